This is an optimization exercise on Yosys and OpenROAD, whose aim is small area, a short achievable clock period and few clock cycles, not a production implementation. RTL that was checked went through simulation tests only; none was proved equivalent to the original. Order is by start time. A run may have started before the one above it ended, and the first run may already hold edits. Some runs may be left out. An edit can pass the tests and still lose a function that they never use. No functional check of the RTL was part of runs 3 to 10 and 12 to 18. Power is estimated from default activity; no workload was simulated.

[design/flow/design.v]
`timescale 1ns / 1ps
package yrs_pkg;
  localparam int LUMA_W    = 8;
  localparam int CHROMA_W  = 8;
  localparam int COLOR_W   = 8;
  localparam int COEF_W    = 16;
  localparam int STEP_W    = 21;
  localparam int FRAC_W    = 16;
  localparam int CFG_W     = 21;
  localparam int CFG_IDX_W = 3;
  localparam int MAX_UPSCALE_DEF = 16;
  localparam logic [CFG_IDX_W-1:0] REG_X_STEP     = 3'd0;
  localparam logic [CFG_IDX_W-1:0] REG_LUMA_GAIN  = 3'd1;
  localparam logic [CFG_IDX_W-1:0] REG_U_TO_BLUE  = 3'd2;
  localparam logic [CFG_IDX_W-1:0] REG_U_TO_GREEN = 3'd3;
  localparam logic [CFG_IDX_W-1:0] REG_V_TO_GREEN = 3'd4;
  localparam logic [CFG_IDX_W-1:0] REG_V_TO_RED   = 3'd5;
  localparam logic [STEP_W-1:0]        X_STEP_RST     = 21'h010000;
  localparam logic signed [COEF_W-1:0] LUMA_GAIN_RST  = 16'sd9535;
  localparam logic signed [COEF_W-1:0] U_TO_BLUE_RST  = 16'sd16531;
  localparam logic signed [COEF_W-1:0] U_TO_GREEN_RST = -16'sd3203;
  localparam logic signed [COEF_W-1:0] V_TO_GREEN_RST = -16'sd6660;
  localparam logic signed [COEF_W-1:0] V_TO_RED_RST   = 16'sd13074;
  typedef enum logic [1:0] {
    ST_IDLE,
    ST_MUL,
    ST_SUM,
    ST_EMIT
  } state_t;
  typedef struct packed {
    logic load;
    logic mul_en;
    logic sum_en;
    logic emit_step;
  } cmd_t;
  typedef struct packed {
    logic cnt_zero;
    logic cnt_last;
  } dp_flag_t;
endpackage
`timescale 1ns / 1ps
module yrs_ctrl (
  input  logic              clk,
  input  logic              rst_n,
  input  logic              in_valid,
  output logic              in_ready,
  output logic              out_valid,
  input  logic              out_ready,
  input  yrs_pkg::dp_flag_t status,
  output yrs_pkg::cmd_t     cmd
);
  yrs_pkg::state_t state_r, state_nxt;
  always_comb begin
    state_nxt = state_r;
    case (state_r)
      yrs_pkg::ST_IDLE: begin
        if (in_valid) state_nxt = yrs_pkg::ST_MUL;
      end
      yrs_pkg::ST_MUL: begin
        state_nxt = yrs_pkg::ST_SUM;
      end
      yrs_pkg::ST_SUM: begin
        state_nxt = status.cnt_zero ? yrs_pkg::ST_IDLE : yrs_pkg::ST_EMIT;
      end
      yrs_pkg::ST_EMIT: begin
        if (out_ready && status.cnt_last) state_nxt = yrs_pkg::ST_IDLE;
      end
      default: begin
        state_nxt = yrs_pkg::ST_IDLE;
      end
    endcase
  end
  always_comb begin
    in_ready      = 1'b0;
    out_valid     = 1'b0;
    cmd.load      = 1'b0;
    cmd.mul_en    = 1'b0;
    cmd.sum_en    = 1'b0;
    cmd.emit_step = 1'b0;
    case (state_r)
      yrs_pkg::ST_IDLE: begin
        in_ready = 1'b1;
        cmd.load = in_valid;
      end
      yrs_pkg::ST_MUL: begin
        cmd.mul_en = 1'b1;
      end
      yrs_pkg::ST_SUM: begin
        cmd.sum_en = 1'b1;
      end
      yrs_pkg::ST_EMIT: begin
        out_valid     = 1'b1;
        cmd.emit_step = out_ready;
      end
      default: begin
        in_ready = 1'b0;
      end
    endcase
  end
  always_ff @(posedge clk) begin
    if (!rst_n) begin
      state_r <= yrs_pkg::ST_IDLE;
    end else begin
      state_r <= state_nxt;
    end
  end
endmodule
`timescale 1ns / 1ps
module yrs_datapath #(
  parameter int MAX_UPSCALE = yrs_pkg::MAX_UPSCALE_DEF
) (
  input  logic                            clk,
  input  logic                            rst_n,
  input  logic                            cfg_we,
  input  logic [yrs_pkg::CFG_IDX_W-1:0]   cfg_index,
  input  logic [yrs_pkg::CFG_W-1:0]       cfg_data,
  input  logic [yrs_pkg::LUMA_W-1:0]      in_luma,
  input  logic [yrs_pkg::CHROMA_W-1:0]    in_chroma_u,
  input  logic [yrs_pkg::CHROMA_W-1:0]    in_chroma_v,
  input  logic                            in_row_start,
  input  yrs_pkg::cmd_t                   cmd,
  output yrs_pkg::dp_flag_t               status,
  output logic [yrs_pkg::COLOR_W-1:0]     out_red,
  output logic [yrs_pkg::COLOR_W-1:0]     out_green,
  output logic [yrs_pkg::COLOR_W-1:0]     out_blue,
  output logic                            out_last_copy
);
  localparam int FW   = yrs_pkg::FRAC_W;
  localparam int CW   = $clog2(MAX_UPSCALE + 1);
  localparam int AW   = FW + CW;
  localparam int CMPW = (yrs_pkg::STEP_W > AW) ? yrs_pkg::STEP_W : AW;
  localparam int OPW  = 12;                    
  localparam int PW   = OPW + yrs_pkg::COEF_W;  
  localparam int SW   = OPW + 2;               
  localparam logic [CMPW-1:0] STEP_LIMIT = CMPW'(MAX_UPSCALE) << FW;
  localparam int CLW  = yrs_pkg::COLOR_W;
  logic [yrs_pkg::STEP_W-1:0]        x_step_r;
  logic signed [yrs_pkg::COEF_W-1:0] luma_gain_r, u_to_blue_r, u_to_green_r;
  logic signed [yrs_pkg::COEF_W-1:0] v_to_green_r, v_to_red_r;
  logic [FW-1:0] xacc_r, xacc_nxt;
  logic [CW-1:0] cnt_r, cnt_nxt;
  logic signed [OPW-1:0] ya_r, ua_r, va_r;
  logic signed [OPW-1:0] ya_nxt, ua_nxt, va_nxt;
  logic signed [OPW-1:0] yp_r, ub_r, ug_r, vg_r, vr_r;
  logic signed [OPW-1:0] yp_nxt, ub_nxt, ug_nxt, vg_nxt, vr_nxt;
  logic [yrs_pkg::COLOR_W-1:0] red_r, green_r, blue_r;
  logic [yrs_pkg::COLOR_W-1:0] red_nxt, green_nxt, blue_nxt;
  logic [CMPW-1:0]         step_ext, step_lim;
  logic [AW-1:0]           acc;
  logic [yrs_pkg::LUMA_W-1:0]   y_off;
  logic [yrs_pkg::CHROMA_W-1:0] u_off, v_off;
  logic signed [PW-1:0]    p_y, p_ub, p_ug, p_vg, p_vr;
  logic signed [OPW:0]     g_chroma;
  logic signed [SW-1:0]    r_sum, g_sum, b_sum;
  function automatic logic [CLW-1:0] clamp_u8(input logic signed [SW-1:0] v);
    logic [CLW-1:0] res;
    if (v < 0) res = '0;
    else if (v > SW'(255)) res = '1;
    else res = v[CLW-1:0];
    clamp_u8 = res;
  endfunction
  always_comb begin
    step_ext = CMPW'(x_step_r);
    step_lim = (step_ext > STEP_LIMIT) ? STEP_LIMIT : step_ext;
    acc      = AW'(in_row_start ? '0 : xacc_r) + AW'(step_lim);
  end
  always_comb begin
    y_off  = (in_luma > 8'd16) ? (in_luma - 8'd16) : '0;
    u_off  = {~in_chroma_u[7], in_chroma_u[6:0]};
    v_off  = {~in_chroma_v[7], in_chroma_v[6:0]};
    ya_nxt = {1'b0, y_off, 3'b000};
    ua_nxt = {u_off[7], u_off, 3'b000};
    va_nxt = {v_off[7], v_off, 3'b000};
  end
  always_comb begin
    p_y    = ya_r * luma_gain_r;
    p_ub   = ua_r * u_to_blue_r;
    p_ug   = ua_r * u_to_green_r;
    p_vg   = va_r * v_to_green_r;
    p_vr   = va_r * v_to_red_r;
    yp_nxt = p_y[PW-1:FW];
    ub_nxt = p_ub[PW-1:FW];
    ug_nxt = p_ug[PW-1:FW];
    vg_nxt = p_vg[PW-1:FW];
    vr_nxt = p_vr[PW-1:FW];
  end
  always_comb begin
    g_chroma  = {ug_r[OPW-1], ug_r} + {vg_r[OPW-1], vg_r};
    r_sum     = {{2{yp_r[OPW-1]}}, yp_r} + {{2{vr_r[OPW-1]}}, vr_r};
    b_sum     = {{2{yp_r[OPW-1]}}, yp_r} + {{2{ub_r[OPW-1]}}, ub_r};
    g_sum     = {{2{yp_r[OPW-1]}}, yp_r} + {g_chroma[OPW], g_chroma};
    red_nxt   = clamp_u8(r_sum);
    green_nxt = clamp_u8(g_sum);
    blue_nxt  = clamp_u8(b_sum);
  end
  always_comb begin
    xacc_nxt = xacc_r;
    cnt_nxt  = cnt_r;
    if (cmd.load) begin
      xacc_nxt = acc[FW-1:0];
      cnt_nxt  = acc[AW-1:FW];
    end else if (cmd.emit_step) begin
      cnt_nxt = cnt_r - CW'(1);
    end
  end
  always_ff @(posedge clk) begin
    if (!rst_n) begin
      x_step_r     <= yrs_pkg::X_STEP_RST;
      luma_gain_r  <= yrs_pkg::LUMA_GAIN_RST;
      u_to_blue_r  <= yrs_pkg::U_TO_BLUE_RST;
      u_to_green_r <= yrs_pkg::U_TO_GREEN_RST;
      v_to_green_r <= yrs_pkg::V_TO_GREEN_RST;
      v_to_red_r   <= yrs_pkg::V_TO_RED_RST;
      xacc_r       <= '0;
      cnt_r        <= '0;
    end else begin
      xacc_r <= xacc_nxt;
      cnt_r  <= cnt_nxt;
      if (cfg_we) begin
        case (cfg_index)
          yrs_pkg::REG_X_STEP:     x_step_r     <= cfg_data[yrs_pkg::STEP_W-1:0];
          yrs_pkg::REG_LUMA_GAIN:  luma_gain_r  <= cfg_data[yrs_pkg::COEF_W-1:0];
          yrs_pkg::REG_U_TO_BLUE:  u_to_blue_r  <= cfg_data[yrs_pkg::COEF_W-1:0];
          yrs_pkg::REG_U_TO_GREEN: u_to_green_r <= cfg_data[yrs_pkg::COEF_W-1:0];
          yrs_pkg::REG_V_TO_GREEN: v_to_green_r <= cfg_data[yrs_pkg::COEF_W-1:0];
          yrs_pkg::REG_V_TO_RED:   v_to_red_r   <= cfg_data[yrs_pkg::COEF_W-1:0];
          default: ;
        endcase
      end
    end
  end
  always_ff @(posedge clk) begin
    if (cmd.load) begin
      ya_r <= ya_nxt;
      ua_r <= ua_nxt;
      va_r <= va_nxt;
    end
    if (cmd.mul_en) begin
      yp_r <= yp_nxt;
      ub_r <= ub_nxt;
      ug_r <= ug_nxt;
      vg_r <= vg_nxt;
      vr_r <= vr_nxt;
    end
    if (cmd.sum_en) begin
      red_r   <= red_nxt;
      green_r <= green_nxt;
      blue_r  <= blue_nxt;
    end
  end
  assign status.cnt_zero = (cnt_r == '0);
  assign status.cnt_last = (cnt_r == CW'(1));
  assign out_red       = red_r;
  assign out_green     = green_r;
  assign out_blue      = blue_r;
  assign out_last_copy = status.cnt_last;
endmodule
`timescale 1ns / 1ps
module yuv_to_rgb32_horizontal_scaler_top #(
  parameter int MAX_UPSCALE = yrs_pkg::MAX_UPSCALE_DEF
) (
  input  logic                            clk,
  input  logic                            rst_n,
  input  logic                            cfg_we,
  input  logic [yrs_pkg::CFG_IDX_W-1:0]   cfg_index,
  input  logic [yrs_pkg::CFG_W-1:0]       cfg_data,
  input  logic                            in_valid,
  output logic                            in_ready,
  input  logic [yrs_pkg::LUMA_W-1:0]      in_luma,
  input  logic [yrs_pkg::CHROMA_W-1:0]    in_chroma_u,
  input  logic [yrs_pkg::CHROMA_W-1:0]    in_chroma_v,
  input  logic                            in_row_start,
  output logic                            out_valid,
  input  logic                            out_ready,
  output logic [yrs_pkg::COLOR_W-1:0]     out_red,
  output logic [yrs_pkg::COLOR_W-1:0]     out_green,
  output logic [yrs_pkg::COLOR_W-1:0]     out_blue,
  output logic                            out_last_copy
);
  yrs_pkg::cmd_t     cmd;
  yrs_pkg::dp_flag_t status;
  yrs_ctrl u_ctrl (
    .clk       (clk),
    .rst_n     (rst_n),
    .in_valid  (in_valid),
    .in_ready  (in_ready),
    .out_valid (out_valid),
    .out_ready (out_ready),
    .status    (status),
    .cmd       (cmd)
  );
  yrs_datapath #(
    .MAX_UPSCALE (MAX_UPSCALE)
  ) u_datapath (
    .clk           (clk),
    .rst_n         (rst_n),
    .cfg_we        (cfg_we),
    .cfg_index     (cfg_index),
    .cfg_data      (cfg_data),
    .in_luma       (in_luma),
    .in_chroma_u   (in_chroma_u),
    .in_chroma_v   (in_chroma_v),
    .in_row_start  (in_row_start),
    .cmd           (cmd),
    .status        (status),
    .out_red       (out_red),
    .out_green     (out_green),
    .out_blue      (out_blue),
    .out_last_copy (out_last_copy)
  );
endmodule
[design/flow/run.sh]
#!/bin/bash
# synth_recipe.tcl (not shown) runs the flow's synth.tcl, then flattens the netlist and writes it again
# the make line also repeats each setting of config.mk as NAME=value (left out here)
make -C /OpenROAD-flow-scripts/flow DESIGN_CONFIG=/design/flow/config.mk WORK_HOME=/design/flow/orfs CLKGATE_MAP_FILE= SYNTH_SCRIPT=/design/flow/synth_recipe.tcl finish
[design/flow/constraint.sdc]
create_clock -name core_clock -period 6.0 [get_ports {clk}]
set_input_delay 1.2000 -clock core_clock [delete_from_list [all_inputs] [get_ports {clk}]]
set_output_delay 1.2000 -clock core_clock [all_outputs]
set_load 0.01 [all_outputs]
[design/flow/config.mk]
export PLATFORM = sky130hd
export DESIGN_NAME = yuv_to_rgb32_horizontal_scaler_top
export DESIGN_NICKNAME = yuv_to_rgb32_horizontal_scaler_top
export VERILOG_FILES = /design/flow/design.v
export SDC_FILE = /design/flow/constraint.sdc
export NUM_CORES = 4
export LEC_CHECK = 0
export CAP_MARGIN = 20
export CORE_MARGIN = 2
export CORE_UTILIZATION = 40
export SLEW_MARGIN = 20
==> run notes, run 1 <==
outcome=finished clean; Yosys top cell area share=0.319; DR WL/cell=16.3 microns; CTS max path bufs=3; Synth Cell Area=0.0320 sq mm; Compound-Gate Fraction of Synth Area=0.0768; largest family of logic cells by synthesized area=adder cells; CTS buffer count=31; required time of the critical path=6.35 ns; largest net degree at the start of global routing=68; Post-CTS Hold Buffers=0; Worst Hold Class=reg -> reg; commonest non-fill, non-tap cells in the layout=inv_1 (657), fa_1 (510), nand2_1 (451); Distinct cells, synth=75; GR Overflow Total=0; RSZ-0062 raised after global routing=no; Worst-path clk slew=0.06 ns; Syn Nets=4,349; maximum vdd drop=0.404 mV; WHS Path Cells=2; WP data arrival=5.85 ns; vias in the first global route=23,333; critical path cell sequence=buf_4 -> and2_1 -> fa_1 -> inv_1 -> fa_1 -> fa_1 -> fa_1 -> inv_1 -> ha_1 -> a21oi_1 -> o21a_1 -> o211ai_1 -> a2111oi_0 -> buf_4 -> o22ai_1 -> o41ai_4 -> mux2i_1 -> nand4_1; final worst-path cycle share=0.917; CTS tree=built; cells on worst reg2reg path=18; die height=287 microns; element type at the critical path end=register; final setup fails=0; crit-path max FO=21; clock root buffer=clkbuf_16; GP Congestion=0.827; WS Path Type=reg -> reg; Worst R2R End=u_datapath.vg_r[10]$_DFFE_PN_; Die Width=287 microns; Port Buffer Count=80; kind of cell adding the most delay to the critical path=adder cells; fill count=7,757; P per Cell Area=406 mW/mm^2; Synth Instances=3,499; mux share of post-synthesis cell area=0.00161; share of layout cells above drive strength 1=0.0323; commonest non-fill, non-tap cell in the layout=inv_1; adder-cell share of the synthesized area=0.432; Post-Syn Area per Cell=9.13 sq um; Clock Sinks=228; dpl hpwl=59,500 microns; drt first pass iters=5; asr flop ratio synth=0; Hold Fails Final Rpt=0; Leak=16.5 nW; number of H-tree levels=1; routed via count=22,538; Total GRT Usage=0.189; Setup crit start kind=register; Worst Skew=0.0289 ns; max-cap viol count=0; num rows=103; Slew Limit Headroom=0.286; xor/xnor share of the synthesized area=0.0318; post-synthesis sequential area ratio=0.175; worst path bufs/invs=4; final core area utilization=0.443; cell mode on critical path=fa_1; CP max stage cell=edfxtp_1; synth-to-layout area growth=9.53%; Vias/cell=4.88; Warnings, synthesis=2; Yosys top cell by area=fa_1; Main synth FF type=dfxtp_1; Resize count post-CTS=0; die area=0.0822 sq mm; CP max stage delay=0.59 ns; final setup TNS=0 ns; EDFF count, synth=104; WL final=75,100 microns; reg2reg start=u_datapath.va_r[5]$_DFFE_PP_; Final min period=5.50 ns; Least-Margin Pin Slew=1.07 ns; #FFs+latches synth=228; f_max=182 MHz; Antenna Violating Nets Remaining=0; IO Pins=81; Hold Path Sink=u_datapath.xacc_r[0]$_SDFFE_PN0P_; # DRC=0; # diodes=0; Starting Density=0.405; DRT iter0 DRCs=1,017; Pwr Total=14.2 mW; reg2reg setup slack=0.50 ns; net total in the final layout=4,389; Synth area leaders=fa_1 (32%), ha_1 (11%), edfxtp_1 (9.8%); max-slew violations=0; hold path startpoint=u_datapath.xacc_r[0]$_SDFFE_PN0P_; first-pass GRT wire length=125,000 microns; Clock Latency Late Sink=0.61 ns; total core area=0.0790 sq mm; Simple-Gate Fraction of Synth Area=0.191; setup bufs post-CTS=0; initial antenna violation count=0
## per-layer routing
| layer | vias up | global-route usage | share of wire |
|---|---|---|---|
| li1 | 10968 | - | - |
| met1 | 11130 | 0.278 | 0.49 |
| met2 | 377 | 0.301 | 0.44 |
| met3 | 63 | 0.0290 | 0.053 |
| met4 | 0 | 0.0253 | 0.013 |
| met5 | - | 0 | 0 |
## tightest hold or removal path, delay by kind of cell, from the launching register on
| kind | cells | cell delay [ns] |
|---|---|---|
| AOI/OAI and AO/OA | 1 | 0.06 |
| DFF | 1 | 0.30 |
| and+or+nand+nor | 1 | 0.04 |
## Yosys cell counts (37+ instances only)
cell and count:
ha_1 286, dfxtp_1 124, nor3_1 44, fa_1 510, a21boi_0 68, xnor2_1 79
nand3_1 76, and2_1 386, clkbuf_1 99, edfxtp_1 104, xor2_1 37, a21oi_1 99
nor2_1 108, nand2b_1 38, o21ai_0 47, inv_1 659, nand2_1 451, nor2b_1 43
## worst max path at each step
stage                                     to  cells after the start                         start  slack [ns]
6_report       u_datapath.vg_r[10]$_DFFE_PN_                     18  u_datapath.va_r[5]$_DFFE_PP_        0.50
5_1_grt        u_datapath.vg_r[10]$_DFFE_PN_                     18  u_datapath.va_r[5]$_DFFE_PP_        0.25
4_1_cts        u_datapath.vg_r[10]$_DFFE_PN_                     18  u_datapath.va_r[5]$_DFFE_PP_        0.50
3_5_place_dp   u_datapath.vg_r[10]$_DFFE_PN_                     18  u_datapath.va_r[5]$_DFFE_PP_        0.52
3_3_place_gp   u_datapath.vg_r[10]$_DFFE_PN_                     18  u_datapath.va_r[5]$_DFFE_PP_        0.57
2_1_floorplan  u_datapath.vg_r[10]$_DFFE_PN_                     18  u_datapath.va_r[5]$_DFFE_PP_        0.93
## logic make-up after synthesis
kind of cell    count (synthesis)
fa+ha+maj                     797
mux                             5
flops                         228
xor+xnor                      116
compound gates                360
buf+inv                       776
simple gates                 1217
## final cells by class
| type | instances | area [sq um] | share of cell area |
|---|---|---|---|
| clock inverters | 14 | 171 | 0.00490 |
| well taps | 1050 | 1310 | 0.0375 |
| repair buffers | 124 | 1130 | 0.0322 |
| flip-flops and latches | 228 | 5610 | 0.160 |
| inverters | 659 | 2470 | 0.0707 |
| multi-input cells | 2495 | 23400 | 0.670 |
| clock buffers | 44 | 867 | 0.0248 |
## sequential cells by signal (all words and copies together), names as in the netlist
| register | flops |
|---|---|
| u_datapath.blue_r | 8 |
| u_datapath.u_to_blue_r | 16 |
| u_datapath.green_r | 8 |
| u_datapath.va_r | 8 |
| u_datapath.cnt_r | 5 |
| u_datapath.red_r | 8 |
| u_datapath.vr_r | 11 |
| u_datapath.ua_r | 8 |
| u_datapath.vg_r | 11 |
| u_datapath.luma_gain_r | 16 |
| u_datapath.ub_r | 11 |
| u_datapath.ug_r | 11 |
| u_datapath.v_to_red_r | 16 |
| u_datapath.xacc_r | 16 |
| u_ctrl.state_r | 2 |
| u_datapath.x_step_r | 21 |
| u_datapath.ya_r | 8 |
| u_datapath.v_to_green_r | 16 |
| u_datapath.u_to_green_r | 16 |
| u_datapath.yp_r | 12 |
## power by group
| part | internal (mW) | total, mW | switching (mW) |
|---|---|---|---|
| Combinational | 4.20 | 9.88 | 5.67 |
| Sequential | 2.22 | 2.43 | 0.212 |
| Clock | 1.14 | 1.89 | 0.747 |
| Total | 7.56 | 14.2 | 6.63 |
## through the flow
stage	instances	worst slack, ns	hold slack [ns]	cell area (sq um)
global placement	4555	0.570	0.446	34000
finish	4614	0.498	0.459	35000
CTS	4613	0.500	0.460	35000
floorplan	3499	0.929	0.436	32000
global route	4614	0.248	0.496	35000
detailed placement	4555	0.520	0.452	34000
Testbench counts, summed over its fixed seeds: cycles 19,214.
==> run 2: changes to the inputs <==
==> design/flow/design.v (replaced) <==
`timescale 1ns / 1ps
package yrs_pkg;
  localparam int LUMA_W    = 8;
  localparam int CHROMA_W  = 8;
  localparam int COLOR_W   = 8;
  localparam int COEF_W    = 16;
  localparam int STEP_W    = 21;
  localparam int FRAC_W    = 16;
  localparam int CFG_W     = 21;
  localparam int CFG_IDX_W = 3;
  localparam int MAX_UPSCALE_DEF = 16;
  localparam logic [CFG_IDX_W-1:0] REG_X_STEP     = 3'd0;
  localparam logic [CFG_IDX_W-1:0] REG_LUMA_GAIN  = 3'd1;
  localparam logic [CFG_IDX_W-1:0] REG_U_TO_BLUE  = 3'd2;
  localparam logic [CFG_IDX_W-1:0] REG_U_TO_GREEN = 3'd3;
  localparam logic [CFG_IDX_W-1:0] REG_V_TO_GREEN = 3'd4;
  localparam logic [CFG_IDX_W-1:0] REG_V_TO_RED   = 3'd5;
  localparam logic [STEP_W-1:0]        X_STEP_RST     = 21'h010000;
  localparam logic signed [COEF_W-1:0] LUMA_GAIN_RST  = 16'sd9535;
  localparam logic signed [COEF_W-1:0] U_TO_BLUE_RST  = 16'sd16531;
  localparam logic signed [COEF_W-1:0] U_TO_GREEN_RST = -16'sd3203;
  localparam logic signed [COEF_W-1:0] V_TO_GREEN_RST = -16'sd6660;
  localparam logic signed [COEF_W-1:0] V_TO_RED_RST   = 16'sd13074;
endpackage
`timescale 1ns / 1ps
module yrs_ctrl (
  input  logic               clk,
  input  logic               rst_n,
  input  logic               cfg_we,
  input  logic [2:0]         cfg_index,
  input  logic [20:0]        cfg_data,
  input  logic               in_valid,
  output logic               in_ready,
  input  logic [7:0]         in_luma,
  input  logic [7:0]         in_chroma_u,
  input  logic [7:0]         in_chroma_v,
  input  logic               in_row_start,
  output logic               out_valid,
  input  logic               out_ready,
  output logic [7:0]         out_red,
  output logic [7:0]         out_green,
  output logic [7:0]         out_blue,
  output logic               out_last_copy,
  output logic               adv,
  output logic [7:0]         s0_y,
  output logic [7:0]         s0_u,
  output logic [7:0]         s0_v,
  output logic signed [15:0] lg,
  output logic signed [15:0] ub,
  output logic signed [15:0] ug,
  output logic signed [15:0] vg,
  output logic signed [15:0] vr,
  input  logic [7:0]         red,
  input  logic [7:0]         green,
  input  logic [7:0]         blue
);
  logic [4:0]  step_int;
  logic [15:0] step_frac;
  logic [15:0] pos;
  logic        v0, v1;
  logic [4:0]  c0, c1;
  logic        o_valid, o_last;
  logic [4:0]  o_cnt;
  logic [7:0]  o_r, o_g, o_b;
  logic        k_full;
  logic [4:0]  k_cnt;
  logic [7:0]  k_r, k_g, k_b;
  logic        accept, o_free;
  logic [16:0] pos_sum;
  logic [4:0]  copies;
  logic [15:0] pos_nxt;
  assign adv      = !k_full;
  assign in_ready = adv;
  assign accept   = in_valid && adv;
  always_comb begin
    pos_sum = {1'b0, pos} + {1'b0, step_frac};
    if (in_row_start) begin
      copies  = step_int;
      pos_nxt = step_frac;
    end else begin
      copies  = step_int + 5'(pos_sum[16]);
      pos_nxt = pos_sum[15:0];
    end
  end
  always_ff @(posedge clk) begin
    if (!rst_n) begin
      step_int  <= 5'd1;
      step_frac <= 16'd0;
      lg        <= yrs_pkg::LUMA_GAIN_RST;
      ub        <= yrs_pkg::U_TO_BLUE_RST;
      ug        <= yrs_pkg::U_TO_GREEN_RST;
      vg        <= yrs_pkg::V_TO_GREEN_RST;
      vr        <= yrs_pkg::V_TO_RED_RST;
    end else if (cfg_we) begin
      case (cfg_index)
        yrs_pkg::REG_X_STEP: begin
          if (cfg_data[20]) begin
            step_int  <= 5'd16;
            step_frac <= 16'd0;
          end else begin
            step_int  <= {1'b0, cfg_data[19:16]};
            step_frac <= cfg_data[15:0];
          end
        end
        yrs_pkg::REG_LUMA_GAIN:  lg <= cfg_data[15:0];
        yrs_pkg::REG_U_TO_BLUE:  ub <= cfg_data[15:0];
        yrs_pkg::REG_U_TO_GREEN: ug <= cfg_data[15:0];
        yrs_pkg::REG_V_TO_GREEN: vg <= cfg_data[15:0];
        yrs_pkg::REG_V_TO_RED:   vr <= cfg_data[15:0];
        default: ;
      endcase
    end
  end
  always_ff @(posedge clk) begin
    if (!rst_n) begin
      pos <= 16'd0;
      v0  <= 1'b0;
      v1  <= 1'b0;
    end else begin
      if (accept) pos <= pos_nxt;
      if (adv) begin
        v0 <= accept && (copies != 5'd0);
        v1 <= v0;
      end
    end
  end
  always_ff @(posedge clk) begin
    if (adv) begin
      s0_y <= in_luma;
      s0_u <= in_chroma_u;
      s0_v <= in_chroma_v;
      c0   <= copies;
      c1   <= c0;
    end
  end
  assign o_free = !o_valid || (o_last && out_ready);
  always_ff @(posedge clk) begin
    if (!rst_n) begin
      o_valid <= 1'b0;
      o_last  <= 1'b0;
      o_cnt   <= 5'd0;
      k_full  <= 1'b0;
    end else begin
      if (o_free) begin
        if (k_full) begin
          o_valid <= 1'b1;
          o_cnt   <= k_cnt;
          o_last  <= (k_cnt == 5'd1);
        end else begin
          o_valid <= v1;
          o_cnt   <= c1;
          o_last  <= (c1 == 5'd1);
        end
      end else if (out_ready) begin
        o_cnt  <= o_cnt - 5'd1;
        o_last <= (o_cnt == 5'd2);
      end
      if (k_full) k_full <= !o_free;
      else        k_full <= v1 && !o_free;
    end
  end
  always_ff @(posedge clk) begin
    if (o_free) begin
      if (k_full) begin
        o_r <= k_r;
        o_g <= k_g;
        o_b <= k_b;
      end else begin
        o_r <= red;
        o_g <= green;
        o_b <= blue;
      end
    end
    if (adv) begin
      k_cnt <= c1;
      k_r   <= red;
      k_g   <= green;
      k_b   <= blue;
    end
  end
  assign out_valid     = o_valid;
  assign out_last_copy = o_last;
  assign out_red       = o_r;
  assign out_green     = o_g;
  assign out_blue      = o_b;
endmodule
`timescale 1ns / 1ps
module yrs_datapath (
  input  logic               clk,
  input  logic               adv,
  input  logic [7:0]         s0_y,
  input  logic [7:0]         s0_u,
  input  logic [7:0]         s0_v,
  input  logic signed [15:0] lg,
  input  logic signed [15:0] ub,
  input  logic signed [15:0] ug,
  input  logic signed [15:0] vg,
  input  logic signed [15:0] vr,
  output logic [7:0]         red,
  output logic [7:0]         green,
  output logic [7:0]         blue
);
  logic [7:0]         y_off;
  logic signed [8:0]  ys;
  logic signed [7:0]  us, vs;
  logic signed [24:0] p_y;
  logic signed [23:0] p_ub, p_ug, p_vg, p_vr;
  logic signed [10:0] yt_r, ub_r, ug_r, vg_r, vr_r;
  logic signed [12:0] r_sum, g_sum, b_sum;
  function automatic logic [7:0] clamp8(input logic signed [12:0] v);
    logic [7:0] res;
    if (v[12]) res = 8'd0;
    else if (|v[11:8]) res = 8'hff;
    else res = v[7:0];
    clamp8 = res;
  endfunction
  always_comb begin
    y_off = (s0_y > 8'd16) ? (s0_y - 8'd16) : 8'd0;
    ys    = {1'b0, y_off};
    us    = {~s0_u[7], s0_u[6:0]};
    vs    = {~s0_v[7], s0_v[6:0]};
    p_y   = ys * lg;
    p_ub  = us * ub;
    p_ug  = us * ug;
    p_vg  = vs * vg;
    p_vr  = vs * vr;
  end
  always_ff @(posedge clk) begin
    if (adv) begin
      yt_r <= p_y[23:13];
      ub_r <= p_ub[23:13];
      ug_r <= p_ug[23:13];
      vg_r <= p_vg[23:13];
      vr_r <= p_vr[23:13];
    end
  end
  always_comb begin
    r_sum = 13'(yt_r) + 13'(vr_r);
    b_sum = 13'(yt_r) + 13'(ub_r);
    g_sum = 13'(yt_r) + 13'(ug_r) + 13'(vg_r);
    red   = clamp8(r_sum);
    green = clamp8(g_sum);
    blue  = clamp8(b_sum);
  end
endmodule
`timescale 1ns / 1ps
module yuv_to_rgb32_horizontal_scaler_top #(
  parameter int MAX_UPSCALE = yrs_pkg::MAX_UPSCALE_DEF
) (
  input  logic                            clk,
  input  logic                            rst_n,
  input  logic                            cfg_we,
  input  logic [yrs_pkg::CFG_IDX_W-1:0]   cfg_index,
  input  logic [yrs_pkg::CFG_W-1:0]       cfg_data,
  input  logic                            in_valid,
  output logic                            in_ready,
  input  logic [yrs_pkg::LUMA_W-1:0]      in_luma,
  input  logic [yrs_pkg::CHROMA_W-1:0]    in_chroma_u,
  input  logic [yrs_pkg::CHROMA_W-1:0]    in_chroma_v,
  input  logic                            in_row_start,
  output logic                            out_valid,
  input  logic                            out_ready,
  output logic [yrs_pkg::COLOR_W-1:0]     out_red,
  output logic [yrs_pkg::COLOR_W-1:0]     out_green,
  output logic [yrs_pkg::COLOR_W-1:0]     out_blue,
  output logic                            out_last_copy
);
  logic               adv;
  logic [7:0]         s0_y, s0_u, s0_v;
  logic signed [15:0] lg, ub, ug, vg, vr;
  logic [7:0]         red, green, blue;
  yrs_ctrl u_ctrl (
    .clk           (clk),
    .rst_n         (rst_n),
    .cfg_we        (cfg_we),
    .cfg_index     (cfg_index),
    .cfg_data      (cfg_data),
    .in_valid      (in_valid),
    .in_ready      (in_ready),
    .in_luma       (in_luma),
    .in_chroma_u   (in_chroma_u),
    .in_chroma_v   (in_chroma_v),
    .in_row_start  (in_row_start),
    .out_valid     (out_valid),
    .out_ready     (out_ready),
    .out_red       (out_red),
    .out_green     (out_green),
    .out_blue      (out_blue),
    .out_last_copy (out_last_copy),
    .adv           (adv),
    .s0_y          (s0_y),
    .s0_u          (s0_u),
    .s0_v          (s0_v),
    .lg            (lg),
    .ub            (ub),
    .ug            (ug),
    .vg            (vg),
    .vr            (vr),
    .red           (red),
    .green         (green),
    .blue          (blue)
  );
  yrs_datapath u_datapath (
    .clk   (clk),
    .adv   (adv),
    .s0_y  (s0_y),
    .s0_u  (s0_u),
    .s0_v  (s0_v),
    .lg    (lg),
    .ub    (ub),
    .ug    (ug),
    .vg    (vg),
    .vr    (vr),
    .red   (red),
    .green (green),
    .blue  (blue)
  );
endmodule
==> run 2 against run 1 <==
Register-to-register slack got worse by 0.22 ns. Sequential share of layout area increased by 1.9 points. Fmax decreased by 3.8%. Die area increased by 2.1%. Wire length increased by 2.5%. Critical path depth increased by 5. Setup slack got worse by 0.22 ns. Combinational power decreased by 15%. Final cell count increased by 0.52%. Critical path type unchanged. Largest cell class unchanged.
==> run notes, run 2 <==
outcome=finished clean; share of layout cells above drive strength 1=0.0590 (+0.0267); CTS tree=built; reg2reg start=u_ctrl.s0_y[4]$_DFFE_PN_; Leak=16.9 nW (+2.5%); Clock Latency Late Sink=0.57 ns (-0.04 ns); required time of the critical path=6.31 ns (-0.04 ns); Yosys top cell area share=0.318 (-0.00161); routed via count=22,782 (+1.1%); CP max stage cell=fa_1; Worst Setup SP=u_ctrl.s0_y[4]$_DFFE_PN_; drt first pass iters=5 (unchanged); hold slack=0.421 ns (-0.0382 ns); Post-CTS Hold Buffers=0 (unchanged); largest net degree at the start of global routing=74 (+8.8%); num rows=104 (+0.97%); Slew Limit Headroom=0.310 (+0.0242); # DRC=0 (unchanged); Post-Syn Area per Cell=9.40 sq um (+2.9%); Starting Density=0.404 (about the same); first-pass GRT wire length=126,000 microns (+1.2%); die height=290 microns (+1.0%); DP Area=0.0349 sq mm (+2.8%); clock root buffer=clkbuf_16; Syn Nets=4,312 (-0.85%); Main synth FF type=dfxtp_1; dpl hpwl=58,700 microns (-1.2%); Die Width=290 microns (+1.0%); kind of cell adding the most delay to the critical path=adder cells; maximum vdd drop=0.398 mV (-1.5%); number of H-tree levels=2 (+1); Synth area leaders=fa_1 (32%), edfxtp_1 (10%), ha_1 (10%); Total GRT Usage=0.192 (+0.00282); post-synthesis sequential area ratio=0.200 (+0.0243); Antenna Violating Nets Remaining=0 (unchanged); Yosys top cell by area=fa_1; asr flop ratio synth=0 (unchanged); initial antenna violation count=8 (+8); final setup fails=0 (unchanged); Setup crit start kind=register; vias in the first global route=23,519 (+0.80%); sequential cell area=0.00652 sq mm (+16%); Least-Margin Pin Slew=1.03 ns (-0.0401 ns); Synth Instances=3,470 (-0.83%); final worst-path cycle share=0.954 (+0.0366); EDFF count, synth=113 (+8.7%); Worst Hold Class=reg -> reg; Distinct cells, synth=70 (-6.7%); Worst Skew=0.0258 ns (-0.00310 ns); CP max stage delay=0.54 ns (-0.05 ns); Vias/cell=4.91 (+0.56%); synth-to-layout area growth=11.2%; max-cap viol count=0 (unchanged); worst path bufs/invs=6 (+2); Design Area, Final=0.0363 sq mm (+3.7%); placed insts=4,562 (+0.15%); Synth Cell Area=0.0326 sq mm (+2.1%); Port Buffer Count=80 (unchanged); P per Cell Area=376 mW/mm^2 (-7.4%); Warnings, synthesis=2 (unchanged); f_max=175 MHz (-3.8%); crit-path max FO=7 (-67%); commonest non-fill, non-tap cell in the layout=inv_1; critical path cell sequence=inv_1 -> ha_1 -> buf_4 -> or3b_1 -> and2_4 -> nand2_1 -> fa_1 -> inv_1 -> fa_1 -> fa_1 -> inv_1 -> fa_1 -> inv_1 -> ha_1 -> a21o_1 -> a221oi_4 -> o21ai_1 -> a31o_1 -> o41a_1 -> a41oi_2 -> buf_4 -> a21oi_1 -> xnor2_1; fill count=7,886 (+1.7%); CTS max path bufs=3 (unchanged); WL final=77,000 microns (+2.5%); element type at the critical path end=register; Worst-path clk slew=0.06 ns (about the same); WS Path Type=reg -> reg; DRT iter0 DRCs=1,264 (+24%); total core area=0.0807 sq mm (+2.1%); final setup TNS=0 ns (unchanged); die area=0.0839 sq mm (+2.1%); net total in the final layout=4,392 (+0.068%); IO Pins=81 (unchanged); GR Overflow Total=0 (unchanged); # diodes=0 (unchanged); max-slew violations=0 (unchanged); Final min period=5.72 ns (+0.220 ns); RSZ-0062 raised after global routing=yes; WP data arrival=6.03 ns (+0.18 ns); Clock Sinks=269 (+18%); top-count cell post-synth=inv_1; CTS buffer count=37 (+19%); GP Congestion=0.830 (+0.42%); synth cell count leaders=inv_1 (694), fa_1 (518), nand2_1 (409); hold path startpoint=u_ctrl.c0[1]$_DFFE_PN_; Multi-input gate area=0.0232 sq mm (-1.1%); Final Instance Count excl. Fillers=4,638 (+0.52%); commonest non-fill, non-tap cells in the layout=inv_1 (693), fa_1 (518), nand2_1 (408); DR WL/cell=16.6 microns (+2.0%); Hold Fails Final Rpt=0 (unchanged); #FFs+latches synth=269 (+18%)
==> run 2: changes by cell type after synthesis, sizes merged, moves of 28 or more <==
| cell | previous run | this run |
|---|---|---|
| nand2 | 451 | 409 |
| or2 | 6 | 42 |
| inv | 659 | 694 |
| dfxtp | 124 | 156 |
| and2 | 387 | 357 |
| nor2b | 43 | 71 |
==> run 2: cell families after synthesis <==
| logic type | synth area share |
|---|---|
| multiplexers | 0.00445 |
| buffers and inverters | 0.0934 |
| AND/OR/NAND/NOR | 0.177 |
| XOR/XNOR | 0.0314 |
| AO/OA/AOI/OAI | 0.0724 |
| adder cells (fa/ha/maj) | 0.421 |
| flip-flops | 0.200 |
==> run 2: worst paths after layout <==
| path | slack (ns) | to | cells past startpoint |
|---|---|---|---|
| setup / recovery | 0.28 | u_datapath.yt_r[10]$_DFFE_PN_ | 23 |
| hold / removal | 0.42 | u_ctrl.c1[1]$_DFFE_PN_ | 0 |
| setup reg to reg | 0.28 | u_datapath.yt_r[10]$_DFFE_PN_ | 23 |
| hold reg to reg | 0.42 | u_ctrl.c1[1]$_DFFE_PN_ | 0 |
==> run 2: metrics by stage <==
stage          total power, mW  utilization  setup slack [ns]
2_1_floorplan             9.05            -            0.0766
4_1_cts                   13.6        0.448            0.0293
3_5_place_dp              11.3        0.433            -0.222
6_report                  13.6        0.450             0.278
3_3_place_gp              11.2        0.433            -0.174
5_1_grt                   15.0        0.450           -0.0264
==> run 2: what timing repair did <==
action                                  CTS  global route
pin swaps                                 1             9
endpoints found under the setup margin    4             5
cloned                                    0             1
resized for setup                         7            17
setup buffers                             1             7
==> run 2: cell type report <==
type | count | area share
clock buffer | 51 | 0.0302
sequential | 269 | 0.180
clock inverter | 16 | 0.00303
tap | 1060 | 0.0365
multi-input combinational | 2390 | 0.639
inverter | 694 | 0.0719
timing repair buffer | 158 | 0.0400
==> run 2: metal layers <==
| layer | track usage | share of wire |
|---|---|---|
| met1 | 0.271 | 0.47 |
| met2 | 0.311 | 0.45 |
| met3 | 0.0302 | 0.058 |
| met4 | 0.0423 | 0.020 |
| met5 | 0 | 0 |
==> run 2: power by group <==
group	switching (mW)	total (mW)	internal [mW]	leakage, nW
clock network	0.916	2.21	1.29	0.603
logic	4.65	8.40	3.75	13.8
registers	0.338	3.03	2.69	2.47
total	5.90	13.6	7.73	16.9
Testbench counts for the RTL of run 2, summed over its fixed seeds: cycles 6,019.
==> run 3: changes to the inputs <==
--- a/design/flow/design.v
+++ b/design/flow/design.v
@@ -46,8 +46,8 @@
   output logic [7:0]         s0_u,
-  output logic [7:0]         s0_v,
-  output logic signed [15:0] lg,
-  output logic signed [15:0] ub,
-  output logic signed [15:0] ug,
-  output logic signed [15:0] vg,
-  output logic signed [15:0] vr,
+  output logic [7:0]         s0_v,    
+  output logic [15:0] lg,
+  output logic [15:0] ub,
+  output logic [15:0] ug,
+  output logic [15:0] vg,
+  output logic [15:0] vr,
   input  logic [7:0]         red,
@@ -128,5 +128,5 @@
     if (adv) begin
-      s0_y <= in_luma;
-      s0_u <= in_chroma_u;
-      s0_v <= in_chroma_v;
+      s0_y <= (in_luma[7:4] != 4'd0) ? {in_luma[7:4] - 4'd1, in_luma[3:0]} : 8'd0;
+      s0_u <= {~in_chroma_u[7], in_chroma_u[6:0]};
+      s0_v <= {~in_chroma_v[7], in_chroma_v[6:0]};
       c0   <= copies;
@@ -190,10 +190,10 @@
   input  logic               adv,
-  input  logic [7:0]         s0_y,
-  input  logic [7:0]         s0_u,
-  input  logic [7:0]         s0_v,
-  input  logic signed [15:0] lg,
-  input  logic signed [15:0] ub,
-  input  logic signed [15:0] ug,
-  input  logic signed [15:0] vg,
-  input  logic signed [15:0] vr,
+  input  logic [7:0]         y_off,
+  input  logic [7:0]         us,
+  input  logic [7:0]         vs,
+  input  logic [15:0]        lg,
+  input  logic [15:0]        ub,
+  input  logic [15:0]        ug,
+  input  logic [15:0]        vg,
+  input  logic [15:0]        vr,
   output logic [7:0]         red,
@@ -202,44 +202,2252 @@
 );
-  logic [7:0]         y_off;
-  logic signed [8:0]  ys;
-  logic signed [7:0]  us, vs;
-  logic signed [24:0] p_y;
-  logic signed [23:0] p_ub, p_ug, p_vg, p_vr;
-  logic signed [10:0] yt_r, ub_r, ug_r, vg_r, vr_r;
-  logic signed [12:0] r_sum, g_sum, b_sum;
-  function automatic logic [7:0] clamp8(input logic signed [12:0] v);
-    logic [7:0] res;
-    if (v[12]) res = 8'd0;
-    else if (|v[11:8]) res = 8'hff;
-    else res = v[7:0];
-    clamp8 = res;
-  endfunction
-  always_comb begin
-    y_off = (s0_y > 8'd16) ? (s0_y - 8'd16) : 8'd0;
-    ys    = {1'b0, y_off};
-    us    = {~s0_u[7], s0_u[6:0]};
-    vs    = {~s0_v[7], s0_v[6:0]};
-    p_y   = ys * lg;
-    p_ub  = us * ub;
-    p_ug  = us * ug;
-    p_vg  = vs * vg;
-    p_vr  = vs * vr;
-  end
+  logic n1;
+  logic n2;
+  logic n3;
+  logic n4;
+  logic n5;
+  logic n6;
+  logic n7;
+  logic n8;
+  logic n9;
+  logic n10;
+  logic n11;
+  logic n12;
+  logic n13;
+  logic n14;
+  logic n15;
+  logic n16;
+  logic n17;
+  logic n18;
+  logic n19;
+  logic n20;
+  logic n21;
+  logic n22;
+  logic n23;
+  logic n24;
+  logic n25;
+  logic n26;
+  logic n27;
+  logic n28;
+  logic n29;
+  logic n30;
+  logic n31;
+  logic n32;
+  logic n33;
+  logic n34;
+  logic n35;
+  logic n36;
+  logic n37;
+  logic n38;
+  logic n39;
+  logic n40;
+  logic n41;
+  logic n42;
+  logic n43;
+  logic n44;
+  logic n45;
+  logic n46;
+  logic n47;
+  logic n48;
+  logic n49;
+  logic n50;
+  logic n51;
+  logic n52;
+  logic n53;
+  logic n54;
+  logic n55;
+  logic n56;
+  logic n57;
+  logic n58;
+  logic n59;
+  logic n60;
+  logic n61;
+  logic n62;
+  logic n63;
+  logic n64;
+  logic n65;
+  logic n66;
+  logic n67;
+  logic n68;
+  logic n69;
+  logic n70;
+  logic n71;
+  logic n72;
+  logic n73;
+  logic n74;
+  logic n75;
+  logic n76;
+  logic n77;
+  logic n78;
+  logic n79;
+  logic n80;
+  logic n81;
+  logic n82;
+  logic n83;
+  logic n84;
+  logic n85;
+  logic n86;
+  logic n87;
+  logic n88;
+  logic n89;
+  logic n90;
+  logic n91;
+  logic n92;
+  logic n93;
+  logic n94;
+  logic n95;
+  logic n96;
+  logic n97;
+  logic n98;
+  logic n99;
+  logic n100;
+  logic n101;
+  logic n102;
+  logic n103;
+  logic n104;
+  logic n105;
+  logic n106;
+  logic n107;
+  logic n108;
+  logic n109;
+  logic n110;
+  logic n111;
+  logic n112;
+  logic n113;
+  logic n114;
+  logic n115;
+  logic n116;
+  logic n117;
+  logic n118;
+  logic n119;
+  logic n120;
+  logic n121;
+  logic n122;
+  logic n123;
+  logic n124;
+  logic n125;
+  logic n126;
+  logic n127;
+  logic n128;
+  logic n129;
+  logic n130;
+  logic n131;
+  logic n132;
+  logic n133;
+  logic n134;
+  logic n135;
+  logic n136;
+  logic n137;
+  logic n138;
+  logic n139;
+  logic n140;
+  logic n141;
+  logic n142;
+  logic n143;
+  logic n144;
+  logic n145;
+  logic n146;
+  logic n147;
+  logic n148;
+  logic n149;
+  logic n150;
+  logic n151;
+  logic [12:0] n152;
+  logic [12:0] n153;
+  logic [13:0] n154;
+  logic n155;
+  logic n156;
+  logic n157;
+  logic n158;
+  logic n159;
+  logic n160;
+  logic n161;
+  logic n162;
+  logic n163;
+  logic n164;
+  logic n165;
+  logic n166;
+  logic n167;
+  logic n168;
+  logic n169;
+  logic n170;
+  logic n171;
+  logic n172;
+  logic n173;
+  logic n174;
+  logic n175;
+  logic n176;
+  logic n177;
+  logic n178;
+  logic n179;
+  logic n180;
+  logic n181;
+  logic n182;
+  logic n183;
+  logic n184;
+  logic n185;
+  logic n186;
+  logic n187;
+  logic n188;
+  logic n189;
+  logic n190;
+  logic n191;
+  logic n192;
+  logic n193;
+  logic n194;
+  logic n195;
+  logic n196;
+  logic n197;
+  logic n198;
+  logic n199;
+  logic n200;
+  logic n201;
+  logic n202;
+  logic n203;
+  logic n204;
+  logic n205;
+  logic n206;
+  logic n207;
+  logic n208;
+  logic n209;
+  logic n210;
+  logic n211;
+  logic n212;
+  logic n213;
+  logic n214;
+  logic n215;
+  logic n216;
+  logic n217;
+  logic n218;
+  logic n219;
+  logic n220;
+  logic n221;
+  logic n222;
+  logic n223;
+  logic n224;
+  logic n225;
+  logic n226;
+  logic n227;
+  logic n228;
+  logic n229;
+  logic n230;
+  logic n231;
+  logic n232;
+  logic n233;
+  logic n234;
+  logic n235;
+  logic n236;
+  logic n237;
+  logic n238;
+  logic n239;
+  logic n240;
+  logic n241;
+  logic n242;
+  logic n243;
+  logic n244;
+  logic n245;
+  logic n246;
+  logic n247;
+  logic n248;
+  logic n249;
+  logic n250;
+  logic n251;
+  logic n252;
+  logic n253;
+  logic n254;
+  logic n255;
+  logic n256;
+  logic n257;
+  logic n258;
+  logic n259;
+  logic n260;
+  logic n261;
+  logic n262;
+  logic n263;
+  logic n264;
+  logic n265;
+  logic n266;
+  logic n267;
+  logic n268;
+  logic n269;
+  logic n270;
+  logic n271;
+  logic n272;
+  logic n273;
+  logic n274;
+  logic n275;
+  logic n276;
+  logic n277;
+  logic n278;
+  logic n279;
+  logic n280;
+  logic n281;
+  logic n282;
+  logic n283;
+  logic n284;
+  logic n285;
+  logic n286;
+  logic n287;
+  logic n288;
+  logic n289;
+  logic [12:0] n290;
+  logic [12:0] n291;
+  logic [13:0] n292;
+  logic n293;
+  logic n294;
+  logic n295;
+  logic n296;
+  logic n297;
+  logic n298;
+  logic n299;
+  logic n300;
+  logic n301;
+  logic n302;
+  logic n303;
+  logic n304;
+  logic n305;
+  logic n306;
+  logic n307;
+  logic n308;
+  logic n309;
+  logic n310;
+  logic n311;
+  logic n312;
+  logic n313;
+  logic n314;
+  logic n315;
+  logic n316;
+  logic n317;
+  logic n318;
+  logic n319;
+  logic n320;
+  logic n321;
+  logic n322;
+  logic n323;
+  logic n324;
+  logic n325;
+  logic n326;
+  logic n327;
+  logic n328;
+  logic n329;
+  logic n330;
+  logic n331;
+  logic n332;
+  logic n333;
+  logic n334;
+  logic n335;
+  logic n336;
+  logic n337;
+  logic n338;
+  logic n339;
+  logic n340;
+  logic n341;
+  logic n342;
+  logic n343;
+  logic n344;
+  logic n345;
+  logic n346;
+  logic n347;
+  logic n348;
+  logic n349;
+  logic n350;
+  logic n351;
+  logic n352;
+  logic n353;
+  logic n354;
+  logic n355;
+  logic n356;
+  logic n357;
+  logic n358;
+  logic n359;
+  logic n360;
+  logic n361;
+  logic n362;
+  logic n363;
+  logic n364;
+  logic n365;
+  logic n366;
+  logic n367;
+  logic n368;
+  logic n369;
+  logic n370;
+  logic n371;
+  logic n372;
+  logic n373;
+  logic n374;
+  logic n375;
+  logic n376;
+  logic n377;
+  logic n378;
+  logic n379;
+  logic n380;
+  logic n381;
+  logic n382;
+  logic n383;
+  logic n384;
+  logic n385;
+  logic n386;
+  logic n387;
+  logic n388;
+  logic n389;
+  logic n390;
+  logic n391;
+  logic n392;
+  logic n393;
+  logic n394;
+  logic n395;
+  logic n396;
+  logic n397;
+  logic n398;
+  logic n399;
+  logic n400;
+  logic n401;
+  logic n402;
+  logic n403;
+  logic n404;
+  logic n405;
+  logic n406;
+  logic n407;
+  logic n408;
+  logic n409;
+  logic n410;
+  logic n411;
+  logic n412;
+  logic n413;
+  logic n414;
+  logic n415;
+  logic n416;
+  logic n417;
+  logic n418;
+  logic n419;
+  logic n420;
+  logic n421;
+  logic n422;
+  logic n423;
+  logic n424;
+  logic n425;
+  logic n426;
+  logic n427;
+  logic [12:0] n428;
+  logic [12:0] n429;
+  logic [13:0] n430;
+  logic n431;
+  logic n432;
+  logic n433;
+  logic n434;
+  logic n435;
+  logic n436;
+  logic n437;
+  logic n438;
+  logic n439;
+  logic n440;
+  logic n441;
+  logic n442;
+  logic n443;
+  logic n444;
+  logic n445;
+  logic n446;
+  logic n447;
+  logic n448;
+  logic n449;
+  logic n450;
+  logic n451;
+  logic n452;
+  logic n453;
+  logic n454;
+  logic n455;
+  logic n456;
+  logic n457;
+  logic n458;
+  logic n459;
+  logic n460;
+  logic n461;
+  logic n462;
+  logic n463;
+  logic n464;
+  logic n465;
+  logic n466;
+  logic n467;
+  logic n468;
+  logic n469;
+  logic n470;
+  logic n471;
+  logic n472;
+  logic n473;
+  logic n474;
+  logic n475;
+  logic n476;
+  logic n477;
+  logic n478;
+  logic n479;
+  logic n480;
+  logic n481;
+  logic n482;
+  logic n483;
+  logic n484;
+  logic n485;
+  logic n486;
+  logic n487;
+  logic n488;
+  logic n489;
+  logic n490;
+  logic n491;
+  logic n492;
+  logic n493;
+  logic n494;
+  logic n495;
+  logic n496;
+  logic n497;
+  logic n498;
+  logic n499;
+  logic n500;
+  logic n501;
+  logic n502;
+  logic n503;
+  logic n504;
+  logic n505;
+  logic n506;
+  logic n507;
+  logic n508;
+  logic n509;
+  logic n510;
+  logic n511;
+  logic n512;
+  logic n513;
+  logic n514;
+  logic n515;
+  logic n516;
+  logic n517;
+  logic n518;
+  logic n519;
+  logic n520;
+  logic n521;
+  logic n522;
+  logic n523;
+  logic n524;
+  logic n525;
+  logic n526;
+  logic n527;
+  logic n528;
+  logic n529;
+  logic n530;
+  logic n531;
+  logic n532;
+  logic n533;
+  logic n534;
+  logic n535;
+  logic n536;
+  logic n537;
+  logic n538;
+  logic n539;
+  logic n540;
+  logic n541;
+  logic n542;
+  logic n543;
+  logic n544;
+  logic n545;
+  logic n546;
+  logic n547;
+  logic n548;
+  logic n549;
+  logic n550;
+  logic n551;
+  logic n552;
+  logic n553;
+  logic n554;
+  logic n555;
+  logic n556;
+  logic n557;
+  logic n558;
+  logic n559;
+  logic n560;
+  logic n561;
+  logic n562;
+  logic n563;
+  logic n564;
+  logic n565;
+  logic [12:0] n566;
+  logic [12:0] n567;
+  logic [13:0] n568;
+  logic n569;
+  logic n570;
+  logic n571;
+  logic n572;
+  logic n573;
+  logic n574;
+  logic n575;
+  logic n576;
+  logic n577;
+  logic n578;
+  logic n579;
+  logic n580;
+  logic n581;
+  logic n582;
+  logic n583;
+  logic n584;
+  logic n585;
+  logic n586;
+  logic n587;
+  logic n588;
+  logic n589;
+  logic n590;
+  logic n591;
+  logic n592;
+  logic n593;
+  logic n594;
+  logic n595;
+  logic n596;
+  logic n597;
+  logic n598;
+  logic n599;
+  logic n600;
+  logic n601;
+  logic n602;
+  logic n603;
+  logic n604;
+  logic n605;
+  logic n606;
+  logic n607;
+  logic n608;
+  logic n609;
+  logic n610;
+  logic n611;
+  logic n612;
+  logic n613;
+  logic n614;
+  logic n615;
+  logic n616;
+  logic n617;
+  logic n618;
+  logic n619;
+  logic n620;
+  logic n621;
+  logic n622;
+  logic n623;
+  logic n624;
+  logic n625;
+  logic n626;
+  logic n627;
+  logic n628;
+  logic n629;
+  logic n630;
+  logic n631;
+  logic n632;
+  logic n633;
+  logic n634;
+  logic n635;
+  logic n636;
+  logic n637;
+  logic n638;
+  logic n639;
+  logic n640;
+  logic n641;
+  logic n642;
+  logic n643;
+  logic n644;
+  logic n645;
+  logic n646;
+  logic n647;
+  logic n648;
+  logic n649;
+  logic n650;
+  logic n651;
+  logic n652;
+  logic n653;
+  logic n654;
+  logic n655;
+  logic n656;
+  logic n657;
+  logic n658;
+  logic n659;
+  logic n660;
+  logic n661;
+  logic n662;
+  logic n663;
+  logic n664;
+  logic n665;
+  logic n666;
+  logic n667;
+  logic n668;
+  logic n669;
+  logic n670;
+  logic n671;
+  logic n672;
+  logic n673;
+  logic n674;
+  logic n675;
+  logic n676;
+  logic n677;
+  logic n678;
+  logic n679;
+  logic n680;
+  logic n681;
+  logic n682;
+  logic n683;
+  logic n684;
+  logic n685;
+  logic n686;
+  logic n687;
+  logic n688;
+  logic n689;
+  logic n690;
+  logic n691;
+  logic n692;
+  logic n693;
+  logic n694;
+  logic n695;
+  logic n696;
+  logic n697;
+  logic n698;
+  logic n699;
+  logic n700;
+  logic n701;
+  logic n702;
+  logic n703;
+  logic [12:0] n704;
+  logic [12:0] n705;
+  logic [13:0] n706;
+  logic n707;
+  logic n708;
+  logic n709;
+  logic n710;
+  logic n711;
+  logic n712;
+  logic n713;
+  logic n714;
+  logic n715;
+  logic n716;
+  logic n717;
+  logic n718;
+  logic n719;
+  logic n720;
+  logic n721;
+  logic n722;
+  logic n723;
+  logic n724;
+  logic n725;
+  logic n726;
+  logic n727;
+  logic n728;
+  logic n729;
+  logic n730;
+  logic n731;
+  logic n732;
+  logic n733;
+  logic n734;
+  logic n735;
+  logic n736;
+  logic n737;
+  logic n738;
+  logic n739;
+  logic n740;
+  logic n741;
+  logic n742;
+  logic n743;
+  logic n744;
+  logic n745;
+  logic n746;
+  logic n747;
+  logic n748;
+  logic n749;
+  logic n750;
+  logic n751;
+  logic n752;
+  logic n753;
+  logic n754;
+  logic n755;
+  logic n756;
+  logic n757;
+  logic n758;
+  logic n759;
+  logic n760;
+  logic n761;
+  logic n762;
+  logic n763;
+  logic n764;
+  logic n765;
+  logic n766;
+  logic n767;
+  logic n768;
+  logic n769;
+  logic n770;
+  logic n771;
+  logic n772;
+  logic n773;
+  logic n774;
+  logic n775;
+  logic n776;
+  logic n777;
+  logic n778;
+  logic n779;
+  logic n780;
+  logic n781;
+  logic n782;
+  logic n783;
+  logic n784;
+  logic n785;
+  logic n786;
+  logic n787;
+  logic n788;
+  logic n789;
+  logic n790;
+  logic n791;
+  logic n792;
+  logic n793;
+  logic n794;
+  logic n795;
+  logic n796;
+  logic n797;
+  logic n798;
+  logic n799;
+  logic n800;
+  logic n801;
+  logic n802;
+  logic n803;
+  logic n804;
+  logic n805;
+  logic n806;
+  logic n807;
+  logic n808;
+  logic n809;
+  logic n810;
+  logic n811;
+  logic n812;
+  logic n813;
+  logic n814;
+  logic n815;
+  logic n816;
+  logic n817;
+  logic n818;
+  logic n819;
+  logic n820;
+  logic n821;
+  logic n822;
+  logic n823;
+  logic n824;
+  logic n825;
+  logic n826;
+  logic n827;
+  logic n828;
+  logic n829;
+  logic n830;
+  logic n831;
+  logic n832;
+  logic n833;
+  logic n834;
+  logic n835;
+  logic n836;
+  logic n837;
+  logic n838;
+  logic n839;
+  logic n840;
+  logic n841;
+  logic n842;
+  logic n843;
+  logic n844;
+  logic n845;
+  logic n846;
+  logic n847;
+  logic n848;
+  logic n849;
+  logic n850;
+  logic n851;
+  logic n852;
+  logic n853;
+  logic n854;
+  logic n855;
+  logic n856;
+  logic n857;
+  logic n858;
+  logic n859;
+  logic n860;
+  logic n861;
+  logic n862;
+  logic n863;
+  logic n864;
+  logic n865;
+  logic n866;
+  logic n867;
+  logic n868;
+  logic n869;
+  logic n870;
+  logic n871;
+  logic n872;
+  logic n873;
+  logic n874;
+  logic n875;
+  logic n876;
+  logic n877;
+  logic n878;
+  logic n879;
+  logic n880;
+  logic n881;
+  logic n882;
+  logic n883;
+  logic n884;
+  logic n885;
+  logic n886;
+  logic n887;
+  logic n888;
+  logic n889;
+  logic n890;
+  logic n891;
+  logic n892;
+  logic n893;
+  logic n894;
+  logic n895;
+  logic n896;
+  logic n897;
+  logic n898;
+  logic n899;
+  logic n900;
+  logic n901;
+  logic n902;
+  logic n903;
+  logic n904;
+  logic n905;
+  logic n906;
+  logic n907;
+  logic n908;
+  logic n909;
+  logic n910;
+  logic n911;
+  logic n912;
+  logic n913;
+  logic n914;
+  logic n915;
+  logic n916;
+  logic n917;
+  logic n918;
+  logic n919;
+  logic n920;
+  logic n921;
+  logic n922;
+  logic n923;
+  logic n924;
+  logic n925;
+  logic n926;
+  logic n927;
+  logic n928;
+  logic n929;
+  logic n930;
+  logic n931;
+  logic n932;
+  logic n933;
+  logic n934;
+  logic n935;
+  logic n936;
+  logic n937;
+  logic n938;
+  logic n939;
+  logic n940;
+  logic n941;
+  logic n942;
+  logic n943;
+  logic n944;
+  logic n945;
+  logic n946;
+  logic n947;
+  logic n948;
+  logic n949;
+  logic n950;
+  logic n951;
+  logic n952;
+  logic n953;
+  logic n954;
+  logic n955;
+  logic n956;
+  logic n957;
+  logic n958;
+  logic n959;
+  logic n960;
+  logic n961;
+  logic n962;
+  logic n963;
+  logic n964;
+  logic n965;
+  logic n966;
+  logic n967;
+  logic n968;
+  logic n969;
+  logic n970;
+  logic n971;
+  logic n972;
+  logic n973;
+  logic n974;
+  logic n975;
+  logic n976;
+  logic n977;
+  logic n978;
+  logic n979;
+  logic n980;
+  logic n981;
+  logic n982;
+  logic n983;
+  logic n984;
+  logic n985;
+  logic n986;
+  logic n987;
+  logic n988;
+  logic n989;
+  logic n990;
+  logic n991;
+  logic n992;
+  logic n993;
+  logic n994;
+  logic n995;
+  logic n996;
+  logic n997;
+  logic n998;
+  logic n999;
+  logic n1000;
+  logic n1001;
+  logic n1002;
+  logic n1003;
+  logic n1004;
+  logic n1005;
+  logic n1006;
+  logic n1007;
+  logic n1008;
+  logic n1009;
+  logic n1010;
+  logic n1011;
+  logic n1012;
+  logic n1013;
+  logic n1014;
+  logic n1015;
+  logic n1016;
+  logic n1017;
+  logic n1018;
+  logic n1019;
+  logic n1020;
+  logic n1021;
+  logic n1022;
+  logic n1023;
+  logic n1024;
+  logic n1025;
+  logic n1026;
+  logic n1027;
+  logic n1028;
+  logic n1029;
+  logic n1030;
+  logic n1031;
+  logic n1032;
+  logic n1033;
+  logic n1034;
+  logic n1035;
+  logic n1036;
+  logic n1037;
+  logic n1038;
+  logic n1039;
+  logic n1040;
+  logic n1041;
+  logic n1042;
+  logic n1043;
+  logic n1044;
+  logic n1045;
+  logic n1046;
+  logic n1047;
+  logic n1048;
+  logic n1049;
+  logic n1050;
+  logic n1051;
+  logic n1052;
+  logic n1053;
+  logic n1054;
+  logic n1055;
+  logic n1056;
+  logic n1057;
+  logic n1058;
+  logic n1059;
+  logic n1060;
+  logic n1061;
+  logic n1062;
+  logic n1063;
+  logic n1064;
+  logic n1065;
+  logic n1066;
+  logic n1067;
+  logic n1068;
+  logic n1069;
+  logic n1070;
+  logic n1071;
+  logic n1072;
+  logic n1073;
+  logic n1074;
+  logic n1075;
+  logic n1076;
+  logic n1077;
+  logic n1078;
+  logic n1079;
+  logic n1080;
+  logic n1081;
+  logic n1082;
+  logic n1083;
+  logic n1084;
+  logic n1085;
+  logic n1086;
+  logic n1087;
+  logic n1088;
+  logic n1089;
+  logic n1090;
+  logic n1091;
+  logic n1092;
+  logic n1093;
+  logic n1094;
+  logic n1095;
+  logic n1096;
+  logic n1097;
+  logic n1098;
+  logic n1099;
+  logic n1100;
+  logic n1101;
+  logic n1102;
+  logic n1103;
+  logic n1104;
+  logic n1105;
+  logic n1106;
+  logic n1107;
+  logic n1108;
+  logic n1109;
+  logic n1110;
+  logic n1111;
+  assign n1 = y_off[1];
+  assign n2 = y_off[0] ^ 1'b0;
+  assign n3 = (y_off[1] & ~y_off[0] & ~1'b0) | (~y_off[1] & y_off[0] & 1'b0);
+  assign n4 = (n2 & lg[0]) ^ n1;
+  assign n5 = ((n2 & lg[1]) | (n3 & lg[0])) ^ n1;
+  assign n6 = ((n2 & lg[2]) | (n3 & lg[1])) ^ n1;
+  assign n7 = ((n2 & lg[3]) | (n3 & lg[2])) ^ n1;
+  assign n8 = ((n2 & lg[4]) | (n3 & lg[3])) ^ n1;
+  assign n9 = ((n2 & lg[5]) | (n3 & lg[4])) ^ n1;
+  assign n10 = ((n2 & lg[6]) | (n3 & lg[5])) ^ n1;
+  assign n11 = ((n2 & lg[7]) | (n3 & lg[6])) ^ n1;
+  assign n12 = ((n2 & lg[8]) | (n3 & lg[7])) ^ n1;
+  assign n13 = ((n2 & lg[9]) | (n3 & lg[8])) ^ n1;
+  assign n14 = ((n2 & lg[10]) | (n3 & lg[9])) ^ n1;
+  assign n15 = ((n2 & lg[11]) | (n3 & lg[10])) ^ n1;
+  assign n16 = ((n2 & lg[12]) | (n3 & lg[11])) ^ n1;
+  assign n17 = ((n2 & lg[13]) | (n3 & lg[12])) ^ n1;
+  assign n18 = ((n2 & lg[14]) | (n3 & lg[13])) ^ n1;
+  assign n19 = ((n2 & lg[15]) | (n3 & lg[14])) ^ n1;
+  assign n20 = ~(((n2 | n3) & lg[15]) ^ n1);
+  assign n21 = y_off[3];
+  assign n22 = y_off[2] ^ y_off[1];
+  assign n23 = (y_off[3] & ~y_off[2] & ~y_off[1]) | (~y_off[3] & y_off[2] & y_off[1]);
+  assign n24 = (n22 & lg[0]) ^ n21;
+  assign n25 = ((n22 & lg[1]) | (n23 & lg[0])) ^ n21;
+  assign n26 = ((n22 & lg[2]) | (n23 & lg[1])) ^ n21;
+  assign n27 = ((n22 & lg[3]) | (n23 & lg[2])) ^ n21;
+  assign n28 = ((n22 & lg[4]) | (n23 & lg[3])) ^ n21;
+  assign n29 = ((n22 & lg[5]) | (n23 & lg[4])) ^ n21;
+  assign n30 = ((n22 & lg[6]) | (n23 & lg[5])) ^ n21;
+  assign n31 = ((n22 & lg[7]) | (n23 & lg[6])) ^ n21;
+  assign n32 = ((n22 & lg[8]) | (n23 & lg[7])) ^ n21;
+  assign n33 = ((n22 & lg[9]) | (n23 & lg[8])) ^ n21;
+  assign n34 = ((n22 & lg[10]) | (n23 & lg[9])) ^ n21;
+  assign n35 = ((n22 & lg[11]) | (n23 & lg[10])) ^ n21;
+  assign n36 = ((n22 & lg[12]) | (n23 & lg[11])) ^ n21;
+  assign n37 = ((n22 & lg[13]) | (n23 & lg[12])) ^ n21;
+  assign n38 = ((n22 & lg[14]) | (n23 & lg[13])) ^ n21;
+  assign n39 = ((n22 & lg[15]) | (n23 & lg[14])) ^ n21;
+  assign n40 = ~(((n22 | n23) & lg[15]) ^ n21);
+  assign n41 = y_off[5];
+  assign n42 = y_off[4] ^ y_off[3];
+  assign n43 = (y_off[5] & ~y_off[4] & ~y_off[3]) | (~y_off[5] & y_off[4] & y_off[3]);
+  assign n44 = (n42 & lg[0]) ^ n41;
+  assign n45 = ((n42 & lg[1]) | (n43 & lg[0])) ^ n41;
+  assign n46 = ((n42 & lg[2]) | (n43 & lg[1])) ^ n41;
+  assign n47 = ((n42 & lg[3]) | (n43 & lg[2])) ^ n41;
+  assign n48 = ((n42 & lg[4]) | (n43 & lg[3])) ^ n41;
+  assign n49 = ((n42 & lg[5]) | (n43 & lg[4])) ^ n41;
+  assign n50 = ((n42 & lg[6]) | (n43 & lg[5])) ^ n41;
+  assign n51 = ((n42 & lg[7]) | (n43 & lg[6])) ^ n41;
+  assign n52 = ((n42 & lg[8]) | (n43 & lg[7])) ^ n41;
+  assign n53 = ((n42 & lg[9]) | (n43 & lg[8])) ^ n41;
+  assign n54 = ((n42 & lg[10]) | (n43 & lg[9])) ^ n41;
+  assign n55 = ((n42 & lg[11]) | (n43 & lg[10])) ^ n41;
+  assign n56 = ((n42 & lg[12]) | (n43 & lg[11])) ^ n41;
+  assign n57 = ((n42 & lg[13]) | (n43 & lg[12])) ^ n41;
+  assign n58 = ((n42 & lg[14]) | (n43 & lg[13])) ^ n41;
+  assign n59 = ((n42 & lg[15]) | (n43 & lg[14])) ^ n41;
+  assign n60 = ~(((n42 | n43) & lg[15]) ^ n41);
+  assign n61 = y_off[7];
+  assign n62 = y_off[6] ^ y_off[5];
+  assign n63 = (y_off[7] & ~y_off[6] & ~y_off[5]) | (~y_off[7] & y_off[6] & y_off[5]);
+  assign n64 = (n62 & lg[0]) ^ n61;
+  assign n65 = ((n62 & lg[1]) | (n63 & lg[0])) ^ n61;
+  assign n66 = ((n62 & lg[2]) | (n63 & lg[1])) ^ n61;
+  assign n67 = ((n62 & lg[3]) | (n63 & lg[2])) ^ n61;
+  assign n68 = ((n62 & lg[4]) | (n63 & lg[3])) ^ n61;
+  assign n69 = ((n62 & lg[5]) | (n63 & lg[4])) ^ n61;
+  assign n70 = ((n62 & lg[6]) | (n63 & lg[5])) ^ n61;
+  assign n71 = ((n62 & lg[7]) | (n63 & lg[6])) ^ n61;
+  assign n72 = ((n62 & lg[8]) | (n63 & lg[7])) ^ n61;
+  assign n73 = ((n62 & lg[9]) | (n63 & lg[8])) ^ n61;
+  assign n74 = ((n62 & lg[10]) | (n63 & lg[9])) ^ n61;
+  assign n75 = ((n62 & lg[11]) | (n63 & lg[10])) ^ n61;
+  assign n76 = ((n62 & lg[12]) | (n63 & lg[11])) ^ n61;
+  assign n77 = ((n62 & lg[13]) | (n63 & lg[12])) ^ n61;
+  assign n78 = ((n62 & lg[14]) | (n63 & lg[13])) ^ n61;
+  assign n79 = ((n62 & lg[15]) | (n63 & lg[14])) ^ n61;
+  assign n80 = ~(((n62 | n63) & lg[15]) ^ n61);
+  assign n81 = y_off[7] & lg[0];
+  assign n82 = y_off[7] & lg[1];
+  assign n83 = y_off[7] & lg[2];
+  assign n84 = y_off[7] & lg[3];
+  assign n85 = y_off[7] & lg[4];
+  assign n86 = y_off[7] & lg[5];
+  assign n87 = y_off[7] & lg[6];
+  assign n88 = y_off[7] & lg[7];
+  assign n89 = y_off[7] & lg[8];
+  assign n90 = y_off[7] & lg[9];
+  assign n91 = y_off[7] & lg[10];
+  assign n92 = y_off[7] & lg[11];
+  assign n93 = y_off[7] & lg[12];
+  assign n94 = y_off[7] & lg[13];
+  assign n95 = y_off[7] & lg[14];
+  assign n96 = y_off[7] & lg[15];
+  assign n97 = ~n96;
+  assign n98 = n61 ^ n10;
+  assign n99 = n61 & n10;
+  assign n100 = n11 ^ n29;
+  assign n101 = n11 & n29;
+  assign n102 = n81 ^ n12 ^ n30;
+  assign n103 = (n81 & n12) | (n81 & n30) | (n12 & n30);
+  assign n104 = n82 ^ n13 ^ n31;
+  assign n105 = (n82 & n13) | (n82 & n31) | (n13 & n31);
+  assign n106 = n83 ^ n14 ^ n32;
+  assign n107 = (n83 & n14) | (n83 & n32) | (n14 & n32);
+  assign n108 = n84 ^ n15 ^ n33;
+  assign n109 = (n84 & n15) | (n84 & n33) | (n15 & n33);
+  assign n110 = n85 ^ n16 ^ n34;
+  assign n111 = (n85 & n16) | (n85 & n34) | (n16 & n34);
+  assign n112 = n41 ^ n8;
+  assign n113 = n41 & n8;
+  assign n114 = n9 ^ n27;
+  assign n115 = n9 & n27;
+  assign n116 = n28 ^ n46 ^ n64;
+  assign n117 = (n28 & n46) | (n28 & n64) | (n46 & n64);
+  assign n118 = n47 ^ n65 ^ n99;
+  assign n119 = (n47 & n65) | (n47 & n99) | (n65 & n99);
+  assign n120 = n48 ^ n66 ^ n101;
+  assign n121 = (n48 & n66) | (n48 & n101) | (n66 & n101);
+  assign n122 = n49 ^ n67 ^ n103;
+  assign n123 = (n49 & n67) | (n49 & n103) | (n67 & n103);
+  assign n124 = n50 ^ n68 ^ n105;
+  assign n125 = (n50 & n68) | (n50 & n105) | (n68 & n105);
+  assign n126 = n51 ^ n69 ^ n107;
+  assign n127 = (n51 & n69) | (n51 & n107) | (n69 & n107);
+  assign n128 = n52 ^ n70 ^ n109;
+  assign n129 = (n52 & n70) | (n52 & n109) | (n70 & n109);
+  assign n130 = n21 ^ n6;
+  assign n131 = n21 & n6;
+  assign n132 = n7 ^ n25;
+  assign n133 = n7 & n25;
+  assign n134 = n26 ^ n44 ^ n112;
+  assign n135 = (n26 & n44) | (n26 & n112) | (n44 & n112);
+  assign n136 = n45 ^ n113 ^ n114;
+  assign n137 = (n45 & n113) | (n45 & n114) | (n113 & n114);
+  assign n138 = n115 ^ n98 ^ n116;
+  assign n139 = (n115 & n98) | (n115 & n116) | (n98 & n116);
+  assign n140 = n100 ^ n117 ^ n118;
+  assign n141 = (n100 & n117) | (n100 & n118) | (n117 & n118);
+  assign n142 = n102 ^ n119 ^ n120;
+  assign n143 = (n102 & n119) | (n102 & n120) | (n119 & n120);
+  assign n144 = n104 ^ n121 ^ n122;
+  assign n145 = (n104 & n121) | (n104 & n122) | (n121 & n122);
+  assign n146 = n106 ^ n123 ^ n124;
+  assign n147 = (n106 & n123) | (n106 & n124) | (n123 & n124);
+  assign n148 = n108 ^ n125 ^ n126;
+  assign n149 = (n108 & n125) | (n108 & n126) | (n125 & n126);
+  assign n150 = n110 ^ n127 ^ n128;
+  assign n151 = (n110 & n127) | (n110 & n128) | (n127 & n128);
+  assign n152 = {n149, n147, n145, n143, n141, n139, n137, n135, n133, n131, n24, n5, n1};
+  assign n153 = {n150, n148, n146, n144, n142, n140, n138, n136, n134, n132, n130, 1'b0, n4};
+  assign n154 = {1'b0, n152} + {1'b0, n153};
+  assign n155 = n154[13];
+  assign n156 = us[1];
+  assign n157 = us[0] ^ 1'b0;
+  assign n158 = (us[1] & ~us[0] & ~1'b0) | (~us[1] & us[0] & 1'b0);
+  assign n159 = (n157 & ub[0]) ^ n156;
+  assign n160 = ((n157 & ub[1]) | (n158 & ub[0])) ^ n156;
+  assign n161 = ((n157 & ub[2]) | (n158 & ub[1])) ^ n156;
+  assign n162 = ((n157 & ub[3]) | (n158 & ub[2])) ^ n156;
+  assign n163 = ((n157 & ub[4]) | (n158 & ub[3])) ^ n156;
+  assign n164 = ((n157 & ub[5]) | (n158 & ub[4])) ^ n156;
+  assign n165 = ((n157 & ub[6]) | (n158 & ub[5])) ^ n156;
+  assign n166 = ((n157 & ub[7]) | (n158 & ub[6])) ^ n156;
+  assign n167 = ((n157 & ub[8]) | (n158 & ub[7])) ^ n156;
+  assign n168 = ((n157 & ub[9]) | (n158 & ub[8])) ^ n156;
+  assign n169 = ((n157 & ub[10]) | (n158 & ub[9])) ^ n156;
+  assign n170 = ((n157 & ub[11]) | (n158 & ub[10])) ^ n156;
+  assign n171 = ((n157 & ub[12]) | (n158 & ub[11])) ^ n156;
+  assign n172 = ((n157 & ub[13]) | (n158 & ub[12])) ^ n156;
+  assign n173 = ((n157 & ub[14]) | (n158 & ub[13])) ^ n156;
+  assign n174 = ((n157 & ub[15]) | (n158 & ub[14])) ^ n156;
+  assign n175 = ~(((n157 | n158) & ub[15]) ^ n156);
+  assign n176 = us[3];
+  assign n177 = us[2] ^ us[1];
+  assign n178 = (us[3] & ~us[2] & ~us[1]) | (~us[3] & us[2] & us[1]);
+  assign n179 = (n177 & ub[0]) ^ n176;
+  assign n180 = ((n177 & ub[1]) | (n178 & ub[0])) ^ n176;
+  assign n181 = ((n177 & ub[2]) | (n178 & ub[1])) ^ n176;
+  assign n182 = ((n177 & ub[3]) | (n178 & ub[2])) ^ n176;
+  assign n183 = ((n177 & ub[4]) | (n178 & ub[3])) ^ n176;
+  assign n184 = ((n177 & ub[5]) | (n178 & ub[4])) ^ n176;
+  assign n185 = ((n177 & ub[6]) | (n178 & ub[5])) ^ n176;
+  assign n186 = ((n177 & ub[7]) | (n178 & ub[6])) ^ n176;
+  assign n187 = ((n177 & ub[8]) | (n178 & ub[7])) ^ n176;
+  assign n188 = ((n177 & ub[9]) | (n178 & ub[8])) ^ n176;
+  assign n189 = ((n177 & ub[10]) | (n178 & ub[9])) ^ n176;
+  assign n190 = ((n177 & ub[11]) | (n178 & ub[10])) ^ n176;
+  assign n191 = ((n177 & ub[12]) | (n178 & ub[11])) ^ n176;
+  assign n192 = ((n177 & ub[13]) | (n178 & ub[12])) ^ n176;
+  assign n193 = ((n177 & ub[14]) | (n178 & ub[13])) ^ n176;
+  assign n194 = ((n177 & ub[15]) | (n178 & ub[14])) ^ n176;
+  assign n195 = ~(((n177 | n178) & ub[15]) ^ n176);
+  assign n196 = us[5];
+  assign n197 = us[4] ^ us[3];
+  assign n198 = (us[5] & ~us[4] & ~us[3]) | (~us[5] & us[4] & us[3]);
+  assign n199 = (n197 & ub[0]) ^ n196;
+  assign n200 = ((n197 & ub[1]) | (n198 & ub[0])) ^ n196;
+  assign n201 = ((n197 & ub[2]) | (n198 & ub[1])) ^ n196;
+  assign n202 = ((n197 & ub[3]) | (n198 & ub[2])) ^ n196;
+  assign n203 = ((n197 & ub[4]) | (n198 & ub[3])) ^ n196;
+  assign n204 = ((n197 & ub[5]) | (n198 & ub[4])) ^ n196;
+  assign n205 = ((n197 & ub[6]) | (n198 & ub[5])) ^ n196;
+  assign n206 = ((n197 & ub[7]) | (n198 & ub[6])) ^ n196;
+  assign n207 = ((n197 & ub[8]) | (n198 & ub[7])) ^ n196;
+  assign n208 = ((n197 & ub[9]) | (n198 & ub[8])) ^ n196;
+  assign n209 = ((n197 & ub[10]) | (n198 & ub[9])) ^ n196;
+  assign n210 = ((n197 & ub[11]) | (n198 & ub[10])) ^ n196;
+  assign n211 = ((n197 & ub[12]) | (n198 & ub[11])) ^ n196;
+  assign n212 = ((n197 & ub[13]) | (n198 & ub[12])) ^ n196;
+  assign n213 = ((n197 & ub[14]) | (n198 & ub[13])) ^ n196;
+  assign n214 = ((n197 & ub[15]) | (n198 & ub[14])) ^ n196;
+  assign n215 = ~(((n197 | n198) & ub[15]) ^ n196);
+  assign n216 = us[7];
+  assign n217 = us[6] ^ us[5];
+  assign n218 = (us[7] & ~us[6] & ~us[5]) | (~us[7] & us[6] & us[5]);
+  assign n219 = (n217 & ub[0]) ^ n216;
+  assign n220 = ((n217 & ub[1]) | (n218 & ub[0])) ^ n216;
+  assign n221 = ((n217 & ub[2]) | (n218 & ub[1])) ^ n216;
+  assign n222 = ((n217 & ub[3]) | (n218 & ub[2])) ^ n216;
+  assign n223 = ((n217 & ub[4]) | (n218 & ub[3])) ^ n216;
+  assign n224 = ((n217 & ub[5]) | (n218 & ub[4])) ^ n216;
+  assign n225 = ((n217 & ub[6]) | (n218 & ub[5])) ^ n216;
+  assign n226 = ((n217 & ub[7]) | (n218 & ub[6])) ^ n216;
+  assign n227 = ((n217 & ub[8]) | (n218 & ub[7])) ^ n216;
+  assign n228 = ((n217 & ub[9]) | (n218 & ub[8])) ^ n216;
+  assign n229 = ((n217 & ub[10]) | (n218 & ub[9])) ^ n216;
+  assign n230 = ((n217 & ub[11]) | (n218 & ub[10])) ^ n216;
+  assign n231 = ((n217 & ub[12]) | (n218 & ub[11])) ^ n216;
+  assign n232 = ((n217 & ub[13]) | (n218 & ub[12])) ^ n216;
+  assign n233 = ((n217 & ub[14]) | (n218 & ub[13])) ^ n216;
+  assign n234 = ((n217 & ub[15]) | (n218 & ub[14])) ^ n216;
+  assign n235 = ~(((n217 | n218) & ub[15]) ^ n216);
+  assign n236 = n216 ^ n165;
+  assign n237 = n216 & n165;
+  assign n238 = n166 ^ n184;
+  assign n239 = n166 & n184;
+  assign n240 = n167 ^ n185;
+  assign n241 = n167 & n185;
+  assign n242 = n168 ^ n186;
+  assign n243 = n168 & n186;
+  assign n244 = n169 ^ n187;
+  assign n245 = n169 & n187;
+  assign n246 = n170 ^ n188;
+  assign n247 = n170 & n188;
+  assign n248 = n171 ^ n189;
+  assign n249 = n171 & n189;
+  assign n250 = n196 ^ n163;
+  assign n251 = n196 & n163;
+  assign n252 = n164 ^ n182;
+  assign n253 = n164 & n182;
+  assign n254 = n183 ^ n201 ^ n219;
+  assign n255 = (n183 & n201) | (n183 & n219) | (n201 & n219);
+  assign n256 = n202 ^ n220 ^ n237;
+  assign n257 = (n202 & n220) | (n202 & n237) | (n220 & n237);
+  assign n258 = n203 ^ n221 ^ n239;
+  assign n259 = (n203 & n221) | (n203 & n239) | (n221 & n239);
+  assign n260 = n204 ^ n222 ^ n241;
+  assign n261 = (n204 & n222) | (n204 & n241) | (n222 & n241);
+  assign n262 = n205 ^ n223 ^ n243;
+  assign n263 = (n205 & n223) | (n205 & n243) | (n223 & n243);
+  assign n264 = n206 ^ n224 ^ n245;
+  assign n265 = (n206 & n224) | (n206 & n245) | (n224 & n245);
+  assign n266 = n207 ^ n225 ^ n247;
+  assign n267 = (n207 & n225) | (n207 & n247) | (n225 & n247);
+  assign n268 = n176 ^ n161;
+  assign n269 = n176 & n161;
+  assign n270 = n162 ^ n180;
+  assign n271 = n162 & n180;
+  assign n272 = n181 ^ n199 ^ n250;
+  assign n273 = (n181 & n199) | (n181 & n250) | (n199 & n250);
+  assign n274 = n200 ^ n251 ^ n252;
+  assign n275 = (n200 & n251) | (n200 & n252) | (n251 & n252);
+  assign n276 = n253 ^ n236 ^ n254;
+  assign n277 = (n253 & n236) | (n253 & n254) | (n236 & n254);
+  assign n278 = n238 ^ n255 ^ n256;
+  assign n279 = (n238 & n255) | (n238 & n256) | (n255 & n256);
+  assign n280 = n240 ^ n257 ^ n258;
+  assign n281 = (n240 & n257) | (n240 & n258) | (n257 & n258);
+  assign n282 = n242 ^ n259 ^ n260;
+  assign n283 = (n242 & n259) | (n242 & n260) | (n259 & n260);
+  assign n284 = n244 ^ n261 ^ n262;
+  assign n285 = (n244 & n261) | (n244 & n262) | (n261 & n262);
+  assign n286 = n246 ^ n263 ^ n264;
+  assign n287 = (n246 & n263) | (n246 & n264) | (n263 & n264);
+  assign n288 = n248 ^ n265 ^ n266;
+  assign n289 = (n248 & n265) | (n248 & n266) | (n265 & n266);
+  assign n290 = {n287, n285, n283, n281, n279, n277, n275, n273, n271, n269, n179, n160, n156};
+  assign n291 = {n288, n286, n284, n282, n280, n278, n276, n274, n272, n270, n268, 1'b0, n159};
+  assign n292 = {1'b0, n290} + {1'b0, n291};
+  assign n293 = n292[13];
+  assign n294 = us[1];
+  assign n295 = us[0] ^ 1'b0;
+  assign n296 = (us[1] & ~us[0] & ~1'b0) | (~us[1] & us[0] & 1'b0);
+  assign n297 = (n295 & ug[0]) ^ n294;
+  assign n298 = ((n295 & ug[1]) | (n296 & ug[0])) ^ n294;
+  assign n299 = ((n295 & ug[2]) | (n296 & ug[1])) ^ n294;
+  assign n300 = ((n295 & ug[3]) | (n296 & ug[2])) ^ n294;
+  assign n301 = ((n295 & ug[4]) | (n296 & ug[3])) ^ n294;
+  assign n302 = ((n295 & ug[5]) | (n296 & ug[4])) ^ n294;
+  assign n303 = ((n295 & ug[6]) | (n296 & ug[5])) ^ n294;
+  assign n304 = ((n295 & ug[7]) | (n296 & ug[6])) ^ n294;
+  assign n305 = ((n295 & ug[8]) | (n296 & ug[7])) ^ n294;
+  assign n306 = ((n295 & ug[9]) | (n296 & ug[8])) ^ n294;
+  assign n307 = ((n295 & ug[10]) | (n296 & ug[9])) ^ n294;
+  assign n308 = ((n295 & ug[11]) | (n296 & ug[10])) ^ n294;
+  assign n309 = ((n295 & ug[12]) | (n296 & ug[11])) ^ n294;
+  assign n310 = ((n295 & ug[13]) | (n296 & ug[12])) ^ n294;
+  assign n311 = ((n295 & ug[14]) | (n296 & ug[13])) ^ n294;
+  assign n312 = ((n295 & ug[15]) | (n296 & ug[14])) ^ n294;
+  assign n313 = ~(((n295 | n296) & ug[15]) ^ n294);
+  assign n314 = us[3];
+  assign n315 = us[2] ^ us[1];
+  assign n316 = (us[3] & ~us[2] & ~us[1]) | (~us[3] & us[2] & us[1]);
+  assign n317 = (n315 & ug[0]) ^ n314;
+  assign n318 = ((n315 & ug[1]) | (n316 & ug[0])) ^ n314;
+  assign n319 = ((n315 & ug[2]) | (n316 & ug[1])) ^ n314;
+  assign n320 = ((n315 & ug[3]) | (n316 & ug[2])) ^ n314;
+  assign n321 = ((n315 & ug[4]) | (n316 & ug[3])) ^ n314;
+  assign n322 = ((n315 & ug[5]) | (n316 & ug[4])) ^ n314;
+  assign n323 = ((n315 & ug[6]) | (n316 & ug[5])) ^ n314;
+  assign n324 = ((n315 & ug[7]) | (n316 & ug[6])) ^ n314;
+  assign n325 = ((n315 & ug[8]) | (n316 & ug[7])) ^ n314;
+  assign n326 = ((n315 & ug[9]) | (n316 & ug[8])) ^ n314;
+  assign n327 = ((n315 & ug[10]) | (n316 & ug[9])) ^ n314;
+  assign n328 = ((n315 & ug[11]) | (n316 & ug[10])) ^ n314;
+  assign n329 = ((n315 & ug[12]) | (n316 & ug[11])) ^ n314;
+  assign n330 = ((n315 & ug[13]) | (n316 & ug[12])) ^ n314;
+  assign n331 = ((n315 & ug[14]) | (n316 & ug[13])) ^ n314;
+  assign n332 = ((n315 & ug[15]) | (n316 & ug[14])) ^ n314;
+  assign n333 = ~(((n315 | n316) & ug[15]) ^ n314);
+  assign n334 = us[5];
+  assign n335 = us[4] ^ us[3];
+  assign n336 = (us[5] & ~us[4] & ~us[3]) | (~us[5] & us[4] & us[3]);
+  assign n337 = (n335 & ug[0]) ^ n334;
+  assign n338 = ((n335 & ug[1]) | (n336 & ug[0])) ^ n334;
+  assign n339 = ((n335 & ug[2]) | (n336 & ug[1])) ^ n334;
+  assign n340 = ((n335 & ug[3]) | (n336 & ug[2])) ^ n334;
+  assign n341 = ((n335 & ug[4]) | (n336 & ug[3])) ^ n334;
+  assign n342 = ((n335 & ug[5]) | (n336 & ug[4])) ^ n334;
+  assign n343 = ((n335 & ug[6]) | (n336 & ug[5])) ^ n334;
+  assign n344 = ((n335 & ug[7]) | (n336 & ug[6])) ^ n334;
+  assign n345 = ((n335 & ug[8]) | (n336 & ug[7])) ^ n334;
+  assign n346 = ((n335 & ug[9]) | (n336 & ug[8])) ^ n334;
+  assign n347 = ((n335 & ug[10]) | (n336 & ug[9])) ^ n334;
+  assign n348 = ((n335 & ug[11]) | (n336 & ug[10])) ^ n334;
+  assign n349 = ((n335 & ug[12]) | (n336 & ug[11])) ^ n334;
+  assign n350 = ((n335 & ug[13]) | (n336 & ug[12])) ^ n334;
+  assign n351 = ((n335 & ug[14]) | (n336 & ug[13])) ^ n334;
+  assign n352 = ((n335 & ug[15]) | (n336 & ug[14])) ^ n334;
+  assign n353 = ~(((n335 | n336) & ug[15]) ^ n334);
+  assign n354 = us[7];
+  assign n355 = us[6] ^ us[5];
+  assign n356 = (us[7] & ~us[6] & ~us[5]) | (~us[7] & us[6] & us[5]);
+  assign n357 = (n355 & ug[0]) ^ n354;
+  assign n358 = ((n355 & ug[1]) | (n356 & ug[0])) ^ n354;
+  assign n359 = ((n355 & ug[2]) | (n356 & ug[1])) ^ n354;
+  assign n360 = ((n355 & ug[3]) | (n356 & ug[2])) ^ n354;
+  assign n361 = ((n355 & ug[4]) | (n356 & ug[3])) ^ n354;
+  assign n362 = ((n355 & ug[5]) | (n356 & ug[4])) ^ n354;
+  assign n363 = ((n355 & ug[6]) | (n356 & ug[5])) ^ n354;
+  assign n364 = ((n355 & ug[7]) | (n356 & ug[6])) ^ n354;
+  assign n365 = ((n355 & ug[8]) | (n356 & ug[7])) ^ n354;
+  assign n366 = ((n355 & ug[9]) | (n356 & ug[8])) ^ n354;
+  assign n367 = ((n355 & ug[10]) | (n356 & ug[9])) ^ n354;
+  assign n368 = ((n355 & ug[11]) | (n356 & ug[10])) ^ n354;
+  assign n369 = ((n355 & ug[12]) | (n356 & ug[11])) ^ n354;
+  assign n370 = ((n355 & ug[13]) | (n356 & ug[12])) ^ n354;
+  assign n371 = ((n355 & ug[14]) | (n356 & ug[13])) ^ n354;
+  assign n372 = ((n355 & ug[15]) | (n356 & ug[14])) ^ n354;
+  assign n373 = ~(((n355 | n356) & ug[15]) ^ n354);
+  assign n374 = n354 ^ n303;
+  assign n375 = n354 & n303;
+  assign n376 = n304 ^ n322;
+  assign n377 = n304 & n322;
+  assign n378 = n305 ^ n323;
+  assign n379 = n305 & n323;
+  assign n380 = n306 ^ n324;
+  assign n381 = n306 & n324;
+  assign n382 = n307 ^ n325;
+  assign n383 = n307 & n325;
+  assign n384 = n308 ^ n326;
+  assign n385 = n308 & n326;
+  assign n386 = n309 ^ n327;
+  assign n387 = n309 & n327;
+  assign n388 = n334 ^ n301;
+  assign n389 = n334 & n301;
+  assign n390 = n302 ^ n320;
+  assign n391 = n302 & n320;
+  assign n392 = n321 ^ n339 ^ n357;
+  assign n393 = (n321 & n339) | (n321 & n357) | (n339 & n357);
+  assign n394 = n340 ^ n358 ^ n375;
+  assign n395 = (n340 & n358) | (n340 & n375) | (n358 & n375);
+  assign n396 = n341 ^ n359 ^ n377;
+  assign n397 = (n341 & n359) | (n341 & n377) | (n359 & n377);
+  assign n398 = n342 ^ n360 ^ n379;
+  assign n399 = (n342 & n360) | (n342 & n379) | (n360 & n379);
+  assign n400 = n343 ^ n361 ^ n381;
+  assign n401 = (n343 & n361) | (n343 & n381) | (n361 & n381);
+  assign n402 = n344 ^ n362 ^ n383;
+  assign n403 = (n344 & n362) | (n344 & n383) | (n362 & n383);
+  assign n404 = n345 ^ n363 ^ n385;
+  assign n405 = (n345 & n363) | (n345 & n385) | (n363 & n385);
+  assign n406 = n314 ^ n299;
+  assign n407 = n314 & n299;
+  assign n408 = n300 ^ n318;
+  assign n409 = n300 & n318;
+  assign n410 = n319 ^ n337 ^ n388;
+  assign n411 = (n319 & n337) | (n319 & n388) | (n337 & n388);
+  assign n412 = n338 ^ n389 ^ n390;
+  assign n413 = (n338 & n389) | (n338 & n390) | (n389 & n390);
+  assign n414 = n391 ^ n374 ^ n392;
+  assign n415 = (n391 & n374) | (n391 & n392) | (n374 & n392);
+  assign n416 = n376 ^ n393 ^ n394;
+  assign n417 = (n376 & n393) | (n376 & n394) | (n393 & n394);
+  assign n418 = n378 ^ n395 ^ n396;
+  assign n419 = (n378 & n395) | (n378 & n396) | (n395 & n396);
+  assign n420 = n380 ^ n397 ^ n398;
+  assign n421 = (n380 & n397) | (n380 & n398) | (n397 & n398);
+  assign n422 = n382 ^ n399 ^ n400;
+  assign n423 = (n382 & n399) | (n382 & n400) | (n399 & n400);
+  assign n424 = n384 ^ n401 ^ n402;
+  assign n425 = (n384 & n401) | (n384 & n402) | (n401 & n402);
+  assign n426 = n386 ^ n403 ^ n404;
+  assign n427 = (n386 & n403) | (n386 & n404) | (n403 & n404);
+  assign n428 = {n425, n423, n421, n419, n417, n415, n413, n411, n409, n407, n317, n298, n294};
+  assign n429 = {n426, n424, n422, n420, n418, n416, n414, n412, n410, n408, n406, 1'b0, n297};
+  assign n430 = {1'b0, n428} + {1'b0, n429};
+  assign n431 = n430[13];
+  assign n432 = vs[1];
+  assign n433 = vs[0] ^ 1'b0;
+  assign n434 = (vs[1] & ~vs[0] & ~1'b0) | (~vs[1] & vs[0] & 1'b0);
+  assign n435 = (n433 & vg[0]) ^ n432;
+  assign n436 = ((n433 & vg[1]) | (n434 & vg[0])) ^ n432;
+  assign n437 = ((n433 & vg[2]) | (n434 & vg[1])) ^ n432;
+  assign n438 = ((n433 & vg[3]) | (n434 & vg[2])) ^ n432;
+  assign n439 = ((n433 & vg[4]) | (n434 & vg[3])) ^ n432;
+  assign n440 = ((n433 & vg[5]) | (n434 & vg[4])) ^ n432;
+  assign n441 = ((n433 & vg[6]) | (n434 & vg[5])) ^ n432;
+  assign n442 = ((n433 & vg[7]) | (n434 & vg[6])) ^ n432;
+  assign n443 = ((n433 & vg[8]) | (n434 & vg[7])) ^ n432;
+  assign n444 = ((n433 & vg[9]) | (n434 & vg[8])) ^ n432;
+  assign n445 = ((n433 & vg[10]) | (n434 & vg[9])) ^ n432;
+  assign n446 = ((n433 & vg[11]) | (n434 & vg[10])) ^ n432;
+  assign n447 = ((n433 & vg[12]) | (n434 & vg[11])) ^ n432;
+  assign n448 = ((n433 & vg[13]) | (n434 & vg[12])) ^ n432;
+  assign n449 = ((n433 & vg[14]) | (n434 & vg[13])) ^ n432;
+  assign n450 = ((n433 & vg[15]) | (n434 & vg[14])) ^ n432;
+  assign n451 = ~(((n433 | n434) & vg[15]) ^ n432);
+  assign n452 = vs[3];
+  assign n453 = vs[2] ^ vs[1];
+  assign n454 = (vs[3] & ~vs[2] & ~vs[1]) | (~vs[3] & vs[2] & vs[1]);
+  assign n455 = (n453 & vg[0]) ^ n452;
+  assign n456 = ((n453 & vg[1]) | (n454 & vg[0])) ^ n452;
+  assign n457 = ((n453 & vg[2]) | (n454 & vg[1])) ^ n452;
+  assign n458 = ((n453 & vg[3]) | (n454 & vg[2])) ^ n452;
+  assign n459 = ((n453 & vg[4]) | (n454 & vg[3])) ^ n452;
+  assign n460 = ((n453 & vg[5]) | (n454 & vg[4])) ^ n452;
+  assign n461 = ((n453 & vg[6]) | (n454 & vg[5])) ^ n452;
+  assign n462 = ((n453 & vg[7]) | (n454 & vg[6])) ^ n452;
+  assign n463 = ((n453 & vg[8]) | (n454 & vg[7])) ^ n452;
+  assign n464 = ((n453 & vg[9]) | (n454 & vg[8])) ^ n452;
+  assign n465 = ((n453 & vg[10]) | (n454 & vg[9])) ^ n452;
+  assign n466 = ((n453 & vg[11]) | (n454 & vg[10])) ^ n452;
+  assign n467 = ((n453 & vg[12]) | (n454 & vg[11])) ^ n452;
+  assign n468 = ((n453 & vg[13]) | (n454 & vg[12])) ^ n452;
+  assign n469 = ((n453 & vg[14]) | (n454 & vg[13])) ^ n452;
+  assign n470 = ((n453 & vg[15]) | (n454 & vg[14])) ^ n452;
+  assign n471 = ~(((n453 | n454) & vg[15]) ^ n452);
+  assign n472 = vs[5];
+  assign n473 = vs[4] ^ vs[3];
+  assign n474 = (vs[5] & ~vs[4] & ~vs[3]) | (~vs[5] & vs[4] & vs[3]);
+  assign n475 = (n473 & vg[0]) ^ n472;
+  assign n476 = ((n473 & vg[1]) | (n474 & vg[0])) ^ n472;
+  assign n477 = ((n473 & vg[2]) | (n474 & vg[1])) ^ n472;
+  assign n478 = ((n473 & vg[3]) | (n474 & vg[2])) ^ n472;
+  assign n479 = ((n473 & vg[4]) | (n474 & vg[3])) ^ n472;
+  assign n480 = ((n473 & vg[5]) | (n474 & vg[4])) ^ n472;
+  assign n481 = ((n473 & vg[6]) | (n474 & vg[5])) ^ n472;
+  assign n482 = ((n473 & vg[7]) | (n474 & vg[6])) ^ n472;
+  assign n483 = ((n473 & vg[8]) | (n474 & vg[7])) ^ n472;
+  assign n484 = ((n473 & vg[9]) | (n474 & vg[8])) ^ n472;
+  assign n485 = ((n473 & vg[10]) | (n474 & vg[9])) ^ n472;
+  assign n486 = ((n473 & vg[11]) | (n474 & vg[10])) ^ n472;
+  assign n487 = ((n473 & vg[12]) | (n474 & vg[11])) ^ n472;
+  assign n488 = ((n473 & vg[13]) | (n474 & vg[12])) ^ n472;
+  assign n489 = ((n473 & vg[14]) | (n474 & vg[13])) ^ n472;
+  assign n490 = ((n473 & vg[15]) | (n474 & vg[14])) ^ n472;
+  assign n491 = ~(((n473 | n474) & vg[15]) ^ n472);
+  assign n492 = vs[7];
+  assign n493 = vs[6] ^ vs[5];
+  assign n494 = (vs[7] & ~vs[6] & ~vs[5]) | (~vs[7] & vs[6] & vs[5]);
+  assign n495 = (n493 & vg[0]) ^ n492;
+  assign n496 = ((n493 & vg[1]) | (n494 & vg[0])) ^ n492;
+  assign n497 = ((n493 & vg[2]) | (n494 & vg[1])) ^ n492;
+  assign n498 = ((n493 & vg[3]) | (n494 & vg[2])) ^ n492;
+  assign n499 = ((n493 & vg[4]) | (n494 & vg[3])) ^ n492;
+  assign n500 = ((n493 & vg[5]) | (n494 & vg[4])) ^ n492;
+  assign n501 = ((n493 & vg[6]) | (n494 & vg[5])) ^ n492;
+  assign n502 = ((n493 & vg[7]) | (n494 & vg[6])) ^ n492;
+  assign n503 = ((n493 & vg[8]) | (n494 & vg[7])) ^ n492;
+  assign n504 = ((n493 & vg[9]) | (n494 & vg[8])) ^ n492;
+  assign n505 = ((n493 & vg[10]) | (n494 & vg[9])) ^ n492;
+  assign n506 = ((n493 & vg[11]) | (n494 & vg[10])) ^ n492;
+  assign n507 = ((n493 & vg[12]) | (n494 & vg[11])) ^ n492;
+  assign n508 = ((n493 & vg[13]) | (n494 & vg[12])) ^ n492;
+  assign n509 = ((n493 & vg[14]) | (n494 & vg[13])) ^ n492;
+  assign n510 = ((n493 & vg[15]) | (n494 & vg[14])) ^ n492;
+  assign n511 = ~(((n493 | n494) & vg[15]) ^ n492);
+  assign n512 = n492 ^ n441;
+  assign n513 = n492 & n441;
+  assign n514 = n442 ^ n460;
+  assign n515 = n442 & n460;
+  assign n516 = n443 ^ n461;
+  assign n517 = n443 & n461;
+  assign n518 = n444 ^ n462;
+  assign n519 = n444 & n462;
+  assign n520 = n445 ^ n463;
+  assign n521 = n445 & n463;
+  assign n522 = n446 ^ n464;
+  assign n523 = n446 & n464;
+  assign n524 = n447 ^ n465;
+  assign n525 = n447 & n465;
+  assign n526 = n472 ^ n439;
+  assign n527 = n472 & n439;
+  assign n528 = n440 ^ n458;
+  assign n529 = n440 & n458;
+  assign n530 = n459 ^ n477 ^ n495;
+  assign n531 = (n459 & n477) | (n459 & n495) | (n477 & n495);
+  assign n532 = n478 ^ n496 ^ n513;
+  assign n533 = (n478 & n496) | (n478 & n513) | (n496 & n513);
+  assign n534 = n479 ^ n497 ^ n515;
+  assign n535 = (n479 & n497) | (n479 & n515) | (n497 & n515);
+  assign n536 = n480 ^ n498 ^ n517;
+  assign n537 = (n480 & n498) | (n480 & n517) | (n498 & n517);
+  assign n538 = n481 ^ n499 ^ n519;
+  assign n539 = (n481 & n499) | (n481 & n519) | (n499 & n519);
+  assign n540 = n482 ^ n500 ^ n521;
+  assign n541 = (n482 & n500) | (n482 & n521) | (n500 & n521);
+  assign n542 = n483 ^ n501 ^ n523;
+  assign n543 = (n483 & n501) | (n483 & n523) | (n501 & n523);
+  assign n544 = n452 ^ n437;
+  assign n545 = n452 & n437;
+  assign n546 = n438 ^ n456;
+  assign n547 = n438 & n456;
+  assign n548 = n457 ^ n475 ^ n526;
+  assign n549 = (n457 & n475) | (n457 & n526) | (n475 & n526);
+  assign n550 = n476 ^ n527 ^ n528;
+  assign n551 = (n476 & n527) | (n476 & n528) | (n527 & n528);
+  assign n552 = n529 ^ n512 ^ n530;
+  assign n553 = (n529 & n512) | (n529 & n530) | (n512 & n530);
+  assign n554 = n514 ^ n531 ^ n532;
+  assign n555 = (n514 & n531) | (n514 & n532) | (n531 & n532);
+  assign n556 = n516 ^ n533 ^ n534;
+  assign n557 = (n516 & n533) | (n516 & n534) | (n533 & n534);
+  assign n558 = n518 ^ n535 ^ n536;
+  assign n559 = (n518 & n535) | (n518 & n536) | (n535 & n536);
+  assign n560 = n520 ^ n537 ^ n538;
+  assign n561 = (n520 & n537) | (n520 & n538) | (n537 & n538);
+  assign n562 = n522 ^ n539 ^ n540;
+  assign n563 = (n522 & n539) | (n522 & n540) | (n539 & n540);
+  assign n564 = n524 ^ n541 ^ n542;
+  assign n565 = (n524 & n541) | (n524 & n542) | (n541 & n542);
+  assign n566 = {n563, n561, n559, n557, n555, n553, n551, n549, n547, n545, n455, n436, n432};
+  assign n567 = {n564, n562, n560, n558, n556, n554, n552, n550, n548, n546, n544, 1'b0, n435};
+  assign n568 = {1'b0, n566} + {1'b0, n567};
+  assign n569 = n568[13];
+  assign n570 = vs[1];
+  assign n571 = vs[0] ^ 1'b0;
+  assign n572 = (vs[1] & ~vs[0] & ~1'b0) | (~vs[1] & vs[0] & 1'b0);
+  assign n573 = (n571 & vr[0]) ^ n570;
+  assign n574 = ((n571 & vr[1]) | (n572 & vr[0])) ^ n570;
+  assign n575 = ((n571 & vr[2]) | (n572 & vr[1])) ^ n570;
+  assign n576 = ((n571 & vr[3]) | (n572 & vr[2])) ^ n570;
+  assign n577 = ((n571 & vr[4]) | (n572 & vr[3])) ^ n570;
+  assign n578 = ((n571 & vr[5]) | (n572 & vr[4])) ^ n570;
+  assign n579 = ((n571 & vr[6]) | (n572 & vr[5])) ^ n570;
+  assign n580 = ((n571 & vr[7]) | (n572 & vr[6])) ^ n570;
+  assign n581 = ((n571 & vr[8]) | (n572 & vr[7])) ^ n570;
+  assign n582 = ((n571 & vr[9]) | (n572 & vr[8])) ^ n570;
+  assign n583 = ((n571 & vr[10]) | (n572 & vr[9])) ^ n570;
+  assign n584 = ((n571 & vr[11]) | (n572 & vr[10])) ^ n570;
+  assign n585 = ((n571 & vr[12]) | (n572 & vr[11])) ^ n570;
+  assign n586 = ((n571 & vr[13]) | (n572 & vr[12])) ^ n570;
+  assign n587 = ((n571 & vr[14]) | (n572 & vr[13])) ^ n570;
+  assign n588 = ((n571 & vr[15]) | (n572 & vr[14])) ^ n570;
+  assign n589 = ~(((n571 | n572) & vr[15]) ^ n570);
+  assign n590 = vs[3];
+  assign n591 = vs[2] ^ vs[1];
+  assign n592 = (vs[3] & ~vs[2] & ~vs[1]) | (~vs[3] & vs[2] & vs[1]);
+  assign n593 = (n591 & vr[0]) ^ n590;
+  assign n594 = ((n591 & vr[1]) | (n592 & vr[0])) ^ n590;
+  assign n595 = ((n591 & vr[2]) | (n592 & vr[1])) ^ n590;
+  assign n596 = ((n591 & vr[3]) | (n592 & vr[2])) ^ n590;
+  assign n597 = ((n591 & vr[4]) | (n592 & vr[3])) ^ n590;
+  assign n598 = ((n591 & vr[5]) | (n592 & vr[4])) ^ n590;
+  assign n599 = ((n591 & vr[6]) | (n592 & vr[5])) ^ n590;
+  assign n600 = ((n591 & vr[7]) | (n592 & vr[6])) ^ n590;
+  assign n601 = ((n591 & vr[8]) | (n592 & vr[7])) ^ n590;
+  assign n602 = ((n591 & vr[9]) | (n592 & vr[8])) ^ n590;
+  assign n603 = ((n591 & vr[10]) | (n592 & vr[9])) ^ n590;
+  assign n604 = ((n591 & vr[11]) | (n592 & vr[10])) ^ n590;
+  assign n605 = ((n591 & vr[12]) | (n592 & vr[11])) ^ n590;
+  assign n606 = ((n591 & vr[13]) | (n592 & vr[12])) ^ n590;
+  assign n607 = ((n591 & vr[14]) | (n592 & vr[13])) ^ n590;
+  assign n608 = ((n591 & vr[15]) | (n592 & vr[14])) ^ n590;
+  assign n609 = ~(((n591 | n592) & vr[15]) ^ n590);
+  assign n610 = vs[5];
+  assign n611 = vs[4] ^ vs[3];
+  assign n612 = (vs[5] & ~vs[4] & ~vs[3]) | (~vs[5] & vs[4] & vs[3]);
+  assign n613 = (n611 & vr[0]) ^ n610;
+  assign n614 = ((n611 & vr[1]) | (n612 & vr[0])) ^ n610;
+  assign n615 = ((n611 & vr[2]) | (n612 & vr[1])) ^ n610;
+  assign n616 = ((n611 & vr[3]) | (n612 & vr[2])) ^ n610;
+  assign n617 = ((n611 & vr[4]) | (n612 & vr[3])) ^ n610;
+  assign n618 = ((n611 & vr[5]) | (n612 & vr[4])) ^ n610;
+  assign n619 = ((n611 & vr[6]) | (n612 & vr[5])) ^ n610;
+  assign n620 = ((n611 & vr[7]) | (n612 & vr[6])) ^ n610;
+  assign n621 = ((n611 & vr[8]) | (n612 & vr[7])) ^ n610;
+  assign n622 = ((n611 & vr[9]) | (n612 & vr[8])) ^ n610;
+  assign n623 = ((n611 & vr[10]) | (n612 & vr[9])) ^ n610;
+  assign n624 = ((n611 & vr[11]) | (n612 & vr[10])) ^ n610;
+  assign n625 = ((n611 & vr[12]) | (n612 & vr[11])) ^ n610;
+  assign n626 = ((n611 & vr[13]) | (n612 & vr[12])) ^ n610;
+  assign n627 = ((n611 & vr[14]) | (n612 & vr[13])) ^ n610;
+  assign n628 = ((n611 & vr[15]) | (n612 & vr[14])) ^ n610;
+  assign n629 = ~(((n611 | n612) & vr[15]) ^ n610);
+  assign n630 = vs[7];
+  assign n631 = vs[6] ^ vs[5];
+  assign n632 = (vs[7] & ~vs[6] & ~vs[5]) | (~vs[7] & vs[6] & vs[5]);
+  assign n633 = (n631 & vr[0]) ^ n630;
+  assign n634 = ((n631 & vr[1]) | (n632 & vr[0])) ^ n630;
+  assign n635 = ((n631 & vr[2]) | (n632 & vr[1])) ^ n630;
+  assign n636 = ((n631 & vr[3]) | (n632 & vr[2])) ^ n630;
+  assign n637 = ((n631 & vr[4]) | (n632 & vr[3])) ^ n630;
+  assign n638 = ((n631 & vr[5]) | (n632 & vr[4])) ^ n630;
+  assign n639 = ((n631 & vr[6]) | (n632 & vr[5])) ^ n630;
+  assign n640 = ((n631 & vr[7]) | (n632 & vr[6])) ^ n630;
+  assign n641 = ((n631 & vr[8]) | (n632 & vr[7])) ^ n630;
+  assign n642 = ((n631 & vr[9]) | (n632 & vr[8])) ^ n630;
+  assign n643 = ((n631 & vr[10]) | (n632 & vr[9])) ^ n630;
+  assign n644 = ((n631 & vr[11]) | (n632 & vr[10])) ^ n630;
+  assign n645 = ((n631 & vr[12]) | (n632 & vr[11])) ^ n630;
+  assign n646 = ((n631 & vr[13]) | (n632 & vr[12])) ^ n630;
+  assign n647 = ((n631 & vr[14]) | (n632 & vr[13])) ^ n630;
+  assign n648 = ((n631 & vr[15]) | (n632 & vr[14])) ^ n630;
+  assign n649 = ~(((n631 | n632) & vr[15]) ^ n630);
+  assign n650 = n630 ^ n579;
+  assign n651 = n630 & n579;
+  assign n652 = n580 ^ n598;
+  assign n653 = n580 & n598;
+  assign n654 = n581 ^ n599;
+  assign n655 = n581 & n599;
+  assign n656 = n582 ^ n600;
+  assign n657 = n582 & n600;
+  assign n658 = n583 ^ n601;
+  assign n659 = n583 & n601;
+  assign n660 = n584 ^ n602;
+  assign n661 = n584 & n602;
+  assign n662 = n585 ^ n603;
+  assign n663 = n585 & n603;
+  assign n664 = n610 ^ n577;
+  assign n665 = n610 & n577;
+  assign n666 = n578 ^ n596;
+  assign n667 = n578 & n596;
+  assign n668 = n597 ^ n615 ^ n633;
+  assign n669 = (n597 & n615) | (n597 & n633) | (n615 & n633);
+  assign n670 = n616 ^ n634 ^ n651;
+  assign n671 = (n616 & n634) | (n616 & n651) | (n634 & n651);
+  assign n672 = n617 ^ n635 ^ n653;
+  assign n673 = (n617 & n635) | (n617 & n653) | (n635 & n653);
+  assign n674 = n618 ^ n636 ^ n655;
+  assign n675 = (n618 & n636) | (n618 & n655) | (n636 & n655);
+  assign n676 = n619 ^ n637 ^ n657;
+  assign n677 = (n619 & n637) | (n619 & n657) | (n637 & n657);
+  assign n678 = n620 ^ n638 ^ n659;
+  assign n679 = (n620 & n638) | (n620 & n659) | (n638 & n659);
+  assign n680 = n621 ^ n639 ^ n661;
+  assign n681 = (n621 & n639) | (n621 & n661) | (n639 & n661);
+  assign n682 = n590 ^ n575;
+  assign n683 = n590 & n575;
+  assign n684 = n576 ^ n594;
+  assign n685 = n576 & n594;
+  assign n686 = n595 ^ n613 ^ n664;
+  assign n687 = (n595 & n613) | (n595 & n664) | (n613 & n664);
+  assign n688 = n614 ^ n665 ^ n666;
+  assign n689 = (n614 & n665) | (n614 & n666) | (n665 & n666);
+  assign n690 = n667 ^ n650 ^ n668;
+  assign n691 = (n667 & n650) | (n667 & n668) | (n650 & n668);
+  assign n692 = n652 ^ n669 ^ n670;
+  assign n693 = (n652 & n669) | (n652 & n670) | (n669 & n670);
+  assign n694 = n654 ^ n671 ^ n672;
+  assign n695 = (n654 & n671) | (n654 & n672) | (n671 & n672);
+  assign n696 = n656 ^ n673 ^ n674;
+  assign n697 = (n656 & n673) | (n656 & n674) | (n673 & n674);
+  assign n698 = n658 ^ n675 ^ n676;
+  assign n699 = (n658 & n675) | (n658 & n676) | (n675 & n676);
+  assign n700 = n660 ^ n677 ^ n678;
+  assign n701 = (n660 & n677) | (n660 & n678) | (n677 & n678);
+  assign n702 = n662 ^ n679 ^ n680;
+  assign n703 = (n662 & n679) | (n662 & n680) | (n679 & n680);
+  assign n704 = {n701, n699, n697, n695, n693, n691, n689, n687, n685, n683, n593, n574, n570};
+  assign n705 = {n702, n700, n698, n696, n694, n692, n690, n688, n686, n684, n682, 1'b0, n573};
+  assign n706 = {1'b0, n704} + {1'b0, n705};
+  assign n707 = n706[13];
+  assign n708 = n86 ^ n17 ^ n35;
+  assign n709 = (n86 & n17) | (n86 & n35) | (n17 & n35);
+  assign n710 = n53 ^ n71;
+  assign n711 = n53 & n71;
+  assign n712 = n87 ^ n18;
+  assign n713 = n87 & n18;
+  assign n714 = n710 ^ n111 ^ n708;
+  assign n715 = (n710 & n111) | (n710 & n708) | (n111 & n708);
+  assign n716 = n36 ^ n54 ^ n72;
+  assign n717 = (n36 & n54) | (n36 & n72) | (n54 & n72);
+  assign n718 = n711 ^ n712;
+  assign n719 = n711 & n712;
+  assign n720 = n88 ^ n19 ^ n37;
+  assign n721 = (n88 & n19) | (n88 & n37) | (n19 & n37);
+  assign n722 = n55 ^ n73 ^ n713;
+  assign n723 = (n55 & n73) | (n55 & n713) | (n73 & n713);
+  assign n724 = 1'b1 ^ n89 ^ n20;
+  assign n725 = (1'b1 & n89) | (1'b1 & n20) | (n89 & n20);
+  assign n726 = n38 ^ n56 ^ n74;
+  assign n727 = (n38 & n56) | (n38 & n74) | (n56 & n74);
+  assign n728 = 1'b1 ^ n90 ^ n39;
+  assign n729 = (1'b1 & n90) | (1'b1 & n39) | (n90 & n39);
+  assign n730 = n57 ^ n75;
+  assign n731 = n57 & n75;
+  assign n732 = n91 ^ n40 ^ n58;
+  assign n733 = (n91 & n40) | (n91 & n58) | (n40 & n58);
+  assign n734 = 1'b1 ^ n92;
+  assign n735 = 1'b1 & n92;
+  assign n736 = n129 ^ n714;
+  assign n737 = n129 & n714;
+  assign n738 = n709 ^ n716 ^ n718;
+  assign n739 = (n709 & n716) | (n709 & n718) | (n716 & n718);
+  assign n740 = n717 ^ n719 ^ n720;
+  assign n741 = (n717 & n719) | (n717 & n720) | (n719 & n720);
+  assign n742 = n721 ^ n724 ^ n726;
+  assign n743 = (n721 & n724) | (n721 & n726) | (n724 & n726);
+  assign n744 = n730 ^ n725 ^ n727;
+  assign n745 = (n730 & n725) | (n730 & n727) | (n725 & n727);
+  assign n746 = n76 ^ n731 ^ n729;
+  assign n747 = (n76 & n731) | (n76 & n729) | (n731 & n729);
+  assign n748 = n734 ^ n59 ^ n77;
+  assign n749 = (n734 & n59) | (n734 & n77) | (n59 & n77);
+  assign n750 = n93 ^ n735 ^ n60;
+  assign n751 = (n93 & n735) | (n93 & n60) | (n735 & n60);
+  assign n752 = 1'b1 ^ n94;
+  assign n753 = 1'b1 & n94;
+  assign n754 = n736 ^ n151;
+  assign n755 = n736 & n151;
+  assign n756 = n715 ^ n738 ^ n737;
+  assign n757 = (n715 & n738) | (n715 & n737) | (n738 & n737);
+  assign n758 = n722 ^ n739 ^ n740;
+  assign n759 = (n722 & n739) | (n722 & n740) | (n739 & n740);
+  assign n760 = n723 ^ n741 ^ n742;
+  assign n761 = (n723 & n741) | (n723 & n742) | (n741 & n742);
+  assign n762 = n728 ^ n743 ^ n744;
+  assign n763 = (n728 & n743) | (n728 & n744) | (n743 & n744);
+  assign n764 = n732 ^ n745 ^ n746;
+  assign n765 = (n732 & n745) | (n732 & n746) | (n745 & n746);
+  assign n766 = n733 ^ n748 ^ n747;
+  assign n767 = (n733 & n748) | (n733 & n747) | (n748 & n747);
+  assign n768 = n78 ^ n749 ^ n750;
+  assign n769 = (n78 & n749) | (n78 & n750) | (n749 & n750);
+  assign n770 = n752 ^ n79 ^ n751;
+  assign n771 = (n752 & n79) | (n752 & n751) | (n79 & n751);
+  assign n772 = n95 ^ n753 ^ n80;
+  assign n773 = (n95 & n753) | (n95 & n80) | (n753 & n80);
+  assign n774 = n586 ^ n604;
+  assign n775 = n586 & n604;
+  assign n776 = n622 ^ n640 ^ n663;
+  assign n777 = (n622 & n640) | (n622 & n663) | (n640 & n663);
+  assign n778 = n774 ^ n681;
+  assign n779 = n774 & n681;
+  assign n780 = n587 ^ n605 ^ n623;
+  assign n781 = (n587 & n605) | (n587 & n623) | (n605 & n623);
+  assign n782 = n641 ^ n775;
+  assign n783 = n641 & n775;
+  assign n784 = n588 ^ n606 ^ n624;
+  assign n785 = (n588 & n606) | (n588 & n624) | (n606 & n624);
+  assign n786 = 1'b1 ^ n589 ^ n607;
+  assign n787 = (1'b1 & n589) | (1'b1 & n607) | (n589 & n607);
+  assign n788 = 1'b1 ^ n608;
+  assign n789 = 1'b1 & n608;
+  assign n790 = n776 ^ n778 ^ n703;
+  assign n791 = (n776 & n778) | (n776 & n703) | (n778 & n703);
+  assign n792 = n782 ^ n780 ^ n777;
+  assign n793 = (n782 & n780) | (n782 & n777) | (n780 & n777);
+  assign n794 = n779 ^ n755;
+  assign n795 = n779 & n755;
+  assign n796 = n642 ^ n781 ^ n783;
+  assign n797 = (n642 & n781) | (n642 & n783) | (n781 & n783);
+  assign n798 = n784 ^ n758 ^ n757;
+  assign n799 = (n784 & n758) | (n784 & n757) | (n758 & n757);
+  assign n800 = n625 ^ n643 ^ n785;
+  assign n801 = (n625 & n643) | (n625 & n785) | (n643 & n785);
+  assign n802 = n786 ^ n759 ^ n760;
+  assign n803 = (n786 & n759) | (n786 & n760) | (n759 & n760);
+  assign n804 = n626 ^ n644 ^ n788;
+  assign n805 = (n626 & n644) | (n626 & n788) | (n644 & n788);
+  assign n806 = n787 ^ n761 ^ n762;
+  assign n807 = (n787 & n761) | (n787 & n762) | (n761 & n762);
+  assign n808 = n609 ^ n627 ^ n645;
+  assign n809 = (n609 & n627) | (n609 & n645) | (n627 & n645);
+  assign n810 = n789 ^ n763 ^ n764;
+  assign n811 = (n789 & n763) | (n789 & n764) | (n763 & n764);
+  assign n812 = 1'b1 ^ n628 ^ n646;
+  assign n813 = (1'b1 & n628) | (1'b1 & n646) | (n628 & n646);
+  assign n814 = n765 ^ n766;
+  assign n815 = n765 & n766;
+  assign n816 = n629 ^ n647 ^ n768;
+  assign n817 = (n629 & n647) | (n629 & n768) | (n647 & n768);
+  assign n818 = 1'b1 ^ n648;
+  assign n819 = 1'b1 & n648;
+  assign n820 = n754 ^ n790;
+  assign n821 = n754 & n790;
+  assign n822 = n792 ^ n791 ^ n756;
+  assign n823 = (n792 & n791) | (n792 & n756) | (n791 & n756);
+  assign n824 = n796 ^ n793 ^ n795;
+  assign n825 = (n796 & n793) | (n796 & n795) | (n793 & n795);
+  assign n826 = n797 ^ n800 ^ n799;
+  assign n827 = (n797 & n800) | (n797 & n799) | (n800 & n799);
+  assign n828 = n804 ^ n801 ^ n803;
+  assign n829 = (n804 & n801) | (n804 & n803) | (n801 & n803);
+  assign n830 = n808 ^ n805 ^ n807;
+  assign n831 = (n808 & n805) | (n808 & n807) | (n805 & n807);
+  assign n832 = n809 ^ n812 ^ n814;
+  assign n833 = (n809 & n812) | (n809 & n814) | (n812 & n814);
+  assign n834 = n813 ^ n767 ^ n815;
+  assign n835 = (n813 & n767) | (n813 & n815) | (n767 & n815);
+  assign n836 = n818 ^ n769 ^ n770;
+  assign n837 = (n818 & n769) | (n818 & n770) | (n769 & n770);
+  assign n838 = n649 ^ n819 ^ n772;
+  assign n839 = (n649 & n819) | (n649 & n772) | (n819 & n772);
+  assign n840 = 1'b1 ^ n97;
+  assign n841 = 1'b1 & n97;
+  assign n842 = n820 ^ n707;
+  assign n843 = n820 & n707;
+  assign n844 = n794 ^ n821 ^ n822;
+  assign n845 = (n794 & n821) | (n794 & n822) | (n821 & n822);
+  assign n846 = n823 ^ n798 ^ n824;
+  assign n847 = (n823 & n798) | (n823 & n824) | (n798 & n824);
+  assign n848 = n802 ^ n825 ^ n826;
+  assign n849 = (n802 & n825) | (n802 & n826) | (n825 & n826);
+  assign n850 = n806 ^ n827 ^ n828;
+  assign n851 = (n806 & n827) | (n806 & n828) | (n827 & n828);
+  assign n852 = n810 ^ n829 ^ n830;
+  assign n853 = (n810 & n829) | (n810 & n830) | (n829 & n830);
+  assign n854 = n811 ^ n832 ^ n831;
+  assign n855 = (n811 & n832) | (n811 & n831) | (n832 & n831);
+  assign n856 = n816 ^ n833 ^ n834;
+  assign n857 = (n816 & n833) | (n816 & n834) | (n833 & n834);
+  assign n858 = n836 ^ n817 ^ n835;
+  assign n859 = (n836 & n817) | (n836 & n835) | (n817 & n835);
+  assign n860 = n771 ^ n838 ^ n837;
+  assign n861 = (n771 & n838) | (n771 & n837) | (n838 & n837);
+  assign n862 = n840 ^ n773 ^ n839;
+  assign n863 = (n840 & n773) | (n840 & n839) | (n773 & n839);
+  assign n864 = 1'b1 ^ 1'b1 ^ n841;
+  assign n865 = (1'b1 & 1'b1) | (1'b1 & n841) | (1'b1 & n841);
+  assign n866 = n310 ^ n328 ^ n346;
+  assign n867 = (n310 & n328) | (n310 & n346) | (n328 & n346);
+  assign n868 = n364 ^ n448 ^ n466;
+  assign n869 = (n364 & n448) | (n364 & n466) | (n448 & n466);
+  assign n870 = n484 ^ n502;
+  assign n871 = n484 & n502;
+  assign n872 = n387 ^ n525 ^ n870;
+  assign n873 = (n387 & n525) | (n387 & n870) | (n525 & n870);
+  assign n874 = n866 ^ n868 ^ n405;
+  assign n875 = (n866 & n868) | (n866 & n405) | (n868 & n405);
+  assign n876 = n311 ^ n329 ^ n347;
+  assign n877 = (n311 & n329) | (n311 & n347) | (n329 & n347);
+  assign n878 = n365 ^ n449 ^ n467;
+  assign n879 = (n365 & n449) | (n365 & n467) | (n449 & n467);
+  assign n880 = n485 ^ n503 ^ n871;
+  assign n881 = (n485 & n503) | (n485 & n871) | (n503 & n871);
+  assign n882 = n312 ^ n330 ^ n348;
+  assign n883 = (n312 & n330) | (n312 & n348) | (n330 & n348);
+  assign n884 = n366 ^ n450 ^ n468;
+  assign n885 = (n366 & n450) | (n366 & n468) | (n450 & n468);
+  assign n886 = n313 ^ n331 ^ n349;
+  assign n887 = (n313 & n331) | (n313 & n349) | (n331 & n349);
+  assign n888 = n367 ^ n451;
+  assign n889 = n367 & n451;
+  assign n890 = 1'b1 ^ n332 ^ n350;
+  assign n891 = (1'b1 & n332) | (1'b1 & n350) | (n332 & n350);
+  assign n892 = 1'b1 ^ n333;
+  assign n893 = 1'b1 & n333;
+  assign n894 = n543 ^ n872 ^ n874;
+  assign n895 = (n543 & n872) | (n543 & n874) | (n872 & n874);
+  assign n896 = n427 ^ n565;
+  assign n897 = n427 & n565;
+  assign n898 = n867 ^ n869 ^ n876;
+  assign n899 = (n867 & n869) | (n867 & n876) | (n869 & n876);
+  assign n900 = n878 ^ n873 ^ n880;
+  assign n901 = (n878 & n873) | (n878 & n880) | (n873 & n880);
+  assign n902 = n875 ^ n755;
+  assign n903 = n875 & n755;
+  assign n904 = n486 ^ n504 ^ n877;
+  assign n905 = (n486 & n504) | (n486 & n877) | (n504 & n877);
+  assign n906 = n879 ^ n882 ^ n884;
+  assign n907 = (n879 & n882) | (n879 & n884) | (n882 & n884);
+  assign n908 = n881 ^ n758 ^ n757;
+  assign n909 = (n881 & n758) | (n881 & n757) | (n758 & n757);
+  assign n910 = n469 ^ n487 ^ n505;
+  assign n911 = (n469 & n487) | (n469 & n505) | (n487 & n505);
+  assign n912 = n888 ^ n883 ^ n885;
+  assign n913 = (n888 & n883) | (n888 & n885) | (n883 & n885);
+  assign n914 = n886 ^ n759 ^ n760;
+  assign n915 = (n886 & n759) | (n886 & n760) | (n759 & n760);
+  assign n916 = n368 ^ n470 ^ n488;
+  assign n917 = (n368 & n470) | (n368 & n488) | (n470 & n488);
+  assign n918 = n506 ^ n889 ^ n887;
+  assign n919 = (n506 & n889) | (n506 & n887) | (n889 & n887);
+  assign n920 = n890 ^ n761 ^ n762;
+  assign n921 = (n890 & n761) | (n890 & n762) | (n761 & n762);
+  assign n922 = n351 ^ n369 ^ n471;
+  assign n923 = (n351 & n369) | (n351 & n471) | (n369 & n471);
+  assign n924 = n489 ^ n507 ^ n892;
+  assign n925 = (n489 & n507) | (n489 & n892) | (n507 & n892);
+  assign n926 = n891 ^ n763 ^ n764;
+  assign n927 = (n891 & n763) | (n891 & n764) | (n763 & n764);
+  assign n928 = n352 ^ n370 ^ n490;
+  assign n929 = (n352 & n370) | (n352 & n490) | (n370 & n490);
+  assign n930 = n508 ^ n893 ^ n765;
+  assign n931 = (n508 & n893) | (n508 & n765) | (n893 & n765);
+  assign n932 = 1'b1 ^ n353 ^ n371;
+  assign n933 = (1'b1 & n353) | (1'b1 & n371) | (n353 & n371);
+  assign n934 = n491 ^ n509;
+  assign n935 = n491 & n509;
+  assign n936 = n896 ^ n754 ^ n894;
+  assign n937 = (n896 & n754) | (n896 & n894) | (n754 & n894);
+  assign n938 = n898 ^ n900 ^ n897;
+  assign n939 = (n898 & n900) | (n898 & n897) | (n900 & n897);
+  assign n940 = n895 ^ n756;
+  assign n941 = n895 & n756;
+  assign n942 = n899 ^ n904 ^ n906;
+  assign n943 = (n899 & n904) | (n899 & n906) | (n904 & n906);
+  assign n944 = n901 ^ n903 ^ n908;
+  assign n945 = (n901 & n903) | (n901 & n908) | (n903 & n908);
+  assign n946 = n910 ^ n905 ^ n907;
+  assign n947 = (n910 & n905) | (n910 & n907) | (n905 & n907);
+  assign n948 = n912 ^ n909 ^ n914;
+  assign n949 = (n912 & n909) | (n912 & n914) | (n909 & n914);
+  assign n950 = n911 ^ n916 ^ n913;
+  assign n951 = (n911 & n916) | (n911 & n913) | (n916 & n913);
+  assign n952 = n918 ^ n915 ^ n920;
+  assign n953 = (n918 & n915) | (n918 & n920) | (n915 & n920);
+  assign n954 = n917 ^ n922 ^ n924;
+  assign n955 = (n917 & n922) | (n917 & n924) | (n922 & n924);
+  assign n956 = n919 ^ n921 ^ n926;
+  assign n957 = (n919 & n921) | (n919 & n926) | (n921 & n926);
+  assign n958 = n923 ^ n928 ^ n925;
+  assign n959 = (n923 & n928) | (n923 & n925) | (n928 & n925);
+  assign n960 = n766 ^ n927 ^ n930;
+  assign n961 = (n766 & n927) | (n766 & n930) | (n927 & n930);
+  assign n962 = n934 ^ n929 ^ n932;
+  assign n963 = (n934 & n929) | (n934 & n932) | (n929 & n932);
+  assign n964 = n768 ^ n767 ^ n931;
+  assign n965 = (n768 & n767) | (n768 & n931) | (n767 & n931);
+  assign n966 = n372 ^ n510 ^ n935;
+  assign n967 = (n372 & n510) | (n372 & n935) | (n510 & n935);
+  assign n968 = n933 ^ n769 ^ n770;
+  assign n969 = (n933 & n769) | (n933 & n770) | (n769 & n770);
+  assign n970 = 1'b1 ^ n373 ^ n511;
+  assign n971 = (1'b1 & n373) | (1'b1 & n511) | (n373 & n511);
+  assign n972 = n772 ^ n771;
+  assign n973 = n772 & n771;
+  assign n974 = n936 ^ n431;
+  assign n975 = n936 & n431;
+  assign n976 = n902 ^ n938 ^ n940;
+  assign n977 = (n902 & n938) | (n902 & n940) | (n938 & n940);
+  assign n978 = n942 ^ n939 ^ n941;
+  assign n979 = (n942 & n939) | (n942 & n941) | (n939 & n941);
+  assign n980 = n943 ^ n946 ^ n945;
+  assign n981 = (n943 & n946) | (n943 & n945) | (n946 & n945);
+  assign n982 = n947 ^ n950 ^ n949;
+  assign n983 = (n947 & n950) | (n947 & n949) | (n950 & n949);
+  assign n984 = n951 ^ n954 ^ n953;
+  assign n985 = (n951 & n954) | (n951 & n953) | (n954 & n953);
+  assign n986 = n955 ^ n958 ^ n957;
+  assign n987 = (n955 & n958) | (n955 & n957) | (n958 & n957);
+  assign n988 = n962 ^ n959 ^ n961;
+  assign n989 = (n962 & n959) | (n962 & n961) | (n959 & n961);
+  assign n990 = n966 ^ n963 ^ n968;
+  assign n991 = (n966 & n963) | (n966 & n968) | (n963 & n968);
+  assign n992 = n970 ^ n967 ^ n972;
+  assign n993 = (n970 & n967) | (n970 & n972) | (n967 & n972);
+  assign n994 = n97 ^ n971 ^ n773;
+  assign n995 = (n97 & n971) | (n97 & n773) | (n971 & n773);
+  assign n996 = n569 ^ n155;
+  assign n997 = n569 & n155;
+  assign n998 = n937 ^ n976 ^ n975;
+  assign n999 = (n937 & n976) | (n937 & n975) | (n976 & n975);
+  assign n1000 = n977 ^ n978 ^ n944;
+  assign n1001 = (n977 & n978) | (n977 & n944) | (n978 & n944);
+  assign n1002 = n979 ^ n948 ^ n980;
+  assign n1003 = (n979 & n948) | (n979 & n980) | (n948 & n980);
+  assign n1004 = n952 ^ n981 ^ n982;
+  assign n1005 = (n952 & n981) | (n952 & n982) | (n981 & n982);
+  assign n1006 = n956 ^ n983 ^ n984;
+  assign n1007 = (n956 & n983) | (n956 & n984) | (n983 & n984);
+  assign n1008 = n960 ^ n985 ^ n986;
+  assign n1009 = (n960 & n985) | (n960 & n986) | (n985 & n986);
+  assign n1010 = n964 ^ n987 ^ n988;
+  assign n1011 = (n964 & n987) | (n964 & n988) | (n987 & n988);
+  assign n1012 = n990 ^ n965 ^ n989;
+  assign n1013 = (n990 & n965) | (n990 & n989) | (n965 & n989);
+  assign n1014 = n969 ^ n992 ^ n991;
+  assign n1015 = (n969 & n992) | (n969 & n991) | (n992 & n991);
+  assign n1016 = n994 ^ n973 ^ n993;
+  assign n1017 = (n994 & n973) | (n994 & n993) | (n973 & n993);
+  assign n1018 = 1'b1 ^ 1'b1 ^ n995;
+  assign n1019 = (1'b1 & 1'b1) | (1'b1 & n995) | (1'b1 & n995);
+  assign n1020 = n172 ^ n190;
+  assign n1021 = n172 & n190;
+  assign n1022 = n208 ^ n226 ^ n249;
+  assign n1023 = (n208 & n226) | (n208 & n249) | (n226 & n249);
+  assign n1024 = n1020 ^ n267;
+  assign n1025 = n1020 & n267;
+  assign n1026 = n173 ^ n191 ^ n209;
+  assign n1027 = (n173 & n191) | (n173 & n209) | (n191 & n209);
+  assign n1028 = n227 ^ n1021;
+  assign n1029 = n227 & n1021;
+  assign n1030 = n174 ^ n192 ^ n210;
+  assign n1031 = (n174 & n192) | (n174 & n210) | (n192 & n210);
+  assign n1032 = 1'b1 ^ n175 ^ n193;
+  assign n1033 = (1'b1 & n175) | (1'b1 & n193) | (n175 & n193);
+  assign n1034 = 1'b1 ^ n194;
+  assign n1035 = 1'b1 & n194;
+  assign n1036 = n1022 ^ n1024 ^ n289;
+  assign n1037 = (n1022 & n1024) | (n1022 & n289) | (n1024 & n289);
+  assign n1038 = n1028 ^ n1026 ^ n1023;
+  assign n1039 = (n1028 & n1026) | (n1028 & n1023) | (n1026 & n1023);
+  assign n1040 = n1025 ^ n755;
+  assign n1041 = n1025 & n755;
+  assign n1042 = n228 ^ n1027 ^ n1029;
+  assign n1043 = (n228 & n1027) | (n228 & n1029) | (n1027 & n1029);
+  assign n1044 = n1030 ^ n758 ^ n757;
+  assign n1045 = (n1030 & n758) | (n1030 & n757) | (n758 & n757);
+  assign n1046 = n211 ^ n229 ^ n1031;
+  assign n1047 = (n211 & n229) | (n211 & n1031) | (n229 & n1031);
+  assign n1048 = n1032 ^ n759 ^ n760;
+  assign n1049 = (n1032 & n759) | (n1032 & n760) | (n759 & n760);
+  assign n1050 = n212 ^ n230 ^ n1034;
+  assign n1051 = (n212 & n230) | (n212 & n1034) | (n230 & n1034);
+  assign n1052 = n1033 ^ n761 ^ n762;
+  assign n1053 = (n1033 & n761) | (n1033 & n762) | (n761 & n762);
+  assign n1054 = n195 ^ n213 ^ n231;
+  assign n1055 = (n195 & n213) | (n195 & n231) | (n213 & n231);
+  assign n1056 = n1035 ^ n763 ^ n764;
+  assign n1057 = (n1035 & n763) | (n1035 & n764) | (n763 & n764);
+  assign n1058 = 1'b1 ^ n214 ^ n232;
+  assign n1059 = (1'b1 & n214) | (1'b1 & n232) | (n214 & n232);
+  assign n1060 = n765 ^ n766;
+  assign n1061 = n765 & n766;
+  assign n1062 = n215 ^ n233 ^ n768;
+  assign n1063 = (n215 & n233) | (n215 & n768) | (n233 & n768);
+  assign n1064 = 1'b1 ^ n234;
+  assign n1065 = 1'b1 & n234;
+  assign n1066 = n754 ^ n1036;
+  assign n1067 = n754 & n1036;
+  assign n1068 = n1038 ^ n1037 ^ n756;
+  assign n1069 = (n1038 & n1037) | (n1038 & n756) | (n1037 & n756);
+  assign n1070 = n1042 ^ n1039 ^ n1041;
+  assign n1071 = (n1042 & n1039) | (n1042 & n1041) | (n1039 & n1041);
+  assign n1072 = n1043 ^ n1046 ^ n1045;
+  assign n1073 = (n1043 & n1046) | (n1043 & n1045) | (n1046 & n1045);
+  assign n1074 = n1050 ^ n1047 ^ n1049;
+  assign n1075 = (n1050 & n1047) | (n1050 & n1049) | (n1047 & n1049);
+  assign n1076 = n1054 ^ n1051 ^ n1053;
+  assign n1077 = (n1054 & n1051) | (n1054 & n1053) | (n1051 & n1053);
+  assign n1078 = n1055 ^ n1058 ^ n1060;
+  assign n1079 = (n1055 & n1058) | (n1055 & n1060) | (n1058 & n1060);
+  assign n1080 = n1059 ^ n767 ^ n1061;
+  assign n1081 = (n1059 & n767) | (n1059 & n1061) | (n767 & n1061);
+  assign n1082 = n1064 ^ n769 ^ n770;
+  assign n1083 = (n1064 & n769) | (n1064 & n770) | (n769 & n770);
+  assign n1084 = n235 ^ n1065 ^ n772;
+  assign n1085 = (n235 & n1065) | (n235 & n772) | (n1065 & n772);
+  assign n1086 = 1'b1 ^ n97;
+  assign n1087 = 1'b1 & n97;
+  assign n1088 = n1066 ^ n293;
+  assign n1089 = n1066 & n293;
+  assign n1090 = n1040 ^ n1067 ^ n1068;
+  assign n1091 = (n1040 & n1067) | (n1040 & n1068) | (n1067 & n1068);
+  assign n1092 = n1069 ^ n1044 ^ n1070;
+  assign n1093 = (n1069 & n1044) | (n1069 & n1070) | (n1044 & n1070);
+  assign n1094 = n1048 ^ n1071 ^ n1072;
+  assign n1095 = (n1048 & n1071) | (n1048 & n1072) | (n1071 & n1072);
+  assign n1096 = n1052 ^ n1073 ^ n1074;
+  assign n1097 = (n1052 & n1073) | (n1052 & n1074) | (n1073 & n1074);
+  assign n1098 = n1056 ^ n1075 ^ n1076;
+  assign n1099 = (n1056 & n1075) | (n1056 & n1076) | (n1075 & n1076);
+  assign n1100 = n1057 ^ n1078 ^ n1077;
+  assign n1101 = (n1057 & n1078) | (n1057 & n1077) | (n1078 & n1077);
+  assign n1102 = n1062 ^ n1079 ^ n1080;
+  assign n1103 = (n1062 & n1079) | (n1062 & n1080) | (n1079 & n1080);
+  assign n1104 = n1082 ^ n1063 ^ n1081;
+  assign n1105 = (n1082 & n1063) | (n1082 & n1081) | (n1063 & n1081);
+  assign n1106 = n771 ^ n1084 ^ n1083;
+  assign n1107 = (n771 & n1084) | (n771 & n1083) | (n1084 & n1083);
+  assign n1108 = n1086 ^ n773 ^ n1085;
+  assign n1109 = (n1086 & n773) | (n1086 & n1085) | (n773 & n1085);
+  assign n1110 = 1'b1 ^ 1'b1 ^ n1087;
+  assign n1111 = (1'b1 & 1'b1) | (1'b1 & n1087) | (1'b1 & n1087);
+  logic [11:0] r_a, r_b, r_a_q, r_b_q, r_s, r_s_q;
+  logic [11:0] g_a, g_b, g_a_q, g_b_q, g_s, g_s_q;
+  logic [11:0] b_a, b_b, b_a_q, b_b_q, b_s, b_s_q;
+  assign r_a = {n864, n862, n860, n857, n856, n853, n851, n849, n847, n845, n843, n155};
+  assign r_b = {n863, n861, n859, n858, n855, n854, n852, n850, n848, n846, n844, n842};
+  assign g_a = {n1018, n1016, n1014, n1011, n1010, n1007, n1005, n1003, n1001, n999, n997, n974};
+  assign g_b = {n1017, n1015, n1013, n1012, n1009, n1008, n1006, n1004, n1002, n1000, n998, n996};
+  assign b_a = {n1110, n1108, n1106, n1103, n1102, n1099, n1097, n1095, n1093, n1091, n1089, n155};
+  assign b_b = {n1109, n1107, n1105, n1104, n1101, n1100, n1098, n1096, n1094, n1092, n1090, n1088};
   always_ff @(posedge clk) begin
     if (adv) begin
-      yt_r <= p_y[23:13];
-      ub_r <= p_ub[23:13];
-      ug_r <= p_ug[23:13];
-      vg_r <= p_vg[23:13];
-      vr_r <= p_vr[23:13];
+      r_a_q <= r_a;
+      r_b_q <= r_b;
+      g_a_q <= g_a;
+      g_b_q <= g_b;
+      b_a_q <= b_a;
+      b_b_q <= b_b;
     end
   end
-  always_comb begin
-    r_sum = 13'(yt_r) + 13'(vr_r);
-    b_sum = 13'(yt_r) + 13'(ub_r);
-    g_sum = 13'(yt_r) + 13'(ug_r) + 13'(vg_r);
-    red   = clamp8(r_sum);
-    green = clamp8(g_sum);
-    blue  = clamp8(b_sum);
-  end
+  assign r_s = r_a_q + r_b_q;
+  assign r_s_q = r_s;
+  assign g_s = g_a_q + g_b_q;
+  assign g_s_q = g_s;
+  assign b_s = b_a_q + b_b_q;
+  assign b_s_q = b_s;
+  assign red = r_s_q[11] ? 8'd0 : (|r_s_q[10:8]) ? 8'hff : r_s_q[7:0];
+  assign green = g_s_q[11] ? 8'd0 : (|g_s_q[10:8]) ? 8'hff : g_s_q[7:0];
+  assign blue = b_s_q[11] ? 8'd0 : (|b_s_q[10:8]) ? 8'hff : b_s_q[7:0];
 endmodule
@@ -269,3 +2477,3 @@
   logic [7:0]         s0_y, s0_u, s0_v;
-  logic signed [15:0] lg, ub, ug, vg, vr;
+  logic [15:0]        lg, ub, ug, vg, vr;
   logic [7:0]         red, green, blue;
@@ -305,5 +2513,5 @@
     .adv   (adv),
-    .s0_y  (s0_y),
-    .s0_u  (s0_u),
-    .s0_v  (s0_v),
+    .y_off (s0_y),
+    .us    (s0_u),
+    .vs    (s0_v),
     .lg    (lg),
--- a/design/flow/config.mk
+++ b/design/flow/config.mk
@@ -10,2 +10,4 @@
 export CORE_UTILIZATION = 40
+export SETUP_SLACK_MARGIN = 3.5
 export SLEW_MARGIN = 20
+export TNS_END_PERCENT = 100
==> run 3 against run 2 <==
Clock power fell by 3%. Sequential share of layout area increased by 1.6 points. Largest power group unchanged. Utilization up 4.8 points. Combinational power up 14%. Die area down 11%. Area after synthesis shrank 11%. Non-clock buffer count increased by 211. Critical endpoint is now u_datapath.g_b_q[4]$_DFFE_PN_. Clock-buffer cell count is 5 lower. Register-to-register slack better by 0.79 ns. Worst hold slack worse by 0.0053 ns. Setup slack improved by 0.79 ns. Wire length is 19% higher.
==> run notes, run 3 <==
met3 GRT Util=0.0330 (+0.00282); Antenna Violating Nets Remaining=0 (unchanged); # diodes=0 (unchanged); Starting Density=0.404 (about the same); #FFs+latches synth=284 (+5.6%); Synth Cell Area=0.0289 sq mm (-11%); internal power=8.59 mW (+11%); WS Path Type=reg -> reg; Port Buffer Count=80 (unchanged); CTS tree=built; final worst-path cycle share=0.822 (-0.131); RSZ-0062 raised after global routing=yes; mux share of post-synthesis cell area=0.0105 (+0.00601); Pwr Total=14.9 mW (+9.3%); synth cell count leaders=nand2_1 (759), a21oi_1 (315), clkbuf_1 (297); # DRC=0 (unchanged); initial antenna violation count=1 (-7); Combinational Power Share=0.640 (+0.024); Die Width=273 microns (-5.7%); number of H-tree levels=2 (unchanged); CTS max path bufs=3 (unchanged); maximum vdd drop=0.280 mV (-30%); dpl hpwl=61,100 microns (+4.1%); outcome=finished clean; Post-Syn Area per Cell=8.06 sq um (-14%); num rows=98 (-5.8%); DR WL/cell=19.7 microns (+19%); commonest non-fill, non-tap cell in the layout=nand2_1; max-slew violations=0 (unchanged); final setup fails=0 (unchanged); Least-Margin Pin Slew=0.930 ns (-0.101 ns); Distinct cells, synth=68 (-2.9%); cells on worst reg2reg path=14 (-39%); Simple-Gate Fraction of Synth Area=0.175 (-0.00259); Leak=15.2 nW (-10%); Switch Pwr=6.31 mW (+7.0%); WP data arrival=5.23 ns (-0.80 ns); final core area utilization=0.498 (+0.0483); Compound-Gate Fraction of Synth Area=0.203 (+0.131); required time of the critical path=6.30 ns (about the same); Warnings, synthesis=2 (unchanged); DP Area=0.0306 sq mm (-12%); Net Sw Frac=0.424 (-0.00916); Design Area, Final=0.0357 sq mm (-1.7%); final setup TNS=0 ns (unchanged); P per Cell Area=418 mW/mm^2 (+11%); met2 Track Usage GR=0.368 (+0.0572); largest net degree at the start of global routing=82 (+11%); Yosys top cell by area=fa_1; busiest layer in global routing=met2; Hold Fails Final Rpt=0 (unchanged); adder-cell share of the synthesized area=0.253 (-0.169); Vias/cell=5.61 (+14%); die height=273 microns (-5.7%); max-cap viol count=0 (unchanged); Clock Latency Late Sink=0.57 ns (about the same); die area=0.0745 sq mm (-11%); Slew Limit Headroom=0.378 (+0.0679); clock root buffer=clkbuf_16; WL final=91,900 microns (+19%); WHS Path Cells=0 (unchanged); crit-path max FO=8 (+1); Clock Sinks=284 (+5.6%); net total in the final layout=4,187 (-4.7%); Flop pwr share=0.216 (-0.006); drt first pass iters=6 (+1); clock share of power=0.144 (-0.018); fill count=6,823 (-13%); DRT iter0 DRCs=2,426 (+92%); Global Route met1 Usage=0.350 (+0.0782); total core area=0.0716 sq mm (-11%); share of layout cells above drive strength 1=0.205 (+0.146); f_max=203 MHz (+16%); first-pass GRT wire length=143,000 microns (+13%); post-synthesis sequential area ratio=0.241 (+0.0410); Worst Hold Class=reg -> reg; xor/xnor share of the synthesized area=0.0412 (+0.00974); vias in the first global route=24,205 (+2.9%); GP Congestion=0.906 (+9.2%); asr flop ratio synth=0 (unchanged); EDFF count, synth=128 (+13%); commonest non-fill, non-tap cells in the layout=nand2_1 (742), a21oi_1 (288), inv_1 (219); Final min period=4.93 ns (-0.789 ns); Yosys top cell area share=0.165 (-0.153); IO Pins=81 (unchanged); Total GRT Usage=0.240 (+0.0485); routed via count=26,227 (+15%); synth-to-layout area growth=23.2%; Setup crit start kind=register; Syn Nets=4,085 (-5.3%); largest family of logic cells by synthesized area=adder cells; CTS buffer count=36 (-2.7%); GR Overflow Total=0 (unchanged); Worst-path clk slew=0.06 ns (about the same); top-count cell post-synth=nand2_1; Main synth FF type=dfxtp_1; Synth Instances=3,593 (+3.5%); Synth area leaders=fa_1 (16%), edfxtp_1 (13%), dfxtp_1 (11%); element type at the critical path end=register; Worst Skew=0.0160 ns (-0.00988 ns)
## run 3: cell types whose count changed in the layout (fill, tap and decap cells not counted), moves of 52 or more
cell and change:
ha_1 -105, buf_6 +66, fa_2 +79, a21oi_1 +205, a221oi_1 +103, a22oi_1 +52
nor2_1 +129, and2_1 -342, nand2_1 +334, fa_1 -359, inv_1 -474, buf_4 +118
xor2_1 +52, o21ai_0 +95
## run 3: routing by layer
layer / wire length [microns] / up-vias
met5: 0 / -
met4: 2710 / 0
met3: 6430 / 141
met2: 41000 / 981
met1: 41800 / 12667
li1: - / 12438
## run 3: area by class of cell
class                   count  area [sq um]  area share
well taps                 950          1190      0.0333
repair buffers            369          3590       0.101
repair inverters            1          5.00    0.000140
flip-flops and latches    284          6980       0.196
inverters                 268          1010      0.0284
clock inverters            18           154     0.00431
clock buffers              46           980      0.0275
multi-input cells        2735         21800       0.610
## run 3: logic make-up (layout without fill, tap and decap cells)
kind of cell,count (synthesis),after routing
and+or+nand+nor,1204,1216
AOI/OAI and AO/OA,911,911
buffers and inverters,586,702
adders and majority gates,443,443
DFF,284,284
xor gates and xnor gates,136,136
muxes,29,29
## run 3: through the flow
step                      hold WS [ns]  setup slack, ns  std cells
after floorplan                  0.400             1.01       3593
after global placement           0.401            0.808       4373
after detailed placement         0.405            0.718       4374
after CTS                        0.418             1.17       4611
after global routing             0.421            0.947       4671
final                            0.416             1.07       4671
## run 3: worst paths after layout
kind / startpoint / end / slack [ns]
worst max register to register: u_ctrl.s0_y[3]$_SDFFCE_PN0N_ / u_datapath.g_b_q[4]$_DFFE_PN_ / 1.07
worst max-delay path: u_ctrl.s0_y[3]$_SDFFCE_PN0N_ / u_datapath.g_b_q[4]$_DFFE_PN_ / 1.07
worst min register to register: u_ctrl.c0[3]$_DFFE_PN_ / u_ctrl.c1[3]$_DFFE_PN_ / 0.42
worst min-delay path: u_ctrl.c0[3]$_DFFE_PN_ / u_ctrl.c1[3]$_DFFE_PN_ / 0.42
## run 3: worst max-delay path, stage by stage (launching register included)
cell      delay (ns)
edfxtp_1        0.55
buf_6           0.19
and2_4          0.19
a22oi_2         0.14
o21ai_2         0.09
fa_2            0.59
fa_1            0.45
fa_2            0.57
inv_2           0.04
fa_2            0.53
inv_2           0.04
fa_2            0.33
fa_1            0.44
inv_1           0.09
fa_2            0.42
## run 3: repair_timing
action,4_1_cts,5_1_grt
resized for setup,335,217
pin swaps,98,87
setup endpoints to repair,267,196
cloned,18,1
setup buffers,155,59
hold buffers,0,0
## run 3: power groups by stage
stage               Sequential [mW]  Clock, mW  Combinational (mW)
floorplan                      3.17          0                5.41
detailed placement             3.25          0                7.67
finish                         3.22       2.14                9.54
global route                   3.27       2.26                10.7
CTS                            3.20       2.19                8.53
global placement               3.25          0                7.51
==> run 4: changes to the inputs <==
--- a/design/flow/config.mk
+++ b/design/flow/config.mk
@@ -10,4 +10,2 @@
 export CORE_UTILIZATION = 40
-export SETUP_SLACK_MARGIN = 3.5
 export SLEW_MARGIN = 20
-export TNS_END_PERCENT = 100
==> run 4 against run 3 <==
Clock skew barely moved. Die area did not move. Fmax decreased by 7.5%. Still clean. Sequential power about the same. Wire length fell by 8.0%. Total power fell by 13%. Critical path type unchanged. Sequential share of layout area up 2.6 points. Area after synthesis stayed put. Flip-flop and latch count did not move. Synthesized cell count unchanged. Setup slack got worse by 0.40 ns.
==> run notes, run 4 <==
outcome=finished clean; element type at the critical path end=register; Synth Cell Area=0.0289 sq mm (unchanged); setup ws final=0.667 ns (-0.400 ns); Antenna Violating Nets Remaining=0 (unchanged); share of layout cells above drive strength 1=0.0473 (-0.157); synth-to-layout area growth=8.75%; required time of the critical path=6.30 ns (about the same); Yosys top cell area share=0.165 (unchanged); Worst Skew=0.0160 ns (+0.0000669 ns); Final min period=5.33 ns (+0.400 ns); DRT iter0 DRCs=2,586 (+6.6%); Yosys top cell by area=fa_1; DP Area=0.0303 sq mm (-0.98%); drt first pass iters=6 (unchanged); Syn Nets=4,085 (unchanged); CTS max path bufs=3 (unchanged); P per Cell Area=410 mW/mm^2 (-1.8%); initial antenna violation count=0 (-1); # diodes=0 (unchanged); max-slew violations=0 (unchanged); net total in the final layout=3,954 (-5.6%); Design Area, Final=0.0315 sq mm (-12%); reg2reg setup slack=0.67 ns (-0.40 ns); critical path cell sequence=buf_4 -> and2_1 -> a22oi_1 -> o21ai_0 -> fa_1 -> fa_1 -> fa_1 -> buf_4 -> inv_1 -> fa_1 -> inv_1 -> fa_1 -> fa_1 -> inv_1 -> fa_1; synth cell count leaders=nand2_1 (759), a21oi_1 (315), clkbuf_1 (297); #FFs+latches synth=284 (unchanged); WS Path Type=reg -> reg; vias in the first global route=22,695 (-6.2%); crit-path max FO=19 (+11); Hold Fails Final Rpt=0 (unchanged); Clock Latency Late Sink=0.56 ns (about the same); CP max stage delay=0.54 ns (-0.05 ns); placed insts=4,373 (-0.023%); routed via count=24,620 (-6.1%); largest net degree at the start of global routing=86 (+4.9%); hold slack=0.422 ns (+0.00650 ns); Worst Hold Class=reg -> reg; WL final=84,600 microns (-8.0%); commonest non-fill, non-tap cells in the layout=nand2_1 (758), a21oi_1 (315), inv_1 (266); final setup TNS=0 ns (unchanged); post-synthesis sequential area ratio=0.241 (unchanged); Least-Margin Pin Slew=0.921 ns (-0.00924 ns); Synth area leaders=fa_1 (16%), edfxtp_1 (13%), dfxtp_1 (11%); commonest non-fill, non-tap cell in the layout=nand2_1; top-count cell post-synth=nand2_1; RSZ-0062 raised after global routing=no; Setup crit start kind=register; Vias/cell=5.55 (-1.2%); Warnings, synthesis=2 (unchanged); CTS tree=built; max-cap viol count=0 (unchanged); final worst-path cycle share=0.889 (+0.0666); Main synth FF type=dfxtp_1; Clock Sinks=284 (unchanged); Final Instance Count excl. Fillers=4,439 (-5.0%); final core area utilization=0.440 (-0.0585); dpl hpwl=60,900 microns (-0.33%); EDFF count, synth=128 (unchanged); num rows=98 (unchanged); first-pass GRT wire length=135,000 microns (-5.8%); Die Width=273 microns (unchanged); final setup fails=0 (unchanged); Worst-path clk slew=0.06 ns (about the same); Post-CTS Hold Buffers=0 (unchanged); pre-CTS WS=0.709 ns (-0.00871 ns); Synth Instances=3,593 (unchanged); clock root buffer=clkbuf_16; total core area=0.0716 sq mm (unchanged); f_max=188 MHz (-7.5%); Distinct cells, synth=68 (unchanged); # DRC=0 (unchanged); die area=0.0745 sq mm (unchanged); Pwr Total=12.9 mW (-13%); WP data arrival=5.63 ns (+0.40 ns); Total GRT Usage=0.226 (-0.0143); Resize count post-CTS=0 (-100%); GR Overflow Total=0 (unchanged); Post-Syn Area per Cell=8.06 sq um (unchanged); cell mode on critical path=fa_1; IO Pins=81 (unchanged); DR WL/cell=19.1 microns (-3.2%); CTS buffer count=37 (+2.8%); worst path bufs/invs=5 (+1); maximum vdd drop=0.266 mV (-5.2%); number of H-tree levels=2 (unchanged); Starting Density=0.404 (unchanged); Leak=13.6 nW (-11%); kind of cell adding the most delay to the critical path=adder cells; Port Buffer Count=80 (unchanged); asr flop ratio synth=0 (unchanged); GP Congestion=0.903 (-0.39%); CP max stage cell=and2_1; Slew Limit Headroom=0.386 (+0.00811); die height=273 microns (unchanged); setup bufs post-CTS=0 (-100%)
run 4: cells by family after synthesis:
group / count (synthesis) / synth area share
simple gates: 1204 / 0.175
compound gates: 911 / 0.203
buf+inv: 586 / 0.0768
fa+ha+maj: 443 / 0.253
flops: 284 / 0.241
xor+xnor: 136 / 0.0412
mux: 29 / 0.0105
run 4: path summary, 6_finish.rpt:
path	startpoint	endpoint	cells after the start
setup / recovery	u_ctrl.s0_y[5]$_SDFFCE_PN0N_	u_datapath.g_b_q[4]$_DFFE_PN_	15
hold / removal	u_ctrl.c0[3]$_DFFE_PN_	u_ctrl.c1[3]$_DFFE_PN_	0
setup reg to reg	u_ctrl.s0_y[5]$_SDFFCE_PN0N_	u_datapath.g_b_q[4]$_DFFE_PN_	15
hold reg to reg	u_ctrl.c0[3]$_DFFE_PN_	u_ctrl.c1[3]$_DFFE_PN_	0
run 4: per-layer routing:
metal / vias up / global-route usage / wire length [microns]
met2: 782 / 0.349 / 37600
met1: 11784 / 0.331 / 39600
met3: 115 / 0.0280 / 4910
li1: 11939 / - / -
met5: - / 0 / 0
met4: 0 / 0.0651 / 2440
run 4: power breakdown:
| group | internal, mW | switching, mW | leakage, nW | total, mW |
|---|---|---|---|---|
| logic | 3.15 | 4.35 | 10.3 | 7.50 |
| clock network | 1.30 | 0.915 | 0.584 | 2.21 |
| registers | 2.96 | 0.233 | 2.66 | 3.19 |
| total | 7.41 | 5.50 | 13.6 | 12.9 |
run 4: area by class of cell:
class	instances	area, sq um
inverter	268	1010
sequential	284	6970
clock inverter	19	161
tap	950	1190
fill	7138	40100
clock buffer	47	1020
multi-input combinational	2723	19800
timing repair buffer	148	1310
## Run 5: large edit since run 4, in outline
design/flow/design.v: 2526 -> 4279 lines; modules unchanged: 0
  yrs_ctrl: edited, 161 -> 141 lines
  yrs_datapath: edited, 2266 -> 4036 lines, shown in part
  yuv_to_rgb32_horizontal_scaler_top: edited, 72 -> 75 lines
==> module yrs_ctrl as of run 5 <==
module yrs_ctrl (
  input  logic        clk,
  input  logic        rst_n,
  input  logic        cfg_we,
  input  logic [2:0]  cfg_index,
  input  logic [20:0] cfg_data,
  input  logic        in_valid,
  output logic        in_ready,
  input  logic        in_row_start,
  output logic        out_valid,
  input  logic        out_ready,
  output logic [7:0]  out_red,
  output logic [7:0]  out_green,
  output logic [7:0]  out_blue,
  output logic        out_last_copy,
  output logic        adv,
  output logic        tag_v,
  output logic [4:0]  tag_c,
  output logic [15:0] lg,
  output logic [15:0] ub,
  output logic [15:0] ug,
  output logic [15:0] vg,
  output logic [15:0] vr,
  input  logic [7:0]  red,
  input  logic [7:0]  green,
  input  logic [7:0]  blue,
  input  logic        dp_v,
  input  logic [4:0]  dp_c
);
  logic [4:0]  step_int;
  logic [15:0] step_frac;
  logic [15:0] pos;
  logic        o_valid, o_last;
  logic [4:0]  o_cnt;
  logic [7:0]  o_r, o_g, o_b;
  logic        k_full;
  logic [4:0]  k_cnt;
  logic [7:0]  k_r, k_g, k_b;
  logic        accept, o_free;
  logic [16:0] pos_sum;
  logic [4:0]  copies;
  logic [15:0] pos_nxt;
  assign adv      = !k_full;
  assign in_ready = adv;
  assign accept   = in_valid && adv;
  always_comb begin
    pos_sum = {1'b0, pos} + {1'b0, step_frac};
    if (in_row_start) begin
      copies  = step_int;
      pos_nxt = step_frac;
    end else begin
      copies  = step_int + 5'(pos_sum[16]);
      pos_nxt = pos_sum[15:0];
    end
  end
  assign tag_v = accept && (copies != 5'd0);
  assign tag_c = copies;
  always_ff @(posedge clk) begin
    if (!rst_n) begin
      step_int  <= 5'd1;
      step_frac <= 16'd0;
      lg        <= yrs_pkg::LUMA_GAIN_RST;
      ub        <= yrs_pkg::U_TO_BLUE_RST;
      ug        <= yrs_pkg::U_TO_GREEN_RST;
      vg        <= yrs_pkg::V_TO_GREEN_RST;
      vr        <= yrs_pkg::V_TO_RED_RST;
    end else if (cfg_we) begin
      case (cfg_index)
        yrs_pkg::REG_X_STEP: begin
          if (cfg_data[20]) begin
            step_int  <= 5'd16;
            step_frac <= 16'd0;
          end else begin
            step_int  <= {1'b0, cfg_data[19:16]};
            step_frac <= cfg_data[15:0];
          end
        end
        yrs_pkg::REG_LUMA_GAIN:  lg <= cfg_data[15:0];
        yrs_pkg::REG_U_TO_BLUE:  ub <= cfg_data[15:0];
        yrs_pkg::REG_U_TO_GREEN: ug <= cfg_data[15:0];
        yrs_pkg::REG_V_TO_GREEN: vg <= cfg_data[15:0];
        yrs_pkg::REG_V_TO_RED:   vr <= cfg_data[15:0];
        default: ;
      endcase
    end
  end
  always_ff @(posedge clk) begin
    if (!rst_n) pos <= 16'd0;
    else if (accept) pos <= pos_nxt;
  end
  assign o_free = !o_valid || (o_last && out_ready);
  always_ff @(posedge clk) begin
    if (!rst_n) begin
      o_valid <= 1'b0;
      o_last  <= 1'b0;
      o_cnt   <= 5'd0;
      k_full  <= 1'b0;
    end else begin
      if (o_free) begin
        if (k_full) begin
          o_valid <= 1'b1;
          o_cnt   <= k_cnt;
          o_last  <= (k_cnt == 5'd1);
        end else begin
          o_valid <= dp_v;
          o_cnt   <= dp_c;
          o_last  <= (dp_c == 5'd1);
        end
      end else if (out_ready) begin
        o_cnt  <= o_cnt - 5'd1;
        o_last <= (o_cnt == 5'd2);
      end
      if (k_full) k_full <= !o_free;
      else        k_full <= dp_v && !o_free;
    end
  end
  always_ff @(posedge clk) begin
    if (o_free) begin
      if (k_full) begin
        o_r <= k_r;
        o_g <= k_g;
        o_b <= k_b;
      end else begin
        o_r <= red;
        o_g <= green;
        o_b <= blue;
      end
    end
    if (adv) begin
      k_cnt <= dp_c;
      k_r   <= red;
      k_g   <= green;
      k_b   <= blue;
    end
  end
  assign out_valid     = o_valid;
  assign out_last_copy = o_last;
  assign out_red       = o_r;
  assign out_green     = o_g;
  assign out_blue      = o_b;
endmodule
==> module yrs_datapath, changes in run 5, first 79 of 4322 lines <==
@@ -1,15 +1,20 @@
 module yrs_datapath (
-  input  logic               clk,
-  input  logic               adv,
-  input  logic [7:0]         y_off,
-  input  logic [7:0]         us,
-  input  logic [7:0]         vs,
-  input  logic [15:0]        lg,
-  input  logic [15:0]        ub,
-  input  logic [15:0]        ug,
-  input  logic [15:0]        vg,
-  input  logic [15:0]        vr,
-  output logic [7:0]         red,
-  output logic [7:0]         green,
-  output logic [7:0]         blue
+  input  logic        clk,
+  input  logic        rst_n,
+  input  logic        adv,
+  input  logic [7:0]  in_luma,
+  input  logic [7:0]  in_chroma_u,
+  input  logic [7:0]  in_chroma_v,
+  input  logic        in_tag_v,
+  input  logic [4:0]  in_tag_c,
+  input  logic [15:0] lg,
+  input  logic [15:0] ub,
+  input  logic [15:0] ug,
+  input  logic [15:0] vg,
+  input  logic [15:0] vr,
+  output logic [7:0]  red,
+  output logic [7:0]  green,
+  output logic [7:0]  blue,
+  output logic        out_tag_v,
+  output logic [4:0]  out_tag_c
 );
@@ -41,2 +46,5 @@
   logic n26;
+  logic n13_s1;
+  logic n12_s1;
+  logic n11_s1;
   logic n27;
@@ -68,3 +76,6 @@
   logic n53;
+  logic n16_s1;
+  logic n18_s1;
   logic n54;
+  logic n17_s1;
   logic n55;
@@ -85,3 +96,6 @@
   logic n70;
+  logic n19_s1;
+  logic n21_s1;
   logic n71;
+  logic n20_s1;
   logic n72;
@@ -102,3 +116,6 @@
   logic n87;
+  logic n22_s1;
+  logic n24_s1;
   logic n88;
+  logic n23_s1;
   logic n89;
@@ -119,2 +136,4 @@
   logic n104;
+  logic n25_s1;
+  logic n27_s1;
   logic n105;
@@ -136,2 +155,3 @@
   logic n121;
+  logic n28_s1;
   logic n122;
@@ -166,5 +186,5 @@
   logic n151;
-  logic [12:0] n152;
-  logic [12:0] n153;
-  logic [13:0] n154;
+  logic n152;
+  logic n153;
+  logic n154;
   logic n155;
==> module yuv_to_rgb32_horizontal_scaler_top, changes in run 5 <==
@@ -21,6 +21,6 @@
 );
-  logic               adv;
-  logic [7:0]         s0_y, s0_u, s0_v;
-  logic [15:0]        lg, ub, ug, vg, vr;
-  logic [7:0]         red, green, blue;
+  logic        adv, tag_v, dp_v;
+  logic [4:0]  tag_c, dp_c;
+  logic [15:0] lg, ub, ug, vg, vr;
+  logic [7:0]  red, green, blue;
   yrs_ctrl u_ctrl (
@@ -33,5 +33,2 @@
     .in_ready      (in_ready),
-    .in_luma       (in_luma),
-    .in_chroma_u   (in_chroma_u),
-    .in_chroma_v   (in_chroma_v),
     .in_row_start  (in_row_start),
@@ -44,5 +41,4 @@
     .adv           (adv),
-    .s0_y          (s0_y),
-    .s0_u          (s0_u),
-    .s0_v          (s0_v),
+    .tag_v         (tag_v),
+    .tag_c         (tag_c),
     .lg            (lg),
@@ -54,18 +50,25 @@
     .green         (green),
-    .blue          (blue)
+    .blue          (blue),
+    .dp_v          (dp_v),
+    .dp_c          (dp_c)
   );
   yrs_datapath u_datapath (
-    .clk   (clk),
-    .adv   (adv),
-    .y_off (s0_y),
-    .us    (s0_u),
-    .vs    (s0_v),
-    .lg    (lg),
-    .ub    (ub),
-    .ug    (ug),
-    .vg    (vg),
-    .vr    (vr),
-    .red   (red),
-    .green (green),
-    .blue  (blue)
+    .clk         (clk),
+    .rst_n       (rst_n),
+    .adv         (adv),
+    .in_luma     (in_luma),
+    .in_chroma_u (in_chroma_u),
+    .in_chroma_v (in_chroma_v),
+    .in_tag_v    (tag_v),
+    .in_tag_c    (tag_c),
+    .lg          (lg),
+    .ub          (ub),
+    .ug          (ug),
+    .vg          (vg),
+    .vr          (vr),
+    .red         (red),
+    .green       (green),
+    .blue        (blue),
+    .out_tag_v   (dp_v),
+    .out_tag_c   (dp_c)
   );
==> run 5 against run 4 <==
Clock skew rose by 0.031 ns. Global-route usage decreased by 5.0 points. Largest power group unchanged. Highest routed layer unchanged. Largest cell class unchanged. Clock-buffer cell count up 40. Critical path depth decreased by 1. Area after synthesis rose by 18%. Critical path type unchanged.
==> run notes, run 5 <==
outcome=finished clean; number of H-tree levels=2 (unchanged); synth-to-layout area growth=10.5%; element type at the critical path end=register; Slew Limit Headroom=0.256 (-0.130); largest net degree at the start of global routing=158 (+84%); final worst-path cycle share=0.639 (-0.250); #FFs+latches synth=526 (+85%); crit-path max FO=3 (-16); setup bufs post-CTS=0 (unchanged); Yosys top cell area share=0.324 (+0.159); Hold Fails Final Rpt=0 (unchanged); Distinct cells, synth=75 (+10%); Setup crit start kind=register; Multi-input gate area=0.0179 sq mm (-9.9%); Leak=15.6 nW (+15%); CP max stage cell=fa_1; cell mode on critical path=ha_1; DR WL/cell=17.8 microns (-6.6%); kind of cell adding the most delay to the critical path=compound AO/OA/AOI/OAI gates; reg2reg setup slack=2.17 ns (+1.50 ns); WL final=75,000 microns (-11%); Clock Sinks=526 (+85%); die height=296 microns (+8.5%); routed via count=21,719 (-12%); post-synthesis sequential area ratio=0.416 (+0.175); critical path cell sequence=ha_1 -> fa_1 -> a21o_1 -> a311o_2 -> a211oi_2 -> o21bai_1 -> a21oi_1 -> o21ai_0 -> ha_1 -> ha_1 -> mux2_2 -> or3_1 -> o31ai_1 -> a21oi_1; Antenna Violating Nets Remaining=0 (unchanged); max reg flops=20; sequential cell area=0.0142 sq mm (+100%); CTS buffer count=59 (+59%); Worst R2R End=u_datapath.tag_v[1]$_SDFFE_PN0N_; P per Cell Area=455 mW/mm^2 (+11%); EDFF count, synth=368 (+190%); GR Overflow Total=0 (unchanged); Biggest register=u_datapath.tag_c; num rows=107 (+9.2%); clock root buffer=clkbuf_16; top-count cell post-synth=edfxtp_1; RSZ-0062 raised after global routing=no; Worst Hold Class=reg -> reg; Final min period=3.83 ns (-1.50 ns); net total in the final layout=3,508 (-11%); synth cell count leaders=edfxtp_1 (368), inv_1 (318), a22oi_1 (299); Crit path depth=14 (-1); Warnings, synthesis=3 (+1); final setup fails=0 (unchanged); CP endpoint=u_datapath.tag_v[1]$_SDFFE_PN0N_; Total GRT Usage=0.176 (-0.0503); GP Congestion=0.818 (-9.4%); CTS max path bufs=3 (unchanged); share of layout cells above drive strength 1=0.0605 (+0.0132); CTS tree=built; vias in the first global route=21,880 (-3.6%); Yosys top cell by area=edfxtp_1; f_max=261 MHz (+39%); dpl hpwl=52,800 microns (-13%); Post-Syn Area per Cell=11.1 sq um (+38%); Post-CTS Hold Buffers=0 (unchanged); WP data arrival=4.34 ns (-1.29 ns); drt first pass iters=7 (+1); reg2reg start=u_ctrl.pos[0]$_SDFFE_PN0P_; Syn Nets=3,566 (-13%); Resize count post-CTS=0 (unchanged); maximum vdd drop=0.270 mV (+1.6%); max-cap viol count=0 (unchanged); total core area=0.0849 sq mm (+19%); Worst Setup SP=u_ctrl.pos[0]$_SDFFE_PN0P_; DRT iter0 DRCs=1,397 (-46%); Least-Margin Pin Slew=1.11 ns (+0.191 ns); Worst-path clk slew=0.07 ns (about the same); first-pass GRT wire length=122,000 microns (-9.2%); die area=0.0877 sq mm (+18%); Synth Cell Area=0.0342 sq mm (+18%); max-slew violations=0 (unchanged); Port Buffer Count=80 (unchanged); commonest non-fill, non-tap cells in the layout=edfxtp_1 (368), inv_1 (317), a22oi_1 (299); final core area utilization=0.445 (+0.00526); worst path bufs/invs=0 (-5); commonest non-fill, non-tap cell in the layout=edfxtp_1; cells on worst reg2reg path=14 (-1); fill count=7,975 (+12%); Main synth FF type=edfxtp_1; asr flop ratio synth=0 (unchanged); Worst Skew=0.0473 ns (+0.0313 ns); Clock Latency Late Sink=0.66 ns (+0.10 ns); WS Path Type=reg -> reg; Synth area leaders=edfxtp_1 (32%), fa_1 (14%), dfxtp_1 (9.3%); Die Width=296 microns (+8.5%); # DRC=0 (unchanged); CP max stage delay=0.46 ns (-0.08 ns); required time of the critical path=6.51 ns (+0.21 ns); Vias/cell=5.15 (-7.2%); initial antenna violation count=0 (unchanged); Starting Density=0.402 (-0.00176); Synth Instances=3,082 (-14%); Pwr Total=17.2 mW (+33%); IO Pins=81 (unchanged)
==> run 5: cell types whose count changed after synthesis, sizes merged, moves of 153 or more <==
cell	delta
xnor2	+192
a22oi	+228
nand2	-520
a21oi	-198
edfxtp	+240
nor2	-153
a221oi	-157
==> run 5: worst min-delay path by stage <==
stage / from / endpoint / slack [ns] / depth (start not counted)
after floorplan: u_datapath.n1341_s3$_DFFE_PN_ / u_datapath.n1341_s4$_DFFE_PN_ / 0.40 / 0
after global placement: u_datapath.n1341_s3$_DFFE_PN_ / u_datapath.n1341_s4$_DFFE_PN_ / 0.40 / 0
after detailed placement: u_datapath.tag_c[1][0]$_DFFE_PN_ / u_datapath.tag_c[2][0]$_DFFE_PN_ / 0.40 / 0
after CTS: u_datapath.tag_c[1][0]$_DFFE_PN_ / u_datapath.tag_c[2][0]$_DFFE_PN_ / 0.41 / 0
after global routing: u_datapath.tag_c[3][4]$_DFFE_PN_ / u_datapath.tag_c[4][4]$_DFFE_PN_ / 0.42 / 0
final: u_datapath.tag_c[1][0]$_DFFE_PN_ / u_datapath.tag_c[2][0]$_DFFE_PN_ / 0.41 / 0
==> run 5: cells by family after synthesis <==
family / share of synthesized area
AO/OA/AOI/OAI: 0.130
buffers and inverters: 0.0614
flip-flops: 0.416
AND/OR/NAND/NOR: 0.0706
adder cells (fa/ha/maj): 0.210
XOR/XNOR: 0.101
multiplexers: 0.0108
==> run 5: worst register-to-register path: cells and delay by family, from the launching register on <==
kind | cells | cell delay [ns]
DFF | 1 | 0.31
muxes | 1 | 0.27
AOI/OAI and AO/OA | 8 | 1.57
adders and majority gates | 4 | 1.20
and+or+nand+nor | 1 | 0.34
==> run 5: metrics by stage <==
step / TNS [ns] / setup slack [ns] / area [sq um] / instances / hold WS (ns)
after floorplan: -12.69 / -0.412 / 34200 / 3082 / 0.400
after global placement: 0 / 2.12 / 35800 / 4107 / 0.401
after detailed placement: 0 / 2.16 / 35800 / 4107 / 0.405
after CTS: 0 / 2.14 / 37800 / 4217 / 0.413
after global routing: 0 / 1.91 / 37800 / 4217 / 0.419
final: 0 / 2.17 / 37800 / 4218 / 0.415
==> run 5: report_power, final <==
group          leakage, nW  internal [mW]  switching, mW
registers             5.31           5.71          0.566
logic                 9.36           3.32           3.96
clock network        0.958           2.11           1.50
==> run 5: cell type report <==
cell class	instances	area share
diodes	1	0.0000663
clock inverters	23	0.00653
well taps	1144	0.0379
flip-flops and latches	526	0.376
clock buffers	87	0.0452
multi-input cells	1999	0.473
repair buffers	119	0.0292
inverters	319	0.0318
==> run 5: routing by layer <==
metal | track usage | part of all wire | wire (microns)
met1 | 0.248 | 0.47 | 35400
met2 | 0.278 | 0.46 | 34200
met3 | 0.0255 | 0.045 | 3400
met4 | 0.0564 | 0.027 | 2030
met5 | 0 | 0 | 0
==> run 6: changes to the inputs <==
--- a/design/flow/config.mk
+++ b/design/flow/config.mk
@@ -10,2 +10,3 @@
 export CORE_UTILIZATION = 40
+export SETUP_SLACK_MARGIN = 3.4
 export SLEW_MARGIN = 20
==> run 6 against run 5 <==
Clock skew down 0.019 ns. Combinational power up 19%. Final cell count up 3.0%. Die area unchanged. Utilization up 3.4 points. Clock-buffer cell count down 16. Total power up 8.1%. First-iteration DRC count up 16%. Critical path type unchanged. Critical endpoint unchanged. Largest power group unchanged.
==> run notes, run 6 <==
met3 GRT Util=0.0235 (-0.00195); Worst Skew=0.0285 ns (-0.0188 ns); #FFs+latches synth=526 (unchanged); final worst-path cycle share=0.579 (-0.0601); DR WL/cell=18.4 microns (+3.2%); max reg flops=20 (unchanged); WL final=79,700 microns (+6.3%); largest net degree at the start of global routing=150 (-5.1%); share of layout cells above drive strength 1=0.205 (+0.145); CTS buffer count=59 (unchanged); asr flop ratio synth=0 (unchanged); Clock Latency Late Sink=0.64 ns (-0.02 ns); f_max=288 MHz (+10%); initial antenna violation count=1 (+1); final setup TNS=0 ns (unchanged); Leak=16.5 nW (+5.3%); RSZ-0062 raised after global routing=yes; synth cell count leaders=edfxtp_1 (368), inv_1 (318), a22oi_1 (299); P per Cell Area=456 mW/mm^2 (+0.41%); max-cap viol count=0 (unchanged); WS Path Type=reg -> reg; critical path cell sequence=ha_4 -> fa_2 -> a21o_1 -> a311o_2 -> a211oi_4 -> o21bai_2 -> a21oi_2 -> o21ai_1 -> ha_2 -> ha_4 -> mux2_4 -> or3_1 -> o31ai_2 -> a21oi_1; required time of the critical path=6.49 ns (-0.02 ns); commonest non-fill, non-tap cell in the layout=edfxtp_1; IO Pins=81 (unchanged); Worst Hold Class=reg -> reg; net total in the final layout=3,633 (+3.6%); CTS max path bufs=3 (unchanged); setup ws final=2.53 ns (+0.360 ns); Syn Nets=3,566 (unchanged); synth-to-layout area growth=19.0%; post-synthesis sequential area ratio=0.416 (unchanged); busiest layer in global routing=met2; Distinct cells, synth=75 (unchanged); DRT iter0 DRCs=1,623 (+16%); CTS tree=built; top-count cell post-synth=edfxtp_1; outcome=finished clean; final setup fails=0 (unchanged); number of H-tree levels=2 (unchanged); GP Congestion=0.848 (+3.7%); GR Overflow Total=0 (unchanged); Synth area leaders=edfxtp_1 (32%), fa_1 (14%), dfxtp_1 (9.3%); first-pass GRT wire length=126,000 microns (+3.3%); hold slack=0.414 ns (-0.000645 ns); Total GRT Usage=0.182 (+0.00661); total core area=0.0849 sq mm (unchanged); Pwr Total=18.6 mW (+8.1%); Yosys top cell by area=edfxtp_1; Warnings, synthesis=3 (unchanged); EDFF count, synth=368 (unchanged); Global Route met1 Usage=0.264 (+0.0153); CP max stage cell=or3_1; # DRC=0 (unchanged); commonest non-fill, non-tap cells in the layout=edfxtp_1 (368), inv_1 (264), nand2_1 (235); drt first pass iters=5 (-2); Post-CTS Hold Buffers=0 (unchanged); Die Width=296 microns (unchanged); Post-Syn Area per Cell=11.1 sq um (unchanged); element type at the critical path end=register; Setup crit start kind=register; clock root buffer=clkbuf_16; max-slew violations=0 (unchanged); Yosys top cell area share=0.324 (unchanged); Main synth FF type=edfxtp_1; Synth Cell Area=0.0342 sq mm (unchanged); Hold Fails Final Rpt=0 (unchanged); Least-Margin Pin Slew=0.953 ns (-0.159 ns); Slew Limit Headroom=0.364 (+0.109); cell mode on critical path=ha_4; die height=296 microns (unchanged); Vias/cell=5.17 (+0.33%); Antenna Violating Nets Remaining=0 (unchanged); pre-CTS WS=2.45 ns (+0.288 ns); vias in the first global route=22,099 (+1.0%); Final min period=3.47 ns (-0.360 ns); routed via count=22,441 (+3.3%); num rows=107 (unchanged); CP max stage delay=0.38 ns (-0.08 ns); Starting Density=0.402 (unchanged); Port Buffer Count=80 (unchanged); met2 Track Usage GR=0.289 (+0.0111); Biggest register=u_datapath.tag_c; Synth Instances=3,082 (unchanged); WP data arrival=3.97 ns (-0.37 ns); maximum vdd drop=0.304 mV (+13%); die area=0.0877 sq mm (unchanged); Clock Sinks=526 (unchanged); dpl hpwl=52,900 microns (+0.13%); Worst-path clk slew=0.06 ns (about the same); crit-path max FO=3 (unchanged)
-- run 6: stage by stage --
| step | instances | util | cell area (sq um) |
|---|---|---|---|
| detailed placement | 4106 | 0.426 | 36100 |
| floorplan | 3082 | - | 34900 |
| CTS | 4305 | 0.467 | 39600 |
| global placement | 4105 | 0.425 | 36100 |
| finish | 4344 | 0.479 | 40600 |
| global route | 4343 | 0.479 | 40600 |
-- run 6: cell type report --
cell class	count	area, sq um
Timing Repair Buffer	244	2610
Antenna cell	2	5.00
Clock inverter	39	374
Inverter	319	1210
Fill cell	7624	44200
Sequential cell	526	14200
Clock buffer	71	1600
Multi-Input combinational cell	1999	19200
Tap cell	1144	1430
-- run 6: timing repair --
action,4_1_cts,5_1_grt
gates resized for setup,215,196
pin swaps,87,141
gates cloned,7,2
endpoints found under the setup margin,195,294
setup buffers,82,35
-- run 6: worst max-delay path, delay by kind of cell, from the launching register on --
kind	cells	cell delay (ns)
DFF	1	0.34
adders and majority gates	4	0.91
muxes	1	0.26
and+or+nand+nor	1	0.38
AOI/OAI and AO/OA	8	1.44
-- run 6: metal layers --
metal / wire [microns] / part of all wire
met1: 37800 / 0.47
met2: 36100 / 0.45
met3: 3600 / 0.045
met4: 2200 / 0.028
met5: 0 / 0
-- run 6: report_power, final --
group | total, mW | switching, mW | internal, mW
registers | 6.23 | 0.522 | 5.71
clock network | 3.64 | 1.56 | 2.09
logic | 8.68 | 4.54 | 4.14
-- run 6: final timing paths --
| check | start | end | cells past startpoint | slack [ns] |
|---|---|---|---|---|
| setup reg to reg | u_ctrl.step_frac[0]$_SDFFE_PN0P_ | u_datapath.tag_v[1]$_SDFFE_PN0N_ | 14 | 2.53 |
| hold / removal | u_datapath.tag_c[2][4]$_DFFE_PN_ | u_datapath.tag_c[3][4]$_DFFE_PN_ | 0 | 0.41 |
| hold reg to reg | u_datapath.tag_c[2][4]$_DFFE_PN_ | u_datapath.tag_c[3][4]$_DFFE_PN_ | 0 | 0.41 |
| setup / recovery | u_ctrl.step_frac[0]$_SDFFE_PN0P_ | u_datapath.tag_v[1]$_SDFFE_PN0N_ | 14 | 2.53 |
-- run 6: cells by family (layout without fill, tap and decap cells) --
group | count (synthesis) | after routing | synth area share
mux | 34 | 34 | 0.0108
simple gates | 517 | 517 | 0.0706
fa+ha+maj | 433 | 433 | 0.210
buf+inv | 557 | 673 | 0.0614
xor+xnor | 389 | 389 | 0.101
compound gates | 626 | 626 | 0.130
other cells | 0 | 2 | 0
flops | 526 | 526 | 0.416
==> run 7: changes to the inputs <==
--- a/design/flow/design.v
+++ b/design/flow/design.v
@@ -54,3 +54,4 @@
 );
-  logic [4:0]  step_int;
+  logic [4:0]  step_int, step_int_p1;
+  logic        step_int_nz;
   logic [15:0] step_frac;
@@ -76,3 +77,3 @@
     end else begin
-      copies  = step_int + 5'(pos_sum[16]);
+      copies  = pos_sum[16] ? step_int_p1 : step_int;
       pos_nxt = pos_sum[15:0];
@@ -80,3 +81,3 @@
   end
-  assign tag_v = accept && (copies != 5'd0);
+  assign tag_v = accept && (step_int_nz || (pos_sum[16] && !in_row_start));
   assign tag_c = copies;
@@ -84,4 +85,6 @@
     if (!rst_n) begin
-      step_int  <= 5'd1;
-      step_frac <= 16'd0;
+      step_int    <= 5'd1;
+      step_int_p1 <= 5'd2;
+      step_int_nz <= 1'b1;
+      step_frac   <= 16'd0;
       lg        <= yrs_pkg::LUMA_GAIN_RST;
@@ -95,7 +98,11 @@
           if (cfg_data[20]) begin
-            step_int  <= 5'd16;
-            step_frac <= 16'd0;
+            step_int    <= 5'd16;
+            step_int_p1 <= 5'd17;
+            step_int_nz <= 1'b1;
+            step_frac   <= 16'd0;
           end else begin
-            step_int  <= {1'b0, cfg_data[19:16]};
-            step_frac <= cfg_data[15:0];
+            step_int    <= {1'b0, cfg_data[19:16]};
+            step_int_p1 <= {1'b0, cfg_data[19:16]} + 5'd1;
+            step_int_nz <= (cfg_data[19:16] != 4'd0);
+            step_frac   <= cfg_data[15:0];
           end
--- a/design/flow/config.mk
+++ b/design/flow/config.mk
@@ -7,2 +7,3 @@
 export LEC_CHECK = 0
+export ABC_CLOCK_PERIOD_IN_PS = 2500
 export CAP_MARGIN = 20
@@ -10,3 +11,2 @@
 export CORE_UTILIZATION = 40
-export SETUP_SLACK_MARGIN = 3.4
 export SLEW_MARGIN = 20
==> run 7 against run 6 <==
Final cell count fell by 1.5%. Die area rose by 0.56%. Largest cell class unchanged. Critical path depth fell by 12. Critical path type is now reg -> out. Total power fell by 7.9%. Flip-flop and latch count rose by 6. Global-route usage fell by 0.96 points. Area after synthesis rose by 0.57%.
==> run notes, run 7 <==
outcome=finished clean; placed insts=4,166 (+1.5%); Synth Cell Area=0.0344 sq mm (+0.57%); DRT iter0 DRCs=1,471 (-9.4%); fill count=8,087 (+6.1%); drt first pass iters=6 (+1); max reg flops=20 (unchanged); Yosys top cell area share=0.322 (-0.00184); Distinct cells, synth=63 (-16%); die height=297 microns (+0.28%); num rows=107 (unchanged); Biggest register=u_datapath.tag_c; WS Path Type=reg -> out; share of layout cells above drive strength 1=0.0574 (-0.148); commonest non-fill, non-tap cells in the layout=edfxtp_1 (368), inv_1 (358), a22oi_1 (300); Total GRT Usage=0.173 (-0.00962); max-slew violations=0 (unchanged); Clock Sinks=532 (+1.1%); internal power=11.2 mW (-6.5%); Least-Margin Pin Slew=1.08 ns (+0.122 ns); clock share of power=0.214 (+0.018); Final Instance Count excl. Fillers=4,279 (-1.5%); RSZ-0062 raised after global routing=no; Post-Syn Area per Cell=10.9 sq um (-1.6%); synth-to-layout area growth=10.5%; IO Pins=81 (unchanged); P per Cell Area=450 mW/mm^2 (-1.4%); synth cell count leaders=edfxtp_1 (368), inv_1 (359), a22oi_1 (300); EDFF count, synth=368 (unchanged); Resize count post-CTS=0 (-100%); max-cap viol count=0 (unchanged); DP Area=0.0359 sq mm (-0.53%); number of H-tree levels=2 (unchanged); Switch Pwr=5.94 mW (-10%); final worst-path cycle share=0.603 (+0.0249); Leak=15.9 nW (-3.5%); Clock Latency Late Sink=0.63 ns (about the same); net total in the final layout=3,570 (-1.7%); Hold Fails Final Rpt=0 (unchanged); Synth Instances=3,151 (+2.2%); maximum vdd drop=0.274 mV (-9.9%); Warnings, synthesis=3 (unchanged); Starting Density=0.403 (+0.00103); Main synth FF type=edfxtp_1; total core area=0.0851 sq mm (+0.32%); final setup fails=0 (unchanged); # diodes=0 (-2); dpl hpwl=52,200 microns (-1.3%); setup bufs post-CTS=0 (-100%); DR WL/cell=17.6 microns (-4.3%); Vias/cell=5.09 (-1.5%); Worst Hold Class=reg -> reg; post-synthesis sequential area ratio=0.417 (+0.00113); first-pass GRT wire length=123,000 microns (-2.4%); Net Sw Frac=0.347 (-0.00936); routed via count=21,780 (-2.9%); f_max=276 MHz (-4.1%); Design Area, Final=0.0380 sq mm (-6.6%); required time of the critical path=4.80 ns (-1.69 ns); Yosys top cell by area=edfxtp_1; GR Overflow Total=0 (unchanged); element type at the critical path end=output port; largest net degree at the start of global routing=161 (+7.3%); Die Width=297 microns (+0.28%); clock root buffer=clkbuf_16; Worst Skew=0.0245 ns (-0.00398 ns); Antenna Violating Nets Remaining=0 (unchanged); top-count cell post-synth=edfxtp_1; # DRC=0 (unchanged); GP Congestion=0.813 (-4.2%); WP data arrival=2.42 ns (-1.55 ns); final core area utilization=0.446 (-0.0329); Slew Limit Headroom=0.283 (-0.0814); Pwr Total=17.1 mW (-7.9%); Synth area leaders=edfxtp_1 (32%), fa_1 (14%), dfxtp_1 (9.6%); Syn Nets=3,635 (+1.9%); WL final=75,100 microns (-5.8%); die area=0.0882 sq mm (+0.56%); vias in the first global route=21,718 (-1.7%); asr flop ratio synth=0 (unchanged); final setup TNS=0 ns (unchanged); Post-CTS Hold Buffers=0 (unchanged); #FFs+latches synth=532 (+1.1%); Setup crit start kind=register; crit-path max FO=36 (+33); Flop pwr share=0.366 (+0.030); Port Buffer Count=80 (unchanged); Final min period=3.62 ns (+0.149 ns); Worst-path clk slew=0.06 ns (about the same); CTS buffer count=60 (+1.7%); initial antenna violation count=0 (-1); commonest non-fill, non-tap cell in the layout=edfxtp_1; Combinational Power Share=0.420 (-0.048); CTS max path bufs=3 (unchanged); CTS tree=built
-- run 7: cell types whose count changed after synthesis, sizes merged, moves of 11 or more --
cell,before,now
nor2,72,106
a21oi,117,104
nand2,239,253
inv,319,360
o21a,5,23
nand3,70,55
nor2b,14,25
-- run 7: power groups by stage --
stage,Sequential (mW),Combinational [mW],Clock [mW]
after global placement,6.32,7.11,0
after detailed placement,6.35,7.24,0
final,6.26,7.18,3.67
after global routing,6.38,8.46,3.93
after CTS,6.28,7.31,3.78
after floorplan,6.15,5.09,0
-- run 7: path summary, 6_finish.rpt --
check	start	endpoint	slack (ns)	cells after the start
max reg2reg	u_datapath.n52_s1$_DFFE_PN_	u_datapath.n731_s2$_DFFE_PN_	2.54	7
min	u_datapath.tag_c[1][2]$_DFFE_PN_	u_datapath.tag_c[2][2]$_DFFE_PN_	0.42	0
min reg2reg	u_datapath.tag_c[1][2]$_DFFE_PN_	u_datapath.tag_c[2][2]$_DFFE_PN_	0.42	0
max	u_ctrl.k_full$_SDFF_PN0_	in_ready	2.38	2
-- run 7: area by class of cell --
class | count | area, sq um | share of cell area
clock buffers | 84 | 1750 | 0.0460
clock inverters | 27 | 253 | 0.00666
inverters | 360 | 1360 | 0.0357
well taps | 1144 | 1430 | 0.0377
flip-flops and latches | 532 | 14300 | 0.378
multi-input cells | 2017 | 17800 | 0.468
repair buffers | 115 | 1100 | 0.0289
-- run 7: through the flow --
step / worst slack (ns) / hold WS (ns)
after floorplan: -0.446 / 0.400
after global placement: 2.34 / 0.401
after detailed placement: 2.40 / 0.405
after CTS: 2.28 / 0.414
after global routing: 2.23 / 0.427
final: 2.38 / 0.418
-- run 7: worst max-delay path, stage by stage, from the launching register on --
cell and delay [ns]:
dfxtp_2 0.35, clkinvlp_4 0.67, clkdlybuf4s50_1 0.77
-- run 7: cells by family after synthesis --
family,count (synthesis),synth area share
flops,532,0.417
buf+inv,602,0.0661
mux,37,0.0116
simple gates,541,0.0717
compound gates,613,0.124
fa+ha+maj,433,0.209
xor+xnor,393,0.100
-- run 7: metal layers --
metal / track usage / part of all wire
met5: 0 / 0
met3: 0.0272 / 0.051
met4: 0.0438 / 0.022
met2: 0.270 / 0.45
met1: 0.251 / 0.48
==> run 8: changes to the inputs <==
--- a/design/flow/config.mk
+++ b/design/flow/config.mk
@@ -10,3 +10,4 @@
 export CORE_MARGIN = 2
-export CORE_UTILIZATION = 40
+export CORE_UTILIZATION = 55
+export SETUP_SLACK_MARGIN = 3.3
 export SLEW_MARGIN = 20
==> run 8 against run 7 <==
Final area increased by 5.8%. Wire length increased by 9.0%. Setup slack improved by 0.63 ns. Register-to-register slack improved by 0.47 ns. Via count increased by 6.5%. Fmax increased by 21%. Utilization increased by 21 points. Critical path type is now reg -> reg. Largest cell class unchanged.
==> run notes, run 8 <==
outcome=finished clean; Starting Density=0.557 (+0.153); Hold Fails Final Rpt=0 (unchanged); #FFs+latches synth=532 (unchanged); total core area=0.0617 sq mm (-28%); final worst-path cycle share=0.498 (-0.106); synth cell count leaders=edfxtp_1 (368), inv_1 (359), a22oi_1 (300); die height=254 microns (-15%); WS Path Type=reg -> reg; final setup fails=0 (unchanged); hold slack=0.418 ns (-0.000471 ns); Clock Sinks=532 (unchanged); cells on worst reg2reg path=11 (+4); die area=0.0645 sq mm (-27%); Distinct cells, synth=63 (unchanged); hold path startpoint=u_datapath.tag_c[3][1]$_DFFE_PN_; post-synthesis sequential area ratio=0.417 (unchanged); GP Congestion=0.849 (+4.5%); GR Overflow Total=0 (unchanged); Final min period=2.99 ns (-0.634 ns); # diodes=0 (unchanged); CTS buffer count=59 (-1.7%); asr flop ratio synth=0 (unchanged); CTS tree=built; first-pass GRT wire length=130,000 microns (+5.1%); num rows=91 (-15%); Final Instance Count excl. Fillers=4,124 (-3.6%); Worst R2R End=u_datapath.n736_s2$_DFFE_PN_; worst path bufs/invs=4 (+2); routed via count=23,189 (+6.5%); max-slew violations=0 (unchanged); required time of the critical path=6.37 ns (+1.57 ns); share of layout cells above drive strength 1=0.176 (+0.119); Setup crit start kind=register; largest net degree at the start of global routing=174 (+8.1%); DRT iter0 DRCs=1,912 (+30%); # DRC=0 (unchanged); f_max=335 MHz (+21%); cell mode on critical path=inv_1; synth-to-layout area growth=17.0%; WHS Path Cells=0 (unchanged); fill count=4,899 (-39%); Biggest register=u_datapath.tag_c; reg2reg start=u_datapath.n45_s1$_DFFE_PN_; placed insts=3,861 (-7.3%); CTS max path bufs=3 (unchanged); kind of cell adding the most delay to the critical path=adder cells; reg2reg setup slack=3.01 ns (+0.47 ns); clock root buffer=clkbuf_16; Port Buffer Count=80 (unchanged); Main synth FF type=edfxtp_1; WP data arrival=3.36 ns (+0.94 ns); IO Pins=81 (unchanged); vias in the first global route=23,139 (+6.5%); max reg flops=20 (unchanged); Post-CTS Hold Buffers=0 (unchanged); top-count cell post-synth=edfxtp_1; number of H-tree levels=2 (unchanged); Worst-path clk slew=0.06 ns (about the same); drt first pass iters=6 (unchanged); net total in the final layout=3,720 (+4.2%); Warnings, synthesis=3 (unchanged); WL final=81,900 microns (+9.0%); commonest non-fill, non-tap cells in the layout=edfxtp_1 (368), inv_1 (308), nand2_1 (253); element type at the critical path end=register; Total GRT Usage=0.258 (+0.0848); maximum vdd drop=0.359 mV (+31%); Antenna Violating Nets Remaining=0 (unchanged); Vias/cell=5.62 (+10%); max-cap viol count=0 (unchanged); CP max stage delay=0.52 ns (-0.25 ns); Syn Nets=3,635 (unchanged); Die Width=254 microns (-15%); Post-Syn Area per Cell=10.9 sq um (unchanged); Least-Margin Pin Slew=0.967 ns (-0.108 ns); P per Cell Area=447 mW/mm^2 (-0.79%); Leak=16.8 nW (+6.0%); commonest non-fill, non-tap cell in the layout=edfxtp_1; critical path cell sequence=buf_4 -> buf_6 -> a22oi_2 -> xnor2_1 -> ha_2 -> inv_1 -> fa_2 -> fa_1 -> inv_1 -> ha_1 -> and2_1; Worst Hold Class=reg -> reg; Synth area leaders=edfxtp_1 (32%), fa_1 (14%), dfxtp_1 (9.6%); EDFF count, synth=368 (unchanged); CP max stage cell=fa_2; Synth Cell Area=0.0344 sq mm (unchanged); Slew Limit Headroom=0.353 (+0.0703); Yosys top cell by area=edfxtp_1; initial antenna violation count=0 (unchanged); DR WL/cell=19.9 microns (+13%); dpl hpwl=53,700 microns (+2.8%); crit-path max FO=6 (-83%); RSZ-0062 raised after global routing=yes; Synth Instances=3,151 (unchanged); Clock Latency Late Sink=0.64 ns (about the same); Yosys top cell area share=0.322 (unchanged); Hold Path Sink=u_datapath.tag_c[4][1]$_DFFE_PN_; Worst Skew=0.0322 ns (+0.00771 ns)
-- run 8: cell families (layout without fill, tap and decap cells) --
logic type                 Yosys count  count (layout)  synth area share
and+or+nand+nor                    541             541            0.0717
DFF                                532             532             0.417
buffers and inverters              602             738            0.0661
AOI/OAI and AO/OA                  613             613             0.124
xor gates and xnor gates           393             393             0.100
adders and majority gates          433             433             0.209
muxes                               37              37            0.0116
-- run 8: through the flow --
step / setup TNS (ns) / area [sq um] / worst slack [ns] / util / power (mW)
5_1_grt: 0 / 40200 / 2.93 / 0.651 / 19.5
3_3_place_gp: 0 / 35700 / 2.59 / 0.579 / 13.4
6_report: 0 / 40200 / 3.01 / 0.651 / 18.0
4_1_cts: 0 / 39400 / 3.08 / 0.638 / 17.7
3_5_place_dp: 0 / 35700 / 2.49 / 0.579 / 13.6
2_1_floorplan: -22.00 / 34800 / -0.446 / - / 11.3
-- run 8: worst max-delay path by stage --
stage                           startpoint                            to  slack, ns  depth (start not counted)
3_5_place_dp   u_datapath.n30_s1$_DFFE_PN_  u_datapath.n564_s2$_DFFE_PN_       2.49                          9
2_1_floorplan     u_ctrl.k_full$_SDFF_PN0_   u_ctrl.pos[13]$_SDFFE_PN0P_      -0.45                          7
3_3_place_gp   u_datapath.n30_s1$_DFFE_PN_  u_datapath.n391_s2$_DFFE_PN_       2.59                          9
4_1_cts        u_datapath.n45_s1$_DFFE_PN_  u_datapath.n906_s2$_DFFE_PN_       3.08                         11
6_report       u_datapath.n45_s1$_DFFE_PN_  u_datapath.n736_s2$_DFFE_PN_       3.01                         11
5_1_grt        u_datapath.n45_s1$_DFFE_PN_  u_datapath.n736_s2$_DFFE_PN_       2.93                         11
-- run 8: layout make-up --
| type | instances | area [sq um] | area share |
|---|---|---|---|
| Clock buffer | 78 | 1700 | 0.0424 |
| Clock inverter | 34 | 309 | 0.00769 |
| Inverter | 360 | 1370 | 0.0340 |
| Multi-Input combinational cell | 2017 | 18600 | 0.464 |
| Sequential cell | 532 | 14400 | 0.357 |
| Tap cell | 837 | 1050 | 0.0261 |
| Timing Repair Buffer | 265 | 2760 | 0.0686 |
| Timing Repair inverter | 1 | 5.00 | 0.000125 |
-- run 8: repair_timing --
action                     in CTS  in global routing
gates cloned                    9                  3
setup endpoints to repair     204                228
gates resized for setup       185                153
pin swaps                      67                119
setup buffers                 108                 31
-- run 8: power by group --
part,internal [mW],switching (mW)
Combinational,3.74,4.29
Clock,2.14,1.55
Sequential,5.74,0.483
Total,11.6,6.33
-- run 8: routing by layer --
metal | vias up | GRT usage | share of wire | routed length (microns)
met5 | - | 0.0116 | 0.0012 | 99
met2 | 716 | 0.409 | 0.46 | 37700
met4 | 2 | 0.0726 | 0.027 | 2180
met3 | 135 | 0.0370 | 0.056 | 4610
li1 | 10871 | - | - | -
met1 | 11465 | 0.369 | 0.45 | 37300
--- run 9: outline of the changes from run 8 ---
design/flow/design.v: 4286 -> 4564 lines; modules unchanged: 0
  yrs_ctrl: edited, 148 -> 143 lines
  yrs_datapath: edited, 4036 -> 4319 lines, shown in part
  yuv_to_rgb32_horizontal_scaler_top: edited, 75 -> 75 lines
==> module yrs_ctrl, changes in run 9 <==
@@ -17,3 +17,3 @@
   output logic        tag_v,
-  output logic [4:0]  tag_c,
+  output logic        tag_c,    
   output logic [15:0] lg,
@@ -27,3 +27,3 @@
   input  logic        dp_v,
-  input  logic [4:0]  dp_c
+  input  logic        dp_c
 );
@@ -41,3 +41,3 @@
   logic [16:0] pos_sum;
-  logic [4:0]  copies;
+  logic [4:0]  dp_cnt;
   logic [15:0] pos_nxt;
@@ -48,12 +48,6 @@
     pos_sum = {1'b0, pos} + {1'b0, step_frac};
-    if (in_row_start) begin
-      copies  = step_int;
-      pos_nxt = step_frac;
-    end else begin
-      copies  = pos_sum[16] ? step_int_p1 : step_int;
-      pos_nxt = pos_sum[15:0];
-    end
+    pos_nxt = in_row_start ? step_frac : pos_sum[15:0];
   end
   assign tag_v = accept && (step_int_nz || (pos_sum[16] && !in_row_start));
-  assign tag_c = copies;
+  assign tag_c = pos_sum[16] && !in_row_start;
   always_ff @(posedge clk) begin
@@ -97,2 +91,3 @@
   end
+  assign dp_cnt = dp_c ? step_int_p1 : step_int;
   assign o_free = !o_valid || (o_last && out_ready);
@@ -112,4 +107,4 @@
           o_valid <= dp_v;
-          o_cnt   <= dp_c;
-          o_last  <= (dp_c == 5'd1);
+          o_cnt   <= dp_cnt;
+          o_last  <= (dp_cnt == 5'd1);
         end
@@ -136,3 +131,3 @@
     if (adv) begin
-      k_cnt <= dp_c;
+      k_cnt <= dp_cnt;
       k_r   <= red;
==> module yrs_datapath, changes in run 9, first 100 of 2661 lines <==
@@ -8,3 +8,3 @@
   input  logic        in_tag_v,
-  input  logic [4:0]  in_tag_c,
+  input  logic [0:0]  in_tag_c,
   input  logic [15:0] lg,
@@ -18,3 +18,3 @@
   output logic        out_tag_v,
-  output logic [4:0]  out_tag_c
+  output logic [0:0]  out_tag_c
 );
@@ -214,12 +214,30 @@
   logic n179;
+  logic n139_s2;
+  logic n156_s2;
+  logic n157_s2;
   logic n180;
   logic n181;
+  logic n141_s2;
+  logic n158_s2;
+  logic n159_s2;
   logic n182;
   logic n183;
+  logic n143_s2;
+  logic n160_s2;
+  logic n161_s2;
   logic n184;
   logic n185;
+  logic n145_s2;
+  logic n162_s2;
+  logic n163_s2;
   logic n186;
   logic n187;
+  logic n147_s2;
+  logic n164_s2;
+  logic n165_s2;
   logic n188;
   logic n189;
+  logic n149_s2;
+  logic n166_s2;
+  logic n167_s2;
   logic n190;
@@ -236,2 +254,4 @@
   logic n201;
+  logic n176_s2;
+  logic n177_s2;
   logic n202;
@@ -239,23 +259,12 @@
   logic n178_s2;
-  logic n179_s2;
   logic n204;
   logic n205;
-  logic n180_s2;
-  logic n181_s2;
   logic n206;
   logic n207;
-  logic n182_s2;
-  logic n183_s2;
   logic n208;
   logic n209;
-  logic n184_s2;
-  logic n185_s2;
   logic n210;
   logic n211;
-  logic n186_s2;
-  logic n187_s2;
   logic n212;
   logic n213;
-  logic n188_s2;
-  logic n189_s2;
   logic n214;
@@ -266,10 +275,10 @@
   logic n219;
+  logic n200_s2;
+  logic n199_s2;
+  logic n198_s2;
   logic n220;
+  logic n197_s2;
   logic n221;
-  logic n204_s2;
-  logic n202_s2;
   logic n222;
-  logic n201_s2;
   logic n223;
-  logic n206_s2;
   logic n224;
@@ -280,5 +289,3 @@
   logic n229;
-  logic n219_s2;
   logic n230;
-  logic n220_s2;
   logic n231;
@@ -453,3 +460,2 @@
   logic n385;
-  logic n362_s1;
   logic n386;
@@ -460,7 +466,19 @@
   logic n391;
+  logic n374_s2;
+  logic n373_s2;
+  logic n372_s2;
==> module yuv_to_rgb32_horizontal_scaler_top, changes in run 9 <==
@@ -22,3 +22,3 @@
   logic        adv, tag_v, dp_v;
-  logic [4:0]  tag_c, dp_c;
+  logic        tag_c, dp_c;
   logic [15:0] lg, ub, ug, vg, vr;
--- a/design/flow/config.mk
+++ b/design/flow/config.mk
@@ -7,3 +7,3 @@
 export LEC_CHECK = 0
-export ABC_CLOCK_PERIOD_IN_PS = 2500
+export ABC_CLOCK_PERIOD_IN_PS = 2400
 export CAP_MARGIN = 20
@@ -11,3 +11,3 @@
 export CORE_UTILIZATION = 55
-export SETUP_SLACK_MARGIN = 3.3
+export SETUP_SLACK_MARGIN = 3.4
 export SLEW_MARGIN = 20
==> run 9 against run 8 <==
Flip-flop and latch count increased by 124. Critical path depth decreased by 3. Register-to-register slack improved by 0.25 ns. Clock-buffer cell count increased by 34. Non-clock buffer count decreased by 69. Worst hold slack about the same. Clock skew decreased by 0.014 ns. Final cell count increased by 3.7%. Fmax increased by 9.2%. Utilization decreased by 1.7 points. Synthesized cell count increased by 3.5%. Largest cell class unchanged.
==> run notes, run 9 <==
f_max=366 MHz (+9.2%); share of layout cells above drive strength 1=0.126 (-0.0498); initial antenna violation count=0 (unchanged); DRT iter0 DRCs=1,596 (-17%); final worst-path cycle share=0.456 (-0.0421); Worst-path clk slew=0.06 ns (about the same); Yosys top cell area share=0.385 (+0.0632); die height=268 microns (+5.5%); Distinct cells, synth=64 (+1.6%); placed insts=4,061 (+5.2%); final setup fails=0 (unchanged); number of H-tree levels=3 (+1); synth-to-layout area growth=13.9%; required time of the critical path=6.36 ns (about the same); Least-Margin Pin Slew=1.03 ns (+0.0623 ns); #FFs+latches synth=656 (+23%); top-count cell post-synth=edfxtp_1; outcome=finished clean; num rows=96 (+5.5%); element type at the critical path end=register; vias in the first global route=24,152 (+4.4%); synth cell count leaders=edfxtp_1 (491), inv_1 (334), a22oi_1 (296); # diodes=0 (unchanged); Main synth FF type=edfxtp_1; # DRC=0 (unchanged); Worst Skew=0.0184 ns (-0.0138 ns); max-slew violations=0 (unchanged); Leak=17.8 nW (+5.7%); die area=0.0718 sq mm (+11%); WL final=86,700 microns (+5.8%); Pwr Total=20.3 mW (+13%); CTS tree=built; P per Cell Area=464 mW/mm^2 (+3.9%); CTS max path bufs=3 (unchanged); commonest non-fill, non-tap cells in the layout=edfxtp_1 (491), inv_1 (318), nand2_1 (261); DR WL/cell=20.3 microns (+2.0%); DP Area=0.0398 sq mm (+11%); Post-Syn Area per Cell=11.7 sq um (+7.7%); Synth Instances=3,262 (+3.5%); Design Area, Final=0.0436 sq mm (+8.6%); largest net degree at the start of global routing=168 (-3.4%); total core area=0.0688 sq mm (+12%); Final Instance Count excl. Fillers=4,278 (+3.7%); Starting Density=0.557 (about the same); Clock Latency Late Sink=0.61 ns (-0.03 ns); Hold Fails Final Rpt=0 (unchanged); commonest non-fill, non-tap cell in the layout=edfxtp_1; WS Path Type=reg -> reg; RSZ-0062 raised after global routing=yes; Clock Sinks=656 (+23%); asr flop ratio synth=0 (unchanged); post-synthesis sequential area ratio=0.471 (+0.0539); Synth area leaders=edfxtp_1 (38%), fa_1 (12%), dfxtp_1 (8.6%); Worst Hold Class=reg -> reg; IO Pins=81 (unchanged); Die Width=268 microns (+5.5%); Final min period=2.73 ns (-0.253 ns); Warnings, synthesis=3 (unchanged); EDFF count, synth=491 (+33%); Synth Cell Area=0.0383 sq mm (+12%); routed via count=23,920 (+3.2%); first-pass GRT wire length=137,000 microns (+5.4%); GR Overflow Total=0 (unchanged); GP Congestion=0.861 (+1.4%); dpl hpwl=58,400 microns (+8.7%); maximum vdd drop=0.298 mV (-17%); Port Buffer Count=80 (unchanged); crit-path max FO=8 (+2); Post-CTS Hold Buffers=0 (unchanged); drt first pass iters=5 (-1); final core area utilization=0.634 (-0.0171); net total in the final layout=3,767 (+1.3%); Total GRT Usage=0.246 (-0.0120); Syn Nets=3,742 (+2.9%); WP data arrival=3.10 ns (-0.26 ns); hold slack=0.417 ns (-0.000257 ns); Antenna Violating Nets Remaining=0 (unchanged); clock root buffer=clkbuf_16; Slew Limit Headroom=0.312 (-0.0417); max-cap viol count=0 (unchanged); CTS buffer count=74 (+25%); Yosys top cell by area=edfxtp_1; Vias/cell=5.59 (-0.56%); Setup crit start kind=register
## run 9: cell types whose count changed after synthesis, moves of 15 or more
cell | previous run | this run
a21boi_0 | 5 | 28
a21oi_1 | 104 | 88
buf_1 | 34 | 18
buf_2 | 0 | 38
clkbuf_1 | 205 | 190
edfxtp_1 | 368 | 491
inv_1 | 359 | 334
nor2_1 | 106 | 37
nor2b_1 | 25 | 43
xnor2_1 | 234 | 251
## run 9: path summary, 6_finish.rpt
check                                                   start                       endpoint  slack (ns)  cells after the start
worst min register to register  u_datapath.tag_c[2]$_DFFE_PN_  u_datapath.tag_c[3]$_DFFE_PN_        0.42                      0
worst min-delay path            u_datapath.tag_c[2]$_DFFE_PN_  u_datapath.tag_c[3]$_DFFE_PN_        0.42                      0
worst max register to register    u_datapath.n45_s1$_DFFE_PN_  u_datapath.n1264_s2$_DFFE_PN_        3.27                      8
worst max-delay path              u_datapath.n45_s1$_DFFE_PN_  u_datapath.n1264_s2$_DFFE_PN_        3.27                      8
## run 9: critical path, cell delays in order (launching register included)
cell,delay (ns)
edfxtp_1,0.41
buf_6,0.15
buf_8,0.14
a22oi_2,0.19
xor2_1,0.22
fa_1,0.49
fa_2,0.56
inv_2,0.04
maj3_2,0.29
## run 9: area by class of cell
class,instances,area (sq um)
fillers,5403,25200
inverters,334,1260
multi-input cells,2025,18700
clock inverters,24,239
well taps,931,1160
repair buffers,196,2130
clock buffers,112,2120
flip-flops and latches,656,18100
## run 9: stage by stage
| stage | setup slack [ns] | TNS (ns) |
|---|---|---|
| floorplan | -2.14 | -948.68 |
| global placement | 2.68 | 0 |
| detailed placement | 2.60 | 0 |
| CTS | 3.23 | 0 |
| global route | 3.18 | 0 |
| finish | 3.27 | 0 |
## run 9: logic make-up (layout without fill, tap and decap cells)
logic type	Yosys count	after routing	share of synthesized area
AND/OR/NAND/NOR	513	513	0.0636
flip-flops	656	656	0.471
XOR/XNOR	409	409	0.0935
AO/OA/AOI/OAI	630	630	0.115
buffers and inverters	581	666	0.0583
adder cells (fa/ha/maj)	433	433	0.187
multiplexers	40	40	0.0113
## run 9: where the power goes
group	switching [mW]	internal, mW	total (mW)
Combinational	4.41	3.56	7.97
Sequential	0.647	7.27	7.91
Clock	1.80	2.58	4.38
## run 9: metal layers
| layer | global-route usage | share of wire | vias to the layer above |
|---|---|---|---|
| li1 | - | - | 11270 |
| met1 | 0.358 | 0.46 | 11941 |
| met3 | 0.0409 | 0.058 | 89 |
| met4 | 0.0500 | 0.013 | 0 |
| met5 | 0 | 0 | - |
| met2 | 0.390 | 0.47 | 620 |
## run 9: what timing repair did
item	in CTS	in global routing
cloned	5	3
setup buffers	46	26
pin swaps	40	52
endpoints found under the setup margin	286	241
gates resized for setup	115	103
## Run 10: large edit since run 9, in outline
design/flow/design.v: 4564 -> 4577 lines; modules unchanged: 2
  yrs_datapath: edited, 4319 -> 4332 lines, shown in part
==> module yrs_datapath, changes in run 10, first 108 of 4235 lines <==
@@ -37,14 +37,19 @@
   logic n17;
+  logic n3_s1;
+  logic n2_s1;
   logic n18;
   logic n19;
+  logic n4_s1;
   logic n20;
+  logic n5_s1;
   logic n21;
   logic n22;
+  logic n10_s1;
   logic n23;
+  logic n11_s1;
   logic n24;
   logic n25;
+  logic n12_s1;
   logic n26;
   logic n13_s1;
-  logic n12_s1;
-  logic n11_s1;
   logic n27;
@@ -79,3 +84,2 @@
   logic n54;
-  logic n17_s1;
   logic n55;
@@ -96,6 +100,4 @@
   logic n70;
-  logic n19_s1;
   logic n21_s1;
   logic n71;
-  logic n20_s1;
   logic n72;
@@ -116,6 +118,4 @@
   logic n87;
-  logic n22_s1;
   logic n24_s1;
   logic n88;
-  logic n23_s1;
   logic n89;
@@ -136,4 +136,2 @@
   logic n104;
-  logic n25_s1;
-  logic n27_s1;
   logic n105;
@@ -155,3 +153,2 @@
   logic n121;
-  logic n28_s1;
   logic n122;
@@ -212,2 +209,5 @@
   logic n177;
+  logic n154_s2;
+  logic n137_s2;
+  logic n155_s2;
   logic n178;
@@ -250,4 +250,8 @@
   logic n197;
+  logic n172_s2;
+  logic n173_s2;
   logic n198;
   logic n199;
+  logic n174_s2;
+  logic n175_s2;
   logic n200;
@@ -255,6 +259,4 @@
   logic n176_s2;
-  logic n177_s2;
   logic n202;
   logic n203;
-  logic n178_s2;
   logic n204;
@@ -275,7 +277,3 @@
   logic n219;
-  logic n200_s2;
-  logic n199_s2;
-  logic n198_s2;
   logic n220;
-  logic n197_s2;
   logic n221;
@@ -287,2 +285,5 @@
   logic n227;
+  logic n217_s2;
+  logic n218_s2;
+  logic n215_s2;
   logic n228;
@@ -293,3 +294,2 @@
   logic n233;
-  logic n227_s2;
   logic n234;
@@ -299,2 +299,5 @@
   logic n237;
+  logic n235_s3;
+  logic n236_s3;
+  logic n233_s3;
   logic n238;
@@ -448,12 +451,24 @@
   logic n373;
+  logic n348_s2;
+  logic n349_s2;
   logic n374;
   logic n375;
+  logic n350_s2;
+  logic n351_s2;
   logic n376;
   logic n377;
+  logic n352_s2;
+  logic n353_s2;
   logic n378;
==> run 10 against run 9 <==
Still clean on timing, DRC and antenna. Fmax increased by 0.70%. Clock power about the same. Clock skew increased by 0.0070 ns. Largest power group is now registers.
==> run notes, run 10 <==
WL final=97,200 microns (+12%); Warnings, synthesis=3 (unchanged); Switch Pwr=6.31 mW (-8.0%); Worst-path clk slew=0.06 ns (about the same); final worst-path cycle share=0.452 (-0.00316); CTS buffer count=69 (-6.8%); max-slew violations=0 (unchanged); Synth Instances=3,465 (+6.2%); commonest non-fill, non-tap cells in the layout=edfxtp_1 (441), nand2_1 (380), inv_1 (364); number of H-tree levels=3 (unchanged); sequential cell area=0.0165 sq mm (-8.5%); post-synthesis sequential area ratio=0.437 (-0.0340); CP max stage cell=dfxtp_2; GP Congestion=0.903 (+5.0%); largest net degree at the start of global routing=125 (-26%); Clock Sinks=605 (-7.8%); Vias/cell=5.79 (+3.5%); RSZ-0062 raised after global routing=yes; DP Area=0.0390 sq mm (-1.9%); fill count=5,502 (+1.8%); Antenna Violating Nets Remaining=0 (unchanged); kind of cell adding the most delay to the critical path=buffers and inverters; synth cell count leaders=edfxtp_1 (441), nand2_1 (383), inv_1 (367); CP max stage delay=0.40 ns (-0.16 ns); Yosys top cell area share=0.350 (-0.0346); CTS tree=built; internal power=12.2 mW (-9.1%); Main synth FF type=edfxtp_1; P per Cell Area=434 mW/mm^2 (-6.4%); Synth area leaders=edfxtp_1 (35%), fa_1 (15%), dfxtp_1 (8.7%); first-pass GRT wire length=150,000 microns (+10%); Clock Latency Late Sink=0.62 ns (about the same); final core area utilization=0.623 (-0.0112); cells on worst reg2reg path=8 (unchanged); CTS max path bufs=3 (unchanged); Flop pwr share=0.387 (-0.004); IO Pins=81 (unchanged); Worst Hold Class=reg -> reg; die area=0.0709 sq mm (-1.3%); vias in the first global route=25,312 (+4.8%); Net Sw Frac=0.341 (+0.00263); final setup fails=0 (unchanged); Syn Nets=3,982 (+6.4%); Design Area, Final=0.0426 sq mm (-2.5%); outcome=finished clean; Multi-input gate area=0.0194 sq mm (+3.8%); Least-Margin Pin Slew=1.02 ns (-0.00960 ns); DR WL/cell=22.2 microns (+9.6%); Worst R2R End=u_datapath.n881_s2$_DFFE_PN_; GR Overflow Total=0 (unchanged); reg2reg start=u_datapath.n47_s1$_DFFE_PN_; dpl hpwl=67,100 microns (+15%); synth-to-layout area growth=12.6%; clock root buffer=clkbuf_16; Yosys top cell by area=edfxtp_1; f_max=368 MHz (+0.70%); hold path startpoint=u_datapath.tag_c[2]$_DFFE_PN_; top-count cell post-synth=edfxtp_1; WS Path Type=reg -> out; reg2reg setup slack=3.40 ns (+0.13 ns); Port Buffer Count=80 (unchanged); final setup TNS=0 ns (unchanged); Starting Density=0.553 (-0.00337); num rows=96 (unchanged); EDFF count, synth=441 (-10%); routed via count=25,334 (+5.9%); Post-Syn Area per Cell=10.9 sq um (-7.1%); Distinct cells, synth=55 (-14%); net total in the final layout=3,957 (+5.0%); Hold Fails Final Rpt=0 (unchanged); DRT iter0 DRCs=2,367 (+48%); clock share of power=0.239 (+0.023); drt first pass iters=6 (+1); required time of the critical path=4.80 ns (-1.56 ns); # DRC=0 (unchanged); Total GRT Usage=0.278 (+0.0320); # diodes=0 (unchanged); initial antenna violation count=1 (+1); asr flop ratio synth=0 (unchanged); crit-path max FO=3 (-5); WP data arrival=1.51 ns (-1.59 ns); Leak=17.8 nW (+0.22%); Combinational Power Share=0.374 (-0.019); Die Width=266 microns (-0.64%); critical path cell sequence=clkinvlp_4 -> buf_6; maximum vdd drop=0.249 mV (-16%); WHS Path Cells=0 (unchanged); Setup crit start kind=register; commonest non-fill, non-tap cell in the layout=edfxtp_1; max-cap viol count=0 (unchanged); die height=266 microns (-0.64%); element type at the critical path end=output port; total core area=0.0683 sq mm (-0.70%); Worst Skew=0.0254 ns (+0.00698 ns); worst path bufs/invs=2 (-1); Hold Path Sink=u_datapath.tag_c[3]$_DFFE_PN_; #FFs+latches synth=605 (-7.8%); Final min period=2.71 ns (-0.0189 ns); hold slack=0.418 ns (+0.000491 ns); share of layout cells above drive strength 1=0.0904 (-0.0360); Synth Cell Area=0.0378 sq mm (-1.3%); Slew Limit Headroom=0.318 (+0.00642)
run 10: metal layers:
| metal | routed length, microns | vias up | track usage |
|---|---|---|---|
| li1 | - | 11709 | - |
| met1 | 41500 | 12546 | 0.382 |
| met2 | 45700 | 894 | 0.445 |
| met3 | 6460 | 185 | 0.0471 |
| met4 | 3530 | 0 | 0.100 |
| met5 | 0 | - | 0 |
run 10: logic make-up after synthesis:
| family | Yosys count | share of synthesized area |
|---|---|---|
| AO/OA/AOI/OAI | 668 | 0.120 |
| XOR/XNOR | 349 | 0.0808 |
| adder cells (fa/ha/maj) | 469 | 0.209 |
| buffers and inverters | 644 | 0.0642 |
| flip-flops | 605 | 0.437 |
| multiplexers | 16 | 0.00427 |
| AND/OR/NAND/NOR | 714 | 0.0843 |
run 10: worst max-delay path by stage:
stage,startpoint,end,slack [ns],cells past startpoint
2_1_floorplan,u_ctrl.k_full$_SDFF_PN0_,u_ctrl.o_last$_SDFFE_PN0P_,-1.31,7
3_3_place_gp,out_ready,u_ctrl.o_cnt[1]$_SDFFE_PN0P_,2.46,6
3_5_place_dp,out_ready,u_ctrl.o_cnt[1]$_SDFFE_PN0P_,2.39,6
4_1_cts,u_ctrl.k_full$_SDFF_PN0_,in_ready,3.08,2
5_1_grt,u_ctrl.k_full$_SDFF_PN0_,in_ready,3.25,2
6_report,u_ctrl.k_full$_SDFF_PN0_,in_ready,3.29,2
run 10: what timing repair did:
item / 4_1_cts / 5_1_grt
setup buffers: 33 / 21
endpoints found under the setup margin: 412 / 98
cloned: 2 / 3
pin swaps: 13 / 24
gates resized for setup: 110 / 93
hold buffers: 0 / 0
run 10: power groups by stage:
stage	Clock, mW	Sequential, mW	Combinational, mW
after global placement	0	7.23	6.58
after CTS	4.52	7.17	6.88
after detailed placement	0	7.27	6.78
after global routing	4.67	7.29	7.99
final	4.41	7.16	6.92
after floorplan	0	7.02	4.50
run 10: metrics by stage:
stage | total power [mW] | cells | setup slack, ns
6_report | 18.5 | 4378 | 3.29
2_1_floorplan | 11.5 | 3465 | -1.31
3_3_place_gp | 13.8 | 4192 | 2.46
5_1_grt | 19.9 | 4378 | 3.25
3_5_place_dp | 14.1 | 4192 | 2.39
4_1_cts | 18.6 | 4354 | 3.08
run 10: final cells by class:
class	count	share of cell area
repair inverters	2	0.000294
clock buffers	97	0.0476
flip-flops and latches	605	0.388
inverters	367	0.0325
repair buffers	178	0.0413
clock inverters	30	0.00876
multi-input cells	2217	0.455
well taps	882	0.0259
## Run 11: large edit since run 10, in outline
design/flow/design.v: 4577 -> 4437 lines; modules unchanged: 2
  yrs_datapath: edited, 4332 -> 4192 lines, shown in part
==> module yrs_datapath, changes in run 11, first 108 of 4090 lines <==
@@ -37,19 +37,14 @@
   logic n17;
-  logic n3_s1;
-  logic n2_s1;
   logic n18;
   logic n19;
-  logic n4_s1;
   logic n20;
-  logic n5_s1;
   logic n21;
   logic n22;
-  logic n10_s1;
   logic n23;
-  logic n11_s1;
   logic n24;
   logic n25;
-  logic n12_s1;
   logic n26;
   logic n13_s1;
+  logic n12_s1;
+  logic n11_s1;
   logic n27;
@@ -84,2 +79,3 @@
   logic n54;
+  logic n17_s1;
   logic n55;
@@ -100,4 +96,6 @@
   logic n70;
+  logic n19_s1;
   logic n21_s1;
   logic n71;
+  logic n20_s1;
   logic n72;
@@ -118,4 +116,6 @@
   logic n87;
+  logic n22_s1;
   logic n24_s1;
   logic n88;
+  logic n23_s1;
   logic n89;
@@ -136,2 +136,4 @@
   logic n104;
+  logic n25_s1;
+  logic n27_s1;
   logic n105;
@@ -153,2 +155,3 @@
   logic n121;
+  logic n28_s1;
   logic n122;
@@ -209,5 +212,2 @@
   logic n177;
-  logic n154_s2;
-  logic n137_s2;
-  logic n155_s2;
   logic n178;
@@ -250,8 +250,4 @@
   logic n197;
-  logic n172_s2;
-  logic n173_s2;
   logic n198;
   logic n199;
-  logic n174_s2;
-  logic n175_s2;
   logic n200;
@@ -259,8 +255,12 @@
   logic n176_s2;
+  logic n177_s2;
   logic n202;
   logic n203;
+  logic n178_s2;
   logic n204;
   logic n205;
+  logic n180_s2;
   logic n206;
   logic n207;
+  logic n182_s2;
   logic n208;
@@ -277,2 +277,5 @@
   logic n219;
+  logic n200_s2;
+  logic n199_s2;
+  logic n198_s2;
   logic n220;
@@ -285,5 +288,2 @@
   logic n227;
-  logic n217_s2;
-  logic n218_s2;
-  logic n215_s2;
   logic n228;
@@ -291,2 +291,3 @@
   logic n230;
+  logic n220_s2;
   logic n231;
@@ -294,2 +295,3 @@
   logic n233;
+  logic n227_s2;
   logic n234;
@@ -299,5 +301,2 @@
   logic n237;
-  logic n235_s3;
-  logic n236_s3;
-  logic n233_s3;
   logic n238;
@@ -451,24 +450,12 @@
   logic n373;
-  logic n348_s2;
-  logic n349_s2;
   logic n374;
--- a/design/flow/config.mk
+++ b/design/flow/config.mk
@@ -7,3 +7,3 @@
 export LEC_CHECK = 0
-export ABC_CLOCK_PERIOD_IN_PS = 2400
+export ABC_CLOCK_PERIOD_IN_PS = 2500
 export CAP_MARGIN = 20
@@ -11,3 +11,3 @@
 export CORE_UTILIZATION = 55
-export SETUP_SLACK_MARGIN = 3.4
+export SETUP_SLACK_MARGIN = 3.3
 export SLEW_MARGIN = 20
==> run 11 against run 10 <==
Register-to-register slack got worse by 0.22 ns. Synthesized cell count down 7.7%. Final area decreased by 3.8%. Via count is 9.2% lower. Sequential power about the same. Die area is 4.6% lower. Sequential share of layout area rose by 0.78 points. First-iteration DRC count is 24% lower. Critical endpoint is now u_ctrl.o_g[4]$_DFFE_PN_. Largest cell class unchanged. Highest routed layer unchanged.
==> run notes, run 11 <==
Clock Sinks=595 (-1.7%); Worst Hold Class=reg -> reg; Syn Nets=3,682 (-7.5%); P per Cell Area=465 mW/mm^2 (+7.0%); Starting Density=0.558 (+0.00518); vias in the first global route=23,229 (-8.2%); Synth Cell Area=0.0361 sq mm (-4.6%); CTS tree=built; Synth area leaders=edfxtp_1 (36%), fa_1 (13%), dfxtp_1 (9.1%); max-cap viol count=0 (unchanged); clock root buffer=clkbuf_16; setup ws final=3.16 ns (-0.126 ns); number of H-tree levels=3 (unchanged); WL met2=38,600 microns (-15%); outcome=finished clean; Clock Latency Late Sink=0.61 ns (about the same); Worst R2R End=u_datapath.n547_s2$_DFFE_PN_; CTS buffer count=69 (unchanged); DR WL/cell=20.3 microns (-8.7%); EDFF count, synth=431 (-2.3%); maximum vdd drop=0.319 mV (+28%); Worst Setup SP=out_ready; net total in the final layout=3,706 (-6.3%); Distinct cells, synth=74 (+35%); Final Instance Count excl. Fillers=4,128 (-5.7%); Port Buffer Count=80 (unchanged); synth cell count leaders=edfxtp_1 (431), inv_1 (339), a22oi_1 (295); final core area utilization=0.634 (+0.0114); # DRC=0 (unchanged); asr flop ratio synth=0 (unchanged); total core area=0.0646 sq mm (-5.5%); element type at the critical path end=register; Synth Instances=3,197 (-7.7%); num rows=93 (-3.1%); Worst Skew=0.0185 ns (-0.00690 ns); max-slew violations=0 (unchanged); WP data arrival=2.96 ns (+1.45 ns); post-synthesis sequential area ratio=0.450 (+0.0129); Die Width=260 microns (-2.3%); #FFs+latches synth=595 (-1.7%); Yosys top cell by area=edfxtp_1; f_max=352 MHz (-4.4%); routed via count=23,014 (-9.2%); synth-to-layout area growth=13.6%; IO Pins=81 (unchanged); share of layout cells above drive strength 1=0.118 (+0.0272); met3 wire len=5230 microns (-19%); initial antenna violation count=0 (-1); final worst-path cycle share=0.473 (+0.0210); Slew Limit Headroom=0.419 (+0.101); GR Overflow Total=0 (unchanged); DRT iter0 DRCs=1,800 (-24%); placed insts=3,923 (-6.4%); Worst-path clk slew=0.06 ns (about the same); GP Congestion=0.849 (-6.0%); Metal-1 WL=37,200 microns (-10%); Antenna Violating Nets Remaining=0 (unchanged); WL final=83,700 microns (-14%); Total GRT Usage=0.251 (-0.0261); commonest non-fill, non-tap cells in the layout=edfxtp_1 (431), inv_1 (316), nand2_1 (267); sequential cell area=0.0162 sq mm (-1.9%); Yosys top cell area share=0.359 (+0.00865); reg2reg setup slack=3.18 ns (-0.22 ns); drt first pass iters=6 (unchanged); final setup fails=0 (unchanged); cells on worst reg2reg path=10 (+2); fill count=5,142 (-6.5%); highest metal used=met4; RSZ-0062 raised after global routing=yes; # diodes=0 (unchanged); commonest non-fill, non-tap cell in the layout=edfxtp_1; Post-Syn Area per Cell=11.3 sq um (+3.4%); dpl hpwl=56,200 microns (-16%); Final min period=2.84 ns (+0.126 ns); crit-path max FO=27 (+24); Warnings, synthesis=3 (unchanged); Multi-input gate area=0.0181 sq mm (-6.8%); Vias/cell=5.58 (-3.7%); Setup crit start kind=input pin; Main synth FF type=edfxtp_1; Leak=16.9 nW (-5.1%); reg2reg start=u_datapath.n30_s1$_DFFE_PN_; pre-CTS WS=2.56 ns (+0.168 ns); Hold Fails Final Rpt=0 (unchanged); die area=0.0676 sq mm (-4.6%); Least-Margin Pin Slew=0.869 ns (-0.151 ns); CP endpoint=u_ctrl.o_g[4]$_DFFE_PN_; largest net degree at the start of global routing=181 (+45%); CTS max path bufs=3 (unchanged); required time of the critical path=6.12 ns (+1.32 ns); first-pass GRT wire length=132,000 microns (-12%); Post-CTS Hold Buffers=0 (unchanged); WS Path Type=in -> reg; die height=260 microns (-2.3%); top-count cell post-synth=edfxtp_1
==> run 11: cell count changes in the layout (fill, tap and decap cells not counted), moves of 21 or more <==
cell | previous run | this run
xor2_1 | 179 | 153
inv_1 | 364 | 316
ha_2 | 4 | 29
ha_1 | 185 | 162
a21boi_0 | 40 | 2
xnor2_1 | 163 | 240
nand2_1 | 380 | 267
a22oi_2 | 16 | 53
fa_1 | 265 | 210
nor2b_1 | 42 | 21
==> run 11: cell families (layout without fill, tap and decap cells) <==
| logic type | after synthesis | in the layout | share of synthesized area |
|---|---|---|---|
| XOR/XNOR | 396 | 396 | 0.0962 |
| multiplexers | 13 | 13 | 0.00364 |
| buffers and inverters | 586 | 662 | 0.0634 |
| AND/OR/NAND/NOR | 557 | 557 | 0.0707 |
| flip-flops | 595 | 595 | 0.450 |
| adder cells (fa/ha/maj) | 435 | 435 | 0.200 |
| AO/OA/AOI/OAI | 615 | 615 | 0.116 |
==> run 11: worst min-delay path by stage <==
| stage | from | endpoint | slack (ns) | depth (start not counted) |
|---|---|---|---|---|
| finish | u_datapath.tag_c[2]$_DFFE_PN_ | u_datapath.tag_c[3]$_DFFE_PN_ | 0.41 | 0 |
| global route | u_datapath.tag_c[1]$_DFFE_PN_ | u_datapath.tag_c[2]$_DFFE_PN_ | 0.42 | 0 |
| CTS | u_datapath.tag_c[2]$_DFFE_PN_ | u_datapath.tag_c[3]$_DFFE_PN_ | 0.42 | 0 |
| detailed placement | u_datapath.n1363_s3$_DFFE_PN_ | u_datapath.n1363_s4$_DFFE_PN_ | 0.41 | 0 |
| global placement | u_datapath.tag_c[2]$_DFFE_PN_ | u_datapath.tag_c[3]$_DFFE_PN_ | 0.40 | 0 |
| floorplan | u_datapath.n1099_s3$_DFFE_PN_ | u_datapath.n1099_s4$_DFFE_PN_ | 0.40 | 0 |
==> run 11: repair_timing <==
action / in CTS / in global routing
setup endpoints to repair: 478 / 219
cloned: 3 / 4
gates resized for setup: 97 / 123
setup buffers: 40 / 35
pin swaps: 32 / 35
==> run 11: worst max-delay path, stage by stage <==
cell	delay, ns
clkdlybuf4s50_1	0.54
nand2_1	0.11
and2_1	0.37
clkinvlp_4	0.70
==> run 11: final cells by class <==
type,count,share of cell area
clock buffers,98,0.0486
clock inverters,25,0.00513
inverters,339,0.0312
multi-input cells,2016,0.441
flip-flops and latches,595,0.396
well taps,855,0.0261
repair buffers,200,0.0520
==> run 11: routing by layer <==
| layer | vias up | global-route usage |
|---|---|---|
| li1 | 10958 | - |
| met3 | 131 | 0.0464 |
| met4 | 0 | 0.0875 |
| met2 | 611 | 0.396 |
| met1 | 11314 | 0.351 |
| met5 | - | 0 |
==> run 11: power by group <==
| part | internal [mW] | switching [mW] | total, mW | leakage, nW |
|---|---|---|---|---|
| sequential | 6.56 | 0.589 | 7.15 | 6.03 |
| combinational | 3.45 | 4.39 | 7.84 | 9.82 |
| clock | 2.37 | 1.68 | 4.05 | 1.08 |
==> run 11: metrics by stage <==
| stage | area (sq um) | total power [mW] | hold slack (ns) | setup TNS (ns) |
|---|---|---|---|---|
| after global placement | 37200 | 14.7 | 0.401 | 0 |
| after detailed placement | 37200 | 14.9 | 0.405 | 0 |
| after global routing | 41000 | 20.7 | 0.419 | 0 |
| final | 41000 | 19.0 | 0.414 | 0 |
| after CTS | 40200 | 19.2 | 0.418 | 0 |
| after floorplan | 36100 | 12.3 | 0.400 | -432.67 |
Testbench counts for the RTL of run 11, summed over its fixed seeds: cycles 6,115.
--- run 12: outline of the changes from run 11 ---
design/flow/design.v: 4437 -> 4568 lines; modules unchanged: 1
  yrs_ctrl: edited, 143 -> 144 lines
  yrs_datapath: edited, 4192 -> 4322 lines, shown in part
==> module yrs_ctrl, changes in run 12 <==
@@ -37,3 +37,3 @@
   logic        k_full;
-  logic [4:0]  k_cnt;
+  logic        k_inc;
   logic [7:0]  k_r, k_g, k_b;
@@ -41,3 +41,3 @@
   logic [16:0] pos_sum;
-  logic [4:0]  dp_cnt;
+  logic [4:0]  dp_cnt, k_cnt;
   logic [15:0] pos_nxt;
@@ -92,2 +92,3 @@
   assign dp_cnt = dp_c ? step_int_p1 : step_int;
+  assign k_cnt  = k_inc ? step_int_p1 : step_int;
   assign o_free = !o_valid || (o_last && out_ready);
@@ -131,3 +132,3 @@
     if (adv) begin
-      k_cnt <= dp_cnt;
+      k_inc <= dp_c;
       k_r   <= red;
==> module yrs_datapath, changes in run 12, first 109 of 4151 lines <==
@@ -37,14 +37,19 @@
   logic n17;
+  logic n3_s1;
+  logic n2_s1;
   logic n18;
   logic n19;
+  logic n4_s1;
   logic n20;
+  logic n5_s1;
   logic n21;
   logic n22;
+  logic n10_s1;
   logic n23;
+  logic n11_s1;
   logic n24;
   logic n25;
+  logic n12_s1;
   logic n26;
   logic n13_s1;
-  logic n12_s1;
-  logic n11_s1;
   logic n27;
@@ -79,3 +84,2 @@
   logic n54;
-  logic n17_s1;
   logic n55;
@@ -96,6 +100,4 @@
   logic n70;
-  logic n19_s1;
   logic n21_s1;
   logic n71;
-  logic n20_s1;
   logic n72;
@@ -116,6 +118,4 @@
   logic n87;
-  logic n22_s1;
   logic n24_s1;
   logic n88;
-  logic n23_s1;
   logic n89;
@@ -136,4 +136,2 @@
   logic n104;
-  logic n25_s1;
-  logic n27_s1;
   logic n105;
@@ -155,3 +153,2 @@
   logic n121;
-  logic n28_s1;
   logic n122;
@@ -212,2 +209,5 @@
   logic n177;
+  logic n154_s2;
+  logic n137_s2;
+  logic n155_s2;
   logic n178;
@@ -250,4 +250,8 @@
   logic n197;
+  logic n172_s2;
+  logic n173_s2;
   logic n198;
   logic n199;
+  logic n174_s2;
+  logic n175_s2;
   logic n200;
@@ -255,12 +259,8 @@
   logic n176_s2;
-  logic n177_s2;
   logic n202;
   logic n203;
-  logic n178_s2;
   logic n204;
   logic n205;
-  logic n180_s2;
   logic n206;
   logic n207;
-  logic n182_s2;
   logic n208;
@@ -277,5 +277,2 @@
   logic n219;
-  logic n200_s2;
-  logic n199_s2;
-  logic n198_s2;
   logic n220;
@@ -291,3 +288,2 @@
   logic n230;
-  logic n220_s2;
   logic n231;
@@ -301,2 +297,5 @@
   logic n237;
+  logic n235_s3;
+  logic n236_s3;
+  logic n233_s3;
   logic n238;
@@ -450,12 +449,24 @@
   logic n373;
+  logic n348_s2;
+  logic n349_s2;
   logic n374;
   logic n375;
+  logic n350_s2;
+  logic n351_s2;
   logic n376;
   logic n377;
+  logic n352_s2;
+  logic n353_s2;
   logic n378;
   logic n379;
+  logic n354_s2;
+  logic n355_s2;
--- a/design/flow/config.mk
+++ b/design/flow/config.mk
@@ -7,3 +7,3 @@
 export LEC_CHECK = 0
-export ABC_CLOCK_PERIOD_IN_PS = 2500
+export ABC_CLOCK_PERIOD_IN_PS = 2400
 export CAP_MARGIN = 20
@@ -11,3 +11,3 @@
 export CORE_UTILIZATION = 55
-export SETUP_SLACK_MARGIN = 3.3
+export SETUP_SLACK_MARGIN = 3.4
 export SLEW_MARGIN = 20
==> run 12 against run 11 <==
Combinational power down 11%. Final cell count up 5.1%. Sequential share of layout area down 0.56 points.
==> run notes, run 12 <==
#FFs+latches synth=596 (+0.17%); IO Pins=81 (unchanged); Setup crit start kind=register; post-synthesis sequential area ratio=0.435 (-0.0148); Total GRT Usage=0.272 (+0.0207); Hold Fails Final Rpt=0 (unchanged); Warnings, synthesis=3 (unchanged); fill count=5,370 (+4.4%); Post-CTS Hold Buffers=0 (unchanged); Worst Hold Class=reg -> reg; Multi-input gate area=0.0190 sq mm (+5.4%); maximum vdd drop=0.242 mV (-24%); commonest non-fill, non-tap cells in the layout=edfxtp_1 (437), inv_1 (387), nand2_1 (374); Clock Latency Late Sink=0.62 ns (about the same); max-slew violations=0 (unchanged); Post-Syn Area per Cell=10.9 sq um (-3.5%); num rows=95 (+2.2%); Leak=17.5 nW (+3.1%); Main synth FF type=edfxtp_1; worst path bufs/invs=0 (-2); P per Cell Area=438 mW/mm^2 (-5.8%); # DRC=0 (unchanged); WHS Path Cells=0 (unchanged); routed via count=25,068 (+8.9%); CTS max path bufs=3 (unchanged); cells on worst reg2reg path=8 (-2); synth cell count leaders=edfxtp_1 (437), inv_1 (390), nand2_1 (378); net total in the final layout=3,872 (+4.5%); die height=265 microns (+1.9%); Final min period=2.68 ns (-0.164 ns); first-pass GRT wire length=147,000 microns (+12%); Least-Margin Pin Slew=0.933 ns (+0.0645 ns); CTS tree=built; CP max stage cell=fa_1; CP max stage delay=0.54 ns (-0.16 ns); Worst-path clk slew=0.06 ns (about the same); Starting Density=0.557 (-0.00140); Flop pwr share=0.392 (+0.016); WP data arrival=3.04 ns (+0.08 ns); internal power=12.0 mW (-3.3%); commonest non-fill, non-tap cell in the layout=edfxtp_1; EDFF count, synth=437 (+1.4%); Synth Instances=3,443 (+7.7%); Synth area leaders=edfxtp_1 (35%), fa_1 (15%), dfxtp_1 (8.5%); clock share of power=0.226 (+0.013); max-cap viol count=0 (unchanged); WL final=93,900 microns (+12%); WS Path Type=reg -> reg; total core area=0.0673 sq mm (+4.2%); asr flop ratio synth=0 (unchanged); final setup TNS=0 ns (unchanged); Switch Pwr=6.31 mW (-5.2%); clock root buffer=clkbuf_16; initial antenna violation count=1 (+1); Clock Sinks=596 (+0.17%); synth-to-layout area growth=11.5%; final setup fails=0 (unchanged); Antenna Violating Nets Remaining=0 (unchanged); largest net degree at the start of global routing=164 (-9.4%); top-count cell post-synth=edfxtp_1; Worst Skew=0.0278 ns (+0.00930 ns); element type at the critical path end=register; f_max=374 MHz (+6.1%); dpl hpwl=66,500 microns (+18%); CTS buffer count=68 (-1.4%); Crit path depth=8 (+4); kind of cell adding the most delay to the critical path=compound AO/OA/AOI/OAI gates; GR Overflow Total=0 (unchanged); Vias/cell=5.78 (+3.7%); Die Width=265 microns (+1.9%); share of layout cells above drive strength 1=0.0880 (-0.0296); DR WL/cell=21.7 microns (+6.8%); critical path cell sequence=fa_1 -> fa_2 -> a21o_1 -> a21oi_2 -> nor2b_1 -> o21a_1 -> o41a_1 -> a31o_1; Pwr Total=18.3 mW (-4.0%); sequential cell area=0.0163 sq mm (+0.53%); outcome=finished clean; Port Buffer Count=80 (unchanged); die area=0.0702 sq mm (+3.9%); crit-path max FO=2 (-93%); Combinational Power Share=0.383 (-0.029); RSZ-0062 raised after global routing=yes; Synth Cell Area=0.0375 sq mm (+3.9%); Design Area, Final=0.0418 sq mm (+2.0%); required time of the critical path=6.37 ns (+0.25 ns); Slew Limit Headroom=0.378 (-0.0412); Yosys top cell area share=0.350 (-0.00871); GP Congestion=0.900 (+6.0%); Net Sw Frac=0.345 (-0.00434); drt first pass iters=5 (-1); vias in the first global route=25,061 (+7.9%); setup ws final=3.32 ns (+0.164 ns); number of H-tree levels=3 (unchanged); final worst-path cycle share=0.446 (-0.0274); DP Area=0.0386 sq mm (+3.7%); Distinct cells, synth=78 (+5.4%); DRT iter0 DRCs=2,353 (+31%); pre-CTS WS=2.28 ns (-0.275 ns); # diodes=0 (unchanged); Yosys top cell by area=edfxtp_1; Syn Nets=3,905 (+6.1%)
[run 12: cell count changes after synthesis, moves of 16 or more]
cell      change
a21boi_0     +32
a221oi_1     +36
a22oi_1      -49
fa_1         +37
ha_1         -60
inv_1        +51
maj3_1       +18
nand2_1     +111
nor2_1       +16
nor2b_1      +28
o21ai_0      -16
o31ai_1      +18
xnor2_1      -86
xor2_1       +33
[run 12: final timing paths]
kind                                 start                            end  slack (ns)
max          u_datapath.n1317_s3$_DFFE_PN_  u_datapath.n1443_s4$_DFFE_PN_        3.32
min reg2reg  u_datapath.tag_c[1]$_DFFE_PN_  u_datapath.tag_c[2]$_DFFE_PN_        0.42
min          u_datapath.tag_c[1]$_DFFE_PN_  u_datapath.tag_c[2]$_DFFE_PN_        0.42
max reg2reg  u_datapath.n1317_s3$_DFFE_PN_  u_datapath.n1443_s4$_DFFE_PN_        3.32
[run 12: metal layers]
layer | GRT usage | vias up | share of wire
li1 | - | 11638 | -
met2 | 0.445 | 870 | 0.48
met5 | 0 | - | 0.00014
met4 | 0.0907 | 2 | 0.031
met1 | 0.380 | 12417 | 0.43
met3 | 0.0345 | 141 | 0.061
[run 12: final cells by class]
type	instances	share of cell area
multi-input cells	2182	0.456
flip-flops and latches	596	0.391
clock buffers	100	0.0463
repair buffers	171	0.0395
inverters	391	0.0352
well taps	873	0.0262
clock inverters	24	0.00647
[run 12: logic make-up (layout without fill, tap and decap cells)]
group | after synthesis | count (layout) | synth area share
and+or+nand+nor | 704 | 704 | 0.0840
AOI/OAI and AO/OA | 689 | 689 | 0.131
buffers and inverters | 665 | 686 | 0.0681
DFF | 596 | 596 | 0.435
adders and majority gates | 434 | 434 | 0.198
xor gates and xnor gates | 343 | 343 | 0.0802
muxes | 12 | 12 | 0.00331
[run 12: metrics by stage]
step	hold slack [ns]	cells	utilization
2_1_floorplan	0.400	3443	-
3_3_place_gp	0.406	4161	0.574
3_5_place_dp	0.406	4161	0.574
4_1_cts	0.420	4313	0.614
5_1_grt	0.436	4337	0.621
6_report	0.421	4337	0.621
[run 12: power by group through the flow]
stage,combinational (mW),clock (mW),sequential [mW]
2_1_floorplan,4.55,0,6.99
3_3_place_gp,6.55,0,7.24
3_5_place_dp,6.76,0,7.28
4_1_cts,6.99,4.22,7.18
5_1_grt,7.97,4.38,7.30
6_report,7.00,4.12,7.16
[run 12: timing repair]
item | CTS | global route
setup buffers | 27 | 23
setup endpoints to repair | 251 | 93
pin swaps | 10 | 18
resized for setup | 91 | 74
cloned | 1 | 1
hold endpoints to repair | 0 | 0
==> run 13: changes to the inputs <==
--- a/design/flow/config.mk
+++ b/design/flow/config.mk
@@ -10,3 +10,3 @@
 export CORE_MARGIN = 2
-export CORE_UTILIZATION = 55
+export CORE_UTILIZATION = 70
 export SETUP_SLACK_MARGIN = 3.4
==> run 13 against run 12 <==
Wire length increased by 2.3%. Setup slack got worse by 0.13 ns. Sequential power increased by 1%. Critical endpoint unchanged. Largest cell class unchanged. Largest power group is now combinational cells.
==> run notes, run 13 <==
CTS tree=built; commonest non-fill, non-tap cell in the layout=edfxtp_1; Hold Fails Final Rpt=0 (unchanged); initial antenna violation count=1 (unchanged); Synth area leaders=edfxtp_1 (35%), fa_1 (15%), dfxtp_1 (8.5%); net total in the final layout=3,890 (+0.46%); Synth Instances=3,443 (unchanged); post-synthesis sequential area ratio=0.435 (unchanged); Warnings, synthesis=3 (unchanged); WP data arrival=3.14 ns (+0.10 ns); share of layout cells above drive strength 1=0.101 (+0.0129); f_max=356 MHz (-4.6%); die height=235 microns (-11%); Port Buffer Count=80 (unchanged); Post-Syn Area per Cell=10.9 sq um (unchanged); first-pass GRT wire length=148,000 microns (+0.85%); P per Cell Area=446 mW/mm^2 (+1.9%); CTS buffer count=66 (-2.9%); max-cap viol count=0 (unchanged); crit-path max FO=2 (unchanged); DP Area=0.0384 sq mm (-0.64%); Main synth FF type=edfxtp_1; Worst Setup SP=u_datapath.n1317_s3$_DFFE_PN_; Design Area, Final=0.0418 sq mm (+0.19%); final core area utilization=0.793 (+0.172); final setup fails=0 (unchanged); vias in the first global route=26,057 (+4.0%); Slew Limit Headroom=0.321 (-0.0567); largest net degree at the start of global routing=103 (-37%); Die Width=235 microns (-11%); DR WL/cell=23.1 microns (+6.6%); fill count=3,180 (-41%); Yosys top cell by area=edfxtp_1; final worst-path cycle share=0.468 (+0.0217); Total GRT Usage=0.346 (+0.0740); Yosys top cell area share=0.350 (unchanged); GR Overflow Total=0 (unchanged); Starting Density=0.710 (+0.153); reg2reg start=u_datapath.n1317_s3$_DFFE_PN_; Setup crit start kind=register; Distinct cells, synth=78 (unchanged); commonest non-fill, non-tap cells in the layout=edfxtp_1 (437), inv_1 (386), nand2_1 (375); maximum vdd drop=0.302 mV (+25%); Least-Margin Pin Slew=1.01 ns (+0.0783 ns); Clock Sinks=596 (unchanged); hold slack=0.422 ns (+0.000124 ns); max-slew violations=0 (unchanged); # DRC=0 (unchanged); WS Path Type=reg -> reg; WL final=96,100 microns (+2.3%); synth cell count leaders=edfxtp_1 (437), inv_1 (390), nand2_1 (378); Post-CTS Hold Buffers=0 (unchanged); dpl hpwl=64,800 microns (-2.5%); element type at the critical path end=register; hold path startpoint=u_datapath.n1381_s3$_DFFE_PN_; IO Pins=81 (unchanged); required time of the critical path=6.33 ns (-0.04 ns); number of H-tree levels=3 (unchanged); Syn Nets=3,905 (unchanged); Worst Skew=0.0244 ns (-0.00335 ns); Synth Cell Area=0.0375 sq mm (unchanged); Clock Latency Late Sink=0.60 ns (-0.02 ns); die area=0.0554 sq mm (-21%); #FFs+latches synth=596 (unchanged); drt first pass iters=7 (+2); GP Congestion=0.915 (+1.6%); clock root buffer=clkbuf_16; RSZ-0062 raised after global routing=yes; Worst-path clk slew=0.06 ns (about the same); CTS max path bufs=3 (unchanged); Leak=17.6 nW (+0.74%); # diodes=0 (unchanged); Vias/cell=6.28 (+8.7%); routed via count=26,182 (+4.4%); sequential cell area=0.0163 sq mm (about the same); Worst Hold Class=reg -> reg; num rows=84 (-12%); EDFF count, synth=437 (unchanged); DRT iter0 DRCs=3,038 (+29%); Antenna Violating Nets Remaining=0 (unchanged); Final min period=2.81 ns (+0.130 ns); outcome=finished clean; synth-to-layout area growth=11.7%; top-count cell post-synth=edfxtp_1; asr flop ratio synth=0 (unchanged); Multi-input gate area=0.0191 sq mm (+0.44%); total core area=0.0528 sq mm (-22%)
==> run 13: cell counts after synthesis <==
No cell type changed its count.
==> run 13: logic make-up (layout without fill, tap and decap cells) <==
group                      after synthesis  after routing  share of synthesized area
DFF                                    596            596                      0.435
xor gates and xnor gates               343            343                     0.0802
AOI/OAI and AO/OA                      689            689                      0.131
buffers and inverters                  665            699                     0.0681
muxes                                   12             12                    0.00331
and+or+nand+nor                        704            705                     0.0840
adders and majority gates              434            434                      0.198
==> run 13: area by class of cell <==
class,count,area share
Multi-Input combinational cell,2183,0.457
Sequential cell,596,0.390
Clock buffer,89,0.0460
Timing Repair Buffer,190,0.0437
Inverter,391,0.0352
Tap cell,688,0.0206
Clock inverter,29,0.00765
==> run 13: metrics by stage <==
stage                     worst slack, ns  power [mW]  std cells  setup TNS [ns]
after global placement               2.49        13.5       3970               0
after global routing                 3.13        19.7       4166               0
after CTS                            3.23        18.5       4139               0
final                                3.19        18.7       4166               0
after detailed placement             2.42        14.0       3973               0
after floorplan                     -1.69        11.5       3443         -505.17
==> run 13: worst paths after layout <==
path                            depth (start not counted)                             to  slack [ns]
worst max-delay path                                    8  u_datapath.n1443_s4$_DFFE_PN_        3.19
worst min-delay path                                    0  u_datapath.n1381_s4$_DFFE_PN_        0.42
worst max register to register                          8  u_datapath.n1443_s4$_DFFE_PN_        3.19
worst min register to register                          0  u_datapath.n1381_s4$_DFFE_PN_        0.42
==> run 13: repair_timing <==
action,in CTS,in global routing
cloned,0,1
endpoints found under the setup margin,376,96
setup buffers,48,25
pin swaps,13,19
resized for setup,89,94
==> run 13: critical path, cell delays in order, from the launching register on <==
cell and delay, ns:
edfxtp_1 0.40, fa_1 0.55, fa_2 0.38, a21o_1 0.19
a21oi_2 0.17, nor2b_1 0.08, o21a_1 0.19, o41a_1 0.35
a31o_1 0.24
==> run 13: report_power, final <==
part | internal [mW] | switching [mW] | leakage (nW) | total [mW]
clock network | 2.52 | 1.66 | 1.12 | 4.18
logic | 3.13 | 4.12 | 10.4 | 7.26
registers | 6.47 | 0.760 | 6.04 | 7.23
==> run 13: layer usage <==
| layer | wire, microns | up-vias | track usage |
|---|---|---|---|
| li1 | - | 11673 | - |
| met1 | 37300 | 12833 | 0.462 |
| met2 | 45600 | 1406 | 0.559 |
| met3 | 8410 | 268 | 0.0573 |
| met4 | 4850 | 2 | 0.166 |
| met5 | 13 | - | 0 |
==> run 14: changes to the inputs <==
--- a/design/flow/config.mk
+++ b/design/flow/config.mk
@@ -10,4 +10,4 @@
 export CORE_MARGIN = 2
-export CORE_UTILIZATION = 70
-export SETUP_SLACK_MARGIN = 3.4
+export CORE_UTILIZATION = 55
+export SETUP_SLACK_MARGIN = 3.7
 export SLEW_MARGIN = 20
==> run 14 against run 13 <==
Total power grew 4.5%. Global-route usage shrank 6.4 points. Highest routed layer is now met4. Flip-flop and latch count is the same. Area after synthesis is the same. Synthesized cell count is the same. Final area grew 11%. Clock-buffer cell count grew 3. Clock power grew 3%. Still clean on timing, DRC and antenna. Wire length grew 5.9%. Clock skew grew 0.0023 ns. Fmax grew 5.4%. Sequential share of layout area shrank 3.7 points.
==> run notes, run 14 <==
Die Width=265 microns (+13%); Least-Margin Pin Slew=1.09 ns (+0.0739 ns); share of layout cells above drive strength 1=0.296 (+0.196); Main synth FF type=edfxtp_1; Net Sw Frac=0.345 (-0.00533); Total GRT Usage=0.282 (-0.0641); drt first pass iters=6 (-1); busiest layer in global routing=met2; clock share of power=0.220 (-0.004); Clock Sinks=596 (unchanged); commonest non-fill, non-tap cells in the layout=edfxtp_1 (437), nand2_1 (354), inv_1 (298); GR Overflow Total=0 (unchanged); Clock Latency Late Sink=0.62 ns (+0.02 ns); asr flop ratio synth=0 (unchanged); final setup fails=0 (unchanged); Leak=18.7 nW (+6.5%); synth-to-layout area growth=23.6%; Yosys top cell by area=edfxtp_1; WP data arrival=3.03 ns (-0.11 ns); crit-path max FO=2 (unchanged); Synth area leaders=edfxtp_1 (35%), fa_1 (15%), dfxtp_1 (8.5%); Syn Nets=3,905 (unchanged); Port Buffer Count=80 (unchanged); EDFF count, synth=437 (unchanged); vias in the first global route=25,921 (-0.52%); top-count cell post-synth=edfxtp_1; synth cell count leaders=edfxtp_1 (437), inv_1 (390), nand2_1 (378); Distinct cells, synth=78 (unchanged); die area=0.0702 sq mm (+27%); max-cap viol count=0 (unchanged); CTS tree=built; element type at the critical path end=register; total core area=0.0673 sq mm (+28%); required time of the critical path=6.36 ns (+0.03 ns); net total in the final layout=4,029 (+3.6%); clock root buffer=clkbuf_16; Worst Skew=0.0268 ns (+0.00235 ns); Setup crit start kind=register; Post-CTS Hold Buffers=0 (unchanged); routed via count=26,244 (+0.24%); #FFs+latches synth=596 (unchanged); number of H-tree levels=3 (unchanged); Final Instance Count excl. Fillers=4,496 (+7.9%); hold slack=0.424 ns (+0.00202 ns); WL final=102,000 microns (+5.9%); dpl hpwl=65,900 microns (+1.6%); Vias/cell=5.84 (-7.1%); largest net degree at the start of global routing=83 (-19%); Antenna Violating Nets Remaining=0 (unchanged); P per Cell Area=421 mW/mm^2 (-5.6%); # diodes=0 (unchanged); DRT iter0 DRCs=2,362 (-22%); Warnings, synthesis=3 (unchanged); met3 GRT Util=0.0344 (-0.0229); Final min period=2.66 ns (-0.144 ns); Worst-path clk slew=0.06 ns (about the same); Worst Hold Class=reg -> reg; post-synthesis sequential area ratio=0.435 (unchanged); num rows=95 (+13%); initial antenna violation count=0 (-1); WS Path Type=reg -> reg; first-pass GRT wire length=152,000 microns (+2.7%); placed insts=4,165 (+4.8%); IO Pins=81 (unchanged); die height=265 microns (+13%); # DRC=0 (unchanged); DR WL/cell=22.6 microns (-1.9%); CTS max path bufs=3 (unchanged); max-slew violations=0 (unchanged); Yosys top cell area share=0.350 (unchanged); Post-Syn Area per Cell=10.9 sq um (unchanged); final worst-path cycle share=0.444 (-0.0239); Synth Instances=3,443 (unchanged); Combinational Power Share=0.412 (+0.023); Switch Pwr=6.74 mW (+2.9%); f_max=376 MHz (+5.4%); GP Congestion=0.884 (-3.4%); internal power=12.8 mW (+5.4%); met2 Track Usage GR=0.483 (-0.0761); Slew Limit Headroom=0.276 (-0.0448); outcome=finished clean; Synth Cell Area=0.0375 sq mm (unchanged); CTS buffer count=69 (+4.5%); RSZ-0062 raised after global routing=yes; Global Route met1 Usage=0.384 (-0.0783); fill count=4,861 (+53%); commonest non-fill, non-tap cell in the layout=edfxtp_1; Hold Fails Final Rpt=0 (unchanged); maximum vdd drop=0.280 mV (-7.4%); Flop pwr share=0.368 (-0.019); Starting Density=0.557 (-0.153)
[run 14: cells by family after synthesis]
group | Yosys count | synth area share
buffers and inverters | 665 | 0.0681
AO/OA/AOI/OAI | 689 | 0.131
AND/OR/NAND/NOR | 704 | 0.0840
XOR/XNOR | 343 | 0.0802
adder cells (fa/ha/maj) | 434 | 0.198
multiplexers | 12 | 0.00331
flip-flops | 596 | 0.435
[run 14: layer usage]
layer / vias up / part of all wire
li1: 11951 / -
met4: 0 / 0.030
met3: 198 / 0.062
met1: 13120 / 0.42
met5: - / 0
met2: 975 / 0.49
[run 14: worst paths after layout]
| path | cells after the start | slack (ns) | end | from |
|---|---|---|---|---|
| min | 0 | 0.42 | u_datapath.tag_c[4]$_DFFE_PN_ | u_datapath.tag_c[3]$_DFFE_PN_ |
| min reg2reg | 0 | 0.42 | u_datapath.tag_c[4]$_DFFE_PN_ | u_datapath.tag_c[3]$_DFFE_PN_ |
| max | 8 | 3.34 | u_datapath.n1443_s4$_DFFE_PN_ | u_datapath.n1317_s3$_DFFE_PN_ |
| max reg2reg | 8 | 3.34 | u_datapath.n1443_s4$_DFFE_PN_ | u_datapath.n1317_s3$_DFFE_PN_ |
[run 14: final cells by class]
type | instances | area [sq um] | share of cell area
multi-input cells | 2187 | 21400 | 0.462
clock inverters | 35 | 398 | 0.00859
inverters | 391 | 1470 | 0.0318
repair buffers | 322 | 3660 | 0.0790
clock buffers | 92 | 1930 | 0.0418
well taps | 873 | 1090 | 0.0236
flip-flops and latches | 596 | 16300 | 0.353
[run 14: critical path: stages (launching register included)]
cell	delay (ns)
edfxtp_1	0.40
fa_2	0.53
fa_2	0.36
a21o_1	0.17
a21oi_2	0.14
nor2b_1	0.06
o21a_1	0.18
o41a_1	0.34
a31o_1	0.23
[run 14: what timing repair did]
item	CTS	global route
setup buffers	137	44
pin swaps	213	216
setup endpoints to repair	667	436
hold endpoints to repair	0	0
gates cloned	13	10
gates resized for setup	571	392
[run 14: through the flow]
stage          setup WS (ns)  setup TNS, ns  area, sq um  utilization  total power [mW]
2_1_floorplan          -1.69        -505.17        38300            -              11.7
3_3_place_gp            2.57              0        39000        0.580              13.9
3_5_place_dp            2.54              0        39100        0.581              14.1
4_1_cts                 3.36              0        44400        0.659              19.2
5_1_grt                 3.27              0        46300        0.688              20.9
6_report                3.34              0        46300        0.688              19.5
[run 14: power groups by stage]
| stage | Combinational [mW] | Clock [mW] | Sequential (mW) |
|---|---|---|---|
| after floorplan | 4.67 | 0 | 6.99 |
| after global placement | 6.66 | 0 | 7.20 |
| after detailed placement | 6.83 | 0 | 7.25 |
| after CTS | 7.61 | 4.38 | 7.17 |
| after global routing | 9.00 | 4.55 | 7.31 |
| final | 8.04 | 4.30 | 7.18 |
==> run 15: changes to the inputs <==
--- a/design/flow/design.v
+++ b/design/flow/design.v
@@ -207,19 +207,14 @@
   logic n17;
-  logic n3_s1;
-  logic n2_s1;
   logic n18;
   logic n19;
-  logic n4_s1;
   logic n20;
-  logic n5_s1;
   logic n21;
   logic n22;
-  logic n10_s1;
   logic n23;
-  logic n11_s1;
   logic n24;
   logic n25;
-  logic n12_s1;
   logic n26;
   logic n13_s1;
+  logic n12_s1;
+  logic n11_s1;
   logic n27;
@@ -254,2 +249,3 @@
   logic n54;
+  logic n17_s1;
   logic n55;
@@ -270,4 +266,6 @@
   logic n70;
+  logic n19_s1;
   logic n21_s1;
   logic n71;
+  logic n20_s1;
   logic n72;
@@ -288,4 +286,6 @@
   logic n87;
+  logic n22_s1;
   logic n24_s1;
   logic n88;
+  logic n23_s1;
   logic n89;
@@ -306,2 +306,4 @@
   logic n104;
+  logic n25_s1;
+  logic n27_s1;
   logic n105;
@@ -323,2 +325,3 @@
   logic n121;
+  logic n28_s1;
   logic n122;
@@ -420,8 +423,4 @@
   logic n197;
-  logic n172_s2;
-  logic n173_s2;
   logic n198;
   logic n199;
-  logic n174_s2;
-  logic n175_s2;
   logic n200;
@@ -447,3 +446,7 @@
   logic n219;
+  logic n200_s2;
+  logic n199_s2;
+  logic n198_s2;
   logic n220;
+  logic n197_s2;
   logic n221;
@@ -1402,2 +1405,5 @@
   logic n1031;
+  logic n974_s3;
+  logic n1009_s3;
+  logic n1008_s3;
   logic n1032;
@@ -1406,2 +1412,5 @@
   logic n1035;
+  logic n982_s3;
+  logic n1012_s3;
+  logic n1013_s3;
   logic n1036;
@@ -1435,3 +1444,2 @@
   logic n1030_s3;
-  logic n1031_s3;
   logic n1054;
@@ -1443,3 +1451,2 @@
   logic n1034_s3;
-  logic n1035_s3;
   logic n1058;
@@ -1475,3 +1482,2 @@
   logic n1083;
-  logic n1062_s3;
   logic n1084;
@@ -1486,2 +1492,4 @@
   logic n1089;
+  logic n1068_s3;
+  logic n1067_s3;
   logic n1090;
@@ -1506,4 +1514,2 @@
   logic n1109;
-  logic n1089_s3;
-  logic n1090_s3;
   logic n1110;
@@ -1536,3 +1542,2 @@
   logic n1131;
-  logic n1116_s3;
   logic n1132;
@@ -1554,13 +1559,15 @@
   logic n1148;
-  logic n1067_s3;
   logic n1149;
   logic n1069_s3;
+  logic n1069_s4;
+  logic n1133_s4;
   logic n1150;
   logic n1071_s3;
+  logic n1071_s4;
+  logic n1135_s4;
   logic n1151;
   logic n1073_s3;
+  logic n1073_s4;
+  logic n1137_s4;
   logic n1152;
-  logic n1151_s4;
-  logic n1150_s4;
-  logic n1149_s4;
   logic n1148_s4;
@@ -1858,2 +1865,3 @@
   logic n1335_s2;
+  logic n1334_s2;
   logic n1358;
@@ -1874,3 +1882,2 @@
   logic n1373;
-  logic n1350_s3;
   logic n1351_s3;
@@ -1903,3 +1910,2 @@
   logic n1397;
-  logic n1376_s3;
   logic n1398;
@@ -1944,2 +1950,5 @@
   logic n1431;
+  logic n1415_s4;
+  logic n1416_s4;
+  logic n1407_s4;
   logic n1432;
@@ -1958,7 +1967,16 @@
   logic n1442;
+  logic n1359_s4;
   logic n1443;
+  logic n1435_s4;
+  logic n1436_s4;
+  logic n1383_s4;
   logic n1444;
   logic n1445;
+  logic n1437_s4;
+  logic n1438_s4;
+  logic n1405_s4;
   logic n1446;
   logic n1447;
+  logic n1439_s4;
+  logic n1440_s4;
   logic n1448;
@@ -1968,2 +1986,3 @@
   logic n1452;
+  logic n1367_s4;
   logic n1453;
@@ -1972,2 +1991,4 @@
   logic n1454;
+  logic n1371_s4;
+  logic n1427_s4;
   logic n1455;
@@ -1977,3 +1998,2 @@
   logic n1375_s4;
-  logic n1431_s4;
   logic n1457;
@@ -1982,3 +2002,2 @@
   logic n1379_s4;
-  logic n1443_s4;
   logic n1459;
@@ -1986,6 +2005,4 @@
   logic n1381_s4;
-  logic n1445_s4;
   logic n1460;
   logic n1461;
-  logic n1359_s4;
   logic n1462;
@@ -1997,6 +2014,4 @@
   logic n1465;
-  logic n1452_s4;
   logic n1466;
   logic n1467;
-  logic n1454_s4;
   logic n1468;
@@ -2151,2 +2166,5 @@
   logic n1581;
+  logic n1524_s3;
+  logic n1559_s3;
+  logic n1558_s3;
   logic n1582;
@@ -2155,2 +2173,5 @@
   logic n1585;
+  logic n1532_s3;
+  logic n1562_s3;
+  logic n1563_s3;
   logic n1586;
@@ -2184,3 +2205,2 @@
   logic n1580_s3;
-  logic n1581_s3;
   logic n1604;
@@ -2192,3 +2212,2 @@
   logic n1584_s3;
-  logic n1585_s3;
   logic n1608;
@@ -2224,3 +2243,2 @@
   logic n1633;
-  logic n1612_s3;
   logic n1634;
@@ -2235,2 +2253,4 @@
   logic n1639;
+  logic n1618_s3;
+  logic n1617_s3;
   logic n1640;
@@ -2255,4 +2275,2 @@
   logic n1659;
-  logic n1639_s3;
-  logic n1640_s3;
   logic n1660;
@@ -2285,3 +2303,2 @@
   logic n1681;
-  logic n1666_s3;
   logic n1682;
@@ -2303,13 +2320,15 @@
   logic n1698;
-  logic n1617_s3;
   logic n1699;
   logic n1619_s3;
+  logic n1619_s4;
+  logic n1683_s4;
   logic n1700;
   logic n1621_s3;
+  logic n1621_s4;
+  logic n1685_s4;
   logic n1701;
   logic n1623_s3;
+  logic n1623_s4;
+  logic n1687_s4;
   logic n1702;
-  logic n1701_s4;
-  logic n1700_s4;
-  logic n1699_s4;
   logic n1698_s4;
@@ -2349,14 +2368,14 @@
   assign n16 = n2;
-  assign n17 = n3_s1 & ~n2_s1;
+  assign n17 = n3 & ~n2;
   assign n18 = n3;
-  assign n19 = n4_s1 ^ n3_s1;
-  assign n20 = (n5_s1 & ~n4_s1 & ~n3_s1) | (~n5_s1 & n4_s1 & n3_s1);
+  assign n19 = n4 ^ n3;
+  assign n20 = (n5 & ~n4 & ~n3) | (~n5 & n4 & n3);
   assign n21 = n5;
-  assign n22 = n10_s1 ^ n5_s1;
-  assign n23 = (n11_s1 & ~n10_s1 & ~n5_s1) | (~n11_s1 & n10_s1 & n5_s1);
+  assign n22 = n10 ^ n5;
+  assign n23 = (n11 & ~n10 & ~n5) | (~n11 & n10 & n5);
   assign n24 = n11;
-  assign n25 = n12_s1 ^ n11_s1;
+  assign n25 = n12 ^ n11;
   assign n26 = (n13_s1 & ~n12_s1 & ~n11_s1) | (~n13_s1 & n12_s1 & n11_s1);
-  assign n27 = n13_s1;
-  assign n28 = n13_s1;
+  assign n27 = n13;
+  assign n28 = n13;
   assign n29 = in_chroma_u[0];
@@ -2386,87 +2405,87 @@
   assign n53 = (n16_s1 & lg[0]) ^ n18_s1;
-  assign n54 = ((n16_s1 & lg[1]) | (n17 & lg[0])) ^ n18_s1;
-  assign n55 = ((n16_s1 & lg[2]) | (n17 & lg[1])) ^ n18_s1;
-  assign n56 = ((n16_s1 & lg[3]) | (n17 & lg[2])) ^ n18_s1;
-  assign n57 = ((n16_s1 & lg[4]) | (n17 & lg[3])) ^ n18_s1;
-  assign n58 = ((n16_s1 & lg[5]) | (n17 & lg[4])) ^ n18_s1;
-  assign n59 = ((n16_s1 & lg[6]) | (n17 & lg[5])) ^ n18_s1;
-  assign n60 = ((n16_s1 & lg[7]) | (n17 & lg[6])) ^ n18_s1;
-  assign n61 = ((n16_s1 & lg[8]) | (n17 & lg[7])) ^ n18_s1;
-  assign n62 = ((n16_s1 & lg[9]) | (n17 & lg[8])) ^ n18_s1;
-  assign n63 = ((n16_s1 & lg[10]) | (n17 & lg[9])) ^ n18_s1;
-  assign n64 = ((n16_s1 & lg[11]) | (n17 & lg[10])) ^ n18_s1;
-  assign n65 = ((n16_s1 & lg[12]) | (n17 & lg[11])) ^ n18_s1;
-  assign n66 = ((n16_s1 & lg[13]) | (n17 & lg[12])) ^ n18_s1;
-  assign n67 = ((n16_s1 & lg[14]) | (n17 & lg[13])) ^ n18_s1;
-  assign n68 = ((n16_s1 & lg[15]) | (n17 & lg[14])) ^ n18_s1;
-  assign n69 = ~(((n16_s1 | n17) & lg[15]) ^ n18_s1);
-  assign n70 = (n19 & lg[0]) ^ n21_s1;
-  assign n71 = ((n19 & lg[1]) | (n20 & lg[0])) ^ n21_s1;
-  assign n72 = ((n19 & lg[2]) | (n20 & lg[1])) ^ n21_s1;
-  assign n73 = ((n19 & lg[3]) | (n20 & lg[2])) ^ n21_s1;
-  assign n74 = ((n19 & lg[4]) | (n20 & lg[3])) ^ n21_s1;
-  assign n75 = ((n19 & lg[5]) | (n20 & lg[4])) ^ n21_s1;
-  assign n76 = ((n19 & lg[6]) | (n20 & lg[5])) ^ n21_s1;
-  assign n77 = ((n19 & lg[7]) | (n20 & lg[6])) ^ n21_s1;
-  assign n78 = ((n19 & lg[8]) | (n20 & lg[7])) ^ n21_s1;
-  assign n79 = ((n19 & lg[9]) | (n20 & lg[8])) ^ n21_s1;
-  assign n80 = ((n19 & lg[10]) | (n20 & lg[9])) ^ n21_s1;
-  assign n81 = ((n19 & lg[11]) | (n20 & lg[10])) ^ n21_s1;
-  assign n82 = ((n19 & lg[12]) | (n20 & lg[11])) ^ n21_s1;
-  assign n83 = ((n19 & lg[13]) | (n20 & lg[12])) ^ n21_s1;
-  assign n84 = ((n19 & lg[14]) | (n20 & lg[13])) ^ n21_s1;
-  assign n85 = ((n19 & lg[15]) | (n20 & lg[14])) ^ n21_s1;
-  assign n86 = ~(((n19 | n20) & lg[15]) ^ n21_s1);
-  assign n87 = (n22 & lg[0]) ^ n24_s1;
-  assign n88 = ((n22 & lg[1]) | (n23 & lg[0])) ^ n24_s1;
-  assign n89 = ((n22 & lg[2]) | (n23 & lg[1])) ^ n24_s1;
-  assign n90 = ((n22 & lg[3]) | (n23 & lg[2])) ^ n24_s1;
-  assign n91 = ((n22 & lg[4]) | (n23 & lg[3])) ^ n24_s1;
-  assign n92 = ((n22 & lg[5]) | (n23 & lg[4])) ^ n24_s1;
-  assign n93 = ((n22 & lg[6]) | (n23 & lg[5])) ^ n24_s1;
-  assign n94 = ((n22 & lg[7]) | (n23 & lg[6])) ^ n24_s1;
-  assign n95 = ((n22 & lg[8]) | (n23 & lg[7])) ^ n24_s1;
-  assign n96 = ((n22 & lg[9]) | (n23 & lg[8])) ^ n24_s1;
-  assign n97 = ((n22 & lg[10]) | (n23 & lg[9])) ^ n24_s1;
-  assign n98 = ((n22 & lg[11]) | (n23 & lg[10])) ^ n24_s1;
-  assign n99 = ((n22 & lg[12]) | (n23 & lg[11])) ^ n24_s1;
-  assign n100 = ((n22 & lg[13]) | (n23 & lg[12])) ^ n24_s1;
-  assign n101 = ((n22 & lg[14]) | (n23 & lg[13])) ^ n24_s1;
-  assign n102 = ((n22 & lg[15]) | (n23 & lg[14])) ^ n24_s1;
-  assign n103 = ~(((n22 | n23) & lg[15]) ^ n24_s1);
-  assign n104 = (n25 & lg[0]) ^ n27;
-  assign n105 = ((n25 & lg[1]) | (n26 & lg[0])) ^ n27;
-  assign n106 = ((n25 & lg[2]) | (n26 & lg[1])) ^ n27;
-  assign n107 = ((n25 & lg[3]) | (n26 & lg[2])) ^ n27;
-  assign n108 = ((n25 & lg[4]) | (n26 & lg[3])) ^ n27;
-  assign n109 = ((n25 & lg[5]) | (n26 & lg[4])) ^ n27;
-  assign n110 = ((n25 & lg[6]) | (n26 & lg[5])) ^ n27;
-  assign n111 = ((n25 & lg[7]) | (n26 & lg[6])) ^ n27;
-  assign n112 = ((n25 & lg[8]) | (n26 & lg[7])) ^ n27;
-  assign n113 = ((n25 & lg[9]) | (n26 & lg[8])) ^ n27;
-  assign n114 = ((n25 & lg[10]) | (n26 & lg[9])) ^ n27;
-  assign n115 = ((n25 & lg[11]) | (n26 & lg[10])) ^ n27;
-  assign n116 = ((n25 & lg[12]) | (n26 & lg[11])) ^ n27;
-  assign n117 = ((n25 & lg[13]) | (n26 & lg[12])) ^ n27;
-  assign n118 = ((n25 & lg[14]) | (n26 & lg[13])) ^ n27;
-  assign n119 = ((n25 & lg[15]) | (n26 & lg[14])) ^ n27;
-  assign n120 = ~(((n25 | n26) & lg[15]) ^ n27);
-  assign n121 = n28 & lg[0];
-  assign n122 = n28 & lg[1];
-  assign n123 = n28 & lg[2];
-  assign n124 = n28 & lg[3];
-  assign n125 = n28 & lg[4];
-  assign n126 = n28 & lg[5];
-  assign n127 = n28 & lg[6];
-  assign n128 = n28 & lg[7];
-  assign n129 = n28 & lg[8];
-  assign n130 = n28 & lg[9];
-  assign n131 = n28 & lg[10];
-  assign n132 = n28 & lg[11];
-  assign n133 = n28 & lg[12];
-  assign n134 = n28 & lg[13];
-  assign n135 = n28 & lg[14];
-  assign n136 = ~(n28 & lg[15]);
-  assign n137 = n27 ^ n59;
-  assign n138 = n27 & n59;
+  assign n54 = ((n16_s1 & lg[1]) | (n17_s1 & lg[0])) ^ n18_s1;
+  assign n55 = ((n16_s1 & lg[2]) | (n17_s1 & lg[1])) ^ n18_s1;
+  assign n56 = ((n16_s1 & lg[3]) | (n17_s1 & lg[2])) ^ n18_s1;
+  assign n57 = ((n16_s1 & lg[4]) | (n17_s1 & lg[3])) ^ n18_s1;
+  assign n58 = ((n16_s1 & lg[5]) | (n17_s1 & lg[4])) ^ n18_s1;
+  assign n59 = ((n16_s1 & lg[6]) | (n17_s1 & lg[5])) ^ n18_s1;
+  assign n60 = ((n16_s1 & lg[7]) | (n17_s1 & lg[6])) ^ n18_s1;
+  assign n61 = ((n16_s1 & lg[8]) | (n17_s1 & lg[7])) ^ n18_s1;
+  assign n62 = ((n16_s1 & lg[9]) | (n17_s1 & lg[8])) ^ n18_s1;
+  assign n63 = ((n16_s1 & lg[10]) | (n17_s1 & lg[9])) ^ n18_s1;
+  assign n64 = ((n16_s1 & lg[11]) | (n17_s1 & lg[10])) ^ n18_s1;
+  assign n65 = ((n16_s1 & lg[12]) | (n17_s1 & lg[11])) ^ n18_s1;
+  assign n66 = ((n16_s1 & lg[13]) | (n17_s1 & lg[12])) ^ n18_s1;
+  assign n67 = ((n16_s1 & lg[14]) | (n17_s1 & lg[13])) ^ n18_s1;
+  assign n68 = ((n16_s1 & lg[15]) | (n17_s1 & lg[14])) ^ n18_s1;
+  assign n69 = ~(((n16_s1 | n17_s1) & lg[15]) ^ n18_s1);
+  assign n70 = (n19_s1 & lg[0]) ^ n21_s1;
+  assign n71 = ((n19_s1 & lg[1]) | (n20_s1 & lg[0])) ^ n21_s1;
+  assign n72 = ((n19_s1 & lg[2]) | (n20_s1 & lg[1])) ^ n21_s1;
+  assign n73 = ((n19_s1 & lg[3]) | (n20_s1 & lg[2])) ^ n21_s1;
+  assign n74 = ((n19_s1 & lg[4]) | (n20_s1 & lg[3])) ^ n21_s1;
+  assign n75 = ((n19_s1 & lg[5]) | (n20_s1 & lg[4])) ^ n21_s1;
+  assign n76 = ((n19_s1 & lg[6]) | (n20_s1 & lg[5])) ^ n21_s1;
+  assign n77 = ((n19_s1 & lg[7]) | (n20_s1 & lg[6])) ^ n21_s1;
+  assign n78 = ((n19_s1 & lg[8]) | (n20_s1 & lg[7])) ^ n21_s1;
+  assign n79 = ((n19_s1 & lg[9]) | (n20_s1 & lg[8])) ^ n21_s1;
+  assign n80 = ((n19_s1 & lg[10]) | (n20_s1 & lg[9])) ^ n21_s1;
+  assign n81 = ((n19_s1 & lg[11]) | (n20_s1 & lg[10])) ^ n21_s1;
+  assign n82 = ((n19_s1 & lg[12]) | (n20_s1 & lg[11])) ^ n21_s1;
+  assign n83 = ((n19_s1 & lg[13]) | (n20_s1 & lg[12])) ^ n21_s1;
+  assign n84 = ((n19_s1 & lg[14]) | (n20_s1 & lg[13])) ^ n21_s1;
+  assign n85 = ((n19_s1 & lg[15]) | (n20_s1 & lg[14])) ^ n21_s1;
+  assign n86 = ~(((n19_s1 | n20_s1) & lg[15]) ^ n21_s1);
+  assign n87 = (n22_s1 & lg[0]) ^ n24_s1;
+  assign n88 = ((n22_s1 & lg[1]) | (n23_s1 & lg[0])) ^ n24_s1;
+  assign n89 = ((n22_s1 & lg[2]) | (n23_s1 & lg[1])) ^ n24_s1;
+  assign n90 = ((n22_s1 & lg[3]) | (n23_s1 & lg[2])) ^ n24_s1;
+  assign n91 = ((n22_s1 & lg[4]) | (n23_s1 & lg[3])) ^ n24_s1;
+  assign n92 = ((n22_s1 & lg[5]) | (n23_s1 & lg[4])) ^ n24_s1;
+  assign n93 = ((n22_s1 & lg[6]) | (n23_s1 & lg[5])) ^ n24_s1;
+  assign n94 = ((n22_s1 & lg[7]) | (n23_s1 & lg[6])) ^ n24_s1;
+  assign n95 = ((n22_s1 & lg[8]) | (n23_s1 & lg[7])) ^ n24_s1;
+  assign n96 = ((n22_s1 & lg[9]) | (n23_s1 & lg[8])) ^ n24_s1;
+  assign n97 = ((n22_s1 & lg[10]) | (n23_s1 & lg[9])) ^ n24_s1;
+  assign n98 = ((n22_s1 & lg[11]) | (n23_s1 & lg[10])) ^ n24_s1;
+  assign n99 = ((n22_s1 & lg[12]) | (n23_s1 & lg[11])) ^ n24_s1;
+  assign n100 = ((n22_s1 & lg[13]) | (n23_s1 & lg[12])) ^ n24_s1;
+  assign n101 = ((n22_s1 & lg[14]) | (n23_s1 & lg[13])) ^ n24_s1;
+  assign n102 = ((n22_s1 & lg[15]) | (n23_s1 & lg[14])) ^ n24_s1;
+  assign n103 = ~(((n22_s1 | n23_s1) & lg[15]) ^ n24_s1);
+  assign n104 = (n25_s1 & lg[0]) ^ n27_s1;
+  assign n105 = ((n25_s1 & lg[1]) | (n26 & lg[0])) ^ n27_s1;
+  assign n106 = ((n25_s1 & lg[2]) | (n26 & lg[1])) ^ n27_s1;
+  assign n107 = ((n25_s1 & lg[3]) | (n26 & lg[2])) ^ n27_s1;
+  assign n108 = ((n25_s1 & lg[4]) | (n26 & lg[3])) ^ n27_s1;
+  assign n109 = ((n25_s1 & lg[5]) | (n26 & lg[4])) ^ n27_s1;
+  assign n110 = ((n25_s1 & lg[6]) | (n26 & lg[5])) ^ n27_s1;
+  assign n111 = ((n25_s1 & lg[7]) | (n26 & lg[6])) ^ n27_s1;
+  assign n112 = ((n25_s1 & lg[8]) | (n26 & lg[7])) ^ n27_s1;
+  assign n113 = ((n25_s1 & lg[9]) | (n26 & lg[8])) ^ n27_s1;
+  assign n114 = ((n25_s1 & lg[10]) | (n26 & lg[9])) ^ n27_s1;
+  assign n115 = ((n25_s1 & lg[11]) | (n26 & lg[10])) ^ n27_s1;
+  assign n116 = ((n25_s1 & lg[12]) | (n26 & lg[11])) ^ n27_s1;
+  assign n117 = ((n25_s1 & lg[13]) | (n26 & lg[12])) ^ n27_s1;
+  assign n118 = ((n25_s1 & lg[14]) | (n26 & lg[13])) ^ n27_s1;
+  assign n119 = ((n25_s1 & lg[15]) | (n26 & lg[14])) ^ n27_s1;
+  assign n120 = ~(((n25_s1 | n26) & lg[15]) ^ n27_s1);
+  assign n121 = n28_s1 & lg[0];
+  assign n122 = n28_s1 & lg[1];
+  assign n123 = n28_s1 & lg[2];
+  assign n124 = n28_s1 & lg[3];
+  assign n125 = n28_s1 & lg[4];
+  assign n126 = n28_s1 & lg[5];
+  assign n127 = n28_s1 & lg[6];
+  assign n128 = n28_s1 & lg[7];
+  assign n129 = n28_s1 & lg[8];
+  assign n130 = n28_s1 & lg[9];
+  assign n131 = n28_s1 & lg[10];
+  assign n132 = n28_s1 & lg[11];
+  assign n133 = n28_s1 & lg[12];
+  assign n134 = n28_s1 & lg[13];
+  assign n135 = n28_s1 & lg[14];
+  assign n136 = ~(n28_s1 & lg[15]);
+  assign n137 = n27_s1 ^ n59;
+  assign n138 = n27_s1 & n59;
   assign n139 = n60 ^ n75;
@@ -2529,6 +2548,6 @@
   assign n196 = n170 & n171;
-  assign n197 = n172_s2 | n173_s2;
-  assign n198 = n172_s2 & n173_s2;
-  assign n199 = n174_s2 | n175_s2;
-  assign n200 = n174_s2 & n175_s2;
+  assign n197 = n172 | n173;
+  assign n198 = n172 & n173;
+  assign n199 = n174 | n175;
+  assign n200 = n174 & n175;
   assign n201 = n176_s2 | n177;
@@ -2551,4 +2570,4 @@
   assign n218 = n195 & n193;
-  assign n219 = n200 | (n199 & n198);
-  assign n220 = n199 & n197;
+  assign n219 = n200_s2 | (n199_s2 & n198_s2);
+  assign n220 = n199_s2 & n197_s2;
   assign n221 = n204 | (n203 & n202);
@@ -3363,3 +3382,3 @@
   assign n1030 = n1007 & n917;
-  assign n1031 = n974 ^ n1009 ^ n1008;
+  assign n1031 = n974_s3 ^ n1009_s3 ^ n1008_s3;
   assign n1032 = (n974 & n1009) | (n974 & n1008) | (n1009 & n1008);
@@ -3367,3 +3386,3 @@
   assign n1034 = (n981 & n1011) | (n981 & n1010) | (n1011 & n1010);
-  assign n1035 = n982 ^ n1012 ^ n1013;
+  assign n1035 = n982_s3 ^ n1012_s3 ^ n1013_s3;
   assign n1036 = (n982 & n1012) | (n982 & n1013) | (n1012 & n1013);
@@ -3385,8 +3404,8 @@
   assign n1052 = n1029_s3 & n237;
-  assign n1053 = n1030_s3 ^ n1031_s3;
-  assign n1054 = n1030_s3 & n1031_s3;
+  assign n1053 = n1030_s3 ^ n1031;
+  assign n1054 = n1030_s3 & n1031;
   assign n1055 = n1032_s3 ^ n1033_s3;
   assign n1056 = n1032_s3 & n1033_s3;
-  assign n1057 = n1034_s3 ^ n1035_s3;
-  assign n1058 = n1034_s3 & n1035_s3;
+  assign n1057 = n1034_s3 ^ n1035;
+  assign n1058 = n1034_s3 & n1035;
   assign n1059 = n1036_s3 ^ n1037_s3;
@@ -3394,3 +3413,3 @@
   assign n1061 = n1038_s3 ^ n1039_s3;
-  assign n1062 = n1038 & n1039;
+  assign n1062 = n1038_s3 & n1039_s3;
   assign n1063 = n1040 ^ n1041;
@@ -3415,5 +3434,5 @@
   assign n1082 = n1059 & n1057;
-  assign n1083 = n1062_s3 | (n1061 & n1060);
+  assign n1083 = n1062 | (n1061 & n1060);
   assign n1084 = n1061 & n1059;
-  assign n1085 = n1064_s3 | (n1063_s3 & n1062_s3);
+  assign n1085 = n1064_s3 | (n1063_s3 & n1062);
   assign n1086 = n1063_s3 & n1061;
@@ -3421,4 +3440,4 @@
   assign n1088 = n1065_s3 & n1063_s3;
-  assign n1089 = n1068 | (n1067 & n1066);
-  assign n1090 = n1067 & n1065;
+  assign n1089 = n1068_s3 | (n1067_s3 & n1066_s3);
+  assign n1090 = n1067_s3 & n1065_s3;
   assign n1091 = n1070 | (n1069 & n1068);
@@ -3441,10 +3460,10 @@
   assign n1108 = n1088 & n1084;
-  assign n1109 = n1089_s3 | (n1090_s3 & n1085);
-  assign n1110 = n1090_s3 & n1086;
+  assign n1109 = n1089 | (n1090 & n1085);
+  assign n1110 = n1090 & n1086;
   assign n1111 = n1091_s3 | (n1092_s3 & n1087);
   assign n1112 = n1092_s3 & n1088;
-  assign n1113 = n1093_s3 | (n1094_s3 & n1089_s3);
-  assign n1114 = n1094_s3 & n1090_s3;
+  assign n1113 = n1093_s3 | (n1094_s3 & n1089);
+  assign n1114 = n1094_s3 & n1090;
   assign n1115 = n1095_s3 | (n1096_s3 & n1091_s3);
-  assign n1116 = n1096 & n1092;
+  assign n1116 = n1096_s3 & n1092_s3;
   assign n1117 = n1101 | (n1102 & n1052);
@@ -3463,4 +3482,4 @@
   assign n1130 = n1114 & n1106;
-  assign n1131 = n1115 | (n1116_s3 & n1107);
-  assign n1132 = n1116_s3 & n1108;
+  assign n1131 = n1115 | (n1116 & n1107);
+  assign n1132 = n1116 & n1108;
   assign n1133 = n1125 | (n1126 & n1052);
@@ -3481,14 +3500,14 @@
   assign n1148 = n1067_s3 ^ n1123;
-  assign n1149 = n1069_s3 ^ n1133;
-  assign n1150 = n1071_s3 ^ n1135;
-  assign n1151 = n1073_s3 ^ n1137;
-  assign n1152 = ~n1151_s4 & (n1150_s4 | n1149_s4 | n1148_s4);
-  assign n1153 = (n1051_s4 | n1152) & ~n1151_s4;
-  assign n1154 = (n1141_s4 | n1152) & ~n1151_s4;
-  assign n1155 = (n1142_s4 | n1152) & ~n1151_s4;
-  assign n1156 = (n1143_s4 | n1152) & ~n1151_s4;
-  assign n1157 = (n1144_s4 | n1152) & ~n1151_s4;
-  assign n1158 = (n1145_s4 | n1152) & ~n1151_s4;
-  assign n1159 = (n1146_s4 | n1152) & ~n1151_s4;
-  assign n1160 = (n1147_s4 | n1152) & ~n1151_s4;
+  assign n1149 = n1069_s4 ^ n1133_s4;
+  assign n1150 = n1071_s4 ^ n1135_s4;
+  assign n1151 = n1073_s4 ^ n1137_s4;
+  assign n1152 = ~n1151 & (n1150 | n1149 | n1148_s4);
+  assign n1153 = (n1051_s4 | n1152) & ~n1151;
+  assign n1154 = (n1141_s4 | n1152) & ~n1151;
+  assign n1155 = (n1142_s4 | n1152) & ~n1151;
+  assign n1156 = (n1143_s4 | n1152) & ~n1151;
+  assign n1157 = (n1144_s4 | n1152) & ~n1151;
+  assign n1158 = (n1145_s4 | n1152) & ~n1151;
+  assign n1159 = (n1146_s4 | n1152) & ~n1151;
+  assign n1160 = (n1147_s4 | n1152) & ~n1151;
   assign n1161 = n422 ^ n437 ^ n452;
@@ -3666,3 +3685,3 @@
   assign n1333 = n1311_s2 ^ n1313_s2 ^ n1308_s2;
-  assign n1334 = (n1311_s2 & n1313_s2) | (n1311_s2 & n1308_s2) | (n1313_s2 & n1308_s2);
+  assign n1334 = (n1311 & n1313) | (n1311 & n1308) | (n1313 & n1308);
   assign n1335 = 1'b1 ^ n136 ^ n1312;
@@ -3682,3 +3701,3 @@
   assign n1349 = n1298_s3 ^ n1327_s3 ^ n1326_s3;
-  assign n1350 = (n1298 & n1327) | (n1298 & n1326) | (n1327 & n1326);
+  assign n1350 = (n1298_s3 & n1327_s3) | (n1298_s3 & n1326_s3) | (n1327_s3 & n1326_s3);
   assign n1351 = n1302 ^ n1329 ^ n1328;
@@ -3689,4 +3708,4 @@
   assign n1356 = (n1310_s2 & n1333) | (n1310_s2 & n1332) | (n1333 & n1332);
-  assign n1357 = n1314_s2 ^ n1335_s2 ^ n1334;
-  assign n1358 = (n1314_s2 & n1335_s2) | (n1314_s2 & n1334) | (n1335_s2 & n1334);
+  assign n1357 = n1314_s2 ^ n1335_s2 ^ n1334_s2;
+  assign n1358 = (n1314_s2 & n1335_s2) | (n1314_s2 & n1334_s2) | (n1335_s2 & n1334_s2);
   assign n1359 = n1337 ^ n237;
@@ -3705,6 +3724,6 @@
   assign n1372 = n1348 & n1349;
-  assign n1373 = n1350_s3 ^ n1351_s3;
-  assign n1374 = n1350_s3 & n1351_s3;
+  assign n1373 = n1350 ^ n1351_s3;
+  assign n1374 = n1350 & n1351_s3;
   assign n1375 = n1352_s3 ^ n1353_s3;
-  assign n1376 = n1352 & n1353;
+  assign n1376 = n1352_s3 & n1353_s3;
   assign n1377 = n1354 ^ n1355;
@@ -3729,5 +3748,5 @@
   assign n1396 = n1373 & n1371;
-  assign n1397 = n1376_s3 | (n1375 & n1374);
+  assign n1397 = n1376 | (n1375 & n1374);
   assign n1398 = n1375 & n1373;
-  assign n1399 = n1378_s3 | (n1377_s3 & n1376_s3);
+  assign n1399 = n1378_s3 | (n1377_s3 & n1376);
   assign n1400 = n1377_s3 & n1375;
@@ -3763,3 +3782,3 @@
   assign n1430 = n1414 & n1406;
-  assign n1431 = n1415 | (n1416 & n1407);
+  assign n1431 = n1415_s4 | (n1416_s4 & n1407_s4);
   assign n1432 = n1416 & n1408;
@@ -3774,8 +3793,8 @@
   assign n1441 = n1433_s4 | (n1434_s4 & n1360_s4);
-  assign n1442 = n1434 & n1359;
-  assign n1443 = n1435 | (n1436 & n1383);
+  assign n1442 = n1434_s4 & n1359_s4;
+  assign n1443 = n1435_s4 | (n1436_s4 & n1383_s4);
   assign n1444 = n1436 & n1384;
-  assign n1445 = n1437 | (n1438 & n1405);
+  assign n1445 = n1437_s4 | (n1438_s4 & n1405_s4);
   assign n1446 = n1438 & n1406;
-  assign n1447 = n1439 | (n1440 & n1407);
+  assign n1447 = n1439_s4 | (n1440_s4 & n1407_s4);
   assign n1448 = n1440 & n1408;
@@ -3784,10 +3803,10 @@
   assign n1451 = n1365 ^ n1405;
-  assign n1452 = n1367 ^ n1407;
+  assign n1452 = n1367_s4 ^ n1407_s4;
   assign n1453 = n1369_s4 ^ n1425_s4;
-  assign n1454 = n1371 ^ n1427;
+  assign n1454 = n1371_s4 ^ n1427_s4;
   assign n1455 = n1373_s4 ^ n1429_s4;
-  assign n1456 = n1375_s4 ^ n1431_s4;
+  assign n1456 = n1375_s4 ^ n1431;
   assign n1457 = n1377_s4 ^ n1441;
-  assign n1458 = n1379_s4 ^ n1443_s4;
-  assign n1459 = n1381_s4 ^ n1445_s4;
+  assign n1458 = n1379_s4 ^ n1443;
+  assign n1459 = n1381_s4 ^ n1445;
   assign n1460 = ~n1459 & (n1458 | n1457 | n1456);
@@ -3797,5 +3816,5 @@
   assign n1464 = (n1451_s4 | n1460) & ~n1459;
-  assign n1465 = (n1452_s4 | n1460) & ~n1459;
+  assign n1465 = (n1452 | n1460) & ~n1459;
   assign n1466 = (n1453 | n1460) & ~n1459;
-  assign n1467 = (n1454_s4 | n1460) & ~n1459;
+  assign n1467 = (n1454 | n1460) & ~n1459;
   assign n1468 = (n1455 | n1460) & ~n1459;
@@ -3913,3 +3932,3 @@
   assign n1580 = n1557 & n407;
-  assign n1581 = n1524 ^ n1559 ^ n1558;
+  assign n1581 = n1524_s3 ^ n1559_s3 ^ n1558_s3;
   assign n1582 = (n1524 & n1559) | (n1524 & n1558) | (n1559 & n1558);
@@ -3917,3 +3936,3 @@
   assign n1584 = (n1531 & n1561) | (n1531 & n1560) | (n1561 & n1560);
-  assign n1585 = n1532 ^ n1562 ^ n1563;
+  assign n1585 = n1532_s3 ^ n1562_s3 ^ n1563_s3;
   assign n1586 = (n1532 & n1562) | (n1532 & n1563) | (n1562 & n1563);
@@ -3935,8 +3954,8 @@
   assign n1602 = n1579_s3 & n237;
-  assign n1603 = n1580_s3 ^ n1581_s3;
-  assign n1604 = n1580_s3 & n1581_s3;
+  assign n1603 = n1580_s3 ^ n1581;
+  assign n1604 = n1580_s3 & n1581;
   assign n1605 = n1582_s3 ^ n1583_s3;
   assign n1606 = n1582_s3 & n1583_s3;
-  assign n1607 = n1584_s3 ^ n1585_s3;
-  assign n1608 = n1584_s3 & n1585_s3;
+  assign n1607 = n1584_s3 ^ n1585;
+  assign n1608 = n1584_s3 & n1585;
   assign n1609 = n1586_s3 ^ n1587_s3;
@@ -3944,3 +3963,3 @@
   assign n1611 = n1588_s3 ^ n1589_s3;
-  assign n1612 = n1588 & n1589;
+  assign n1612 = n1588_s3 & n1589_s3;
   assign n1613 = n1590 ^ n1591;
@@ -3965,5 +3984,5 @@
   assign n1632 = n1609 & n1607;
-  assign n1633 = n1612_s3 | (n1611 & n1610);
+  assign n1633 = n1612 | (n1611 & n1610);
   assign n1634 = n1611 & n1609;
-  assign n1635 = n1614_s3 | (n1613_s3 & n1612_s3);
+  assign n1635 = n1614_s3 | (n1613_s3 & n1612);
   assign n1636 = n1613_s3 & n1611;
@@ -3971,4 +3990,4 @@
   assign n1638 = n1615_s3 & n1613_s3;
-  assign n1639 = n1618 | (n1617 & n1616);
-  assign n1640 = n1617 & n1615;
+  assign n1639 = n1618_s3 | (n1617_s3 & n1616_s3);
+  assign n1640 = n1617_s3 & n1615_s3;
   assign n1641 = n1620 | (n1619 & n1618);
@@ -3991,10 +4010,10 @@
   assign n1658 = n1638 & n1634;
-  assign n1659 = n1639_s3 | (n1640_s3 & n1635);
-  assign n1660 = n1640_s3 & n1636;
+  assign n1659 = n1639 | (n1640 & n1635);
+  assign n1660 = n1640 & n1636;
   assign n1661 = n1641_s3 | (n1642_s3 & n1637);
   assign n1662 = n1642_s3 & n1638;
-  assign n1663 = n1643_s3 | (n1644_s3 & n1639_s3);
-  assign n1664 = n1644_s3 & n1640_s3;
+  assign n1663 = n1643_s3 | (n1644_s3 & n1639);
+  assign n1664 = n1644_s3 & n1640;
   assign n1665 = n1645_s3 | (n1646_s3 & n1641_s3);
-  assign n1666 = n1646 & n1642;
+  assign n1666 = n1646_s3 & n1642_s3;
   assign n1667 = n1651 | (n1652 & n1602);
@@ -4013,4 +4032,4 @@
   assign n1680 = n1664 & n1656;
-  assign n1681 = n1665 | (n1666_s3 & n1657);
-  assign n1682 = n1666_s3 & n1658;
+  assign n1681 = n1665 | (n1666 & n1657);
+  assign n1682 = n1666 & n1658;
   assign n1683 = n1675 | (n1676 & n1602);
@@ -4031,14 +4050,14 @@
   assign n1698 = n1617_s3 ^ n1673;
-  assign n1699 = n1619_s3 ^ n1683;
-  assign n1700 = n1621_s3 ^ n1685;
-  assign n1701 = n1623_s3 ^ n1687;
-  assign n1702 = ~n1701_s4 & (n1700_s4 | n1699_s4 | n1698_s4);
-  assign n1703 = (n1601_s4 | n1702) & ~n1701_s4;
-  assign n1704 = (n1691_s4 | n1702) & ~n1701_s4;
-  assign n1705 = (n1692_s4 | n1702) & ~n1701_s4;
-  assign n1706 = (n1693_s4 | n1702) & ~n1701_s4;
-  assign n1707 = (n1694_s4 | n1702) & ~n1701_s4;
-  assign n1708 = (n1695_s4 | n1702) & ~n1701_s4;
-  assign n1709 = (n1696_s4 | n1702) & ~n1701_s4;
-  assign n1710 = (n1697_s4 | n1702) & ~n1701_s4;
+  assign n1699 = n1619_s4 ^ n1683_s4;
+  assign n1700 = n1621_s4 ^ n1685_s4;
+  assign n1701 = n1623_s4 ^ n1687_s4;
+  assign n1702 = ~n1701 & (n1700 | n1699 | n1698_s4);
+  assign n1703 = (n1601_s4 | n1702) & ~n1701;
+  assign n1704 = (n1691_s4 | n1702) & ~n1701;
+  assign n1705 = (n1692_s4 | n1702) & ~n1701;
+  assign n1706 = (n1693_s4 | n1702) & ~n1701;
+  assign n1707 = (n1694_s4 | n1702) & ~n1701;
+  assign n1708 = (n1695_s4 | n1702) & ~n1701;
+  assign n1709 = (n1696_s4 | n1702) & ~n1701;
+  assign n1710 = (n1697_s4 | n1702) & ~n1701;
   assign red = {n1160, n1159, n1158, n1157, n1156, n1155, n1154, n1153};
@@ -4048,14 +4067,17 @@
     if (adv) begin
-      n3_s1 <= n3;
-      n2_s1 <= n2;
-      n4_s1 <= n4;
-      n5_s1 <= n5;
-      n10_s1 <= n10;
-      n11_s1 <= n11;
-      n12_s1 <= n12;
       n13_s1 <= n13;
+      n12_s1 <= n12;
+      n11_s1 <= n11;
       n16_s1 <= n16;
       n18_s1 <= n18;
+      n17_s1 <= n17;
+      n19_s1 <= n19;
       n21_s1 <= n21;
+      n20_s1 <= n20;
+      n22_s1 <= n22;
       n24_s1 <= n24;
+      n23_s1 <= n23;
+      n25_s1 <= n25;
+      n27_s1 <= n27;
+      n28_s1 <= n28;
       n154_s2 <= n154;
@@ -4081,7 +4103,7 @@
       n167_s2 <= n167;
-      n172_s2 <= n172;
-      n173_s2 <= n173;
-      n174_s2 <= n174;
-      n175_s2 <= n175;
       n176_s2 <= n176;
+      n200_s2 <= n200;
+      n199_s2 <= n199;
+      n198_s2 <= n198;
+      n197_s2 <= n197;
       n227_s2 <= n227;
@@ -4229,2 +4251,8 @@
       n1001_s2 <= n1001;
+      n974_s3 <= n974;
+      n1009_s3 <= n1009;
+      n1008_s3 <= n1008;
+      n982_s3 <= n982;
+      n1012_s3 <= n1012;
+      n1013_s3 <= n1013;
       n998_s2 <= n998;
@@ -4240,3 +4268,2 @@
       n1030_s3 <= n1030;
-      n1031_s3 <= n1031;
       n1032_s3 <= n1032;
@@ -4244,3 +4271,2 @@
       n1034_s3 <= n1034;
-      n1035_s3 <= n1035;
       n1036_s3 <= n1036;
@@ -4250,3 +4276,2 @@
       n1028_s2 <= n1028;
-      n1062_s3 <= n1062;
       n1064_s3 <= n1064;
@@ -4255,4 +4280,4 @@
       n1065_s3 <= n1065;
-      n1089_s3 <= n1089;
-      n1090_s3 <= n1090;
+      n1068_s3 <= n1068;
+      n1067_s3 <= n1067;
       n1091_s3 <= n1091;
@@ -4263,10 +4288,11 @@
       n1096_s3 <= n1096;
-      n1116_s3 <= n1116;
-      n1067_s3 <= n1067;
       n1069_s3 <= n1069;
+      n1069_s4 <= n1069_s3;
+      n1133_s4 <= n1133;
       n1071_s3 <= n1071;
+      n1071_s4 <= n1071_s3;
+      n1135_s4 <= n1135;
       n1073_s3 <= n1073;
-      n1151_s4 <= n1151;
-      n1150_s4 <= n1150;
-      n1149_s4 <= n1149;
+      n1073_s4 <= n1073_s3;
+      n1137_s4 <= n1137;
       n1148_s4 <= n1148;
@@ -4359,3 +4385,3 @@
       n1335_s2 <= n1335;
-      n1350_s3 <= n1350;
+      n1334_s2 <= n1334;
       n1351_s3 <= n1351;
@@ -4364,3 +4390,2 @@
       n1336_s2 <= n1336;
-      n1376_s3 <= n1376;
       n1378_s3 <= n1378;
@@ -4371,2 +4396,5 @@
       n1404_s3 <= n1404;
+      n1415_s4 <= n1415;
+      n1416_s4 <= n1416;
+      n1407_s4 <= n1407;
       n1433_s4 <= n1433;
@@ -4374,4 +4402,16 @@
       n1360_s4 <= n1360;
+      n1359_s4 <= n1359;
+      n1435_s4 <= n1435;
+      n1436_s4 <= n1436;
+      n1383_s4 <= n1383;
+      n1437_s4 <= n1437;
+      n1438_s4 <= n1438;
+      n1405_s4 <= n1405;
+      n1439_s4 <= n1439;
+      n1440_s4 <= n1440;
+      n1367_s4 <= n1367;
       n1369_s4 <= n1369;
       n1425_s4 <= n1425;
+      n1371_s4 <= n1371;
+      n1427_s4 <= n1427;
       n1373_s4 <= n1373;
@@ -4379,10 +4419,6 @@
       n1375_s4 <= n1375;
-      n1431_s4 <= n1431;
       n1377_s4 <= n1377_s3;
       n1379_s4 <= n1379_s3;
-      n1443_s4 <= n1443;
       n1381_s3 <= n1381;
       n1381_s4 <= n1381_s3;
-      n1445_s4 <= n1445;
-      n1359_s4 <= n1359;
       n1449_s4 <= n1449;
@@ -4390,4 +4426,2 @@
       n1451_s4 <= n1451;
-      n1452_s4 <= n1452;
-      n1454_s4 <= n1454;
       n1471_s2 <= n1471;
@@ -4428,2 +4462,8 @@
       n1551_s2 <= n1551;
+      n1524_s3 <= n1524;
+      n1559_s3 <= n1559;
+      n1558_s3 <= n1558;
+      n1532_s3 <= n1532;
+      n1562_s3 <= n1562;
+      n1563_s3 <= n1563;
       n1548_s2 <= n1548;
@@ -4439,3 +4479,2 @@
       n1580_s3 <= n1580;
-      n1581_s3 <= n1581;
       n1582_s3 <= n1582;
@@ -4443,3 +4482,2 @@
       n1584_s3 <= n1584;
-      n1585_s3 <= n1585;
       n1586_s3 <= n1586;
@@ -4449,3 +4487,2 @@
       n1578_s2 <= n1578;
-      n1612_s3 <= n1612;
       n1614_s3 <= n1614;
@@ -4454,4 +4491,4 @@
       n1615_s3 <= n1615;
-      n1639_s3 <= n1639;
-      n1640_s3 <= n1640;
+      n1618_s3 <= n1618;
+      n1617_s3 <= n1617;
       n1641_s3 <= n1641;
@@ -4462,10 +4499,11 @@
       n1646_s3 <= n1646;
-      n1666_s3 <= n1666;
-      n1617_s3 <= n1617;
       n1619_s3 <= n1619;
+      n1619_s4 <= n1619_s3;
+      n1683_s4 <= n1683;
       n1621_s3 <= n1621;
+      n1621_s4 <= n1621_s3;
+      n1685_s4 <= n1685;
       n1623_s3 <= n1623;
-      n1701_s4 <= n1701;
-      n1700_s4 <= n1700;
-      n1699_s4 <= n1699;
+      n1623_s4 <= n1623_s3;
+      n1687_s4 <= n1687;
       n1698_s4 <= n1698;
--- a/design/flow/config.mk
+++ b/design/flow/config.mk
@@ -7,3 +7,3 @@
 export LEC_CHECK = 0
-export ABC_CLOCK_PERIOD_IN_PS = 2400
+export ABC_CLOCK_PERIOD_IN_PS = 2300
 export CAP_MARGIN = 20
@@ -11,3 +11,3 @@
 export CORE_UTILIZATION = 55
-export SETUP_SLACK_MARGIN = 3.7
+export SETUP_SLACK_MARGIN = 3.6
 export SLEW_MARGIN = 20
==> run 15 against run 14 <==
Critical path depth down 5. Critical path type is now reg -> out. Area after synthesis down 0.33%. Global-route usage down 0.99 points. Clock-buffer cell count up 8. Combinational power down 3.5%. Via count down 6.0%. Still clean. Critical endpoint is now in_ready. Flip-flop and latch count up 20. Clock skew down 0.012 ns. Largest cell class unchanged. Die area down 0.32%.
==> run notes, run 15 <==
final core area utilization=0.659 (-0.0295); Synth Instances=3,314 (-3.7%); max-slew violations=0 (unchanged); WS Path Type=reg -> out; number of H-tree levels=3 (unchanged); Clock Latency Late Sink=0.63 ns (about the same); GR Overflow Total=0 (unchanged); f_max=383 MHz (+2.0%); synth cell count leaders=edfxtp_1 (457), inv_1 (411), a22oi_1 (294); Vias/cell=5.70 (-2.3%); adder-cell share of the synthesized area=0.199 (+0.000316); die area=0.0700 sq mm (-0.32%); # DRC=0 (unchanged); DRT iter0 DRCs=2,016 (-15%); Synth area leaders=edfxtp_1 (37%), fa_1 (14%), dfxtp_1 (8.5%); Worst R2R End=u_datapath.n869_s2$_DFFE_PN_; WHS Path Cells=0 (unchanged); CTS buffer count=71 (+2.9%); Slew Limit Headroom=0.249 (-0.0275); Hold Fails Final Rpt=0 (unchanged); max-cap viol count=0 (unchanged); clock root buffer=clkbuf_16; synth-to-layout area growth=18.5%; required time of the critical path=4.80 ns (-1.56 ns); dpl hpwl=63,200 microns (-4.1%); Yosys top cell by area=edfxtp_1; post-synthesis sequential area ratio=0.453 (+0.0175); xor/xnor share of the synthesized area=0.0938 (+0.0136); Final Instance Count excl. Fillers=4,323 (-3.8%); Clock Sinks=616 (+3.4%); Post-CTS Hold Buffers=0 (unchanged); # diodes=0 (unchanged); outcome=finished clean; hold path startpoint=u_datapath.n1381_s3$_DFFE_PN_; setup ws final=3.39 ns (+0.0535 ns); Least-Margin Pin Slew=1.13 ns (+0.0413 ns); Hold Path Sink=u_datapath.n1381_s4$_DFFE_PN_; Worst-path clk slew=0.06 ns (about the same); top-count cell post-synth=edfxtp_1; Syn Nets=3,775 (-3.3%); #FFs+latches synth=616 (+3.4%); Compound-Gate Fraction of Synth Area=0.117 (-0.0143); GP Congestion=0.894 (+1.1%); RSZ-0062 raised after global routing=yes; IO Pins=81 (unchanged); num rows=95 (unchanged); drt first pass iters=6 (unchanged); Main synth FF type=edfxtp_1; cells on worst reg2reg path=9 (+1); placed insts=4,068 (-2.3%); commonest non-fill, non-tap cells in the layout=edfxtp_1 (457), inv_1 (343), nand2_1 (268); Yosys top cell area share=0.367 (+0.0172); commonest non-fill, non-tap cell in the layout=edfxtp_1; Leak=18.0 nW (-3.8%); crit-path max FO=2 (unchanged); Worst Skew=0.0151 ns (-0.0117 ns); reg2reg setup slack=3.45 ns (+0.11 ns); maximum vdd drop=0.299 mV (+7.0%); DR WL/cell=22.1 microns (-2.5%); Antenna Violating Nets Remaining=0 (unchanged); WL final=95,400 microns (-6.2%); die height=265 microns (-0.16%); Total GRT Usage=0.272 (-0.00990); CTS tree=built; Post-Syn Area per Cell=11.3 sq um (+3.6%); Simple-Gate Fraction of Synth Area=0.0677 (-0.0163); P per Cell Area=442 mW/mm^2 (+4.8%); Warnings, synthesis=3 (unchanged); routed via count=24,662 (-6.0%); Synth Cell Area=0.0373 sq mm (-0.33%); final setup TNS=0 ns (unchanged); Setup crit start kind=register; mux share of post-synthesis cell area=0.00385 (+0.000547); Distinct cells, synth=70 (-10%); share of layout cells above drive strength 1=0.215 (-0.0817); final worst-path cycle share=0.435 (-0.00891); total core area=0.0672 sq mm (-0.18%); reg2reg start=u_datapath.n41_s1$_DFFE_PN_; EDFF count, synth=457 (+4.6%); Port Buffer Count=80 (unchanged); first-pass GRT wire length=146,000 microns (-4.3%); WP data arrival=1.41 ns (-1.62 ns); CTS max path bufs=3 (unchanged); vias in the first global route=24,968 (-3.7%); final setup fails=0 (unchanged); largest family of logic cells by synthesized area=adder cells; asr flop ratio synth=0 (unchanged); Die Width=265 microns (-0.16%); element type at the critical path end=output port; largest net degree at the start of global routing=190 (+130%); Worst Hold Class=reg -> reg; net total in the final layout=3,853 (-4.4%); Final min period=2.61 ns (-0.0535 ns); pre-CTS WS=1.90 ns (-0.647 ns); initial antenna violation count=0 (unchanged); Starting Density=0.556 (-0.000840)
[run 15: changes by cell type after synthesis, moves of 11 or more]
cell and delta:
a22oi_1 +48, inv_1 +21, o31ai_1 -16, o21bai_1 -11, xnor2_1 +59, edfxtp_1 +20, nor2b_1 -22, buf_1 -12
clkbuf_1 -25, a21boi_0 -29, o21ai_0 +16, nand2_1 -105, a221oi_1 -40
[run 15: logic make-up (layout without fill, tap and decap cells)]
group,count (synthesis),in the layout
buffers and inverters,649,785
AOI/OAI and AO/OA,640,640
DFF,616,616
and+or+nand+nor,559,559
adders and majority gates,436,436
xor gates and xnor gates,400,400
muxes,14,14
[run 15: how the worst max path moves through the flow]
stage	startpoint	to	slack (ns)	cells past startpoint
after floorplan	u_ctrl.k_full$_SDFF_PN0_	u_ctrl.o_b[0]$_DFFE_PN_	-1.43	3
after global placement	u_ctrl.k_full$_SDFF_PN0_	in_ready	1.99	2
after detailed placement	u_ctrl.k_full$_SDFF_PN0_	in_ready	1.90	2
after CTS	u_ctrl.k_full$_SDFF_PN0_	in_ready	3.37	3
after global routing	u_ctrl.k_full$_SDFF_PN0_	in_ready	3.37	3
final	u_ctrl.k_full$_SDFF_PN0_	in_ready	3.39	3
[run 15: metrics by stage]
stage / hold slack [ns] / instance area, sq um / power [mW]
floorplan: 0.400 / 37400 / 12.0
global placement: 0.401 / 38600 / 14.2
detailed placement: 0.406 / 38600 / 14.4
CTS: 0.417 / 43000 / 19.3
global route: 0.425 / 44300 / 21.0
finish: 0.420 / 44300 / 19.5
[run 15: area by class of cell]
type / instances / area, sq um
Fill cell: 5048 / 22900
Clock inverter: 31 / 392
Inverter: 412 / 1560
Sequential cell: 616 / 16900
Timing Repair inverter: 1 / 5.00
Timing Repair Buffer: 241 / 2660
Tap cell: 873 / 1090
Clock buffer: 100 / 2000
Multi-Input combinational cell: 2049 / 19600
[run 15: timing repair]
| item | CTS | global route |
|---|---|---|
| cloned | 10 | 3 |
| resized for setup | 394 | 291 |
| setup buffers | 86 | 25 |
| pin swaps | 122 | 202 |
| endpoints found under the setup margin | 863 | 241 |
[run 15: worst max-delay path, stage by stage, from the launching register on]
cell and delay [ns]:
dfxtp_4 0.42, clkinvlp_4 0.11, buf_6 0.14, buf_6 0.11
[run 15: power breakdown]
| part | internal (mW) | leakage, nW | total [mW] | switching (mW) |
|---|---|---|---|---|
| Sequential | 6.73 | 6.25 | 7.39 | 0.654 |
| Combinational | 3.54 | 10.6 | 7.76 | 4.23 |
| Clock | 2.57 | 1.17 | 4.39 | 1.81 |
| Total | 12.8 | 18.0 | 19.5 | 6.69 |
[run 15: routing by layer]
| layer | GRT usage | routed length (microns) |
|---|---|---|
| met4 | 0.119 | 4400 |
| met1 | 0.369 | 40800 |
| met5 | 0 | 0 |
| met2 | 0.439 | 44700 |
| met3 | 0.0405 | 5490 |
==> run 16: changes to the inputs <==
==> design/flow/design.v: back to that of run 12 <==
--- a/design/flow/config.mk
+++ b/design/flow/config.mk
@@ -7,3 +7,3 @@
 export LEC_CHECK = 0
-export ABC_CLOCK_PERIOD_IN_PS = 2300
+export ABC_CLOCK_PERIOD_IN_PS = 2400
 export CAP_MARGIN = 20
@@ -11,3 +11,5 @@
 export CORE_UTILIZATION = 55
-export SETUP_SLACK_MARGIN = 3.6
+export CTS_CLUSTER_DIAMETER = 100
+export CTS_CLUSTER_SIZE = 20
+export SETUP_SLACK_MARGIN = 3.1
 export SLEW_MARGIN = 20
==> run 16 against run 15 <==
Die area up 0.33%. Clock-buffer cell count fell by 43. Via count fell by 0.11%. Sequential power is 3.2% lower. Sequential share of layout area rose by 2.4 points. Largest cell class unchanged. Synthesized cell count rose by 3.9%. First-iteration DRC count grew 2.3%. Utilization decreased by 6.3 points. Final cell count is 1.6% lower. Global-route usage fell by 0.35 points. Critical path depth is 5 higher. Clock skew up 0.0079 ns.
==> run notes, run 16 <==
worst path bufs/invs=0 (-3); CTS max path bufs=3 (unchanged); # DRC=0 (unchanged); Syn Nets=3,905 (+3.4%); first-pass GRT wire length=146,000 microns (+0.24%); commonest non-fill, non-tap cell in the layout=edfxtp_1; WS Path Type=reg -> reg; clock root buffer=clkbuf_16; Worst R2R End=u_datapath.n1443_s4$_DFFE_PN_; maximum vdd drop=0.238 mV (-21%); dpl hpwl=66,500 microns (+5.3%); Setup crit start kind=register; commonest non-fill, non-tap cells in the layout=edfxtp_1 (437), inv_1 (389), nand2_1 (374); drt first pass iters=7 (+1); Yosys top cell area share=0.350 (-0.0172); Synth area leaders=edfxtp_1 (35%), fa_1 (15%), dfxtp_1 (8.5%); Worst Skew=0.0230 ns (+0.00791 ns); Antenna Violating Nets Remaining=0 (unchanged); EDFF count, synth=437 (-4.4%); Final min period=2.80 ns (+0.192 ns); required time of the critical path=6.35 ns (+1.55 ns); Crit path depth=8 (+5); f_max=357 MHz (-6.8%); crit-path max FO=2 (unchanged); GR Overflow Total=0 (unchanged); element type at the critical path end=register; reg2reg start=u_datapath.n1316_s3$_DFFE_PN_; Post-CTS Hold Buffers=0 (unchanged); Main synth FF type=edfxtp_1; total core area=0.0673 sq mm (+0.18%); Synth Instances=3,443 (+3.9%); die height=265 microns (+0.16%); post-synthesis sequential area ratio=0.435 (-0.0175); Yosys top cell by area=edfxtp_1; met2 Track Usage GR=0.447 (+0.00857); net total in the final layout=3,815 (-0.99%); Starting Density=0.557 (+0.000840); synth cell count leaders=edfxtp_1 (437), inv_1 (390), nand2_1 (378); WL final=92,500 microns (-3.1%); asr flop ratio synth=0 (unchanged); max-slew violations=0 (unchanged); Worst Setup SP=u_datapath.n1316_s3$_DFFE_PN_; Clock Sinks=596 (-3.2%); Worst Hold Class=reg -> reg; vias in the first global route=24,948 (-0.080%); RSZ-0062 raised after global routing=yes; Distinct cells, synth=78 (+11%); IO Pins=81 (unchanged); Leak=16.6 nW (-7.9%); Multi-input gate area=0.0187 sq mm (-4.5%); Post-Syn Area per Cell=10.9 sq um (-3.4%); DRT iter0 DRCs=2,063 (+2.3%); #FFs+latches synth=596 (-3.2%); largest net degree at the start of global routing=176 (-7.4%); fill count=5,570 (+10%); top-count cell post-synth=edfxtp_1; cells on worst reg2reg path=8 (-1); Least-Margin Pin Slew=1.04 ns (-0.0875 ns); busiest layer in global routing=met2; Worst-path clk slew=0.08 ns (+0.02 ns); CP endpoint=u_datapath.n1443_s4$_DFFE_PN_; CTS buffer count=38 (-46%); Synth Cell Area=0.0375 sq mm (+0.33%); number of H-tree levels=2 (-1); Slew Limit Headroom=0.305 (+0.0562); Hold Fails Final Rpt=0 (unchanged); met3 GRT Util=0.0284 (-0.0121); final setup fails=0 (unchanged); Die Width=265 microns (+0.16%); outcome=finished clean; Vias/cell=5.79 (+1.5%); kind of cell adding the most delay to the critical path=compound AO/OA/AOI/OAI gates; num rows=95 (unchanged); share of layout cells above drive strength 1=0.0521 (-0.163); Total GRT Usage=0.269 (-0.00353); critical path cell sequence=fa_2 -> fa_1 -> a21o_1 -> a21oi_2 -> nor2b_1 -> o21a_1 -> o41a_1 -> a31o_1; Warnings, synthesis=3 (unchanged); WP data arrival=3.15 ns (+1.74 ns); final core area utilization=0.596 (-0.0629); GP Congestion=0.914 (+2.3%); Global Route met1 Usage=0.379 (+0.0102); DR WL/cell=21.7 microns (-1.6%); routed via count=24,636 (-0.11%); final worst-path cycle share=0.467 (+0.0319); P per Cell Area=413 mW/mm^2 (-6.4%); Final Instance Count excl. Fillers=4,254 (-1.6%); synth-to-layout area growth=7.03%; placed insts=4,164 (+2.4%); reg2reg setup slack=3.20 ns (-0.25 ns); Clock Latency Late Sink=0.59 ns (-0.04 ns); Port Buffer Count=80 (unchanged); CP max stage cell=fa_2; CTS tree=built; # diodes=0 (unchanged); initial antenna violation count=0 (unchanged); CP max stage delay=0.52 ns (+0.10 ns); sequential cell area=0.0163 sq mm (-3.7%); max-cap viol count=0 (unchanged); die area=0.0702 sq mm (+0.33%)
## run 16: changes by cell type in the layout (fill, tap and decap cells not counted), moves of 36 or more
cell / before / now
fa_1: 198 / 273
a22oi_1: 183 / 246
ha_1: 90 / 133
ha_2: 37 / 1
fa_2: 72 / 1
clkbuf_16: 74 / 38
a22oi_2: 111 / 0
inv_2: 66 / 1
nand2_1: 268 / 374
inv_1: 343 / 389
## run 16: metrics by stage
step / power, mW / hold slack, ns / setup TNS (ns) / setup WS, ns / cell area [sq um]
floorplan: 11.5 / 0.400 / -505.17 / -1.69 / 37500
global placement: 13.8 / 0.403 / 0 / 2.52 / 38600
detailed placement: 14.0 / 0.405 / 0 / 2.48 / 38600
CTS: 16.8 / 0.425 / 0 / 2.97 / 40000
global route: 17.9 / 0.432 / 0 / 3.07 / 40100
finish: 16.6 / 0.425 / 0 / 3.20 / 40100
## run 16: kinds of logic after synthesis
group / synth area share
fa+ha+maj: 0.198
buf+inv: 0.0681
mux: 0.00331
flops: 0.435
simple gates: 0.0840
compound gates: 0.131
xor+xnor: 0.0802
## run 16: final cells by class
cell class | instances | share of cell area
Clock buffer | 57 | 0.0255
Clock inverter | 11 | 0.00303
Inverter | 391 | 0.0367
Multi-Input combinational cell | 2182 | 0.467
Sequential cell | 596 | 0.407
Tap cell | 873 | 0.0272
Timing Repair Buffer | 144 | 0.0338
## run 16: worst reg2reg max path, stage by stage (launching register included)
cell,delay [ns]
edfxtp_1,0.42
fa_2,0.52
fa_1,0.44
a21o_1,0.18
a21oi_2,0.17
nor2b_1,0.06
o21a_1,0.18
o41a_1,0.35
a31o_1,0.23
## run 16: worst min-delay path by stage
| stage | cells after the start | from | slack [ns] | to |
|---|---|---|---|---|
| 4_1_cts | 0 | u_datapath.tag_c[2]$_DFFE_PN_ | 0.42 | u_datapath.tag_c[3]$_DFFE_PN_ |
| 5_1_grt | 0 | u_datapath.tag_c[2]$_DFFE_PN_ | 0.43 | u_datapath.tag_c[3]$_DFFE_PN_ |
| 6_report | 0 | u_datapath.tag_c[2]$_DFFE_PN_ | 0.43 | u_datapath.tag_c[3]$_DFFE_PN_ |
| 2_1_floorplan | 0 | u_datapath.n1381_s3$_DFFE_PN_ | 0.40 | u_datapath.n1381_s4$_DFFE_PN_ |
| 3_5_place_dp | 0 | u_datapath.tag_c[2]$_DFFE_PN_ | 0.40 | u_datapath.tag_c[3]$_DFFE_PN_ |
| 3_3_place_gp | 0 | u_datapath.tag_c[3]$_DFFE_PN_ | 0.40 | u_datapath.tag_c[4]$_DFFE_PN_ |
## run 16: what timing repair did
action / CTS / global route
setup buffers: 10 / 12
pin swaps: 0 / 0
endpoints found under the setup margin: 182 / 58
cloned: 0 / 0
gates resized for setup: 22 / 14
## run 16: where the power goes
| group | internal (mW) | leakage, nW | switching (mW) |
|---|---|---|---|
| registers | 6.46 | 6.04 | 0.692 |
| logic | 2.98 | 10.0 | 3.79 |
| clock network | 1.22 | 0.544 | 1.44 |
| total | 10.7 | 16.6 | 5.92 |
## run 16: per-layer routing
layer  vias up  share of wire
met1     12274           0.44
li1      11473              -
met4         0          0.024
met5         -              0
met2       761           0.48
met3       128          0.053
==> run 17: changes to the inputs <==
--- a/design/flow/config.mk
+++ b/design/flow/config.mk
@@ -7,3 +7,3 @@
 export LEC_CHECK = 0
-export ABC_CLOCK_PERIOD_IN_PS = 2400
+export ABC_AREA = 1
 export CAP_MARGIN = 20
@@ -11,5 +11,3 @@
 export CORE_UTILIZATION = 55
-export CTS_CLUSTER_DIAMETER = 100
-export CTS_CLUSTER_SIZE = 20
-export SETUP_SLACK_MARGIN = 3.1
+export SETUP_SLACK_MARGIN = 3.4
 export SLEW_MARGIN = 20
==> run 17 against run 16 <==
Flip-flop and latch count unchanged. Fmax is 3.9% higher. Via count increased by 6.7%. Area after synthesis down 2.1%. First-iteration DRC count up 33%. Final cell count is 8.9% higher. Global-route usage rose by 3.0 points.
==> run notes, run 17 <==
outcome=finished clean; Worst Setup SP=u_datapath.n41_s1$_DFFE_PN_; Antenna Violating Nets Remaining=0 (unchanged); final setup TNS=0 ns (unchanged); Starting Density=0.557 (about the same); commonest non-fill, non-tap cell in the layout=inv_1; f_max=371 MHz (+3.9%); max-cap viol count=0 (unchanged); Warnings, synthesis=3 (unchanged); required time of the critical path=6.36 ns (about the same); net total in the final layout=4,174 (+9.4%); Post-Syn Area per Cell=10.6 sq um (-2.9%); Final min period=2.70 ns (-0.106 ns); top-count cell post-synth=inv_1; Slew Limit Headroom=0.423 (+0.118); Clock Latency Late Sink=0.62 ns (+0.03 ns); Crit path depth=9 (+1); Pwr Total=18.6 mW (+12%); CP max stage cell=fa_1; IO Pins=81 (unchanged); num rows=94 (-1.1%); vias in the first global route=26,318 (+5.5%); post-synthesis sequential area ratio=0.444 (+0.00930); Yosys top cell area share=0.358 (+0.00749); largest net degree at the start of global routing=86 (-51%); Synth Cell Area=0.0367 sq mm (-2.1%); number of H-tree levels=3 (+1); synth cell count leaders=inv_1 (568), edfxtp_1 (437), nand2_1 (404); DRT iter0 DRCs=2,754 (+33%); sequential cell area=0.0163 sq mm (about the same); # diodes=0 (unchanged); Worst-path clk slew=0.06 ns (-0.02 ns); # DRC=0 (unchanged); WP data arrival=3.06 ns (-0.09 ns); cells on worst reg2reg path=9 (+1); final worst-path cycle share=0.449 (-0.0176); WHS Path Cells=0 (unchanged); share of layout cells above drive strength 1=0.157 (+0.105); Distinct cells, synth=56 (-28%); max-slew violations=0 (unchanged); Design Area, Final=0.0432 sq mm (+7.6%); initial antenna violation count=0 (unchanged); GR Overflow Total=0 (unchanged); commonest non-fill, non-tap cells in the layout=inv_1 (539), edfxtp_1 (437), nand2_1 (402); Hold Fails Final Rpt=0 (unchanged); EDFF count, synth=437 (unchanged); fill count=5,167 (-7.2%); Least-Margin Pin Slew=0.865 ns (-0.174 ns); DP Area=0.0380 sq mm (-1.5%); Total GRT Usage=0.298 (+0.0296); drt first pass iters=10 (+3); reg2reg setup slack=3.30 ns (+0.11 ns); total core area=0.0659 sq mm (-2.1%); P per Cell Area=431 mW/mm^2 (+4.3%); critical path cell sequence=buf_6 -> clkinvlp_4 -> o22ai_1 -> xor2_1 -> ha_1 -> inv_1 -> fa_1 -> inv_1 -> fa_1; Vias/cell=5.68 (-2.0%); die area=0.0688 sq mm (-2.1%); asr flop ratio synth=0 (unchanged); element type at the critical path end=register; Main synth FF type=edfxtp_1; Synth Instances=3,471 (+0.81%); RSZ-0062 raised after global routing=yes; CTS buffer count=70 (+84%); GP Congestion=0.925 (+1.3%); worst path bufs/invs=4 (+4); WS Path Type=reg -> reg; reg2reg start=u_datapath.n41_s1$_DFFE_PN_; CTS max path bufs=3 (unchanged); dpl hpwl=70,700 microns (+6.2%); hold path startpoint=u_datapath.tag_c[1]$_DFFE_PN_; Die Width=262 microns (-1.0%); final setup fails=0 (unchanged); clock root buffer=clkbuf_16; die height=262 microns (-1.0%); Synth area leaders=edfxtp_1 (36%), fa_1 (15%), dfxtp_1 (8.7%); Syn Nets=3,933 (+0.72%); #FFs+latches synth=596 (unchanged); crit-path max FO=7 (+5); Clock Sinks=596 (unchanged); Worst Skew=0.0227 ns (-0.000266 ns); Worst Hold Class=reg -> reg; maximum vdd drop=0.315 mV (+32%); Port Buffer Count=80 (unchanged); kind of cell adding the most delay to the critical path=adder cells; Leak=18.6 nW (+12%); WL final=104,000 microns (+13%); synth-to-layout area growth=17.7%; Yosys top cell by area=edfxtp_1; first-pass GRT wire length=157,000 microns (+7.3%); routed via count=26,286 (+6.7%); Multi-input gate area=0.0183 sq mm (-2.5%); DR WL/cell=22.5 microns (+3.4%); CTS tree=built; CP max stage delay=0.47 ns (-0.05 ns); Setup crit start kind=register
run 17: changes by cell type after synthesis, sizes merged, moves of 79 or more:
cell	change
inv	+196
a22oi	-246
xnor2	-142
o22ai	+296
o21ai	+79
xor2	+171
clkbuf	-141
run 17: metal layers:
layer / vias up / part of all wire / track usage
met5: - / 0 / 0
met4: 0 / 0.039 / 0.103
met3: 245 / 0.075 / 0.0527
met2: 1114 / 0.48 / 0.487
met1: 12942 / 0.41 / 0.404
li1: 11985 / - / -
run 17: per-stage QoR:
stage,hold WS (ns),std cells,utilization,setup slack (ns)
3_5_place_dp,0.406,4294,0.578,2.29
2_1_floorplan,0.400,3471,-,3.51
3_3_place_gp,0.407,4294,0.578,2.40
5_1_grt,0.426,4631,0.656,3.24
6_report,0.419,4631,0.656,3.30
4_1_cts,0.420,4592,0.638,3.26
run 17: final timing paths:
check,end
hold / removal,u_datapath.tag_c[2]$_DFFE_PN_
hold reg to reg,u_datapath.tag_c[2]$_DFFE_PN_
setup reg to reg,u_datapath.n865_s2$_DFFE_PN_
setup / recovery,u_datapath.n865_s2$_DFFE_PN_
run 17: cells by family (layout without fill, tap and decap cells):
group,after synthesis,in the layout,synth area share
AOI/OAI and AO/OA,685,685,0.114
xor gates and xnor gates,372,372,0.0888
adders and majority gates,409,409,0.195
buffers and inverters,768,1063,0.0835
DFF,596,596,0.444
muxes,4,4,0.00123
and+or+nand+nor,637,638,0.0722
run 17: worst register-to-register path: stages, from the launching register on:
cell	delay, ns
edfxtp_1	0.43
buf_6	0.15
clkinvlp_4	0.22
o22ai_1	0.30
xor2_1	0.20
ha_1	0.16
inv_1	0.04
fa_1	0.47
inv_1	0.04
fa_1	0.42
run 17: final cells by class:
type                    instances  area share
multi-input cells            2108       0.423
flip-flops and latches        596       0.378
repair buffers                289      0.0603
inverters                     629      0.0584
clock buffers                  96      0.0445
well taps                     864      0.0250
clock inverters                31     0.00733
repair inverters               18     0.00354
run 17: power breakdown:
part	switching, mW	total (mW)	internal, mW
Sequential	0.624	7.18	6.56
Clock	1.75	4.18	2.43
Combinational	4.27	7.25	2.98
Total	6.64	18.6	12.0
run 17: repair_timing:
item	CTS	global route
setup endpoints to repair	283	142
resized for setup	139	179
pin swaps	18	69
endpoints found under the hold margin	0	0
hold buffers	0	0
gates cloned	20	2
setup buffers	151	37
==> run 18: changes to the inputs <==
--- a/design/flow/config.mk
+++ b/design/flow/config.mk
@@ -7,3 +7,3 @@
 export LEC_CHECK = 0
-export ABC_AREA = 1
+export ABC_CLOCK_PERIOD_IN_PS = 2400
 export CAP_MARGIN = 20
@@ -11,2 +11,4 @@
 export CORE_UTILIZATION = 55
+export CTS_CLUSTER_DIAMETER = 100
+export CTS_CLUSTER_SIZE = 20
 export SETUP_SLACK_MARGIN = 3.4
==> run 18 against run 17 <==
Clock power shrank about 30%. Sequential power is essentially flat. Setup slack gained 0.013 ns. First-iteration DRC count shrank 19%. Synthesized cell count shrank 0.81%.
==> run notes, run 18 <==
outcome=finished clean; Syn Nets=3,905 (-0.71%); reg2reg start=u_datapath.n1278_s3$_DFFE_PN_; Hold Fails Final Rpt=0 (unchanged); CTS tree=built; share of layout cells above drive strength 1=0.0780 (-0.0787); Yosys top cell by area=edfxtp_1; clock root buffer=clkbuf_16; die area=0.0702 sq mm (+2.1%); Final Instance Count excl. Fillers=4,285 (-7.5%); top-count cell post-synth=edfxtp_1; WP data arrival=3.03 ns (-0.03 ns); Combinational Power Share=0.411 (+0.022); placed insts=4,161 (-3.1%); hold path startpoint=u_datapath.n1381_s3$_DFFE_PN_; Main synth FF type=edfxtp_1; Worst-path clk slew=0.08 ns (+0.02 ns); routed via count=24,835 (-5.5%); pre-CTS WS=2.28 ns (-0.00657 ns); asr flop ratio synth=0 (unchanged); vias in the first global route=24,931 (-5.3%); f_max=373 MHz (+0.48%); WHS Path Cells=0 (unchanged); Synth Instances=3,443 (-0.81%); Net Sw Frac=0.357 (about the same); Synth area leaders=edfxtp_1 (35%), fa_1 (15%), dfxtp_1 (8.5%); cells on worst reg2reg path=8 (-1); commonest non-fill, non-tap cells in the layout=edfxtp_1 (437), inv_1 (386), nand2_1 (374); Antenna Violating Nets Remaining=0 (unchanged); net total in the final layout=3,842 (-8.0%); Port Buffer Count=80 (unchanged); WS Path Type=reg -> reg; CTS max path bufs=3 (unchanged); IO Pins=81 (unchanged); final setup fails=0 (unchanged); largest net degree at the start of global routing=164 (+91%); # DRC=0 (unchanged); initial antenna violation count=0 (unchanged); first-pass GRT wire length=147,000 microns (-6.3%); die height=265 microns (+1.0%); Warnings, synthesis=3 (unchanged); Least-Margin Pin Slew=0.942 ns (+0.0770 ns); Setup crit start kind=register; #FFs+latches synth=596 (unchanged); DR WL/cell=21.8 microns (-3.2%); GR Overflow Total=0 (unchanged); final worst-path cycle share=0.447 (-0.00215); hold slack=0.426 ns (+0.00665 ns); DRT iter0 DRCs=2,217 (-19%); post-synthesis sequential area ratio=0.435 (-0.00930); RSZ-0062 raised after global routing=yes; Vias/cell=5.80 (+2.1%); maximum vdd drop=0.277 mV (-12%); Yosys top cell area share=0.350 (-0.00749); Die Width=265 microns (+1.0%); P per Cell Area=418 mW/mm^2 (-3.0%); GP Congestion=0.900 (-2.7%); Total GRT Usage=0.271 (-0.0272); Worst R2R End=u_datapath.n1443_s4$_DFFE_PN_; Slew Limit Headroom=0.372 (-0.0513); Post-CTS Hold Buffers=0 (unchanged); crit-path max FO=2 (-5); WL final=93,200 microns (-10%); fill count=5,439 (+5.3%); num rows=95 (+1.1%); Final min period=2.68 ns (-0.0129 ns); Distinct cells, synth=78 (+39%); total core area=0.0673 sq mm (+2.1%); max-slew violations=0 (unchanged); final core area utilization=0.608 (-0.0476); Worst Skew=0.0136 ns (-0.00917 ns); commonest non-fill, non-tap cell in the layout=edfxtp_1; synth-to-layout area growth=9.15%; # diodes=0 (unchanged); Flop pwr share=0.418 (+0.032); Pwr Total=17.1 mW (-8.1%); Synth Cell Area=0.0375 sq mm (+2.1%); clock share of power=0.171 (-0.054); synth cell count leaders=edfxtp_1 (437), inv_1 (390), nand2_1 (378); Clock Latency Late Sink=0.60 ns (-0.02 ns); Leak=17.0 nW (-8.7%); required time of the critical path=6.35 ns (about the same); Post-Syn Area per Cell=10.9 sq um (+3.0%); reg2reg setup slack=3.32 ns (about the same); element type at the critical path end=register; internal power=11.0 mW (-8.2%); Switch Pwr=6.11 mW (-8.1%); EDFF count, synth=437 (unchanged); CTS buffer count=40 (-43%); number of H-tree levels=2 (-1); Worst Hold Class=reg -> reg; setup ws final=3.32 ns (+0.0129 ns); Starting Density=0.557 (about the same); Hold Path Sink=u_datapath.n1381_s4$_DFFE_PN_; dpl hpwl=66,500 microns (-5.9%); max-cap viol count=0 (unchanged); drt first pass iters=6 (-4); Clock Sinks=596 (unchanged)
-- run 18: cell types whose count changed in the layout (fill, tap and decap cells not counted), sizes merged, moves of 37 or more --
cell,previous run,this run
a22oi,0,246
buf,209,91
clkbuf,98,61
clkinv,61,8
clkinvlp,42,1
inv,571,395
nor2b,0,49
o21ai,155,76
o22ai,308,12
xnor2,14,156
xor2,358,187
-- run 18: layout make-up --
type | instances | area, sq um | share of cell area
clock buffer | 61 | 1170 | 0.0287
multi-input combinational | 2182 | 19100 | 0.466
clock inverter | 13 | 138 | 0.00337
inverter | 391 | 1470 | 0.0360
sequential | 596 | 16300 | 0.399
tap | 873 | 1090 | 0.0267
timing repair buffer | 169 | 1640 | 0.0400
-- run 18: timing repair --
item,CTS,global route
setup endpoints to repair,253,84
pin swaps,13,23
setup buffers,29,20
resized for setup,96,76
cloned,1,0
-- run 18: cell families after synthesis --
| group | synth area share |
|---|---|
| flops | 0.435 |
| compound gates | 0.131 |
| simple gates | 0.0840 |
| xor+xnor | 0.0802 |
| buf+inv | 0.0681 |
| mux | 0.00331 |
| fa+ha+maj | 0.198 |
-- run 18: per-layer routing --
metal | up-vias | global-route usage | wire, microns
li1 | 11536 | - | -
met1 | 12349 | 0.380 | 40400
met2 | 803 | 0.441 | 44100
met3 | 147 | 0.0310 | 5310
met4 | 0 | 0.0938 | 3360
met5 | - | 0 | 0
-- run 18: power by group through the flow --
stage / Sequential, mW / Combinational, mW / Clock [mW]
6_report: 7.15 / 7.03 / 2.92
5_1_grt: 7.29 / 8.00 / 3.14
4_1_cts: 7.16 / 6.99 / 3.00
3_5_place_dp: 7.28 / 6.76 / 0
3_3_place_gp: 7.24 / 6.55 / 0
2_1_floorplan: 6.99 / 4.55 / 0
-- run 18: how the worst max path moves through the flow --
stage,from,to,cells after the start
after floorplan,u_ctrl.k_full$_SDFF_PN0_,u_ctrl.pos[15]$_SDFFE_PN0P_,6
after global routing,u_datapath.n1278_s3$_DFFE_PN_,u_datapath.n1443_s4$_DFFE_PN_,8
final,u_datapath.n1278_s3$_DFFE_PN_,u_datapath.n1443_s4$_DFFE_PN_,8
after global placement,u_datapath.n3_s1$_DFFE_PN_,u_datapath.n1261_s2$_DFFE_PN_,5
after CTS,u_datapath.n1317_s3$_DFFE_PN_,u_datapath.n1443_s4$_DFFE_PN_,8
after detailed placement,u_datapath.n3_s1$_DFFE_PN_,u_datapath.n1261_s2$_DFFE_PN_,5
-- run 18: metrics by stage --
stage,TNS [ns],cell area [sq um]
after floorplan,-505.17,37500
after global placement,0,38600
after detailed placement,0,38600
after CTS,0,40400
after global routing,0,40900
final,0,40900
-- run 18: worst max-delay path: stages, from the launching register on --
cell and delay [ns]:
edfxtp_1 0.41, fa_2 0.52, fa_2 0.37, a21o_1 0.17, a21oi_2 0.13, nor2b_1 0.06, o21a_1 0.18, o41a_1 0.35
a31o_1 0.25
==> run 19: changes to the inputs <==
--- a/design/flow/design.v
+++ b/design/flow/design.v
@@ -54,3 +54,3 @@
 );
-  logic [4:0]  step_int, step_int_p1;
+  logic [4:0]  step_int;
   logic        step_int_nz;
@@ -80,3 +80,2 @@
       step_int    <= 5'd1;
-      step_int_p1 <= 5'd2;
       step_int_nz <= 1'b1;
@@ -93,3 +92,2 @@
             step_int    <= 5'd16;
-            step_int_p1 <= 5'd17;
             step_int_nz <= 1'b1;
@@ -98,3 +96,2 @@
             step_int    <= {1'b0, cfg_data[19:16]};
-            step_int_p1 <= {1'b0, cfg_data[19:16]} + 5'd1;
             step_int_nz <= (cfg_data[19:16] != 4'd0);
@@ -116,4 +113,4 @@
   end
-  assign dp_cnt = dp_c ? step_int_p1 : step_int;
-  assign k_cnt  = k_inc ? step_int_p1 : step_int;
+  assign dp_cnt = step_int + 5'(dp_c);
+  assign k_cnt  = step_int + 5'(k_inc);
   assign o_free = !o_valid || (o_last && out_ready);
==> run 19 against run 18 <==
Still clean. Clock-buffer cell count decreased by 3. Sequential share of layout area increased by 0.26 points. Fmax increased by 3.6%. Total power decreased by 1.7%. Clock skew increased by 0.011 ns. Final cell count decreased by 0.51%. Critical endpoint is now u_datapath.n1581_s3$_DFFE_PN_. Largest power group unchanged.
==> run notes, run 19 <==
final worst-path cycle share=0.431 (-0.0157); f_max=386 MHz (+3.6%); Worst R2R End=u_datapath.n1581_s3$_DFFE_PN_; Total GRT Usage=0.271 (-0.000464); RSZ-0062 raised after global routing=yes; largest net degree at the start of global routing=141 (-14%); required time of the critical path=6.34 ns (about the same); die area=0.0694 sq mm (-1.2%); # DRC=0 (unchanged); Yosys top cell area share=0.355 (+0.00443); Worst-path clk slew=0.09 ns (about the same); Final Instance Count excl. Fillers=4,263 (-0.51%); CTS tree=built; CP max stage cell=fa_1; Setup crit start kind=register; Leak=16.7 nW (-1.8%); IO Pins=81 (unchanged); Design Area, Final=0.0404 sq mm (-1.2%); Vias/cell=5.80 (about the same); DR WL/cell=21.8 microns (about the same); first-pass GRT wire length=146,000 microns (-0.87%); die height=263 microns (-0.62%); asr flop ratio synth=0 (unchanged); Clock Latency Late Sink=0.60 ns (about the same); top-count cell post-synth=edfxtp_1; Worst Hold Class=reg -> reg; reg2reg setup slack=3.41 ns (+0.09 ns); setup ws final=3.41 ns (+0.0940 ns); CTS max path bufs=3 (unchanged); WHS Path Cells=0 (unchanged); Least-Margin Pin Slew=1.08 ns (+0.142 ns); CP max stage delay=0.58 ns (+0.06 ns); clock root buffer=clkbuf_16; pre-CTS WS=2.45 ns (+0.165 ns); DRT iter0 DRCs=2,260 (+1.9%); Slew Limit Headroom=0.278 (-0.0944); commonest non-fill, non-tap cells in the layout=edfxtp_1 (437), inv_1 (379), nand2_1 (374); Starting Density=0.553 (-0.00402); DP Area=0.0382 sq mm (-1.2%); Final min period=2.59 ns (-0.0940 ns); reg2reg start=u_datapath.n150_s2$_DFFE_PN_; Distinct cells, synth=75 (-3.8%); share of layout cells above drive strength 1=0.0808 (+0.00287); Synth Instances=3,408 (-1.0%); initial antenna violation count=0 (unchanged); Hold Fails Final Rpt=0 (unchanged); GR Overflow Total=0 (unchanged); CTS buffer count=38 (-5.0%); Die Width=263 microns (-0.62%); net total in the final layout=3,823 (-0.49%); vias in the first global route=24,674 (-1.0%); Hold Path Sink=u_datapath.tag_c[3]$_DFFE_PN_; dpl hpwl=65,900 microns (-0.91%); Synth area leaders=edfxtp_1 (35%), fa_1 (15%), dfxtp_1 (8.3%); max-cap viol count=0 (unchanged); Post-CTS Hold Buffers=0 (unchanged); Antenna Violating Nets Remaining=0 (unchanged); synth-to-layout area growth=9.17% (about the same); Clock Sinks=591 (-0.84%); Warnings, synthesis=3 (unchanged); element type at the critical path end=register; commonest non-fill, non-tap cell in the layout=edfxtp_1; #FFs+latches synth=591 (-0.84%); hold slack=0.424 ns (-0.00223 ns); WP data arrival=2.93 ns (-0.10 ns); Worst Skew=0.0246 ns (+0.0111 ns); Post-Syn Area per Cell=10.9 sq um (-0.23%); number of H-tree levels=2 (unchanged); cell mode on critical path=fa_1; Port Buffer Count=80 (unchanged); hold path startpoint=u_datapath.tag_c[2]$_DFFE_PN_; outcome=finished clean; max-slew violations=0 (unchanged); cells on worst reg2reg path=6 (-2); synth cell count leaders=edfxtp_1 (437), inv_1 (383), nand2_1 (378); GP Congestion=0.885 (-1.7%); crit-path max FO=2 (unchanged); final setup fails=0 (unchanged); num rows=95 (unchanged); P per Cell Area=416 mW/mm^2 (-0.50%); Yosys top cell by area=edfxtp_1; drt first pass iters=6 (unchanged); Synth Cell Area=0.0370 sq mm (-1.2%); EDFF count, synth=437 (unchanged); maximum vdd drop=0.262 mV (-5.5%); routed via count=24,713 (-0.49%); WL final=92,800 microns (-0.44%); post-synthesis sequential area ratio=0.438 (+0.00280); critical path cell sequence=fa_1 -> inv_2 -> fa_1 -> inv_1 -> ha_1 -> fa_1; placed insts=4,133 (-0.67%); # diodes=0 (unchanged); Main synth FF type=edfxtp_1; total core area=0.0669 sq mm (-0.53%); WS Path Type=reg -> reg; Syn Nets=3,870 (-0.90%)
-- run 19: worst max-delay path: cells and delay by family, from the launching register on --
family | cells | cell delay (ns)
fa+ha+maj | 4 | 1.72
buf+inv | 2 | 0.09
flops | 1 | 0.54
-- run 19: how the worst max path moves through the flow --
stage          cells after the start                       endpoint                          from
2_1_floorplan                      4        u_ctrl.o_g[0]$_DFFE_PN_      u_ctrl.k_full$_SDFF_PN0_
3_3_place_gp                       6  u_datapath.n1242_s2$_DFFE_PN_    u_datapath.n3_s1$_DFFE_PN_
3_5_place_dp                       5  u_datapath.n1187_s2$_DFFE_PN_    u_datapath.n2_s1$_DFFE_PN_
4_1_cts                            7  u_datapath.n1187_s2$_DFFE_PN_    u_datapath.n4_s1$_DFFE_PN_
5_1_grt                           10  u_datapath.n1443_s4$_DFFE_PN_  u_datapath.n236_s3$_DFFE_PN_
6_report                           6  u_datapath.n1581_s3$_DFFE_PN_  u_datapath.n150_s2$_DFFE_PN_
-- run 19: per-layer routing --
layer | up-vias | wire [microns] | GRT usage
met3 | 110 | 5290 | 0.0303
met1 | 12343 | 40100 | 0.380
met2 | 803 | 45100 | 0.452
met5 | - | 0 | 0
li1 | 11457 | - | -
met4 | 0 | 2360 | 0.0678
-- run 19: cell type report --
cell class	instances	area, sq um
repair buffers	177	1650
clock inverters	11	108
well taps	873	1090
repair inverters	1	5.00
multi-input cells	2167	18800
fillers	5531	26500
inverters	385	1450
clock buffers	58	1080
flip-flops and latches	591	16200
-- run 19: kinds of logic after synthesis --
kind of cell	count (synthesis)	synth area share
AOI/OAI and AO/OA	669	0.125
xor gates and xnor gates	331	0.0783
adders and majority gates	433	0.201
buffers and inverters	653	0.0684
DFF	591	0.438
muxes	25	0.00683
and+or+nand+nor	706	0.0828
-- run 19: report_power, final --
part / total, mW / internal [mW] / leakage [nW] / switching, mW
logic: 6.97 / 3.03 / 10.1 / 3.94
clock network: 2.74 / 1.28 / 0.578 / 1.46
registers: 7.09 / 6.41 / 6.00 / 0.679
-- run 19: through the flow --
| stage | total power, mW | TNS [ns] | utilization |
|---|---|---|---|
| 2_1_floorplan | 11.4 | -485.59 | - |
| 3_3_place_gp | 13.7 | 0 | 0.570 |
| 3_5_place_dp | 14.0 | 0 | 0.570 |
| 4_1_cts | 16.8 | 0 | 0.594 |
| 5_1_grt | 18.1 | 0 | 0.604 |
| 6_report | 16.8 | 0 | 0.604 |
-- run 19: what timing repair did --
action | in CTS | in global routing
endpoints found under the setup margin | 259 | 175
endpoints found under the hold margin | 0 | 0
gates cloned | 2 | 2
pin swaps | 14 | 22
setup buffers | 22 | 35
gates resized for setup | 94 | 81
Testbench counts for the RTL of run 19, summed over its fixed seeds: cycles 6,115.
==> run 20: changes to the inputs <==
--- a/design/flow/config.mk
+++ b/design/flow/config.mk
@@ -10,6 +10,6 @@
 export CORE_MARGIN = 2
-export CORE_UTILIZATION = 55
+export CORE_UTILIZATION = 50
 export CTS_CLUSTER_DIAMETER = 100
 export CTS_CLUSTER_SIZE = 20
-export SETUP_SLACK_MARGIN = 3.4
+export SETUP_SLACK_MARGIN = 3.5
 export SLEW_MARGIN = 20
==> run 20 against run 19 <==
Clock-buffer cell count rose by 2. Final cell count rose by 3.8%. Sequential share of layout area fell by 1.7 points. Worst hold slack improved by 0.016 ns. Via count rose by 2.7%. Still clean. Clock power barely moved.
==> run notes, run 20 <==
GP Congestion=0.908 (+2.6%); Synth Cell Area=0.0370 sq mm (unchanged); Antenna Violating Nets Remaining=0 (unchanged); EDFF count, synth=437 (unchanged); maximum vdd drop=0.219 mV (-16%); GR Overflow Total=0 (unchanged); max-cap viol count=0 (unchanged); initial antenna violation count=1 (+1); Worst Hold Class=reg -> reg; Synth area leaders=edfxtp_1 (35%), fa_1 (15%), dfxtp_1 (8.3%); WS Path Type=reg -> reg; required time of the critical path=6.32 ns (-0.02 ns); WP data arrival=2.94 ns (about the same); dpl hpwl=66,900 microns (+1.5%); drt first pass iters=17 (+11); Port Buffer Count=80 (unchanged); Starting Density=0.506 (-0.0466); Clock Sinks=591 (unchanged); max-slew violations=0 (unchanged); total core area=0.0731 sq mm (+9.2%); WL final=97,900 microns (+5.5%); Warnings, synthesis=3 (unchanged); synth-to-layout area growth=14.0%; final worst-path cycle share=0.438 (+0.00643); # DRC=0 (unchanged); Yosys top cell by area=edfxtp_1; Slew Limit Headroom=0.313 (+0.0351); commonest non-fill, non-tap cell in the layout=edfxtp_1; crit-path max FO=8 (+6); Distinct cells, synth=75 (unchanged); first-pass GRT wire length=148,000 microns (+1.3%); vias in the first global route=24,763 (+0.36%); f_max=381 MHz (-1.5%); Post-Syn Area per Cell=10.9 sq um (unchanged); clock root buffer=clkbuf_16; Post-CTS Hold Buffers=0 (unchanged); CTS max path bufs=3 (unchanged); RSZ-0062 raised after global routing=yes; outcome=finished clean; commonest non-fill, non-tap cells in the layout=edfxtp_1 (437), nand2_1 (374), inv_1 (363); largest net degree at the start of global routing=83 (-41%); Die Width=276 microns (+4.8%); setup ws final=3.37 ns (-0.0386 ns); #FFs+latches synth=591 (unchanged); Main synth FF type=edfxtp_1; num rows=99 (+4.2%); die area=0.0762 sq mm (+9.8%); Final min period=2.63 ns (+0.0386 ns); DRT iter0 DRCs=2,424 (+7.3%); net total in the final layout=3,895 (+1.9%); Vias/cell=5.74 (-0.98%); element type at the critical path end=register; final core area utilization=0.577 (-0.0264); Worst-path clk slew=0.09 ns (about the same); Syn Nets=3,870 (unchanged); post-synthesis sequential area ratio=0.438 (unchanged); Setup crit start kind=register; CTS buffer count=38 (unchanged); synth cell count leaders=edfxtp_1 (437), inv_1 (383), nand2_1 (378); Hold Fails Final Rpt=0 (unchanged); Worst Skew=0.0265 ns (+0.00182 ns); P per Cell Area=411 mW/mm^2 (-1.1%); IO Pins=81 (unchanged); top-count cell post-synth=edfxtp_1; die height=276 microns (+4.8%); Clock Latency Late Sink=0.59 ns (about the same); asr flop ratio synth=0 (unchanged); routed via count=25,389 (+2.7%); number of H-tree levels=2 (unchanged); Least-Margin Pin Slew=1.03 ns (-0.0583 ns); Leak=17.2 nW (+3.3%); share of layout cells above drive strength 1=0.146 (+0.0647); DR WL/cell=22.1 microns (+1.7%); CTS tree=built; pre-CTS WS=2.53 ns (+0.0843 ns); Pwr Total=17.4 mW (+3.3%); final setup fails=0 (unchanged); Yosys top cell area share=0.355 (unchanged); Synth Instances=3,408 (unchanged); Total GRT Usage=0.247 (-0.0231)
run 20: cell counts after synthesis:
Identical to the previous run, type by type.
run 20: cell families (layout without fill, tap and decap cells):
| logic type | count (synthesis) | count (layout) | synth area share |
|---|---|---|---|
| compound gates | 669 | 669 | 0.125 |
| xor+xnor | 331 | 331 | 0.0783 |
| fa+ha+maj | 433 | 433 | 0.201 |
| buf+inv | 653 | 708 | 0.0684 |
| flops | 591 | 591 | 0.438 |
| mux | 25 | 25 | 0.00683 |
| other cells | 0 | 1 | 0 |
| simple gates | 706 | 706 | 0.0828 |
run 20: worst max-delay path: stages, from the launching register on:
cell and delay (ns):
edfxtp_1 0.49, buf_6 0.17, clkbuf_16 0.17, a22oi_2 0.17, xnor2_1 0.15, ha_1 0.16, inv_1 0.05, fa_1 0.48
inv_1 0.05, fa_1 0.47
run 20: path summary, 6_finish.rpt:
path / cells after the start / end / slack [ns] / from
worst max register to register: 9 / u_datapath.n987_s2$_DFFE_PN_ / 3.37 / u_datapath.n44_s1$_DFFE_PN_
worst min-delay path: 0 / u_datapath.tag_c[2]$_DFFE_PN_ / 0.44 / u_datapath.tag_c[1]$_DFFE_PN_
worst min register to register: 0 / u_datapath.tag_c[2]$_DFFE_PN_ / 0.44 / u_datapath.tag_c[1]$_DFFE_PN_
worst max-delay path: 9 / u_datapath.n987_s2$_DFFE_PN_ / 3.37 / u_datapath.n44_s1$_DFFE_PN_
run 20: through the flow:
step / hold WS [ns] / setup TNS, ns / std cells / instance area, sq um
after floorplan: 0.400 / -485.59 / 3408 / 37000
after detailed placement: 0.406 / 0 / 4221 / 38300
after CTS: 0.435 / 0 / 4339 / 40400
after global placement: 0.402 / 0 / 4221 / 38300
after global routing: 0.443 / 0 / 4422 / 42200
final: 0.439 / 0 / 4423 / 42200
run 20: routing by layer:
layer	up-vias	GRT usage	wire length (microns)
met5	-	0	0
met4	0	0.0619	2820
met3	155	0.0300	5950
met2	892	0.409	46400
met1	12732	0.349	42800
li1	11610	-	-
run 20: final cells by class:
type | instances | area, sq um
clock inverters | 10 | 82.6
multi-input cells | 2164 | 19500
flip-flops and latches | 591 | 16200
diodes | 1 | 2.50
inverters | 385 | 1460
well taps | 959 | 1200
fillers | 6157 | 30900
repair buffers | 253 | 2660
clock buffers | 60 | 1110
run 20: power breakdown:
| part | switching, mW | internal, mW | leakage [nW] | total, mW |
|---|---|---|---|---|
| Clock | 1.46 | 1.30 | 0.578 | 2.77 |
| Combinational | 4.12 | 3.35 | 10.7 | 7.47 |
| Sequential | 0.706 | 6.41 | 6.00 | 7.12 |
| Total | 6.29 | 11.1 | 17.2 | 17.4 |
run 20: repair_timing:
item	in CTS	in global routing
setup endpoints to repair	503	209
gates cloned	1	15
endpoints found under the hold margin	0	0
setup buffers	47	68
pin swaps	26	80
resized for setup	157	248
--- run 21: outline of the changes from run 20 ---
design/flow/design.v: 4565 -> 4489 lines; modules unchanged: 2
  yrs_datapath: edited, 4322 -> 4246 lines, shown in part
==> module yrs_datapath, changes in run 21, first 109 of 5732 lines <==
@@ -37,20 +37,17 @@
   logic n17;
-  logic n3_s1;
-  logic n2_s1;
   logic n18;
   logic n19;
-  logic n4_s1;
   logic n20;
-  logic n5_s1;
   logic n21;
   logic n22;
-  logic n10_s1;
   logic n23;
-  logic n11_s1;
   logic n24;
+  logic n11_s1;
+  logic n10_s1;
+  logic n5_s1;
   logic n25;
-  logic n12_s1;
   logic n26;
-  logic n13_s1;
+  logic n12_s1;
   logic n27;
+  logic n16_s1;
   logic n28;
@@ -81,5 +78,6 @@
   logic n53;
-  logic n16_s1;
-  logic n18_s1;
+  logic n17_s1;
+  logic n19_s1;
   logic n54;
+  logic n18_s1;
   logic n55;
@@ -100,4 +98,6 @@
   logic n70;
-  logic n21_s1;
+  logic n20_s1;
+  logic n22_s1;
   logic n71;
+  logic n21_s1;
   logic n72;
@@ -118,3 +118,4 @@
   logic n87;
-  logic n24_s1;
+  logic n23_s1;
+  logic n25_s1;
   logic n88;
@@ -136,2 +137,3 @@
   logic n104;
+  logic n28_s1;
   logic n105;
@@ -193,14 +195,35 @@
   logic n161;
+  logic n138_s2;
+  logic n121_s2;
+  logic n139_s2;
   logic n162;
   logic n163;
+  logic n140_s2;
+  logic n123_s2;
+  logic n141_s2;
   logic n164;
   logic n165;
+  logic n125_s2;
+  logic n142_s2;
+  logic n143_s2;
   logic n166;
   logic n167;
+  logic n127_s2;
+  logic n144_s2;
+  logic n145_s2;
   logic n168;
   logic n169;
+  logic n129_s2;
+  logic n146_s2;
+  logic n147_s2;
   logic n170;
   logic n171;
+  logic n131_s2;
+  logic n148_s2;
+  logic n149_s2;
   logic n172;
   logic n173;
+  logic n133_s2;
+  logic n150_s2;
+  logic n151_s2;
   logic n174;
@@ -209,35 +232,16 @@
   logic n177;
-  logic n154_s2;
-  logic n137_s2;
-  logic n155_s2;
   logic n178;
   logic n179;
-  logic n139_s2;
-  logic n156_s2;
-  logic n157_s2;
   logic n180;
   logic n181;
-  logic n141_s2;
-  logic n158_s2;
-  logic n159_s2;
   logic n182;
   logic n183;
-  logic n143_s2;
-  logic n160_s2;
-  logic n161_s2;
--- a/design/flow/config.mk
+++ b/design/flow/config.mk
@@ -10,6 +10,6 @@
 export CORE_MARGIN = 2
-export CORE_UTILIZATION = 50
+export CORE_UTILIZATION = 60
 export CTS_CLUSTER_DIAMETER = 100
 export CTS_CLUSTER_SIZE = 20
-export SETUP_SLACK_MARGIN = 3.5
+export SETUP_SLACK_MARGIN = 3.4
 export SLEW_MARGIN = 20
==> run 21 against run 20 <==
Largest power group is now registers. Clock power down 7%. Flip-flop and latch count down 3. Register-to-register slack about the same. Area after synthesis down 2.0%. Sequential share of layout area up 1.8 points. Largest cell class unchanged. Wire length down 7.3%. Total power down 3.7%. Utilization up 9.0 points. Non-clock buffer count down 59. Still clean. Setup slack worse by 0.013 ns. Die area down 18%.
==> run notes, run 21 <==
outcome=finished clean; hold slack=0.425 ns (-0.0141 ns); Synth Cell Area=0.0363 sq mm (-2.0%); placed insts=3,905 (-7.5%); Clock Sinks=588 (-0.51%); drt first pass iters=6 (-11); final setup fails=0 (unchanged); DR WL/cell=22.5 microns (+1.4%); reg2reg setup slack=3.36 ns (about the same); total core area=0.0600 sq mm (-18%); GP Congestion=0.905 (-0.39%); P per Cell Area=418 mW/mm^2 (+1.5%); met3 GRT Util=0.0450 (+0.0150); Post-Syn Area per Cell=11.2 sq um (+2.9%); RSZ-0062 raised after global routing=yes; WS Path Type=reg -> reg; number of H-tree levels=2 (unchanged); first-pass GRT wire length=141,000 microns (-4.3%); Final min period=2.64 ns (+0.0133 ns); met2 Track Usage GR=0.471 (+0.0620); Final Instance Count excl. Fillers=4,043 (-8.6%); Yosys top cell by area=edfxtp_1; Combinational Power Share=0.419 (-0.011); Slew Limit Headroom=0.358 (+0.0455); post-synthesis sequential area ratio=0.444 (+0.00649); Least-Margin Pin Slew=0.960 ns (-0.0656 ns); commonest non-fill, non-tap cells in the layout=edfxtp_1 (434), inv_1 (389), nand2_1 (252); max-cap viol count=0 (unchanged); num rows=90 (-9.1%); Setup crit start kind=register; max-slew violations=0 (unchanged); vias in the first global route=24,484 (-1.1%); dpl hpwl=63,100 microns (-5.7%); maximum vdd drop=0.237 mV (+8.2%); GR Overflow Total=0 (unchanged); hold path startpoint=u_datapath.n1357_s3$_DFFE_PN_; f_max=379 MHz (-0.51%); Distinct cells, synth=72 (-4.0%); critical path cell sequence=buf_12 -> nand3b_1 -> o21ai_4 -> buf_6 -> a22oi_2 -> xor2_2 -> buf_6 -> fa_1 -> inv_1 -> fa_1; Hold Path Sink=u_datapath.n1357_s4$_DFFE_PN_; required time of the critical path=6.33 ns (about the same); # diodes=0 (-1); Port Buffer Count=80 (unchanged); Switch Pwr=5.92 mW (-5.8%); Global Route met1 Usage=0.408 (+0.0591); element type at the critical path end=register; Net Sw Frac=0.354 (-0.00790); # DRC=0 (unchanged); busiest layer in global routing=met2; Worst R2R End=u_datapath.n1217_s2$_DFFE_PN_; Worst-path clk slew=0.10 ns (about the same); top-count cell post-synth=edfxtp_1; Total GRT Usage=0.294 (+0.0466); WHS Path Cells=0 (unchanged); cells on worst reg2reg path=10 (+1); crit-path max FO=5 (-3); Vias/cell=5.95 (+3.7%); #FFs+latches synth=588 (-0.51%); DRT iter0 DRCs=2,397 (-1.1%); Worst Hold Class=reg -> reg; Worst Skew=0.0203 ns (-0.00612 ns); initial antenna violation count=0 (-1); Design Area, Final=0.0400 sq mm (-5.1%); Clock Latency Late Sink=0.59 ns (about the same); DP Area=0.0374 sq mm (-2.2%); Hold Fails Final Rpt=0 (unchanged); pre-CTS WS=2.54 ns (+0.00384 ns); reg2reg start=u_datapath.n11_s1$_DFFE_PN_; Warnings, synthesis=3 (unchanged); Starting Density=0.604 (+0.0978); final worst-path cycle share=0.440 (+0.00222); Flop pwr share=0.427 (+0.017); CP max stage cell=edfxtp_1; asr flop ratio synth=0 (unchanged); die area=0.0624 sq mm (-18%); Yosys top cell area share=0.359 (+0.00478); clock share of power=0.154 (-0.005); Synth area leaders=edfxtp_1 (36%), fa_1 (15%), dfxtp_1 (8.5%); kind of cell adding the most delay to the critical path=adder cells; routed via count=24,072 (-5.2%); CTS max path bufs=3 (unchanged); largest net degree at the start of global routing=86 (+3.6%); setup ws final=3.36 ns (-0.0133 ns); clock root buffer=clkbuf_16; CP max stage delay=0.44 ns (-0.05 ns); Main synth FF type=edfxtp_1; CTS tree=built; fill count=4,597 (-25%); Antenna Violating Nets Remaining=0 (unchanged); IO Pins=81 (unchanged); internal power=10.8 mW (-2.5%); synth-to-layout area growth=10.4%; final setup TNS=0 ns (unchanged); Synth Instances=3,247 (-4.7%); Die Width=250 microns (-9.5%); Post-CTS Hold Buffers=0 (unchanged); net total in the final layout=3,688 (-5.3%); WL final=90,800 microns (-7.3%); commonest non-fill, non-tap cell in the layout=edfxtp_1; die height=250 microns (-9.5%); WP data arrival=2.97 ns (+0.03 ns); share of layout cells above drive strength 1=0.0978 (-0.0477); Leak=16.4 nW (-5.0%); EDFF count, synth=434 (-0.69%); Syn Nets=3,701 (-4.4%); CTS buffer count=36 (-5.3%); synth cell count leaders=edfxtp_1 (434), inv_1 (400), a22oi_1 (286); worst path bufs/invs=4 (unchanged)
-- run 21: cell types whose count changed in the layout (fill, tap and decap cells not counted), moves of 26 or more --
cell and delta:
xnor2_1 +65, o21ai_1 +30, buf_4 -33, inv_1 +26
a22oi_2 -28, a21oi_1 -48, nand2_1 -122, a22oi_1 +68
-- run 21: kinds of logic (layout without fill, tap and decap cells) --
family | after synthesis | in the layout | synth area share
XOR/XNOR | 390 | 390 | 0.0942
AO/OA/AOI/OAI | 632 | 632 | 0.121
AND/OR/NAND/NOR | 547 | 547 | 0.0671
flip-flops | 588 | 588 | 0.444
adder cells (fa/ha/maj) | 433 | 433 | 0.202
buffers and inverters | 647 | 661 | 0.0682
multiplexers | 10 | 10 | 0.00280
-- run 21: layer usage --
metal | vias to the layer above | routed length [microns]
li1 | 10966 | -
met1 | 11980 | 38100
met2 | 932 | 42500
met3 | 194 | 6360
met4 | 0 | 3840
met5 | - | 0
-- run 21: cell type report --
cell class	instances	area [sq um]	area share
Clock inverter	6	55.1	0.00137
Tap cell	782	978	0.0244
Sequential cell	588	16100	0.403
Multi-Input combinational cell	2012	18300	0.458
Timing Repair Buffer	194	2000	0.0500
Inverter	402	1520	0.0379
Clock buffer	59	1020	0.0254
-- run 21: worst max path at each step --
| stage | start | end | slack, ns | cells past startpoint |
|---|---|---|---|---|
| 3_3_place_gp | u_datapath.n11_s1$_DFFE_PN_ | u_datapath.n1147_s2$_DFFE_PN_ | 2.53 | 8 |
| 4_1_cts | u_ctrl.k_full$_SDFF_PN0_ | in_ready | 3.36 | 2 |
| 2_1_floorplan | u_ctrl.k_full$_SDFF_PN0_ | u_ctrl.o_g[0]$_DFFE_PN_ | -1.20 | 3 |
| 6_report | u_datapath.n11_s1$_DFFE_PN_ | u_datapath.n1217_s2$_DFFE_PN_ | 3.36 | 10 |
| 3_5_place_dp | u_datapath.n11_s1$_DFFE_PN_ | u_datapath.n1147_s2$_DFFE_PN_ | 2.54 | 8 |
| 5_1_grt | u_datapath.n30_s1$_DFFE_PN_ | u_datapath.n507_s2$_DFFE_PN_ | 3.28 | 10 |
-- run 21: timing repair --
action                                  4_1_cts  5_1_grt
resized for setup                           114      125
endpoints found under the setup margin      455      142
pin swaps                                    15       37
setup buffers                                50       17
endpoints found under the hold margin         0        0
gates cloned                                  4        2
-- run 21: power by group through the flow --
stage | Sequential (mW) | Clock [mW] | Combinational (mW)
floorplan | 7.01 | 0 | 4.60
global placement | 7.21 | 0 | 6.55
detailed placement | 7.27 | 0 | 6.76
CTS | 7.15 | 2.65 | 6.89
global route | 7.28 | 2.77 | 8.01
finish | 7.14 | 2.58 | 7.00
-- run 21: per-stage QoR --
stage | utilization | total power, mW
global route | 0.667 | 18.1
global placement | 0.624 | 13.8
detailed placement | 0.624 | 14.0
floorplan | - | 11.6
finish | 0.667 | 16.7
CTS | 0.655 | 16.7
Testbench counts for the RTL of run 21, summed over its fixed seeds: cycles 6,115.
==> run 22: changes to the inputs <==
--- a/design/flow/config.mk
+++ b/design/flow/config.mk
@@ -10,3 +10,3 @@
 export CORE_MARGIN = 2
-export CORE_UTILIZATION = 60
+export CORE_UTILIZATION = 55
 export CTS_CLUSTER_DIAMETER = 100
==> run 22 against run 21 <==
First-iteration DRC count increased by 8.0%. Non-clock buffer count decreased by 1. Combinational power about the same. Total power about the same. Final cell count increased by 2.0%. Highest routed layer is now met5.
==> run notes, run 22 <==
CP max stage cell=edfxtp_1; mux share of post-synthesis cell area=0.00279 (unchanged); DP Area=0.0375 sq mm (+0.29%); crit-path max FO=4 (-1); die area=0.0680 sq mm (+8.9%); CTS buffer count=36 (unchanged); Worst Skew=0.0294 ns (+0.00902 ns); post-synthesis sequential area ratio=0.444 (unchanged); Simple-Gate Fraction of Synth Area=0.0671 (unchanged); outcome=finished clean; #FFs+latches synth=588 (unchanged); Leak=16.4 nW (+0.21%); top-count cell post-synth=edfxtp_1; max-slew violations=0 (unchanged); final setup fails=0 (unchanged); die height=261 microns (+4.4%); number of H-tree levels=2 (unchanged); Yosys top cell area share=0.359 (unchanged); IO Pins=81 (unchanged); RSZ-0062 raised after global routing=yes; Total GRT Usage=0.273 (-0.0206); Hold Fails Final Rpt=0 (unchanged); drt first pass iters=6 (unchanged); # DRC=0 (unchanged); WL final=92,800 microns (+2.2%); EDFF count, synth=434 (unchanged); maximum vdd drop=0.267 mV (+13%); WS Path Type=reg -> reg; Final min period=2.61 ns (-0.0283 ns); Synth Cell Area=0.0363 sq mm (unchanged); f_max=383 MHz (+1.1%); xor/xnor share of the synthesized area=0.0942 (unchanged); P per Cell Area=416 mW/mm^2 (-0.46%); first-pass GRT wire length=141,000 microns (+0.14%); element type at the critical path end=register; sequential cell area=0.0161 sq mm (about the same); Yosys top cell by area=edfxtp_1; Vias/cell=5.82 (-2.3%); commonest non-fill, non-tap cells in the layout=edfxtp_1 (434), inv_1 (384), nand2_1 (252); Pwr Total=16.7 mW (about the same); CTS max path bufs=3 (unchanged); WP data arrival=2.94 ns (-0.03 ns); Multi-input gate area=0.0183 sq mm (-0.29%); adder-cell share of the synthesized area=0.202 (unchanged); Slew Limit Headroom=0.332 (-0.0263); initial antenna violation count=1 (+1); commonest non-fill, non-tap cell in the layout=edfxtp_1; Synth Instances=3,247 (unchanged); Worst Hold Class=reg -> reg; Post-Syn Area per Cell=11.2 sq um (unchanged); num rows=94 (+4.4%); synth cell count leaders=edfxtp_1 (434), inv_1 (400), a22oi_1 (286); Port Buffer Count=80 (unchanged); Worst-path clk slew=0.09 ns (about the same); share of layout cells above drive strength 1=0.0987 (+0.000920); DR WL/cell=22.5 microns (+0.14%); GP Congestion=0.889 (-1.8%); Warnings, synthesis=3 (unchanged); dpl hpwl=64,200 microns (+1.7%); Setup crit start kind=register; critical path cell sequence=buf_4 -> buf_6 -> a22oi_2 -> xnor2_1 -> ha_1 -> inv_2 -> fa_1 -> inv_1 -> fa_1; vias in the first global route=23,855 (-2.6%); routed via count=24,007 (-0.27%); synth-to-layout area growth=10.8%; Least-Margin Pin Slew=1.00 ns (+0.0424 ns); clock root buffer=clkbuf_16; Post-CTS Hold Buffers=0 (unchanged); required time of the critical path=6.33 ns (about the same); CTS tree=built; fill count=5,342 (+16%); cell mode on critical path=fa_1; asr flop ratio synth=0 (unchanged); Starting Density=0.554 (-0.0506); largest family of logic cells by synthesized area=adder cells; Syn Nets=3,701 (unchanged); DRT iter0 DRCs=2,588 (+8.0%); CP max stage delay=0.47 ns (+0.03 ns); Design Area, Final=0.0402 sq mm (+0.37%); total core area=0.0655 sq mm (+9.1%); Antenna Violating Nets Remaining=0 (unchanged); net total in the final layout=3,688 (unchanged); max-cap viol count=0 (unchanged); Clock Latency Late Sink=0.58 ns (about the same); largest net degree at the start of global routing=161 (+87%); final worst-path cycle share=0.435 (-0.00472); # diodes=0 (unchanged); Compound-Gate Fraction of Synth Area=0.121 (unchanged); Distinct cells, synth=72 (unchanged); Synth area leaders=edfxtp_1 (36%), fa_1 (15%), dfxtp_1 (8.5%); Main synth FF type=edfxtp_1; Clock Sinks=588 (unchanged); final setup TNS=0 ns (unchanged); GR Overflow Total=0 (unchanged); Die Width=261 microns (+4.4%)
-- run 22: changes by cell type in the layout (fill, tap and decap cells not counted), moves of 5 or more --
cell     delta
buf_6       -5
inv_1       -5
buf_4       -9
xor2_1      +5
inv_2       +5
buf_12      +5
dfxtp_2     +5
-- run 22: final timing paths --
kind / from / to / slack (ns) / cells after the start
max reg2reg: u_datapath.n36_s1$_DFFE_PN_ / u_datapath.n1217_s2$_DFFE_PN_ / 3.39 / 9
max: u_datapath.n36_s1$_DFFE_PN_ / u_datapath.n1217_s2$_DFFE_PN_ / 3.39 / 9
min reg2reg: u_datapath.n1355_s3$_DFFE_PN_ / u_datapath.n1355_s4$_DFFE_PN_ / 0.43 / 0
min: u_datapath.n1355_s3$_DFFE_PN_ / u_datapath.n1355_s4$_DFFE_PN_ / 0.43 / 0
-- run 22: cell families (layout without fill, tap and decap cells) --
| logic type | after synthesis | count (layout) |
|---|---|---|
| mux | 10 | 10 |
| fa+ha+maj | 433 | 433 |
| compound gates | 632 | 632 |
| flops | 588 | 588 |
| simple gates | 547 | 548 |
| buf+inv | 647 | 660 |
| xor+xnor | 390 | 390 |
-- run 22: cell type report --
type / count / area share
Multi-Input combinational cell: 2013 / 0.455
Sequential cell: 588 / 0.401
Timing Repair Buffer: 193 / 0.0525
Inverter: 402 / 0.0378
Tap cell: 864 / 0.0269
Clock buffer: 59 / 0.0246
Clock inverter: 6 / 0.00190
-- run 22: where the power goes --
part / internal [mW] / switching (mW) / leakage (nW)
sequential: 6.48 / 0.681 / 5.93
clock: 1.18 / 1.38 / 0.511
combinational: 3.14 / 3.85 / 9.97
-- run 22: critical path, delay by kind of cell (launching register included) --
family	cells	cell delay [ns]
buffers and inverters	4	0.48
flip-flops	1	0.47
adder cells (fa/ha/maj)	3	1.10
AO/OA/AOI/OAI	1	0.14
XOR/XNOR	1	0.17
-- run 22: timing repair --
action	CTS	global route
setup endpoints to repair	238	156
gates cloned	4	6
gates resized for setup	124	135
setup buffers	42	20
pin swaps	17	66
-- run 22: stage by stage --
| step | cells | hold WS (ns) | setup slack (ns) | utilization |
|---|---|---|---|---|
| after CTS | 4099 | 0.428 | 3.32 | 0.602 |
| after global routing | 4125 | 0.450 | 3.32 | 0.614 |
| after floorplan | 3247 | 0.400 | -1.20 | - |
| after detailed placement | 3988 | 0.407 | 2.59 | 0.573 |
| after global placement | 3988 | 0.402 | 2.63 | 0.573 |
| final | 4125 | 0.429 | 3.39 | 0.614 |
-- run 22: routing by layer --
| layer | global-route usage | vias to the layer above | wire length [microns] | part of all wire |
|---|---|---|---|---|
| li1 | - | 10980 | - | - |
| met2 | 0.443 | 878 | 43700 | 0.47 |
| met5 | 0 | - | 13 | 0.00014 |
| met1 | 0.387 | 11991 | 40500 | 0.44 |
| met3 | 0.0344 | 156 | 5640 | 0.061 |
| met4 | 0.0821 | 2 | 2900 | 0.031 |
==> run 23: changes to the inputs <==
--- a/design/flow/config.mk
+++ b/design/flow/config.mk
@@ -7,3 +7,3 @@
 export LEC_CHECK = 0
-export ABC_CLOCK_PERIOD_IN_PS = 2400
+export ABC_CLOCK_PERIOD_IN_PS = 3000
 export CAP_MARGIN = 20
==> run 23 against run 22 <==
Still clean on timing, DRC and antenna. Clock power is essentially flat. Wire length unchanged. Final area is the same. Sequential power about the same. Worst hold slack did not move. Critical path type unchanged. Largest power group unchanged.
==> run notes, run 23 <==
WHS Path Cells=0 (unchanged); outcome=finished clean; Clock Sinks=588 (unchanged); Port Buffer Count=80 (unchanged); clock root buffer=clkbuf_16; commonest non-fill, non-tap cells in the layout=edfxtp_1 (434), inv_1 (384), nand2_1 (252); Leak=16.4 nW (unchanged); synth-to-layout area growth=10.8% (unchanged); #FFs+latches synth=588 (unchanged); Main synth FF type=edfxtp_1; WP data arrival=2.94 ns (about the same); element type at the critical path end=register; Synth area leaders=edfxtp_1 (36%), fa_1 (15%), dfxtp_1 (8.5%); DRT iter0 DRCs=2,588 (unchanged); largest family of logic cells by synthesized area=adder cells; IO Pins=81 (unchanged); GR Overflow Total=0 (unchanged); P per Cell Area=416 mW/mm^2 (unchanged); share of layout cells above drive strength 1=0.0987 (unchanged); Vias/cell=5.82 (unchanged); Hold Path Sink=u_datapath.n1355_s4$_DFFE_PN_; mux share of post-synthesis cell area=0.00279 (unchanged); # diodes=0 (unchanged); kind of cell adding the most delay to the critical path=adder cells; Compound-Gate Fraction of Synth Area=0.121 (unchanged); Synth Cell Area=0.0363 sq mm (unchanged); number of H-tree levels=2 (unchanged); hold path startpoint=u_datapath.n1355_s3$_DFFE_PN_; maximum vdd drop=0.267 mV (unchanged); net total in the final layout=3,688 (unchanged); reg2reg start=u_datapath.n36_s1$_DFFE_PN_; worst path bufs/invs=4 (unchanged); f_max=383 MHz (unchanged); Warnings, synthesis=3 (unchanged); Hold Fails Final Rpt=0 (unchanged); dpl hpwl=64,200 microns (unchanged); hold slack=0.429 ns (unchanged); Antenna Violating Nets Remaining=0 (unchanged); WL final=92,800 microns (unchanged); max-cap viol count=0 (unchanged); total core area=0.0655 sq mm (unchanged); Slew Limit Headroom=0.332 (unchanged); xor/xnor share of the synthesized area=0.0942 (unchanged); first-pass GRT wire length=141,000 microns (unchanged); Yosys top cell by area=edfxtp_1; top-count cell post-synth=edfxtp_1; Simple-Gate Fraction of Synth Area=0.0671 (unchanged); crit-path max FO=4 (unchanged); final worst-path cycle share=0.435 (unchanged); Synth Instances=3,247 (unchanged); critical path cell sequence=buf_4 -> buf_6 -> a22oi_2 -> xnor2_1 -> ha_1 -> inv_2 -> fa_1 -> inv_1 -> fa_1; Die Width=261 microns (unchanged); CP max stage delay=0.47 ns (about the same); Distinct cells, synth=72 (unchanged); cell mode on critical path=fa_1; Post-Syn Area per Cell=11.2 sq um (unchanged); required time of the critical path=6.33 ns (about the same); max-slew violations=0 (unchanged); die height=261 microns (unchanged); WS Path Type=reg -> reg; CTS max path bufs=3 (unchanged); vias in the first global route=23,855 (unchanged); die area=0.0680 sq mm (unchanged); GP Congestion=0.889 (unchanged); commonest non-fill, non-tap cell in the layout=edfxtp_1; DP Area=0.0375 sq mm (unchanged); num rows=94 (unchanged); # DRC=0 (unchanged); DR WL/cell=22.5 microns (unchanged); Least-Margin Pin Slew=1.00 ns (unchanged); EDFF count, synth=434 (unchanged); CTS tree=built; Yosys top cell area share=0.359 (unchanged); routed via count=24,007 (unchanged); Total GRT Usage=0.273 (unchanged); Final min period=2.61 ns (unchanged); largest net degree at the start of global routing=161 (unchanged); Design Area, Final=0.0402 sq mm (unchanged); cells on worst reg2reg path=9 (unchanged); Starting Density=0.554 (unchanged); Worst R2R End=u_datapath.n1217_s2$_DFFE_PN_; Setup crit start kind=register; post-synthesis sequential area ratio=0.444 (unchanged); Clock Latency Late Sink=0.58 ns (about the same); Post-CTS Hold Buffers=0 (unchanged); drt first pass iters=6 (unchanged); synth cell count leaders=edfxtp_1 (434), inv_1 (400), a22oi_1 (286); CP max stage cell=edfxtp_1; Syn Nets=3,701 (unchanged); adder-cell share of the synthesized area=0.202 (unchanged); RSZ-0062 raised after global routing=yes; Worst Skew=0.0294 ns (unchanged); Worst-path clk slew=0.09 ns (about the same); reg2reg setup slack=3.39 ns (about the same); initial antenna violation count=1 (unchanged); final setup fails=0 (unchanged); asr flop ratio synth=0 (unchanged); Worst Hold Class=reg -> reg; CTS buffer count=36 (unchanged)
run 23: cell counts in the layout (fill, tap and decap cells not counted):
Identical to the previous run, type by type.
run 23: through the flow:
| stage | TNS (ns) | power [mW] | std cells | utilization | setup slack [ns] |
|---|---|---|---|---|---|
| after CTS | 0 | 16.7 | 4099 | 0.602 | 3.32 |
| final | 0 | 16.7 | 4125 | 0.614 | 3.39 |
| after floorplan | -419.93 | 11.6 | 3247 | - | -1.20 |
| after detailed placement | 0 | 14.0 | 3988 | 0.573 | 2.59 |
| after global placement | 0 | 13.7 | 3988 | 0.573 | 2.63 |
| after global routing | 0 | 18.0 | 4125 | 0.614 | 3.32 |
run 23: worst max path at each step:
stage / start / depth (start not counted) / endpoint
after floorplan: u_ctrl.k_full$_SDFF_PN0_ / 3 / u_ctrl.o_g[0]$_DFFE_PN_
after global placement: cfg_we / 6 / u_ctrl.ub[6]$_SDFFE_PN0P_
after detailed placement: u_datapath.n11_s1$_DFFE_PN_ / 8 / u_datapath.n1467_s2$_DFFE_PN_
after CTS: u_datapath.n11_s1$_DFFE_PN_ / 9 / u_datapath.n162_s2$_DFFE_PN_
after global routing: u_datapath.n30_s1$_DFFE_PN_ / 9 / u_datapath.n509_s2$_DFFE_PN_
final: u_datapath.n36_s1$_DFFE_PN_ / 9 / u_datapath.n1217_s2$_DFFE_PN_
run 23: cell families after synthesis:
kind of cell	count (synthesis)
adders and majority gates	433
muxes	10
DFF	588
buffers and inverters	647
AOI/OAI and AO/OA	632
and+or+nand+nor	547
xor gates and xnor gates	390
run 23: metal layers:
metal	vias to the layer above	track usage	routed length, microns
met5	-	0	13
met4	2	0.0821	2900
met3	156	0.0344	5640
met2	878	0.443	43700
met1	11991	0.387	40500
li1	10980	-	-
run 23: cell type report:
class	count	area, sq um
clock buffer	59	987
clock inverter	6	76.3
fill	5342	25300
inverter	402	1520
multi-input combinational	2013	18300
sequential	588	16100
tap	864	1080
timing repair buffer	193	2110
run 23: timing repair:
| action | in CTS | in global routing |
|---|---|---|
| gates cloned | 4 | 6 |
| setup buffers | 42 | 20 |
| pin swaps | 17 | 66 |
| resized for setup | 124 | 135 |
| endpoints found under the setup margin | 238 | 156 |
run 23: power by group:
group          internal [mW]  switching (mW)  leakage, nW  total [mW]
combinational           3.14            3.85         9.97        6.99
clock                   1.18            1.38        0.511        2.56
sequential              6.48           0.681         5.93        7.16
run 23: worst register-to-register path, delay by kind of cell (launching register included):
kind                       cells  cell delay (ns)
buffers and inverters          4             0.48
xor gates and xnor gates       1             0.17
AOI/OAI and AO/OA              1             0.14
adders and majority gates      3             1.10
DFF                            1             0.47
==> run 24: changes to the inputs <==
--- a/design/flow/config.mk
+++ b/design/flow/config.mk
@@ -7,3 +7,2 @@
 export LEC_CHECK = 0
-export ABC_CLOCK_PERIOD_IN_PS = 3000
 export CAP_MARGIN = 20
@@ -13,3 +12,3 @@
 export CTS_CLUSTER_SIZE = 20
-export SETUP_SLACK_MARGIN = 3.4
+export SETUP_SLACK_MARGIN = 3.3
 export SLEW_MARGIN = 20
==> run 24 against run 23 <==
Synthesized cell count unchanged. Register-to-register slack lost 0.06 ns. Worst hold slack lost 0.0025 ns. Non-clock buffer count down 19. Die area is the same. Final cell count shrank 0.41%. Flip-flop and latch count unchanged. Utilization decreased by 1.0 points. Largest cell class unchanged.
==> run notes, run 24 <==
EDFF count, synth=434 (unchanged); crit-path max FO=6 (+2); net total in the final layout=3,669 (-0.52%); Setup crit start kind=register; Yosys top cell area share=0.359 (unchanged); largest net degree at the start of global routing=171 (+6.2%); Worst Hold Class=reg -> reg; asr flop ratio synth=0 (unchanged); routed via count=23,569 (-1.8%); CTS tree=built; P per Cell Area=422 mW/mm^2 (+1.4%); post-synthesis sequential area ratio=0.444 (unchanged); final setup TNS=0 ns (unchanged); dpl hpwl=64,100 microns (-0.10%); Slew Limit Headroom=0.325 (-0.00700); Leak=16.3 nW (-0.38%); top-count cell post-synth=edfxtp_1; first-pass GRT wire length=138,000 microns (-2.1%); final worst-path cycle share=0.446 (+0.0104); Worst Skew=0.0193 ns (-0.0100 ns); #FFs+latches synth=588 (unchanged); num rows=94 (unchanged); Clock Latency Late Sink=0.58 ns (about the same); # diodes=0 (unchanged); Syn Nets=3,701 (unchanged); Antenna Violating Nets Remaining=0 (unchanged); final setup fails=0 (unchanged); share of layout cells above drive strength 1=0.0638 (-0.0349); max-slew violations=0 (unchanged); synth-to-layout area growth=8.96%; Flop pwr share=0.428 (about the same); Synth area leaders=edfxtp_1 (36%), fa_1 (15%), dfxtp_1 (8.5%); Hold Fails Final Rpt=0 (unchanged); internal power=10.8 mW (+0.22%); Vias/cell=5.74 (-1.4%); Synth Cell Area=0.0363 sq mm (unchanged); DR WL/cell=21.8 microns (-3.0%); Combinational Power Share=0.410 (-0.008); Post-Syn Area per Cell=11.2 sq um (unchanged); Synth Instances=3,247 (unchanged); Main synth FF type=edfxtp_1; vias in the first global route=23,558 (-1.2%); clock share of power=0.162 (+0.009); Clock Sinks=588 (unchanged); maximum vdd drop=0.283 mV (+6.1%); WS Path Type=reg -> reg; WP data arrival=3.01 ns (+0.07 ns); number of H-tree levels=2 (unchanged); # DRC=0 (unchanged); Die Width=261 microns (unchanged); Design Area, Final=0.0395 sq mm (-1.7%); required time of the critical path=6.33 ns (about the same); Least-Margin Pin Slew=1.01 ns (+0.0105 ns); CTS buffer count=37 (+2.8%); total core area=0.0655 sq mm (unchanged); commonest non-fill, non-tap cells in the layout=edfxtp_1 (434), inv_1 (395), a22oi_1 (281); Warnings, synthesis=3 (unchanged); Starting Density=0.554 (unchanged); DRT iter0 DRCs=2,279 (-12%); Switch Pwr=5.84 mW (-1.3%); GR Overflow Total=0 (unchanged); Total GRT Usage=0.266 (-0.00702); WL final=89,600 microns (-3.4%); DP Area=0.0376 sq mm (about the same); die height=261 microns (unchanged); outcome=finished clean; synth cell count leaders=edfxtp_1 (434), inv_1 (400), a22oi_1 (286); Final min period=2.67 ns (+0.0624 ns); Net Sw Frac=0.350 (-0.00347); element type at the critical path end=register; Worst-path clk slew=0.08 ns (about the same); CTS max path bufs=3 (unchanged); commonest non-fill, non-tap cell in the layout=edfxtp_1; f_max=374 MHz (-2.3%); drt first pass iters=6 (unchanged); Port Buffer Count=80 (unchanged); clock root buffer=clkbuf_16; Distinct cells, synth=72 (unchanged); Yosys top cell by area=edfxtp_1; die area=0.0680 sq mm (unchanged); IO Pins=81 (unchanged); RSZ-0062 raised after global routing=yes; max-cap viol count=0 (unchanged); initial antenna violation count=2 (+1); Post-CTS Hold Buffers=0 (unchanged); reg2reg setup slack=3.33 ns (-0.06 ns); GP Congestion=0.921 (+3.6%)
run 24: cell count changes in the layout (fill, tap and decap cells not counted), sizes merged, moves of 2 or more:
cell | previous run | this run
dlygate4sd2 | 26 | 4
dlymetal6s2s | 1 | 20
buf | 105 | 92
clkbuf | 67 | 62
clkdlybuf4s50 | 51 | 54
bufbuf | 2 | 0
run 24: critical path, stage by stage, from the launching register on:
cell and delay [ns]:
edfxtp_1 0.42, buf_4 0.17, buf_4 0.17, a22oi_2 0.17
xor2_1 0.33, fa_1 0.26, inv_1 0.07, fa_1 0.47
maj3_1 0.37
run 24: path summary, 6_finish.rpt:
kind	from	to	cells after the start
min reg2reg	u_datapath.n1355_s3$_DFFE_PN_	u_datapath.n1355_s4$_DFFE_PN_	0
min	u_datapath.n1355_s3$_DFFE_PN_	u_datapath.n1355_s4$_DFFE_PN_	0
max	u_datapath.n35_s1$_DFFE_PN_	u_datapath.n1276_s2$_DFFE_PN_	8
max reg2reg	u_datapath.n35_s1$_DFFE_PN_	u_datapath.n1276_s2$_DFFE_PN_	8
run 24: timing repair:
action | in CTS | in global routing
setup buffers | 31 | 14
resized for setup | 35 | 63
pin swaps | 0 | 8
setup endpoints to repair | 181 | 98
cloned | 0 | 4
run 24: kinds of logic after synthesis:
kind of cell    share of synthesized area
compound gates                      0.121
xor+xnor                           0.0942
fa+ha+maj                           0.202
buf+inv                            0.0682
flops                               0.444
mux                               0.00280
simple gates                       0.0671
run 24: area by class of cell:
cell class	instances	area, sq um
inverters	402	1520
repair buffers	174	1770
fillers	5412	26000
multi-input cells	2012	17800
flip-flops and latches	588	16100
clock inverters	9	138
well taps	864	1080
clock buffers	59	1030
run 24: power by group through the flow:
stage	Clock, mW	Sequential (mW)	Combinational [mW]
after floorplan	0	7.01	4.60
after global placement	0	7.21	6.59
after detailed placement	0	7.26	6.78
after CTS	2.77	7.15	6.89
after global routing	2.89	7.27	7.89
final	2.69	7.13	6.83
run 24: per-stage QoR:
step / setup slack (ns) / std cells / util / hold slack (ns) / total power, mW
6_report: 3.33 / 4108 / 0.603 / 0.426 / 16.7
3_5_place_dp: 2.55 / 3991 / 0.573 / 0.407 / 14.0
3_3_place_gp: 2.53 / 3990 / 0.573 / 0.404 / 13.8
5_1_grt: 3.23 / 4108 / 0.603 / 0.438 / 18.1
4_1_cts: 3.19 / 4090 / 0.596 / 0.424 / 16.8
2_1_floorplan: -1.20 / 3247 / - / 0.400 / 11.6
run 24: routing by layer:
layer  global-route usage  routed length, microns  up-vias
li1                     -                       -    10926
met1                0.375                   39200    11721
met2                0.440                   42600      774
met3               0.0311                    5170      144
met4               0.0710                    2520        4
met5                    0                      26        -
==> run 25: changes to the inputs <==
--- a/design/flow/config.mk
+++ b/design/flow/config.mk
@@ -12,3 +12,3 @@
 export CTS_CLUSTER_SIZE = 20
-export SETUP_SLACK_MARGIN = 3.3
+export SETUP_SLACK_MARGIN = 3.5
 export SLEW_MARGIN = 20
==> run 25 against run 24 <==
Critical path type unchanged. Global-route usage rose by 0.45 points. Final cell count increased by 1.4%. Setup slack improved by 0.036 ns. First-iteration DRC count is 1.8% higher. Sequential power barely moved. Still clean. Critical endpoint unchanged. Largest power group is now combinational cells. Synthesized cell count did not move.
==> run notes, run 25 <==
Worst Hold Class=reg -> reg; post-synthesis sequential area ratio=0.444 (unchanged); num rows=94 (unchanged); hold path startpoint=u_datapath.tag_c[3]$_DFFE_PN_; CTS tree=built; internal power=11.1 mW (+2.3%); Worst R2R End=u_datapath.n1276_s2$_DFFE_PN_; cells on worst reg2reg path=9 (+1); required time of the critical path=6.33 ns (about the same); final core area utilization=0.632 (+0.0290); P per Cell Area=413 mW/mm^2 (-2.0%); Distinct cells, synth=72 (unchanged); initial antenna violation count=0 (-2); die area=0.0680 sq mm (unchanged); CP max stage delay=0.51 ns (+0.04 ns); routed via count=24,126 (+2.4%); synth-to-layout area growth=14.2%; total core area=0.0655 sq mm (unchanged); Synth Instances=3,247 (unchanged); GR Overflow Total=0 (unchanged); outcome=finished clean; WHS Path Cells=0 (unchanged); cell mode on critical path=buf_6; Yosys top cell by area=edfxtp_1; max-slew violations=0 (unchanged); DRT iter0 DRCs=2,320 (+1.8%); DR WL/cell=22.4 microns (+2.6%); WL final=93,200 microns (+4.0%); Final Instance Count excl. Fillers=4,164 (+1.4%); Port Buffer Count=80 (unchanged); asr flop ratio synth=0 (unchanged); share of layout cells above drive strength 1=0.150 (+0.0859); WP data arrival=2.97 ns (-0.04 ns); #FFs+latches synth=588 (unchanged); Net Sw Frac=0.353 (+0.00201); Worst-path clk slew=0.09 ns (about the same); Switch Pwr=6.03 mW (+3.2%); f_max=379 MHz (+1.4%); reg2reg start=u_datapath.n11_s1$_DFFE_PN_; dpl hpwl=64,100 microns (about the same); Final min period=2.64 ns (-0.0364 ns); reg2reg setup slack=3.36 ns (+0.04 ns); Hold Fails Final Rpt=0 (unchanged); Flop pwr share=0.417 (-0.011); RSZ-0062 raised after global routing=yes; Crit path depth=9 (+1); final worst-path cycle share=0.440 (-0.00607); Clock Sinks=588 (unchanged); CTS max path bufs=3 (unchanged); Leak=16.8 nW (+2.6%); CTS buffer count=37 (unchanged); largest net degree at the start of global routing=76 (-56%); CP max stage cell=fa_1; Hold Path Sink=u_datapath.tag_c[4]$_DFFE_PN_; Worst Skew=0.0110 ns (-0.00834 ns); maximum vdd drop=0.263 mV (-7.2%); element type at the critical path end=register; commonest non-fill, non-tap cell in the layout=edfxtp_1; Setup crit start kind=register; die height=261 microns (unchanged); Starting Density=0.554 (unchanged); Die Width=261 microns (unchanged); drt first pass iters=8 (+2); Warnings, synthesis=3 (unchanged); max-cap viol count=0 (unchanged); top-count cell post-synth=edfxtp_1; commonest non-fill, non-tap cells in the layout=edfxtp_1 (434), inv_1 (370), nand2_1 (251); # DRC=0 (unchanged); GP Congestion=0.901 (-2.2%); hold slack=0.427 ns (+0.000515 ns); Post-Syn Area per Cell=11.2 sq um (unchanged); Vias/cell=5.79 (+0.99%); crit-path max FO=5 (-1); Slew Limit Headroom=0.479 (+0.154); EDFF count, synth=434 (unchanged); Pwr Total=17.1 mW (+2.7%); first-pass GRT wire length=141,000 microns (+2.2%); final setup fails=0 (unchanged); Synth area leaders=edfxtp_1 (36%), fa_1 (15%), dfxtp_1 (8.5%); final setup TNS=0 ns (unchanged); WS Path Type=reg -> reg; clock root buffer=clkbuf_16; Least-Margin Pin Slew=0.782 ns (-0.230 ns); Main synth FF type=edfxtp_1; Synth Cell Area=0.0363 sq mm (unchanged); critical path cell sequence=buf_12 -> nand3b_1 -> o21ai_2 -> buf_6 -> buf_6 -> a22o_1 -> xor2_2 -> fa_1 -> maj3_2; IO Pins=81 (unchanged); Clock Latency Late Sink=0.58 ns (about the same); kind of cell adding the most delay to the critical path=adder cells; Syn Nets=3,701 (unchanged); placed insts=3,994 (+0.075%); vias in the first global route=24,019 (+2.0%); Total GRT Usage=0.271 (+0.00450); Antenna Violating Nets Remaining=0 (unchanged); clock share of power=0.154 (-0.008); Combinational Power Share=0.428 (+0.018); Yosys top cell area share=0.359 (unchanged); net total in the final layout=3,725 (+1.5%); worst path bufs/invs=3 (unchanged); synth cell count leaders=edfxtp_1 (434), inv_1 (400), a22oi_1 (286); number of H-tree levels=2 (unchanged)
==> run 25: final cells by class <==
class	instances	area (sq um)
Tap cell	864	1080
Timing Repair Buffer	229	2630
Antenna cell	1	2.50
Clock buffer	58	1050
Clock inverter	9	73.8
Sequential cell	588	16100
Fill cell	5164	24100
Multi-Input combinational cell	2013	18900
Inverter	402	1520
==> run 25: through the flow <==
| step | setup slack [ns] | area (sq um) |
|---|---|---|
| final | 3.36 | 41400 |
| after global routing | 3.30 | 41400 |
| after CTS | 3.24 | 39900 |
| after detailed placement | 2.55 | 37600 |
| after global placement | 2.71 | 37600 |
| after floorplan | -1.20 | 36400 |
==> run 25: worst max-delay path by stage <==
stage | start | to | slack, ns
5_1_grt | u_datapath.n11_s1$_DFFE_PN_ | u_datapath.n1276_s2$_DFFE_PN_ | 3.30
6_report | u_datapath.n11_s1$_DFFE_PN_ | u_datapath.n1276_s2$_DFFE_PN_ | 3.36
3_5_place_dp | cfg_we | u_ctrl.ub[10]$_SDFFE_PN0P_ | 2.55
4_1_cts | u_ctrl.k_full$_SDFF_PN0_ | in_ready | 3.24
2_1_floorplan | u_ctrl.k_full$_SDFF_PN0_ | u_ctrl.o_g[0]$_DFFE_PN_ | -1.20
3_3_place_gp | cfg_we | u_ctrl.ub[15]$_SDFFE_PN0P_ | 2.71
==> run 25: layer usage <==
layer | track usage | share of wire | vias up
met2 | 0.443 | 0.48 | 871
met3 | 0.0390 | 0.065 | 179
met5 | 0 | 0 | -
met1 | 0.376 | 0.42 | 12042
li1 | - | - | 11034
met4 | 0.0829 | 0.034 | 0
==> run 25: cell families after synthesis <==
group,count (synthesis),synth area share
adder cells (fa/ha/maj),433,0.202
XOR/XNOR,390,0.0942
buffers and inverters,647,0.0682
flip-flops,588,0.444
AND/OR/NAND/NOR,547,0.0671
AO/OA/AOI/OAI,632,0.121
multiplexers,10,0.00280
==> run 25: timing repair <==
action / in CTS / in global routing
endpoints found under the setup margin: 563 / 366
gates cloned: 6 / 11
setup buffers: 52 / 33
gates resized for setup: 194 / 241
pin swaps: 48 / 115
hold buffers: 0 / 0
==> run 25: power groups by stage <==
stage	sequential, mW	combinational (mW)	clock (mW)
2_1_floorplan	7.01	4.61	0
3_3_place_gp	7.20	6.53	0
3_5_place_dp	7.25	6.77	0
4_1_cts	7.13	7.05	2.70
5_1_grt	7.29	8.37	2.84
6_report	7.14	7.33	2.64

## re-timing with driven ports
Ports are ideal in the flow. The routed layouts listed here were re-timed in OpenROAD.
Step 1 assumes that a clkbuf_16 drives the clock port and a buf_2 every other input.
Step 2 adds t to the input delays and takes it off the output delays; t is the mean of the earliest and latest rising clock arrival at the registers after step 1. Input paths then give back, and output paths get back, about the clock's delay inside the block.
Slacks: ideal ports / drivers / drivers and shift; pairs: ideal ports / drivers.
run | shift t [ns] | setup slack, ns | hold slack, ns | latest minus earliest clock arrival (ns) | pins driven straight from the clock port
run 1 | 0.656 | 0.498 / 0.498 / 0.498 | 0.459 / 0.459 / 0.459 | 0.031 / 0.032 | 1
run 2 | 0.617 | 0.278 / 0.278 / 0.278 | 0.421 / 0.421 / 0.421 | 0.029 / 0.029 | 1
run 3 | 0.621 | 1.067 / 1.066 / 1.066 | 0.416 / 0.416 / 0.416 | 0.020 / 0.020 | 1
run 4 | 0.611 | 0.667 / 0.667 / 0.667 | 0.422 / 0.422 / 0.422 | 0.017 / 0.017 | 1
run 5 | 0.700 | 2.168 / 2.168 / 2.168 | 0.415 / 0.415 / 0.415 | 0.048 / 0.048 | 1
run 6 | 0.693 | 2.529 / 2.529 / 2.529 | 0.414 / 0.414 / 0.414 | 0.029 / 0.030 | 1
run 7 | 0.677 | 2.379 / 2.318 / 2.490 | 0.418 / 0.418 / 0.418 | 0.028 / 0.028 | 1
run 8 | 0.693 | 3.014 / 3.014 / 2.710 | 0.418 / 0.418 / 0.418 | 0.037 / 0.037 | 1
run 9 | 0.664 | 3.266 / 3.266 / 2.887 | 0.417 / 0.417 / 0.417 | 0.022 / 0.022 | 1
run 10 | 0.674 | 3.285 / 3.220 / 2.831 | 0.418 / 0.418 / 0.418 | 0.027 / 0.027 | 1
run 11 | 0.663 | 3.159 / 3.184 / 2.541 | 0.414 / 0.414 / 0.414 | 0.020 / 0.021 | 1
run 12 | 0.675 | 3.323 / 3.323 / 2.896 | 0.421 / 0.421 / 0.421 | 0.029 / 0.029 | 1
run 13 | 0.647 | 3.193 / 3.193 / 2.800 | 0.422 / 0.422 / 0.422 | 0.025 / 0.025 | 1
run 14 | 0.671 | 3.337 / 3.337 / 3.163 | 0.424 / 0.424 / 0.424 | 0.029 / 0.029 | 1
run 15 | 0.686 | 3.391 / 3.324 / 3.062 | 0.420 / 0.420 / 0.420 | 0.015 / 0.015 | 1
run 16 | 0.647 | 3.199 / 3.167 / 2.858 | 0.425 / 0.425 / 0.425 | 0.024 / 0.024 | 1
run 17 | 0.681 | 3.305 / 3.305 / 2.812 | 0.419 / 0.419 / 0.419 | 0.024 / 0.024 | 1
run 18 | 0.656 | 3.318 / 3.318 / 2.850 | 0.426 / 0.426 / 0.426 | 0.016 / 0.016 | 1
run 19 | 0.648 | 3.412 / 3.407 / 2.788 | 0.424 / 0.424 / 0.424 | 0.025 / 0.026 | 1
run 20 | 0.649 | 3.373 / 3.373 / 2.828 | 0.439 / 0.439 / 0.439 | 0.027 / 0.027 | 1
run 21 | 0.641 | 3.360 / 3.342 / 2.943 | 0.425 / 0.425 / 0.425 | 0.023 / 0.023 | 1
run 22 | 0.634 | 3.388 / 3.371 / 2.837 | 0.429 / 0.429 / 0.429 | 0.029 / 0.030 | 1
run 23 | 0.634 | 3.388 / 3.371 / 2.837 | 0.429 / 0.429 / 0.429 | 0.029 / 0.030 | 1
run 24 | 0.643 | 3.326 / 3.299 / 2.779 | 0.426 / 0.426 / 0.426 | 0.027 / 0.027 | 1
run 25 | 0.639 | 3.362 / 3.362 / 2.951 | 0.427 / 0.427 / 0.427 | 0.013 / 0.013 | 1
After both steps setup and hold are still met in every run listed. For run 19, which loses most, drivers alone change the setup slack by -0.005 ns; drivers and shift together by -0.624 ns.
